This is an optimization exercise on Yosys and OpenROAD, whose aim is small area and few clock cycles per item, not a production implementation. Function was checked by simulation only, so behaviour that the tests miss may differ from the original. Order is by start time. A run may have started before the one above it ended, and the first run may already hold edits. Some runs may be left out. An edit can pass the tests and still lose a function that they never use.

--- design.v ---
package invsqrt_pkg;
    localparam int M1_W   = 23 + 1;
    localparam int A0_W   = M1_W + 2;
    localparam int A1_W   = (A0_W + 20) / 2;
    localparam int A3_W   = (A1_W + 21) / 2;
    localparam int A5_W   = A3_W / 2;
    localparam int Y_W    = 23 - 3;
    localparam int Z2_W   = A1_W + 21 - 7;
    localparam int A3Y2_W = A1_W + 21 - 5;
    localparam int A1Y1_W = A0_W + 20 - 5;
    localparam int A4Z2_W = A1_W + 21 - 10;
    localparam int ZG1_W  = A0_W + 20 - 9;
    localparam int A5Y_W  = A3_W - 6;
    localparam int A45_W  = A3_W - 2;
    localparam int ZT_W   = A3_W - 7;
    localparam int Z_W    = A1_W - 7;
    localparam int A3Y_W  = A1_W - 5;
    localparam int A1Y_W  = A0_W - 5;
    localparam int A4Z_W  = A1_W - 10;
    localparam int GRP_W  = A1_W - 1;
    localparam int ZG_W   = A0_W - 9;
    localparam int SUM_W  = A0_W + 1;
    localparam int RES_W  = M1_W + 1;
    typedef struct packed {
        logic                 sign;
        logic [8-1:0] exp;
        logic [23-1:0] man;
    } fp32_t;
    typedef struct packed {
        logic neg;
        logic zero;
        logic nan_zero_neg;
        logic pos_inf;
    } case_flags_t;
    typedef struct packed {
        logic [A0_W-1:0] a0;
        logic [A1_W-1:0] a1;
        logic [A1_W-1:0] a2;
        logic [A3_W-1:0] a3;
        logic [A3_W-1:0] a4;
        logic [A5_W-1:0] a5;
    } coef_t;
    typedef struct packed {
        case_flags_t          flags;
        logic                 above;
        logic [8-1:0] exp;
        coef_t                coef;
        logic [Y_W-1:0]       y;
    } unpack_t;
    typedef struct packed {
        case_flags_t          flags;
        logic                 above;
        logic [8-1:0] exp;
        logic [A0_W-1:0]      a0;
        logic [A1_W-1:0]      a2;
        logic [A3_W-1:0]      a4;
        logic [A5Y_W-1:0]     a5y;
        logic [A1Y1_W-1:0]    a1y_w;
        logic [Z2_W-1:0]      z_w;
        logic [A3Y2_W-1:0]    a3y_w;
    } prod_t;
    typedef struct packed {
        case_flags_t          flags;
        logic                 above;
        logic [8-1:0] exp;
        logic [A0_W-1:0]      a0;
        logic [A1_W-1:0]      a2;
        logic [A45_W-1:0]     a45;
        logic [A1Y_W-1:0]     a1y;
        logic [Z_W-1:0]       z;
        logic [ZT_W-1:0]      z_top;
        logic [A3Y_W-1:0]     a3y;
    } inner_t;
    typedef struct packed {
        case_flags_t          flags;
        logic                 above;
        logic [8-1:0] exp;
        logic [A0_W-1:0]      a0;
        logic [A1Y_W-1:0]     a1y;
        logic [Z_W-1:0]       z;
        logic [GRP_W-1:0]     grp;
    } group_t;
    typedef struct packed {
        case_flags_t          flags;
        logic                 above;
        logic [8-1:0] exp;
        logic [A0_W-1:0]      a0;
        logic [A1Y_W-1:0]     a1y;
        logic [ZG_W-1:0]      zg;
    } sum_in_t;
    typedef struct packed {
        fp32_t word;
        logic  invalid_op;
        logic  divide_by_zero;
    } result_t;
    localparam int UNPACK_BITS = 4 + 1 + 8 + A0_W + 2*A1_W + 2*A3_W + A5_W + Y_W;
    localparam int PROD_BITS   = 4 + 1 + 8 + A0_W + A1_W + A3_W + A5Y_W + A1Y1_W + Z2_W + A3Y2_W;
    localparam int INNER_BITS  = 4 + 1 + 8 + A0_W + A1_W + A45_W + A1Y_W + Z_W + ZT_W + A3Y_W;
    localparam int GROUP_BITS  = 4 + 1 + 8 + A0_W + A1Y_W + Z_W + GRP_W;
    localparam int SUM_BITS    = 4 + 1 + 8 + A0_W + A1Y_W + ZG_W;
    localparam int RESULT_BITS = 1 + 8 + 23 + 2;
    function automatic logic [63:0] rne_round(input logic [63:0] val, input integer drop);
        logic [63:0] kept;
        logic [63:0] rest_mask;
        logic        round_bit;
        logic        sticky;
        kept      = val >> drop;
        round_bit = val[drop-1];
        rest_mask = (64'd1 << (drop - 1)) - 64'd1;
        sticky    = |(val & rest_mask);
        rne_round = kept + {63'd0, round_bit & (sticky | kept[0])};
    endfunction
endpackage
`timescale 1ns/1ps
module invsqrt_coef_rom (
    input  logic       i_odd_exp,
    input  logic [2:0] i_seg,
    output invsqrt_pkg::coef_t      o_coef
);
    always_comb begin
        if (!i_odd_exp) begin
            case (i_seg)
                3'd0: o_coef = {26'h3e16d09, 23'h3a6fd3, 23'h293fe0, 22'h102d21, 22'h0d5257, 11'h169};
                3'd1: o_coef = {26'h3abafd5, 23'h31750b, 23'h1f3c73, 22'h0af5c5, 22'h081369, 11'h0c4};
                3'd2: o_coef = {26'h37dd20b, 23'h2a9019, 23'h185257, 22'h07b89e, 22'h0525bf, 11'h071};
                3'd3: o_coef = {26'h3561336, 23'h25223a, 23'h135fc5, 22'h059d9d, 22'h036b12, 11'h044};
                3'd4: o_coef = {26'h3333333, 23'h20c49c, 23'h0fba88, 22'h0431be, 22'h02594c, 11'h02b};
                3'd5: o_coef = {26'h314468c, 23'h1d3205, 23'h0cf9c9, 22'h033432, 22'h01a949, 11'h01c};
                3'd6: o_coef = {26'h2f89bad, 23'h1a3a55, 23'h0ada58, 22'h027eb3, 22'h013457, 11'h013};
                default: begin
                    o_coef = {26'h2dfa9cf, 23'h17bb28, 23'h092fac, 22'h01f9bc, 22'h00e466, 11'h00d};
                end
            endcase
        end else begin
            case (i_seg)
                3'd0: o_coef = {26'h2be754d, 23'h295232, 23'h1d2af6, 22'h0b7038, 22'h096b7a, 11'h0ff};
                3'd1: o_coef = {26'h298757d, 23'h22f8b6, 23'h161658, 22'h07bffb, 22'h05b5e1, 11'h08a};
                3'd2: o_coef = {26'h27806ca, 23'h1e18b4, 23'h1132b0, 22'h0575ae, 22'h03a3c9, 11'h050};
                3'd3: o_coef = {26'h25bec19, 23'h1a41eb, 23'h0db316, 22'h03f88c, 22'h026ac5, 11'h030};
                3'd4: o_coef = {26'h243430a, 23'h172ba4, 23'h0b1f30, 22'h02f740, 22'h01a92e, 11'h01f};
                3'd5: o_coef = {26'h22d651f, 23'h14a4ee, 23'h092cdc, 22'h0243f7, 22'h012cb9, 11'h014};
                3'd6: o_coef = {26'h219d4c6, 23'h128bc0, 23'h07ac96, 22'h01c3a1, 22'h00da07, 11'h00e};
                default: begin
                    o_coef = {26'h2083149, 23'h10c7c9, 23'h067ee2, 22'h01659c, 22'h00a180, 11'h009};
                end
            endcase
        end
    end
endmodule
`timescale 1ns/1ps
module invsqrt_unpack (
    input  invsqrt_pkg::fp32_t   i_x,
    output invsqrt_pkg::unpack_t o_stage
);
    localparam int BIAS    = (1 << (8 - 1)) - 1;
    localparam int EXP_SUM = 3 * BIAS - 1;
    invsqrt_pkg::fp32_t                x;
    logic                 exp_ones;
    logic                 man_zero;
    invsqrt_pkg::case_flags_t          flags;
    logic [8+1:0] exp_diff;
    logic                 above;
    logic [invsqrt_pkg::Y_W-2:0]       man_low;
    logic [invsqrt_pkg::Y_W-1:0]       y;
    invsqrt_pkg::coef_t                coef;
    assign x = (i_x.exp == '0 && i_x.man != '0) ? '0 : i_x;
    assign exp_ones = (x.exp == '1);
    assign man_zero = (x.man == '0);
    assign flags.neg          = x.sign && ((exp_ones && man_zero) || (x.exp != '0 && !exp_ones));
    assign flags.zero         = (x.exp == '0) && man_zero;
    assign flags.nan_zero_neg = (exp_ones && !man_zero) || flags.zero || flags.neg;
    assign flags.pos_inf      = !x.sign && exp_ones && man_zero;
    assign exp_diff = (8+2)'(EXP_SUM) - {2'b00, x.exp};
    assign above   = x.man[23-4];
    assign man_low = x.man[23-5:0];
    assign y = above ? {1'b0, man_low} : ({1'b1, {(invsqrt_pkg::Y_W-1){1'b0}}} - {1'b0, man_low});
    invsqrt_coef_rom u_coef_rom (
        .i_odd_exp (!x.exp[0]),
        .i_seg     (x.man[23-1 -: 3]),
        .o_coef    (coef)
    );
    assign o_stage.flags = flags;
    assign o_stage.above = above;
    assign o_stage.exp = exp_diff[8:1];
    assign o_stage.coef = coef;
    assign o_stage.y = y;
endmodule
`timescale 1ns/1ps
module pipe_stage #(
    parameter int W = 1
) (
    input  logic     i_clk,
    input  logic     i_arst_n,
    input  logic     i_valid,
    output logic     o_ready,
    input  logic [W-1:0] i_data,
    output logic     o_valid,
    input  logic     i_ready,
    output logic [W-1:0] o_data
);
    logic     full_q;
    logic [W-1:0] data_q;
    assign o_ready = !full_q || i_ready;
    assign o_valid = full_q;
    assign o_data  = data_q;
    always_ff @(posedge i_clk or negedge i_arst_n) begin
        if (!i_arst_n) begin
            full_q <= 1'b0;
        end else if (o_ready) begin
            full_q <= i_valid;
        end
    end
    always_ff @(posedge i_clk) begin
        if (o_ready && i_valid) begin
            data_q <= i_data;
        end
    end
endmodule
`timescale 1ns/1ps
module invsqrt_taylor (
    input  logic    i_clk,
    input  logic    i_arst_n,
    input  logic    i_valid,
    output logic    o_ready,
    input  invsqrt_pkg::unpack_t i_stage,
    output logic    o_valid,
    input  logic    i_ready,
    output invsqrt_pkg::sum_in_t o_stage
);
    invsqrt_pkg::prod_t              prod_d;
    invsqrt_pkg::prod_t              prod_q;
    invsqrt_pkg::inner_t             inner_d;
    invsqrt_pkg::inner_t             inner_q;
    invsqrt_pkg::group_t             group_d;
    invsqrt_pkg::group_t             group_q;
    invsqrt_pkg::sum_in_t            sum_d;
    logic               s2_valid;
    logic               s3_valid;
    logic               s4_valid;
    logic               s3_ready;
    logic               s4_ready;
    logic               s5_ready;
    logic [invsqrt_pkg::A3_W-4:0]    y_hi;
    logic [invsqrt_pkg::A5_W-4:0]    y_a5;
    logic [invsqrt_pkg::A45_W-1:0]   a4_lo;
    logic [invsqrt_pkg::A4Z2_W-1:0]  a4z_w;
    logic [invsqrt_pkg::A4Z_W-1:0]   a4z;
    logic [invsqrt_pkg::GRP_W-1:0]   a2_a4z;
    logic [invsqrt_pkg::ZG1_W-1:0]   zg_w;
    assign y_hi = i_stage.y[invsqrt_pkg::Y_W-1 -: invsqrt_pkg::A3_W-3];
    assign y_a5 = i_stage.y[invsqrt_pkg::Y_W-1 -: invsqrt_pkg::A5_W-3];
    assign prod_d.flags = i_stage.flags;
    assign prod_d.above = i_stage.above;
    assign prod_d.exp = i_stage.exp;
    assign prod_d.a0 = i_stage.coef.a0;
    assign prod_d.a2 = i_stage.coef.a2;
    assign prod_d.a4 = i_stage.coef.a4;
    assign prod_d.a5y = invsqrt_pkg::A5Y_W'(i_stage.coef.a5) * invsqrt_pkg::A5Y_W'(y_a5);
    assign prod_d.a1y_w = invsqrt_pkg::A1Y1_W'(i_stage.coef.a1) * invsqrt_pkg::A1Y1_W'(i_stage.y);
    assign prod_d.z_w = invsqrt_pkg::Z2_W'(y_hi) * invsqrt_pkg::Z2_W'(y_hi);
    assign prod_d.a3y_w = invsqrt_pkg::A3Y2_W'(i_stage.coef.a3) * invsqrt_pkg::A3Y2_W'(y_hi);
    pipe_stage #(.W(invsqrt_pkg::PROD_BITS)) u_stage2 (
        .i_clk    (i_clk),
        .i_arst_n (i_arst_n),
        .i_valid  (i_valid),
        .o_ready  (o_ready),
        .i_data   (prod_d),
        .o_valid  (s2_valid),
        .i_ready  (s3_ready),
        .o_data   (prod_q)
    );
    assign a4_lo = prod_q.a4[invsqrt_pkg::A45_W-1:0];
    assign inner_d.flags = prod_q.flags;
    assign inner_d.above = prod_q.above;
    assign inner_d.exp = prod_q.exp;
    assign inner_d.a0 = prod_q.a0;
    assign inner_d.a2 = prod_q.a2;
    assign inner_d.a45 = prod_q.above ? a4_lo - invsqrt_pkg::A45_W'(prod_q.a5y) : a4_lo + invsqrt_pkg::A45_W'(prod_q.a5y);
    assign inner_d.a1y = invsqrt_pkg::A1Y_W'(invsqrt_pkg::rne_round(64'(prod_q.a1y_w), 20));
    assign inner_d.z = invsqrt_pkg::Z_W'(invsqrt_pkg::rne_round(64'(prod_q.z_w), 21));
    assign inner_d.z_top = prod_q.z_w[invsqrt_pkg::Z2_W-1 -: invsqrt_pkg::ZT_W];
    assign inner_d.a3y = invsqrt_pkg::A3Y_W'(invsqrt_pkg::rne_round(64'(prod_q.a3y_w), 21));
    pipe_stage #(.W(invsqrt_pkg::INNER_BITS)) u_stage3 (
        .i_clk    (i_clk),
        .i_arst_n (i_arst_n),
        .i_valid  (s2_valid),
        .o_ready  (s3_ready),
        .i_data   (inner_d),
        .o_valid  (s3_valid),
        .i_ready  (s4_ready),
        .o_data   (inner_q)
    );
    assign a4z_w  = invsqrt_pkg::A4Z2_W'(inner_q.a45) * invsqrt_pkg::A4Z2_W'(inner_q.z_top);
    assign a4z    = invsqrt_pkg::A4Z_W'(invsqrt_pkg::rne_round(64'(a4z_w), 21));
    assign a2_a4z = inner_q.a2[invsqrt_pkg::GRP_W-1:0] + invsqrt_pkg::GRP_W'(a4z);
    assign group_d.flags = inner_q.flags;
    assign group_d.above = inner_q.above;
    assign group_d.exp = inner_q.exp;
    assign group_d.a0 = inner_q.a0;
    assign group_d.a1y = inner_q.a1y;
    assign group_d.z = inner_q.z;
    assign group_d.grp = inner_q.above ? a2_a4z - invsqrt_pkg::GRP_W'(inner_q.a3y) : a2_a4z + invsqrt_pkg::GRP_W'(inner_q.a3y);
    pipe_stage #(.W(invsqrt_pkg::GROUP_BITS)) u_stage4 (
        .i_clk    (i_clk),
        .i_arst_n (i_arst_n),
        .i_valid  (s3_valid),
        .o_ready  (s4_ready),
        .i_data   (group_d),
        .o_valid  (s4_valid),
        .i_ready  (s5_ready),
        .o_data   (group_q)
    );
    assign zg_w = invsqrt_pkg::ZG1_W'(group_q.z) * invsqrt_pkg::ZG1_W'(group_q.grp);
    assign sum_d.flags = group_q.flags;
    assign sum_d.above = group_q.above;
    assign sum_d.exp = group_q.exp;
    assign sum_d.a0 = group_q.a0;
    assign sum_d.a1y = group_q.a1y;
    assign sum_d.zg = invsqrt_pkg::ZG_W'(invsqrt_pkg::rne_round(64'(zg_w), 20));
    pipe_stage #(.W(invsqrt_pkg::SUM_BITS)) u_stage5 (
        .i_clk    (i_clk),
        .i_arst_n (i_arst_n),
        .i_valid  (s4_valid),
        .o_ready  (s5_ready),
        .i_data   (sum_d),
        .o_valid  (o_valid),
        .i_ready  (i_ready),
        .o_data   (o_stage)
    );
endmodule
`timescale 1ns/1ps
module invsqrt_pack (
    input  invsqrt_pkg::sum_in_t i_stage,
    output invsqrt_pkg::fp32_t   o_result,
    output logic    o_invalid_op,
    output logic    o_divide_by_zero
);
    logic [invsqrt_pkg::SUM_W-1:0]     sum_w;
    logic [invsqrt_pkg::RES_W-1:0]     sum;
    logic [8-1:0] exp_up;
    logic [8-1:0] exp_dn;
    invsqrt_pkg::fp32_t                norm;
    assign sum_w = i_stage.above
        ? invsqrt_pkg::SUM_W'(i_stage.a0) - invsqrt_pkg::SUM_W'(i_stage.a1y) + invsqrt_pkg::SUM_W'(i_stage.zg)
        : invsqrt_pkg::SUM_W'(i_stage.a0) + invsqrt_pkg::SUM_W'(i_stage.a1y) + invsqrt_pkg::SUM_W'(i_stage.zg);
    assign sum = invsqrt_pkg::RES_W'(invsqrt_pkg::rne_round(64'(sum_w), 2));
    assign exp_up = i_stage.exp + 8'(1);
    assign exp_dn = i_stage.exp - 8'(1);
    always_comb begin
        norm.sign = 1'b0;
        if (sum[invsqrt_pkg::RES_W-1]) begin
            norm.exp = exp_up;
            norm.man = sum[invsqrt_pkg::RES_W-2:1];
        end else if (sum[invsqrt_pkg::RES_W-2]) begin
            norm.exp = i_stage.exp;
            norm.man = sum[invsqrt_pkg::RES_W-3:0];
        end else begin
            norm.exp = exp_dn;
            norm.man = {sum[invsqrt_pkg::RES_W-4:0], 1'b0};
        end
    end
    always_comb begin
        if (i_stage.flags.nan_zero_neg) begin
            o_result = 32'h7FC0_0000;
        end else if (i_stage.flags.pos_inf) begin
            o_result = '0;
        end else begin
            o_result = norm;
        end
    end
    assign o_invalid_op     = i_stage.flags.neg;
    assign o_divide_by_zero = i_stage.flags.zero;
endmodule
`timescale 1ns/1ps
module invsqrt_top (
    input  logic  i_clk,
    input  logic  i_arst_n,
    input  logic  i_valid,
    output logic  o_ready,
    input  logic [31:0] i_x,
    output logic  o_valid,
    input  logic  i_ready,
    output logic [31:0] o_result,
    output logic  o_invalid_op,
    output logic  o_divide_by_zero
);
    invsqrt_pkg::unpack_t unpack_d;
    invsqrt_pkg::unpack_t unpack_q;
    logic    s1_valid;
    logic    taylor_ready;
    invsqrt_pkg::sum_in_t sum_q;
    logic    sum_valid;
    logic    out_ready;
    invsqrt_pkg::fp32_t   pack_result;
    logic    pack_invalid;
    logic    pack_div0;
    invsqrt_unpack u_unpack (
        .i_x     (i_x),
        .o_stage (unpack_d)
    );
    pipe_stage #(.W(invsqrt_pkg::UNPACK_BITS)) u_stage1 (
        .i_clk    (i_clk),
        .i_arst_n (i_arst_n),
        .i_valid  (i_valid),
        .o_ready  (o_ready),
        .i_data   (unpack_d),
        .o_valid  (s1_valid),
        .i_ready  (taylor_ready),
        .o_data   (unpack_q)
    );
    invsqrt_taylor u_taylor (
        .i_clk    (i_clk),
        .i_arst_n (i_arst_n),
        .i_valid  (s1_valid),
        .o_ready  (taylor_ready),
        .i_stage  (unpack_q),
        .o_valid  (sum_valid),
        .i_ready  (out_ready),
        .o_stage  (sum_q)
    );
    invsqrt_pack u_pack (
        .i_stage          (sum_q),
        .o_result         (pack_result),
        .o_invalid_op     (pack_invalid),
        .o_divide_by_zero (pack_div0)
    );
    pipe_stage #(.W(invsqrt_pkg::RESULT_BITS)) u_stage6 (
        .i_clk    (i_clk),
        .i_arst_n (i_arst_n),
        .i_valid  (sum_valid),
        .o_ready  (out_ready),
        .i_data   ({pack_result, pack_invalid, pack_div0}),
        .o_valid  (o_valid),
        .i_ready  (i_ready),
        .o_data   ({o_result, o_invalid_op, o_divide_by_zero})
    );
endmodule
--- run.sh ---
#!/bin/bash
# synth_recipe.tcl (not shown) runs the flow's synth.tcl, then flattens the netlist and writes it again
# the make line also repeats each setting of config.mk as NAME=value (left out here)
make -C /OpenROAD-flow-scripts/flow DESIGN_CONFIG=/design/flow/config.mk WORK_HOME=/design/flow/orfs CLKGATE_MAP_FILE= SYNTH_SCRIPT=/design/flow/synth_recipe.tcl finish
--- config.mk ---
export PLATFORM = sky130hd
export DESIGN_NAME = invsqrt_top
export DESIGN_NICKNAME = invsqrt_top
export VERILOG_FILES = /design/flow/design.v
export SDC_FILE = /design/flow/constraint.sdc
export NUM_CORES = 4
export LEC_CHECK = 0
export CAP_MARGIN = 20
export CORE_MARGIN = 2
export CORE_UTILIZATION = 40
export SLEW_MARGIN = 20
--- constraint.sdc ---
create_clock -name core_clock -period 10.5 [get_ports {i_clk}]
set_input_delay 2.1000 -clock core_clock [delete_from_list [all_inputs] [get_ports {i_clk}]]
set_output_delay 2.1000 -clock core_clock [all_outputs]
set_load 0.01 [all_outputs]
==> summary.txt, run 1 <==
Status
  • Result of the run: timing/DRC/antenna clean

Synthesis
  • Xor-xnor portion of the synthesized cell area: 0.03796
  • Largest family of logic cells by synthesized area: adder cells
  • Most instantiated cells after synthesis: inv_1 (1883), fa_1 (1515), nand2_1 (1273)
  • Instance count of the mapped netlist: 9598
  • Most frequent cell after synthesis: inv_1
  • Number of synthesized register bits: 724
  • Synthesized netlist net count: 11907
  • Number of flops mapped to enable cells by yosys: 718
  • Post-synth cell types: 97
  • Main area contributors after synthesis: fa_1 (32%), edfxtp_1 (23%), ha_1 (10%)
  • Summed instance area of the synthesized netlist: 94430 um2
  • Simple-gate share of the synthesized area: 0.1410
  • Area share of the leading cell type in the synthesized netlist: 0.3212
  • Adder and majority gate portion of the synthesized area: 0.4216
  • Compound-gate portion of the synthesized area: 0.07224
  • Primary FF master, synth: edfxtp_1
  • Post-synthesis average cell area: 9.839 um2
  • Count of synthesis-stage warnings from yosys: 9
  • Dominant cell type by area after synthesis: fa_1
  • Async set or reset register ratio after synthesis: 0.008287
  • Mux share of post-synthesis cell area: 0.005207
  • Sequential-to-total area share from yosys stat: 0.2299

Floorplanning
  • Starting utilization of the core area: 0.4019
  • DIE HEIGHT: 489.9 um
  • Horizontal die dimension: 489.9 um
  • Area of the die: 240000 um2
  • Cell row count: 178
  • Core Region: 235000 um2
  • Number of top-level pins: 72

Layout
  • Final standard cell utilization of the core: 0.4385
  • Share of post-route cells with drive strength above 1: 0.05269
  • Filler instances: 22485
  • Nets@finish: 11920
  • Number of cells in the finished layout apart from fillers: 12836
  • Post-route design area: 103000 um2
  • Relative area change from synthesis to final layout: 9.101%

Worst setup path
  • Worst R2R Setup Slack: 420 ps
  • Critical Path Max Stage Delay: 560 ps
  • Start of the worst register-to-register path: u_taylor.u_stage3.data_q[75]$_DFFE_PP_
  • WP buf/inv: 6
  • Critical Path Fanout Max: 14
  • Endpoint arrival time on the critical path: 10550 ps
  • Endpoint of the most critical register-to-register path: u_taylor.u_stage4.data_q[21]$_DFFE_PP_
  • Delay-heaviest family, CP: adder cells
  • Worst setup path start: u_taylor.u_stage3.data_q[75]$_DFFE_PP_
  • Critical path launch point type: flop
  • Depth of the critical timing path with buffers and inverters included: 45
  • Worst-case reg-to-reg path depth: 45
  • Library cell contributing the largest single delay on the critical path: fa_1
  • Crit Path Class: flop to flop
  • Worst Setup EP: u_taylor.u_stage4.data_q[21]$_DFFE_PP_
  • Critical Path RT: 10960 ps
  • Element type at the critical path end: flop

STA
  • Number of max-slew violations in the final report: 0
  • Final Hold Viols: 0
  • Relative slew slack: 0.1146
  • Fin Clk Skew: 55.66 ps
  • Number of setup violations in the final report: 0
  • Post-layout min period: 10080 ps
  • Crit share post-route: 0.9603
  • Final hold slack: 410.0 ps
  • Maximum achievable frequency: 0.09917 GHz
  • Pin slew with the least headroom to its limit: 1314 ps

Route
  • Wire per inst: 19.40 um
  • Number of vias per cell: 5.167
  • Total iterations of the first detailed-routing run: 6
  • Post-detailed-routing wire length: 249.0 mm
  • DRC viols: 0
  • Vias after detailed routing: 66327
  • Drt initial violations: 4181
  • Antenna Nets Post-Route: 0

Run
  • Max-capacitance violation count: 0

Placed design
  • DP HPWL: 196.7 mm
  • Placed Cells incl. Taps: 12663
  • Last weighted congestion value of the routability-driven placer: 0.9526
  • Post-placement cell area: 99670 um2
  • Buffers on Ports: 70

Global routing
  • Pin count of the biggest net entering global routing: 82
  • Via count of the first global-routing pass: 70535
  • Number of antenna violations at the first check in global routing: 9
  • Overall routing resource usage: 0.2120
  • First-pass GRT wire length: 398.4 mm
  • Residual overflow from global routing: 0

CTS
  • Number of clock buffers inserted by TritonCTS: 86
  • Clock insertion delay at the later pin of the skew report: 720 ps
  • Hold Buf Count CTS: 0
  • Max clock buf depth: 3
  • Deepest level of the CTS H-tree: 3
  • CTS tree: done
  • Root Driver: clkbuf_16
  • Number of sinks driven by the clock tree: 724
  • Worst-path clk slew: 60 ps

Min path
  • Startpoint of the worst hold path: u_taylor.u_stage2.data_q[171]$_DFFE_PP_
  • Hold/Removal Path Class: flop to flop
[final cells by class]
| class | instances | area (um2) | share of cell area |
|---|---|---|---|
| multi-input cells | 6571 | 64320 | 0.6243 |
| flip-flops and latches | 724 | 21710 | 0.2107 |
| inverters | 1884 | 7072 | 0.06864 |
| well taps | 3150 | 3941 | 0.03826 |
| repair buffers | 344 | 2942 | 0.02855 |
| clock buffers | 98 | 2197 | 0.02133 |
| clock inverters | 59 | 824.5 | 0.008003 |
| diodes | 6 | 15.01 | 0.0001457 |
[logic make-up (layout without fill, tap and decap cells)]
logic type,Yosys count,in the layout
mux,46,46
flops,724,724
xor+xnor,406,406
fa+ha+maj,2273,2273
buf+inv,2303,2385
compound gates,1050,1050
simple gates,2795,2795
other cells,1,7
[repair_timing]
| action | CTS | global route |
|---|---|---|
| gates resized for setup | 8 | 49 |
| setup buffers | 0 | 9 |
| setup endpoints to repair | 7 | 11 |
| pin swaps | 4 | 31 |
[layout by cell type, fill, tap and decap left out, types with 26 or more instances in the layout]
cell             synthesis  final
a211oi_1                38     38
o21ai_0                168    159
nand2_1               1273   1271
o21a_1                  34     34
and2_1                 719    715
nor4_1                  34     34
nor2_1                 349    348
edfxtp_1               718    718
and3_1                  39     39
xnor2_1                284    283
a21oi_1                330    319
mux2i_1                 30     30
ha_1                   758    754
o31ai_1                 26     26
nor3_1                  77     76
a21o_1                 134    134
nand2b_1                50     50
fa_1                  1515   1513
buf_4                    3    258
o211ai_1                30     30
o21bai_1                40     40
clkdlybuf4s50_1          0     70
nand3_1                 93     93
xor2_1                 119    119
a31oi_1                 45     41
inv_1                 1883   1883
clkbuf_16                0     86
nand4_1                 33     33
nor2b_1                 40     37
[sequential cells by signal, summed over array words and instances, names as in the netlist]
register / cells
u_stage1.full_q: 1
u_taylor.u_stage5.full_q: 1
u_taylor.u_stage3.full_q: 1
u_taylor.u_stage4.full_q: 1
u_taylor.u_stage5.data_q: 76
u_taylor.u_stage2.data_q: 212
u_taylor.u_stage2.full_q: 1
u_taylor.u_stage4.data_q: 97
u_stage6.full_q: 1
u_stage1.data_q: 150
u_taylor.u_stage3.data_q: 150
u_stage6.data_q: 33
[worst min-delay path by stage]
stage,endpoint,cells after the start
3_5_place_dp,u_taylor.u_stage2.data_q[166]$_DFFE_PP_,0
2_1_floorplan,u_stage6.data_q[0]$_DFFE_PP_,0
5_1_grt,u_taylor.u_stage4.data_q[58]$_DFFE_PP_,0
4_1_cts,u_taylor.u_stage4.data_q[76]$_DFFE_PP_,0
3_3_place_gp,u_taylor.u_stage4.data_q[43]$_DFFE_PP_,0
6_report,u_taylor.u_stage3.data_q[106]$_DFFE_PP_,0
[routing by layer]
layer / GRT usage / wire [um] / up-vias
li1: - / - / 30177
met4: 0.06558 / 8090 / 4
met3: 0.03405 / 15570 / 386
met1: 0.2901 / 110100 / 33839
met5: 0 / 29 / -
met2: 0.3450 / 115200 / 1921
[stage by stage]
stage | setup WS [ps] | setup TNS (ps)
floorplan | 227.5 | 0
global placement | -540.2 | -2816
detailed placement | -411.4 | -1797
CTS | 0.4770 | 0
global route | -101.1 | -126.1
finish | 416.4 | 0
Testbench counts, summed over its fixed seeds: cycles 32,048, items 32,000.
Power of run 1 is left out: the tool's default activity adds up to more than one toggle a clock period on the data nets, which glitch-free logic cannot reach.
==> run 2: changes to the inputs <==
==> design.v (replaced) <==
`timescale 1ns/1ps
module invsqrt_coef_rom (
    input  logic [7:0] i_idx,
    output logic [25:0] o_c0,
    output logic [15:0] o_c1,
    output logic [7:0] o_c2
);
    always_comb begin
        case (i_idx)
            8'd0: {o_c0, o_c1, o_c2} = {26'h1a555aa, 16'hb3f7, 8'h86};
            8'd1: {o_c0, o_c1, o_c2} = {26'h19fbe4c, 16'hb1e2, 8'h84};
            8'd2: {o_c0, o_c1, o_c2} = {26'h19a376c, 16'hafd8, 8'h81};
            8'd3: {o_c0, o_c1, o_c2} = {26'h194c0b5, 16'hadd7, 8'h7f};
            8'd4: {o_c0, o_c1, o_c2} = {26'h18f59e0, 16'habe0, 8'h7c};
            8'd5: {o_c0, o_c1, o_c2} = {26'h18a0298, 16'ha9f3, 8'h7a};
            8'd6: {o_c0, o_c1, o_c2} = {26'h184ba97, 16'ha80e, 8'h78};
            8'd7: {o_c0, o_c1, o_c2} = {26'h17f8198, 16'ha633, 8'h75};
            8'd8: {o_c0, o_c1, o_c2} = {26'h17a574f, 16'ha460, 8'h73};
            8'd9: {o_c0, o_c1, o_c2} = {26'h1753b79, 16'ha296, 8'h71};
            8'd10: {o_c0, o_c1, o_c2} = {26'h1702dd4, 16'ha0d4, 8'h6f};
            8'd11: {o_c0, o_c1, o_c2} = {26'h16b2e1f, 16'h9f1a, 8'h6d};
            8'd12: {o_c0, o_c1, o_c2} = {26'h1663c19, 16'h9d68, 8'h6b};
            8'd13: {o_c0, o_c1, o_c2} = {26'h1615785, 16'h9bbe, 8'h69};
            8'd14: {o_c0, o_c1, o_c2} = {26'h15c8024, 16'h9a1b, 8'h68};
            8'd15: {o_c0, o_c1, o_c2} = {26'h157b5c1, 16'h987f, 8'h66};
            8'd16: {o_c0, o_c1, o_c2} = {26'h152f81e, 16'h96eb, 8'h64};
            8'd17: {o_c0, o_c1, o_c2} = {26'h14e4701, 16'h955d, 8'h63};
            8'd18: {o_c0, o_c1, o_c2} = {26'h149a238, 16'h93d6, 8'h61};
            8'd19: {o_c0, o_c1, o_c2} = {26'h145098c, 16'h9256, 8'h5f};
            8'd20: {o_c0, o_c1, o_c2} = {26'h1407cc8, 16'h90dc, 8'h5d};
            8'd21: {o_c0, o_c1, o_c2} = {26'h13bfbb6, 16'h8f69, 8'h5c};
            8'd22: {o_c0, o_c1, o_c2} = {26'h137862a, 16'h8dfb, 8'h5a};
            8'd23: {o_c0, o_c1, o_c2} = {26'h1331bed, 16'h8c94, 8'h59};
            8'd24: {o_c0, o_c1, o_c2} = {26'h12ebcd6, 16'h8b33, 8'h57};
            8'd25: {o_c0, o_c1, o_c2} = {26'h12a68b0, 16'h89d7, 8'h56};
            8'd26: {o_c0, o_c1, o_c2} = {26'h1261f51, 16'h8881, 8'h55};
            8'd27: {o_c0, o_c1, o_c2} = {26'h121e090, 16'h8730, 8'h53};
            8'd28: {o_c0, o_c1, o_c2} = {26'h11dac3a, 16'h85e5, 8'h52};
            8'd29: {o_c0, o_c1, o_c2} = {26'h119822b, 16'h849f, 8'h50};
            8'd30: {o_c0, o_c1, o_c2} = {26'h1156232, 16'h835f, 8'h50};
            8'd31: {o_c0, o_c1, o_c2} = {26'h1114c31, 16'h8223, 8'h4e};
            8'd32: {o_c0, o_c1, o_c2} = {26'h10d3ff8, 16'h80ec, 8'h4d};
            8'd33: {o_c0, o_c1, o_c2} = {26'h1093d62, 16'h7fba, 8'h4c};
            8'd34: {o_c0, o_c1, o_c2} = {26'h105444a, 16'h7e8c, 8'h4b};
            8'd35: {o_c0, o_c1, o_c2} = {26'h101548b, 16'h7d64, 8'h4a};
            8'd36: {o_c0, o_c1, o_c2} = {26'hfd6e03, 16'h7c3f, 8'h48};
            8'd37: {o_c0, o_c1, o_c2} = {26'hf99088, 16'h7b20, 8'h47};
            8'd38: {o_c0, o_c1, o_c2} = {26'hf5bbfb, 16'h7a04, 8'h46};
            8'd39: {o_c0, o_c1, o_c2} = {26'hf1f039, 16'h78ed, 8'h45};
            8'd40: {o_c0, o_c1, o_c2} = {26'hee2d21, 16'h77da, 8'h44};
            8'd41: {o_c0, o_c1, o_c2} = {26'hea7292, 16'h76ca, 8'h43};
            8'd42: {o_c0, o_c1, o_c2} = {26'he6c06c, 16'h75bf, 8'h42};
            8'd43: {o_c0, o_c1, o_c2} = {26'he31690, 16'h74b8, 8'h41};
            8'd44: {o_c0, o_c1, o_c2} = {26'hdf74de, 16'h73b5, 8'h40};
            8'd45: {o_c0, o_c1, o_c2} = {26'hdbdb37, 16'h72b5, 8'h40};
            8'd46: {o_c0, o_c1, o_c2} = {26'hd84982, 16'h71b9, 8'h3f};
            8'd47: {o_c0, o_c1, o_c2} = {26'hd4bf9e, 16'h70c0, 8'h3e};
            8'd48: {o_c0, o_c1, o_c2} = {26'hd13d71, 16'h6fcb, 8'h3d};
            8'd49: {o_c0, o_c1, o_c2} = {26'hcdc2dd, 16'h6eda, 8'h3c};
            8'd50: {o_c0, o_c1, o_c2} = {26'hca4fc8, 16'h6dec, 8'h3b};
            8'd51: {o_c0, o_c1, o_c2} = {26'hc6e417, 16'h6d01, 8'h3a};
            8'd52: {o_c0, o_c1, o_c2} = {26'hc37fb0, 16'h6c19, 8'h39};
            8'd53: {o_c0, o_c1, o_c2} = {26'hc02275, 16'h6b35, 8'h39};
            8'd54: {o_c0, o_c1, o_c2} = {26'hbccc53, 16'h6a54, 8'h38};
            8'd55: {o_c0, o_c1, o_c2} = {26'hb97d31, 16'h6976, 8'h37};
            8'd56: {o_c0, o_c1, o_c2} = {26'hb634f3, 16'h689a, 8'h36};
            8'd57: {o_c0, o_c1, o_c2} = {26'hb2f380, 16'h67c2, 8'h36};
            8'd58: {o_c0, o_c1, o_c2} = {26'hafb8c7, 16'h66ed, 8'h35};
            8'd59: {o_c0, o_c1, o_c2} = {26'hac84ad, 16'h661a, 8'h34};
            8'd60: {o_c0, o_c1, o_c2} = {26'ha9571c, 16'h654a, 8'h33};
            8'd61: {o_c0, o_c1, o_c2} = {26'ha62ffa, 16'h647e, 8'h33};
            8'd62: {o_c0, o_c1, o_c2} = {26'ha30f39, 16'h63b3, 8'h32};
            8'd63: {o_c0, o_c1, o_c2} = {26'h9ff4c0, 16'h62ec, 8'h31};
            8'd64: {o_c0, o_c1, o_c2} = {26'h9ce077, 16'h6227, 8'h31};
            8'd65: {o_c0, o_c1, o_c2} = {26'h99d24e, 16'h6164, 8'h30};
            8'd66: {o_c0, o_c1, o_c2} = {26'h96ca2e, 16'h60a4, 8'h30};
            8'd67: {o_c0, o_c1, o_c2} = {26'h93c807, 16'h5fe6, 8'h2f};
            8'd68: {o_c0, o_c1, o_c2} = {26'h90cbc0, 16'h5f2b, 8'h2f};
            8'd69: {o_c0, o_c1, o_c2} = {26'h8dd54b, 16'h5e72, 8'h2e};
            8'd70: {o_c0, o_c1, o_c2} = {26'h8ae494, 16'h5dbc, 8'h2d};
            8'd71: {o_c0, o_c1, o_c2} = {26'h87f984, 16'h5d08, 8'h2d};
            8'd72: {o_c0, o_c1, o_c2} = {26'h851411, 16'h5c56, 8'h2c};
            8'd73: {o_c0, o_c1, o_c2} = {26'h823420, 16'h5ba6, 8'h2c};
            8'd74: {o_c0, o_c1, o_c2} = {26'h7f59a9, 16'h5af8, 8'h2b};
            8'd75: {o_c0, o_c1, o_c2} = {26'h7c8492, 16'h5a4d, 8'h2b};
            8'd76: {o_c0, o_c1, o_c2} = {26'h79b4d1, 16'h59a4, 8'h2a};
            8'd77: {o_c0, o_c1, o_c2} = {26'h76ea50, 16'h58fc, 8'h2a};
            8'd78: {o_c0, o_c1, o_c2} = {26'h742505, 16'h5857, 8'h29};
            8'd79: {o_c0, o_c1, o_c2} = {26'h7164db, 16'h57b4, 8'h28};
            8'd80: {o_c0, o_c1, o_c2} = {26'h6ea9c1, 16'h5712, 8'h28};
            8'd81: {o_c0, o_c1, o_c2} = {26'h6bf3ab, 16'h5673, 8'h28};
            8'd82: {o_c0, o_c1, o_c2} = {26'h69428a, 16'h55d6, 8'h27};
            8'd83: {o_c0, o_c1, o_c2} = {26'h66964c, 16'h553a, 8'h27};
            8'd84: {o_c0, o_c1, o_c2} = {26'h63eee6, 16'h54a0, 8'h26};
            8'd85: {o_c0, o_c1, o_c2} = {26'h614c45, 16'h5408, 8'h26};
            8'd86: {o_c0, o_c1, o_c2} = {26'h5eae60, 16'h5372, 8'h25};
            8'd87: {o_c0, o_c1, o_c2} = {26'h5c1523, 16'h52dd, 8'h25};
            8'd88: {o_c0, o_c1, o_c2} = {26'h598086, 16'h524a, 8'h24};
            8'd89: {o_c0, o_c1, o_c2} = {26'h56f076, 16'h51b9, 8'h24};
            8'd90: {o_c0, o_c1, o_c2} = {26'h5464e9, 16'h512a, 8'h24};
            8'd91: {o_c0, o_c1, o_c2} = {26'h51ddd3, 16'h509c, 8'h23};
            8'd92: {o_c0, o_c1, o_c2} = {26'h4f5b23, 16'h5010, 8'h23};
            8'd93: {o_c0, o_c1, o_c2} = {26'h4cdcd1, 16'h4f85, 8'h22};
            8'd94: {o_c0, o_c1, o_c2} = {26'h4a62cc, 16'h4efc, 8'h22};
            8'd95: {o_c0, o_c1, o_c2} = {26'h47ed0b, 16'h4e75, 8'h21};
            8'd96: {o_c0, o_c1, o_c2} = {26'h457b7e, 16'h4dee, 8'h21};
            8'd97: {o_c0, o_c1, o_c2} = {26'h430e1c, 16'h4d6a, 8'h21};
            8'd98: {o_c0, o_c1, o_c2} = {26'h40a4da, 16'h4ce7, 8'h20};
            8'd99: {o_c0, o_c1, o_c2} = {26'h3e3faa, 16'h4c65, 8'h20};
            8'd100: {o_c0, o_c1, o_c2} = {26'h3bde81, 16'h4be5, 8'h20};
            8'd101: {o_c0, o_c1, o_c2} = {26'h398154, 16'h4b66, 8'h20};
            8'd102: {o_c0, o_c1, o_c2} = {26'h37281c, 16'h4ae9, 8'h1f};
            8'd103: {o_c0, o_c1, o_c2} = {26'h34d2c7, 16'h4a6d, 8'h1f};
            8'd104: {o_c0, o_c1, o_c2} = {26'h328150, 16'h49f2, 8'h1e};
            8'd105: {o_c0, o_c1, o_c2} = {26'h3033a8, 16'h4978, 8'h1e};
            8'd106: {o_c0, o_c1, o_c2} = {26'h2de9c6, 16'h4900, 8'h1e};
            8'd107: {o_c0, o_c1, o_c2} = {26'h2ba3a1, 16'h4889, 8'h1e};
            8'd108: {o_c0, o_c1, o_c2} = {26'h296131, 16'h4813, 8'h1d};
            8'd109: {o_c0, o_c1, o_c2} = {26'h272266, 16'h479f, 8'h1d};
            8'd110: {o_c0, o_c1, o_c2} = {26'h24e739, 16'h472c, 8'h1d};
            8'd111: {o_c0, o_c1, o_c2} = {26'h22afa4, 16'h46ba, 8'h1c};
            8'd112: {o_c0, o_c1, o_c2} = {26'h207b98, 16'h4649, 8'h1c};
            8'd113: {o_c0, o_c1, o_c2} = {26'h1e4b0d, 16'h45d9, 8'h1c};
            8'd114: {o_c0, o_c1, o_c2} = {26'h1c1dfd, 16'h456b, 8'h1b};
            8'd115: {o_c0, o_c1, o_c2} = {26'h19f45b, 16'h44fe, 8'h1b};
            8'd116: {o_c0, o_c1, o_c2} = {26'h17ce1f, 16'h4491, 8'h1b};
            8'd117: {o_c0, o_c1, o_c2} = {26'h15ab40, 16'h4426, 8'h1b};
            8'd118: {o_c0, o_c1, o_c2} = {26'h138bb9, 16'h43bc, 8'h1a};
            8'd119: {o_c0, o_c1, o_c2} = {26'h116f7b, 16'h4353, 8'h1a};
            8'd120: {o_c0, o_c1, o_c2} = {26'hf5681, 16'h42eb, 8'h1a};
            8'd121: {o_c0, o_c1, o_c2} = {26'hd40c2, 16'h4284, 8'h1a};
            8'd122: {o_c0, o_c1, o_c2} = {26'hb2e39, 16'h421e, 8'h19};
            8'd123: {o_c0, o_c1, o_c2} = {26'h91ed8, 16'h41ba, 8'h19};
            8'd124: {o_c0, o_c1, o_c2} = {26'h71299, 16'h4156, 8'h19};
            8'd125: {o_c0, o_c1, o_c2} = {26'h50979, 16'h40f3, 8'h18};
            8'd126: {o_c0, o_c1, o_c2} = {26'h30369, 16'h4091, 8'h18};
            8'd127: {o_c0, o_c1, o_c2} = {26'h10064, 16'h4030, 8'h18};
            8'd128: {o_c0, o_c1, o_c2} = {26'h3fc0307, 16'hfe81, 8'hbd};
            8'd129: {o_c0, o_c1, o_c2} = {26'h3f41ac5, 16'hfb90, 8'hba};
            8'd130: {o_c0, o_c1, o_c2} = {26'h3ec49d3, 16'hf8ae, 8'hb7};
            8'd131: {o_c0, o_c1, o_c2} = {26'h3e48fc2, 16'hf5d9, 8'hb3};
            8'd132: {o_c0, o_c1, o_c2} = {26'h3dcec1e, 16'hf312, 8'hb0};
            8'd133: {o_c0, o_c1, o_c2} = {26'h3d55e81, 16'hf058, 8'hac};
            8'd134: {o_c0, o_c1, o_c2} = {26'h3cde67a, 16'hedab, 8'haa};
            8'd135: {o_c0, o_c1, o_c2} = {26'h3c683ad, 16'heb0b, 8'ha6};
            8'd136: {o_c0, o_c1, o_c2} = {26'h3bf35ae, 16'he877, 8'ha3};
            8'd137: {o_c0, o_c1, o_c2} = {26'h3b7fc1f, 16'he5ef, 8'ha0};
            8'd138: {o_c0, o_c1, o_c2} = {26'h3b0d6a3, 16'he372, 8'h9d};
            8'd139: {o_c0, o_c1, o_c2} = {26'h3a9c4db, 16'he101, 8'h9a};
            8'd140: {o_c0, o_c1, o_c2} = {26'h3a2c66f, 16'hde9b, 8'h97};
            8'd141: {o_c0, o_c1, o_c2} = {26'h39bdb03, 16'hdc40, 8'h95};
            8'd142: {o_c0, o_c1, o_c2} = {26'h3950246, 16'hd9f0, 8'h93};
            8'd143: {o_c0, o_c1, o_c2} = {26'h38e3be6, 16'hd7aa, 8'h90};
            8'd144: {o_c0, o_c1, o_c2} = {26'h387878c, 16'hd56d, 8'h8e};
            8'd145: {o_c0, o_c1, o_c2} = {26'h380e4ef, 16'hd33b, 8'h8b};
            8'd146: {o_c0, o_c1, o_c2} = {26'h37a53bc, 16'hd113, 8'h89};
            8'd147: {o_c0, o_c1, o_c2} = {26'h373d3ab, 16'hcef3, 8'h86};
            8'd148: {o_c0, o_c1, o_c2} = {26'h36d646e, 16'hccdd, 8'h84};
            8'd149: {o_c0, o_c1, o_c2} = {26'h36705c0, 16'hcad0, 8'h82};
            8'd150: {o_c0, o_c1, o_c2} = {26'h360b759, 16'hc8cb, 8'h80};
            8'd151: {o_c0, o_c1, o_c2} = {26'h35a78f5, 16'hc6cf, 8'h7e};
            8'd152: {o_c0, o_c1, o_c2} = {26'h3544a51, 16'hc4db, 8'h7c};
            8'd153: {o_c0, o_c1, o_c2} = {26'h34e2b2a, 16'hc2ef, 8'h7a};
            8'd154: {o_c0, o_c1, o_c2} = {26'h3481b41, 16'hc10c, 8'h78};
            8'd155: {o_c0, o_c1, o_c2} = {26'h3421a57, 16'hbf30, 8'h76};
            8'd156: {o_c0, o_c1, o_c2} = {26'h33c282e, 16'hbd5b, 8'h74};
            8'd157: {o_c0, o_c1, o_c2} = {26'h336448a, 16'hbb8e, 8'h72};
            8'd158: {o_c0, o_c1, o_c2} = {26'h3306f2e, 16'hb9c9, 8'h71};
            8'd159: {o_c0, o_c1, o_c2} = {26'h32aa7e5, 16'hb80a, 8'h6f};
            8'd160: {o_c0, o_c1, o_c2} = {26'h324ee76, 16'hb653, 8'h6d};
            8'd161: {o_c0, o_c1, o_c2} = {26'h31f42a9, 16'hb4a2, 8'h6b};
            8'd162: {o_c0, o_c1, o_c2} = {26'h319a444, 16'hb2f8, 8'h6a};
            8'd163: {o_c0, o_c1, o_c2} = {26'h314131a, 16'hb154, 8'h68};
            8'd164: {o_c0, o_c1, o_c2} = {26'h30e8ef5, 16'hafb7, 8'h66};
            8'd165: {o_c0, o_c1, o_c2} = {26'h309179d, 16'hae20, 8'h65};
            8'd166: {o_c0, o_c1, o_c2} = {26'h303ace6, 16'hac8e, 8'h64};
            8'd167: {o_c0, o_c1, o_c2} = {26'h2fe4ea2, 16'hab04, 8'h62};
            8'd168: {o_c0, o_c1, o_c2} = {26'h2f8fc9f, 16'ha97e, 8'h60};
            8'd169: {o_c0, o_c1, o_c2} = {26'h2f3b6ab, 16'ha7ff, 8'h5f};
            8'd170: {o_c0, o_c1, o_c2} = {26'h2ee7c9b, 16'ha685, 8'h5e};
            8'd171: {o_c0, o_c1, o_c2} = {26'h2e94e48, 16'ha511, 8'h5c};
            8'd172: {o_c0, o_c1, o_c2} = {26'h2e42b7e, 16'ha3a2, 8'h5b};
            8'd173: {o_c0, o_c1, o_c2} = {26'h2df1416, 16'ha238, 8'h5a};
            8'd174: {o_c0, o_c1, o_c2} = {26'h2da07ea, 16'ha0d4, 8'h58};
            8'd175: {o_c0, o_c1, o_c2} = {26'h2d506cb, 16'h9f74, 8'h57};
            8'd176: {o_c0, o_c1, o_c2} = {26'h2d01092, 16'h9e1a, 8'h56};
            8'd177: {o_c0, o_c1, o_c2} = {26'h2cb251d, 16'h9cc4, 8'h54};
            8'd178: {o_c0, o_c1, o_c2} = {26'h2c6443e, 16'h9b74, 8'h53};
            8'd179: {o_c0, o_c1, o_c2} = {26'h2c16dd2, 16'h9a28, 8'h52};
            8'd180: {o_c0, o_c1, o_c2} = {26'h2bca1b5, 16'h98e0, 8'h51};
            8'd181: {o_c0, o_c1, o_c2} = {26'h2b7dfc1, 16'h979d, 8'h50};
            8'd182: {o_c0, o_c1, o_c2} = {26'h2b327d4, 16'h965e, 8'h4f};
            8'd183: {o_c0, o_c1, o_c2} = {26'h2ae79ca, 16'h9524, 8'h4e};
            8'd184: {o_c0, o_c1, o_c2} = {26'h2a9d582, 16'h93ee, 8'h4d};
            8'd185: {o_c0, o_c1, o_c2} = {26'h2a53ad8, 16'h92bc, 8'h4c};
            8'd186: {o_c0, o_c1, o_c2} = {26'h2a0a9ad, 16'h918f, 8'h4b};
            8'd187: {o_c0, o_c1, o_c2} = {26'h29c21df, 16'h9065, 8'h4a};
            8'd188: {o_c0, o_c1, o_c2} = {26'h297a34f, 16'h8f3f, 8'h49};
            8'd189: {o_c0, o_c1, o_c2} = {26'h2932dde, 16'h8e1d, 8'h48};
            8'd190: {o_c0, o_c1, o_c2} = {26'h28ec16d, 16'h8cff, 8'h47};
            8'd191: {o_c0, o_c1, o_c2} = {26'h28a5ddd, 16'h8be5, 8'h46};
            8'd192: {o_c0, o_c1, o_c2} = {26'h2860312, 16'h8ace, 8'h45};
            8'd193: {o_c0, o_c1, o_c2} = {26'h281b0ee, 16'h89bb, 8'h44};
            8'd194: {o_c0, o_c1, o_c2} = {26'h27d6755, 16'h88ac, 8'h43};
            8'd195: {o_c0, o_c1, o_c2} = {26'h279262a, 16'h879f, 8'h42};
            8'd196: {o_c0, o_c1, o_c2} = {26'h274ed50, 16'h8697, 8'h42};
            8'd197: {o_c0, o_c1, o_c2} = {26'h270bcb1, 16'h8591, 8'h41};
            8'd198: {o_c0, o_c1, o_c2} = {26'h26c942f, 16'h848f, 8'h40};
            8'd199: {o_c0, o_c1, o_c2} = {26'h26873b2, 16'h8391, 8'h3f};
            8'd200: {o_c0, o_c1, o_c2} = {26'h2645b1d, 16'h8295, 8'h3e};
            8'd201: {o_c0, o_c1, o_c2} = {26'h2604a57, 16'h819c, 8'h3e};
            8'd202: {o_c0, o_c1, o_c2} = {26'h25c414d, 16'h80a7, 8'h3d};
            8'd203: {o_c0, o_c1, o_c2} = {26'h2583fe1, 16'h7fb4, 8'h3c};
            8'd204: {o_c0, o_c1, o_c2} = {26'h25445fe, 16'h7ec5, 8'h3b};
            8'd205: {o_c0, o_c1, o_c2} = {26'h2505388, 16'h7dd8, 8'h3b};
            8'd206: {o_c0, o_c1, o_c2} = {26'h24c686f, 16'h7cef, 8'h3a};
            8'd207: {o_c0, o_c1, o_c2} = {26'h2488498, 16'h7c08, 8'h39};
            8'd208: {o_c0, o_c1, o_c2} = {26'h244a7ed, 16'h7b23, 8'h38};
            8'd209: {o_c0, o_c1, o_c2} = {26'h240d256, 16'h7a42, 8'h38};
            8'd210: {o_c0, o_c1, o_c2} = {26'h23d03c2, 16'h7963, 8'h37};
            8'd211: {o_c0, o_c1, o_c2} = {26'h2393c17, 16'h7887, 8'h37};
            8'd212: {o_c0, o_c1, o_c2} = {26'h2357b46, 16'h77ae, 8'h36};
            8'd213: {o_c0, o_c1, o_c2} = {26'h231c137, 16'h76d7, 8'h35};
            8'd214: {o_c0, o_c1, o_c2} = {26'h22e0dd3, 16'h7602, 8'h35};
            8'd215: {o_c0, o_c1, o_c2} = {26'h22a610c, 16'h7530, 8'h34};
            8'd216: {o_c0, o_c1, o_c2} = {26'h226bacc, 16'h7460, 8'h33};
            8'd217: {o_c0, o_c1, o_c2} = {26'h2231afc, 16'h7393, 8'h33};
            8'd218: {o_c0, o_c1, o_c2} = {26'h21f8190, 16'h72c8, 8'h32};
            8'd219: {o_c0, o_c1, o_c2} = {26'h21bee6e, 16'h7200, 8'h32};
            8'd220: {o_c0, o_c1, o_c2} = {26'h218618b, 16'h7139, 8'h31};
            8'd221: {o_c0, o_c1, o_c2} = {26'h214dad1, 16'h7075, 8'h30};
            8'd222: {o_c0, o_c1, o_c2} = {26'h2115a2d, 16'h6fb4, 8'h30};
            8'd223: {o_c0, o_c1, o_c2} = {26'h20ddf8e, 16'h6ef4, 8'h30};
            8'd224: {o_c0, o_c1, o_c2} = {26'h20a6ae8, 16'h6e36, 8'h2f};
            8'd225: {o_c0, o_c1, o_c2} = {26'h206fc25, 16'h6d7b, 8'h2e};
            8'd226: {o_c0, o_c1, o_c2} = {26'h2039334, 16'h6cc1, 8'h2e};
            8'd227: {o_c0, o_c1, o_c2} = {26'h2003005, 16'h6c0a, 8'h2e};
            8'd228: {o_c0, o_c1, o_c2} = {26'h1fcd28c, 16'h6b55, 8'h2d};
            8'd229: {o_c0, o_c1, o_c2} = {26'h1f97ab6, 16'h6aa1, 8'h2c};
            8'd230: {o_c0, o_c1, o_c2} = {26'h1f62871, 16'h69f0, 8'h2c};
            8'd231: {o_c0, o_c1, o_c2} = {26'h1f2dbb0, 16'h6940, 8'h2c};
            8'd232: {o_c0, o_c1, o_c2} = {26'h1ef9466, 16'h6893, 8'h2b};
            8'd233: {o_c0, o_c1, o_c2} = {26'h1ec527f, 16'h67e7, 8'h2b};
            8'd234: {o_c0, o_c1, o_c2} = {26'h1e915f2, 16'h673d, 8'h2a};
            8'd235: {o_c0, o_c1, o_c2} = {26'h1e5deab, 16'h6695, 8'h2a};
            8'd236: {o_c0, o_c1, o_c2} = {26'h1e2aca1, 16'h65ee, 8'h29};
            8'd237: {o_c0, o_c1, o_c2} = {26'h1df7fbf, 16'h654a, 8'h29};
            8'd238: {o_c0, o_c1, o_c2} = {26'h1dc57ff, 16'h64a7, 8'h28};
            8'd239: {o_c0, o_c1, o_c2} = {26'h1d9354d, 16'h6406, 8'h28};
            8'd240: {o_c0, o_c1, o_c2} = {26'h1d6179d, 16'h6366, 8'h28};
            8'd241: {o_c0, o_c1, o_c2} = {26'h1d2fee6, 16'h62c8, 8'h27};
            8'd242: {o_c0, o_c1, o_c2} = {26'h1cfeb15, 16'h622c, 8'h27};
            8'd243: {o_c0, o_c1, o_c2} = {26'h1ccdc22, 16'h6191, 8'h26};
            8'd244: {o_c0, o_c1, o_c2} = {26'h1c9d1fc, 16'h60f8, 8'h26};
            8'd245: {o_c0, o_c1, o_c2} = {26'h1c6cc97, 16'h6061, 8'h26};
            8'd246: {o_c0, o_c1, o_c2} = {26'h1c3cbec, 16'h5fcb, 8'h25};
            8'd247: {o_c0, o_c1, o_c2} = {26'h1c0cfe8, 16'h5f36, 8'h25};
            8'd248: {o_c0, o_c1, o_c2} = {26'h1bdd881, 16'h5ea3, 8'h25};
            8'd249: {o_c0, o_c1, o_c2} = {26'h1bae5b0, 16'h5e12, 8'h24};
            8'd250: {o_c0, o_c1, o_c2} = {26'h1b7f761, 16'h5d82, 8'h24};
            8'd251: {o_c0, o_c1, o_c2} = {26'h1b50d90, 16'h5cf3, 8'h23};
            8'd252: {o_c0, o_c1, o_c2} = {26'h1b2282d, 16'h5c66, 8'h23};
            8'd253: {o_c0, o_c1, o_c2} = {26'h1af472d, 16'h5bda, 8'h23};
            8'd254: {o_c0, o_c1, o_c2} = {26'h1ac6a88, 16'h5b50, 8'h22};
            8'd255: {o_c0, o_c1, o_c2} = {26'h1a99230, 16'h5ac6, 8'h22};
            default: {o_c0, o_c1, o_c2} = '0;
        endcase
    end
endmodule
`timescale 1ns/1ps
module invsqrt_top (
    input  logic        i_clk,
    input  logic        i_arst_n,
    input  logic        i_valid,
    output logic        o_ready,
    input  logic [31:0] i_x,
    output logic        o_valid,
    input  logic        i_ready,
    output logic [31:0] o_result,
    output logic        o_invalid_op,
    output logic        o_divide_by_zero
);
    localparam int K   = 7;
    localparam int W   = 16;
    localparam int FB  = 26;
    logic        sign;
    logic [7:0]  e;
    logic [22:0] f;
    logic        exp_zero;
    logic        exp_ones;
    logic        man_zero;
    logic        is_nan_out;
    logic        is_zero_out;
    logic        flag_inv;
    logic        flag_dz;
    logic        pow4;
    assign sign = i_x[31];
    assign e    = i_x[30:23];
    assign f    = i_x[22:0];
    assign exp_zero = (e == 8'h00);
    assign exp_ones = (e == 8'hFF);
    assign man_zero = (f == 23'd0);
    assign flag_dz     = exp_zero;
    assign flag_inv    = sign && !exp_zero && !(exp_ones && !man_zero);
    assign is_nan_out  = exp_zero || exp_ones && !man_zero || flag_inv;
    assign is_zero_out = !sign && exp_ones && man_zero;
    assign pow4        = e[0] && man_zero;
    logic [26-1:0]  c0;
    logic [16-1:0]  c1;
    logic [8-1:0]  c2;
    logic signed [W-1:0]          d;
    logic signed [9-1:0]       dh;
    logic signed [18-1:0]      sq;
    logic [8-1:0]              z;
    logic signed [33-1:0]      p1;
    logic [16-1:0]             p2;
    logic signed [FB+2:0]         g;
    logic signed [16:0]        c1s;
    logic signed [FB+2:0]         c0s;
    logic signed [16:0]        p2s;
    logic [23:0]                  sig;
    invsqrt_coef_rom u_rom (
        .i_idx ({e[0], f[22 -: K]}),
        .o_c0  (c0),
        .o_c1  (c1),
        .o_c2  (c2)
    );
    assign d  = {~f[W-1], f[W-2:0]};
    assign dh = d[W-1 -: 9];
    assign sq = dh * dh;
    assign z  = sq[9 +: 8];
    assign c1s = {1'b0, c1};
    assign p1 = c1s * d;
    assign p2 = c2 * z;
    assign c0s = {3'b001, c0};
    assign p2s = {1'b0, p2} >> 5;
    assign g  = c0s - (p1 >>> 13) + p2s;
    assign sig = g[3 +: 24];
    logic [7:0]  exp_res;
    logic [8:0]  exp_sum;
    logic [31:0] word;
    assign exp_sum = 9'd125 + {1'b0, ~e} + {8'd0, pow4};
    assign exp_res = exp_sum[8:1];
    always_comb begin
        if (is_nan_out) begin
            word = 32'h7FC0_0000;
        end else if (is_zero_out) begin
            word = 32'h0000_0000;
        end else if (pow4) begin
            word = {1'b0, exp_res, 23'd0};
        end else begin
            word = {1'b0, exp_res, sig[22:0]};
        end
    end
    logic        valid_q;
    logic [33:0] data_q;
    assign o_ready = !valid_q || i_ready;
    assign o_valid = valid_q;
    assign {o_invalid_op, o_divide_by_zero, o_result} = data_q;
    always_ff @(posedge i_clk or negedge i_arst_n) begin
        if (!i_arst_n) begin
            valid_q <= 1'b0;
        end else if (o_ready) begin
            valid_q <= i_valid;
        end
    end
    always_ff @(posedge i_clk) begin
        if (o_ready) begin
            data_q <= {flag_inv, flag_dz, word};
        end
    end
endmodule
--- a/config.mk
+++ b/config.mk
@@ -10,2 +10,3 @@
 export CORE_UTILIZATION = 40
 export SLEW_MARGIN = 20
+export SYNTH_MEMORY_MAX_BITS = 65536
==> run 2 against run 1 <==
  * Now fails the layout checks on negative setup slack
  * Sequential cell count down 690
  * Via count down 45%
  * Sequential share of layout area down 18 points
  * Hold slack better by 680 ps
  * Global-route usage up 31 points
  * Maximum frequency down 27%
  * Count of clock-buffer cells in the layout down 91
  * Final cell count down 56%
  * Setup slack worse by 3700 ps
  * Routed wire length down 25%
  * Critical path depth up 11
==> summary.txt, run 2 <==
Status
  • Result of the run: failed layout checks
  • List of failed layout checks: negative setup slack

Synthesis
  • Area share of the leading cell type in the synthesized netlist: 0.2142
  • Post-synthesis average cell area: 7.235 um2
  • Most frequent cell after synthesis: nand2_1
  • Instance count of the mapped netlist: 3773
  • Synthesized netlist net count: 4371
  • Post-synth cell types: 94
  • Main area contributors after synthesis: fa_1 (21%), ha_1 (12%), nand2_1 (6.5%)
  • Dominant cell type by area after synthesis: fa_1
  • Most instantiated cells after synthesis: nand2_1 (470), inv_1 (425), nor2_1 (326)
  • Async set or reset register ratio after synthesis: 0.02941
  • Primary FF master, synth: edfxtp_1
  • Count of synthesis-stage warnings from yosys: 2
  • Sequential-to-total area share from yosys stat: 0.03722
  • Number of synthesized register bits: 34
  • Summed instance area of the synthesized netlist: 27300 um2
  • Number of flops mapped to enable cells by yosys: 33

STA
  • Number of setup violations in the final report: 23
  • Number of max-slew violations in the final report: 0
  • Final hold slack: 1091 ps
  • Final Hold Viols: 0
  • Unrepaired setup endpoints after global routing: true
  • Post-route setup TNS: -59800 ps
  • Relative slew slack: 0.1500
  • Fin worst setup slack: -3236 ps
  • Crit share post-route: 1.308
  • Post-layout min period: 13740 ps
  • Maximum achievable frequency: 0.07280 GHz
  • Pin slew with the least headroom to its limit: 1259 ps
  • Fin Clk Skew: 6.740 ps

Route
  • Antenna Nets Post-Route: 0
  • Post-detailed-routing wire length: 187.8 mm
  • Total iterations of the first detailed-routing run: 8
  • Drt initial violations: 5511
  • Number of vias per cell: 6.481
  • Vias after detailed routing: 36314
  • Wire per inst: 33.52 um
  • DRC viols: 0

CTS
  • CTS tree: done
  • Number of sinks driven by the clock tree: 34
  • Hold Buf Count CTS: 0
  • Deepest level of the CTS H-tree: 2
  • Clock insertion delay at the later pin of the skew report: 280 ps
  • Number of clock buffers inserted by TritonCTS: 5
  • Root Driver: clkbuf_16
  • Max clock buf depth: 2
  • Worst-path clk slew: 60 ps

Global routing
  • Residual overflow from global routing: 0
  • Via count of the first global-routing pass: 35097
  • First-pass GRT wire length: 260.0 mm
  • Pin count of the biggest net entering global routing: 45
  • Number of antenna violations at the first check in global routing: 21
  • Overall routing resource usage: 0.5211

Floorplanning
  • Area of the die: 70350 um2
  • Cell row count: 95
  • Number of top-level pins: 72
  • Core Region: 67400 um2
  • Starting utilization of the core area: 0.4050
  • DIE HEIGHT: 265.2 um
  • Horizontal die dimension: 265.2 um

Placed design
  • Last weighted congestion value of the routability-driven placer: 1.177
  • DP HPWL: 152.6 mm
  • Placed Cells incl. Taps: 5542
  • Buffers on Ports: 70

Run
  • Max-capacitance violation count: 0

Layout
  • Largest registers: data_q (33), valid_q (1)
  • Relative area change from synthesis to final layout: 41.59%
  • Nets@finish: 5311
  • Number of cells in the finished layout apart from fillers: 5603
  • Flip-flop count of the largest register after layout: 33
  • Final standard cell utilization of the core: 0.5735
  • Largest register by flop count: data_q
  • Share of post-route cells with drive strength above 1: 0.3133
  • Leading cell types in the layout, fill and taps excluded: buf_4 (1089), nand2_1 (454), inv_1 (398), nor2_1 (311), fa_1 (289)
  • Most frequent standard cell in the layout excluding fill and tap cells: buf_4

Worst setup path
  • Worst R2R Setup Slack: 9110 ps
  • Crit Path Class: primary input to flop
  • Element type at the critical path end: flop
  • Cell with the most instances on the worst path: fa_1
  • Critical Path RT: 10510 ps
  • Critical Path Max Stage Delay: 570 ps
  • WP buf/inv: 14
  • Endpoint arrival time on the critical path: 13740 ps
  • Critical path launch point type: primary input
  • Critical Path Fanout Max: 3
  • Delay-heaviest family, CP: adder cells
  • Library cell contributing the largest single delay on the critical path: fa_1

Min path
  • Hold/Removal Path Class: flop to flop
[run 2: final timing paths]
kind	start	end	depth (start not counted)
max	i_x[13]	data_q[22]$_SDFFCE_PP1P_	56
min	valid_q$_DFFE_PN0P_	valid_q$_DFFE_PN0P_	2
max reg2reg	valid_q$_DFFE_PN0P_	data_q[3]$_SDFFCE_PP0P_	1
min reg2reg	valid_q$_DFFE_PN0P_	valid_q$_DFFE_PN0P_	2
max in group asynchronous	i_arst_n	valid_q$_DFFE_PN0P_	1
min in group asynchronous	i_arst_n	valid_q$_DFFE_PN0P_	1
[run 2: layout make-up]
cell class	instances	area, um2
antenna	16	40.04
clock buffer	7	142.6
clock inverter	1	5.005
fill	6306	28750
inverter	428	1620
multi-input combinational	2999	24410
sequential	34	1016
tap	873	1092
timing repair buffer	1245	10320
[run 2: logic make-up after synthesis]
| family | count (synthesis) | synth area share |
|---|---|---|
| multiplexers | 53 | 0.03479 |
| AO/OA/AOI/OAI | 1077 | 0.2522 |
| AND/OR/NAND/NOR | 1236 | 0.2066 |
| buffers and inverters | 740 | 0.1087 |
| XOR/XNOR | 70 | 0.02246 |
| adder cells (fa/ha/maj) | 562 | 0.3379 |
| flip-flops | 34 | 0.03722 |
| other | 1 | 0.0001374 |
[run 2: stage by stage]
step | setup WS, ps | area, um2
after floorplan | -2518 | 27580
after global placement | -3666 | 37200
after detailed placement | -3870 | 37200
after CTS | -2993 | 38100
after global routing | -3583 | 38610
final | -3236 | 38650
[run 2: what timing repair did]
action / 4_1_cts / 5_1_grt
pin swaps: 87 / 88
gates cloned: 0 / 0
endpoints found under the hold margin: 0 / 0
setup buffers: 26 / 19
resized for setup: 154 / 91
setup endpoints to repair: 23 / 23
[run 2: metal layers]
metal	share of wire	vias to the layer above	global-route usage	wire, um
li1	-	14943	-	-
met1	0.35	17342	0.6058	65620
met2	0.40	3018	0.7419	74950
met3	0.14	995	0.2180	26310
met4	0.11	16	0.4381	20810
met5	0.00055	-	0.001386	104
Testbench counts for the RTL of run 2, summed over its fixed seeds: cycles 32,008, items 32,000.
Power of run 2 is left out for the same reason.
==> run 3: changes to the inputs <==
==> design.v (replaced) <==
`timescale 1ns/1ps
module invsqrt_coef_rom (
    input  logic [7:0] i_idx,
    output logic [23:0] o_c0,
    output logic [15:0] o_c1,
    output logic [6:0] o_c2
);
    localparam logic [255:0] C0_0 = 256'h2007404010000b041011008015238320f04a2380000850c82969aa70112d069a;
    assign o_c0[0] = C0_0[i_idx];
    localparam logic [255:0] C0_1 = 256'h428010e50fd638e8fb3e0fcd6641414009a5409002808610d0181c812e2b212d;
    assign o_c0[1] = C0_1[i_idx];
    localparam logic [255:0] C0_2 = 256'h963c7bec5e2532ed625d43770b480e3ce8bb301859fa68cd54a4ee44b09d0250;
    assign o_c0[2] = C0_2[i_idx];
    localparam logic [255:0] C0_3 = 256'h6e4eda1acde357e1fbe4200cb3898f581f5db635fd1e3d8b589127414e55c9fb;
    assign o_c0[3] = C0_3[i_idx];
    localparam logic [255:0] C0_4 = 256'h384a32c89270d74d070047c899ad4dd2af72ff7372c347671322c9c2f886fda3;
    assign o_c0[4] = C0_4[i_idx];
    localparam logic [255:0] C0_5 = 256'heeaac418e1630ad967a8b0298e9d81f5fc122fa58b8f4ef594f20f58ae92cb09;
    assign o_c0[5] = C0_5[i_idx];
    localparam logic [255:0] C0_6 = 256'hb1b7238bcc0d163b96562fe0b72c61d48bb36039f904f93521d35a4ea864d472;
    assign o_c0[6] = C0_6[i_idx];
    localparam logic [255:0] C0_7 = 256'hf358d89a1ef4e4adf3dc5329afcc92f6be4086586131b6d72eb393bb74615103;
    assign o_c0[7] = C0_7[i_idx];
    localparam logic [255:0] C0_8 = 256'h4b712408739f3402c251b86c4aa6f47b917443da3ab71c7aac15859f24f124fc;
    assign o_c0[8] = C0_8[i_idx];
    localparam logic [255:0] C0_9 = 256'h798a17a9745de51120171b773ffbc1b88a728166b932082127ada25b5537ca66;
    assign o_c0[9] = C0_9[i_idx];
    localparam logic [255:0] C0_10 = 256'hd206a79d8d6344a0be920cc21111224e86db00d4c76405408869943324b22e96;
    assign o_c0[10] = C0_10[i_idx];
    localparam logic [255:0] C0_11 = 256'h63fe6d2e032a7b953e44057ea0a0be8481c9556700ed567f9ab18d5ceeceb1a6;
    assign o_c0[11] = C0_11[i_idx];
    localparam logic [255:0] C0_12 = 256'h7c01e36555b380736b67fcd4c06ac1a88038ccd2aab667807994d6601dab3f93;
    assign o_c0[12] = C0_12[i_idx];
    localparam logic [255:0] C0_13 = 256'h2aaab5b6663c000f192d5698ffe655308007c3ce666d2d5552d9187ffc669524;
    assign o_c0[13] = C0_13[i_idx];
    localparam logic [255:0] C0_14 = 256'h4cccc638783fffff071ccdb5aab499c0d5556a94b4b649999ce1e07ffc1e736d;
    assign o_c0[14] = C0_14[i_idx];
    localparam logic [255:0] C0_15 = 256'h25a5ad6ad56aaaaa55a96926ccc71e00b333264d926d24b4b5ab552aa954a5b6;
    assign o_c0[15] = C0_15[i_idx];
    localparam logic [255:0] C0_16 = 256'he39c6319cce66666cc9b24925a52b5558f0f1e3c71e31c738c6733199b326c92;
    assign o_c0[16] = C0_16[i_idx];
    localparam logic [255:0] C0_17 = 256'h1f83e0f83c1e1e1e3c78e38e39ce733380ff01fc0fe0fc0f83e0f0f878f1e38e;
    assign o_c0[17] = C0_17[i_idx];
    localparam logic [255:0] C0_18 = 256'hff801ff803fe01fe03f81f81f83e0f0f8000fffc001ffc007fe00ff807f01f81;
    assign o_c0[18] = C0_18[i_idx];
    localparam logic [255:0] C0_19 = 256'h7ffff80001fffe0007ff8007fe00ff80000003fffffc00001ffff8000fff80;
    assign o_c0[19] = C0_19[i_idx];
    localparam logic [255:0] C0_20 = 256'hfffffff800000001ffffff800001ffff80000000000003fffffffff80000007f;
    assign o_c0[20] = C0_20[i_idx];
    localparam logic [255:0] C0_21 = 256'hfffffff8000000000000007fffffffff800000000000000000000007ffffffff;
    assign o_c0[21] = C0_21[i_idx];
    localparam logic [255:0] C0_22 = 256'h7ffffffffffffffffffffffff80000000000000000000000000000000;
    assign o_c0[22] = C0_22[i_idx];
    localparam logic [255:0] C0_23 = 256'hffffffffffffffffffffffffffffffff7fffffffffffffffffffffffffffffff;
    assign o_c0[23] = C0_23[i_idx];
    localparam logic [255:0] C1_0 = 256'h1340c416000401102103005000002c00421004122034282111a2720400214040;
    assign o_c1[0] = C1_0[i_idx];
    localparam logic [255:0] C1_1 = 256'ha541712b305a44318d611552c015841f1a2b892007c903213b180302540f6a42;
    assign o_c1[1] = C1_1[i_idx];
    localparam logic [255:0] C1_2 = 256'h9805dc11e21d5f17afe6c5d9155b10c431ec50b8e886bb57e4e530cdd1de26e0;
    assign o_c1[2] = C1_2[i_idx];
    localparam logic [255:0] C1_3 = 256'h20d6360a1430e20727692144d55391ec094fcac64fa86cd8bd174b874273784d;
    assign o_c1[3] = C1_3[i_idx];
    localparam logic [255:0] C1_4 = 256'h6a980d53f2a02bf22265e91d3bbe573af8da9301dacfe56069f279024bde6ead;
    assign o_c1[4] = C1_4[i_idx];
    localparam logic [255:0] C1_5 = 256'h19b55663f1954c0e8b9cb1360a0bc744ad6ce3ffc65ab67fe4a478abb96131b3;
    assign o_c1[5] = C1_5[i_idx];
    localparam logic [255:0] C1_6 = 256'hf87332d6a52670019956c10d53f96728318f03ffc1c66d2ab6c78799527f153f;
    assign o_c1[6] = C1_6[i_idx];
    localparam logic [255:0] C1_7 = 256'had5a5b64c6387fff8732545663f8d24f6b5aa9556a94b64cc707ff8736d5a63f;
    assign o_c1[7] = C1_7[i_idx];
    localparam logic [255:0] C1_8 = 256'h64c936d252952aaad5a499987c07ceda18c66733264d92da52ad552a5b66383f;
    assign o_c1[8] = C1_8[i_idx];
    localparam logic [255:0] C1_9 = 256'he3c70e31ce731999b36db4b52aaa949307c1e0f0e1c38e39ce633366c92d6a95;
    assign o_c1[9] = C1_9[i_idx];
    localparam logic [255:0] C1_10 = 256'h1fc0fe0fc1f0f87870e38c731999b249003fe00fe03f81f83e1f0f1e38e3198c;
    assign o_c1[10] = C1_10[i_idx];
    localparam logic [255:0] C1_11 = 256'hffc001ffc00ff807f01f83f0f87871c700001fffe0007ff801ff00fe07e0f87c;
    assign o_c1[11] = C1_11[i_idx];
    localparam logic [255:0] C1_12 = 256'hffc000003ffff8000fff800ff807f03f000000001ffffff80000fffe001ff803;
    assign o_c1[12] = C1_12[i_idx];
    localparam logic [255:0] C1_13 = 256'h3ffffffffff80000007ffff8000fff0000000000000007fffffffe000007ff;
    assign o_c1[13] = C1_13[i_idx];
    localparam logic [255:0] C1_14 = 256'hfffffffffffff8000000000007fffffffffffffffffffffffffffffe00000000;
    assign o_c1[14] = C1_14[i_idx];
    localparam logic [255:0] C1_15 = 256'h7ffffffffffffffffff000000000000000000000001ffffffff;
    assign o_c1[15] = C1_15[i_idx];
    localparam logic [255:0] C2_0 = 256'h1010080a08006009049030b02aa2494028b83001e0042400e004040c10c22025;
    assign o_c2[0] = C2_0[i_idx];
    localparam logic [255:0] C2_1 = 256'h2fb007fa07e01c07838e0c731990042a0147f8001fc40bc01e0383830c311913;
    assign o_c2[1] = C2_1[i_idx];
    localparam logic [255:0] C2_2 = 256'h4ffffa001ffc007f81fc0f078e3ce6fffff800003bffc001ff807f03f0f8f0;
    assign o_c2[2] = C2_2[i_idx];
    localparam logic [255:0] C2_3 = 256'h5fffffc00007ffc00ff81fc1efffff8000000003fffff8000fff007f0;
    assign o_c2[3] = C2_3[i_idx];
    localparam logic [255:0] C2_4 = 256'hfffffffffffffc00000003ffff8003fe000007ffffffffffffff8000000ffff0;
    assign o_c2[4] = C2_4[i_idx];
    localparam logic [255:0] C2_5 = 256'h3ffffffffffff800001000000000000000000007ffffffffff0;
    assign o_c2[5] = C2_5[i_idx];
    localparam logic [255:0] C2_6 = 256'h7fffff0000000000000000000000000000000f;
    assign o_c2[6] = C2_6[i_idx];
endmodule
`timescale 1ns/1ps
module invsqrt_top (
    input  logic        i_clk,
    input  logic        i_arst_n,
    input  logic        i_valid,
    output logic        o_ready,
    input  logic [31:0] i_x,
    output logic        o_valid,
    input  logic        i_ready,
    output logic [31:0] o_result,
    output logic        o_invalid_op,
    output logic        o_divide_by_zero
);
    localparam int K    = 7;
    logic [31:0] x;
    logic        x_valid;
    logic        out_ready;
    logic [31:0] x_q;
    logic        x_valid_q;
    assign o_ready = !x_valid_q || out_ready;
    assign x       = x_q;
    assign x_valid = x_valid_q;
    always_ff @(posedge i_clk or negedge i_arst_n) begin
        if (!i_arst_n) begin
            x_valid_q <= 1'b0;
        end else if (o_ready) begin
            x_valid_q <= i_valid;
        end
    end
    always_ff @(posedge i_clk) begin
        if (o_ready) begin
            x_q <= i_x;
        end
    end
    logic [31:0] x_in;
    assign x_in = i_x;
    logic [8:0] u;
    logic sqc_1, sqc_2, sqc_3, sqc_4, sqc_5, sqc_6, sqc_7, sqc_8, sqc_9, sqc_10, sqc_11, sqc_12, sqc_13, sqc_14, sqc_15, sqc_16, sqc_17, sqc_18, sqc_19, sqc_20, sqc_21, sqc_22, sqc_23, sqc_24, sqc_25, sqc_26, sqc_27, sqc_28, sqc_29, sqc_30, sqc_31, sqc_32, sqc_33, sqc_34;
    logic [9:0] sq_a;
    logic [9:0] sq_b;
    logic [10:0] sq;
    logic [7:0] z_d;
    assign u = x_in[14:6] ^ {9{~x_in[15]}};
    assign sqc_1 = u[4] ^ u[8] ^ (u[0] & u[7]);
    assign sqc_2 = (u[4] & u[8]) | (u[4] & (u[0] & u[7])) | (u[8] & (u[0] & u[7]));
    assign sqc_3 = (u[0] & u[8]) ^ (u[1] & u[7]);
    assign sqc_4 = (u[0] & u[8]) & (u[1] & u[7]);
    assign sqc_5 = u[5] ^ (u[1] & u[8]) ^ (u[2] & u[7]);
    assign sqc_6 = (u[5] & (u[1] & u[8])) | (u[5] & (u[2] & u[7])) | ((u[1] & u[8]) & (u[2] & u[7]));
    assign sqc_7 = u[7] ^ (u[0] & u[6]);
    assign sqc_8 = u[7] & (u[0] & u[6]);
    assign sqc_9 = (u[1] & u[6]) ^ (u[2] & u[5]) ^ (u[3] & u[4]);
    assign sqc_10 = ((u[1] & u[6]) & (u[2] & u[5])) | ((u[1] & u[6]) & (u[3] & u[4])) | ((u[2] & u[5]) & (u[3] & u[4]));
    assign sqc_11 = (u[2] & u[6]) ^ (u[3] & u[5]) ^ sqc_3;
    assign sqc_12 = ((u[2] & u[6]) & (u[3] & u[5])) | ((u[2] & u[6]) & sqc_3) | ((u[3] & u[5]) & sqc_3);
    assign sqc_13 = (u[3] & u[6]) ^ (u[4] & u[5]) ^ sqc_4;
    assign sqc_14 = ((u[3] & u[6]) & (u[4] & u[5])) | ((u[3] & u[6]) & sqc_4) | ((u[4] & u[5]) & sqc_4);
    assign sqc_15 = (u[2] & u[8]) ^ (u[3] & u[7]) ^ (u[4] & u[6]);
    assign sqc_16 = ((u[2] & u[8]) & (u[3] & u[7])) | ((u[2] & u[8]) & (u[4] & u[6])) | ((u[3] & u[7]) & (u[4] & u[6]));
    assign sqc_17 = u[6] ^ (u[3] & u[8]) ^ (u[4] & u[7]);
    assign sqc_18 = (u[6] & (u[3] & u[8])) | (u[6] & (u[4] & u[7])) | ((u[3] & u[8]) & (u[4] & u[7]));
    assign sqc_19 = (u[1] & u[5]) ^ (u[2] & u[4]);
    assign sqc_20 = (u[1] & u[5]) & (u[2] & u[4]);
    assign sqc_21 = sqc_8 ^ sqc_9 ^ sqc_1;
    assign sqc_22 = (sqc_8 & sqc_9) | (sqc_8 & sqc_1) | (sqc_9 & sqc_1);
    assign sqc_23 = sqc_2 ^ sqc_10 ^ sqc_11;
    assign sqc_24 = (sqc_2 & sqc_10) | (sqc_2 & sqc_11) | (sqc_10 & sqc_11);
    assign sqc_25 = sqc_5 ^ sqc_12 ^ sqc_13;
    assign sqc_26 = (sqc_5 & sqc_12) | (sqc_5 & sqc_13) | (sqc_12 & sqc_13);
    assign sqc_27 = sqc_6 ^ sqc_15 ^ sqc_14;
    assign sqc_28 = (sqc_6 & sqc_15) | (sqc_6 & sqc_14) | (sqc_15 & sqc_14);
    assign sqc_29 = (u[5] & u[6]) ^ sqc_16 ^ sqc_17;
    assign sqc_30 = ((u[5] & u[6]) & sqc_16) | ((u[5] & u[6]) & sqc_17) | (sqc_16 & sqc_17);
    assign sqc_31 = (u[4] & u[8]) ^ (u[5] & u[7]) ^ sqc_18;
    assign sqc_32 = ((u[4] & u[8]) & (u[5] & u[7])) | ((u[4] & u[8]) & sqc_18) | ((u[5] & u[7]) & sqc_18);
    assign sqc_33 = u[7] ^ (u[5] & u[8]) ^ (u[6] & u[7]);
    assign sqc_34 = (u[7] & (u[5] & u[8])) | (u[7] & (u[6] & u[7])) | ((u[5] & u[8]) & (u[6] & u[7]));
    assign sq_a = {u[8], (u[6] & u[8]), sqc_33, sqc_31, sqc_29, sqc_27, sqc_25, sqc_23, sqc_21, sqc_19};
    assign sq_b = {(u[7] & u[8]), sqc_34, sqc_32, sqc_30, sqc_28, sqc_26, sqc_24, sqc_22, sqc_20, sqc_7};
    logic [9:0] sbk_p, sbk_g;
    logic sbk_gg1, sbk_gg2, sbk_pp2, sbk_gg3, sbk_pp3, sbk_gg4, sbk_pp4, sbk_gg5, sbk_pp5, sbk_gg6, sbk_gg7, sbk_pp7, sbk_gg8, sbk_gg9, sbk_gg10, sbk_gg11, sbk_gg12, sbk_gg13, sbk_gg14;
    assign sbk_p = sq_a ^ sq_b;
    assign sbk_g = sq_a & sq_b;
    assign sbk_gg1 = sbk_g[1] | (sbk_p[1] & sbk_g[0]);
    assign sbk_gg2 = sbk_g[3] | (sbk_p[3] & sbk_g[2]);
    assign sbk_pp2 = sbk_p[3] & sbk_p[2];
    assign sbk_gg3 = sbk_g[5] | (sbk_p[5] & sbk_g[4]);
    assign sbk_pp3 = sbk_p[5] & sbk_p[4];
    assign sbk_gg4 = sbk_g[7] | (sbk_p[7] & sbk_g[6]);
    assign sbk_pp4 = sbk_p[7] & sbk_p[6];
    assign sbk_gg5 = sbk_g[9] | (sbk_p[9] & sbk_g[8]);
    assign sbk_pp5 = sbk_p[9] & sbk_p[8];
    assign sbk_gg6 = sbk_gg2 | (sbk_pp2 & sbk_gg1);
    assign sbk_gg7 = sbk_gg4 | (sbk_pp4 & sbk_gg3);
    assign sbk_pp7 = sbk_pp4 & sbk_pp3;
    assign sbk_gg8 = sbk_gg7 | (sbk_pp7 & sbk_gg6);
    assign sbk_gg9 = sbk_gg3 | (sbk_pp3 & sbk_gg6);
    assign sbk_gg10 = sbk_gg5 | (sbk_pp5 & sbk_gg8);
    assign sbk_gg11 = sbk_g[2] | (sbk_p[2] & sbk_gg1);
    assign sbk_gg12 = sbk_g[4] | (sbk_p[4] & sbk_gg6);
    assign sbk_gg13 = sbk_g[6] | (sbk_p[6] & sbk_gg9);
    assign sbk_gg14 = sbk_g[8] | (sbk_p[8] & sbk_gg8);
    assign sq[0] = sbk_p[0];
    assign sq[1] = sbk_p[1] ^ sbk_g[0];
    assign sq[2] = sbk_p[2] ^ sbk_gg1;
    assign sq[3] = sbk_p[3] ^ sbk_gg11;
    assign sq[4] = sbk_p[4] ^ sbk_gg6;
    assign sq[5] = sbk_p[5] ^ sbk_gg12;
    assign sq[6] = sbk_p[6] ^ sbk_gg9;
    assign sq[7] = sbk_p[7] ^ sbk_gg13;
    assign sq[8] = sbk_p[8] ^ sbk_gg8;
    assign sq[9] = sbk_p[9] ^ sbk_gg14;
    assign sq[10] = sbk_gg10;
    assign z_d = sq[3 +: 8];
    logic [8-1:0] z_q;
    always_ff @(posedge i_clk) begin
        if (o_ready) begin
            z_q <= z_d;
        end
    end
    logic        sign;
    logic [7:0]  e;
    logic [22:0] f;
    logic        exp_zero;
    logic        exp_ones;
    logic        man_zero;
    logic        res_nan;
    logic        res_zero;
    logic        flag_inv;
    logic        flag_dz;
    logic        pow4;
    logic [K:0]  idx;
    assign sign = x[31];
    assign e    = x[30:23];
    assign f    = x[22:0];
    assign exp_zero = (e == 8'h00);
    assign exp_ones = (e == 8'hFF);
    assign man_zero = (f == 23'd0);
    assign flag_dz  = exp_zero;
    assign flag_inv = sign && !exp_zero && !(exp_ones && !man_zero);
    assign res_nan  = exp_zero || (exp_ones && !man_zero) || flag_inv;
    assign res_zero = !sign && exp_ones && man_zero;
    assign pow4     = e[0] && man_zero;
    assign idx = {e[0], f[22 -: K]};
    logic [23:0] c0;
    logic [15:0] c1;
    logic [6:0] c2;
    logic [15:0] t;
    logic [15:0] nt;
    logic [7:0] z;
    logic cs_1, cs_2, cs_3, cs_4, cs_5, cs_6, cs_7, cs_8, cs_9, cs_10, cs_11, cs_12, cs_13, cs_14, cs_15, cs_16, cs_17, cs_18, cs_19, cs_20, cs_21, cs_22, cs_23, cs_24, cs_25, cs_26, cs_27, cs_28, cs_29, cs_30, cs_31, cs_32, cs_33, cs_34, cs_35, cs_36, cs_37, cs_38, cs_39, cs_40, cs_41, cs_42, cs_43, cs_44, cs_45, cs_46, cs_47, cs_48, cs_49, cs_50, cs_51, cs_52, cs_53, cs_54, cs_55, cs_56, cs_57, cs_58, cs_59, cs_60, cs_61, cs_62, cs_63, cs_64, cs_65, cs_66, cs_67, cs_68, cs_69, cs_70, cs_71, cs_72, cs_73, cs_74, cs_75, cs_76, cs_77, cs_78, cs_79, cs_80, cs_81, cs_82, cs_83, cs_84, cs_85, cs_86, cs_87, cs_88, cs_89, cs_90, cs_91, cs_92, cs_93, cs_94, cs_95, cs_96, cs_97, cs_98, cs_99, cs_100, cs_101, cs_102, cs_103, cs_104, cs_105, cs_106, cs_107, cs_108, cs_109, cs_110, cs_111, cs_112, cs_113, cs_114, cs_115, cs_116, cs_117, cs_118, cs_119, cs_120, cs_121, cs_122, cs_123, cs_124, cs_125, cs_126, cs_127, cs_128, cs_129, cs_130, cs_131, cs_132, cs_133, cs_134, cs_135, cs_136, cs_137, cs_138, cs_139, cs_140, cs_141, cs_142, cs_143, cs_144, cs_145, cs_146, cs_147, cs_148, cs_149, cs_150, cs_151, cs_152, cs_153, cs_154, cs_155, cs_156, cs_157, cs_158, cs_159, cs_160, cs_161, cs_162, cs_163, cs_164, cs_165, cs_166, cs_167, cs_168, cs_169, cs_170, cs_171, cs_172, cs_173, cs_174, cs_175, cs_176, cs_177, cs_178, cs_179, cs_180, cs_181, cs_182, cs_183, cs_184, cs_185, cs_186, cs_187, cs_188, cs_189, cs_190, cs_191, cs_192, cs_193, cs_194, cs_195, cs_196, cs_197, cs_198, cs_199, cs_200, cs_201, cs_202, cs_203, cs_204, cs_205, cs_206, cs_207, cs_208, cs_209, cs_210, cs_211, cs_212, cs_213, cs_214, cs_215, cs_216, cs_217, cs_218, cs_219, cs_220, cs_221, cs_222, cs_223, cs_224, cs_225, cs_226, cs_227, cs_228, cs_229, cs_230, cs_231, cs_232, cs_233, cs_234, cs_235, cs_236, cs_237, cs_238, cs_239, cs_240, cs_241, cs_242, cs_243, cs_244, cs_245, cs_246, cs_247, cs_248, cs_249, cs_250, cs_251, cs_252, cs_253, cs_254, cs_255, cs_256, cs_257, cs_258, cs_259, cs_260, cs_261, cs_262, cs_263, cs_264, cs_265, cs_266, cs_267, cs_268, cs_269, cs_270, cs_271, cs_272, cs_273, cs_274, cs_275, cs_276, cs_277, cs_278, cs_279, cs_280, cs_281, cs_282, cs_283, cs_284, cs_285, cs_286, cs_287, cs_288, cs_289, cs_290, cs_291, cs_292, cs_293, cs_294, cs_295, cs_296, cs_297, cs_298, cs_299, cs_300, cs_301, cs_302, cs_303, cs_304, cs_305, cs_306, cs_307, cs_308, cs_309, cs_310, cs_311, cs_312, cs_313, cs_314, cs_315, cs_316, cs_317, cs_318, cs_319, cs_320, cs_321, cs_322, cs_323, cs_324, cs_325, cs_326, cs_327, cs_328, cs_329, cs_330, cs_331, cs_332, cs_333, cs_334, cs_335, cs_336, cs_337, cs_338, cs_339, cs_340, cs_341, cs_342, cs_343, cs_344, cs_345, cs_346, cs_347, cs_348, cs_349, cs_350, cs_351, cs_352, cs_353, cs_354, cs_355, cs_356, cs_357, cs_358, cs_359, cs_360, cs_361, cs_362, cs_363, cs_364, cs_365, cs_366, cs_367, cs_368, cs_369, cs_370, cs_371, cs_372, cs_373, cs_374, cs_375, cs_376, cs_377, cs_378, cs_379, cs_380, cs_381, cs_382, cs_383, cs_384, cs_385, cs_386, cs_387, cs_388, cs_389, cs_390, cs_391, cs_392, cs_393, cs_394, cs_395, cs_396, cs_397, cs_398, cs_399, cs_400, cs_401, cs_402, cs_403, cs_404, cs_405, cs_406, cs_407, cs_408, cs_409, cs_410, cs_411, cs_412, cs_413, cs_414, cs_415, cs_416, cs_417, cs_418, cs_419, cs_420, cs_421, cs_422, cs_423, cs_424, cs_425, cs_426, cs_427, cs_428, cs_429, cs_430, cs_431, cs_432, cs_433, cs_434, cs_435, cs_436, cs_437, cs_438;
    logic [27:0] row_a;
    logic [27:0] row_b;
    logic [28:0] acc;
    invsqrt_coef_rom u_rom (
        .i_idx (idx),
        .o_c0  (c0),
        .o_c1  (c1),
        .o_c2  (c2)
    );
    assign t  = f[15:0];
    assign nt = ~t;
    assign z  = z_q;
    assign cs_1 = (c2[0] & z[5]) ^ (c2[1] & z[4]);
    assign cs_2 = (c2[0] & z[5]) & (c2[1] & z[4]);
    assign cs_3 = (c2[0] & z[6]) ^ (c2[1] & z[5]) ^ (c2[2] & z[4]);
    assign cs_4 = ((c2[0] & z[6]) & (c2[1] & z[5])) | ((c2[0] & z[6]) & (c2[2] & z[4])) | ((c2[1] & z[5]) & (c2[2] & z[4]));
    assign cs_5 = (c2[3] & z[3]) ^ (c2[4] & z[2]) ^ (c2[5] & z[1]);
    assign cs_6 = ((c2[3] & z[3]) & (c2[4] & z[2])) | ((c2[3] & z[3]) & (c2[5] & z[1])) | ((c2[4] & z[2]) & (c2[5] & z[1]));
    assign cs_7 = (c2[0] & z[7]) ^ (c2[1] & z[6]) ^ (c2[2] & z[5]);
    assign cs_8 = ((c2[0] & z[7]) & (c2[1] & z[6])) | ((c2[0] & z[7]) & (c2[2] & z[5])) | ((c2[1] & z[6]) & (c2[2] & z[5]));
    assign cs_9 = (c2[3] & z[4]) ^ (c2[4] & z[3]) ^ (c2[5] & z[2]);
    assign cs_10 = ((c2[3] & z[4]) & (c2[4] & z[3])) | ((c2[3] & z[4]) & (c2[5] & z[2])) | ((c2[4] & z[3]) & (c2[5] & z[2]));
    assign cs_11 = (c2[6] & z[1]) ^ (c1[0] & nt[15]) ^ (c1[1] & nt[14]);
    assign cs_12 = ((c2[6] & z[1]) & (c1[0] & nt[15])) | ((c2[6] & z[1]) & (c1[1] & nt[14])) | ((c1[0] & nt[15]) & (c1[1] & nt[14]));
    assign cs_13 = (c2[1] & z[7]) ^ (c2[2] & z[6]) ^ (c2[3] & z[5]);
    assign cs_14 = ((c2[1] & z[7]) & (c2[2] & z[6])) | ((c2[1] & z[7]) & (c2[3] & z[5])) | ((c2[2] & z[6]) & (c2[3] & z[5]));
    assign cs_15 = (c2[4] & z[4]) ^ (c2[5] & z[3]) ^ (c2[6] & z[2]);
    assign cs_16 = ((c2[4] & z[4]) & (c2[5] & z[3])) | ((c2[4] & z[4]) & (c2[6] & z[2])) | ((c2[5] & z[3]) & (c2[6] & z[2]));
    assign cs_17 = c0[0] ^ (c1[1] & nt[15]) ^ (c1[2] & nt[14]);
    assign cs_18 = (c0[0] & (c1[1] & nt[15])) | (c0[0] & (c1[2] & nt[14])) | ((c1[1] & nt[15]) & (c1[2] & nt[14]));
    assign cs_19 = (c2[2] & z[7]) ^ (c2[3] & z[6]) ^ (c2[4] & z[5]);
    assign cs_20 = ((c2[2] & z[7]) & (c2[3] & z[6])) | ((c2[2] & z[7]) & (c2[4] & z[5])) | ((c2[3] & z[6]) & (c2[4] & z[5]));
    assign cs_21 = (c2[5] & z[4]) ^ (c2[6] & z[3]) ^ c0[1];
    assign cs_22 = ((c2[5] & z[4]) & (c2[6] & z[3])) | ((c2[5] & z[4]) & c0[1]) | ((c2[6] & z[3]) & c0[1]);
    assign cs_23 = (c2[3] & z[7]) ^ (c2[4] & z[6]);
    assign cs_24 = (c2[3] & z[7]) & (c2[4] & z[6]);
    assign cs_25 = (c2[0] & z[4]) ^ (c2[1] & z[3]) ^ (c2[2] & z[2]);
    assign cs_26 = ((c2[0] & z[4]) & (c2[1] & z[3])) | ((c2[0] & z[4]) & (c2[2] & z[2])) | ((c2[1] & z[3]) & (c2[2] & z[2]));
    assign cs_27 = (c2[3] & z[1]) ^ (c2[4] & z[0]) ^ (c1[0] & nt[12]);
    assign cs_28 = ((c2[3] & z[1]) & (c2[4] & z[0])) | ((c2[3] & z[1]) & (c1[0] & nt[12])) | ((c2[4] & z[0]) & (c1[0] & nt[12]));
    assign cs_29 = (c1[1] & nt[11]) ^ (c1[2] & nt[10]);
    assign cs_30 = (c1[1] & nt[11]) & (c1[2] & nt[10]);
    assign cs_31 = (c2[2] & z[3]) ^ (c2[3] & z[2]) ^ (c2[4] & z[1]);
    assign cs_32 = ((c2[2] & z[3]) & (c2[3] & z[2])) | ((c2[2] & z[3]) & (c2[4] & z[1])) | ((c2[3] & z[2]) & (c2[4] & z[1]));
    assign cs_33 = (c2[5] & z[0]) ^ cs_1 ^ (c1[0] & nt[13]);
    assign cs_34 = ((c2[5] & z[0]) & cs_1) | ((c2[5] & z[0]) & (c1[0] & nt[13])) | (cs_1 & (c1[0] & nt[13]));
    assign cs_35 = (c1[1] & nt[12]) ^ (c1[2] & nt[11]) ^ (c1[3] & nt[10]);
    assign cs_36 = ((c1[1] & nt[12]) & (c1[2] & nt[11])) | ((c1[1] & nt[12]) & (c1[3] & nt[10])) | ((c1[2] & nt[11]) & (c1[3] & nt[10]));
    assign cs_37 = (c1[4] & nt[9]) ^ (c1[5] & nt[8]) ^ (c1[6] & nt[7]);
    assign cs_38 = ((c1[4] & nt[9]) & (c1[5] & nt[8])) | ((c1[4] & nt[9]) & (c1[6] & nt[7])) | ((c1[5] & nt[8]) & (c1[6] & nt[7]));
    assign cs_39 = (c1[7] & nt[6]) ^ (c1[8] & nt[5]);
    assign cs_40 = (c1[7] & nt[6]) & (c1[8] & nt[5]);
    assign cs_41 = (c2[6] & z[0]) ^ cs_2 ^ cs_3;
    assign cs_42 = ((c2[6] & z[0]) & cs_2) | ((c2[6] & z[0]) & cs_3) | (cs_2 & cs_3);
    assign cs_43 = cs_5 ^ (c1[0] & nt[14]) ^ (c1[1] & nt[13]);
    assign cs_44 = (cs_5 & (c1[0] & nt[14])) | (cs_5 & (c1[1] & nt[13])) | ((c1[0] & nt[14]) & (c1[1] & nt[13]));
    assign cs_45 = (c1[2] & nt[12]) ^ (c1[3] & nt[11]) ^ (c1[4] & nt[10]);
    assign cs_46 = ((c1[2] & nt[12]) & (c1[3] & nt[11])) | ((c1[2] & nt[12]) & (c1[4] & nt[10])) | ((c1[3] & nt[11]) & (c1[4] & nt[10]));
    assign cs_47 = (c1[5] & nt[9]) ^ (c1[6] & nt[8]) ^ (c1[7] & nt[7]);
    assign cs_48 = ((c1[5] & nt[9]) & (c1[6] & nt[8])) | ((c1[5] & nt[9]) & (c1[7] & nt[7])) | ((c1[6] & nt[8]) & (c1[7] & nt[7]));
    assign cs_49 = (c1[8] & nt[6]) ^ (c1[9] & nt[5]) ^ (c1[10] & nt[4]);
    assign cs_50 = ((c1[8] & nt[6]) & (c1[9] & nt[5])) | ((c1[8] & nt[6]) & (c1[10] & nt[4])) | ((c1[9] & nt[5]) & (c1[10] & nt[4]));
    assign cs_51 = (c1[11] & nt[3]) ^ (c1[12] & nt[2]);
    assign cs_52 = (c1[11] & nt[3]) & (c1[12] & nt[2]);
    assign cs_53 = cs_4 ^ cs_6 ^ cs_7;
    assign cs_54 = (cs_4 & cs_6) | (cs_4 & cs_7) | (cs_6 & cs_7);
    assign cs_55 = cs_9 ^ (c1[2] & nt[13]) ^ (c1[3] & nt[12]);
    assign cs_56 = (cs_9 & (c1[2] & nt[13])) | (cs_9 & (c1[3] & nt[12])) | ((c1[2] & nt[13]) & (c1[3] & nt[12]));
    assign cs_57 = (c1[4] & nt[11]) ^ (c1[5] & nt[10]) ^ (c1[6] & nt[9]);
    assign cs_58 = ((c1[4] & nt[11]) & (c1[5] & nt[10])) | ((c1[4] & nt[11]) & (c1[6] & nt[9])) | ((c1[5] & nt[10]) & (c1[6] & nt[9]));
    assign cs_59 = (c1[7] & nt[8]) ^ (c1[8] & nt[7]) ^ (c1[9] & nt[6]);
    assign cs_60 = ((c1[7] & nt[8]) & (c1[8] & nt[7])) | ((c1[7] & nt[8]) & (c1[9] & nt[6])) | ((c1[8] & nt[7]) & (c1[9] & nt[6]));
    assign cs_61 = (c1[10] & nt[5]) ^ (c1[11] & nt[4]) ^ (c1[12] & nt[3]);
    assign cs_62 = ((c1[10] & nt[5]) & (c1[11] & nt[4])) | ((c1[10] & nt[5]) & (c1[12] & nt[3])) | ((c1[11] & nt[4]) & (c1[12] & nt[3]));
    assign cs_63 = (c1[13] & nt[2]) ^ (c1[14] & nt[1]) ^ (c1[15] & nt[0]);
    assign cs_64 = ((c1[13] & nt[2]) & (c1[14] & nt[1])) | ((c1[13] & nt[2]) & (c1[15] & nt[0])) | ((c1[14] & nt[1]) & (c1[15] & nt[0]));
    assign cs_65 = cs_8 ^ cs_10 ^ cs_13;
    assign cs_66 = (cs_8 & cs_10) | (cs_8 & cs_13) | (cs_10 & cs_13);
    assign cs_67 = cs_15 ^ (c1[3] & nt[13]) ^ (c1[4] & nt[12]);
    assign cs_68 = (cs_15 & (c1[3] & nt[13])) | (cs_15 & (c1[4] & nt[12])) | ((c1[3] & nt[13]) & (c1[4] & nt[12]));
    assign cs_69 = (c1[5] & nt[11]) ^ (c1[6] & nt[10]) ^ (c1[7] & nt[9]);
    assign cs_70 = ((c1[5] & nt[11]) & (c1[6] & nt[10])) | ((c1[5] & nt[11]) & (c1[7] & nt[9])) | ((c1[6] & nt[10]) & (c1[7] & nt[9]));
    assign cs_71 = (c1[8] & nt[8]) ^ (c1[9] & nt[7]) ^ (c1[10] & nt[6]);
    assign cs_72 = ((c1[8] & nt[8]) & (c1[9] & nt[7])) | ((c1[8] & nt[8]) & (c1[10] & nt[6])) | ((c1[9] & nt[7]) & (c1[10] & nt[6]));
    assign cs_73 = (c1[11] & nt[5]) ^ (c1[12] & nt[4]) ^ (c1[13] & nt[3]);
    assign cs_74 = ((c1[11] & nt[5]) & (c1[12] & nt[4])) | ((c1[11] & nt[5]) & (c1[13] & nt[3])) | ((c1[12] & nt[4]) & (c1[13] & nt[3]));
    assign cs_75 = (c1[14] & nt[2]) ^ (c1[15] & nt[1]) ^ cs_12;
    assign cs_76 = ((c1[14] & nt[2]) & (c1[15] & nt[1])) | ((c1[14] & nt[2]) & cs_12) | ((c1[15] & nt[1]) & cs_12);
    assign cs_77 = cs_14 ^ cs_16 ^ cs_19;
    assign cs_78 = (cs_14 & cs_16) | (cs_14 & cs_19) | (cs_16 & cs_19);
    assign cs_79 = (c1[2] & nt[15]) ^ (c1[3] & nt[14]) ^ (c1[4] & nt[13]);
    assign cs_80 = ((c1[2] & nt[15]) & (c1[3] & nt[14])) | ((c1[2] & nt[15]) & (c1[4] & nt[13])) | ((c1[3] & nt[14]) & (c1[4] & nt[13]));
    assign cs_81 = (c1[5] & nt[12]) ^ (c1[6] & nt[11]) ^ (c1[7] & nt[10]);
    assign cs_82 = ((c1[5] & nt[12]) & (c1[6] & nt[11])) | ((c1[5] & nt[12]) & (c1[7] & nt[10])) | ((c1[6] & nt[11]) & (c1[7] & nt[10]));
    assign cs_83 = (c1[8] & nt[9]) ^ (c1[9] & nt[8]) ^ (c1[10] & nt[7]);
    assign cs_84 = ((c1[8] & nt[9]) & (c1[9] & nt[8])) | ((c1[8] & nt[9]) & (c1[10] & nt[7])) | ((c1[9] & nt[8]) & (c1[10] & nt[7]));
    assign cs_85 = (c1[11] & nt[6]) ^ (c1[12] & nt[5]) ^ (c1[13] & nt[4]);
    assign cs_86 = ((c1[11] & nt[6]) & (c1[12] & nt[5])) | ((c1[11] & nt[6]) & (c1[13] & nt[4])) | ((c1[12] & nt[5]) & (c1[13] & nt[4]));
    assign cs_87 = (c1[14] & nt[3]) ^ (c1[15] & nt[2]) ^ cs_21;
    assign cs_88 = ((c1[14] & nt[3]) & (c1[15] & nt[2])) | ((c1[14] & nt[3]) & cs_21) | ((c1[15] & nt[2]) & cs_21);
    assign cs_89 = (c2[5] & z[5]) ^ (c2[6] & z[4]) ^ cs_23;
    assign cs_90 = ((c2[5] & z[5]) & (c2[6] & z[4])) | ((c2[5] & z[5]) & cs_23) | ((c2[6] & z[4]) & cs_23);
    assign cs_91 = cs_20 ^ c0[2] ^ (c1[3] & nt[15]);
    assign cs_92 = (cs_20 & c0[2]) | (cs_20 & (c1[3] & nt[15])) | (c0[2] & (c1[3] & nt[15]));
    assign cs_93 = (c1[4] & nt[14]) ^ (c1[5] & nt[13]) ^ (c1[6] & nt[12]);
    assign cs_94 = ((c1[4] & nt[14]) & (c1[5] & nt[13])) | ((c1[4] & nt[14]) & (c1[6] & nt[12])) | ((c1[5] & nt[13]) & (c1[6] & nt[12]));
    assign cs_95 = (c1[7] & nt[11]) ^ (c1[8] & nt[10]) ^ (c1[9] & nt[9]);
    assign cs_96 = ((c1[7] & nt[11]) & (c1[8] & nt[10])) | ((c1[7] & nt[11]) & (c1[9] & nt[9])) | ((c1[8] & nt[10]) & (c1[9] & nt[9]));
    assign cs_97 = (c1[10] & nt[8]) ^ (c1[11] & nt[7]) ^ (c1[12] & nt[6]);
    assign cs_98 = ((c1[10] & nt[8]) & (c1[11] & nt[7])) | ((c1[10] & nt[8]) & (c1[12] & nt[6])) | ((c1[11] & nt[7]) & (c1[12] & nt[6]));
    assign cs_99 = (c1[13] & nt[5]) ^ (c1[14] & nt[4]) ^ (c1[15] & nt[3]);
    assign cs_100 = ((c1[13] & nt[5]) & (c1[14] & nt[4])) | ((c1[13] & nt[5]) & (c1[15] & nt[3])) | ((c1[14] & nt[4]) & (c1[15] & nt[3]));
    assign cs_101 = (c2[4] & z[7]) ^ (c2[5] & z[6]) ^ (c2[6] & z[5]);
    assign cs_102 = ((c2[4] & z[7]) & (c2[5] & z[6])) | ((c2[4] & z[7]) & (c2[6] & z[5])) | ((c2[5] & z[6]) & (c2[6] & z[5]));
    assign cs_103 = cs_24 ^ c0[3] ^ (c1[4] & nt[15]);
    assign cs_104 = (cs_24 & c0[3]) | (cs_24 & (c1[4] & nt[15])) | (c0[3] & (c1[4] & nt[15]));
    assign cs_105 = (c1[5] & nt[14]) ^ (c1[6] & nt[13]) ^ (c1[7] & nt[12]);
    assign cs_106 = ((c1[5] & nt[14]) & (c1[6] & nt[13])) | ((c1[5] & nt[14]) & (c1[7] & nt[12])) | ((c1[6] & nt[13]) & (c1[7] & nt[12]));
    assign cs_107 = (c1[8] & nt[11]) ^ (c1[9] & nt[10]) ^ (c1[10] & nt[9]);
    assign cs_108 = ((c1[8] & nt[11]) & (c1[9] & nt[10])) | ((c1[8] & nt[11]) & (c1[10] & nt[9])) | ((c1[9] & nt[10]) & (c1[10] & nt[9]));
    assign cs_109 = (c1[11] & nt[8]) ^ (c1[12] & nt[7]) ^ (c1[13] & nt[6]);
    assign cs_110 = ((c1[11] & nt[8]) & (c1[12] & nt[7])) | ((c1[11] & nt[8]) & (c1[13] & nt[6])) | ((c1[12] & nt[7]) & (c1[13] & nt[6]));
    assign cs_111 = (c2[5] & z[7]) ^ (c2[6] & z[6]) ^ c0[4];
    assign cs_112 = ((c2[5] & z[7]) & (c2[6] & z[6])) | ((c2[5] & z[7]) & c0[4]) | ((c2[6] & z[6]) & c0[4]);
    assign cs_113 = (c1[5] & nt[15]) ^ (c1[6] & nt[14]) ^ (c1[7] & nt[13]);
    assign cs_114 = ((c1[5] & nt[15]) & (c1[6] & nt[14])) | ((c1[5] & nt[15]) & (c1[7] & nt[13])) | ((c1[6] & nt[14]) & (c1[7] & nt[13]));
    assign cs_115 = (c1[8] & nt[12]) ^ (c1[9] & nt[11]) ^ (c1[10] & nt[10]);
    assign cs_116 = ((c1[8] & nt[12]) & (c1[9] & nt[11])) | ((c1[8] & nt[12]) & (c1[10] & nt[10])) | ((c1[9] & nt[11]) & (c1[10] & nt[10]));
    assign cs_117 = (c2[6] & z[7]) ^ c0[5] ^ (c1[6] & nt[15]);
    assign cs_118 = ((c2[6] & z[7]) & c0[5]) | ((c2[6] & z[7]) & (c1[6] & nt[15])) | (c0[5] & (c1[6] & nt[15]));
    assign cs_119 = cs_25 ^ (c1[3] & nt[9]) ^ (c1[4] & nt[8]);
    assign cs_120 = (cs_25 & (c1[3] & nt[9])) | (cs_25 & (c1[4] & nt[8])) | ((c1[3] & nt[9]) & (c1[4] & nt[8]));
    assign cs_121 = (c1[5] & nt[7]) ^ (c1[6] & nt[6]) ^ (c1[7] & nt[5]);
    assign cs_122 = ((c1[5] & nt[7]) & (c1[6] & nt[6])) | ((c1[5] & nt[7]) & (c1[7] & nt[5])) | ((c1[6] & nt[6]) & (c1[7] & nt[5]));
    assign cs_123 = cs_26 ^ cs_31 ^ (c1[9] & nt[4]);
    assign cs_124 = (cs_26 & cs_31) | (cs_26 & (c1[9] & nt[4])) | (cs_31 & (c1[9] & nt[4]));
    assign cs_125 = (c1[10] & nt[3]) ^ (c1[11] & nt[2]) ^ (c1[12] & nt[1]);
    assign cs_126 = ((c1[10] & nt[3]) & (c1[11] & nt[2])) | ((c1[10] & nt[3]) & (c1[12] & nt[1])) | ((c1[11] & nt[2]) & (c1[12] & nt[1]));
    assign cs_127 = (c1[13] & nt[0]) ^ cs_30 ^ cs_39;
    assign cs_128 = ((c1[13] & nt[0]) & cs_30) | ((c1[13] & nt[0]) & cs_39) | (cs_30 & cs_39);
    assign cs_129 = cs_32 ^ cs_41 ^ (c1[13] & nt[1]);
    assign cs_130 = (cs_32 & cs_41) | (cs_32 & (c1[13] & nt[1])) | (cs_41 & (c1[13] & nt[1]));
    assign cs_131 = (c1[14] & nt[0]) ^ cs_40 ^ cs_51;
    assign cs_132 = ((c1[14] & nt[0]) & cs_40) | ((c1[14] & nt[0]) & cs_51) | (cs_40 & cs_51);
    assign cs_133 = cs_34 ^ cs_36 ^ cs_38;
    assign cs_134 = (cs_34 & cs_36) | (cs_34 & cs_38) | (cs_36 & cs_38);
    assign cs_135 = cs_43 ^ cs_45;
    assign cs_136 = cs_43 & cs_45;
    assign cs_137 = cs_42 ^ cs_53 ^ cs_52;
    assign cs_138 = (cs_42 & cs_53) | (cs_42 & cs_52) | (cs_53 & cs_52);
    assign cs_139 = cs_44 ^ cs_46 ^ cs_48;
    assign cs_140 = (cs_44 & cs_46) | (cs_44 & cs_48) | (cs_46 & cs_48);
    assign cs_141 = cs_50 ^ cs_55 ^ cs_57;
    assign cs_142 = (cs_50 & cs_55) | (cs_50 & cs_57) | (cs_55 & cs_57);
    assign cs_143 = cs_59 ^ cs_61 ^ cs_63;
    assign cs_144 = (cs_59 & cs_61) | (cs_59 & cs_63) | (cs_61 & cs_63);
    assign cs_145 = cs_54 ^ cs_65 ^ cs_56;
    assign cs_146 = (cs_54 & cs_65) | (cs_54 & cs_56) | (cs_65 & cs_56);
    assign cs_147 = cs_58 ^ cs_60 ^ cs_62;
    assign cs_148 = (cs_58 & cs_60) | (cs_58 & cs_62) | (cs_60 & cs_62);
    assign cs_149 = cs_64 ^ cs_67 ^ cs_69;
    assign cs_150 = (cs_64 & cs_67) | (cs_64 & cs_69) | (cs_67 & cs_69);
    assign cs_151 = cs_71 ^ cs_73 ^ cs_17;
    assign cs_152 = (cs_71 & cs_73) | (cs_71 & cs_17) | (cs_73 & cs_17);
    assign cs_153 = cs_66 ^ cs_77 ^ cs_18;
    assign cs_154 = (cs_66 & cs_77) | (cs_66 & cs_18) | (cs_77 & cs_18);
    assign cs_155 = cs_68 ^ cs_70 ^ cs_72;
    assign cs_156 = (cs_68 & cs_70) | (cs_68 & cs_72) | (cs_70 & cs_72);
    assign cs_157 = cs_74 ^ cs_79 ^ cs_81;
    assign cs_158 = (cs_74 & cs_79) | (cs_74 & cs_81) | (cs_79 & cs_81);
    assign cs_159 = cs_83 ^ cs_85 ^ cs_76;
    assign cs_160 = (cs_83 & cs_85) | (cs_83 & cs_76) | (cs_85 & cs_76);
    assign cs_161 = cs_89 ^ cs_78 ^ cs_22;
    assign cs_162 = (cs_89 & cs_78) | (cs_89 & cs_22) | (cs_78 & cs_22);
    assign cs_163 = cs_80 ^ cs_82 ^ cs_84;
    assign cs_164 = (cs_80 & cs_82) | (cs_80 & cs_84) | (cs_82 & cs_84);
    assign cs_165 = cs_86 ^ cs_91 ^ cs_93;
    assign cs_166 = (cs_86 & cs_91) | (cs_86 & cs_93) | (cs_91 & cs_93);
    assign cs_167 = cs_95 ^ cs_97 ^ cs_99;
    assign cs_168 = (cs_95 & cs_97) | (cs_95 & cs_99) | (cs_97 & cs_99);
    assign cs_169 = cs_101 ^ cs_90 ^ (c1[14] & nt[5]);
    assign cs_170 = (cs_101 & cs_90) | (cs_101 & (c1[14] & nt[5])) | (cs_90 & (c1[14] & nt[5]));
    assign cs_171 = (c1[15] & nt[4]) ^ cs_92 ^ cs_94;
    assign cs_172 = ((c1[15] & nt[4]) & cs_92) | ((c1[15] & nt[4]) & cs_94) | (cs_92 & cs_94);
    assign cs_173 = cs_96 ^ cs_98 ^ cs_100;
    assign cs_174 = (cs_96 & cs_98) | (cs_96 & cs_100) | (cs_98 & cs_100);
    assign cs_175 = cs_103 ^ cs_105 ^ cs_107;
    assign cs_176 = (cs_103 & cs_105) | (cs_103 & cs_107) | (cs_105 & cs_107);
    assign cs_177 = cs_102 ^ (c1[11] & nt[9]) ^ (c1[12] & nt[8]);
    assign cs_178 = (cs_102 & (c1[11] & nt[9])) | (cs_102 & (c1[12] & nt[8])) | ((c1[11] & nt[9]) & (c1[12] & nt[8]));
    assign cs_179 = (c1[13] & nt[7]) ^ (c1[14] & nt[6]) ^ (c1[15] & nt[5]);
    assign cs_180 = ((c1[13] & nt[7]) & (c1[14] & nt[6])) | ((c1[13] & nt[7]) & (c1[15] & nt[5])) | ((c1[14] & nt[6]) & (c1[15] & nt[5]));
    assign cs_181 = cs_111 ^ cs_104 ^ cs_106;
    assign cs_182 = (cs_111 & cs_104) | (cs_111 & cs_106) | (cs_104 & cs_106);
    assign cs_183 = cs_108 ^ cs_110 ^ cs_113;
    assign cs_184 = (cs_108 & cs_110) | (cs_108 & cs_113) | (cs_110 & cs_113);
    assign cs_185 = (c1[7] & nt[14]) ^ (c1[8] & nt[13]) ^ (c1[9] & nt[12]);
    assign cs_186 = ((c1[7] & nt[14]) & (c1[8] & nt[13])) | ((c1[7] & nt[14]) & (c1[9] & nt[12])) | ((c1[8] & nt[13]) & (c1[9] & nt[12]));
    assign cs_187 = (c1[10] & nt[11]) ^ (c1[11] & nt[10]) ^ (c1[12] & nt[9]);
    assign cs_188 = ((c1[10] & nt[11]) & (c1[11] & nt[10])) | ((c1[10] & nt[11]) & (c1[12] & nt[9])) | ((c1[11] & nt[10]) & (c1[12] & nt[9]));
    assign cs_189 = (c1[13] & nt[8]) ^ (c1[14] & nt[7]) ^ (c1[15] & nt[6]);
    assign cs_190 = ((c1[13] & nt[8]) & (c1[14] & nt[7])) | ((c1[13] & nt[8]) & (c1[15] & nt[6])) | ((c1[14] & nt[7]) & (c1[15] & nt[6]));
    assign cs_191 = cs_112 ^ cs_114 ^ cs_116;
    assign cs_192 = (cs_112 & cs_114) | (cs_112 & cs_116) | (cs_114 & cs_116);
    assign cs_193 = c0[6] ^ (c1[7] & nt[15]) ^ (c1[8] & nt[14]);
    assign cs_194 = (c0[6] & (c1[7] & nt[15])) | (c0[6] & (c1[8] & nt[14])) | ((c1[7] & nt[15]) & (c1[8] & nt[14]));
    assign cs_195 = (c1[9] & nt[13]) ^ (c1[10] & nt[12]) ^ (c1[11] & nt[11]);
    assign cs_196 = ((c1[9] & nt[13]) & (c1[10] & nt[12])) | ((c1[9] & nt[13]) & (c1[11] & nt[11])) | ((c1[10] & nt[12]) & (c1[11] & nt[11]));
    assign cs_197 = (c1[12] & nt[10]) ^ (c1[13] & nt[9]) ^ (c1[14] & nt[8]);
    assign cs_198 = ((c1[12] & nt[10]) & (c1[13] & nt[9])) | ((c1[12] & nt[10]) & (c1[14] & nt[8])) | ((c1[13] & nt[9]) & (c1[14] & nt[8]));
    assign cs_199 = c0[7] ^ (c1[8] & nt[15]) ^ (c1[9] & nt[14]);
    assign cs_200 = (c0[7] & (c1[8] & nt[15])) | (c0[7] & (c1[9] & nt[14])) | ((c1[8] & nt[15]) & (c1[9] & nt[14]));
    assign cs_201 = (c1[10] & nt[13]) ^ (c1[11] & nt[12]);
    assign cs_202 = (c1[10] & nt[13]) & (c1[11] & nt[12]);
    assign cs_203 = c0[8] ^ (c1[9] & nt[15]);
    assign cs_204 = c0[8] & (c1[9] & nt[15]);
    assign cs_205 = (c1[8] & nt[4]) ^ (c1[9] & nt[3]) ^ (c1[10] & nt[2]);
    assign cs_206 = ((c1[8] & nt[4]) & (c1[9] & nt[3])) | ((c1[8] & nt[4]) & (c1[10] & nt[2])) | ((c1[9] & nt[3]) & (c1[10] & nt[2]));
    assign cs_207 = (c1[11] & nt[1]) ^ (c1[12] & nt[0]);
    assign cs_208 = (c1[11] & nt[1]) & (c1[12] & nt[0]);
    assign cs_209 = cs_28 ^ cs_120 ^ cs_122;
    assign cs_210 = (cs_28 & cs_120) | (cs_28 & cs_122) | (cs_120 & cs_122);
    assign cs_211 = cs_123 ^ cs_125 ^ cs_33;
    assign cs_212 = (cs_123 & cs_125) | (cs_123 & cs_33) | (cs_125 & cs_33);
    assign cs_213 = cs_35 ^ cs_37;
    assign cs_214 = cs_35 & cs_37;
    assign cs_215 = cs_124 ^ cs_126 ^ cs_129;
    assign cs_216 = (cs_124 & cs_126) | (cs_124 & cs_129) | (cs_126 & cs_129);
    assign cs_217 = cs_47 ^ cs_49 ^ cs_128;
    assign cs_218 = (cs_47 & cs_49) | (cs_47 & cs_128) | (cs_49 & cs_128);
    assign cs_219 = cs_135 ^ cs_131 ^ cs_133;
    assign cs_220 = (cs_135 & cs_131) | (cs_135 & cs_133) | (cs_131 & cs_133);
    assign cs_221 = cs_130 ^ cs_11 ^ cs_132;
    assign cs_222 = (cs_130 & cs_11) | (cs_130 & cs_132) | (cs_11 & cs_132);
    assign cs_223 = cs_137 ^ cs_136 ^ cs_134;
    assign cs_224 = (cs_137 & cs_136) | (cs_137 & cs_134) | (cs_136 & cs_134);
    assign cs_225 = cs_139 ^ cs_141 ^ cs_143;
    assign cs_226 = (cs_139 & cs_141) | (cs_139 & cs_143) | (cs_141 & cs_143);
    assign cs_227 = cs_138 ^ cs_140 ^ cs_145;
    assign cs_228 = (cs_138 & cs_140) | (cs_138 & cs_145) | (cs_140 & cs_145);
    assign cs_229 = cs_147 ^ cs_75 ^ cs_142;
    assign cs_230 = (cs_147 & cs_75) | (cs_147 & cs_142) | (cs_75 & cs_142);
    assign cs_231 = cs_144 ^ cs_149 ^ cs_151;
    assign cs_232 = (cs_144 & cs_149) | (cs_144 & cs_151) | (cs_149 & cs_151);
    assign cs_233 = cs_146 ^ cs_148 ^ cs_87;
    assign cs_234 = (cs_146 & cs_148) | (cs_146 & cs_87) | (cs_148 & cs_87);
    assign cs_235 = cs_153 ^ cs_155 ^ cs_150;
    assign cs_236 = (cs_153 & cs_155) | (cs_153 & cs_150) | (cs_155 & cs_150);
    assign cs_237 = cs_152 ^ cs_157 ^ cs_159;
    assign cs_238 = (cs_152 & cs_157) | (cs_152 & cs_159) | (cs_157 & cs_159);
    assign cs_239 = cs_161 ^ cs_88 ^ cs_154;
    assign cs_240 = (cs_161 & cs_88) | (cs_161 & cs_154) | (cs_88 & cs_154);
    assign cs_241 = cs_156 ^ cs_163 ^ cs_158;
    assign cs_242 = (cs_156 & cs_163) | (cs_156 & cs_158) | (cs_163 & cs_158);
    assign cs_243 = cs_165 ^ cs_167 ^ cs_160;
    assign cs_244 = (cs_165 & cs_167) | (cs_165 & cs_160) | (cs_167 & cs_160);
    assign cs_245 = cs_169 ^ cs_109 ^ cs_162;
    assign cs_246 = (cs_169 & cs_109) | (cs_169 & cs_162) | (cs_109 & cs_162);
    assign cs_247 = cs_164 ^ cs_171 ^ cs_173;
    assign cs_248 = (cs_164 & cs_171) | (cs_164 & cs_173) | (cs_171 & cs_173);
    assign cs_249 = cs_166 ^ cs_168 ^ cs_175;
    assign cs_250 = (cs_166 & cs_168) | (cs_166 & cs_175) | (cs_168 & cs_175);
    assign cs_251 = cs_170 ^ cs_177 ^ cs_179;
    assign cs_252 = (cs_170 & cs_177) | (cs_170 & cs_179) | (cs_177 & cs_179);
    assign cs_253 = cs_115 ^ cs_172 ^ cs_174;
    assign cs_254 = (cs_115 & cs_172) | (cs_115 & cs_174) | (cs_172 & cs_174);
    assign cs_255 = cs_181 ^ cs_176 ^ cs_183;
    assign cs_256 = (cs_181 & cs_176) | (cs_181 & cs_183) | (cs_176 & cs_183);
    assign cs_257 = cs_178 ^ cs_180 ^ cs_185;
    assign cs_258 = (cs_178 & cs_180) | (cs_178 & cs_185) | (cs_180 & cs_185);
    assign cs_259 = cs_187 ^ cs_189 ^ cs_117;
    assign cs_260 = (cs_187 & cs_189) | (cs_187 & cs_117) | (cs_189 & cs_117);
    assign cs_261 = cs_182 ^ cs_191 ^ cs_184;
    assign cs_262 = (cs_182 & cs_191) | (cs_182 & cs_184) | (cs_191 & cs_184);
    assign cs_263 = (c1[15] & nt[7]) ^ cs_118 ^ cs_186;
    assign cs_264 = ((c1[15] & nt[7]) & cs_118) | ((c1[15] & nt[7]) & cs_186) | (cs_118 & cs_186);
    assign cs_265 = cs_188 ^ cs_190 ^ cs_193;
    assign cs_266 = (cs_188 & cs_190) | (cs_188 & cs_193) | (cs_190 & cs_193);
    assign cs_267 = cs_195 ^ cs_197 ^ cs_192;
    assign cs_268 = (cs_195 & cs_197) | (cs_195 & cs_192) | (cs_197 & cs_192);
    assign cs_269 = (c1[12] & nt[11]) ^ (c1[13] & nt[10]) ^ (c1[14] & nt[9]);
    assign cs_270 = ((c1[12] & nt[11]) & (c1[13] & nt[10])) | ((c1[12] & nt[11]) & (c1[14] & nt[9])) | ((c1[13] & nt[10]) & (c1[14] & nt[9]));
    assign cs_271 = (c1[15] & nt[8]) ^ cs_201 ^ cs_194;
    assign cs_272 = ((c1[15] & nt[8]) & cs_201) | ((c1[15] & nt[8]) & cs_194) | (cs_201 & cs_194);
    assign cs_273 = cs_196 ^ cs_198 ^ cs_199;
    assign cs_274 = (cs_196 & cs_198) | (cs_196 & cs_199) | (cs_198 & cs_199);
    assign cs_275 = (c1[10] & nt[14]) ^ (c1[11] & nt[13]) ^ (c1[12] & nt[12]);
    assign cs_276 = ((c1[10] & nt[14]) & (c1[11] & nt[13])) | ((c1[10] & nt[14]) & (c1[12] & nt[12])) | ((c1[11] & nt[13]) & (c1[12] & nt[12]));
    assign cs_277 = (c1[13] & nt[11]) ^ (c1[14] & nt[10]) ^ (c1[15] & nt[9]);
    assign cs_278 = ((c1[13] & nt[11]) & (c1[14] & nt[10])) | ((c1[13] & nt[11]) & (c1[15] & nt[9])) | ((c1[14] & nt[10]) & (c1[15] & nt[9]));
    assign cs_279 = cs_202 ^ cs_203 ^ cs_200;
    assign cs_280 = (cs_202 & cs_203) | (cs_202 & cs_200) | (cs_203 & cs_200);
    assign cs_281 = c0[9] ^ (c1[10] & nt[15]) ^ (c1[11] & nt[14]);
    assign cs_282 = (c0[9] & (c1[10] & nt[15])) | (c0[9] & (c1[11] & nt[14])) | ((c1[10] & nt[15]) & (c1[11] & nt[14]));
    assign cs_283 = (c1[12] & nt[13]) ^ (c1[13] & nt[12]) ^ (c1[14] & nt[11]);
    assign cs_284 = ((c1[12] & nt[13]) & (c1[13] & nt[12])) | ((c1[12] & nt[13]) & (c1[14] & nt[11])) | ((c1[13] & nt[12]) & (c1[14] & nt[11]));
    assign cs_285 = (c1[15] & nt[10]) ^ cs_204;
    assign cs_286 = (c1[15] & nt[10]) & cs_204;
    assign cs_287 = c0[10] ^ (c1[11] & nt[15]) ^ (c1[12] & nt[14]);
    assign cs_288 = (c0[10] & (c1[11] & nt[15])) | (c0[10] & (c1[12] & nt[14])) | ((c1[11] & nt[15]) & (c1[12] & nt[14]));
    assign cs_289 = (c1[13] & nt[13]) ^ (c1[14] & nt[12]);
    assign cs_290 = (c1[13] & nt[13]) & (c1[14] & nt[12]);
    assign cs_291 = c0[11] ^ (c1[12] & nt[15]);
    assign cs_292 = c0[11] & (c1[12] & nt[15]);
    assign cs_293 = cs_207 ^ cs_29 ^ cs_205;
    assign cs_294 = (cs_207 & cs_29) | (cs_207 & cs_205) | (cs_29 & cs_205);
    assign cs_295 = cs_208 ^ cs_206 ^ cs_213;
    assign cs_296 = (cs_208 & cs_206) | (cs_208 & cs_213) | (cs_206 & cs_213);
    assign cs_297 = cs_127 ^ cs_209;
    assign cs_298 = cs_127 & cs_209;
    assign cs_299 = cs_214 ^ cs_210 ^ cs_212;
    assign cs_300 = (cs_214 & cs_210) | (cs_214 & cs_212) | (cs_210 & cs_212);
    assign cs_301 = cs_215 ^ cs_217 ^ cs_219;
    assign cs_302 = (cs_215 & cs_217) | (cs_215 & cs_219) | (cs_217 & cs_219);
    assign cs_303 = cs_216 ^ cs_218 ^ cs_221;
    assign cs_304 = (cs_216 & cs_218) | (cs_216 & cs_221) | (cs_218 & cs_221);
    assign cs_305 = cs_223 ^ cs_220 ^ cs_225;
    assign cs_306 = (cs_223 & cs_220) | (cs_223 & cs_225) | (cs_220 & cs_225);
    assign cs_307 = cs_222 ^ cs_224 ^ cs_227;
    assign cs_308 = (cs_222 & cs_224) | (cs_222 & cs_227) | (cs_224 & cs_227);
    assign cs_309 = cs_229 ^ cs_226 ^ cs_231;
    assign cs_310 = (cs_229 & cs_226) | (cs_229 & cs_231) | (cs_226 & cs_231);
    assign cs_311 = cs_228 ^ cs_230 ^ cs_233;
    assign cs_312 = (cs_228 & cs_230) | (cs_228 & cs_233) | (cs_230 & cs_233);
    assign cs_313 = cs_235 ^ cs_232 ^ cs_237;
    assign cs_314 = (cs_235 & cs_232) | (cs_235 & cs_237) | (cs_232 & cs_237);
    assign cs_315 = cs_234 ^ cs_239 ^ cs_236;
    assign cs_316 = (cs_234 & cs_239) | (cs_234 & cs_236) | (cs_239 & cs_236);
    assign cs_317 = cs_241 ^ cs_243 ^ cs_238;
    assign cs_318 = (cs_241 & cs_243) | (cs_241 & cs_238) | (cs_243 & cs_238);
    assign cs_319 = cs_245 ^ cs_240 ^ cs_242;
    assign cs_320 = (cs_245 & cs_240) | (cs_245 & cs_242) | (cs_240 & cs_242);
    assign cs_321 = cs_247 ^ cs_249 ^ cs_244;
    assign cs_322 = (cs_247 & cs_249) | (cs_247 & cs_244) | (cs_249 & cs_244);
    assign cs_323 = cs_251 ^ cs_246 ^ cs_253;
    assign cs_324 = (cs_251 & cs_246) | (cs_251 & cs_253) | (cs_246 & cs_253);
    assign cs_325 = cs_248 ^ cs_250 ^ cs_255;
    assign cs_326 = (cs_248 & cs_250) | (cs_248 & cs_255) | (cs_250 & cs_255);
    assign cs_327 = cs_252 ^ cs_257 ^ cs_259;
    assign cs_328 = (cs_252 & cs_257) | (cs_252 & cs_259) | (cs_257 & cs_259);
    assign cs_329 = cs_254 ^ cs_261 ^ cs_256;
    assign cs_330 = (cs_254 & cs_261) | (cs_254 & cs_256) | (cs_261 & cs_256);
    assign cs_331 = cs_263 ^ cs_258 ^ cs_260;
    assign cs_332 = (cs_263 & cs_258) | (cs_263 & cs_260) | (cs_258 & cs_260);
    assign cs_333 = cs_265 ^ cs_267 ^ cs_262;
    assign cs_334 = (cs_265 & cs_267) | (cs_265 & cs_262) | (cs_267 & cs_262);
    assign cs_335 = cs_269 ^ cs_264 ^ cs_271;
    assign cs_336 = (cs_269 & cs_264) | (cs_269 & cs_271) | (cs_264 & cs_271);
    assign cs_337 = cs_266 ^ cs_273 ^ cs_268;
    assign cs_338 = (cs_266 & cs_273) | (cs_266 & cs_268) | (cs_273 & cs_268);
    assign cs_339 = cs_270 ^ cs_275 ^ cs_277;
    assign cs_340 = (cs_270 & cs_275) | (cs_270 & cs_277) | (cs_275 & cs_277);
    assign cs_341 = cs_272 ^ cs_279 ^ cs_274;
    assign cs_342 = (cs_272 & cs_279) | (cs_272 & cs_274) | (cs_279 & cs_274);
    assign cs_343 = cs_276 ^ cs_278 ^ cs_281;
    assign cs_344 = (cs_276 & cs_278) | (cs_276 & cs_281) | (cs_278 & cs_281);
    assign cs_345 = cs_283 ^ cs_285 ^ cs_280;
    assign cs_346 = (cs_283 & cs_285) | (cs_283 & cs_280) | (cs_285 & cs_280);
    assign cs_347 = (c1[15] & nt[11]) ^ cs_289 ^ cs_282;
    assign cs_348 = ((c1[15] & nt[11]) & cs_289) | ((c1[15] & nt[11]) & cs_282) | (cs_289 & cs_282);
    assign cs_349 = cs_284 ^ cs_287 ^ cs_286;
    assign cs_350 = (cs_284 & cs_287) | (cs_284 & cs_286) | (cs_287 & cs_286);
    assign cs_351 = (c1[13] & nt[14]) ^ (c1[14] & nt[13]) ^ (c1[15] & nt[12]);
    assign cs_352 = ((c1[13] & nt[14]) & (c1[14] & nt[13])) | ((c1[13] & nt[14]) & (c1[15] & nt[12])) | ((c1[14] & nt[13]) & (c1[15] & nt[12]));
    assign cs_353 = cs_290 ^ cs_291 ^ cs_288;
    assign cs_354 = (cs_290 & cs_291) | (cs_290 & cs_288) | (cs_291 & cs_288);
    assign cs_355 = c0[12] ^ (c1[13] & nt[15]) ^ (c1[14] & nt[14]);
    assign cs_356 = (c0[12] & (c1[13] & nt[15])) | (c0[12] & (c1[14] & nt[14])) | ((c1[13] & nt[15]) & (c1[14] & nt[14]));
    assign cs_357 = (c1[15] & nt[13]) ^ cs_292;
    assign cs_358 = (c1[15] & nt[13]) & cs_292;
    assign cs_359 = c0[13] ^ (c1[14] & nt[15]);
    assign cs_360 = c0[13] & (c1[14] & nt[15]);
    assign cs_361 = cs_119 ^ cs_121;
    assign cs_362 = cs_119 & cs_121;
    assign cs_363 = cs_294 ^ cs_211 ^ cs_297;
    assign cs_364 = (cs_294 & cs_211) | (cs_294 & cs_297) | (cs_211 & cs_297);
    assign cs_365 = cs_298 ^ cs_296 ^ cs_299;
    assign cs_366 = (cs_298 & cs_296) | (cs_298 & cs_299) | (cs_296 & cs_299);
    assign cs_367 = cs_300 ^ cs_303 ^ cs_302;
    assign cs_368 = (cs_300 & cs_303) | (cs_300 & cs_302) | (cs_303 & cs_302);
    assign cs_369 = cs_304 ^ cs_307 ^ cs_306;
    assign cs_370 = (cs_304 & cs_307) | (cs_304 & cs_306) | (cs_307 & cs_306);
    assign cs_371 = cs_308 ^ cs_311 ^ cs_310;
    assign cs_372 = (cs_308 & cs_311) | (cs_308 & cs_310) | (cs_311 & cs_310);
    assign cs_373 = cs_312 ^ cs_315 ^ cs_317;
    assign cs_374 = (cs_312 & cs_315) | (cs_312 & cs_317) | (cs_315 & cs_317);
    assign cs_375 = cs_316 ^ cs_319 ^ cs_321;
    assign cs_376 = (cs_316 & cs_319) | (cs_316 & cs_321) | (cs_319 & cs_321);
    assign cs_377 = cs_320 ^ cs_323 ^ cs_322;
    assign cs_378 = (cs_320 & cs_323) | (cs_320 & cs_322) | (cs_323 & cs_322);
    assign cs_379 = cs_327 ^ cs_324 ^ cs_329;
    assign cs_380 = (cs_327 & cs_324) | (cs_327 & cs_329) | (cs_324 & cs_329);
    assign cs_381 = cs_331 ^ cs_328 ^ cs_333;
    assign cs_382 = (cs_331 & cs_328) | (cs_331 & cs_333) | (cs_328 & cs_333);
    assign cs_383 = cs_332 ^ cs_335 ^ cs_337;
    assign cs_384 = (cs_332 & cs_335) | (cs_332 & cs_337) | (cs_335 & cs_337);
    assign cs_385 = cs_339 ^ cs_336 ^ cs_341;
    assign cs_386 = (cs_339 & cs_336) | (cs_339 & cs_341) | (cs_336 & cs_341);
    assign cs_387 = cs_340 ^ cs_343 ^ cs_345;
    assign cs_388 = (cs_340 & cs_343) | (cs_340 & cs_345) | (cs_343 & cs_345);
    assign cs_389 = cs_347 ^ cs_344 ^ cs_349;
    assign cs_390 = (cs_347 & cs_344) | (cs_347 & cs_349) | (cs_344 & cs_349);
    assign cs_391 = cs_351 ^ cs_348 ^ cs_353;
    assign cs_392 = (cs_351 & cs_348) | (cs_351 & cs_353) | (cs_348 & cs_353);
    assign cs_393 = cs_352 ^ cs_355 ^ cs_357;
    assign cs_394 = (cs_352 & cs_355) | (cs_352 & cs_357) | (cs_355 & cs_357);
    assign cs_395 = (c1[15] & nt[14]) ^ cs_359 ^ cs_356;
    assign cs_396 = ((c1[15] & nt[14]) & cs_359) | ((c1[15] & nt[14]) & cs_356) | (cs_359 & cs_356);
    assign cs_397 = c0[14] ^ (c1[15] & nt[15]);
    assign cs_398 = c0[14] & (c1[15] & nt[15]);
    assign cs_399 = cs_27 ^ cs_361;
    assign cs_400 = cs_27 & cs_361;
    assign cs_401 = cs_362 ^ cs_295 ^ cs_363;
    assign cs_402 = (cs_362 & cs_295) | (cs_362 & cs_363) | (cs_295 & cs_363);
    assign cs_403 = cs_364 ^ cs_365 ^ cs_301;
    assign cs_404 = (cs_364 & cs_365) | (cs_364 & cs_301) | (cs_365 & cs_301);
    assign cs_405 = cs_366 ^ cs_305 ^ cs_367;
    assign cs_406 = (cs_366 & cs_305) | (cs_366 & cs_367) | (cs_305 & cs_367);
    assign cs_407 = cs_309 ^ cs_368 ^ cs_369;
    assign cs_408 = (cs_309 & cs_368) | (cs_309 & cs_369) | (cs_368 & cs_369);
    assign cs_409 = cs_313 ^ cs_370 ^ cs_371;
    assign cs_410 = (cs_313 & cs_370) | (cs_313 & cs_371) | (cs_370 & cs_371);
    assign cs_411 = cs_314 ^ cs_372 ^ cs_373;
    assign cs_412 = (cs_314 & cs_372) | (cs_314 & cs_373) | (cs_372 & cs_373);
    assign cs_413 = cs_318 ^ cs_375 ^ cs_374;
    assign cs_414 = (cs_318 & cs_375) | (cs_318 & cs_374) | (cs_375 & cs_374);
    assign cs_415 = cs_325 ^ cs_377 ^ cs_376;
    assign cs_416 = (cs_325 & cs_377) | (cs_325 & cs_376) | (cs_377 & cs_376);
    assign cs_417 = cs_326 ^ cs_379 ^ cs_378;
    assign cs_418 = (cs_326 & cs_379) | (cs_326 & cs_378) | (cs_379 & cs_378);
    assign cs_419 = cs_330 ^ cs_381 ^ cs_380;
    assign cs_420 = (cs_330 & cs_381) | (cs_330 & cs_380) | (cs_381 & cs_380);
    assign cs_421 = cs_334 ^ cs_383 ^ cs_382;
    assign cs_422 = (cs_334 & cs_383) | (cs_334 & cs_382) | (cs_383 & cs_382);
    assign cs_423 = cs_338 ^ cs_385 ^ cs_384;
    assign cs_424 = (cs_338 & cs_385) | (cs_338 & cs_384) | (cs_385 & cs_384);
    assign cs_425 = cs_342 ^ cs_387 ^ cs_386;
    assign cs_426 = (cs_342 & cs_387) | (cs_342 & cs_386) | (cs_387 & cs_386);
    assign cs_427 = cs_346 ^ cs_389 ^ cs_388;
    assign cs_428 = (cs_346 & cs_389) | (cs_346 & cs_388) | (cs_389 & cs_388);
    assign cs_429 = cs_350 ^ cs_391 ^ cs_390;
    assign cs_430 = (cs_350 & cs_391) | (cs_350 & cs_390) | (cs_391 & cs_390);
    assign cs_431 = cs_354 ^ cs_393 ^ cs_392;
    assign cs_432 = (cs_354 & cs_393) | (cs_354 & cs_392) | (cs_393 & cs_392);
    assign cs_433 = cs_358 ^ cs_395 ^ cs_394;
    assign cs_434 = (cs_358 & cs_395) | (cs_358 & cs_394) | (cs_395 & cs_394);
    assign cs_435 = cs_360 ^ cs_397 ^ cs_396;
    assign cs_436 = (cs_360 & cs_397) | (cs_360 & cs_396) | (cs_397 & cs_396);
    assign cs_437 = c0[15] ^ cs_398;
    assign cs_438 = c0[15] & cs_398;
    assign row_a = {c0[23], c0[22], c0[21], c0[20], c0[19], c0[18], c0[17], c0[16], cs_437, cs_435, cs_433, cs_431, cs_429, cs_427, cs_425, cs_423, cs_421, cs_419, cs_417, cs_415, cs_413, cs_411, cs_409, cs_407, cs_405, cs_403, cs_401, cs_399};
    assign row_b = {1'b0, 1'b0, 1'b0, 1'b0, 1'b0, 1'b0, 1'b0, cs_438, cs_436, cs_434, cs_432, cs_430, cs_428, cs_426, cs_424, cs_422, cs_420, cs_418, cs_416, cs_414, cs_412, cs_410, cs_408, cs_406, cs_404, cs_402, cs_400, cs_293};
    logic [27:0] bk_p, bk_g;
    logic bk_gg1, bk_gg2, bk_pp2, bk_gg3, bk_pp3, bk_gg4, bk_pp4, bk_gg5, bk_pp5, bk_gg6, bk_pp6, bk_gg7, bk_pp7, bk_gg8, bk_pp8, bk_gg9, bk_pp9, bk_gg10, bk_pp10, bk_gg11, bk_pp11, bk_gg12, bk_pp12, bk_gg13, bk_pp13, bk_gg14, bk_pp14, bk_gg15, bk_gg16, bk_pp16, bk_gg17, bk_pp17, bk_gg18, bk_pp18, bk_gg19, bk_pp19, bk_gg20, bk_pp20, bk_gg21, bk_pp21, bk_gg22, bk_gg23, bk_pp23, bk_gg24, bk_pp24, bk_gg25, bk_gg26, bk_gg27, bk_gg28, bk_gg29, bk_gg30, bk_gg31, bk_gg32, bk_gg33, bk_gg34, bk_gg35, bk_gg36, bk_gg37, bk_gg38, bk_gg39, bk_gg40, bk_gg41, bk_gg42, bk_gg43, bk_gg44, bk_gg45, bk_gg46, bk_gg47, bk_gg48;
    assign bk_p = row_a ^ row_b;
    assign bk_g = row_a & row_b;
    assign bk_gg1 = bk_g[1] | (bk_p[1] & bk_g[0]);
    assign bk_gg2 = bk_g[3] | (bk_p[3] & bk_g[2]);
    assign bk_pp2 = bk_p[3] & bk_p[2];
    assign bk_gg3 = bk_g[5] | (bk_p[5] & bk_g[4]);
    assign bk_pp3 = bk_p[5] & bk_p[4];
    assign bk_gg4 = bk_g[7] | (bk_p[7] & bk_g[6]);
    assign bk_pp4 = bk_p[7] & bk_p[6];
    assign bk_gg5 = bk_g[9] | (bk_p[9] & bk_g[8]);
    assign bk_pp5 = bk_p[9] & bk_p[8];
    assign bk_gg6 = bk_g[11] | (bk_p[11] & bk_g[10]);
    assign bk_pp6 = bk_p[11] & bk_p[10];
    assign bk_gg7 = bk_g[13] | (bk_p[13] & bk_g[12]);
    assign bk_pp7 = bk_p[13] & bk_p[12];
    assign bk_gg8 = bk_g[15] | (bk_p[15] & bk_g[14]);
    assign bk_pp8 = bk_p[15] & bk_p[14];
    assign bk_gg9 = bk_g[17] | (bk_p[17] & bk_g[16]);
    assign bk_pp9 = bk_p[17] & bk_p[16];
    assign bk_gg10 = bk_g[19] | (bk_p[19] & bk_g[18]);
    assign bk_pp10 = bk_p[19] & bk_p[18];
    assign bk_gg11 = bk_g[21] | (bk_p[21] & bk_g[20]);
    assign bk_pp11 = bk_p[21] & bk_p[20];
    assign bk_gg12 = bk_g[23] | (bk_p[23] & bk_g[22]);
    assign bk_pp12 = bk_p[23] & bk_p[22];
    assign bk_gg13 = bk_g[25] | (bk_p[25] & bk_g[24]);
    assign bk_pp13 = bk_p[25] & bk_p[24];
    assign bk_gg14 = bk_g[27] | (bk_p[27] & bk_g[26]);
    assign bk_pp14 = bk_p[27] & bk_p[26];
    assign bk_gg15 = bk_gg2 | (bk_pp2 & bk_gg1);
    assign bk_gg16 = bk_gg4 | (bk_pp4 & bk_gg3);
    assign bk_pp16 = bk_pp4 & bk_pp3;
    assign bk_gg17 = bk_gg6 | (bk_pp6 & bk_gg5);
    assign bk_pp17 = bk_pp6 & bk_pp5;
    assign bk_gg18 = bk_gg8 | (bk_pp8 & bk_gg7);
    assign bk_pp18 = bk_pp8 & bk_pp7;
    assign bk_gg19 = bk_gg10 | (bk_pp10 & bk_gg9);
    assign bk_pp19 = bk_pp10 & bk_pp9;
    assign bk_gg20 = bk_gg12 | (bk_pp12 & bk_gg11);
    assign bk_pp20 = bk_pp12 & bk_pp11;
    assign bk_gg21 = bk_gg14 | (bk_pp14 & bk_gg13);
    assign bk_pp21 = bk_pp14 & bk_pp13;
    assign bk_gg22 = bk_gg16 | (bk_pp16 & bk_gg15);
    assign bk_gg23 = bk_gg18 | (bk_pp18 & bk_gg17);
    assign bk_pp23 = bk_pp18 & bk_pp17;
    assign bk_gg24 = bk_gg20 | (bk_pp20 & bk_gg19);
    assign bk_pp24 = bk_pp20 & bk_pp19;
    assign bk_gg25 = bk_gg23 | (bk_pp23 & bk_gg22);
    assign bk_gg26 = bk_gg24 | (bk_pp24 & bk_gg25);
    assign bk_gg27 = bk_gg17 | (bk_pp17 & bk_gg22);
    assign bk_gg28 = bk_gg19 | (bk_pp19 & bk_gg25);
    assign bk_gg29 = bk_gg21 | (bk_pp21 & bk_gg26);
    assign bk_gg30 = bk_gg3 | (bk_pp3 & bk_gg15);
    assign bk_gg31 = bk_gg5 | (bk_pp5 & bk_gg22);
    assign bk_gg32 = bk_gg7 | (bk_pp7 & bk_gg27);
    assign bk_gg33 = bk_gg9 | (bk_pp9 & bk_gg25);
    assign bk_gg34 = bk_gg11 | (bk_pp11 & bk_gg28);
    assign bk_gg35 = bk_gg13 | (bk_pp13 & bk_gg26);
    assign bk_gg36 = bk_g[2] | (bk_p[2] & bk_gg1);
    assign bk_gg37 = bk_g[4] | (bk_p[4] & bk_gg15);
    assign bk_gg38 = bk_g[6] | (bk_p[6] & bk_gg30);
    assign bk_gg39 = bk_g[8] | (bk_p[8] & bk_gg22);
    assign bk_gg40 = bk_g[10] | (bk_p[10] & bk_gg31);
    assign bk_gg41 = bk_g[12] | (bk_p[12] & bk_gg27);
    assign bk_gg42 = bk_g[14] | (bk_p[14] & bk_gg32);
    assign bk_gg43 = bk_g[16] | (bk_p[16] & bk_gg25);
    assign bk_gg44 = bk_g[18] | (bk_p[18] & bk_gg33);
    assign bk_gg45 = bk_g[20] | (bk_p[20] & bk_gg28);
    assign bk_gg46 = bk_g[22] | (bk_p[22] & bk_gg34);
    assign bk_gg47 = bk_g[24] | (bk_p[24] & bk_gg26);
    assign bk_gg48 = bk_g[26] | (bk_p[26] & bk_gg35);
    assign acc[0] = bk_p[0];
    assign acc[1] = bk_p[1] ^ bk_g[0];
    assign acc[2] = bk_p[2] ^ bk_gg1;
    assign acc[3] = bk_p[3] ^ bk_gg36;
    assign acc[4] = bk_p[4] ^ bk_gg15;
    assign acc[5] = bk_p[5] ^ bk_gg37;
    assign acc[6] = bk_p[6] ^ bk_gg30;
    assign acc[7] = bk_p[7] ^ bk_gg38;
    assign acc[8] = bk_p[8] ^ bk_gg22;
    assign acc[9] = bk_p[9] ^ bk_gg39;
    assign acc[10] = bk_p[10] ^ bk_gg31;
    assign acc[11] = bk_p[11] ^ bk_gg40;
    assign acc[12] = bk_p[12] ^ bk_gg27;
    assign acc[13] = bk_p[13] ^ bk_gg41;
    assign acc[14] = bk_p[14] ^ bk_gg32;
    assign acc[15] = bk_p[15] ^ bk_gg42;
    assign acc[16] = bk_p[16] ^ bk_gg25;
    assign acc[17] = bk_p[17] ^ bk_gg43;
    assign acc[18] = bk_p[18] ^ bk_gg33;
    assign acc[19] = bk_p[19] ^ bk_gg44;
    assign acc[20] = bk_p[20] ^ bk_gg28;
    assign acc[21] = bk_p[21] ^ bk_gg45;
    assign acc[22] = bk_p[22] ^ bk_gg34;
    assign acc[23] = bk_p[23] ^ bk_gg46;
    assign acc[24] = bk_p[24] ^ bk_gg26;
    assign acc[25] = bk_p[25] ^ bk_gg47;
    assign acc[26] = bk_p[26] ^ bk_gg35;
    assign acc[27] = bk_p[27] ^ bk_gg48;
    assign acc[28] = bk_gg29;
    logic [24:0] m;
    logic [22:0] frac;
    assign m = acc[4 +: 25];
    assign frac = m[22:0];
    logic [8:0]  exp_sum;
    logic [7:0]  exp_res;
    logic [31:0] word;
    assign exp_sum = 9'd125 + {1'b0, ~e} + {8'd0, pow4};
    assign exp_res = exp_sum[8:1];
    always_comb begin
        if (res_nan) begin
            word = 32'h7FC0_0000;
        end else if (res_zero) begin
            word = 32'h0000_0000;
        end else if (pow4) begin
            word = {1'b0, exp_res, 23'd0};
        end else begin
            word = {1'b0, exp_res, frac};
        end
    end
    logic        valid_q;
    logic [33:0] data_q;
    assign out_ready = !valid_q || i_ready;
    assign o_valid   = valid_q;
    assign {o_invalid_op, o_divide_by_zero, o_result} = data_q;
    always_ff @(posedge i_clk or negedge i_arst_n) begin
        if (!i_arst_n) begin
            valid_q <= 1'b0;
        end else if (out_ready) begin
            valid_q <= x_valid;
        end
    end
    always_ff @(posedge i_clk) begin
        if (out_ready) begin
            data_q <= {flag_inv, flag_dz, word};
        end
    end
endmodule
--- a/config.mk
+++ b/config.mk
@@ -6,7 +6,9 @@
 export NUM_CORES = 4
 export LEC_CHECK = 0
-export CAP_MARGIN = 20
+export ABC_AREA = 1
+export CAP_MARGIN = 35
 export CORE_MARGIN = 2
-export CORE_UTILIZATION = 40
-export SLEW_MARGIN = 20
-export SYNTH_MEMORY_MAX_BITS = 65536
+export CORE_UTILIZATION = 22
+export PLACE_DENSITY = 0.3
+export SETUP_SLACK_MARGIN = 0.35
+export SLEW_MARGIN = 35
==> run 3 against run 2 <==
  * The run now finishes clean
  * Critical path depth is 18 lower
  * Non-clock buffer count decreased by 922
  * Highest routed layer unchanged
  * Setup slack better by 3800 ps
==> summary.txt, run 3 <==
Worst setup path
  • Delay-heaviest family, CP: adder cells
  • Critical Path Fanout Max: 12
  • Worst setup path start: x_q[17]$_DFFE_PP_
  • Depth of the critical timing path with buffers and inverters included: 38
  • Critical Path Max Stage Delay: 620 ps
  • Endpoint arrival time on the critical path: 10060 ps
  • Crit Path Class: flop to flop
  • Worst Setup EP: data_q[19]$_SDFFCE_PP0P_
  • Worst-case reg-to-reg path depth: 38
  • Critical Path RT: 10660 ps
  • Element type at the critical path end: flop
  • Worst R2R Setup Slack: 600 ps
  • Cell with the most instances on the worst path: nand2_1
  • Endpoint of the most critical register-to-register path: data_q[19]$_SDFFCE_PP0P_
  • Critical path launch point type: flop
  • Library cell contributing the largest single delay on the critical path: nand2_1
  • WP buf/inv: 8
  • Start of the worst register-to-register path: x_q[17]$_DFFE_PP_

STA
  • Relative slew slack: 0.3005
  • Fin worst setup slack: 601.8 ps
  • Final Hold Viols: 0
  • Unrepaired setup endpoints after global routing: false
  • Maximum achievable frequency: 0.1010 GHz
  • Post-route setup TNS: 0 ps
  • Pin slew with the least headroom to its limit: 1045 ps
  • Crit share post-route: 0.9427
  • Number of max-slew violations in the final report: 0
  • Fin Clk Skew: 30.52 ps
  • Number of setup violations in the final report: 0
  • Post-layout min period: 9898 ps

CTS
  • CTS tree: done
  • Max clock buf depth: 2
  • Number of clock buffers inserted by TritonCTS: 9
  • Root Driver: clkbuf_16
  • Deepest level of the CTS H-tree: 3
  • Hold Buf Count CTS: 0
  • Clock insertion delay at the later pin of the skew report: 430 ps
  • Worst-path clk slew: 70 ps
  • Number of sinks driven by the clock tree: 75

Synthesis
  • Number of flops mapped to enable cells by yosys: 73
  • Area share of the leading cell type in the synthesized netlist: 0.2351
  • Synthesized netlist net count: 3168
  • Post-synthesis average cell area: 6.725 um2
  • Dominant cell type by area after synthesis: fa_1
  • Sequential-to-total area share from yosys stat: 0.1176
  • Primary FF master, synth: edfxtp_1
  • Most instantiated cells after synthesis: nand2_1 (610), inv_1 (411), nor2_1 (363)
  • Post-synth cell types: 65
  • Main area contributors after synthesis: fa_1 (24%), nand2_1 (12%), edfxtp_1 (11%)
  • Count of synthesis-stage warnings from yosys: 1
  • Most frequent cell after synthesis: nand2_1
  • Instance count of the mapped netlist: 2836
  • Number of synthesized register bits: 75
  • Summed instance area of the synthesized netlist: 19070 um2
  • Async set or reset register ratio after synthesis: 0.02667

Route
  • DRC viols: 0
  • Number of vias per cell: 5.878
  • Total iterations of the first detailed-routing run: 6
  • Vias after detailed routing: 24669
  • Post-detailed-routing wire length: 173.3 mm
  • Drt initial violations: 3654
  • Antenna Nets Post-Route: 0
  • Wire per inst: 41.30 um

Status
  • Result of the run: timing/DRC/antenna clean

Layout
  • Largest registers: data_q (33), x_q (32), z_q (8)
  • Largest register by flop count: data_q
  • Relative area change from synthesis to final layout: 20.61%
  • Filler instances: 9677
  • Most frequent standard cell in the layout excluding fill and tap cells: nand2_1
  • Share of post-route cells with drive strength above 1: 0.1262
  • Leading cell types in the layout, fill and taps excluded: nand2_1 (607), inv_1 (411), nor2_1 (359), buf_4 (238), fa_1 (224)
  • Number of cells in the finished layout apart from fillers: 4197
  • Nets@finish: 3370
  • Flip-flop count of the largest register after layout: 33

Global routing
  • Residual overflow from global routing: 0
  • Pin count of the biggest net entering global routing: 64
  • Overall routing resource usage: 0.3842
  • Via count of the first global-routing pass: 24787
  • First-pass GRT wire length: 229.9 mm
  • Number of antenna violations at the first check in global routing: 18

Run
  • Max-capacitance violation count: 0

Floorplanning
  • Starting utilization of the core area: 0.2229
  • Number of top-level pins: 72
  • DIE HEIGHT: 298.4 um
  • Area of the die: 89060 um2
  • Cell row count: 107
  • Horizontal die dimension: 298.4 um
  • Core Region: 85550 um2

Placed design
  • DP HPWL: 138.4 mm
  • Post-place setup slack: 107.4 ps
  • Buffers on Ports: 70
  • Placed Cells incl. Taps: 4166
  • Last weighted congestion value of the routability-driven placer: 1.131

Min path
  • Hold/Removal Path Class: flop to flop
  • Hold Crit Depth: 2
[run 3: changes by cell type in the layout (fill, tap and decap cells not counted), moves of 42 or more]
cell and change:
buf_4 -851, and2_1 -86, a21oi_1 -71, nor2_1 +48, a211oi_1 -55, nand3_1 +46, buf_12 -42, fa_1 -65
nand2b_1 -52, nand2_1 +153, ha_1 -179
[run 3: worst reg2reg max path, delay by kind of cell (launching register included)]
family	cells	cell delay (ps)
adders and majority gates	9	3990
and+or+nand+nor	12	2550
AOI/OAI and AO/OA	9	1330
buffers and inverters	8	1270
DFF	1	490
[run 3: layout make-up]
class                   instances  area (um2)  share of cell area
flip-flops and latches         75        2242             0.09747
repair buffers                323        2788              0.1212
inverters                     461        1735             0.07544
multi-input cells            2168       14490              0.6298
diodes                         10       25.02            0.001088
clock buffers                   9       225.2            0.009791
clock inverters                 7       70.07            0.003046
well taps                    1144        1431             0.06222
[run 3: how the worst min path moves through the flow]
stage / start / slack, ps / end
after floorplan: x_valid_q$_DFFE_PN0P_ / 440 / valid_q$_DFFE_PN0P_
after global placement: x_valid_q$_DFFE_PN0P_ / 490 / valid_q$_DFFE_PN0P_
after detailed placement: x_valid_q$_DFFE_PN0P_ / 490 / valid_q$_DFFE_PN0P_
after CTS: x_valid_q$_DFFE_PN0P_ / 510 / valid_q$_DFFE_PN0P_
after global routing: x_valid_q$_DFFE_PN0P_ / 540 / valid_q$_DFFE_PN0P_
final: x_valid_q$_DFFE_PN0P_ / 500 / valid_q$_DFFE_PN0P_
[run 3: logic make-up (layout without fill, tap and decap cells)]
group                    count (synthesis)  in the layout  share of synthesized area
other                                    1             11                  0.0001966
buffers and inverters                  593            800                     0.1259
flip-flops                              75             75                     0.1176
AO/OA/AOI/OAI                          655            655                     0.2043
adder cells (fa/ha/maj)                296            296                     0.2824
AND/OR/NAND/NOR                       1193           1193                     0.2591
XOR/XNOR                                23             23                    0.01056
[run 3: what timing repair did]
action,4_1_cts,5_1_grt
endpoints found under the setup margin,11,17
setup buffers,1,4
gates resized for setup,1,3
[run 3: stage by stage]
step	utilization	instance area (um2)	hold WS [ps]
2_1_floorplan	-	19070	435.2
3_3_place_gp	0.2644	22620	494.6
3_5_place_dp	0.2645	22630	488.6
4_1_cts	0.2681	22940	507.4
5_1_grt	0.2686	22980	537.6
6_report	0.2689	23000	499.3
[run 3: layer usage]
layer	wire length, um	track usage	up-vias
li1	-	-	9687
met1	73920	0.5134	12563
met2	65820	0.5135	1921
met3	21190	0.1514	486
met4	12130	0.2280	12
met5	278	0.01746	-
Testbench counts for the RTL of run 3, summed over its fixed seeds: cycles 32,016, items 32,000.
Power of run 3 is not shown: the default activity estimate is doubtful for this run.
==> run 4: changes to the inputs <==
--- a/config.mk
+++ b/config.mk
@@ -7,8 +7,8 @@
 export LEC_CHECK = 0
 export ABC_AREA = 1
-export CAP_MARGIN = 35
+export CAP_MARGIN = 30
 export CORE_MARGIN = 2
-export CORE_UTILIZATION = 22
-export PLACE_DENSITY = 0.3
-export SETUP_SLACK_MARGIN = 0.35
-export SLEW_MARGIN = 35
+export CORE_UTILIZATION = 30
+export PLACE_DENSITY = 0.4
+export SETUP_SLACK_MARGIN = 0.25
+export SLEW_MARGIN = 30
==> run 4 against run 3 <==
  * Still clean on timing, DRC and antenna
  * Hold slack improved by 16 ps
  * Non-clock buffer count down 59
  * Clock skew decreased by 15 ps
  * Cell area decreased by 3.5%
  * Synthesized area unchanged
  * Setup slack worse by 130 ps
  * Count of clock-buffer cells in the layout is the same
  * Register-to-register slack lost 130 ps
  * Sequential share of layout area grew 0.36 points
==> summary.txt, run 4 <==
Synthesis
  • Synthesized netlist net count: 3168
  • Area share of the leading cell type in the synthesized netlist: 0.2351
  • Instance count of the mapped netlist: 2836
  • Adder and majority gate portion of the synthesized area: 0.2824
  • Largest family of logic cells by synthesized area: adder cells
  • Most instantiated cells after synthesis: nand2_1 (610), inv_1 (411), nor2_1 (363)
  • Number of flops mapped to enable cells by yosys: 73
  • Count of synthesis-stage warnings from yosys: 1
  • Primary FF master, synth: edfxtp_1
  • Mux share of post-synthesis cell area: 0
  • Dominant cell type by area after synthesis: fa_1
  • Post-synthesis average cell area: 6.725 um2
  • Async set or reset register ratio after synthesis: 0.02667
  • Summed instance area of the synthesized netlist: 19070 um2
  • Compound-gate portion of the synthesized area: 0.2043
  • Main area contributors after synthesis: fa_1 (24%), nand2_1 (12%), edfxtp_1 (11%)
  • Most frequent cell after synthesis: nand2_1
  • Xor-xnor portion of the synthesized cell area: 0.01056
  • Simple-gate share of the synthesized area: 0.2591
  • Number of synthesized register bits: 75
  • Sequential-to-total area share from yosys stat: 0.1176
  • Post-synth cell types: 65

Placed design
  • Last weighted congestion value of the routability-driven placer: 1.254
  • DP HPWL: 124.2 mm
  • Buffers on Ports: 70
  • Placed Cells incl. Taps: 3809
  • Post-place setup slack: 647.3 ps

Worst setup path
  • Library cell contributing the largest single delay on the critical path: ha_1
  • Critical path launch point type: flop
  • Crit Path Class: flop to flop
  • Critical Path Fanout Max: 12
  • Worst R2R Setup Slack: 470 ps
  • Worst-case reg-to-reg path depth: 33
  • Critical Path RT: 10640 ps
  • Element type at the critical path end: flop
  • Endpoint arrival time on the critical path: 10170 ps
  • Start of the worst register-to-register path: x_q[16]$_DFFE_PP_
  • Endpoint of the most critical register-to-register path: data_q[19]$_SDFFCE_PP0P_
  • Critical Path Max Stage Delay: 910 ps

STA
  • Crit share post-route: 0.9551
  • Fin worst setup slack: 471.9 ps
  • Fin Clk Skew: 15.36 ps
  • Number of max-slew violations in the final report: 0
  • Final Hold Viols: 0
  • Unrepaired setup endpoints after global routing: false
  • Post-route setup TNS: 0 ps
  • Relative slew slack: 0.2674
  • Number of setup violations in the final report: 0
  • Maximum achievable frequency: 0.09972 GHz
  • Pin slew with the least headroom to its limit: 1087 ps
  • Post-layout min period: 10030 ps

Global routing
  • First-pass GRT wire length: 213.7 mm
  • Number of antenna violations at the first check in global routing: 20
  • Overall routing resource usage: 0.4774
  • Pin count of the biggest net entering global routing: 90
  • Via count of the first global-routing pass: 25246
  • Residual overflow from global routing: 0

Floorplanning
  • Starting utilization of the core area: 0.3029
  • Core Region: 62970 um2
  • Cell row count: 92
  • Area of the die: 65610 um2
  • DIE HEIGHT: 256.1 um
  • Number of top-level pins: 72
  • Horizontal die dimension: 256.1 um

Layout
  • Flip-flop count of the largest register after layout: 33
  • Number of cells in the finished layout apart from fillers: 3857
  • Largest registers: data_q (33), x_q (32), z_q (8)
  • Final standard cell utilization of the core: 0.3525
  • Largest register by flop count: data_q
  • Relative area change from synthesis to final layout: 16.37%
  • Share of post-route cells with drive strength above 1: 0.1089
  • Nets@finish: 3311
  • Leading cell types in the layout, fill and taps excluded: nand2_1 (609), inv_1 (411), nor2_1 (356), o21ai_0 (228), fa_1 (224)
  • Most frequent standard cell in the layout excluding fill and tap cells: nand2_1

Route
  • Vias after detailed routing: 25792
  • Drt initial violations: 4791
  • Post-detailed-routing wire length: 159.9 mm
  • Wire per inst: 41.47 um
  • Number of vias per cell: 6.687
  • Total iterations of the first detailed-routing run: 10
  • Antenna Nets Post-Route: 0
  • DRC viols: 0

Status
  • Result of the run: timing/DRC/antenna clean

Min path
  • Startpoint of the worst hold path: x_valid_q$_DFFE_PN0P_
  • End point of the worst hold path: valid_q$_DFFE_PN0P_
  • Hold Crit Depth: 2
  • Hold/Removal Path Class: flop to flop

CTS
  • Number of sinks driven by the clock tree: 75
  • Worst-path clk slew: 90 ps
  • Clock insertion delay at the later pin of the skew report: 390 ps
  • Hold Buf Count CTS: 0
  • Max clock buf depth: 2
  • Deepest level of the CTS H-tree: 3
  • CTS tree: done
  • Number of clock buffers inserted by TritonCTS: 9
  • Root Driver: clkbuf_16

Run
  • Max-capacitance violation count: 0
==> run 4: cell counts after synthesis <==
No cell type changed its count.
==> run 4: worst max path at each step <==
stage / from / slack [ps] / to
floorplan: x_q[17]$_DFFE_PP_ / 2630 / data_q[11]$_SDFFCE_PP0P_
global placement: x_q[17]$_DFFE_PP_ / 530 / data_q[21]$_SDFFCE_PP0P_
detailed placement: x_q[17]$_DFFE_PP_ / 650 / data_q[19]$_SDFFCE_PP0P_
CTS: x_q[17]$_DFFE_PP_ / 640 / data_q[19]$_SDFFCE_PP0P_
global route: x_q[16]$_DFFE_PP_ / 260 / data_q[21]$_SDFFCE_PP0P_
finish: x_q[16]$_DFFE_PP_ / 470 / data_q[19]$_SDFFCE_PP0P_
==> run 4: area by class of cell <==
cell class / count / area, um2
diodes: 27 / 67.56
clock buffers: 9 / 225.2
clock inverters: 7 / 95.09
fillers: 6863 / 40770
inverters: 461 / 1735
multi-input cells: 2168 / 14500
flip-flops and latches: 75 / 2242
well taps: 846 / 1059
repair buffers: 264 / 2275
==> run 4: kinds of logic after synthesis <==
kind of cell | after synthesis
XOR/XNOR | 23
other | 1
flip-flops | 75
AND/OR/NAND/NOR | 1193
buffers and inverters | 593
adder cells (fa/ha/maj) | 296
AO/OA/AOI/OAI | 655
==> run 4: timing repair <==
action | CTS | global route
resized for setup | 0 | 1
setup buffers | 0 | 3
endpoints found under the setup margin | 0 | 12
==> run 4: critical path, delay by kind of cell, from the launching register on <==
family	cells	cell delay (ps)
buffers and inverters	7	1080
adders and majority gates	9	4460
DFF	1	540
AOI/OAI and AO/OA	7	1050
and+or+nand+nor	10	2600
==> run 4: layer usage <==
| layer | routed length, um | GRT usage |
|---|---|---|
| met5 | 494 | 0.08114 |
| met4 | 13600 | 0.3025 |
| met3 | 27880 | 0.2878 |
| met2 | 58790 | 0.6169 |
| met1 | 59180 | 0.5816 |
==> run 4: stage by stage <==
step / instance area [um2] / hold WS [ps]
global route: 22140 / 546.3
floorplan: 19070 / 435.2
global placement: 21710 / 468.3
detailed placement: 21740 / 496.6
CTS: 22060 / 522.3
finish: 22190 / 515.0
Power of run 4 is not shown: the default activity estimate is doubtful for this run.
==> run 5: changes to the inputs <==
--- a/config.mk
+++ b/config.mk
@@ -7,8 +7,9 @@
 export LEC_CHECK = 0
 export ABC_AREA = 1
-export CAP_MARGIN = 30
+export CAP_MARGIN = 25
 export CORE_MARGIN = 2
-export CORE_UTILIZATION = 30
-export PLACE_DENSITY = 0.4
-export SETUP_SLACK_MARGIN = 0.25
-export SLEW_MARGIN = 30
+export CORE_UTILIZATION = 22
+export CTS_BUF_LIST = sky130_fd_sc_hd__clkbuf_4 sky130_fd_sc_hd__clkbuf_8
+export PLACE_DENSITY = 0.3
+export SETUP_SLACK_MARGIN = 0.1
+export SLEW_MARGIN = 25
==> run 5 against run 4 <==
  * Still clean
  * First-iteration DRC count down 23%
  * Setup slack worse by 210 ps
  * Final cell count up 9.1%
  * Synthesized area unchanged
  * Hold slack worse by 8.3 ps
  * Sequential share of layout area down 0.32 points
  * Largest cell class unchanged
==> summary.txt, run 5 <==
Status
  • Result of the run: timing/DRC/antenna clean

Synthesis
  • Post-synthesis average cell area: 6.725 um2
  • Area share of the leading cell type in the synthesized netlist: 0.2351
  • Number of flops mapped to enable cells by yosys: 73
  • Primary FF master, synth: edfxtp_1
  • Count of synthesis-stage warnings from yosys: 1
  • Number of synthesized register bits: 75
  • Main area contributors after synthesis: fa_1 (24%), nand2_1 (12%), edfxtp_1 (11%)
  • Dominant cell type by area after synthesis: fa_1
  • Summed instance area of the synthesized netlist: 19070 um2
  • Most instantiated cells after synthesis: nand2_1 (610), inv_1 (411), nor2_1 (363)
  • Synthesized netlist net count: 3168
  • Instance count of the mapped netlist: 2836
  • Async set or reset register ratio after synthesis: 0.02667
  • Sequential-to-total area share from yosys stat: 0.1176
  • Most frequent cell after synthesis: nand2_1
  • Post-synth cell types: 65

Layout
  • Relative area change from synthesis to final layout: 20.20%
  • Flip-flop count of the largest register after layout: 33
  • Nets@finish: 3372
  • Largest register by flop count: data_q
  • Leading cell types in the layout, fill and taps excluded: nand2_1 (607), inv_1 (411), nor2_1 (362), buf_4 (240), o21ai_0 (228)
  • Most frequent standard cell in the layout excluding fill and tap cells: nand2_1
  • Largest registers: data_q (33), x_q (32), z_q (8)
  • Area taken by multi-input logic gates: 14460 um2
  • Share of post-route cells with drive strength above 1: 0.1245
  • Filler instances: 9659
  • Area taken by flip-flops and latches: 2242 um2

STA
  • Relative slew slack: 0.1328
  • Maximum achievable frequency: 0.09766 GHz
  • Number of setup violations in the final report: 0
  • Number of max-slew violations in the final report: 0
  • Final Hold Viols: 0
  • Fin Clk Skew: 20.35 ps
  • Fin worst setup slack: 260.2 ps
  • Crit share post-route: 0.9752
  • Post-route setup TNS: 0 ps
  • Post-layout min period: 10240 ps
  • Pin slew with the least headroom to its limit: 1296 ps
  • Unrepaired setup endpoints after global routing: false

Min path
  • Hold/Removal Path Class: flop to flop
  • Hold Crit Depth: 2
  • End point of the worst hold path: valid_q$_DFFE_PN0P_
  • Startpoint of the worst hold path: x_valid_q$_DFFE_PN0P_

Worst setup path
  • Delay-heaviest family, CP: adder cells
  • Cell with the most instances on the worst path: nand2_1
  • Critical path launch point type: flop
  • Worst-case reg-to-reg path depth: 31
  • Endpoint arrival time on the critical path: 10480 ps
  • Endpoint of the most critical register-to-register path: data_q[17]$_SDFFCE_PP0P_
  • Critical Path Max Stage Delay: 810 ps
  • Crit Path Class: flop to flop
  • WP buf/inv: 4
  • Element type at the critical path end: flop
  • Start of the worst register-to-register path: x_q[16]$_DFFE_PP_
  • Critical Path Fanout Max: 9
  • Depth of the critical timing path with buffers and inverters included: 31
  • Critical Path RT: 10740 ps
  • Worst R2R Setup Slack: 260 ps
  • Library cell contributing the largest single delay on the critical path: nor2_1

CTS
  • CTS tree: done
  • Number of clock buffers inserted by TritonCTS: 9
  • Worst-path clk slew: 110 ps
  • Deepest level of the CTS H-tree: 3
  • Root Driver: clkbuf_8
  • Clock insertion delay at the later pin of the skew report: 480 ps
  • Number of sinks driven by the clock tree: 75
  • Max clock buf depth: 2

Global routing
  • Residual overflow from global routing: 0
  • Via count of the first global-routing pass: 24650
  • First-pass GRT wire length: 228.9 mm
  • Overall routing resource usage: 0.3830
  • Number of antenna violations at the first check in global routing: 26
  • Pin count of the biggest net entering global routing: 64

Route
  • Antenna Nets Post-Route: 0
  • Drt initial violations: 3713
  • DRC viols: 0
  • Number of vias per cell: 5.922
  • Vias after detailed routing: 24921
  • Wire per inst: 41.16 um
  • Post-detailed-routing wire length: 173.2 mm
  • Total iterations of the first detailed-routing run: 7

Placed design
  • DP HPWL: 138.4 mm
  • Post-place setup slack: 139.1 ps
  • Buffers on Ports: 70
  • Last weighted congestion value of the routability-driven placer: 1.131

Floorplanning
  • Core Region: 85550 um2
  • Horizontal die dimension: 298.4 um
  • Starting utilization of the core area: 0.2229
  • Area of the die: 89060 um2
  • Number of top-level pins: 72
  • DIE HEIGHT: 298.4 um
  • Cell row count: 107

Run
  • Max-capacitance violation count: 0
run 5: cell types whose count changed in the layout (fill, tap and decap cells not counted), sizes merged:
cell / change
clkbuf: -1
clkinv: -2
clkinvlp: +1
buf: +62
diode: -8
inv: +1
run 5: stage by stage:
step | cells | instance area [um2] | hold slack [ps] | utilization
floorplan | 2836 | 19070 | 435.2 | -
global placement | 4166 | 22620 | 494.6 | 0.2644
detailed placement | 4166 | 22620 | 487.7 | 0.2644
CTS | 4182 | 22820 | 515.3 | 0.2668
global route | 4192 | 22880 | 550.8 | 0.2675
finish | 4208 | 22920 | 506.7 | 0.2680
run 5: worst max-delay path by stage:
stage                                  from  slack, ps                  endpoint
after global routing      x_q[16]$_DFFE_PP_        140  data_q[19]$_SDFFCE_PP0P_
after CTS                 x_q[17]$_DFFE_PP_        110  data_q[19]$_SDFFCE_PP0P_
after global placement    x_q[17]$_DFFE_PP_         50  data_q[19]$_SDFFCE_PP0P_
after detailed placement  x_q[17]$_DFFE_PP_        140  data_q[19]$_SDFFCE_PP0P_
after floorplan           x_q[17]$_DFFE_PP_       2630  data_q[11]$_SDFFCE_PP0P_
final                     x_q[16]$_DFFE_PP_        260  data_q[17]$_SDFFCE_PP0P_
run 5: cells by family (layout without fill, tap and decap cells):
group / Yosys count / in the layout / synth area share
other cells: 1 / 20 / 0.0001966
compound gates: 655 / 655 / 0.2043
buf+inv: 593 / 802 / 0.1259
xor+xnor: 23 / 23 / 0.01056
simple gates: 1193 / 1193 / 0.2591
flops: 75 / 75 / 0.1176
fa+ha+maj: 296 / 296 / 0.2824
run 5: tightest hold or removal path, cell delays in order, from the launching register on:
cell     delay [ps]
dfrtp_1         380
inv_1            50
nand2_1          50
run 5: final cells by class:
cell class              instances  share of cell area
diodes                         19            0.002074
clock buffers                   9            0.005403
clock inverters                 7            0.003493
inverters                     461             0.07570
multi-input cells            2168              0.6308
flip-flops and latches         75             0.09781
well taps                    1144             0.06244
repair buffers                325              0.1223
run 5: metal layers:
metal,vias to the layer above,part of all wire,wire length [um],global-route usage
met3,479,0.13,22530,0.1568
met1,12675,0.42,72940,0.5131
met4,12,0.066,11350,0.2160
li1,9693,-,-,-
met2,2062,0.38,66330,0.5125
met5,-,0.00040,69,0
run 5: repair_timing:
item                                    4_1_cts  5_1_grt
setup buffers                                 0        7
endpoints found under the setup margin        0       18
gates resized for setup                       0        1
hold buffers                                  0        0
Power of run 5 is not shown: the default activity estimate is doubtful for this run.
==> run 6: too many edits to list; what changed since run 5 <==
design.v: 845 -> 1007 lines; modules unchanged: 0
  invsqrt_coef_rom: edited, 101 -> 107 lines
  invsqrt_top: edited, 742 -> 898 lines, shown in part
==> module invsqrt_coef_rom as of run 6 <==
module invsqrt_coef_rom (
    input  logic [7:0] i_idx,
    output logic [23:0] o_c0,
    output logic [16:0] o_c1,
    output logic [8:0] o_c2
);
    localparam logic [255:0] C0_0 = 256'hc0300030030300f00c30033010800680c30cc000000300000303c3f30cf0cff;
    assign o_c0[0] = C0_0[i_idx];
    localparam logic [255:0] C0_1 = 256'hcfcf000333f00c03f0c0ff3104ba32000003c0f00cc00cc0f3c0c00f00cf0cc;
    assign o_c0[1] = C0_1[i_idx];
    localparam logic [255:0] C0_2 = 256'h30033ff03ccf30f00000cfcc99910a46003fc3c3f3f0fc3c33333033cccfc0c0;
    assign o_c0[2] = C0_2[i_idx];
    localparam logic [255:0] C0_3 = 256'h3f3cf0c03fcfcf30f0cc0fc12d103870c33c3330ff03cf0cffcf3c3fff3c30c;
    assign o_c0[3] = C0_3[i_idx];
    localparam logic [255:0] C0_4 = 256'hc30333ccf0c3c00f0cf0ccccd3eecfc7ff0030cfcfcc0303fff3cc3ffc3fff03;
    assign o_c0[4] = C0_4[i_idx];
    localparam logic [255:0] C0_5 = 256'hc3f3c00cc0fcf330c0fc3cc323cf3cf703fcc0c0ffcc0ff03f0cf0ccfffc33fc;
    assign o_c0[5] = C0_5[i_idx];
    localparam logic [255:0] C0_6 = 256'h3300cc30333f0cf3f0033333c0c0f0c7cc0ff0f303fc03cff030000ffc0cf3cc;
    assign o_c0[6] = C0_6[i_idx];
    localparam logic [255:0] C0_7 = 256'hf00c00ff3c0f0c0f0f33fcc000f0c3f4ff0c03cf33ccf00cc0cf3300cfc3cc30;
    assign o_c0[7] = C0_7[i_idx];
    localparam logic [255:0] C0_8 = 256'hf30303c03c03c00cf3300ff0f000fc4c03c030c3c3f0c333c0cf0cfff3fcf00;
    assign o_c0[8] = C0_8[i_idx];
    localparam logic [255:0] C0_9 = 256'h3ccf03cc300cfc003c300ff03fffcf38cf3fc033fc3f0c3033f0c30fcf3c0033;
    assign o_c0[9] = C0_9[i_idx];
    localparam logic [255:0] C0_10 = 256'hc303f3cccc330cf0f3f30c0300003c0fc3c300c0c33c0000cc3cc033ffff3fc3;
    assign o_c0[10] = C0_10[i_idx];
    localparam logic [255:0] C0_11 = 256'h33ff3c3f033f33c03f30003ff0f0f3c0c0cc003300f0033fcff0cc0c30c3f0f3;
    assign o_c0[11] = C0_11[i_idx];
    localparam logic [255:0] C0_12 = 256'h3c00f33000f3c0333f03fcc0c03fc0fcc03cccc3fff333c03cc0c3300cff3fc3;
    assign o_c0[12] = C0_12[i_idx];
    localparam logic [255:0] C0_13 = 256'h3ffff0f3333c000f0c3c03ccfff30030c003c3cf333c3c0003cc0c3ffc33c030;
    assign o_c0[13] = C0_13[i_idx];
    localparam logic [255:0] C0_14 = 256'hcccc33c3c3fffff030cccf0fff0ccc0c0003fc0f0f30cccccf0f03ffc0f333c;
    assign o_c0[14] = C0_14[i_idx];
    localparam logic [255:0] C0_15 = 256'h30f0fc3fc03fffff00fc3c33ccc30f00f333330cc33c30f0f0ff003ffc00f0f3;
    assign o_c0[15] = C0_15[i_idx];
    localparam logic [255:0] C0_16 = 256'hf3cc330cccf33333cccf30c30f03f000cf0f0f3c30f30c33cc33330ccf333cc3;
    assign o_c0[16] = C0_16[i_idx];
    localparam logic [255:0] C0_17 = 256'hfc3f0fc3c0f0f0f3c3cf3cf3ccf3333c0ff00fc0ff0fc0fc3f0f0fc3cf0f3cf;
    assign o_c0[17] = C0_17[i_idx];
    localparam logic [255:0] C0_18 = 256'hffc00ffc03ff00ff03fc0fc0fc3f0f0fc000fffc000ffc003ff00ffc03f00fc0;
    assign o_c0[18] = C0_18[i_idx];
    localparam logic [255:0] C0_19 = 256'h3ffffc0000ffff0003ffc003ff00ffc0000003fffffc00000ffffc000fffc0;
    assign o_c0[19] = C0_19[i_idx];
    localparam logic [255:0] C0_20 = 256'hfffffffc00000000ffffffc00000ffffc0000000000003fffffffffc0000003f;
    assign o_c0[20] = C0_20[i_idx];
    localparam logic [255:0] C0_21 = 256'hfffffffc000000000000003fffffffffc00000000000000000000003ffffffff;
    assign o_c0[21] = C0_21[i_idx];
    localparam logic [255:0] C0_22 = 256'h3ffffffffffffffffffffffffc0000000000000000000000000000000;
    assign o_c0[22] = C0_22[i_idx];
    localparam logic [255:0] C0_23 = 256'hffffffffffffffffffffffffffffffff3fffffffffffffffffffffffffffffff;
    assign o_c0[23] = C0_23[i_idx];
    localparam logic [255:0] C1_0 = 256'h33c0030000fc00000300f006005093f00c0c30f0000c3c03fcc0c03030cc3f;
    assign o_c1[0] = C1_0[i_idx];
    localparam logic [255:0] C1_1 = 256'hc0c30f3000cfcf0300333ff00004401500c3f3f00c03000fc0333003cf00fffc;
    assign o_c1[1] = C1_1[i_idx];
    localparam logic [255:0] C1_2 = 256'hcf0fc03c0333f00cffff0f3fefb46fdf00c0c0cc3f03cff0c33f0303303c3f0c;
    assign o_c1[2] = C1_2[i_idx];
    localparam logic [255:0] C1_3 = 256'h3ff30ccc0c3c3f333ff30c95511a893cfc0f3f0030c33ffffcfc00030fcc0f;
    assign o_c1[3] = C1_3[i_idx];
    localparam logic [255:0] C1_4 = 256'hcf3c3ff333c0ff003c3f3ff34cc0f6480f3030c3f0cc0330c300cccc0cc0c333;
    assign o_c1[4] = C1_4[i_idx];
    localparam logic [255:0] C1_5 = 256'hf0ff3f3f3cfc3f0cf3003033c330df8033ff300c0303300000fffff0c0c3f0c;
    assign o_c1[5] = C1_5[i_idx];
    localparam logic [255:0] C1_6 = 256'h3c300f3c0f0fcc0cfc33f33ff3003f38ff0cc3ffccc00fc033fcfcfc00330ff3;
    assign o_c1[6] = C1_6[i_idx];
    localparam logic [255:0] C1_7 = 256'h30ccc3fff3cf003cfcf3cf3f3f3f0c4cc30fc003c3333fff0cf03cffcc0cf3f;
    assign o_c1[7] = C1_7[i_idx];
    localparam logic [255:0] C1_8 = 256'hfc3cf333cf00003ccc3ff0c3f0c0300fc0fffffc0f0f333cf0003ccf003c3f;
    assign o_c1[8] = C1_8[i_idx];
    localparam logic [255:0] C1_9 = 256'hcccf30c3c3f0000003c30cc303f0333f3ccc333330cc33c3c0fffffc3ccccfc0;
    assign o_c1[9] = C1_9[i_idx];
    localparam logic [255:0] C1_10 = 256'hc3c30c30cf333333330c30fc03f00f0c03c3f0f0f3c30f30cc333330cf0f0fff;
    assign o_c1[10] = C1_10[i_idx];
    localparam logic [255:0] C1_11 = 256'h3fc0fc0fc0f0f0f0f0c30c3330c333cf003ff00ff03f00f03c0f0f0c3cc33ccc;
    assign o_c1[11] = C1_11[i_idx];
    localparam logic [255:0] C1_12 = 256'hffc003ffc00ff00ff03f03f0f030f0c300000ffff000fff003ff00fc03c0fc3c;
    assign o_c1[12] = C1_12[i_idx];
    localparam logic [255:0] C1_13 = 256'hffc000003ffff0000fff000ff00ff03f000000000ffffff00000fffc003ffc03;
    assign o_c1[13] = C1_13[i_idx];
    localparam logic [255:0] C1_14 = 256'h3ffffffffff0000000fffff0000fff000000000000000ffffffffc000003ff;
    assign o_c1[14] = C1_14[i_idx];
    localparam logic [255:0] C1_15 = 256'hfffffffffffff000000000000ffffffffffffffffffffffffffffffc00000000;
    assign o_c1[15] = C1_15[i_idx];
    localparam logic [255:0] C1_16 = 256'hfffffffffffffffffff000000000000000000000003ffffffff;
    assign o_c1[16] = C1_16[i_idx];
    localparam logic [255:0] C2_0 = 256'hc03c00000c30cfc3300000a02418c000c00c300000c33003c30300333c3c;
    assign o_c2[0] = C2_0[i_idx];
    localparam logic [255:0] C2_1 = 256'h30cc330f330c303f003f0ccc0d8181533c3c30c30ccccc00303cc300c303c3f3;
    assign o_c2[1] = C2_1[i_idx];
    localparam logic [255:0] C2_2 = 256'hf03c0f030f3cf30ccccc30f0a70ac99c03fc0fc0fc3c3c30f30c0fccf3c3fff0;
    assign o_c2[2] = C2_2[i_idx];
    localparam logic [255:0] C2_3 = 256'hffc00ff00fc0f03c3c30c339c99a4b50003ffc003fc03f00f03c0c3cf30ccc3;
    assign o_c2[3] = C2_3[i_idx];
    localparam logic [255:0] C2_4 = 256'h3ffff0003ff003fc0fc0f83879c73ffffffc00003fff000ffc03fc0f03c30;
    assign o_c2[4] = C2_4[i_idx];
    localparam logic [255:0] C2_5 = 256'hffffff00003ffc007f807c0fffffffc00000000fffffc0003ff003f0;
    assign o_c2[5] = C2_5[i_idx];
    localparam logic [255:0] C2_6 = 256'hffffffffffffff00000003ffff8003ff0000003fffffffffffffc000000ffff0;
    assign o_c2[6] = C2_6[i_idx];
    localparam logic [255:0] C2_7 = 256'hffffffffffff800000000000000000000000003ffffffffff0;
    assign o_c2[7] = C2_7[i_idx];
    localparam logic [255:0] C2_8 = 256'h7fffff0000000000000000000000000000000f;
    assign o_c2[8] = C2_8[i_idx];
endmodule
==> module invsqrt_top as of run 6, first 45 of 898 lines <==
module invsqrt_top (
    input  logic        i_clk,
    input  logic        i_arst_n,
    input  logic        i_valid,
    output logic        o_ready,
    input  logic [31:0] i_x,
    output logic        o_valid,
    input  logic        i_ready,
    output logic [31:0] o_result,
    output logic        o_invalid_op,
    output logic        o_divide_by_zero
);
    localparam int K    = 7;
    logic [31:0] x;
    logic        x_valid;
    logic        out_ready;
    logic [31:0] x_q;
    logic        x_valid_q;
    assign o_ready = !x_valid_q || out_ready;
    assign x       = x_q;
    assign x_valid = x_valid_q;
    always_ff @(posedge i_clk or negedge i_arst_n) begin
        if (!i_arst_n) begin
            x_valid_q <= 1'b0;
        end else if (o_ready) begin
            x_valid_q <= i_valid;
        end
    end
    always_ff @(posedge i_clk) begin
        if (o_ready) begin
            x_q <= i_x;
        end
    end
    logic [31:0] x_in;
    assign x_in = i_x;
    logic [10:0] u;
    logic sqc_1, sqc_2, sqc_3, sqc_4, sqc_5, sqc_6, sqc_7, sqc_8, sqc_9, sqc_10, sqc_11, sqc_12, sqc_13, sqc_14, sqc_15, sqc_16, sqc_17, sqc_18, sqc_19, sqc_20, sqc_21, sqc_22, sqc_23, sqc_24, sqc_25, sqc_26, sqc_27, sqc_28, sqc_29, sqc_30, sqc_31, sqc_32, sqc_33, sqc_34, sqc_35, sqc_36, sqc_37, sqc_38, sqc_39, sqc_40, sqc_41, sqc_42, sqc_43, sqc_44, sqc_45, sqc_46, sqc_47, sqc_48, sqc_49, sqc_50, sqc_51, sqc_52, sqc_53, sqc_54, sqc_55, sqc_56, sqc_57, sqc_58, sqc_59, sqc_60, sqc_61, sqc_62;
    logic [12:0] sq_a;
    logic [12:0] sq_b;
    logic [13:0] sq;
    logic [9:0] z_d;
    assign u = x_in[15:5] ^ {11{~x_in[16]}};
    assign sqc_1 = u[5] ^ u[10];
    assign sqc_2 = u[5] & u[10];
    assign sqc_3 = u[4] ^ u[8] ^ (u[0] & u[7]);
--- a/config.mk
+++ b/config.mk
@@ -10,5 +10,5 @@
 export CORE_MARGIN = 2
 export CORE_UTILIZATION = 22
-export CTS_BUF_LIST = sky130_fd_sc_hd__clkbuf_4 sky130_fd_sc_hd__clkbuf_8
+export GPL_TIMING_DRIVEN = 0
 export PLACE_DENSITY = 0.3
 export SETUP_SLACK_MARGIN = 0.1
==> run 6 against run 5 <==
  * Via count decreased by 19%
  * Final cell count decreased by 8.6%
  * Cell area decreased by 5.4%
  * Die area decreased by 0.49%
==> summary.txt, run 6 <==
Global routing
  • First-pass GRT wire length: 183.5 mm
  • Overall routing resource usage: 0.3066
  • Number of antenna violations at the first check in global routing: 9
  • Pin count of the biggest net entering global routing: 40
  • Residual overflow from global routing: 0
  • Via count of the first global-routing pass: 20682

Worst setup path
  • Critical Path RT: 10650 ps
  • Critical Path Fanout Max: 9
  • Element type at the critical path end: flop
  • Critical path launch point type: flop
  • Crit Path Class: flop to flop
  • Critical Path Max Stage Delay: 680 ps
  • Library cell contributing the largest single delay on the critical path: inv_1
  • Endpoint arrival time on the critical path: 10230 ps
  • Cell with the most instances on the worst path: fa_1

Floorplanning
  • Cell row count: 107
  • Starting utilization of the core area: 0.2225
  • Horizontal die dimension: 297.7 um
  • DIE HEIGHT: 297.7 um
  • Number of top-level pins: 72
  • Core Region: 85280 um2
  • Area of the die: 88630 um2

CTS
  • Number of clock buffers inserted by TritonCTS: 9
  • CTS tree: done
  • Worst-path clk slew: 70 ps
  • Clock insertion delay at the later pin of the skew report: 420 ps
  • Deepest level of the CTS H-tree: 3
  • Hold Buf Count CTS: 0
  • Root Driver: clkbuf_16
  • Max clock buf depth: 2
  • Number of sinks driven by the clock tree: 77

Route
  • Number of vias per cell: 5.274
  • Total iterations of the first detailed-routing run: 6
  • Wire per inst: 35.68 um
  • Vias after detailed routing: 20282
  • DRC viols: 0
  • Antenna Nets Post-Route: 0
  • Post-detailed-routing wire length: 137.2 mm
  • Drt initial violations: 2328

Synthesis
  • Most instantiated cells after synthesis: nand2_1 (541), inv_1 (442), nor2_1 (340)
  • Number of synthesized register bits: 77
  • Main area contributors after synthesis: fa_1 (31%), edfxtp_1 (12%), nand2_1 (11%)
  • Most frequent cell after synthesis: nand2_1
  • Instance count of the mapped netlist: 2604
  • Sequential-to-total area share from yosys stat: 0.1213
  • Area share of the leading cell type in the synthesized netlist: 0.3122
  • Post-synthesis average cell area: 7.288 um2
  • Number of flops mapped to enable cells by yosys: 75
  • Summed instance area of the synthesized netlist: 18980 um2
  • Async set or reset register ratio after synthesis: 0.02597
  • Count of synthesis-stage warnings from yosys: 1
  • Synthesized netlist net count: 3024
  • Post-synth cell types: 57
  • Primary FF master, synth: edfxtp_1
  • Dominant cell type by area after synthesis: fa_1

STA
  • Maximum achievable frequency: 0.09919 GHz
  • Fin worst setup slack: 418.4 ps
  • Unrepaired setup endpoints after global routing: false
  • Pin slew with the least headroom to its limit: 1146 ps
  • Crit share post-route: 0.9602
  • Fin Clk Skew: 13.18 ps
  • Post-layout min period: 10080 ps
  • Number of max-slew violations in the final report: 0
  • Final Hold Viols: 0
  • Number of setup violations in the final report: 0
  • Relative slew slack: 0.2360
  • Final hold slack: 536.6 ps

Placed design
  • DP HPWL: 111.6 mm
  • Post-place setup slack: -1012 ps
  • Last weighted congestion value of the routability-driven placer: 1.023
  • Buffers on Ports: 70
  • Placed Cells incl. Taps: 3821

Layout
  • Area taken by flip-flops and latches: 2302 um2
  • Filler instances: 9694
  • Share of post-route cells with drive strength above 1: 0.07698
  • Number of cells in the finished layout apart from fillers: 3846
  • Diode count: 0
  • Largest registers: data_q (33), x_q (32), z_q (10)
  • Nets@finish: 3117
  • Most frequent standard cell in the layout excluding fill and tap cells: nand2_1
  • Largest register by flop count: data_q
  • Flip-flop count of the largest register after layout: 33
  • Leading cell types in the layout, fill and taps excluded: nand2_1 (528), inv_1 (442), nor2_1 (331), fa_1 (296), nand3_1 (143)
  • Relative area change from synthesis to final layout: 14.25%
  • Area taken by multi-input logic gates: 14550 um2

Status
  • Result of the run: timing/DRC/antenna clean

Run
  • Max-capacitance violation count: 0

Min path
  • Hold/Removal Path Class: flop to flop
-- run 6: cell count changes after synthesis, moves of 22 or more --
cell,previous run,this run
clkbuf_1,41,19
nor2_1,363,340
a21oi_1,194,114
inv_1,411,442
nand3_1,103,146
fa_1,224,296
nand2_1,610,541
o21ai_0,230,125
o21ai_1,12,35
-- run 6: final timing paths --
| check | start | end | slack (ps) | cells past startpoint |
|---|---|---|---|---|
| min in group asynchronous | i_arst_n | valid_q$_DFFE_PN0P_ | 1840 | 1 |
| setup / recovery | x_q[17]$_DFFE_PP_ | data_q[22]$_SDFFCE_PP1P_ | 420 | 32 |
| hold / removal | x_valid_q$_DFFE_PN0P_ | valid_q$_DFFE_PN0P_ | 540 | 2 |
| hold reg to reg | x_valid_q$_DFFE_PN0P_ | valid_q$_DFFE_PN0P_ | 540 | 2 |
| max in group asynchronous | i_arst_n | x_valid_q$_DFFE_PN0P_ | 8540 | 1 |
| setup reg to reg | x_q[17]$_DFFE_PP_ | data_q[22]$_SDFFCE_PP1P_ | 420 | 32 |
-- run 6: cell type report --
type,instances,area share
flip-flops and latches,77,0.1062
clock buffers,9,0.01039
multi-input cells,1957,0.6708
repair buffers,82,0.03832
inverters,475,0.08223
plain buffers,95,0.02337
clock inverters,7,0.002655
well taps,1144,0.06602
-- run 6: metrics by stage --
| step | utilization | TNS [ps] | cell area, um2 |
|---|---|---|---|
| 2_1_floorplan | - | 0 | 18980 |
| 3_3_place_gp | 0.2475 | -9043 | 21110 |
| 3_5_place_dp | 0.2488 | -7350 | 21220 |
| 4_1_cts | 0.2530 | 0 | 21580 |
| 5_1_grt | 0.2542 | 0 | 21680 |
| 6_report | 0.2542 | 0 | 21680 |
-- run 6: logic make-up (layout without fill, tap and decap cells) --
logic type,count (synthesis),in the layout,synth area share
other,1,1,0.0001976
DFF,77,77,0.1213
xor gates and xnor gates,29,29,0.01338
adders and majority gates,384,384,0.3703
and+or+nand+nor,1141,1141,0.2509
buffers and inverters,570,668,0.1199
AOI/OAI and AO/OA,402,402,0.1240
-- run 6: layer usage --
metal,share of wire,GRT usage
met3,0.080,0.07358
met1,0.44,0.4153
met4,0.054,0.1443
met2,0.43,0.4579
met5,0.00070,0
-- run 6: critical path: cells and delay by family, from the launching register on --
| family | cells | cell delay, ps |
|---|---|---|
| adder cells (fa/ha/maj) | 10 | 4660 |
| AND/OR/NAND/NOR | 12 | 2440 |
| buffers and inverters | 4 | 1040 |
| AO/OA/AOI/OAI | 5 | 920 |
| flip-flops | 1 | 410 |
| XOR/XNOR | 1 | 290 |
-- run 6: what timing repair did --
item / 4_1_cts / 5_1_grt
setup buffers: 5 / 4
setup endpoints to repair: 20 / 7
pin swaps: 1 / 0
resized for setup: 12 / 26
Testbench counts for the RTL of run 6, summed over its fixed seeds: cycles 32,016, items 32,000.
Power of run 6 is left out: the tool's default activity adds up to more than one toggle a clock period on the data nets, which glitch-free logic cannot reach.
==> run 7: changes to the inputs <==
--- a/config.mk
+++ b/config.mk
@@ -9,7 +9,6 @@
 export CAP_MARGIN = 25
 export CORE_MARGIN = 2
-export CORE_UTILIZATION = 22
+export CORE_UTILIZATION = 35
 export GPL_TIMING_DRIVEN = 0
-export PLACE_DENSITY = 0.3
-export SETUP_SLACK_MARGIN = 0.1
+export PLACE_DENSITY = 0.45
 export SLEW_MARGIN = 25
==> run 7 against run 6 <==
  * Sequential share of layout area increased by 0.36 points
  * Core utilization grew 14 points
  * Hold slack got worse by 3.9 ps
  * First-iteration DRC count grew 37%
  * Sequential cell count is the same
  * Synthesized area is the same
  * Final cell count fell by 12%
  * Setup slack worse by 160 ps
==> summary.txt, run 7 <==
CTS
  • Root Driver: clkbuf_16
  • Worst-path clk slew: 70 ps
  • Max clock buf depth: 2
  • Number of clock buffers inserted by TritonCTS: 9
  • Deepest level of the CTS H-tree: 3
  • CTS tree: done
  • Number of sinks driven by the clock tree: 77
  • Clock insertion delay at the later pin of the skew report: 370 ps
  • Hold Buf Count CTS: 0

STA
  • Maximum achievable frequency: 0.09766 GHz
  • Pin slew with the least headroom to its limit: 1181 ps
  • Unrepaired setup endpoints after global routing: false
  • Fin Clk Skew: 10.39 ps
  • Number of max-slew violations in the final report: 0
  • Relative slew slack: 0.2128
  • Post-layout min period: 10240 ps
  • Number of setup violations in the final report: 0
  • Crit share post-route: 0.9752
  • Final Hold Viols: 0
  • Final hold slack: 532.7 ps
  • Fin worst setup slack: 259.9 ps
  • Post-route setup TNS: 0 ps

Synthesis
  • Xor-xnor portion of the synthesized cell area: 0.01338
  • Async set or reset register ratio after synthesis: 0.02597
  • Main area contributors after synthesis: fa_1 (31%), edfxtp_1 (12%), nand2_1 (11%)
  • Most instantiated cells after synthesis: nand2_1 (541), inv_1 (442), nor2_1 (340)
  • Post-synthesis average cell area: 7.288 um2
  • Instance count of the mapped netlist: 2604
  • Post-synth cell types: 57
  • Area share of the leading cell type in the synthesized netlist: 0.3122
  • Sequential-to-total area share from yosys stat: 0.1213
  • Largest family of logic cells by synthesized area: adder cells
  • Count of synthesis-stage warnings from yosys: 1
  • Primary FF master, synth: edfxtp_1
  • Adder and majority gate portion of the synthesized area: 0.3703
  • Synthesized netlist net count: 3024
  • Compound-gate portion of the synthesized area: 0.1240
  • Summed instance area of the synthesized netlist: 18980 um2
  • Dominant cell type by area after synthesis: fa_1
  • Simple-gate share of the synthesized area: 0.2509
  • Number of flops mapped to enable cells by yosys: 75
  • Number of synthesized register bits: 77
  • Mux share of post-synthesis cell area: 0
  • Most frequent cell after synthesis: nand2_1

Global routing
  • Pin count of the biggest net entering global routing: 39
  • Residual overflow from global routing: 0
  • Overall routing resource usage: 0.4197
  • Number of antenna violations at the first check in global routing: 5
  • First-pass GRT wire length: 162.1 mm
  • Via count of the first global-routing pass: 20798

Route
  • Total iterations of the first detailed-routing run: 9
  • Vias after detailed routing: 21147
  • Drt initial violations: 3182
  • DRC viols: 0
  • Number of vias per cell: 6.223
  • Post-detailed-routing wire length: 118.3 mm
  • Wire per inst: 34.80 um
  • Antenna Nets Post-Route: 0

Layout
  • Area taken by flip-flops and latches: 2302 um2
  • Filler instances: 5682
  • Relative area change from synthesis to final layout: 10.51%
  • Leading cell types in the layout, fill and taps excluded: nand2_1 (539), inv_1 (442), nor2_1 (338), fa_1 (296), nand3_1 (145)
  • Post-route design area: 20970 um2
  • Nets@finish: 3110
  • Flip-flop count of the largest register after layout: 33
  • Largest registers: data_q (33), x_q (32), z_q (10)
  • Largest register by flop count: data_q
  • Most frequent standard cell in the layout excluding fill and tap cells: nand2_1
  • Area taken by multi-input logic gates: 14430 um2
  • Share of post-route cells with drive strength above 1: 0.06308

Floorplanning
  • Horizontal die dimension: 236.9 um
  • Area of the die: 56100 um2
  • Starting utilization of the core area: 0.3534
  • DIE HEIGHT: 236.9 um
  • Core Region: 53710 um2
  • Cell row count: 85
  • Number of top-level pins: 72

Worst setup path
  • Element type at the critical path end: flop
  • Library cell contributing the largest single delay on the critical path: edfxtp_1
  • Endpoint arrival time on the critical path: 10370 ps
  • Cell with the most instances on the worst path: fa_1
  • Critical Path Fanout Max: 14
  • Worst R2R Setup Slack: 260 ps
  • Critical Path RT: 10630 ps
  • Crit Path Class: flop to flop
  • Critical Path Max Stage Delay: 730 ps
  • Critical path launch point type: flop

Placed design
  • Post-placement cell area: 20610 um2
  • DP HPWL: 94.29 mm
  • Last weighted congestion value of the routability-driven placer: 1.100
  • Buffers on Ports: 70
  • Post-place setup slack: -266.0 ps

Min path
  • Hold/Removal Path Class: flop to flop

Status
  • Result of the run: timing/DRC/antenna clean

Run
  • Max-capacitance violation count: 0
run 7: cell count changes in the layout (fill, tap and decap cells not counted), sizes merged:
cell	before	now
buf	88	80
diode	0	7
bufinv	0	1
clkbuf	28	29
clkinvlp	2	1
run 7: cell type report:
type / count / area share
antenna: 7 / 0.0008352
buffer: 95 / 0.02398
clock buffer: 9 / 0.01074
clock inverter: 7 / 0.003878
inverter: 475 / 0.08501
multi-input combinational: 1957 / 0.6881
sequential: 77 / 0.1098
tap: 696 / 0.04152
timing repair buffer: 75 / 0.03615
run 7: timing repair:
item,4_1_cts,5_1_grt
endpoints found under the setup margin,13,17
resized for setup,1,4
setup buffers,0,3
gates cloned,0,0
run 7: routing by layer:
layer | global-route usage | share of wire
met3 | 0.1576 | 0.14
met2 | 0.5831 | 0.40
met4 | 0.2046 | 0.059
met1 | 0.5704 | 0.40
met5 | 0 | 0.00022
run 7: logic make-up after synthesis:
| logic type | after synthesis |
|---|---|
| and+or+nand+nor | 1141 |
| buffers and inverters | 570 |
| AOI/OAI and AO/OA | 402 |
| adders and majority gates | 384 |
| DFF | 77 |
| xor gates and xnor gates | 29 |
| other | 1 |
run 7: path summary, 6_finish.rpt:
kind	from	endpoint	cells past startpoint
max	x_q[17]$_DFFE_PP_	data_q[18]$_SDFFCE_PP0P_	32
min reg2reg	x_valid_q$_DFFE_PN0P_	valid_q$_DFFE_PN0P_	2
min	x_valid_q$_DFFE_PN0P_	valid_q$_DFFE_PN0P_	2
min in group asynchronous	i_arst_n	valid_q$_DFFE_PN0P_	1
max reg2reg	x_q[17]$_DFFE_PP_	data_q[18]$_SDFFCE_PP0P_	32
max in group asynchronous	i_arst_n	x_valid_q$_DFFE_PN0P_	1
run 7: worst max-delay path, delay by kind of cell, from the launching register on:
kind | cells | cell delay, ps
DFF | 1 | 730
adders and majority gates | 10 | 4540
buffers and inverters | 5 | 1060
and+or+nand+nor | 12 | 2590
AOI/OAI and AO/OA | 5 | 990
run 7: per-stage QoR:
stage | utilization | std cells
finish | 0.3905 | 3398
global route | 0.3902 | 3391
CTS | 0.3896 | 3388
detailed placement | 0.3838 | 3372
global placement | 0.3826 | 3370
floorplan | - | 2604
Power of run 7 is left out for the same reason.
==> run 8: changes to the inputs <==
--- a/config.mk
+++ b/config.mk
@@ -7,8 +7,8 @@
 export LEC_CHECK = 0
 export ABC_AREA = 1
-export CAP_MARGIN = 25
+export CAP_MARGIN = 20
 export CORE_MARGIN = 2
 export CORE_UTILIZATION = 35
 export GPL_TIMING_DRIVEN = 0
 export PLACE_DENSITY = 0.45
-export SLEW_MARGIN = 25
+export SLEW_MARGIN = 20
==> run 8 against run 7 <==
  * Non-clock buffer count rose by 2
  * Count of clock-buffer cells in the layout did not move
  * Largest cell class unchanged
  * Highest routed layer is now met4
  * Sequential cell count did not move
  * Synthesized area did not move
==> summary.txt, run 8 <==
Status
  • Result of the run: timing/DRC/antenna clean

Synthesis
  • Number of flops mapped to enable cells by yosys: 75
  • Count of synthesis-stage warnings from yosys: 1
  • Summed instance area of the synthesized netlist: 18980 um2
  • Sequential-to-total area share from yosys stat: 0.1213
  • Async set or reset register ratio after synthesis: 0.02597
  • Post-synth cell types: 57
  • Most frequent cell after synthesis: nand2_1
  • Area share of the leading cell type in the synthesized netlist: 0.3122
  • Primary FF master, synth: edfxtp_1
  • Synthesized netlist net count: 3024
  • Most instantiated cells after synthesis: nand2_1 (541), inv_1 (442), nor2_1 (340)
  • Dominant cell type by area after synthesis: fa_1
  • Number of synthesized register bits: 77
  • Post-synthesis average cell area: 7.288 um2
  • Main area contributors after synthesis: fa_1 (31%), edfxtp_1 (12%), nand2_1 (11%)
  • Instance count of the mapped netlist: 2604

Route
  • Highest routed layer: met4
  • Metal1 wirelength: 47.28 mm
  • Post-detailed-routing wire length: 118.2 mm
  • Number of vias per cell: 6.201
  • Antenna Nets Post-Route: 0
  • Routed met2 length: 46.15 mm
  • Vias after detailed routing: 21082
  • Total iterations of the first detailed-routing run: 6
  • DRC viols: 0
  • Met3 Routed Length: 17.10 mm
  • Wire per inst: 34.77 um
  • Drt initial violations: 3214

Floorplanning
  • Horizontal die dimension: 236.9 um
  • DIE HEIGHT: 236.9 um
  • Cell row count: 85
  • Area of the die: 56100 um2
  • Number of top-level pins: 72
  • Starting utilization of the core area: 0.3534
  • Core Region: 53710 um2

CTS
  • Hold Buf Count CTS: 0
  • Worst-path clk slew: 70 ps
  • Number of sinks driven by the clock tree: 77
  • Deepest level of the CTS H-tree: 3
  • CTS tree: done
  • Max clock buf depth: 2
  • Clock insertion delay at the later pin of the skew report: 370 ps
  • Root Driver: clkbuf_16
  • Number of clock buffers inserted by TritonCTS: 9

STA
  • Number of max-slew violations in the final report: 0
  • Post-route setup TNS: 0 ps
  • Pin slew with the least headroom to its limit: 1266 ps
  • Fin Clk Skew: 12.26 ps
  • Relative slew slack: 0.1557
  • Crit share post-route: 0.9746
  • Maximum achievable frequency: 0.09772 GHz
  • Post-layout min period: 10230 ps
  • Final Hold Viols: 0
  • Number of setup violations in the final report: 0
  • Fin worst setup slack: 267.1 ps
  • Unrepaired setup endpoints after global routing: false

Global routing
  • Overall routing resource usage: 0.4201
  • Via count of the first global-routing pass: 21063
  • Pin count of the biggest net entering global routing: 45
  • Residual overflow from global routing: 0
  • Number of antenna violations at the first check in global routing: 5
  • First-pass GRT wire length: 162.2 mm

Layout
  • Number of cells in the finished layout apart from fillers: 3400
  • Nets@finish: 3112
  • Post-route design area: 20950 um2
  • Flip-flop count of the largest register after layout: 33
  • Share of post-route cells with drive strength above 1: 0.06155
  • Largest registers: data_q (33), x_q (32), z_q (10)
  • Relative area change from synthesis to final layout: 10.38%
  • Largest register by flop count: data_q
  • Leading cell types in the layout, fill and taps excluded: nand2_1 (539), inv_1 (442), nor2_1 (339), fa_1 (296), nand3_1 (145)
  • Most frequent standard cell in the layout excluding fill and tap cells: nand2_1

Placed design
  • Placed Cells incl. Taps: 3372
  • Last weighted congestion value of the routability-driven placer: 1.100
  • Buffers on Ports: 70
  • Post-place setup slack: -409.7 ps
  • Post-placement cell area: 20590 um2
  • DP HPWL: 94.29 mm

Worst setup path
  • Endpoint arrival time on the critical path: 10350 ps
  • Start of the worst register-to-register path: x_q[18]$_DFFE_PP_
  • Critical Path Max Stage Delay: 560 ps
  • Crit Path Class: flop to flop
  • Critical path launch point type: flop
  • Worst-case reg-to-reg path depth: 34
  • Worst setup path start: x_q[18]$_DFFE_PP_
  • Library cell contributing the largest single delay on the critical path: fa_1
  • Endpoint of the most critical register-to-register path: data_q[18]$_SDFFCE_PP0P_
  • Worst Setup EP: data_q[18]$_SDFFCE_PP0P_
  • Cell with the most instances on the worst path: nand2_1
  • Element type at the critical path end: flop
  • Worst R2R Setup Slack: 270 ps
  • Critical Path RT: 10620 ps
  • Critical Path Fanout Max: 16

Min path
  • Hold Crit Depth: 2
  • Hold/Removal Path Class: flop to flop

Run
  • Max-capacitance violation count: 0
run 8: cell counts after synthesis:
No cell type changed its count.
run 8: repair_timing:
item,in CTS,in global routing
gates resized for setup,1,4
endpoints found under the hold margin,0,0
pin swaps,0,0
setup buffers,2,3
endpoints found under the setup margin,16,14
run 8: layout make-up:
class / count / area (um2)
fill: 5692 / 32760
multi-input combinational: 1957 / 14430
sequential: 77 / 2302
inverter: 475 / 1783
tap: 696 / 870.8
timing repair buffer: 77 / 769.5
buffer: 95 / 498.0
clock buffer: 9 / 225.2
clock inverter: 7 / 57.56
antenna: 7 / 17.52
run 8: per-layer routing:
metal	track usage	up-vias
met5	0	-
met4	0.2250	0
met3	0.1785	378
met2	0.5703	1682
met1	0.5608	10574
li1	-	8448
run 8: cells by family after synthesis:
logic type,synth area share
AND/OR/NAND/NOR,0.2509
buffers and inverters,0.1199
AO/OA/AOI/OAI,0.1240
adder cells (fa/ha/maj),0.3703
flip-flops,0.1213
XOR/XNOR,0.01338
other,0.0001976
run 8: worst max-delay path, delay by kind of cell (launching register included):
family / cells / cell delay [ps]
adders and majority gates: 10 / 4600
and+or+nand+nor: 14 / 2390
buffers and inverters: 5 / 1260
AOI/OAI and AO/OA: 5 / 1130
DFF: 1 / 550
run 8: how the worst min path moves through the flow:
stage,startpoint,end,slack (ps)
after detailed placement,x_valid_q$_DFFE_PN0P_,valid_q$_DFFE_PN0P_,510
after global routing,x_valid_q$_DFFE_PN0P_,valid_q$_DFFE_PN0P_,560
final,x_valid_q$_DFFE_PN0P_,valid_q$_DFFE_PN0P_,530
after global placement,x_valid_q$_DFFE_PN0P_,valid_q$_DFFE_PN0P_,450
after floorplan,x_valid_q$_DFFE_PN0P_,valid_q$_DFFE_PN0P_,440
after CTS,x_valid_q$_DFFE_PN0P_,valid_q$_DFFE_PN0P_,520
run 8: per-stage QoR:
stage	hold WS, ps	util
finish	529.4	0.3901
detailed placement	507.3	0.3833
global route	556.4	0.3897
floorplan	435.2	-
CTS	524.9	0.3892
global placement	446.4	0.3826
Power of run 8 is left out for the same reason.
==> run 9: changes to the inputs <==
==> design.v (replaced) <==
`timescale 1ns/1ps
module invsqrt_coef_rom (
    input  logic [7:0] i_idx,
    output logic [25:0] o_c0,
    output logic [16:0] o_c1,
    output logic [8:0] o_c2
);
    localparam logic [255:0] C0_0 = 256'h300000000000000000000000000440000000000000000000000000000000cc0;
    assign o_c0[0] = C0_0[i_idx];
    localparam logic [255:0] C0_1 = 256'hc000003000c030000010018000000000000000000000300300c300f030;
    assign o_c0[1] = C0_1[i_idx];
    localparam logic [255:0] C0_2 = 256'hcc0c00c0030cc0f30c300c00f080210fc300c000c000000cf00ff3f30cf0ccf;
    assign o_c0[2] = C0_2[i_idx];
    localparam logic [255:0] C0_3 = 256'hcfff00f333f0cc00f0c0fc39a6d413700c0fc0f0ccc30cfc33ccf00f00cf0cc;
    assign o_c0[3] = C0_3[i_idx];
    localparam logic [255:0] C0_4 = 256'h30033ffc3ccf3cf00000cffc13b14a5500ffc3c3fff0fc3ff333f333cccfc0c0;
    assign o_c0[4] = C0_4[i_idx];
    localparam logic [255:0] C0_5 = 256'h3f3cf0003fcf0f30f0cc0fc10f143960cf3c33303f03cf30ffc30c3fff3c30c;
    assign o_c0[5] = C0_5[i_idx];
    localparam logic [255:0] C0_6 = 256'hc30333ccf0c3c00f0cf0ccccd3ce8fd7ffc030cfcfcc0300fff3cc3ffc3fff03;
    assign o_c0[6] = C0_6[i_idx];
    localparam logic [255:0] C0_7 = 256'hc3f3c00cc0fcf330c0fc3cc323cf3ce7033cc0c0ffcc0ff03f0cf0ccfffc33fc;
    assign o_c0[7] = C0_7[i_idx];
    localparam logic [255:0] C0_8 = 256'h3300cc30333f0cf3f0033333c0c0f0c7cc0ff0f303fc03cff030000ffc0cf3cc;
    assign o_c0[8] = C0_8[i_idx];
    localparam logic [255:0] C0_9 = 256'hf00c00ff3c0f0c0f0f33fcc000f0c3f4ff0c03cf33ccf00cc0cf3300cfc3cc30;
    assign o_c0[9] = C0_9[i_idx];
    localparam logic [255:0] C0_10 = 256'hf30303c03c03c00cf3300ff0f000fc4c03c030c3c3f0c333c0cf0cfff3fcf00;
    assign o_c0[10] = C0_10[i_idx];
    localparam logic [255:0] C0_11 = 256'h3ccf03cc300cfc003c300ff03fffcf38cf3fc033fc3f0c3033f0c30fcf3c0033;
    assign o_c0[11] = C0_11[i_idx];
    localparam logic [255:0] C0_12 = 256'hc303f3cccc330cf0f3f30c0300003c0fc3c300c0c33c0000cc3cc033ffff3fc3;
    assign o_c0[12] = C0_12[i_idx];
    localparam logic [255:0] C0_13 = 256'h33ff3c3f033f33c03f30003ff0f0f3c0c0cc003300f0033fcff0cc0c30c3f0f3;
    assign o_c0[13] = C0_13[i_idx];
    localparam logic [255:0] C0_14 = 256'h3c00f33000f3c0333f03fcc0c03fc0fcc03cccc3fff333c03cc0c3300cff3fc3;
    assign o_c0[14] = C0_14[i_idx];
    localparam logic [255:0] C0_15 = 256'h3ffff0f3333c000f0c3c03ccfff30030c003c3cf333c3c0003cc0c3ffc33c030;
    assign o_c0[15] = C0_15[i_idx];
    localparam logic [255:0] C0_16 = 256'hcccc33c3c3fffff030cccf0fff0ccc0c0003fc0f0f30cccccf0f03ffc0f333c;
    assign o_c0[16] = C0_16[i_idx];
    localparam logic [255:0] C0_17 = 256'h30f0fc3fc03fffff00fc3c33ccc30f00f333330cc33c30f0f0ff003ffc00f0f3;
    assign o_c0[17] = C0_17[i_idx];
    localparam logic [255:0] C0_18 = 256'hf3cc330cccf33333cccf30c30f03f000cf0f0f3c30f30c33cc33330ccf333cc3;
    assign o_c0[18] = C0_18[i_idx];
    localparam logic [255:0] C0_19 = 256'hfc3f0fc3c0f0f0f3c3cf3cf3ccf3333c0ff00fc0ff0fc0fc3f0f0fc3cf0f3cf;
    assign o_c0[19] = C0_19[i_idx];
    localparam logic [255:0] C0_20 = 256'hffc00ffc03ff00ff03fc0fc0fc3f0f0fc000fffc000ffc003ff00ffc03f00fc0;
    assign o_c0[20] = C0_20[i_idx];
    localparam logic [255:0] C0_21 = 256'h3ffffc0000ffff0003ffc003ff00ffc0000003fffffc00000ffffc000fffc0;
    assign o_c0[21] = C0_21[i_idx];
    localparam logic [255:0] C0_22 = 256'hfffffffc00000000ffffffc00000ffffc0000000000003fffffffffc0000003f;
    assign o_c0[22] = C0_22[i_idx];
    localparam logic [255:0] C0_23 = 256'hfffffffc000000000000003fffffffffc00000000000000000000003ffffffff;
    assign o_c0[23] = C0_23[i_idx];
    localparam logic [255:0] C0_24 = 256'h3ffffffffffffffffffffffffc0000000000000000000000000000000;
    assign o_c0[24] = C0_24[i_idx];
    localparam logic [255:0] C0_25 = 256'hffffffffffffffffffffffffffffffff3fffffffffffffffffffffffffffffff;
    assign o_c0[25] = C0_25[i_idx];
    localparam logic [255:0] C1_0 = 256'hcf0c003000000003003000320005110c000f030c000000c00c000cc30300f0f;
    assign o_c1[0] = C1_0[i_idx];
    localparam logic [255:0] C1_1 = 256'hc00f0f3000cff30300333ff00000004100033ff00c030c3c000ff003cf00ffcc;
    assign o_c1[1] = C1_1[i_idx];
    localparam logic [255:0] C1_2 = 256'hcf0fc03c0333fc0cffff0f3f65968d660000c0cc3f03cff3030f0303303c3f3c;
    assign o_c1[2] = C1_2[i_idx];
    localparam logic [255:0] C1_3 = 256'h3ff30ccc0c3c3f333ff30c1f7178123c3c0f3f0030c33f3fccfc00030fcc0f;
    assign o_c1[3] = C1_3[i_idx];
    localparam logic [255:0] C1_4 = 256'hcf3c3ff333c0ff003c3f3ff3ccc0f4c10ff030c3f0cc03300330cccc0cc0c333;
    assign o_c1[4] = C1_4[i_idx];
    localparam logic [255:0] C1_5 = 256'hf0ff3f3f3cfc3f0cf3003033c330ff0033ff300c0303300c00fffff0c0c3f0c;
    assign o_c1[5] = C1_5[i_idx];
    localparam logic [255:0] C1_6 = 256'h3c300f3c0f0fcc0cfc33f33ff3003f30ff0cc3ffccc00fc033fcfcfc00330ff3;
    assign o_c1[6] = C1_6[i_idx];
    localparam logic [255:0] C1_7 = 256'h30ccc3fff3cf003cfcf3cf3f3f3f0cccc30fc003c3333fff0cf03cffcc0cf3f;
    assign o_c1[7] = C1_7[i_idx];
    localparam logic [255:0] C1_8 = 256'hfc3cf333cf00003ccc3ff0c3f0c0300fc0fffffc0f0f333cf0003ccf003c3f;
    assign o_c1[8] = C1_8[i_idx];
    localparam logic [255:0] C1_9 = 256'hcccf30c3c3f0000003c30cc303f0333f3ccc333330cc33c3c0fffffc3ccccfc0;
    assign o_c1[9] = C1_9[i_idx];
    localparam logic [255:0] C1_10 = 256'hc3c30c30cf333333330c30fc03f00f0c03c3f0f0f3c30f30cc333330cf0f0fff;
    assign o_c1[10] = C1_10[i_idx];
    localparam logic [255:0] C1_11 = 256'h3fc0fc0fc0f0f0f0f0c30c3330c333cf003ff00ff03f00f03c0f0f0c3cc33ccc;
    assign o_c1[11] = C1_11[i_idx];
    localparam logic [255:0] C1_12 = 256'hffc003ffc00ff00ff03f03f0f030f0c300000ffff000fff003ff00fc03c0fc3c;
    assign o_c1[12] = C1_12[i_idx];
    localparam logic [255:0] C1_13 = 256'hffc000003ffff0000fff000ff00ff03f000000000ffffff00000fffc003ffc03;
    assign o_c1[13] = C1_13[i_idx];
    localparam logic [255:0] C1_14 = 256'h3ffffffffff0000000fffff0000fff000000000000000ffffffffc000003ff;
    assign o_c1[14] = C1_14[i_idx];
    localparam logic [255:0] C1_15 = 256'hfffffffffffff000000000000ffffffffffffffffffffffffffffffc00000000;
    assign o_c1[15] = C1_15[i_idx];
    localparam logic [255:0] C1_16 = 256'hfffffffffffffffffff000000000000000000000003ffffffff;
    assign o_c1[16] = C1_16[i_idx];
    localparam logic [255:0] C2_0 = 256'hf003300c00c30ff0030030080056000ccc00c000000003003000300333c3f;
    assign o_c2[0] = C2_0[i_idx];
    localparam logic [255:0] C2_1 = 256'h30c33300330c303f00fc0ccc858300193c3c30c330ccccc33c3c0000c303c3f3;
    assign o_c2[1] = C2_1[i_idx];
    localparam logic [255:0] C2_2 = 256'hf03f0f0f0f3cf30ccccf30f0af2a699e03fc0fc0f03c3c30f30cccccf3c3fff0;
    assign o_c2[2] = C2_2[i_idx];
    localparam logic [255:0] C2_3 = 256'hfff00ff00fc0f03c3c30c339c9924b50003ffc00ffc03f00f03c3c3cf30ccc3;
    assign o_c2[3] = C2_3[i_idx];
    localparam logic [255:0] C2_4 = 256'hffff0003ff003fc0fc0f83871c73ffffffc00003fff000ffc03fc0f03c30;
    assign o_c2[4] = C2_4[i_idx];
    localparam logic [255:0] C2_5 = 256'hffffff00003ffc007f80fc0fffffffc00000000fffffc0003ff003f0;
    assign o_c2[5] = C2_5[i_idx];
    localparam logic [255:0] C2_6 = 256'hffffffffffffff00000003ffff8003ff0000003fffffffffffffc000000ffff0;
    assign o_c2[6] = C2_6[i_idx];
    localparam logic [255:0] C2_7 = 256'hffffffffffff800000000000000000000000003ffffffffff0;
    assign o_c2[7] = C2_7[i_idx];
    localparam logic [255:0] C2_8 = 256'h7fffff0000000000000000000000000000000f;
    assign o_c2[8] = C2_8[i_idx];
endmodule
`timescale 1ns/1ps
module invsqrt_top (
    input  logic        i_clk,
    input  logic        i_arst_n,
    input  logic        i_valid,
    output logic        o_ready,
    input  logic [31:0] i_x,
    output logic        o_valid,
    input  logic        i_ready,
    output logic [31:0] o_result,
    output logic        o_invalid_op,
    output logic        o_divide_by_zero
);
    localparam int K    = 7;
    logic [31:0] x;
    logic        x_valid;
    logic        out_ready;
    logic [31:0] x_q;
    logic        x_valid_q;
    assign o_ready = !x_valid_q || out_ready;
    assign x       = x_q;
    assign x_valid = x_valid_q;
    always_ff @(posedge i_clk or negedge i_arst_n) begin
        if (!i_arst_n) begin
            x_valid_q <= 1'b0;
        end else if (o_ready) begin
            x_valid_q <= i_valid;
        end
    end
    always_ff @(posedge i_clk) begin
        if (o_ready) begin
            x_q <= i_x;
        end
    end
    logic [31:0] x_in;
    assign x_in = i_x;
    logic [10:0] u;
    logic sqc_1, sqc_2, sqc_3, sqc_4, sqc_5, sqc_6, sqc_7, sqc_8, sqc_9, sqc_10, sqc_11, sqc_12, sqc_13, sqc_14, sqc_15, sqc_16, sqc_17, sqc_18, sqc_19, sqc_20, sqc_21, sqc_22, sqc_23, sqc_24, sqc_25, sqc_26, sqc_27, sqc_28, sqc_29, sqc_30, sqc_31, sqc_32, sqc_33, sqc_34, sqc_35, sqc_36, sqc_37, sqc_38, sqc_39, sqc_40, sqc_41, sqc_42, sqc_43, sqc_44, sqc_45, sqc_46, sqc_47, sqc_48;
    logic [10:0] sq_a;
    logic [10:0] sq_b;
    logic [11:0] sq;
    logic [9:0] z_d;
    assign u = x_in[15:5] ^ {11{~x_in[16]}};
    assign sqc_1 = u[5] ^ u[10];
    assign sqc_2 = u[5] & u[10];
    assign sqc_3 = (u[0] & u[9]) ^ (u[1] & u[8]) ^ (u[2] & u[7]);
    assign sqc_4 = ((u[0] & u[9]) & (u[1] & u[8])) | ((u[0] & u[9]) & (u[2] & u[7])) | ((u[1] & u[8]) & (u[2] & u[7]));
    assign sqc_5 = (u[0] & u[10]) ^ (u[1] & u[9]) ^ (u[2] & u[8]);
    assign sqc_6 = ((u[0] & u[10]) & (u[1] & u[9])) | ((u[0] & u[10]) & (u[2] & u[8])) | ((u[1] & u[9]) & (u[2] & u[8]));
    assign sqc_7 = (u[3] & u[7]) ^ (u[4] & u[6]);
    assign sqc_8 = (u[3] & u[7]) & (u[4] & u[6]);
    assign sqc_9 = u[6] ^ (u[1] & u[10]) ^ (u[2] & u[9]);
    assign sqc_10 = (u[6] & (u[1] & u[10])) | (u[6] & (u[2] & u[9])) | ((u[1] & u[10]) & (u[2] & u[9]));
    assign sqc_11 = (u[3] & u[8]) ^ (u[4] & u[7]) ^ (u[5] & u[6]);
    assign sqc_12 = ((u[3] & u[8]) & (u[4] & u[7])) | ((u[3] & u[8]) & (u[5] & u[6])) | ((u[4] & u[7]) & (u[5] & u[6]));
    assign sqc_13 = (u[2] & u[10]) ^ (u[3] & u[9]) ^ (u[4] & u[8]);
    assign sqc_14 = ((u[2] & u[10]) & (u[3] & u[9])) | ((u[2] & u[10]) & (u[4] & u[8])) | ((u[3] & u[9]) & (u[4] & u[8]));
    assign sqc_15 = u[7] ^ (u[3] & u[10]) ^ (u[4] & u[9]);
    assign sqc_16 = (u[7] & (u[3] & u[10])) | (u[7] & (u[4] & u[9])) | ((u[3] & u[10]) & (u[4] & u[9]));
    assign sqc_17 = (u[3] & u[6]) ^ (u[4] & u[5]);
    assign sqc_18 = (u[3] & u[6]) & (u[4] & u[5]);
    assign sqc_19 = sqc_2 ^ sqc_7 ^ sqc_4;
    assign sqc_20 = (sqc_2 & sqc_7) | (sqc_2 & sqc_4) | (sqc_7 & sqc_4);
    assign sqc_21 = sqc_8 ^ sqc_6 ^ sqc_9;
    assign sqc_22 = (sqc_8 & sqc_6) | (sqc_8 & sqc_9) | (sqc_6 & sqc_9);
    assign sqc_23 = (u[5] & u[7]) ^ sqc_10 ^ sqc_12;
    assign sqc_24 = ((u[5] & u[7]) & sqc_10) | ((u[5] & u[7]) & sqc_12) | (sqc_10 & sqc_12);
    assign sqc_25 = (u[5] & u[8]) ^ (u[6] & u[7]) ^ sqc_14;
    assign sqc_26 = ((u[5] & u[8]) & (u[6] & u[7])) | ((u[5] & u[8]) & sqc_14) | ((u[6] & u[7]) & sqc_14);
    assign sqc_27 = (u[4] & u[10]) ^ (u[5] & u[9]) ^ (u[6] & u[8]);
    assign sqc_28 = ((u[4] & u[10]) & (u[5] & u[9])) | ((u[4] & u[10]) & (u[6] & u[8])) | ((u[5] & u[9]) & (u[6] & u[8]));
    assign sqc_29 = u[8] ^ (u[5] & u[10]) ^ (u[6] & u[9]);
    assign sqc_30 = (u[8] & (u[5] & u[10])) | (u[8] & (u[6] & u[9])) | ((u[5] & u[10]) & (u[6] & u[9]));
    assign sqc_31 = sqc_1 ^ sqc_17;
    assign sqc_32 = sqc_1 & sqc_17;
    assign sqc_33 = sqc_18 ^ sqc_5 ^ sqc_19;
    assign sqc_34 = (sqc_18 & sqc_5) | (sqc_18 & sqc_19) | (sqc_5 & sqc_19);
    assign sqc_35 = sqc_11 ^ sqc_20 ^ sqc_21;
    assign sqc_36 = (sqc_11 & sqc_20) | (sqc_11 & sqc_21) | (sqc_20 & sqc_21);
    assign sqc_37 = sqc_13 ^ sqc_23 ^ sqc_22;
    assign sqc_38 = (sqc_13 & sqc_23) | (sqc_13 & sqc_22) | (sqc_23 & sqc_22);
    assign sqc_39 = sqc_15 ^ sqc_24 ^ sqc_25;
    assign sqc_40 = (sqc_15 & sqc_24) | (sqc_15 & sqc_25) | (sqc_24 & sqc_25);
    assign sqc_41 = sqc_16 ^ sqc_27 ^ sqc_26;
    assign sqc_42 = (sqc_16 & sqc_27) | (sqc_16 & sqc_26) | (sqc_27 & sqc_26);
    assign sqc_43 = (u[7] & u[8]) ^ sqc_28 ^ sqc_29;
    assign sqc_44 = ((u[7] & u[8]) & sqc_28) | ((u[7] & u[8]) & sqc_29) | (sqc_28 & sqc_29);
    assign sqc_45 = (u[6] & u[10]) ^ (u[7] & u[9]) ^ sqc_30;
    assign sqc_46 = ((u[6] & u[10]) & (u[7] & u[9])) | ((u[6] & u[10]) & sqc_30) | ((u[7] & u[9]) & sqc_30);
    assign sqc_47 = u[9] ^ (u[7] & u[10]) ^ (u[8] & u[9]);
    assign sqc_48 = (u[9] & (u[7] & u[10])) | (u[9] & (u[8] & u[9])) | ((u[7] & u[10]) & (u[8] & u[9]));
    assign sq_a = {u[10], (u[8] & u[10]), sqc_47, sqc_45, sqc_43, sqc_41, sqc_39, sqc_37, sqc_35, sqc_33, sqc_31};
    assign sq_b = {(u[9] & u[10]), sqc_48, sqc_46, sqc_44, sqc_42, sqc_40, sqc_38, sqc_36, sqc_34, sqc_32, sqc_3};
    logic [10:0] sbk_p, sbk_g;
    logic sbk_gg1, sbk_gg2, sbk_pp2, sbk_gg3, sbk_pp3, sbk_gg4, sbk_pp4, sbk_gg5, sbk_pp5, sbk_gg6, sbk_gg7, sbk_pp7, sbk_gg8, sbk_gg9, sbk_gg10, sbk_gg11, sbk_gg12, sbk_gg13, sbk_gg14, sbk_gg15;
    assign sbk_p = sq_a ^ sq_b;
    assign sbk_g = sq_a & sq_b;
    assign sbk_gg1 = sbk_g[1] | (sbk_p[1] & sbk_g[0]);
    assign sbk_gg2 = sbk_g[3] | (sbk_p[3] & sbk_g[2]);
    assign sbk_pp2 = sbk_p[3] & sbk_p[2];
    assign sbk_gg3 = sbk_g[5] | (sbk_p[5] & sbk_g[4]);
    assign sbk_pp3 = sbk_p[5] & sbk_p[4];
    assign sbk_gg4 = sbk_g[7] | (sbk_p[7] & sbk_g[6]);
    assign sbk_pp4 = sbk_p[7] & sbk_p[6];
    assign sbk_gg5 = sbk_g[9] | (sbk_p[9] & sbk_g[8]);
    assign sbk_pp5 = sbk_p[9] & sbk_p[8];
    assign sbk_gg6 = sbk_gg2 | (sbk_pp2 & sbk_gg1);
    assign sbk_gg7 = sbk_gg4 | (sbk_pp4 & sbk_gg3);
    assign sbk_pp7 = sbk_pp4 & sbk_pp3;
    assign sbk_gg8 = sbk_gg7 | (sbk_pp7 & sbk_gg6);
    assign sbk_gg9 = sbk_gg3 | (sbk_pp3 & sbk_gg6);
    assign sbk_gg10 = sbk_gg5 | (sbk_pp5 & sbk_gg8);
    assign sbk_gg11 = sbk_g[2] | (sbk_p[2] & sbk_gg1);
    assign sbk_gg12 = sbk_g[4] | (sbk_p[4] & sbk_gg6);
    assign sbk_gg13 = sbk_g[6] | (sbk_p[6] & sbk_gg9);
    assign sbk_gg14 = sbk_g[8] | (sbk_p[8] & sbk_gg8);
    assign sbk_gg15 = sbk_g[10] | (sbk_p[10] & sbk_gg10);
    assign sq[0] = sbk_p[0];
    assign sq[1] = sbk_p[1] ^ sbk_g[0];
    assign sq[2] = sbk_p[2] ^ sbk_gg1;
    assign sq[3] = sbk_p[3] ^ sbk_gg11;
    assign sq[4] = sbk_p[4] ^ sbk_gg6;
    assign sq[5] = sbk_p[5] ^ sbk_gg12;
    assign sq[6] = sbk_p[6] ^ sbk_gg9;
    assign sq[7] = sbk_p[7] ^ sbk_gg13;
    assign sq[8] = sbk_p[8] ^ sbk_gg8;
    assign sq[9] = sbk_p[9] ^ sbk_gg14;
    assign sq[10] = sbk_p[10] ^ sbk_gg10;
    assign sq[11] = sbk_gg15;
    assign z_d = sq[2 +: 10];
    logic [10-1:0] z_q;
    always_ff @(posedge i_clk) begin
        if (o_ready) begin
            z_q <= z_d;
        end
    end
    logic        sign;
    logic [7:0]  e;
    logic [22:0] f;
    logic        exp_zero;
    logic        exp_ones;
    logic        man_zero;
    logic        res_nan;
    logic        res_zero;
    logic        flag_inv;
    logic        flag_dz;
    logic        pow4;
    logic [K:0]  idx;
    assign sign = x[31];
    assign e    = x[30:23];
    assign f    = x[22:0];
    assign exp_zero = (e == 8'h00);
    assign exp_ones = (e == 8'hFF);
    assign man_zero = (f == 23'd0);
    assign flag_dz  = exp_zero;
    assign flag_inv = sign && !exp_zero && !(exp_ones && !man_zero);
    assign res_nan  = exp_zero || (exp_ones && !man_zero) || flag_inv;
    assign res_zero = !sign && exp_ones && man_zero;
    assign pow4     = e[0] && man_zero;
    assign idx = {e[0], f[22 -: K]};
    logic [25:0] c0;
    logic [16:0] c1;
    logic [8:0] c2;
    logic [16:0] t;
    logic [16:0] nt;
    logic [9:0] z;
    logic cs_1, cs_2, cs_3, cs_4, cs_5, cs_6, cs_7, cs_8, cs_9, cs_10, cs_11, cs_12, cs_13, cs_14, cs_15, cs_16, cs_17, cs_18, cs_19, cs_20, cs_21, cs_22, cs_23, cs_24, cs_25, cs_26, cs_27, cs_28, cs_29, cs_30, cs_31, cs_32, cs_33, cs_34, cs_35, cs_36, cs_37, cs_38, cs_39, cs_40, cs_41, cs_42, cs_43, cs_44, cs_45, cs_46, cs_47, cs_48, cs_49, cs_50, cs_51, cs_52, cs_53, cs_54, cs_55, cs_56, cs_57, cs_58, cs_59, cs_60, cs_61, cs_62, cs_63, cs_64, cs_65, cs_66, cs_67, cs_68, cs_69, cs_70, cs_71, cs_72, cs_73, cs_74, cs_75, cs_76, cs_77, cs_78, cs_79, cs_80, cs_81, cs_82, cs_83, cs_84, cs_85, cs_86, cs_87, cs_88, cs_89, cs_90, cs_91, cs_92, cs_93, cs_94, cs_95, cs_96, cs_97, cs_98, cs_99, cs_100, cs_101, cs_102, cs_103, cs_104, cs_105, cs_106, cs_107, cs_108, cs_109, cs_110, cs_111, cs_112, cs_113, cs_114, cs_115, cs_116, cs_117, cs_118, cs_119, cs_120, cs_121, cs_122, cs_123, cs_124, cs_125, cs_126, cs_127, cs_128, cs_129, cs_130, cs_131, cs_132, cs_133, cs_134, cs_135, cs_136, cs_137, cs_138, cs_139, cs_140, cs_141, cs_142, cs_143, cs_144, cs_145, cs_146, cs_147, cs_148, cs_149, cs_150, cs_151, cs_152, cs_153, cs_154, cs_155, cs_156, cs_157, cs_158, cs_159, cs_160, cs_161, cs_162, cs_163, cs_164, cs_165, cs_166, cs_167, cs_168, cs_169, cs_170, cs_171, cs_172, cs_173, cs_174, cs_175, cs_176, cs_177, cs_178, cs_179, cs_180, cs_181, cs_182, cs_183, cs_184, cs_185, cs_186, cs_187, cs_188, cs_189, cs_190, cs_191, cs_192, cs_193, cs_194, cs_195, cs_196, cs_197, cs_198, cs_199, cs_200, cs_201, cs_202, cs_203, cs_204, cs_205, cs_206, cs_207, cs_208, cs_209, cs_210, cs_211, cs_212, cs_213, cs_214, cs_215, cs_216, cs_217, cs_218, cs_219, cs_220, cs_221, cs_222, cs_223, cs_224, cs_225, cs_226, cs_227, cs_228, cs_229, cs_230, cs_231, cs_232, cs_233, cs_234, cs_235, cs_236, cs_237, cs_238, cs_239, cs_240, cs_241, cs_242, cs_243, cs_244, cs_245, cs_246, cs_247, cs_248, cs_249, cs_250, cs_251, cs_252, cs_253, cs_254, cs_255, cs_256, cs_257, cs_258, cs_259, cs_260, cs_261, cs_262, cs_263, cs_264, cs_265, cs_266, cs_267, cs_268, cs_269, cs_270, cs_271, cs_272, cs_273, cs_274, cs_275, cs_276, cs_277, cs_278, cs_279, cs_280, cs_281, cs_282, cs_283, cs_284, cs_285, cs_286, cs_287, cs_288, cs_289, cs_290, cs_291, cs_292, cs_293, cs_294, cs_295, cs_296, cs_297, cs_298, cs_299, cs_300, cs_301, cs_302, cs_303, cs_304, cs_305, cs_306, cs_307, cs_308, cs_309, cs_310, cs_311, cs_312, cs_313, cs_314, cs_315, cs_316, cs_317, cs_318, cs_319, cs_320, cs_321, cs_322, cs_323, cs_324, cs_325, cs_326, cs_327, cs_328, cs_329, cs_330, cs_331, cs_332, cs_333, cs_334, cs_335, cs_336, cs_337, cs_338, cs_339, cs_340, cs_341, cs_342, cs_343, cs_344, cs_345, cs_346, cs_347, cs_348, cs_349, cs_350, cs_351, cs_352, cs_353, cs_354, cs_355, cs_356, cs_357, cs_358, cs_359, cs_360, cs_361, cs_362, cs_363, cs_364, cs_365, cs_366, cs_367, cs_368, cs_369, cs_370, cs_371, cs_372, cs_373, cs_374, cs_375, cs_376, cs_377, cs_378, cs_379, cs_380, cs_381, cs_382, cs_383, cs_384, cs_385, cs_386, cs_387, cs_388, cs_389, cs_390, cs_391, cs_392, cs_393, cs_394, cs_395, cs_396, cs_397, cs_398, cs_399, cs_400, cs_401, cs_402, cs_403, cs_404, cs_405, cs_406, cs_407, cs_408, cs_409, cs_410, cs_411, cs_412, cs_413, cs_414, cs_415, cs_416, cs_417, cs_418, cs_419, cs_420, cs_421, cs_422, cs_423, cs_424, cs_425, cs_426, cs_427, cs_428, cs_429, cs_430, cs_431, cs_432, cs_433, cs_434, cs_435, cs_436, cs_437, cs_438, cs_439, cs_440, cs_441, cs_442, cs_443, cs_444, cs_445, cs_446, cs_447, cs_448, cs_449, cs_450, cs_451, cs_452, cs_453, cs_454, cs_455, cs_456, cs_457, cs_458, cs_459, cs_460, cs_461, cs_462, cs_463, cs_464, cs_465, cs_466, cs_467, cs_468, cs_469, cs_470, cs_471, cs_472, cs_473, cs_474, cs_475, cs_476, cs_477, cs_478, cs_479, cs_480, cs_481, cs_482, cs_483, cs_484, cs_485, cs_486, cs_487, cs_488, cs_489, cs_490, cs_491, cs_492, cs_493, cs_494, cs_495, cs_496, cs_497, cs_498, cs_499, cs_500, cs_501, cs_502, cs_503, cs_504, cs_505, cs_506, cs_507, cs_508, cs_509, cs_510, cs_511, cs_512, cs_513, cs_514, cs_515, cs_516, cs_517, cs_518, cs_519, cs_520, cs_521, cs_522, cs_523, cs_524, cs_525, cs_526;
    logic [27:0] row_a;
    logic [27:0] row_b;
    logic [28:0] acc;
    invsqrt_coef_rom u_rom (
        .i_idx (idx),
        .o_c0  (c0),
        .o_c1  (c1),
        .o_c2  (c2)
    );
    assign t  = f[16:0];
    assign nt = ~t;
    assign z  = z_q;
    assign cs_1 = (c2[0] & z[6]) ^ (c2[1] & z[5]) ^ (c2[2] & z[4]);
    assign cs_2 = ((c2[0] & z[6]) & (c2[1] & z[5])) | ((c2[0] & z[6]) & (c2[2] & z[4])) | ((c2[1] & z[5]) & (c2[2] & z[4]));
    assign cs_3 = (c2[0] & z[7]) ^ (c2[1] & z[6]) ^ (c2[2] & z[5]);
    assign cs_4 = ((c2[0] & z[7]) & (c2[1] & z[6])) | ((c2[0] & z[7]) & (c2[2] & z[5])) | ((c2[1] & z[6]) & (c2[2] & z[5]));
    assign cs_5 = (c2[3] & z[4]) ^ (c2[4] & z[3]) ^ (c2[5] & z[2]);
    assign cs_6 = ((c2[3] & z[4]) & (c2[4] & z[3])) | ((c2[3] & z[4]) & (c2[5] & z[2])) | ((c2[4] & z[3]) & (c2[5] & z[2]));
    assign cs_7 = (c2[6] & z[1]) ^ (c2[7] & z[0]);
    assign cs_8 = (c2[6] & z[1]) & (c2[7] & z[0]);
    assign cs_9 = (c2[0] & z[8]) ^ (c2[1] & z[7]) ^ (c2[2] & z[6]);
    assign cs_10 = ((c2[0] & z[8]) & (c2[1] & z[7])) | ((c2[0] & z[8]) & (c2[2] & z[6])) | ((c2[1] & z[7]) & (c2[2] & z[6]));
    assign cs_11 = (c2[3] & z[5]) ^ (c2[4] & z[4]) ^ (c2[5] & z[3]);
    assign cs_12 = ((c2[3] & z[5]) & (c2[4] & z[4])) | ((c2[3] & z[5]) & (c2[5] & z[3])) | ((c2[4] & z[4]) & (c2[5] & z[3]));
    assign cs_13 = (c2[6] & z[2]) ^ (c2[7] & z[1]) ^ (c2[8] & z[0]);
    assign cs_14 = ((c2[6] & z[2]) & (c2[7] & z[1])) | ((c2[6] & z[2]) & (c2[8] & z[0])) | ((c2[7] & z[1]) & (c2[8] & z[0]));
    assign cs_15 = c0[0] ^ (c1[0] & nt[15]) ^ (c1[1] & nt[14]);
    assign cs_16 = (c0[0] & (c1[0] & nt[15])) | (c0[0] & (c1[1] & nt[14])) | ((c1[0] & nt[15]) & (c1[1] & nt[14]));
    assign cs_17 = (c1[2] & nt[13]) ^ (c1[3] & nt[12]) ^ (c1[4] & nt[11]);
    assign cs_18 = ((c1[2] & nt[13]) & (c1[3] & nt[12])) | ((c1[2] & nt[13]) & (c1[4] & nt[11])) | ((c1[3] & nt[12]) & (c1[4] & nt[11]));
    assign cs_19 = (c2[0] & z[9]) ^ (c2[1] & z[8]) ^ (c2[2] & z[7]);
    assign cs_20 = ((c2[0] & z[9]) & (c2[1] & z[8])) | ((c2[0] & z[9]) & (c2[2] & z[7])) | ((c2[1] & z[8]) & (c2[2] & z[7]));
    assign cs_21 = (c2[3] & z[6]) ^ (c2[4] & z[5]) ^ (c2[5] & z[4]);
    assign cs_22 = ((c2[3] & z[6]) & (c2[4] & z[5])) | ((c2[3] & z[6]) & (c2[5] & z[4])) | ((c2[4] & z[5]) & (c2[5] & z[4]));
    assign cs_23 = (c2[6] & z[3]) ^ (c2[7] & z[2]) ^ (c2[8] & z[1]);
    assign cs_24 = ((c2[6] & z[3]) & (c2[7] & z[2])) | ((c2[6] & z[3]) & (c2[8] & z[1])) | ((c2[7] & z[2]) & (c2[8] & z[1]));
    assign cs_25 = c0[1] ^ (c1[0] & nt[16]) ^ (c1[1] & nt[15]);
    assign cs_26 = (c0[1] & (c1[0] & nt[16])) | (c0[1] & (c1[1] & nt[15])) | ((c1[0] & nt[16]) & (c1[1] & nt[15]));
    assign cs_27 = (c1[2] & nt[14]) ^ (c1[3] & nt[13]) ^ (c1[4] & nt[12]);
    assign cs_28 = ((c1[2] & nt[14]) & (c1[3] & nt[13])) | ((c1[2] & nt[14]) & (c1[4] & nt[12])) | ((c1[3] & nt[13]) & (c1[4] & nt[12]));
    assign cs_29 = (c1[5] & nt[11]) ^ (c1[6] & nt[10]) ^ (c1[7] & nt[9]);
    assign cs_30 = ((c1[5] & nt[11]) & (c1[6] & nt[10])) | ((c1[5] & nt[11]) & (c1[7] & nt[9])) | ((c1[6] & nt[10]) & (c1[7] & nt[9]));
    assign cs_31 = (c1[8] & nt[8]) ^ (c1[9] & nt[7]);
    assign cs_32 = (c1[8] & nt[8]) & (c1[9] & nt[7]);
    assign cs_33 = (c2[1] & z[9]) ^ (c2[2] & z[8]) ^ (c2[3] & z[7]);
    assign cs_34 = ((c2[1] & z[9]) & (c2[2] & z[8])) | ((c2[1] & z[9]) & (c2[3] & z[7])) | ((c2[2] & z[8]) & (c2[3] & z[7]));
    assign cs_35 = (c2[4] & z[6]) ^ (c2[5] & z[5]) ^ (c2[6] & z[4]);
    assign cs_36 = ((c2[4] & z[6]) & (c2[5] & z[5])) | ((c2[4] & z[6]) & (c2[6] & z[4])) | ((c2[5] & z[5]) & (c2[6] & z[4]));
    assign cs_37 = (c2[7] & z[3]) ^ (c2[8] & z[2]) ^ c0[2];
    assign cs_38 = ((c2[7] & z[3]) & (c2[8] & z[2])) | ((c2[7] & z[3]) & c0[2]) | ((c2[8] & z[2]) & c0[2]);
    assign cs_39 = (c1[1] & nt[16]) ^ (c1[2] & nt[15]) ^ (c1[3] & nt[14]);
    assign cs_40 = ((c1[1] & nt[16]) & (c1[2] & nt[15])) | ((c1[1] & nt[16]) & (c1[3] & nt[14])) | ((c1[2] & nt[15]) & (c1[3] & nt[14]));
    assign cs_41 = (c1[4] & nt[13]) ^ (c1[5] & nt[12]) ^ (c1[6] & nt[11]);
    assign cs_42 = ((c1[4] & nt[13]) & (c1[5] & nt[12])) | ((c1[4] & nt[13]) & (c1[6] & nt[11])) | ((c1[5] & nt[12]) & (c1[6] & nt[11]));
    assign cs_43 = (c1[7] & nt[10]) ^ (c1[8] & nt[9]) ^ (c1[9] & nt[8]);
    assign cs_44 = ((c1[7] & nt[10]) & (c1[8] & nt[9])) | ((c1[7] & nt[10]) & (c1[9] & nt[8])) | ((c1[8] & nt[9]) & (c1[9] & nt[8]));
    assign cs_45 = (c1[10] & nt[7]) ^ (c1[11] & nt[6]);
    assign cs_46 = (c1[10] & nt[7]) & (c1[11] & nt[6]);
    assign cs_47 = (c2[2] & z[9]) ^ (c2[3] & z[8]) ^ (c2[4] & z[7]);
    assign cs_48 = ((c2[2] & z[9]) & (c2[3] & z[8])) | ((c2[2] & z[9]) & (c2[4] & z[7])) | ((c2[3] & z[8]) & (c2[4] & z[7]));
    assign cs_49 = (c2[5] & z[6]) ^ (c2[6] & z[5]) ^ (c2[7] & z[4]);
    assign cs_50 = ((c2[5] & z[6]) & (c2[6] & z[5])) | ((c2[5] & z[6]) & (c2[7] & z[4])) | ((c2[6] & z[5]) & (c2[7] & z[4]));
    assign cs_51 = (c2[8] & z[3]) ^ c0[3] ^ (c1[2] & nt[16]);
    assign cs_52 = ((c2[8] & z[3]) & c0[3]) | ((c2[8] & z[3]) & (c1[2] & nt[16])) | (c0[3] & (c1[2] & nt[16]));
    assign cs_53 = (c1[3] & nt[15]) ^ (c1[4] & nt[14]) ^ (c1[5] & nt[13]);
    assign cs_54 = ((c1[3] & nt[15]) & (c1[4] & nt[14])) | ((c1[3] & nt[15]) & (c1[5] & nt[13])) | ((c1[4] & nt[14]) & (c1[5] & nt[13]));
    assign cs_55 = (c1[6] & nt[12]) ^ (c1[7] & nt[11]) ^ (c1[8] & nt[10]);
    assign cs_56 = ((c1[6] & nt[12]) & (c1[7] & nt[11])) | ((c1[6] & nt[12]) & (c1[8] & nt[10])) | ((c1[7] & nt[11]) & (c1[8] & nt[10]));
    assign cs_57 = (c1[9] & nt[9]) ^ (c1[10] & nt[8]);
    assign cs_58 = (c1[9] & nt[9]) & (c1[10] & nt[8]);
    assign cs_59 = (c2[3] & z[9]) ^ (c2[4] & z[8]) ^ (c2[5] & z[7]);
    assign cs_60 = ((c2[3] & z[9]) & (c2[4] & z[8])) | ((c2[3] & z[9]) & (c2[5] & z[7])) | ((c2[4] & z[8]) & (c2[5] & z[7]));
    assign cs_61 = (c2[6] & z[6]) ^ (c2[7] & z[5]) ^ (c2[8] & z[4]);
    assign cs_62 = ((c2[6] & z[6]) & (c2[7] & z[5])) | ((c2[6] & z[6]) & (c2[8] & z[4])) | ((c2[7] & z[5]) & (c2[8] & z[4]));
    assign cs_63 = c0[4] ^ (c1[3] & nt[16]) ^ (c1[4] & nt[15]);
    assign cs_64 = (c0[4] & (c1[3] & nt[16])) | (c0[4] & (c1[4] & nt[15])) | ((c1[3] & nt[16]) & (c1[4] & nt[15]));
    assign cs_65 = (c1[5] & nt[14]) ^ (c1[6] & nt[13]) ^ (c1[7] & nt[12]);
    assign cs_66 = ((c1[5] & nt[14]) & (c1[6] & nt[13])) | ((c1[5] & nt[14]) & (c1[7] & nt[12])) | ((c1[6] & nt[13]) & (c1[7] & nt[12]));
    assign cs_67 = (c2[4] & z[9]) ^ (c2[5] & z[8]) ^ (c2[6] & z[7]);
    assign cs_68 = ((c2[4] & z[9]) & (c2[5] & z[8])) | ((c2[4] & z[9]) & (c2[6] & z[7])) | ((c2[5] & z[8]) & (c2[6] & z[7]));
    assign cs_69 = (c2[7] & z[6]) ^ (c2[8] & z[5]) ^ c0[5];
    assign cs_70 = ((c2[7] & z[6]) & (c2[8] & z[5])) | ((c2[7] & z[6]) & c0[5]) | ((c2[8] & z[5]) & c0[5]);
    assign cs_71 = (c2[3] & z[3]) ^ (c2[4] & z[2]) ^ (c2[5] & z[1]);
    assign cs_72 = ((c2[3] & z[3]) & (c2[4] & z[2])) | ((c2[3] & z[3]) & (c2[5] & z[1])) | ((c2[4] & z[2]) & (c2[5] & z[1]));
    assign cs_73 = (c2[6] & z[0]) ^ cs_1 ^ (c1[0] & nt[13]);
    assign cs_74 = ((c2[6] & z[0]) & cs_1) | ((c2[6] & z[0]) & (c1[0] & nt[13])) | (cs_1 & (c1[0] & nt[13]));
    assign cs_75 = (c1[1] & nt[12]) ^ (c1[2] & nt[11]) ^ (c1[3] & nt[10]);
    assign cs_76 = ((c1[1] & nt[12]) & (c1[2] & nt[11])) | ((c1[1] & nt[12]) & (c1[3] & nt[10])) | ((c1[2] & nt[11]) & (c1[3] & nt[10]));
    assign cs_77 = cs_7 ^ cs_2 ^ cs_3;
    assign cs_78 = (cs_7 & cs_2) | (cs_7 & cs_3) | (cs_2 & cs_3);
    assign cs_79 = cs_5 ^ (c1[0] & nt[14]) ^ (c1[1] & nt[13]);
    assign cs_80 = (cs_5 & (c1[0] & nt[14])) | (cs_5 & (c1[1] & nt[13])) | ((c1[0] & nt[14]) & (c1[1] & nt[13]));
    assign cs_81 = (c1[2] & nt[12]) ^ (c1[3] & nt[11]) ^ (c1[4] & nt[10]);
    assign cs_82 = ((c1[2] & nt[12]) & (c1[3] & nt[11])) | ((c1[2] & nt[12]) & (c1[4] & nt[10])) | ((c1[3] & nt[11]) & (c1[4] & nt[10]));
    assign cs_83 = (c1[5] & nt[9]) ^ (c1[6] & nt[8]) ^ (c1[7] & nt[7]);
    assign cs_84 = ((c1[5] & nt[9]) & (c1[6] & nt[8])) | ((c1[5] & nt[9]) & (c1[7] & nt[7])) | ((c1[6] & nt[8]) & (c1[7] & nt[7]));
    assign cs_85 = (c1[8] & nt[6]) ^ (c1[9] & nt[5]);
    assign cs_86 = (c1[8] & nt[6]) & (c1[9] & nt[5]);
    assign cs_87 = cs_8 ^ cs_4 ^ cs_6;
    assign cs_88 = (cs_8 & cs_4) | (cs_8 & cs_6) | (cs_4 & cs_6);
    assign cs_89 = cs_9 ^ cs_11 ^ cs_13;
    assign cs_90 = (cs_9 & cs_11) | (cs_9 & cs_13) | (cs_11 & cs_13);
    assign cs_91 = (c1[5] & nt[10]) ^ (c1[6] & nt[9]) ^ (c1[7] & nt[8]);
    assign cs_92 = ((c1[5] & nt[10]) & (c1[6] & nt[9])) | ((c1[5] & nt[10]) & (c1[7] & nt[8])) | ((c1[6] & nt[9]) & (c1[7] & nt[8]));
    assign cs_93 = (c1[8] & nt[7]) ^ (c1[9] & nt[6]) ^ (c1[10] & nt[5]);
    assign cs_94 = ((c1[8] & nt[7]) & (c1[9] & nt[6])) | ((c1[8] & nt[7]) & (c1[10] & nt[5])) | ((c1[9] & nt[6]) & (c1[10] & nt[5]));
    assign cs_95 = (c1[11] & nt[4]) ^ (c1[12] & nt[3]) ^ (c1[13] & nt[2]);
    assign cs_96 = ((c1[11] & nt[4]) & (c1[12] & nt[3])) | ((c1[11] & nt[4]) & (c1[13] & nt[2])) | ((c1[12] & nt[3]) & (c1[13] & nt[2]));
    assign cs_97 = (c1[14] & nt[1]) ^ (c1[15] & nt[0]);
    assign cs_98 = (c1[14] & nt[1]) & (c1[15] & nt[0]);
    assign cs_99 = cs_10 ^ cs_12 ^ cs_14;
    assign cs_100 = (cs_10 & cs_12) | (cs_10 & cs_14) | (cs_12 & cs_14);
    assign cs_101 = cs_19 ^ cs_21 ^ cs_23;
    assign cs_102 = (cs_19 & cs_21) | (cs_19 & cs_23) | (cs_21 & cs_23);
    assign cs_103 = (c1[10] & nt[6]) ^ (c1[11] & nt[5]) ^ (c1[12] & nt[4]);
    assign cs_104 = ((c1[10] & nt[6]) & (c1[11] & nt[5])) | ((c1[10] & nt[6]) & (c1[12] & nt[4])) | ((c1[11] & nt[5]) & (c1[12] & nt[4]));
    assign cs_105 = (c1[13] & nt[3]) ^ (c1[14] & nt[2]) ^ (c1[15] & nt[1]);
    assign cs_106 = ((c1[13] & nt[3]) & (c1[14] & nt[2])) | ((c1[13] & nt[3]) & (c1[15] & nt[1])) | ((c1[14] & nt[2]) & (c1[15] & nt[1]));
    assign cs_107 = (c1[16] & nt[0]) ^ cs_31 ^ cs_16;
    assign cs_108 = ((c1[16] & nt[0]) & cs_31) | ((c1[16] & nt[0]) & cs_16) | (cs_31 & cs_16);
    assign cs_109 = cs_18 ^ cs_25 ^ cs_27;
    assign cs_110 = (cs_18 & cs_25) | (cs_18 & cs_27) | (cs_25 & cs_27);
    assign cs_111 = cs_20 ^ cs_22 ^ cs_24;
    assign cs_112 = (cs_20 & cs_22) | (cs_20 & cs_24) | (cs_22 & cs_24);
    assign cs_113 = cs_33 ^ cs_35 ^ (c1[12] & nt[5]);
    assign cs_114 = (cs_33 & cs_35) | (cs_33 & (c1[12] & nt[5])) | (cs_35 & (c1[12] & nt[5]));
    assign cs_115 = (c1[13] & nt[4]) ^ (c1[14] & nt[3]) ^ (c1[15] & nt[2]);
    assign cs_116 = ((c1[13] & nt[4]) & (c1[14] & nt[3])) | ((c1[13] & nt[4]) & (c1[15] & nt[2])) | ((c1[14] & nt[3]) & (c1[15] & nt[2]));
    assign cs_117 = (c1[16] & nt[1]) ^ cs_32 ^ cs_45;
    assign cs_118 = ((c1[16] & nt[1]) & cs_32) | ((c1[16] & nt[1]) & cs_45) | (cs_32 & cs_45);
    assign cs_119 = cs_37 ^ cs_26 ^ cs_28;
    assign cs_120 = (cs_37 & cs_26) | (cs_37 & cs_28) | (cs_26 & cs_28);
    assign cs_121 = cs_30 ^ cs_39 ^ cs_41;
    assign cs_122 = (cs_30 & cs_39) | (cs_30 & cs_41) | (cs_39 & cs_41);
    assign cs_123 = cs_34 ^ cs_36 ^ cs_47;
    assign cs_124 = (cs_34 & cs_36) | (cs_34 & cs_47) | (cs_36 & cs_47);
    assign cs_125 = cs_49 ^ (c1[11] & nt[7]) ^ (c1[12] & nt[6]);
    assign cs_126 = (cs_49 & (c1[11] & nt[7])) | (cs_49 & (c1[12] & nt[6])) | ((c1[11] & nt[7]) & (c1[12] & nt[6]));
    assign cs_127 = (c1[13] & nt[5]) ^ (c1[14] & nt[4]) ^ (c1[15] & nt[3]);
    assign cs_128 = ((c1[13] & nt[5]) & (c1[14] & nt[4])) | ((c1[13] & nt[5]) & (c1[15] & nt[3])) | ((c1[14] & nt[4]) & (c1[15] & nt[3]));
    assign cs_129 = (c1[16] & nt[2]) ^ cs_38 ^ cs_46;
    assign cs_130 = ((c1[16] & nt[2]) & cs_38) | ((c1[16] & nt[2]) & cs_46) | (cs_38 & cs_46);
    assign cs_131 = cs_57 ^ cs_40 ^ cs_42;
    assign cs_132 = (cs_57 & cs_40) | (cs_57 & cs_42) | (cs_40 & cs_42);
    assign cs_133 = cs_44 ^ cs_51 ^ cs_53;
    assign cs_134 = (cs_44 & cs_51) | (cs_44 & cs_53) | (cs_51 & cs_53);
    assign cs_135 = cs_48 ^ cs_50 ^ cs_59;
    assign cs_136 = (cs_48 & cs_50) | (cs_48 & cs_59) | (cs_50 & cs_59);
    assign cs_137 = cs_61 ^ (c1[8] & nt[11]) ^ (c1[9] & nt[10]);
    assign cs_138 = (cs_61 & (c1[8] & nt[11])) | (cs_61 & (c1[9] & nt[10])) | ((c1[8] & nt[11]) & (c1[9] & nt[10]));
    assign cs_139 = (c1[10] & nt[9]) ^ (c1[11] & nt[8]) ^ (c1[12] & nt[7]);
    assign cs_140 = ((c1[10] & nt[9]) & (c1[11] & nt[8])) | ((c1[10] & nt[9]) & (c1[12] & nt[7])) | ((c1[11] & nt[8]) & (c1[12] & nt[7]));
    assign cs_141 = (c1[13] & nt[6]) ^ (c1[14] & nt[5]) ^ (c1[15] & nt[4]);
    assign cs_142 = ((c1[13] & nt[6]) & (c1[14] & nt[5])) | ((c1[13] & nt[6]) & (c1[15] & nt[4])) | ((c1[14] & nt[5]) & (c1[15] & nt[4]));
    assign cs_143 = (c1[16] & nt[3]) ^ cs_58 ^ cs_52;
    assign cs_144 = ((c1[16] & nt[3]) & cs_58) | ((c1[16] & nt[3]) & cs_52) | (cs_58 & cs_52);
    assign cs_145 = cs_54 ^ cs_56 ^ cs_63;
    assign cs_146 = (cs_54 & cs_56) | (cs_54 & cs_63) | (cs_56 & cs_63);
    assign cs_147 = cs_60 ^ cs_62 ^ cs_67;
    assign cs_148 = (cs_60 & cs_62) | (cs_60 & cs_67) | (cs_62 & cs_67);
    assign cs_149 = (c1[4] & nt[16]) ^ (c1[5] & nt[15]) ^ (c1[6] & nt[14]);
    assign cs_150 = ((c1[4] & nt[16]) & (c1[5] & nt[15])) | ((c1[4] & nt[16]) & (c1[6] & nt[14])) | ((c1[5] & nt[15]) & (c1[6] & nt[14]));
    assign cs_151 = (c1[7] & nt[13]) ^ (c1[8] & nt[12]) ^ (c1[9] & nt[11]);
    assign cs_152 = ((c1[7] & nt[13]) & (c1[8] & nt[12])) | ((c1[7] & nt[13]) & (c1[9] & nt[11])) | ((c1[8] & nt[12]) & (c1[9] & nt[11]));
    assign cs_153 = (c1[10] & nt[10]) ^ (c1[11] & nt[9]) ^ (c1[12] & nt[8]);
    assign cs_154 = ((c1[10] & nt[10]) & (c1[11] & nt[9])) | ((c1[10] & nt[10]) & (c1[12] & nt[8])) | ((c1[11] & nt[9]) & (c1[12] & nt[8]));
    assign cs_155 = (c1[13] & nt[7]) ^ (c1[14] & nt[6]) ^ (c1[15] & nt[5]);
    assign cs_156 = ((c1[13] & nt[7]) & (c1[14] & nt[6])) | ((c1[13] & nt[7]) & (c1[15] & nt[5])) | ((c1[14] & nt[6]) & (c1[15] & nt[5]));
    assign cs_157 = (c1[16] & nt[4]) ^ cs_69 ^ cs_64;
    assign cs_158 = ((c1[16] & nt[4]) & cs_69) | ((c1[16] & nt[4]) & cs_64) | (cs_69 & cs_64);
    assign cs_159 = (c2[5] & z[9]) ^ (c2[6] & z[8]) ^ (c2[7] & z[7]);
    assign cs_160 = ((c2[5] & z[9]) & (c2[6] & z[8])) | ((c2[5] & z[9]) & (c2[7] & z[7])) | ((c2[6] & z[8]) & (c2[7] & z[7]));
    assign cs_161 = (c2[8] & z[6]) ^ cs_68 ^ c0[6];
    assign cs_162 = ((c2[8] & z[6]) & cs_68) | ((c2[8] & z[6]) & c0[6]) | (cs_68 & c0[6]);
    assign cs_163 = (c1[5] & nt[16]) ^ (c1[6] & nt[15]) ^ (c1[7] & nt[14]);
    assign cs_164 = ((c1[5] & nt[16]) & (c1[6] & nt[15])) | ((c1[5] & nt[16]) & (c1[7] & nt[14])) | ((c1[6] & nt[15]) & (c1[7] & nt[14]));
    assign cs_165 = (c1[8] & nt[13]) ^ (c1[9] & nt[12]) ^ (c1[10] & nt[11]);
    assign cs_166 = ((c1[8] & nt[13]) & (c1[9] & nt[12])) | ((c1[8] & nt[13]) & (c1[10] & nt[11])) | ((c1[9] & nt[12]) & (c1[10] & nt[11]));
    assign cs_167 = (c1[11] & nt[10]) ^ (c1[12] & nt[9]) ^ (c1[13] & nt[8]);
    assign cs_168 = ((c1[11] & nt[10]) & (c1[12] & nt[9])) | ((c1[11] & nt[10]) & (c1[13] & nt[8])) | ((c1[12] & nt[9]) & (c1[13] & nt[8]));
    assign cs_169 = (c1[14] & nt[7]) ^ (c1[15] & nt[6]) ^ (c1[16] & nt[5]);
    assign cs_170 = ((c1[14] & nt[7]) & (c1[15] & nt[6])) | ((c1[14] & nt[7]) & (c1[16] & nt[5])) | ((c1[15] & nt[6]) & (c1[16] & nt[5]));
    assign cs_171 = (c2[6] & z[9]) ^ (c2[7] & z[8]) ^ (c2[8] & z[7]);
    assign cs_172 = ((c2[6] & z[9]) & (c2[7] & z[8])) | ((c2[6] & z[9]) & (c2[8] & z[7])) | ((c2[7] & z[8]) & (c2[8] & z[7]));
    assign cs_173 = c0[7] ^ (c1[6] & nt[16]) ^ (c1[7] & nt[15]);
    assign cs_174 = (c0[7] & (c1[6] & nt[16])) | (c0[7] & (c1[7] & nt[15])) | ((c1[6] & nt[16]) & (c1[7] & nt[15]));
    assign cs_175 = (c1[8] & nt[14]) ^ (c1[9] & nt[13]) ^ (c1[10] & nt[12]);
    assign cs_176 = ((c1[8] & nt[14]) & (c1[9] & nt[13])) | ((c1[8] & nt[14]) & (c1[10] & nt[12])) | ((c1[9] & nt[13]) & (c1[10] & nt[12]));
    assign cs_177 = (c1[11] & nt[11]) ^ (c1[12] & nt[10]) ^ (c1[13] & nt[9]);
    assign cs_178 = ((c1[11] & nt[11]) & (c1[12] & nt[10])) | ((c1[11] & nt[11]) & (c1[13] & nt[9])) | ((c1[12] & nt[10]) & (c1[13] & nt[9]));
    assign cs_179 = (c2[7] & z[9]) ^ (c2[8] & z[8]) ^ c0[8];
    assign cs_180 = ((c2[7] & z[9]) & (c2[8] & z[8])) | ((c2[7] & z[9]) & c0[8]) | ((c2[8] & z[8]) & c0[8]);
    assign cs_181 = (c1[7] & nt[16]) ^ (c1[8] & nt[15]) ^ (c1[9] & nt[14]);
    assign cs_182 = ((c1[7] & nt[16]) & (c1[8] & nt[15])) | ((c1[7] & nt[16]) & (c1[9] & nt[14])) | ((c1[8] & nt[15]) & (c1[9] & nt[14]));
    assign cs_183 = cs_71 ^ (c1[4] & nt[9]) ^ (c1[5] & nt[8]);
    assign cs_184 = (cs_71 & (c1[4] & nt[9])) | (cs_71 & (c1[5] & nt[8])) | ((c1[4] & nt[9]) & (c1[5] & nt[8]));
    assign cs_185 = (c1[6] & nt[7]) ^ (c1[7] & nt[6]) ^ (c1[8] & nt[5]);
    assign cs_186 = ((c1[6] & nt[7]) & (c1[7] & nt[6])) | ((c1[6] & nt[7]) & (c1[8] & nt[5])) | ((c1[7] & nt[6]) & (c1[8] & nt[5]));
    assign cs_187 = cs_72 ^ cs_77 ^ (c1[10] & nt[4]);
    assign cs_188 = (cs_72 & cs_77) | (cs_72 & (c1[10] & nt[4])) | (cs_77 & (c1[10] & nt[4]));
    assign cs_189 = (c1[11] & nt[3]) ^ (c1[12] & nt[2]) ^ (c1[13] & nt[1]);
    assign cs_190 = ((c1[11] & nt[3]) & (c1[12] & nt[2])) | ((c1[11] & nt[3]) & (c1[13] & nt[1])) | ((c1[12] & nt[2]) & (c1[13] & nt[1]));
    assign cs_191 = (c1[14] & nt[0]) ^ cs_85 ^ cs_74;
    assign cs_192 = ((c1[14] & nt[0]) & cs_85) | ((c1[14] & nt[0]) & cs_74) | (cs_85 & cs_74);
    assign cs_193 = cs_87 ^ cs_78 ^ cs_89;
    assign cs_194 = (cs_87 & cs_78) | (cs_87 & cs_89) | (cs_78 & cs_89);
    assign cs_195 = cs_86 ^ cs_97 ^ cs_80;
    assign cs_196 = (cs_86 & cs_97) | (cs_86 & cs_80) | (cs_97 & cs_80);
    assign cs_197 = cs_82 ^ cs_84 ^ cs_91;
    assign cs_198 = (cs_82 & cs_84) | (cs_82 & cs_91) | (cs_84 & cs_91);
    assign cs_199 = cs_93 ^ cs_95;
    assign cs_200 = cs_93 & cs_95;
    assign cs_201 = cs_88 ^ cs_99 ^ cs_90;
    assign cs_202 = (cs_88 & cs_99) | (cs_88 & cs_90) | (cs_99 & cs_90);
    assign cs_203 = cs_101 ^ cs_98 ^ cs_92;
    assign cs_204 = (cs_101 & cs_98) | (cs_101 & cs_92) | (cs_98 & cs_92);
    assign cs_205 = cs_94 ^ cs_96 ^ cs_103;
    assign cs_206 = (cs_94 & cs_96) | (cs_94 & cs_103) | (cs_96 & cs_103);
    assign cs_207 = cs_105 ^ cs_29 ^ cs_107;
    assign cs_208 = (cs_105 & cs_29) | (cs_105 & cs_107) | (cs_29 & cs_107);
    assign cs_209 = cs_100 ^ cs_111 ^ cs_102;
    assign cs_210 = (cs_100 & cs_111) | (cs_100 & cs_102) | (cs_111 & cs_102);
    assign cs_211 = cs_104 ^ cs_106 ^ cs_113;
    assign cs_212 = (cs_104 & cs_106) | (cs_104 & cs_113) | (cs_106 & cs_113);
    assign cs_213 = cs_115 ^ cs_43 ^ cs_108;
    assign cs_214 = (cs_115 & cs_43) | (cs_115 & cs_108) | (cs_43 & cs_108);
    assign cs_215 = cs_117 ^ cs_119 ^ cs_110;
    assign cs_216 = (cs_117 & cs_119) | (cs_117 & cs_110) | (cs_119 & cs_110);
    assign cs_217 = cs_112 ^ cs_123 ^ cs_114;
    assign cs_218 = (cs_112 & cs_123) | (cs_112 & cs_114) | (cs_123 & cs_114);
    assign cs_219 = cs_116 ^ cs_125 ^ cs_127;
    assign cs_220 = (cs_116 & cs_125) | (cs_116 & cs_127) | (cs_125 & cs_127);
    assign cs_221 = cs_55 ^ cs_118 ^ cs_129;
    assign cs_222 = (cs_55 & cs_118) | (cs_55 & cs_129) | (cs_118 & cs_129);
    assign cs_223 = cs_120 ^ cs_131 ^ cs_122;
    assign cs_224 = (cs_120 & cs_131) | (cs_120 & cs_122) | (cs_131 & cs_122);
    assign cs_225 = cs_124 ^ cs_135 ^ cs_126;
    assign cs_226 = (cs_124 & cs_135) | (cs_124 & cs_126) | (cs_135 & cs_126);
    assign cs_227 = cs_128 ^ cs_137 ^ cs_139;
    assign cs_228 = (cs_128 & cs_137) | (cs_128 & cs_139) | (cs_137 & cs_139);
    assign cs_229 = cs_141 ^ cs_65 ^ cs_130;
    assign cs_230 = (cs_141 & cs_65) | (cs_141 & cs_130) | (cs_65 & cs_130);
    assign cs_231 = cs_132 ^ cs_143 ^ cs_134;
    assign cs_232 = (cs_132 & cs_143) | (cs_132 & cs_134) | (cs_143 & cs_134);
    assign cs_233 = cs_136 ^ cs_147 ^ cs_66;
    assign cs_234 = (cs_136 & cs_147) | (cs_136 & cs_66) | (cs_147 & cs_66);
    assign cs_235 = cs_138 ^ cs_140 ^ cs_142;
    assign cs_236 = (cs_138 & cs_140) | (cs_138 & cs_142) | (cs_140 & cs_142);
    assign cs_237 = cs_149 ^ cs_151 ^ cs_153;
    assign cs_238 = (cs_149 & cs_151) | (cs_149 & cs_153) | (cs_151 & cs_153);
    assign cs_239 = cs_155 ^ cs_144 ^ cs_157;
    assign cs_240 = (cs_155 & cs_144) | (cs_155 & cs_157) | (cs_144 & cs_157);
    assign cs_241 = cs_159 ^ cs_148 ^ cs_70;
    assign cs_242 = (cs_159 & cs_148) | (cs_159 & cs_70) | (cs_148 & cs_70);
    assign cs_243 = cs_161 ^ cs_150 ^ cs_152;
    assign cs_244 = (cs_161 & cs_150) | (cs_161 & cs_152) | (cs_150 & cs_152);
    assign cs_245 = cs_154 ^ cs_156 ^ cs_163;
    assign cs_246 = (cs_154 & cs_156) | (cs_154 & cs_163) | (cs_156 & cs_163);
    assign cs_247 = cs_165 ^ cs_167 ^ cs_169;
    assign cs_248 = (cs_165 & cs_167) | (cs_165 & cs_169) | (cs_167 & cs_169);
    assign cs_249 = cs_160 ^ cs_171 ^ (c1[14] & nt[8]);
    assign cs_250 = (cs_160 & cs_171) | (cs_160 & (c1[14] & nt[8])) | (cs_171 & (c1[14] & nt[8]));
    assign cs_251 = (c1[15] & nt[7]) ^ (c1[16] & nt[6]) ^ cs_162;
    assign cs_252 = ((c1[15] & nt[7]) & (c1[16] & nt[6])) | ((c1[15] & nt[7]) & cs_162) | ((c1[16] & nt[6]) & cs_162);
    assign cs_253 = cs_164 ^ cs_166 ^ cs_168;
    assign cs_254 = (cs_164 & cs_166) | (cs_164 & cs_168) | (cs_166 & cs_168);
    assign cs_255 = cs_170 ^ cs_173 ^ cs_175;
    assign cs_256 = (cs_170 & cs_173) | (cs_170 & cs_175) | (cs_173 & cs_175);
    assign cs_257 = cs_172 ^ (c1[10] & nt[13]) ^ (c1[11] & nt[12]);
    assign cs_258 = (cs_172 & (c1[10] & nt[13])) | (cs_172 & (c1[11] & nt[12])) | ((c1[10] & nt[13]) & (c1[11] & nt[12]));
    assign cs_259 = (c1[12] & nt[11]) ^ (c1[13] & nt[10]) ^ (c1[14] & nt[9]);
    assign cs_260 = ((c1[12] & nt[11]) & (c1[13] & nt[10])) | ((c1[12] & nt[11]) & (c1[14] & nt[9])) | ((c1[13] & nt[10]) & (c1[14] & nt[9]));
    assign cs_261 = (c1[15] & nt[8]) ^ (c1[16] & nt[7]) ^ cs_179;
    assign cs_262 = ((c1[15] & nt[8]) & (c1[16] & nt[7])) | ((c1[15] & nt[8]) & cs_179) | ((c1[16] & nt[7]) & cs_179);
    assign cs_263 = cs_174 ^ cs_176 ^ cs_178;
    assign cs_264 = (cs_174 & cs_176) | (cs_174 & cs_178) | (cs_176 & cs_178);
    assign cs_265 = (c2[8] & z[9]) ^ c0[9] ^ (c1[8] & nt[16]);
    assign cs_266 = ((c2[8] & z[9]) & c0[9]) | ((c2[8] & z[9]) & (c1[8] & nt[16])) | (c0[9] & (c1[8] & nt[16]));
    assign cs_267 = (c1[9] & nt[15]) ^ (c1[10] & nt[14]) ^ (c1[11] & nt[13]);
    assign cs_268 = ((c1[9] & nt[15]) & (c1[10] & nt[14])) | ((c1[9] & nt[15]) & (c1[11] & nt[13])) | ((c1[10] & nt[14]) & (c1[11] & nt[13]));
    assign cs_269 = (c1[12] & nt[12]) ^ (c1[13] & nt[11]) ^ (c1[14] & nt[10]);
    assign cs_270 = ((c1[12] & nt[12]) & (c1[13] & nt[11])) | ((c1[12] & nt[12]) & (c1[14] & nt[10])) | ((c1[13] & nt[11]) & (c1[14] & nt[10]));
    assign cs_271 = (c1[15] & nt[9]) ^ (c1[16] & nt[8]) ^ cs_180;
    assign cs_272 = ((c1[15] & nt[9]) & (c1[16] & nt[8])) | ((c1[15] & nt[9]) & cs_180) | ((c1[16] & nt[8]) & cs_180);
    assign cs_273 = c0[10] ^ (c1[9] & nt[16]) ^ (c1[10] & nt[15]);
    assign cs_274 = (c0[10] & (c1[9] & nt[16])) | (c0[10] & (c1[10] & nt[15])) | ((c1[9] & nt[16]) & (c1[10] & nt[15]));
    assign cs_275 = (c1[11] & nt[14]) ^ (c1[12] & nt[13]) ^ (c1[13] & nt[12]);
    assign cs_276 = ((c1[11] & nt[14]) & (c1[12] & nt[13])) | ((c1[11] & nt[14]) & (c1[13] & nt[12])) | ((c1[12] & nt[13]) & (c1[13] & nt[12]));
    assign cs_277 = c0[11] ^ (c1[10] & nt[16]);
    assign cs_278 = c0[11] & (c1[10] & nt[16]);
    assign cs_279 = (c1[9] & nt[4]) ^ (c1[10] & nt[3]) ^ (c1[11] & nt[2]);
    assign cs_280 = ((c1[9] & nt[4]) & (c1[10] & nt[3])) | ((c1[9] & nt[4]) & (c1[11] & nt[2])) | ((c1[10] & nt[3]) & (c1[11] & nt[2]));
    assign cs_281 = (c1[12] & nt[1]) ^ (c1[13] & nt[0]);
    assign cs_282 = (c1[12] & nt[1]) & (c1[13] & nt[0]);
    assign cs_283 = cs_76 ^ cs_184 ^ cs_186;
    assign cs_284 = (cs_76 & cs_184) | (cs_76 & cs_186) | (cs_184 & cs_186);
    assign cs_285 = cs_187 ^ cs_189 ^ cs_79;
    assign cs_286 = (cs_187 & cs_189) | (cs_187 & cs_79) | (cs_189 & cs_79);
    assign cs_287 = cs_81 ^ cs_83;
    assign cs_288 = cs_81 & cs_83;
    assign cs_289 = cs_193 ^ cs_188 ^ cs_190;
    assign cs_290 = (cs_193 & cs_188) | (cs_193 & cs_190) | (cs_188 & cs_190);
    assign cs_291 = cs_15 ^ cs_17 ^ cs_199;
    assign cs_292 = (cs_15 & cs_17) | (cs_15 & cs_199) | (cs_17 & cs_199);
    assign cs_293 = cs_192 ^ cs_195 ^ cs_197;
    assign cs_294 = (cs_192 & cs_195) | (cs_192 & cs_197) | (cs_195 & cs_197);
    assign cs_295 = cs_194 ^ cs_201 ^ cs_200;
    assign cs_296 = (cs_194 & cs_201) | (cs_194 & cs_200) | (cs_201 & cs_200);
    assign cs_297 = cs_196 ^ cs_203 ^ cs_198;
    assign cs_298 = (cs_196 & cs_203) | (cs_196 & cs_198) | (cs_203 & cs_198);
    assign cs_299 = cs_205 ^ cs_109 ^ cs_207;
    assign cs_300 = (cs_205 & cs_109) | (cs_205 & cs_207) | (cs_109 & cs_207);
    assign cs_301 = cs_202 ^ cs_209 ^ cs_204;
    assign cs_302 = (cs_202 & cs_209) | (cs_202 & cs_204) | (cs_209 & cs_204);
    assign cs_303 = cs_206 ^ cs_211 ^ cs_121;
    assign cs_304 = (cs_206 & cs_211) | (cs_206 & cs_121) | (cs_211 & cs_121);
    assign cs_305 = cs_213 ^ cs_208 ^ cs_215;
    assign cs_306 = (cs_213 & cs_208) | (cs_213 & cs_215) | (cs_208 & cs_215);
    assign cs_307 = cs_210 ^ cs_217 ^ cs_212;
    assign cs_308 = (cs_210 & cs_217) | (cs_210 & cs_212) | (cs_217 & cs_212);
    assign cs_309 = cs_219 ^ cs_133 ^ cs_214;
    assign cs_310 = (cs_219 & cs_133) | (cs_219 & cs_214) | (cs_133 & cs_214);
    assign cs_311 = cs_221 ^ cs_216 ^ cs_223;
    assign cs_312 = (cs_221 & cs_216) | (cs_221 & cs_223) | (cs_216 & cs_223);
    assign cs_313 = cs_218 ^ cs_225 ^ cs_220;
    assign cs_314 = (cs_218 & cs_225) | (cs_218 & cs_220) | (cs_225 & cs_220);
    assign cs_315 = cs_227 ^ cs_145 ^ cs_229;
    assign cs_316 = (cs_227 & cs_145) | (cs_227 & cs_229) | (cs_145 & cs_229);
    assign cs_317 = cs_222 ^ cs_224 ^ cs_231;
    assign cs_318 = (cs_222 & cs_224) | (cs_222 & cs_231) | (cs_224 & cs_231);
    assign cs_319 = cs_226 ^ cs_233 ^ cs_235;
    assign cs_320 = (cs_226 & cs_233) | (cs_226 & cs_235) | (cs_233 & cs_235);
    assign cs_321 = cs_146 ^ cs_228 ^ cs_237;
    assign cs_322 = (cs_146 & cs_228) | (cs_146 & cs_237) | (cs_228 & cs_237);
    assign cs_323 = cs_230 ^ cs_232 ^ cs_239;
    assign cs_324 = (cs_230 & cs_232) | (cs_230 & cs_239) | (cs_232 & cs_239);
    assign cs_325 = cs_241 ^ cs_158 ^ cs_234;
    assign cs_326 = (cs_241 & cs_158) | (cs_241 & cs_234) | (cs_158 & cs_234);
    assign cs_327 = cs_236 ^ cs_243 ^ cs_238;
    assign cs_328 = (cs_236 & cs_243) | (cs_236 & cs_238) | (cs_243 & cs_238);
    assign cs_329 = cs_245 ^ cs_247 ^ cs_240;
    assign cs_330 = (cs_245 & cs_247) | (cs_245 & cs_240) | (cs_247 & cs_240);
    assign cs_331 = cs_249 ^ cs_177 ^ cs_242;
    assign cs_332 = (cs_249 & cs_177) | (cs_249 & cs_242) | (cs_177 & cs_242);
    assign cs_333 = cs_251 ^ cs_244 ^ cs_253;
    assign cs_334 = (cs_251 & cs_244) | (cs_251 & cs_253) | (cs_244 & cs_253);
    assign cs_335 = cs_246 ^ cs_248 ^ cs_255;
    assign cs_336 = (cs_246 & cs_248) | (cs_246 & cs_255) | (cs_248 & cs_255);
    assign cs_337 = cs_250 ^ cs_257 ^ cs_259;
    assign cs_338 = (cs_250 & cs_257) | (cs_250 & cs_259) | (cs_257 & cs_259);
    assign cs_339 = cs_181 ^ cs_252 ^ cs_254;
    assign cs_340 = (cs_181 & cs_252) | (cs_181 & cs_254) | (cs_252 & cs_254);
    assign cs_341 = cs_261 ^ cs_263 ^ cs_256;
    assign cs_342 = (cs_261 & cs_263) | (cs_261 & cs_256) | (cs_263 & cs_256);
    assign cs_343 = cs_182 ^ cs_258 ^ cs_260;
    assign cs_344 = (cs_182 & cs_258) | (cs_182 & cs_260) | (cs_258 & cs_260);
    assign cs_345 = cs_265 ^ cs_267 ^ cs_269;
    assign cs_346 = (cs_265 & cs_267) | (cs_265 & cs_269) | (cs_267 & cs_269);
    assign cs_347 = cs_271 ^ cs_262 ^ cs_264;
    assign cs_348 = (cs_271 & cs_262) | (cs_271 & cs_264) | (cs_262 & cs_264);
    assign cs_349 = (c1[14] & nt[11]) ^ (c1[15] & nt[10]) ^ (c1[16] & nt[9]);
    assign cs_350 = ((c1[14] & nt[11]) & (c1[15] & nt[10])) | ((c1[14] & nt[11]) & (c1[16] & nt[9])) | ((c1[15] & nt[10]) & (c1[16] & nt[9]));
    assign cs_351 = cs_266 ^ cs_268 ^ cs_270;
    assign cs_352 = (cs_266 & cs_268) | (cs_266 & cs_270) | (cs_268 & cs_270);
    assign cs_353 = cs_273 ^ cs_275 ^ cs_272;
    assign cs_354 = (cs_273 & cs_275) | (cs_273 & cs_272) | (cs_275 & cs_272);
    assign cs_355 = (c1[11] & nt[15]) ^ (c1[12] & nt[14]) ^ (c1[13] & nt[13]);
    assign cs_356 = ((c1[11] & nt[15]) & (c1[12] & nt[14])) | ((c1[11] & nt[15]) & (c1[13] & nt[13])) | ((c1[12] & nt[14]) & (c1[13] & nt[13]));
    assign cs_357 = (c1[14] & nt[12]) ^ (c1[15] & nt[11]) ^ (c1[16] & nt[10]);
    assign cs_358 = ((c1[14] & nt[12]) & (c1[15] & nt[11])) | ((c1[14] & nt[12]) & (c1[16] & nt[10])) | ((c1[15] & nt[11]) & (c1[16] & nt[10]));
    assign cs_359 = cs_277 ^ cs_274 ^ cs_276;
    assign cs_360 = (cs_277 & cs_274) | (cs_277 & cs_276) | (cs_274 & cs_276);
    assign cs_361 = c0[12] ^ (c1[11] & nt[16]) ^ (c1[12] & nt[15]);
    assign cs_362 = (c0[12] & (c1[11] & nt[16])) | (c0[12] & (c1[12] & nt[15])) | ((c1[11] & nt[16]) & (c1[12] & nt[15]));
    assign cs_363 = (c1[13] & nt[14]) ^ (c1[14] & nt[13]) ^ (c1[15] & nt[12]);
    assign cs_364 = ((c1[13] & nt[14]) & (c1[14] & nt[13])) | ((c1[13] & nt[14]) & (c1[15] & nt[12])) | ((c1[14] & nt[13]) & (c1[15] & nt[12]));
    assign cs_365 = (c1[16] & nt[11]) ^ cs_278;
    assign cs_366 = (c1[16] & nt[11]) & cs_278;
    assign cs_367 = c0[13] ^ (c1[12] & nt[16]) ^ (c1[13] & nt[15]);
    assign cs_368 = (c0[13] & (c1[12] & nt[16])) | (c0[13] & (c1[13] & nt[15])) | ((c1[12] & nt[16]) & (c1[13] & nt[15]));
    assign cs_369 = (c1[14] & nt[14]) ^ (c1[15] & nt[13]);
    assign cs_370 = (c1[14] & nt[14]) & (c1[15] & nt[13]);
    assign cs_371 = c0[14] ^ (c1[13] & nt[16]);
    assign cs_372 = c0[14] & (c1[13] & nt[16]);
    assign cs_373 = cs_281 ^ cs_279 ^ cs_183;
    assign cs_374 = (cs_281 & cs_279) | (cs_281 & cs_183) | (cs_279 & cs_183);
    assign cs_375 = cs_282 ^ cs_280 ^ cs_287;
    assign cs_376 = (cs_282 & cs_280) | (cs_282 & cs_287) | (cs_280 & cs_287);
    assign cs_377 = cs_283 ^ cs_191;
    assign cs_378 = cs_283 & cs_191;
    assign cs_379 = cs_288 ^ cs_284 ^ cs_289;
    assign cs_380 = (cs_288 & cs_284) | (cs_288 & cs_289) | (cs_284 & cs_289);
    assign cs_381 = cs_286 ^ cs_291 ^ cs_293;
    assign cs_382 = (cs_286 & cs_291) | (cs_286 & cs_293) | (cs_291 & cs_293);
    assign cs_383 = cs_290 ^ cs_292 ^ cs_295;
    assign cs_384 = (cs_290 & cs_292) | (cs_290 & cs_295) | (cs_292 & cs_295);
    assign cs_385 = cs_297 ^ cs_294 ^ cs_299;
    assign cs_386 = (cs_297 & cs_294) | (cs_297 & cs_299) | (cs_294 & cs_299);
    assign cs_387 = cs_296 ^ cs_301 ^ cs_298;
    assign cs_388 = (cs_296 & cs_301) | (cs_296 & cs_298) | (cs_301 & cs_298);
    assign cs_389 = cs_303 ^ cs_300 ^ cs_305;
    assign cs_390 = (cs_303 & cs_300) | (cs_303 & cs_305) | (cs_300 & cs_305);
    assign cs_391 = cs_302 ^ cs_307 ^ cs_304;
    assign cs_392 = (cs_302 & cs_307) | (cs_302 & cs_304) | (cs_307 & cs_304);
    assign cs_393 = cs_309 ^ cs_306 ^ cs_311;
    assign cs_394 = (cs_309 & cs_306) | (cs_309 & cs_311) | (cs_306 & cs_311);
    assign cs_395 = cs_308 ^ cs_313 ^ cs_310;
    assign cs_396 = (cs_308 & cs_313) | (cs_308 & cs_310) | (cs_313 & cs_310);
    assign cs_397 = cs_315 ^ cs_312 ^ cs_317;
    assign cs_398 = (cs_315 & cs_312) | (cs_315 & cs_317) | (cs_312 & cs_317);
    assign cs_399 = cs_314 ^ cs_319 ^ cs_321;
    assign cs_400 = (cs_314 & cs_319) | (cs_314 & cs_321) | (cs_319 & cs_321);
    assign cs_401 = cs_316 ^ cs_318 ^ cs_323;
    assign cs_402 = (cs_316 & cs_318) | (cs_316 & cs_323) | (cs_318 & cs_323);
    assign cs_403 = cs_325 ^ cs_320 ^ cs_327;
    assign cs_404 = (cs_325 & cs_320) | (cs_325 & cs_327) | (cs_320 & cs_327);
    assign cs_405 = cs_322 ^ cs_329 ^ cs_324;
    assign cs_406 = (cs_322 & cs_329) | (cs_322 & cs_324) | (cs_329 & cs_324);
    assign cs_407 = cs_331 ^ cs_326 ^ cs_328;
    assign cs_408 = (cs_331 & cs_326) | (cs_331 & cs_328) | (cs_326 & cs_328);
    assign cs_409 = cs_333 ^ cs_335 ^ cs_330;
    assign cs_410 = (cs_333 & cs_335) | (cs_333 & cs_330) | (cs_335 & cs_330);
    assign cs_411 = cs_337 ^ cs_332 ^ cs_339;
    assign cs_412 = (cs_337 & cs_332) | (cs_337 & cs_339) | (cs_332 & cs_339);
    assign cs_413 = cs_334 ^ cs_341 ^ cs_336;
    assign cs_414 = (cs_334 & cs_341) | (cs_334 & cs_336) | (cs_341 & cs_336);
    assign cs_415 = cs_343 ^ cs_338 ^ cs_345;
    assign cs_416 = (cs_343 & cs_338) | (cs_343 & cs_345) | (cs_338 & cs_345);
    assign cs_417 = cs_340 ^ cs_347 ^ cs_342;
    assign cs_418 = (cs_340 & cs_347) | (cs_340 & cs_342) | (cs_347 & cs_342);
    assign cs_419 = cs_349 ^ cs_344 ^ cs_351;
    assign cs_420 = (cs_349 & cs_344) | (cs_349 & cs_351) | (cs_344 & cs_351);
    assign cs_421 = cs_346 ^ cs_353 ^ cs_348;
    assign cs_422 = (cs_346 & cs_353) | (cs_346 & cs_348) | (cs_353 & cs_348);
    assign cs_423 = cs_350 ^ cs_355 ^ cs_357;
    assign cs_424 = (cs_350 & cs_355) | (cs_350 & cs_357) | (cs_355 & cs_357);
    assign cs_425 = cs_352 ^ cs_359 ^ cs_354;
    assign cs_426 = (cs_352 & cs_359) | (cs_352 & cs_354) | (cs_359 & cs_354);
    assign cs_427 = cs_356 ^ cs_358 ^ cs_361;
    assign cs_428 = (cs_356 & cs_358) | (cs_356 & cs_361) | (cs_358 & cs_361);
    assign cs_429 = cs_363 ^ cs_365 ^ cs_360;
    assign cs_430 = (cs_363 & cs_365) | (cs_363 & cs_360) | (cs_365 & cs_360);
    assign cs_431 = (c1[16] & nt[12]) ^ cs_369 ^ cs_362;
    assign cs_432 = ((c1[16] & nt[12]) & cs_369) | ((c1[16] & nt[12]) & cs_362) | (cs_369 & cs_362);
    assign cs_433 = cs_364 ^ cs_367 ^ cs_366;
    assign cs_434 = (cs_364 & cs_367) | (cs_364 & cs_366) | (cs_367 & cs_366);
    assign cs_435 = (c1[14] & nt[15]) ^ (c1[15] & nt[14]) ^ (c1[16] & nt[13]);
    assign cs_436 = ((c1[14] & nt[15]) & (c1[15] & nt[14])) | ((c1[14] & nt[15]) & (c1[16] & nt[13])) | ((c1[15] & nt[14]) & (c1[16] & nt[13]));
    assign cs_437 = cs_370 ^ cs_371 ^ cs_368;
    assign cs_438 = (cs_370 & cs_371) | (cs_370 & cs_368) | (cs_371 & cs_368);
    assign cs_439 = c0[15] ^ (c1[14] & nt[16]) ^ (c1[15] & nt[15]);
    assign cs_440 = (c0[15] & (c1[14] & nt[16])) | (c0[15] & (c1[15] & nt[15])) | ((c1[14] & nt[16]) & (c1[15] & nt[15]));
    assign cs_441 = (c1[16] & nt[14]) ^ cs_372;
    assign cs_442 = (c1[16] & nt[14]) & cs_372;
    assign cs_443 = c0[16] ^ (c1[15] & nt[16]);
    assign cs_444 = c0[16] & (c1[15] & nt[16]);
    assign cs_445 = cs_185 ^ cs_73;
    assign cs_446 = cs_185 & cs_73;
    assign cs_447 = cs_374 ^ cs_285 ^ cs_377;
    assign cs_448 = (cs_374 & cs_285) | (cs_374 & cs_377) | (cs_285 & cs_377);
    assign cs_449 = cs_378 ^ cs_376 ^ cs_379;
    assign cs_450 = (cs_378 & cs_376) | (cs_378 & cs_379) | (cs_376 & cs_379);
    assign cs_451 = cs_380 ^ cs_383 ^ cs_382;
    assign cs_452 = (cs_380 & cs_383) | (cs_380 & cs_382) | (cs_383 & cs_382);
    assign cs_453 = cs_384 ^ cs_387 ^ cs_386;
    assign cs_454 = (cs_384 & cs_387) | (cs_384 & cs_386) | (cs_387 & cs_386);
    assign cs_455 = cs_388 ^ cs_391 ^ cs_390;
    assign cs_456 = (cs_388 & cs_391) | (cs_388 & cs_390) | (cs_391 & cs_390);
    assign cs_457 = cs_392 ^ cs_395 ^ cs_394;
    assign cs_458 = (cs_392 & cs_395) | (cs_392 & cs_394) | (cs_395 & cs_394);
    assign cs_459 = cs_396 ^ cs_399 ^ cs_398;
    assign cs_460 = (cs_396 & cs_399) | (cs_396 & cs_398) | (cs_399 & cs_398);
    assign cs_461 = cs_403 ^ cs_400 ^ cs_405;
    assign cs_462 = (cs_403 & cs_400) | (cs_403 & cs_405) | (cs_400 & cs_405);
    assign cs_463 = cs_407 ^ cs_404 ^ cs_409;
    assign cs_464 = (cs_407 & cs_404) | (cs_407 & cs_409) | (cs_404 & cs_409);
    assign cs_465 = cs_408 ^ cs_411 ^ cs_413;
    assign cs_466 = (cs_408 & cs_411) | (cs_408 & cs_413) | (cs_411 & cs_413);
    assign cs_467 = cs_415 ^ cs_412 ^ cs_417;
    assign cs_468 = (cs_415 & cs_412) | (cs_415 & cs_417) | (cs_412 & cs_417);
    assign cs_469 = cs_419 ^ cs_416 ^ cs_421;
    assign cs_470 = (cs_419 & cs_416) | (cs_419 & cs_421) | (cs_416 & cs_421);
    assign cs_471 = cs_423 ^ cs_420 ^ cs_425;
    assign cs_472 = (cs_423 & cs_420) | (cs_423 & cs_425) | (cs_420 & cs_425);
    assign cs_473 = cs_424 ^ cs_427 ^ cs_429;
    assign cs_474 = (cs_424 & cs_427) | (cs_424 & cs_429) | (cs_427 & cs_429);
    assign cs_475 = cs_431 ^ cs_428 ^ cs_433;
    assign cs_476 = (cs_431 & cs_428) | (cs_431 & cs_433) | (cs_428 & cs_433);
    assign cs_477 = cs_435 ^ cs_432 ^ cs_437;
    assign cs_478 = (cs_435 & cs_432) | (cs_435 & cs_437) | (cs_432 & cs_437);
    assign cs_479 = cs_436 ^ cs_439 ^ cs_441;
    assign cs_480 = (cs_436 & cs_439) | (cs_436 & cs_441) | (cs_439 & cs_441);
    assign cs_481 = (c1[16] & nt[15]) ^ cs_443 ^ cs_440;
    assign cs_482 = ((c1[16] & nt[15]) & cs_443) | ((c1[16] & nt[15]) & cs_440) | (cs_443 & cs_440);
    assign cs_483 = c0[17] ^ (c1[16] & nt[16]);
    assign cs_484 = c0[17] & (c1[16] & nt[16]);
    assign cs_485 = cs_75 ^ cs_445;
    assign cs_486 = cs_75 & cs_445;
    assign cs_487 = cs_446 ^ cs_375 ^ cs_447;
    assign cs_488 = (cs_446 & cs_375) | (cs_446 & cs_447) | (cs_375 & cs_447);
    assign cs_489 = cs_448 ^ cs_449 ^ cs_381;
    assign cs_490 = (cs_448 & cs_449) | (cs_448 & cs_381) | (cs_449 & cs_381);
    assign cs_491 = cs_450 ^ cs_451 ^ cs_385;
    assign cs_492 = (cs_450 & cs_451) | (cs_450 & cs_385) | (cs_451 & cs_385);
    assign cs_493 = cs_452 ^ cs_389 ^ cs_453;
    assign cs_494 = (cs_452 & cs_389) | (cs_452 & cs_453) | (cs_389 & cs_453);
    assign cs_495 = cs_393 ^ cs_454 ^ cs_455;
    assign cs_496 = (cs_393 & cs_454) | (cs_393 & cs_455) | (cs_454 & cs_455);
    assign cs_497 = cs_397 ^ cs_456 ^ cs_457;
    assign cs_498 = (cs_397 & cs_456) | (cs_397 & cs_457) | (cs_456 & cs_457);
    assign cs_499 = cs_401 ^ cs_458 ^ cs_459;
    assign cs_500 = (cs_401 & cs_458) | (cs_401 & cs_459) | (cs_458 & cs_459);
    assign cs_501 = cs_402 ^ cs_460 ^ cs_461;
    assign cs_502 = (cs_402 & cs_460) | (cs_402 & cs_461) | (cs_460 & cs_461);
    assign cs_503 = cs_406 ^ cs_463 ^ cs_462;
    assign cs_504 = (cs_406 & cs_463) | (cs_406 & cs_462) | (cs_463 & cs_462);
    assign cs_505 = cs_410 ^ cs_465 ^ cs_464;
    assign cs_506 = (cs_410 & cs_465) | (cs_410 & cs_464) | (cs_465 & cs_464);
    assign cs_507 = cs_414 ^ cs_467 ^ cs_466;
    assign cs_508 = (cs_414 & cs_467) | (cs_414 & cs_466) | (cs_467 & cs_466);
    assign cs_509 = cs_418 ^ cs_469 ^ cs_468;
    assign cs_510 = (cs_418 & cs_469) | (cs_418 & cs_468) | (cs_469 & cs_468);
    assign cs_511 = cs_422 ^ cs_471 ^ cs_470;
    assign cs_512 = (cs_422 & cs_471) | (cs_422 & cs_470) | (cs_471 & cs_470);
    assign cs_513 = cs_426 ^ cs_473 ^ cs_472;
    assign cs_514 = (cs_426 & cs_473) | (cs_426 & cs_472) | (cs_473 & cs_472);
    assign cs_515 = cs_430 ^ cs_475 ^ cs_474;
    assign cs_516 = (cs_430 & cs_475) | (cs_430 & cs_474) | (cs_475 & cs_474);
    assign cs_517 = cs_434 ^ cs_477 ^ cs_476;
    assign cs_518 = (cs_434 & cs_477) | (cs_434 & cs_476) | (cs_477 & cs_476);
    assign cs_519 = cs_438 ^ cs_479 ^ cs_478;
    assign cs_520 = (cs_438 & cs_479) | (cs_438 & cs_478) | (cs_479 & cs_478);
    assign cs_521 = cs_442 ^ cs_481 ^ cs_480;
    assign cs_522 = (cs_442 & cs_481) | (cs_442 & cs_480) | (cs_481 & cs_480);
    assign cs_523 = cs_444 ^ cs_483 ^ cs_482;
    assign cs_524 = (cs_444 & cs_483) | (cs_444 & cs_482) | (cs_483 & cs_482);
    assign cs_525 = c0[18] ^ cs_484;
    assign cs_526 = c0[18] & cs_484;
    assign row_a = {c0[25], c0[24], c0[23], c0[22], c0[21], c0[20], c0[19], cs_525, cs_523, cs_521, cs_519, cs_517, cs_515, cs_513, cs_511, cs_509, cs_507, cs_505, cs_503, cs_501, cs_499, cs_497, cs_495, cs_493, cs_491, cs_489, cs_487, cs_485};
    assign row_b = {1'b0, 1'b0, 1'b0, 1'b0, 1'b0, 1'b0, cs_526, cs_524, cs_522, cs_520, cs_518, cs_516, cs_514, cs_512, cs_510, cs_508, cs_506, cs_504, cs_502, cs_500, cs_498, cs_496, cs_494, cs_492, cs_490, cs_488, cs_486, cs_373};
    logic [27:0] bk_p, bk_g;
    logic bk_gg1, bk_gg2, bk_pp2, bk_gg3, bk_pp3, bk_gg4, bk_pp4, bk_gg5, bk_pp5, bk_gg6, bk_pp6, bk_gg7, bk_pp7, bk_gg8, bk_pp8, bk_gg9, bk_pp9, bk_gg10, bk_pp10, bk_gg11, bk_pp11, bk_gg12, bk_pp12, bk_gg13, bk_pp13, bk_gg14, bk_pp14, bk_gg15, bk_gg16, bk_pp16, bk_gg17, bk_pp17, bk_gg18, bk_pp18, bk_gg19, bk_pp19, bk_gg20, bk_pp20, bk_gg21, bk_pp21, bk_gg22, bk_gg23, bk_pp23, bk_gg24, bk_pp24, bk_gg25, bk_gg26, bk_gg27, bk_gg28, bk_gg29, bk_gg30, bk_gg31, bk_gg32, bk_gg33, bk_gg34, bk_gg35, bk_gg36, bk_gg37, bk_gg38, bk_gg39, bk_gg40, bk_gg41, bk_gg42, bk_gg43, bk_gg44, bk_gg45, bk_gg46, bk_gg47, bk_gg48;
    assign bk_p = row_a ^ row_b;
    assign bk_g = row_a & row_b;
    assign bk_gg1 = bk_g[1] | (bk_p[1] & bk_g[0]);
    assign bk_gg2 = bk_g[3] | (bk_p[3] & bk_g[2]);
    assign bk_pp2 = bk_p[3] & bk_p[2];
    assign bk_gg3 = bk_g[5] | (bk_p[5] & bk_g[4]);
    assign bk_pp3 = bk_p[5] & bk_p[4];
    assign bk_gg4 = bk_g[7] | (bk_p[7] & bk_g[6]);
    assign bk_pp4 = bk_p[7] & bk_p[6];
    assign bk_gg5 = bk_g[9] | (bk_p[9] & bk_g[8]);
    assign bk_pp5 = bk_p[9] & bk_p[8];
    assign bk_gg6 = bk_g[11] | (bk_p[11] & bk_g[10]);
    assign bk_pp6 = bk_p[11] & bk_p[10];
    assign bk_gg7 = bk_g[13] | (bk_p[13] & bk_g[12]);
    assign bk_pp7 = bk_p[13] & bk_p[12];
    assign bk_gg8 = bk_g[15] | (bk_p[15] & bk_g[14]);
    assign bk_pp8 = bk_p[15] & bk_p[14];
    assign bk_gg9 = bk_g[17] | (bk_p[17] & bk_g[16]);
    assign bk_pp9 = bk_p[17] & bk_p[16];
    assign bk_gg10 = bk_g[19] | (bk_p[19] & bk_g[18]);
    assign bk_pp10 = bk_p[19] & bk_p[18];
    assign bk_gg11 = bk_g[21] | (bk_p[21] & bk_g[20]);
    assign bk_pp11 = bk_p[21] & bk_p[20];
    assign bk_gg12 = bk_g[23] | (bk_p[23] & bk_g[22]);
    assign bk_pp12 = bk_p[23] & bk_p[22];
    assign bk_gg13 = bk_g[25] | (bk_p[25] & bk_g[24]);
    assign bk_pp13 = bk_p[25] & bk_p[24];
    assign bk_gg14 = bk_g[27] | (bk_p[27] & bk_g[26]);
    assign bk_pp14 = bk_p[27] & bk_p[26];
    assign bk_gg15 = bk_gg2 | (bk_pp2 & bk_gg1);
    assign bk_gg16 = bk_gg4 | (bk_pp4 & bk_gg3);
    assign bk_pp16 = bk_pp4 & bk_pp3;
    assign bk_gg17 = bk_gg6 | (bk_pp6 & bk_gg5);
    assign bk_pp17 = bk_pp6 & bk_pp5;
    assign bk_gg18 = bk_gg8 | (bk_pp8 & bk_gg7);
    assign bk_pp18 = bk_pp8 & bk_pp7;
    assign bk_gg19 = bk_gg10 | (bk_pp10 & bk_gg9);
    assign bk_pp19 = bk_pp10 & bk_pp9;
    assign bk_gg20 = bk_gg12 | (bk_pp12 & bk_gg11);
    assign bk_pp20 = bk_pp12 & bk_pp11;
    assign bk_gg21 = bk_gg14 | (bk_pp14 & bk_gg13);
    assign bk_pp21 = bk_pp14 & bk_pp13;
    assign bk_gg22 = bk_gg16 | (bk_pp16 & bk_gg15);
    assign bk_gg23 = bk_gg18 | (bk_pp18 & bk_gg17);
    assign bk_pp23 = bk_pp18 & bk_pp17;
    assign bk_gg24 = bk_gg20 | (bk_pp20 & bk_gg19);
    assign bk_pp24 = bk_pp20 & bk_pp19;
    assign bk_gg25 = bk_gg23 | (bk_pp23 & bk_gg22);
    assign bk_gg26 = bk_gg24 | (bk_pp24 & bk_gg25);
    assign bk_gg27 = bk_gg17 | (bk_pp17 & bk_gg22);
    assign bk_gg28 = bk_gg19 | (bk_pp19 & bk_gg25);
    assign bk_gg29 = bk_gg21 | (bk_pp21 & bk_gg26);
    assign bk_gg30 = bk_gg3 | (bk_pp3 & bk_gg15);
    assign bk_gg31 = bk_gg5 | (bk_pp5 & bk_gg22);
    assign bk_gg32 = bk_gg7 | (bk_pp7 & bk_gg27);
    assign bk_gg33 = bk_gg9 | (bk_pp9 & bk_gg25);
    assign bk_gg34 = bk_gg11 | (bk_pp11 & bk_gg28);
    assign bk_gg35 = bk_gg13 | (bk_pp13 & bk_gg26);
    assign bk_gg36 = bk_g[2] | (bk_p[2] & bk_gg1);
    assign bk_gg37 = bk_g[4] | (bk_p[4] & bk_gg15);
    assign bk_gg38 = bk_g[6] | (bk_p[6] & bk_gg30);
    assign bk_gg39 = bk_g[8] | (bk_p[8] & bk_gg22);
    assign bk_gg40 = bk_g[10] | (bk_p[10] & bk_gg31);
    assign bk_gg41 = bk_g[12] | (bk_p[12] & bk_gg27);
    assign bk_gg42 = bk_g[14] | (bk_p[14] & bk_gg32);
    assign bk_gg43 = bk_g[16] | (bk_p[16] & bk_gg25);
    assign bk_gg44 = bk_g[18] | (bk_p[18] & bk_gg33);
    assign bk_gg45 = bk_g[20] | (bk_p[20] & bk_gg28);
    assign bk_gg46 = bk_g[22] | (bk_p[22] & bk_gg34);
    assign bk_gg47 = bk_g[24] | (bk_p[24] & bk_gg26);
    assign bk_gg48 = bk_g[26] | (bk_p[26] & bk_gg35);
    assign acc[0] = bk_p[0];
    assign acc[1] = bk_p[1] ^ bk_g[0];
    assign acc[2] = bk_p[2] ^ bk_gg1;
    assign acc[3] = bk_p[3] ^ bk_gg36;
    assign acc[4] = bk_p[4] ^ bk_gg15;
    assign acc[5] = bk_p[5] ^ bk_gg37;
    assign acc[6] = bk_p[6] ^ bk_gg30;
    assign acc[7] = bk_p[7] ^ bk_gg38;
    assign acc[8] = bk_p[8] ^ bk_gg22;
    assign acc[9] = bk_p[9] ^ bk_gg39;
    assign acc[10] = bk_p[10] ^ bk_gg31;
    assign acc[11] = bk_p[11] ^ bk_gg40;
    assign acc[12] = bk_p[12] ^ bk_gg27;
    assign acc[13] = bk_p[13] ^ bk_gg41;
    assign acc[14] = bk_p[14] ^ bk_gg32;
    assign acc[15] = bk_p[15] ^ bk_gg42;
    assign acc[16] = bk_p[16] ^ bk_gg25;
    assign acc[17] = bk_p[17] ^ bk_gg43;
    assign acc[18] = bk_p[18] ^ bk_gg33;
    assign acc[19] = bk_p[19] ^ bk_gg44;
    assign acc[20] = bk_p[20] ^ bk_gg28;
    assign acc[21] = bk_p[21] ^ bk_gg45;
    assign acc[22] = bk_p[22] ^ bk_gg34;
    assign acc[23] = bk_p[23] ^ bk_gg46;
    assign acc[24] = bk_p[24] ^ bk_gg26;
    assign acc[25] = bk_p[25] ^ bk_gg47;
    assign acc[26] = bk_p[26] ^ bk_gg35;
    assign acc[27] = bk_p[27] ^ bk_gg48;
    assign acc[28] = bk_gg29;
    logic [24:0] m;
    logic [22:0] frac;
    assign m = acc[4 +: 25];
    assign frac = m[22:0];
    logic [8:0]  exp_sum;
    logic [7:0]  exp_res;
    logic [31:0] word;
    assign exp_sum = 9'd125 + {1'b0, ~e} + {8'd0, pow4};
    assign exp_res = exp_sum[8:1];
    always_comb begin
        if (res_nan) begin
            word = 32'h7FC0_0000;
        end else if (res_zero) begin
            word = 32'h0000_0000;
        end else if (pow4) begin
            word = {1'b0, exp_res, 23'd0};
        end else begin
            word = {1'b0, exp_res, frac};
        end
    end
    logic        valid_q;
    logic [33:0] data_q;
    assign out_ready = !valid_q || i_ready;
    assign o_valid   = valid_q;
    assign {o_invalid_op, o_divide_by_zero, o_result} = data_q;
    always_ff @(posedge i_clk or negedge i_arst_n) begin
        if (!i_arst_n) begin
            valid_q <= 1'b0;
        end else if (out_ready) begin
            valid_q <= x_valid;
        end
    end
    always_ff @(posedge i_clk) begin
        if (out_ready) begin
            data_q <= {flag_inv, flag_dz, word};
        end
    end
endmodule
--- a/config.mk
+++ b/config.mk
@@ -7,8 +7,9 @@
 export LEC_CHECK = 0
 export ABC_AREA = 1
-export CAP_MARGIN = 20
+export CAP_MARGIN = 25
 export CORE_MARGIN = 2
 export CORE_UTILIZATION = 35
 export GPL_TIMING_DRIVEN = 0
 export PLACE_DENSITY = 0.45
-export SLEW_MARGIN = 20
+export SETUP_SLACK_MARGIN = 0.15
+export SLEW_MARGIN = 25
==> run 9 against run 8 <==
  * Cell area is 3.9% lower
  * Die area is 5.0% lower
  * Non-clock buffer count is 16 higher
  * Sequential cell count stayed put
  * Synthesized cell count is 5.1% lower
  * First-iteration DRC count is 11% higher
  * Hold slack hardly changed
  * Synthesized area is 5.1% lower
  * Critical path type unchanged
  * Critical path depth is 1 lower
  * Register-to-register slack worse by 30 ps
==> summary.txt, run 9 <==
Route
  • Total iterations of the first detailed-routing run: 6
  • Vias after detailed routing: 20416
  • Antenna Nets Post-Route: 0
  • Number of vias per cell: 6.274
  • Wire per inst: 36.42 um
  • Drt initial violations: 3558
  • DRC viols: 0
  • Post-detailed-routing wire length: 118.5 mm

Layout
  • Largest registers: data_q (33), x_q (32), z_q (10)
  • Largest register by flop count: data_q
  • Flip-flop count of the largest register after layout: 33
  • Nets@finish: 2957
  • Share of post-route cells with drive strength above 1: 0.06418
  • Leading cell types in the layout, fill and taps excluded: inv_1 (454), nand2_1 (443), nor2_1 (354), fa_1 (275), o21ai_0 (152)
  • Most frequent standard cell in the layout excluding fill and tap cells: inv_1
  • Relative area change from synthesis to final layout: 11.72%

Synthesis
  • Number of flops mapped to enable cells by yosys: 75
  • Synthesized netlist net count: 2863
  • Sequential-to-total area share from yosys stat: 0.1278
  • Main area contributors after synthesis: fa_1 (31%), edfxtp_1 (13%), inv_1 (9.5%)
  • Count of synthesis-stage warnings from yosys: 1
  • Summed instance area of the synthesized netlist: 18010 um2
  • Instance count of the mapped netlist: 2472
  • Async set or reset register ratio after synthesis: 0.02597
  • Post-synthesis average cell area: 7.287 um2
  • Most frequent cell after synthesis: inv_1
  • Primary FF master, synth: edfxtp_1
  • Most instantiated cells after synthesis: inv_1 (458), nand2_1 (451), nor2_1 (363)
  • Area share of the leading cell type in the synthesized netlist: 0.3056
  • Dominant cell type by area after synthesis: fa_1
  • Number of synthesized register bits: 77
  • Post-synth cell types: 58

Global routing
  • Residual overflow from global routing: 0
  • First-pass GRT wire length: 159.9 mm
  • Overall routing resource usage: 0.4416
  • Pin count of the biggest net entering global routing: 45
  • Number of antenna violations at the first check in global routing: 9
  • Via count of the first global-routing pass: 20105

Worst setup path
  • Worst R2R Setup Slack: 240 ps
  • Endpoint of the most critical register-to-register path: data_q[21]$_SDFFCE_PP0P_
  • Endpoint arrival time on the critical path: 10500 ps
  • Library cell contributing the largest single delay on the critical path: fa_1
  • Critical Path Fanout Max: 9
  • Start of the worst register-to-register path: x_q[17]$_DFFE_PP_
  • Critical path launch point type: flop
  • Crit Path Class: flop to flop
  • WP buf/inv: 6
  • Cell with the most instances on the worst path: fa_1
  • Element type at the critical path end: flop
  • Delay-heaviest family, CP: adder cells
  • Worst-case reg-to-reg path depth: 33
  • Critical Path RT: 10740 ps
  • Critical Path Max Stage Delay: 690 ps

CTS
  • Number of clock buffers inserted by TritonCTS: 9
  • Number of sinks driven by the clock tree: 77
  • Root Driver: clkbuf_16
  • Max clock buf depth: 2
  • Worst-path clk slew: 70 ps
  • Deepest level of the CTS H-tree: 3
  • CTS tree: done
  • Clock insertion delay at the later pin of the skew report: 390 ps
  • Hold Buf Count CTS: 0

STA
  • Fin Clk Skew: 14.93 ps
  • Fin worst setup slack: 240.2 ps
  • Crit share post-route: 0.9771
  • Number of setup violations in the final report: 0
  • Number of max-slew violations in the final report: 0
  • Final Hold Viols: 0
  • Relative slew slack: 0.1572
  • Maximum achievable frequency: 0.09747 GHz
  • Final hold slack: 529.9 ps
  • Pin slew with the least headroom to its limit: 1264 ps
  • Post-layout min period: 10260 ps
  • Unrepaired setup endpoints after global routing: true

Min path
  • Hold/Removal Path Class: flop to flop
  • End point of the worst hold path: valid_q$_DFFE_PN0P_
  • Startpoint of the worst hold path: x_valid_q$_DFFE_PN0P_
  • Hold Crit Depth: 2

Placed design
  • Post-place setup slack: -1179 ps
  • Last weighted congestion value of the routability-driven placer: 1.138
  • Buffers on Ports: 70
  • DP HPWL: 94.39 mm

Run
  • Max-capacitance violation count: 0

Floorplanning
  • Core Region: 51090 um2
  • Cell row count: 83
  • Starting utilization of the core area: 0.3526
  • Area of the die: 53300 um2
  • Horizontal die dimension: 230.9 um
  • Number of top-level pins: 72
  • DIE HEIGHT: 230.9 um

Status
  • Result of the run: timing/DRC/antenna clean
run 9: how the worst max path moves through the flow:
| stage | from | endpoint | slack [ps] | cells past startpoint |
|---|---|---|---|---|
| after floorplan | x_q[18]$_DFFE_PP_ | data_q[11]$_SDFFCE_PP0P_ | 2210 | 37 |
| after global placement | x_q[18]$_DFFE_PP_ | data_q[11]$_SDFFCE_PP0P_ | -1340 | 32 |
| after detailed placement | x_q[18]$_DFFE_PP_ | data_q[11]$_SDFFCE_PP0P_ | -1180 | 32 |
| after CTS | x_q[17]$_DFFE_PP_ | data_q[11]$_SDFFCE_PP0P_ | 170 | 35 |
| after global routing | x_q[17]$_DFFE_PP_ | data_q[21]$_SDFFCE_PP0P_ | 110 | 40 |
| final | x_q[17]$_DFFE_PP_ | data_q[21]$_SDFFCE_PP0P_ | 240 | 33 |
run 9: logic make-up after synthesis:
kind of cell    after synthesis  share of synthesized area
simple gates                987                     0.2212
buf+inv                     583                     0.1265
compound gates              442                     0.1500
fa+ha+maj                   355                     0.3612
flops                        77                     0.1278
xor+xnor                     27                    0.01313
other cells                   1                  0.0002082
run 9: layout make-up:
cell class                      count  area (um2)
Inverter                          478        1812
Timing Repair Buffer               84       818.3
Multi-Input combinational cell   1812       13570
Buffer                            104       486.7
Tap cell                          680       850.8
Sequential cell                    77        2302
Clock inverter                      6       47.55
Fill cell                        5411       30970
Antenna cell                        3       7.507
Clock buffer                       10       229.0
run 9: through the flow:
step                instance area (um2)  utilization  TNS, ps  instances
global route                      20120       0.3938        0       3252
detailed placement                19610       0.3839   -15940       3223
CTS                               19960       0.3907        0       3242
finish                            20130       0.3939        0       3254
global placement                  19570       0.3829   -19010       3222
floorplan                         18010            -        0       2472
run 9: what timing repair did:
item	in CTS	in global routing
setup endpoints to repair	21	19
gates resized for setup	14	28
setup buffers	4	9
pin swaps	2	0
run 9: per-layer routing:
metal  global-route usage  part of all wire  routed length (um)
met2               0.6477              0.42               49280
met4               0.2925             0.083                9837
met3               0.1472              0.13               15170
met1               0.5518              0.37               44130
met5                    0           0.00079                  94
run 9: worst register-to-register path, delay by kind of cell, from the launching register on:
kind | cells | cell delay, ps
and+or+nand+nor | 10 | 2300
adders and majority gates | 10 | 4720
AOI/OAI and AO/OA | 7 | 1590
buffers and inverters | 6 | 1080
DFF | 1 | 450
Testbench counts for the RTL of run 9, summed over its fixed seeds: cycles 32,016, items 32,000.
Power of run 9 is left out for the same reason.
==> run 10: changes to the inputs <==
--- a/config.mk
+++ b/config.mk
@@ -9,7 +9,7 @@
 export CAP_MARGIN = 25
 export CORE_MARGIN = 2
-export CORE_UTILIZATION = 35
+export CORE_UTILIZATION = 22
 export GPL_TIMING_DRIVEN = 0
-export PLACE_DENSITY = 0.45
-export SETUP_SLACK_MARGIN = 0.15
+export PLACE_DENSITY = 0.3
+export SETUP_SLACK_MARGIN = 0.1
 export SLEW_MARGIN = 25
==> run 10 against run 9 <==
  * Non-clock buffer count increased by 10
  * Critical path type unchanged
  * Maximum frequency increased by 0.71%
  * Global-route usage decreased by 12 points
  * Cell area increased by 3.6%
  * Synthesized cell count unchanged
  * Die area increased by 58%
==> summary.txt, run 10 <==
Status
  • Result of the run: timing/DRC/antenna clean

CTS
  • Number of clock buffers inserted by TritonCTS: 9
  • Number of sinks driven by the clock tree: 77
  • Clock insertion delay at the later pin of the skew report: 400 ps
  • Worst-path clk slew: 70 ps
  • CTS tree: done
  • Deepest level of the CTS H-tree: 3
  • Hold Buf Count CTS: 0
  • Max clock buf depth: 2
  • Root Driver: clkbuf_16

Worst setup path
  • Critical path launch point type: flop
  • Element type at the critical path end: flop
  • WP buf/inv: 8
  • Crit Path Class: flop to flop
  • Critical Path Max Stage Delay: 630 ps
  • Critical Path Fanout Max: 12
  • Library cell contributing the largest single delay on the critical path: edfxtp_1
  • Endpoint arrival time on the critical path: 10340 ps
  • Cell with the most instances on the worst path: fa_1
  • Critical Path RT: 10660 ps
  • Delay-heaviest family, CP: adder cells

Synthesis
  • Post-synthesis average cell area: 7.287 um2
  • Async set or reset register ratio after synthesis: 0.02597
  • Count of synthesis-stage warnings from yosys: 1
  • Instance count of the mapped netlist: 2472
  • Number of synthesized register bits: 77
  • Most instantiated cells after synthesis: inv_1 (458), nand2_1 (451), nor2_1 (363)
  • Largest family of logic cells by synthesized area: adder cells
  • Dominant cell type by area after synthesis: fa_1
  • Sequential-to-total area share from yosys stat: 0.1278
  • Xor-xnor portion of the synthesized cell area: 0.01313
  • Area share of the leading cell type in the synthesized netlist: 0.3056
  • Simple-gate share of the synthesized area: 0.2212
  • Post-synth cell types: 58
  • Summed instance area of the synthesized netlist: 18010 um2
  • Mux share of post-synthesis cell area: 0
  • Compound-gate portion of the synthesized area: 0.1500
  • Number of flops mapped to enable cells by yosys: 75
  • Adder and majority gate portion of the synthesized area: 0.3612
  • Most frequent cell after synthesis: inv_1
  • Main area contributors after synthesis: fa_1 (31%), edfxtp_1 (13%), inv_1 (9.5%)
  • Synthesized netlist net count: 2863
  • Primary FF master, synth: edfxtp_1

STA
  • Final Hold Viols: 0
  • Fin Clk Skew: 10.31 ps
  • Number of setup violations in the final report: 0
  • Pin slew with the least headroom to its limit: 1170 ps
  • Relative slew slack: 0.2200
  • Post-layout min period: 10190 ps
  • Unrepaired setup endpoints after global routing: true
  • Final hold slack: 532.7 ps
  • Maximum achievable frequency: 0.09815 GHz
  • Number of max-slew violations in the final report: 0
  • Fin worst setup slack: 312.0 ps
  • Crit share post-route: 0.9703

Placed design
  • Post-place setup slack: -1324 ps
  • Last weighted congestion value of the routability-driven placer: 1.005
  • DP HPWL: 112.2 mm
  • Buffers on Ports: 70
  • Post-placement cell area: 20180 um2

Floorplanning
  • DIE HEIGHT: 290.1 um
  • Number of top-level pins: 72
  • Cell row count: 104
  • Area of the die: 84180 um2
  • Horizontal die dimension: 290.1 um
  • Core Region: 80810 um2
  • Starting utilization of the core area: 0.2229

Global routing
  • Number of antenna violations at the first check in global routing: 10
  • Pin count of the biggest net entering global routing: 31
  • Via count of the first global-routing pass: 20042
  • Overall routing resource usage: 0.3204
  • Residual overflow from global routing: 0
  • First-pass GRT wire length: 181.1 mm

Run
  • Max-capacitance violation count: 0

Layout
  • Relative area change from synthesis to final layout: 15.72%
  • Post-route design area: 20850 um2
  • Final standard cell utilization of the core: 0.2580
  • Nets@finish: 2967
  • Most frequent standard cell in the layout excluding fill and tap cells: inv_1
  • Largest registers: data_q (33), x_q (32), z_q (10)
  • Largest register by flop count: data_q
  • Flip-flop count of the largest register after layout: 33
  • Share of post-route cells with drive strength above 1: 0.07555
  • Leading cell types in the layout, fill and taps excluded: inv_1 (453), nand2_1 (441), nor2_1 (352), fa_1 (275), o21ai_0 (146)

Route
  • DRC viols: 0
  • Number of vias per cell: 5.394
  • Post-detailed-routing wire length: 136.5 mm
  • Vias after detailed routing: 19671
  • Drt initial violations: 2170
  • Total iterations of the first detailed-routing run: 8
  • Wire per inst: 37.43 um
  • Antenna Nets Post-Route: 0

Min path
  • Hold/Removal Path Class: flop to flop
run 10: cell families after synthesis:
kind of cell | count (synthesis)
simple gates | 987
buf+inv | 583
compound gates | 442
fa+ha+maj | 355
flops | 77
xor+xnor | 27
other cells | 1
run 10: layout make-up:
| type | instances | area, um2 |
|---|---|---|
| Antenna cell | 6 | 15.01 |
| Buffer | 105 | 501.7 |
| Clock buffer | 10 | 229.0 |
| Clock inverter | 6 | 72.57 |
| Fill cell | 9122 | 59960 |
| Inverter | 478 | 1810 |
| Multi-Input combinational cell | 1812 | 13660 |
| Sequential cell | 77 | 2302 |
| Tap cell | 1060 | 1326 |
| Timing Repair Buffer | 93 | 925.9 |
run 10: path summary, 6_finish.rpt:
| kind | cells after the start | end | start | slack, ps |
|---|---|---|---|---|
| min in group asynchronous | 1 | valid_q$_DFFE_PN0P_ | i_arst_n | 1870 |
| hold reg to reg | 2 | valid_q$_DFFE_PN0P_ | x_valid_q$_DFFE_PN0P_ | 530 |
| setup reg to reg | 33 | data_q[11]$_SDFFCE_PP0P_ | x_q[19]$_DFFE_PP_ | 310 |
| max in group asynchronous | 1 | x_valid_q$_DFFE_PN0P_ | i_arst_n | 8510 |
| setup / recovery | 33 | data_q[11]$_SDFFCE_PP0P_ | x_q[19]$_DFFE_PP_ | 310 |
| hold / removal | 2 | valid_q$_DFFE_PN0P_ | x_valid_q$_DFFE_PN0P_ | 530 |
run 10: metal layers:
| layer | GRT usage | routed length [um] |
|---|---|---|
| met5 | 0 | 48 |
| met1 | 0.4069 | 56790 |
| met2 | 0.5062 | 60690 |
| met3 | 0.05928 | 9185 |
| met4 | 0.1917 | 9781 |
run 10: worst reg2reg max path, delay by kind of cell, from the launching register on:
| kind | cells | cell delay, ps |
|---|---|---|
| adders and majority gates | 10 | 4320 |
| xor gates and xnor gates | 1 | 150 |
| and+or+nand+nor | 8 | 1500 |
| AOI/OAI and AO/OA | 6 | 1370 |
| DFF | 1 | 630 |
| buffers and inverters | 8 | 1990 |
run 10: through the flow:
stage          cells  setup TNS, ps
6_report        3647              0
5_1_grt         3641              0
4_1_cts         3630              0
3_5_place_dp    3609         -20640
3_3_place_gp    3602         -25560
2_1_floorplan   2472              0
run 10: repair_timing:
| action | CTS | global route |
|---|---|---|
| setup buffers | 5 | 11 |
| gates resized for setup | 32 | 32 |
| setup endpoints to repair | 23 | 10 |
| cloned | 0 | 0 |
| pin swaps | 2 | 2 |
Power of run 10 is left out for the same reason.
==> run 11: changes to the inputs <==
==> flow/run.sh (new file) <==
#!/bin/bash
# Standard layout, with one extra netlist step between synthesis and floorplan:
# flow/fixinv.py pushes inverters through full-adder cells (a full adder is
# self-dual), which removes inverters and leaves the logic, registers and ports as
# they were. Each tool's output goes to a log file in this folder.
set -euo pipefail
cp standard.sh log_standard_sh.txt
bash standard.sh synth > log_synth.txt 2>&1
R=$(dirname "$(find orfs/results -name 1_2_yosys.v | head -1)")
cp "$R/1_2_yosys.v" log_1_2_yosys_std.v.txt
python3 flow/fixinv.py "$R/1_2_yosys.v" "$R/1_2_yosys.fix.v" > log_fixinv.txt 2>&1
cp "$R/1_2_yosys.fix.v" "$R/1_2_yosys.v"
rm -f "$R/1_synth.odb"
bash standard.sh finish > log_finish.txt 2>&1
==> flow/fixinv.py (new file) <==
#!/usr/bin/env python3
"""Push inverters through full adders in a flat sky130 netlist.

A full adder is self-dual: FA(~a,~b,~c) = (~sum, ~cout). Each fa cell may
therefore be fed complemented inputs, which complements its outputs. This script
chooses, per full adder, the polarity that needs the fewest inverters, then
rebuilds the inverters (one per signal that is needed complemented). Logic
function, registers and ports are unchanged.
usage: fixinv.py IN.v OUT.v
"""
import re, sys
from collections import defaultdict

OUTPINS = {'X', 'Y', 'Q', 'Q_N', 'SUM', 'COUT', 'HI', 'LO'}

def main(src, dst):
    lines = open(src).read().split('\n')
    head, insts, tail = [], [], []
    i = 0
    while i < len(lines) and not re.match(r'^\s+sky130_fd_sc_hd__\w+ \S', lines[i]):
        head.append(lines[i]); i += 1
    while i < len(lines):
        m = re.match(r'^\s+(sky130_fd_sc_hd__\w+) (.+?) \($', lines[i])
        if not m:
            break
        typ, name = m.group(1), m.group(2)
        pins = []
        i += 1
        while not re.match(r'^\s+\);$', lines[i]):
            pm = re.match(r'^\s+\.(\w+)\((.*)\),?$', lines[i])
            pins.append([pm.group(1), pm.group(2)])
            i += 1
        i += 1
        insts.append([typ, name, pins])
    tail = lines[i:]
    # ports
    ports = set()
    for l in head:
        m = re.match(r'^\s+(input|output)\s+(\[\d+:\d+\]\s+)?(\S+);', l)
        if m:
            ports.add(m.group(3))
    def isport(net):
        b = net.split('[')[0].strip()
        return b in ports
    isinv = lambda t: re.match(r'sky130_fd_sc_hd__(clk)?inv(lp)?_\d+$', t) is not None
    isfa = lambda t: re.match(r'sky130_fd_sc_hd__fa_\d+$', t) is not None
    drv = {}
    for k, (t, n, pins) in enumerate(insts):
        for p, net in pins:
            if p in OUTPINS:
                drv[net] = (k, p)
    # inverters kept as they are: those driving a port
    keep = set()
    for k, (t, n, pins) in enumerate(insts):
        if isinv(t):
            y = [net for p, net in pins if p == 'Y'][0]
            if isport(y):
                keep.add(k)
    def base(net):
        par = 0
        seen = 0
        while net in drv and isinv(insts[drv[net][0]][0]) and drv[net][0] not in keep:
            a = [x for p, x in insts[drv[net][0]][2] if p == 'A'][0]
            net = a; par ^= 1; seen += 1
            if seen > 50: break
        return net, par
    # consumers: (inst k, pin index) -> (source net, parity)
    cons = []
    for k, (t, n, pins) in enumerate(insts):
        if isinv(t) and k not in keep:
            continue
        for pi, (p, net) in enumerate(pins):
            if p in OUTPINS:
                continue
            if net.startswith("1'b") or net == '':
                continue
            s, par = base(net)
            cons.append((k, pi, s, par))
    fa_idx = [k for k, (t, n, p) in enumerate(insts) if isfa(t)]
    flip = defaultdict(int)
    srcflip = lambda s: flip[drv[s][0]] if (s in drv and isfa(insts[drv[s][0]][0])) else 0
    by_src = defaultdict(list)
    by_inst = defaultdict(list)
    for c in cons:
        by_src[c[2]].append(c)
        by_inst[c[0]].append(c)
    def req(c):
        k, pi, s, par = c
        r = par ^ srcflip(s)
        if isfa(insts[k][0]) and insts[k][2][pi][0] in ('A', 'B', 'CIN'):
            r ^= flip[k]
        return r
    def need(s):
        return any(req(c) for c in by_src[s])
    def outnets(k):
        return [net for p, net in insts[k][2] if p in ('SUM', 'COUT')]
    def affected(k):
        ss = set(c[2] for c in by_inst[k])
        ss.update(outnets(k))
        return ss
    before = sum(1 for s in by_src if need(s))
    changed = True; rounds = 0
    while changed and rounds < 50:
        changed = False; rounds += 1
        for k in fa_idx:
            A = affected(k)
            c0 = sum(1 for s in A if need(s))
            flip[k] ^= 1
            c1 = sum(1 for s in A if need(s))
            if c1 < c0:
                changed = True
            else:
                flip[k] ^= 1
    after = sum(1 for s in by_src if need(s))
    # rebuild
    invnet = {}
    newinst = []
    cnt = 0
    for s in sorted(by_src):
        if need(s):
            cnt += 1
            nn = 'fxinv_n%d' % cnt
            invnet[s] = nn
            newinst.append(['sky130_fd_sc_hd__inv_1', 'fxinv_%d' % cnt, [['A', s], ['Y', nn]]])
    for c in cons:
        k, pi, s, par = c
        insts[k][2][pi][1] = invnet[s] if req(c) else s
    out = [x for k, x in enumerate(insts) if not (isinv(x[0]) and k not in keep)]
    out += newinst
    # nets still used
    used = set()
    for t, n, pins in out:
        for p, net in pins:
            used.add(net)
    nh = []
    for l in head:
        m = re.match(r'^\s+wire\s+(\S+);$', l)
        if m and not isport(m.group(1)) and m.group(1) not in used and not m.group(1).startswith('['):
            continue
        nh.append(l)
    # insert new wire declarations before first instance
    for k in range(1, cnt + 1):
        nh.append('  wire fxinv_n%d;' % k)
    res = nh[:]
    for t, n, pins in out:
        res.append('  %s %s (' % (t, n))
        for j, (p, net) in enumerate(pins):
            res.append('    .%s(%s)%s' % (p, net, ',' if j < len(pins) - 1 else ''))
        res.append('  );')
    res += tail
    open(dst, 'w').write('\n'.join(res))
    ninv_old = sum(1 for t, n, p in insts if isinv(t))
    print('full adders %d, flipped %d, inverters %d -> %d (needed before %d, after %d, kept %d)'
          % (len(fa_idx), sum(flip[k] for k in fa_idx), ninv_old, cnt + len(keep), before, after, len(keep)))

if __name__ == '__main__':
    main(sys.argv[1], sys.argv[2])
==> standard.sh (new file) <==
#!/bin/bash
# synth_recipe.tcl (not shown) runs the flow's synth.tcl, then flattens the netlist and writes it again
# the make line also repeats each setting of config.mk as NAME=value (left out here)
make -C /OpenROAD-flow-scripts/flow DESIGN_CONFIG=/design/flow/config.mk WORK_HOME=/design/flow/orfs CLKGATE_MAP_FILE= SYNTH_SCRIPT=/design/flow/synth_recipe.tcl "${@:-finish}"
--- a/config.mk
+++ b/config.mk
@@ -9,7 +9,7 @@
 export CAP_MARGIN = 25
 export CORE_MARGIN = 2
-export CORE_UTILIZATION = 22
+export CORE_UTILIZATION = 35
 export GPL_TIMING_DRIVEN = 0
-export PLACE_DENSITY = 0.3
-export SETUP_SLACK_MARGIN = 0.1
+export PLACE_DENSITY = 0.45
+export SETUP_SLACK_MARGIN = 0.15
 export SLEW_MARGIN = 25
removed: run.sh
==> run 11 against run 10 <==
  * Non-clock buffer count up 4
  * Critical path depth down 2
  * Maximum frequency down 0.28%
  * Hold slack better by 13 ps
  * Final cell count down 16%
  * Cell area down 5.4%
  * Count of clock-buffer cells in the layout down 1
  * Sequential cell count unchanged
  * Register-to-register slack worse by 30 ps
  * Core utilization up 14 points
  * Global-route usage up 15 points
  * Routed wire length down 11%
  * Critical path type unchanged
  * Highest routed layer unchanged
==> summary.txt, run 11 <==
Status
  • Result of the run: timing/DRC/antenna clean

Route
  • Drt initial violations: 3614
  • DRC viols: 0
  • Total iterations of the first detailed-routing run: 8
  • Vias after detailed routing: 20401
  • Wire per inst: 39.29 um
  • Number of vias per cell: 6.622
  • Antenna Nets Post-Route: 0
  • Post-detailed-routing wire length: 121.1 mm

Run
  • Max-capacitance violation count: 0

Global routing
  • Residual overflow from global routing: 0
  • Met3 layer usage reported by global route: 0.2209
  • Global-route track usage on met2: 0.6353
  • Top Usage Layer GRT: met2
  • M1 GR Usage: 0.6005
  • First-pass GRT wire length: 162.7 mm
  • Via count of the first global-routing pass: 20383
  • Pin count of the biggest net entering global routing: 35
  • Overall routing resource usage: 0.4726
  • Number of antenna violations at the first check in global routing: 8

STA
  • Fin Clk Skew: 16.89 ps
  • Maximum achievable frequency: 0.09788 GHz
  • Unrepaired setup endpoints after global routing: false
  • Post-layout min period: 10220 ps
  • Pin slew with the least headroom to its limit: 1237 ps
  • Relative slew slack: 0.1725
  • Number of max-slew violations in the final report: 0
  • Crit share post-route: 0.9730
  • Number of setup violations in the final report: 0
  • Final Hold Viols: 0

Synthesis
  • Post-synthesis average cell area: 7.555 um2
  • Instance count of the mapped netlist: 2298
  • Synthesized netlist net count: 2689
  • Count of synthesis-stage warnings from yosys: 1
  • Summed instance area of the synthesized netlist: 17360 um2

Layout
  • Flip-flop count of the largest register after layout: 33
  • Area taken by flip-flops and latches: 2302 um2
  • Final standard cell utilization of the core: 0.4027
  • Nets@finish: 2797
  • Leading cell types in the layout, fill and taps excluded: nand2_1 (439), nor2_1 (347), inv_1 (297), fa_1 (275), o21ai_0 (149)
  • Share of post-route cells with drive strength above 1: 0.07756
  • Filler instances: 5011
  • Area taken by multi-input logic gates: 13630 um2
  • Largest register by flop count: data_q
  • Most frequent standard cell in the layout excluding fill and tap cells: nand2_1
  • Relative area change from synthesis to final layout: 13.54%
  • Largest registers: data_q (33), x_q (32), z_q (10)

Floorplanning
  • Cell row count: 81
  • Number of top-level pins: 72
  • Starting utilization of the core area: 0.3547
  • DIE HEIGHT: 226.7 um
  • Core Region: 48950 um2
  • Area of the die: 51400 um2
  • Horizontal die dimension: 226.7 um

CTS
  • Hold Buf Count CTS: 0
  • Max clock buf depth: 2
  • Root Driver: clkbuf_16
  • Number of sinks driven by the clock tree: 77
  • Number of clock buffers inserted by TritonCTS: 9
  • CTS tree: done
  • Clock insertion delay at the later pin of the skew report: 390 ps
  • Worst-path clk slew: 80 ps
  • Deepest level of the CTS H-tree: 3

Worst setup path
  • Endpoint arrival time on the critical path: 10340 ps
  • Library cell contributing the largest single delay on the critical path: fa_1
  • Cell with the most instances on the worst path: fa_1
  • Critical Path RT: 10630 ps
  • Crit Path Class: flop to flop
  • Critical Path Fanout Max: 12
  • Critical path launch point type: flop
  • Critical Path Max Stage Delay: 570 ps
  • Element type at the critical path end: flop

Placed design
  • Last weighted congestion value of the routability-driven placer: 1.135
  • Buffers on Ports: 70
  • DP HPWL: 95.59 mm

Min path
  • Hold/Removal Path Class: flop to flop
[run 11: cell count changes in the layout (fill, tap and decap cells not counted), moves of 3 or more]
cell,change
buf_2,-4
buf_4,+9
clkbuf_4,+3
clkinv_1,-4
clkinv_4,-3
clkinvlp_4,+4
inv_1,-156
inv_2,-16
nor2_1,-5
nor2_2,+6
o21ai_0,+3
[run 11: path summary, 6_finish.rpt]
| kind | from | endpoint | slack [ps] | depth (start not counted) |
|---|---|---|---|---|
| setup / recovery | x_q[19]$_DFFE_PP_ | data_q[11]$_SDFFCE_PP0P_ | 280 | 31 |
| hold / removal | x_valid_q$_DFFE_PN0P_ | valid_q$_DFFE_PN0P_ | 550 | 2 |
| setup reg to reg | x_q[19]$_DFFE_PP_ | data_q[11]$_SDFFCE_PP0P_ | 280 | 31 |
| hold reg to reg | x_valid_q$_DFFE_PN0P_ | valid_q$_DFFE_PN0P_ | 550 | 2 |
| max in group asynchronous | i_arst_n | valid_q$_DFFE_PN0P_ | 8510 | 1 |
| min in group asynchronous | i_arst_n | valid_q$_DFFE_PN0P_ | 1870 | 1 |
[run 11: what timing repair did]
action / CTS / global route
setup endpoints to repair: 19 / 15
endpoints found under the hold margin: 0 / 0
cloned: 0 / 0
pin swaps: 2 / 1
resized for setup: 22 / 41
setup buffers: 4 / 19
[run 11: critical path: cells and delay by family, from the launching register on]
kind            cells  cell delay, ps
fa+ha+maj          10            4530
buf+inv             6            1810
simple gates        8            1500
compound gates      6            1310
flops               1             550
xor+xnor            1             160
[run 11: layout make-up]
class                      count  share of cell area
multi-input combinational   1812              0.6917
sequential                    77              0.1168
inverter                     304             0.05922
timing repair buffer          97             0.04646
tap                          664             0.04215
buffer                       105             0.02564
clock buffer                   9             0.01143
clock inverter                 7            0.005840
antenna                        6           0.0007617
[run 11: metal layers]
metal	vias up	share of wire
met5	-	0.00022
met4	4	0.081
met3	520	0.16
met2	2004	0.39
met1	10129	0.38
li1	7744	-
[run 11: through the flow]
step | cell area [um2] | instances | TNS [ps] | hold slack (ps) | worst slack, ps
CTS | 19430 | 3056 | 0 | 558.7 | 159.2
finish | 19710 | 3081 | 0 | 545.5 | 283.2
global placement | 18890 | 3032 | -27360 | 445.8 | -1629
floorplan | 17360 | 2298 | 0 | 435.2 | 2135
detailed placement | 18990 | 3036 | -5821 | 541.0 | -617.5
global route | 19700 | 3075 | 0 | 578.5 | 140.6
Power of run 11 is left out for the same reason.
==> run 12: changes to the inputs <==
--- a/flow/fixinv.py
+++ b/flow/fixinv.py
@@ -100,16 +100,41 @@
         return ss
     before = sum(1 for s in by_src if need(s))
-    changed = True; rounds = 0
-    while changed and rounds < 50:
-        changed = False; rounds += 1
-        for k in fa_idx:
-            A = affected(k)
-            c0 = sum(1 for s in A if need(s))
+    import random, math
+    rng = random.Random(12345)
+    def greedy():
+        changed = True; rounds = 0
+        while changed and rounds < 50:
+            changed = False; rounds += 1
+            for k in fa_idx:
+                A = affected(k)
+                c0 = sum(1 for s in A if need(s))
+                flip[k] ^= 1
+                c1 = sum(1 for s in A if need(s))
+                if c1 < c0:
+                    changed = True
+                else:
+                    flip[k] ^= 1
+    greedy()
+    best = sum(1 for s in by_src if need(s)); bestflip = dict(flip)
+    cur = best
+    # simulated annealing over single full-adder flips
+    T = 1.0
+    steps = 40000
+    for it in range(steps):
+        k = fa_idx[rng.randrange(len(fa_idx))]
+        A = affected(k)
+        c0 = sum(1 for s in A if need(s))
+        flip[k] ^= 1
+        c1 = sum(1 for s in A if need(s))
+        d = c1 - c0
+        if d <= 0 or rng.random() < math.exp(-d / T):
+            cur += d
+            if cur < best:
+                best = cur; bestflip = dict(flip)
+        else:
             flip[k] ^= 1
-            c1 = sum(1 for s in A if need(s))
-            if c1 < c0:
-                changed = True
-            else:
-                flip[k] ^= 1
+        T = max(0.05, 1.0 * (1 - it / steps))
+    flip.clear(); flip.update(bestflip)
+    greedy()
     after = sum(1 for s in by_src if need(s))
     # rebuild
--- a/config.mk
+++ b/config.mk
@@ -9,7 +9,7 @@
 export CAP_MARGIN = 25
 export CORE_MARGIN = 2
-export CORE_UTILIZATION = 35
+export CORE_UTILIZATION = 22
 export GPL_TIMING_DRIVEN = 0
-export PLACE_DENSITY = 0.45
-export SETUP_SLACK_MARGIN = 0.15
+export PLACE_DENSITY = 0.3
+export SETUP_SLACK_MARGIN = 0.1
 export SLEW_MARGIN = 25
==> run 12 against run 11 <==
  * Still clean
  * Sequential share of layout area down 0.39 points
  * Via count down 6.5%
  * Setup slack better by 41 ps
  * Final cell count up 13%
  * Register-to-register slack better by 40 ps
  * Maximum frequency up 0.41%
  * First-iteration DRC count down 36%
  * Core utilization down 14 points
  * Sequential cell count unchanged
  * Critical path depth down 7
  * Hold slack worse by 7.5 ps
  * Highest routed layer unchanged
==> summary.txt, run 12 <==
Layout
  • Flip-flop count of the largest register after layout: 33
  • Largest registers: data_q (33), x_q (32), z_q (10)
  • Largest register by flop count: data_q
  • Most frequent standard cell in the layout excluding fill and tap cells: nand2_1
  • Share of post-route cells with drive strength above 1: 0.08591
  • Relative area change from synthesis to final layout: 17.52%
  • Leading cell types in the layout, fill and taps excluded: nand2_1 (436), nor2_1 (348), inv_1 (292), fa_1 (275), o21ai_0 (152)
  • Final standard cell utilization of the core: 0.2599
  • Nets@finish: 2807
  • Filler instances: 8797
  • Post-route design area: 20400 um2

Worst setup path
  • Element type at the critical path end: flop
  • Endpoint of the most critical register-to-register path: data_q[15]$_SDFFCE_PP0P_
  • Worst-case reg-to-reg path depth: 24
  • Critical Path RT: 10630 ps
  • Start of the worst register-to-register path: x_q[22]$_DFFE_PP_
  • Critical Path Fanout Max: 10
  • Crit Path Class: flop to flop
  • Endpoint arrival time on the critical path: 10310 ps
  • Critical path launch point type: flop
  • Worst R2R Setup Slack: 320 ps

STA
  • Pin slew with the least headroom to its limit: 1161 ps
  • Final Hold Viols: 0
  • Fin worst setup slack: 324.4 ps
  • Maximum achievable frequency: 0.09827 GHz
  • Post-layout min period: 10180 ps
  • Fin Clk Skew: 39.26 ps
  • Relative slew slack: 0.2232
  • Number of setup violations in the final report: 0
  • Post-route setup TNS: 0 ps
  • Unrepaired setup endpoints after global routing: false
  • Crit share post-route: 0.9691
  • Number of max-slew violations in the final report: 0

CTS
  • Clock insertion delay at the later pin of the skew report: 420 ps
  • Root Driver: clkbuf_16
  • Number of clock buffers inserted by TritonCTS: 9
  • Worst-path clk slew: 70 ps
  • Deepest level of the CTS H-tree: 3
  • Number of sinks driven by the clock tree: 77
  • CTS tree: done
  • Max clock buf depth: 2

Synthesis
  • Post-synthesis average cell area: 7.556 um2
  • Instance count of the mapped netlist: 2297
  • Count of synthesis-stage warnings from yosys: 1
  • Synthesized netlist net count: 2688
  • Summed instance area of the synthesized netlist: 17360 um2

Placed design
  • Buffers on Ports: 70
  • Post-placement cell area: 19520 um2
  • Last weighted congestion value of the routability-driven placer: 1.041
  • Post-place setup slack: -1205 ps
  • DP HPWL: 110.0 mm

Route
  • Total iterations of the first detailed-routing run: 6
  • Wire per inst: 38.74 um
  • Antenna Nets Post-Route: 0
  • DRC viols: 0
  • Number of vias per cell: 5.476
  • Vias after detailed routing: 19068
  • Post-detailed-routing wire length: 134.9 mm
  • Drt initial violations: 2298

Min path
  • End point of the worst hold path: valid_q$_DFFE_PN0P_
  • Hold Crit Depth: 2
  • Startpoint of the worst hold path: x_valid_q$_DFFE_PN0P_
  • Hold/Removal Path Class: flop to flop

Floorplanning
  • Cell row count: 103
  • Area of the die: 81160 um2
  • Core Region: 78480 um2
  • Starting utilization of the core area: 0.2211
  • Number of top-level pins: 72
  • DIE HEIGHT: 284.9 um
  • Horizontal die dimension: 284.9 um

Global routing
  • Via count of the first global-routing pass: 19378
  • Number of antenna violations at the first check in global routing: 23
  • First-pass GRT wire length: 179.1 mm
  • Residual overflow from global routing: 0
  • Pin count of the biggest net entering global routing: 35
  • Overall routing resource usage: 0.3311

Status
  • Result of the run: timing/DRC/antenna clean

Run
  • Max-capacitance violation count: 0
run 12: worst max path at each step:
stage	endpoint	cells after the start	start
floorplan	data_q[11]$_SDFFCE_PP0P_	32	x_q[18]$_DFFE_PP_
global placement	data_q[15]$_SDFFCE_PP0P_	30	x_q[18]$_DFFE_PP_
detailed placement	data_q[15]$_SDFFCE_PP0P_	30	x_q[18]$_DFFE_PP_
CTS	data_q[15]$_SDFFCE_PP0P_	32	x_q[19]$_DFFE_PP_
global route	data_q[15]$_SDFFCE_PP0P_	36	x_q[18]$_DFFE_PP_
finish	data_q[15]$_SDFFCE_PP0P_	24	x_q[22]$_DFFE_PP_
run 12: repair_timing:
| action | 4_1_cts | 5_1_grt |
|---|---|---|
| hold buffers | 0 | 0 |
| setup endpoints to repair | 22 | 15 |
| gates resized for setup | 38 | 36 |
| setup buffers | 9 | 25 |
| pin swaps | 2 | 4 |
run 12: cell type report:
class / count / area, um2 / area share
buffer: 105 / 510.5 / 0.02503
antenna: 11 / 27.53 / 0.001350
inverter: 303 / 1175 / 0.05760
multi-input combinational: 1812 / 13710 / 0.6722
clock buffer: 9 / 225.2 / 0.01104
clock inverter: 7 / 81.33 / 0.003987
tap: 1050 / 1314 / 0.06441
timing repair buffer: 108 / 1051 / 0.05153
sequential: 77 / 2302 / 0.1129
run 12: critical path: stages, from the launching register on:
cell	delay, ps
edfxtp_1	390
inv_1	330
clkbuf_1	890
buf_1	830
clkbuf_1	800
o21ai_0	480
o21ai_0	780
fa_1	360
fa_1	460
fa_1	540
fa_1	480
fa_1	520
fa_1	510
fa_1	450
ha_1	370
a21o_1	230
nand3_1	70
nand2_1	80
a21oi_1	130
nand2_1	240
nand3_1	140
nand2_1	90
fa_1	430
xnor2_1	210
nor2_1	80
run 12: per-layer routing:
| metal | track usage | wire length [um] |
|---|---|---|
| met5 | 0 | 74 |
| met4 | 0.1284 | 6152 |
| met3 | 0.08984 | 14320 |
| met2 | 0.4673 | 54030 |
| met1 | 0.4756 | 60310 |
run 12: stage by stage:
stage / hold WS (ps) / instances
floorplan: 435.2 / 2297
global placement: 448.3 / 3417
detailed placement: 520.1 / 3421
CTS: 538.6 / 3446
global route: 570.8 / 3471
finish: 538.1 / 3482
Power of run 12 is left out for the same reason.
==> run 13: changes to the inputs <==
==> flow/run.sh (replaced) <==
#!/bin/bash
# Standard layout with two netlist steps between synthesis and floorplan:
#  flow/resyn.sh re-maps the combinational cells with a stronger area-oriented ABC
#  script (registers, full/half adders and ports untouched), and flow/fixinv.py
#  pushes inverters through the full adders (a full adder is self-dual).
# Each tool's output goes to a log file in this folder.
set -euo pipefail
cp standard.sh log_standard_sh.txt
bash standard.sh synth > log_synth.txt 2>&1
R=$(dirname "$(find orfs/results -name 1_2_yosys.v | head -1)")
cp "$R/1_2_yosys.v" log_1_2_yosys_std.v.txt
LIB="$FLOW_HOME/platforms/sky130hd/lib/sky130_fd_sc_hd__tt_025C_1v80.lib"
bash flow/resyn.sh "$R/1_2_yosys.v" "$R/1_2_yosys.rs.v" "$LIB" flow/dontuse.txt flow/heavy.abc > log_resyn.txt 2>&1
python3 flow/fixinv.py "$R/1_2_yosys.rs.v" "$R/1_2_yosys.fix.v" > log_fixinv.txt 2>&1
cp "$R/1_2_yosys.fix.v" "$R/1_2_yosys.v"
rm -f "$R/1_synth.odb"
bash standard.sh finish > log_finish.txt 2>&1
==> flow/dontuse.txt (new file) <==
-dont_use sky130_fd_sc_hd__lpflow_bleeder_1 -dont_use sky130_fd_sc_hd__lpflow_clkbufkapwr_1 -dont_use sky130_fd_sc_hd__lpflow_clkbufkapwr_16 -dont_use sky130_fd_sc_hd__lpflow_clkbufkapwr_2 -dont_use sky130_fd_sc_hd__lpflow_clkbufkapwr_4 -dont_use sky130_fd_sc_hd__lpflow_clkbufkapwr_8 -dont_use sky130_fd_sc_hd__lpflow_clkinvkapwr_1 -dont_use sky130_fd_sc_hd__lpflow_clkinvkapwr_16 -dont_use sky130_fd_sc_hd__lpflow_clkinvkapwr_2 -dont_use sky130_fd_sc_hd__lpflow_clkinvkapwr_4 -dont_use sky130_fd_sc_hd__lpflow_clkinvkapwr_8 -dont_use sky130_fd_sc_hd__lpflow_decapkapwr_12 -dont_use sky130_fd_sc_hd__lpflow_decapkapwr_3 -dont_use sky130_fd_sc_hd__lpflow_decapkapwr_4 -dont_use sky130_fd_sc_hd__lpflow_decapkapwr_6 -dont_use sky130_fd_sc_hd__lpflow_decapkapwr_8 -dont_use sky130_fd_sc_hd__lpflow_inputiso0n_1 -dont_use sky130_fd_sc_hd__lpflow_inputiso0p_1 -dont_use sky130_fd_sc_hd__lpflow_inputiso1n_1 -dont_use sky130_fd_sc_hd__lpflow_inputiso1p_1 -dont_use sky130_fd_sc_hd__lpflow_inputisolatch_1 -dont_use sky130_fd_sc_hd__lpflow_isobufsrc_1 -dont_use sky130_fd_sc_hd__lpflow_isobufsrc_16 -dont_use sky130_fd_sc_hd__lpflow_isobufsrc_2 -dont_use sky130_fd_sc_hd__lpflow_isobufsrc_4 -dont_use sky130_fd_sc_hd__lpflow_isobufsrc_8 -dont_use sky130_fd_sc_hd__lpflow_isobufsrckapwr_16 -dont_use sky130_fd_sc_hd__lpflow_lsbuf_lh_hl_isowell_tap_1 -dont_use sky130_fd_sc_hd__lpflow_lsbuf_lh_hl_isowell_tap_2 -dont_use sky130_fd_sc_hd__lpflow_lsbuf_lh_hl_isowell_tap_4 -dont_use sky130_fd_sc_hd__lpflow_lsbuf_lh_isowell_4 -dont_use sky130_fd_sc_hd__lpflow_lsbuf_lh_isowell_tap_1 -dont_use sky130_fd_sc_hd__lpflow_lsbuf_lh_isowell_tap_2 -dont_use sky130_fd_sc_hd__lpflow_lsbuf_lh_isowell_tap_4 -dont_use sky130_fd_sc_hd__probe_p_8 -dont_use sky130_fd_sc_hd__probec_p_8 
==> flow/heavy.abc (new file) <==
strash
balance
rewrite
refactor
balance
rewrite
rewrite -z
balance
refactor -z
rewrite -z
balance
dch -f
map -a
topo
==> flow/resyn.sh (new file) <==
#!/bin/bash
# Re-map the combinational standard cells of a synthesized netlist with a stronger
# area-oriented ABC script. Registers, full/half adders and the tie cell are kept as
# they are (blackboxed); only the logic between them is re-mapped.
# usage: resyn.sh IN.v OUT.v LIB DONTUSEFILE ABCSCRIPT
set -euo pipefail
IN=$1; OUT=$2; LIB=$3; DU=$(cat "$4"); SC=$(realpath "$5")
YOSYS=yosys
[ -x "${FLOW_HOME:-/nonexistent}/../tools/install/yosys/bin/yosys" ] && YOSYS="$FLOW_HOME/../tools/install/yosys/bin/yosys"
cat > resyn.ys <<EOY
read_liberty -overwrite -ignore_miss_func $LIB
read_verilog $IN
hierarchy -top invsqrt_top
blackbox sky130_fd_sc_hd__fa_1 sky130_fd_sc_hd__fa_2 sky130_fd_sc_hd__fa_4 sky130_fd_sc_hd__ha_1 sky130_fd_sc_hd__ha_2 sky130_fd_sc_hd__ha_4 sky130_fd_sc_hd__edfxtp_1 sky130_fd_sc_hd__dfrtp_1 sky130_fd_sc_hd__dfxtp_1 sky130_fd_sc_hd__conb_1
flatten
opt_clean
stat
abc -liberty $LIB $DU -script $SC
opt_clean -purge
rename -hide w:*.*
rename -enumerate -pattern rs_%_
hierarchy -top invsqrt_top
stat
write_verilog -noattr -nohex -nodec $OUT
EOY
"$YOSYS" -s resyn.ys
==> run 13 against run 12 <==
  * Clock skew decreased by 2.1 ps
  * Via count decreased by 3.9%
  * Hold slack got worse by 3.6 ps
  * Final cell count decreased by 5.5%
  * Non-clock buffer count decreased by 66
  * Sequential cell count unchanged
  * Cell area decreased by 0.17%
==> summary.txt, run 13 <==
Status
  • Result of the run: timing/DRC/antenna clean

STA
  • Number of max-slew violations in the final report: 0
  • Pin slew with the least headroom to its limit: 1184 ps
  • Post-layout min period: 10120 ps
  • Fin Clk Skew: 37.14 ps
  • Maximum achievable frequency: 0.09878 GHz
  • Unrepaired setup endpoints after global routing: true
  • Relative slew slack: 0.2021
  • Fin worst setup slack: 376.9 ps
  • Final Hold Viols: 0
  • Number of setup violations in the final report: 0
  • Crit share post-route: 0.9641

Layout
  • Leading cell types in the layout, fill and taps excluded: nor2_1 (428), inv_1 (307), nand2_1 (298), fa_1 (275), a21oi_1 (133)
  • Nets@finish: 2701
  • Largest registers: data_q (33), x_q (32), z_q (10)
  • Relative area change from synthesis to final layout: 22.13%
  • Flip-flop count of the largest register after layout: 33
  • Most frequent standard cell in the layout excluding fill and tap cells: nor2_1
  • Share of post-route cells with drive strength above 1: 0.09071
  • Final standard cell utilization of the core: 0.2726
  • Largest register by flop count: data_q

Global routing
  • Residual overflow from global routing: 0
  • First-pass GRT wire length: 159.8 mm
  • Overall routing resource usage: 0.3003
  • Pin count of the biggest net entering global routing: 71
  • Via count of the first global-routing pass: 18623
  • Number of antenna violations at the first check in global routing: 9

Route
  • Total iterations of the first detailed-routing run: 6
  • Post-detailed-routing wire length: 117.1 mm
  • Antenna Nets Post-Route: 0
  • Drt initial violations: 2478
  • Vias after detailed routing: 18333
  • Number of vias per cell: 5.572
  • DRC viols: 0
  • Wire per inst: 35.58 um

Synthesis
  • Instance count of the mapped netlist: 2152
  • Count of synthesis-stage warnings from yosys: 1
  • Post-synthesis average cell area: 7.748 um2
  • Synthesized netlist net count: 2543
  • Summed instance area of the synthesized netlist: 16670 um2

Floorplanning
  • DIE HEIGHT: 279.3 um
  • Area of the die: 78010 um2
  • Starting utilization of the core area: 0.2232
  • Number of top-level pins: 72
  • Cell row count: 100
  • Core Region: 74700 um2
  • Horizontal die dimension: 279.3 um

Worst setup path
  • Worst setup path start: x_q[17]$_DFFE_PP_
  • Element type at the critical path end: flop
  • Critical path launch point type: flop
  • Endpoint of the most critical register-to-register path: data_q[22]$_SDFFCE_PP1P_
  • Worst R2R Setup Slack: 380 ps
  • Critical Path Max Stage Delay: 940 ps
  • Cell with the most instances on the worst path: fa_1
  • Worst-case reg-to-reg path depth: 37
  • Worst Setup EP: data_q[22]$_SDFFCE_PP1P_
  • Critical Path RT: 10610 ps
  • Crit Path Class: flop to flop
  • Endpoint arrival time on the critical path: 10240 ps
  • Library cell contributing the largest single delay on the critical path: o311ai_0
  • Start of the worst register-to-register path: x_q[17]$_DFFE_PP_
  • Critical Path Fanout Max: 12

CTS
  • Worst-path clk slew: 80 ps
  • Root Driver: clkbuf_16
  • Number of clock buffers inserted by TritonCTS: 9
  • Max clock buf depth: 2
  • Clock insertion delay at the later pin of the skew report: 410 ps
  • CTS tree: done
  • Deepest level of the CTS H-tree: 3
  • Number of sinks driven by the clock tree: 77

Min path
  • Hold/Removal Path Class: flop to flop

Placed design
  • Buffers on Ports: 70
  • Last weighted congestion value of the routability-driven placer: 0.9984
  • Post-place setup slack: -1688 ps
  • DP HPWL: 95.38 mm

Run
  • Max-capacitance violation count: 0
## run 13: cell count changes in the layout (fill, tap and decap cells not counted), moves of 10 or more
cell | before | now
nand3_1 | 109 | 46
nor3_1 | 19 | 41
o21ai_0 | 152 | 131
nand2_1 | 436 | 298
o211ai_1 | 34 | 19
a21oi_1 | 111 | 133
buf_2 | 49 | 1
clkbuf_1 | 28 | 0
buf_8 | 0 | 24
nor2_4 | 7 | 21
nor2_1 | 348 | 428
nor2_2 | 15 | 32
inv_1 | 292 | 307
xor2_1 | 19 | 9
## run 13: area by class of cell
type	count	area (um2)
antenna	6	15.01
clock buffer	9	225.2
clock inverter	7	65.06
fill	8211	54330
inverter	325	1274
multi-input combinational	1750	13550
sequential	77	2302
tap	969	1212
timing repair buffer	147	1718
## run 13: worst min path at each step
| stage | start | slack, ps | cells past startpoint | to |
|---|---|---|---|---|
| after floorplan | x_valid_q$_DFFE_PN0P_ | 440 | 2 | valid_q$_DFFE_PN0P_ |
| after detailed placement | x_valid_q$_DFFE_PN0P_ | 510 | 2 | valid_q$_DFFE_PN0P_ |
| after global placement | x_valid_q$_DFFE_PN0P_ | 450 | 2 | valid_q$_DFFE_PN0P_ |
| after global routing | x_valid_q$_DFFE_PN0P_ | 580 | 2 | valid_q$_DFFE_PN0P_ |
| after CTS | x_valid_q$_DFFE_PN0P_ | 550 | 2 | valid_q$_DFFE_PN0P_ |
| final | x_valid_q$_DFFE_PN0P_ | 530 | 2 | valid_q$_DFFE_PN0P_ |
## run 13: what timing repair did
action                                  CTS  global route
endpoints found under the setup margin   21            12
gates cloned                              0             0
resized for setup                        51            30
setup buffers                            16            15
hold buffers                              0             0
pin swaps                                 2             5
## run 13: critical path: cells and delay by family (launching register included)
kind	cells	cell delay [ps]
flip-flops	1	320
buffers and inverters	11	1710
AND/OR/NAND/NOR	9	1580
AO/OA/AOI/OAI	8	1860
adder cells (fa/ha/maj)	9	4330
## run 13: metrics by stage
step           instance area, um2  std cells  hold WS [ps]  TNS [ps]
6_report                    20360       3290         534.4         0
4_1_cts                     20120       3269         546.2         0
3_3_place_gp                18590       3191         449.0   -178300
2_1_floorplan               16670       2152         435.2         0
5_1_grt                     20350       3284         576.4         0
3_5_place_dp                19530       3237         514.7    -20660
## run 13: per-layer routing
| metal | GRT usage | routed length [um] | vias to the layer above |
|---|---|---|---|
| met4 | 0.09457 | 4046 | 6 |
| met3 | 0.07481 | 10430 | 169 |
| met2 | 0.4260 | 47830 | 1000 |
| met1 | 0.4419 | 54700 | 9641 |
| met5 | 0 | 40 | - |
| li1 | - | - | 7517 |
Power of run 13 is left out for the same reason.
==> run 14: changes to the inputs <==
--- a/flow/run.sh
+++ b/flow/run.sh
@@ -1,5 +1,5 @@
 #!/bin/bash
 # Standard layout with two netlist steps between synthesis and floorplan:
-#  flow/resyn.sh re-maps the combinational cells with a stronger area-oriented ABC
+#  flow/resyn.sh re-maps the combinational cells with a stronger ABC
 #  script (registers, full/half adders and ports untouched), and flow/fixinv.py
 #  pushes inverters through the full adders (a full adder is self-dual).
@@ -11,5 +11,5 @@
 cp "$R/1_2_yosys.v" log_1_2_yosys_std.v.txt
 LIB="$FLOW_HOME/platforms/sky130hd/lib/sky130_fd_sc_hd__tt_025C_1v80.lib"
-bash flow/resyn.sh "$R/1_2_yosys.v" "$R/1_2_yosys.rs.v" "$LIB" flow/dontuse.txt flow/heavy.abc > log_resyn.txt 2>&1
+bash flow/resyn.sh "$R/1_2_yosys.v" "$R/1_2_yosys.rs.v" "$LIB" flow/dontuse.txt flow/heavy.abc flow/abc.constr 10500 > log_resyn.txt 2>&1
 python3 flow/fixinv.py "$R/1_2_yosys.rs.v" "$R/1_2_yosys.fix.v" > log_fixinv.txt 2>&1
 cp "$R/1_2_yosys.fix.v" "$R/1_2_yosys.v"
==> flow/abc.constr (new file) <==
set_driving_cell sky130_fd_sc_hd__buf_1
set_load 5
--- a/flow/heavy.abc
+++ b/flow/heavy.abc
@@ -11,4 +11,8 @@
 balance
 dch -f
-map -a
+map
 topo
+stime -c
+buffer -c
+upsize -c
+dnsize -c
--- a/flow/resyn.sh
+++ b/flow/resyn.sh
@@ -5,5 +5,6 @@
 # usage: resyn.sh IN.v OUT.v LIB DONTUSEFILE ABCSCRIPT
 set -euo pipefail
-IN=$1; OUT=$2; LIB=$3; DU=$(cat "$4"); SC=$(realpath "$5")
+IN=$1; OUT=$2; LIB=$3; DU=$(cat "$4"); SC=$(realpath "$5"); X=""
+if [ $# -ge 6 ]; then X="-constr $(realpath "$6") -D $7"; fi
 YOSYS=yosys
 [ -x "${FLOW_HOME:-/nonexistent}/../tools/install/yosys/bin/yosys" ] && YOSYS="$FLOW_HOME/../tools/install/yosys/bin/yosys"
@@ -16,5 +17,5 @@
 opt_clean
 stat
-abc -liberty $LIB $DU -script $SC
+abc -liberty $LIB $DU -script $SC $X
 opt_clean -purge
 rename -hide w:*.*
==> run 14 against run 13 <==
  * Highest routed layer unchanged
  * Synthesized cell count up 3.4%
  * Routed wire length up 14%
  * Critical path depth down 10
  * Count of clock-buffer cells in the layout unchanged
  * First-iteration DRC count up 5.7%
  * Synthesized area up 3.2%
  * Still clean on timing, DRC and antenna
  * Setup slack worse by 98 ps
==> summary.txt, run 14 <==
Floorplanning
  • DIE HEIGHT: 283.7 um
  • Starting utilization of the core area: 0.2222
  • Number of top-level pins: 72
  • Core Region: 77470 um2
  • Horizontal die dimension: 283.7 um
  • Cell row count: 102
  • Area of the die: 80500 um2

Global routing
  • Residual overflow from global routing: 0
  • Number of antenna violations at the first check in global routing: 14
  • Global-route track usage on met2: 0.4537
  • Via count of the first global-routing pass: 19675
  • Met3 layer usage reported by global route: 0.1133
  • First-pass GRT wire length: 177.9 mm
  • Top Usage Layer GRT: met1
  • Overall routing resource usage: 0.3295
  • M1 GR Usage: 0.4644
  • Pin count of the biggest net entering global routing: 39

STA
  • Maximum achievable frequency: 0.09783 GHz
  • Pin slew with the least headroom to its limit: 1255 ps
  • Crit share post-route: 0.9735
  • Number of setup violations in the final report: 0
  • Unrepaired setup endpoints after global routing: false
  • Number of max-slew violations in the final report: 0
  • Final Hold Viols: 0
  • Post-layout min period: 10220 ps
  • Fin Clk Skew: 23.85 ps
  • Relative slew slack: 0.1632
  • Final hold slack: 532.9 ps

CTS
  • Worst-path clk slew: 90 ps
  • Number of sinks driven by the clock tree: 77
  • CTS tree: done
  • Max clock buf depth: 2
  • Clock insertion delay at the later pin of the skew report: 390 ps
  • Number of clock buffers inserted by TritonCTS: 9
  • Deepest level of the CTS H-tree: 3
  • Root Driver: clkbuf_16

Layout
  • Number of cells in the finished layout apart from fillers: 3391
  • Flip-flop count of the largest register after layout: 33
  • Largest register by flop count: data_q
  • Largest registers: data_q (33), x_q (32), z_q (10)
  • Nets@finish: 2730
  • Leading cell types in the layout, fill and taps excluded: nand2_1 (361), nor2_1 (329), inv_1 (288), fa_1 (275), a21oi_1 (143)
  • Most frequent standard cell in the layout excluding fill and tap cells: nand2_1
  • Filler instances: 8673
  • Share of post-route cells with drive strength above 1: 0.09343
  • Final standard cell utilization of the core: 0.2623
  • Relative area change from synthesis to final layout: 18.02%

Route
  • Antenna Nets Post-Route: 0
  • Vias after detailed routing: 19206
  • Wire per inst: 39.48 um
  • Drt initial violations: 2620
  • DRC viols: 0
  • Number of vias per cell: 5.664
  • Post-detailed-routing wire length: 133.9 mm
  • Total iterations of the first detailed-routing run: 6

Worst setup path
  • Worst R2R Setup Slack: 280 ps
  • Element type at the critical path end: flop
  • Worst-case reg-to-reg path depth: 27
  • Critical path launch point type: flop
  • Critical Path RT: 10630 ps
  • Start of the worst register-to-register path: x_q[19]$_DFFE_PP_
  • Endpoint arrival time on the critical path: 10350 ps
  • Critical Path Fanout Max: 12
  • Crit Path Class: flop to flop
  • Endpoint of the most critical register-to-register path: data_q[15]$_SDFFCE_PP0P_

Min path
  • Hold Crit Depth: 2
  • Startpoint of the worst hold path: x_valid_q$_DFFE_PN0P_
  • Hold/Removal Path Class: flop to flop
  • End point of the worst hold path: valid_q$_DFFE_PN0P_

Synthesis
  • Instance count of the mapped netlist: 2225
  • Count of synthesis-stage warnings from yosys: 1
  • Synthesized netlist net count: 2616
  • Summed instance area of the synthesized netlist: 17210 um2
  • Post-synthesis average cell area: 7.737 um2

Status
  • Result of the run: timing/DRC/antenna clean

Placed design
  • Last weighted congestion value of the routability-driven placer: 1.073
  • Placed Cells incl. Taps: 3341
  • DP HPWL: 108.9 mm
  • Buffers on Ports: 70

Run
  • Max-capacitance violation count: 0
run 14: cell types whose count changed in the layout (fill, tap and decap cells not counted), moves of 13 or more:
cell and change:
nand2_1 +63, clkbuf_1 +18, nor2_1 -99, inv_1 -19
buf_8 -19, o21ai_0 -20, o211ai_1 +14, buf_2 +45
nor2_2 -19, nand3_1 +35, nor3_1 -13
run 14: area by class of cell:
type                       instances  area (um2)  area share
multi-input combinational       1756       13740      0.6764
clock inverter                     7       63.81    0.003141
tap                             1040        1301     0.06405
timing repair buffer             103        1056     0.05198
sequential                        77        2302      0.1133
clock buffer                       9       225.2     0.01109
inverter                         297        1145     0.05635
antenna                            7       17.52   0.0008622
buffer                            95       462.9     0.02279
run 14: worst max-delay path by stage:
stage	start	to	slack, ps	depth (start not counted)
4_1_cts	x_q[18]$_DFFE_PP_	data_q[14]$_SDFFCE_PP0P_	150	33
5_1_grt	x_q[17]$_DFFE_PP_	data_q[15]$_SDFFCE_PP0P_	110	31
6_report	x_q[19]$_DFFE_PP_	data_q[15]$_SDFFCE_PP0P_	280	27
3_3_place_gp	x_q[18]$_DFFE_PP_	data_q[15]$_SDFFCE_PP0P_	-2090	33
2_1_floorplan	x_q[18]$_DFFE_PP_	data_q[15]$_SDFFCE_PP0P_	2080	33
3_5_place_dp	x_q[18]$_DFFE_PP_	data_q[15]$_SDFFCE_PP0P_	-1620	31
run 14: timing repair:
action | CTS | global route
pin swaps | 2 | 4
setup buffers | 9 | 17
endpoints found under the setup margin | 23 | 17
hold buffers | 0 | 0
gates resized for setup | 38 | 53
run 14: per-stage QoR:
| stage | setup WS (ps) | instance area, um2 | TNS (ps) |
|---|---|---|---|
| finish | 278.5 | 20320 | 0 |
| detailed placement | -1619 | 19410 | -26620 |
| global placement | -2090 | 19220 | -37480 |
| global route | 107.6 | 20300 | 0 |
| floorplan | 2079 | 17210 | 0 |
| CTS | 148.0 | 19910 | 0 |
run 14: worst max-delay path, stage by stage (launching register included):
cell,delay (ps)
edfxtp_1,560
clkinvlp_4,480
buf_2,420
buf_2,340
ha_1,290
nor2_1,430
nand2_1,390
a32o_1,390
o21ai_0,690
nor2_1,140
fa_1,540
fa_1,470
fa_1,550
fa_1,520
fa_1,460
fa_1,570
fa_1,420
ha_1,370
a21oi_1,220
o21bai_1,90
a21oi_1,170
o21ai_2,190
a21oi_4,290
inv_1,120
a31o_2,220
fa_1,430
nor2_1,110
nor3b_1,50
run 14: layer usage:
| metal | up-vias | part of all wire |
|---|---|---|
| li1 | 7635 | - |
| met1 | 9999 | 0.45 |
| met2 | 1305 | 0.39 |
| met3 | 261 | 0.11 |
| met4 | 6 | 0.047 |
| met5 | - | 0.00081 |
Power of run 14 is left out for the same reason.
==> run 15: changes to the inputs <==
==> flow/run.sh (replaced) <==
#!/bin/bash
# Standard layout, with one extra netlist step between synthesis and floorplan:
# flow/fixinv.py pushes inverters through full-adder cells (a full adder is
# self-dual), which removes inverters and leaves the logic, registers and ports as
# they were. Each tool's output goes to a log file in this folder.
set -euo pipefail
cp standard.sh log_standard_sh.txt
bash standard.sh synth > log_synth.txt 2>&1
R=$(dirname "$(find orfs/results -name 1_2_yosys.v | head -1)")
cp "$R/1_2_yosys.v" log_1_2_yosys_std.v.txt
python3 flow/fixinv.py "$R/1_2_yosys.v" "$R/1_2_yosys.fix.v" > log_fixinv.txt 2>&1
cp "$R/1_2_yosys.fix.v" "$R/1_2_yosys.v"
rm -f "$R/1_synth.odb"
bash standard.sh finish > log_finish.txt 2>&1
--- a/config.mk
+++ b/config.mk
@@ -7,9 +7,9 @@
 export LEC_CHECK = 0
 export ABC_AREA = 1
-export CAP_MARGIN = 25
+export CAP_MARGIN = 20
 export CORE_MARGIN = 2
 export CORE_UTILIZATION = 22
 export GPL_TIMING_DRIVEN = 0
 export PLACE_DENSITY = 0.3
-export SETUP_SLACK_MARGIN = 0.1
-export SLEW_MARGIN = 25
+export SETUP_SLACK_MARGIN = 0.05
+export SLEW_MARGIN = 20
removed: flow/abc.constr
removed: flow/dontuse.txt
removed: flow/heavy.abc
removed: flow/resyn.sh
==> run 15 against run 14 <==
  * First-iteration DRC count shrank 0.80%
  * Die area grew 0.82%
  * Largest cell class unchanged
  * Highest routed layer unchanged
  * Still clean on timing, DRC and antenna
  * Synthesized area grew 0.83%
==> summary.txt, run 15 <==
Status
  • Result of the run: timing/DRC/antenna clean

CTS
  • Deepest level of the CTS H-tree: 3
  • Number of sinks driven by the clock tree: 77
  • Clock insertion delay at the later pin of the skew report: 390 ps
  • Number of clock buffers inserted by TritonCTS: 9
  • Root Driver: clkbuf_16
  • Worst-path clk slew: 70 ps
  • CTS tree: done
  • Hold Buf Count CTS: 0
  • Max clock buf depth: 2

Worst setup path
  • Cell with the most instances on the worst path: fa_1
  • Critical Path Fanout Max: 10
  • Critical Path Max Stage Delay: 900 ps
  • Delay-heaviest family, CP: adder cells
  • Critical path launch point type: flop
  • Endpoint arrival time on the critical path: 10270 ps
  • Element type at the critical path end: flop
  • Library cell contributing the largest single delay on the critical path: clkbuf_1
  • Worst-path cell chain: inv_1, clkbuf_1, buf_1, clkbuf_1, o21ai_0, o21ai_0, fa_1, fa_1, fa_1, fa_1, fa_1, fa_1, fa_1, ha_1, a21o_1, nand3_1, nand2_1, a21oi_1, nand2_2, nand2_1, nand2_1, fa_1, xnor2_1, nor2_1
  • Crit Path Class: flop to flop
  • Critical Path RT: 10620 ps
  • WP buf/inv: 4

Layout
  • Nets@finish: 2812
  • Most frequent standard cell in the layout excluding fill and tap cells: nand2_1
  • Largest register by flop count: data_q
  • Flip-flop count of the largest register after layout: 33
  • Final standard cell utilization of the core: 0.2601
  • Share of post-route cells with drive strength above 1: 0.08615
  • Relative area change from synthesis to final layout: 17.63%
  • Filler instances: 8683
  • Largest registers: data_q (33), x_q (32), z_q (10)
  • Post-route design area: 20420 um2
  • Leading cell types in the layout, fill and taps excluded: nand2_1 (435), nor2_1 (350), inv_1 (292), fa_1 (275), o21ai_0 (152)

Route
  • Drt initial violations: 2599
  • Total iterations of the first detailed-routing run: 5
  • DRC viols: 0
  • Post-detailed-routing wire length: 135.1 mm
  • Vias after detailed routing: 19399
  • Number of vias per cell: 5.565
  • Wire per inst: 38.74 um
  • Antenna Nets Post-Route: 0

Global routing
  • Met3 layer usage reported by global route: 0.08728
  • Top Usage Layer GRT: met1
  • Number of antenna violations at the first check in global routing: 24
  • Overall routing resource usage: 0.3303
  • Residual overflow from global routing: 0
  • First-pass GRT wire length: 179.6 mm
  • Via count of the first global-routing pass: 19368
  • M1 GR Usage: 0.4766
  • Global-route track usage on met2: 0.4711
  • Pin count of the biggest net entering global routing: 37

STA
  • Unrepaired setup endpoints after global routing: false
  • Post-layout min period: 10150 ps
  • Crit share post-route: 0.9671
  • Fin Clk Skew: 24.55 ps
  • Pin slew with the least headroom to its limit: 1271 ps
  • Maximum achievable frequency: 0.09848 GHz
  • Number of setup violations in the final report: 0
  • Relative slew slack: 0.1494
  • Final Hold Viols: 0
  • Final hold slack: 533.6 ps
  • Number of max-slew violations in the final report: 0

Placed design
  • DP HPWL: 109.9 mm
  • Last weighted congestion value of the routability-driven placer: 1.041
  • Post-placement cell area: 19490 um2
  • Buffers on Ports: 70

Floorplanning
  • Horizontal die dimension: 284.9 um
  • Cell row count: 103
  • Number of top-level pins: 72
  • Area of the die: 81160 um2
  • DIE HEIGHT: 284.9 um
  • Starting utilization of the core area: 0.2211
  • Core Region: 78480 um2

Synthesis
  • Synthesized netlist net count: 2688
  • Post-synthesis average cell area: 7.556 um2
  • Count of synthesis-stage warnings from yosys: 1
  • Instance count of the mapped netlist: 2297
  • Summed instance area of the synthesized netlist: 17360 um2

Run
  • Max-capacitance violation count: 0

Min path
  • Hold/Removal Path Class: flop to flop
-- run 15: layout make-up --
class,instances,area (um2),share of cell area
clock inverter,7,63.81,0.003126
multi-input combinational,1812,13690,0.6707
sequential,77,2302,0.1128
buffer,105,508.0,0.02488
timing repair buffer,113,1110,0.05436
inverter,303,1175,0.05755
tap,1050,1314,0.06435
clock buffer,9,225.2,0.01103
antenna,10,25.02,0.001226
-- run 15: worst reg2reg max path: stages (launching register included) --
cell and delay (ps):
edfxtp_1 390, inv_1 350, clkbuf_1 900, buf_1 830, clkbuf_1 810, o21ai_0 510
o21ai_0 790, fa_1 360, fa_1 460, fa_1 550, fa_1 480, fa_1 520
fa_1 510, fa_1 450, ha_1 380, a21o_1 230, nand3_1 70, nand2_1 80
a21oi_1 160, nand2_2 170, nand2_1 100, nand2_1 100, fa_1 450, xnor2_1 160
nor2_1 90
-- run 15: through the flow --
step                setup slack, ps  TNS (ps)  cells
global route                  95.96         0   3477
global placement              -2049    -37290   3417
detailed placement            -1211    -18590   3420
floorplan                      2135         0   2297
finish                        345.5         0   3486
CTS                           53.00         0   3444
-- run 15: repair_timing --
action | in CTS | in global routing
setup buffers | 8 | 31
gates resized for setup | 36 | 41
pin swaps | 2 | 5
endpoints found under the setup margin | 23 | 15
-- run 15: metal layers --
metal | up-vias | part of all wire
li1 | 7786 | -
met1 | 10126 | 0.45
met2 | 1252 | 0.40
met3 | 225 | 0.10
met4 | 10 | 0.041
met5 | - | 0.00049
-- run 15: final timing paths --
kind                       cells after the start                   from                  endpoint  slack, ps
setup / recovery                              24      x_q[22]$_DFFE_PP_  data_q[17]$_SDFFCE_PP0P_        350
hold / removal                                 2  x_valid_q$_DFFE_PN0P_       valid_q$_DFFE_PN0P_        530
setup reg to reg                              24      x_q[22]$_DFFE_PP_  data_q[17]$_SDFFCE_PP0P_        350
hold reg to reg                                2  x_valid_q$_DFFE_PN0P_       valid_q$_DFFE_PN0P_        530
max in group asynchronous                      1               i_arst_n     x_valid_q$_DFFE_PN0P_       8490
min in group asynchronous                      1               i_arst_n       valid_q$_DFFE_PN0P_       1890
Power of run 15 is left out for the same reason.
==> run 16: changes to the inputs <==
--- a/flow/run.sh
+++ b/flow/run.sh
@@ -3,5 +3,6 @@
 # flow/fixinv.py pushes inverters through full-adder cells (a full adder is
 # self-dual), which removes inverters and leaves the logic, registers and ports as
-# they were. Each tool's output goes to a log file in this folder.
+# they were. Every port gets its own buffer, as in the standard flow, but the
+# buffer is a buf_1 cell. Each tool's output goes to a log file in this folder.
 set -euo pipefail
 cp standard.sh log_standard_sh.txt
@@ -12,3 +13,3 @@
 cp "$R/1_2_yosys.fix.v" "$R/1_2_yosys.v"
 rm -f "$R/1_synth.odb"
-bash standard.sh finish > log_finish.txt 2>&1
+bash standard.sh finish "BUFFER_PORTS_ARGS=-buffer_cell sky130_fd_sc_hd__buf_1" > log_finish.txt 2>&1
--- a/config.mk
+++ b/config.mk
@@ -7,9 +7,9 @@
 export LEC_CHECK = 0
 export ABC_AREA = 1
-export CAP_MARGIN = 20
+export CAP_MARGIN = 25
 export CORE_MARGIN = 2
-export CORE_UTILIZATION = 22
+export CORE_UTILIZATION = 35
 export GPL_TIMING_DRIVEN = 0
-export PLACE_DENSITY = 0.3
-export SETUP_SLACK_MARGIN = 0.05
-export SLEW_MARGIN = 20
+export PLACE_DENSITY = 0.45
+export SETUP_SLACK_MARGIN = 0.15
+export SLEW_MARGIN = 25
==> run 16 against run 15 <==
  * Synthesized cell count is the same
  * Still clean
  * Sequential share of layout area grew 0.64 points
  * Critical path depth grew 8
  * Critical endpoint is now data_q[11]$_SDFFCE_PP0P_
==> summary.txt, run 16 <==
Placed design
  • Last weighted congestion value of the routability-driven placer: 1.145
  • Post-placement cell area: 18530 um2
  • DP HPWL: 95.14 mm
  • Buffers on Ports: 70

Route
  • Drt initial violations: 3600
  • Metal1 wirelength: 45.48 mm
  • Highest routed layer: met5
  • Wire per inst: 39.08 um
  • DRC viols: 0
  • Total iterations of the first detailed-routing run: 8
  • Vias after detailed routing: 20242
  • Antenna Nets Post-Route: 0
  • Routed met2 length: 47.31 mm
  • Post-detailed-routing wire length: 120.4 mm
  • Met3 Routed Length: 18.69 mm
  • Number of vias per cell: 6.570

Floorplanning
  • Core Region: 48950 um2
  • DIE HEIGHT: 226.7 um
  • Starting utilization of the core area: 0.3546
  • Number of top-level pins: 72
  • Cell row count: 81
  • Horizontal die dimension: 226.7 um
  • Area of the die: 51390 um2

STA
  • Unrepaired setup endpoints after global routing: false
  • Number of setup violations in the final report: 0
  • Pin slew with the least headroom to its limit: 1257 ps
  • Post-layout min period: 10250 ps
  • Relative slew slack: 0.1621
  • Number of max-slew violations in the final report: 0
  • Fin Clk Skew: 23.27 ps
  • Final hold slack: 542.0 ps
  • Maximum achievable frequency: 0.09759 GHz
  • Crit share post-route: 0.9759
  • Final Hold Viols: 0

Worst setup path
  • Crit Path Class: flop to flop
  • Library cell contributing the largest single delay on the critical path: fa_1
  • Critical Path Fanout Max: 16
  • Critical Path Max Stage Delay: 570 ps
  • Endpoint arrival time on the critical path: 10390 ps
  • Element type at the critical path end: flop
  • Cell with the most instances on the worst path: fa_1
  • Critical path launch point type: flop
  • Critical Path RT: 10640 ps

Synthesis
  • Instance count of the mapped netlist: 2297
  • Count of synthesis-stage warnings from yosys: 1
  • Synthesized netlist net count: 2688
  • Summed instance area of the synthesized netlist: 17360 um2
  • Post-synthesis average cell area: 7.556 um2

Status
  • Result of the run: timing/DRC/antenna clean

Layout
  • Leading cell types in the layout, fill and taps excluded: nand2_1 (435), nor2_1 (349), inv_1 (294), fa_1 (275), o21ai_0 (150)
  • Final standard cell utilization of the core: 0.3946
  • Largest registers: data_q (33), x_q (32), z_q (10)
  • Most frequent standard cell in the layout excluding fill and tap cells: nand2_1
  • Largest register by flop count: data_q
  • Relative area change from synthesis to final layout: 11.28%
  • Flip-flop count of the largest register after layout: 33
  • Nets@finish: 2797
  • Filler instances: 5105
  • Post-route design area: 19310 um2
  • Share of post-route cells with drive strength above 1: 0.07922

Global routing
  • Pin count of the biggest net entering global routing: 35
  • Number of antenna violations at the first check in global routing: 10
  • First-pass GRT wire length: 162.1 mm
  • Residual overflow from global routing: 0
  • Overall routing resource usage: 0.4719
  • Via count of the first global-routing pass: 20093

CTS
  • Deepest level of the CTS H-tree: 3
  • Max clock buf depth: 2
  • Number of sinks driven by the clock tree: 77
  • Root Driver: clkbuf_16
  • Clock insertion delay at the later pin of the skew report: 400 ps
  • Worst-path clk slew: 70 ps
  • CTS tree: done
  • Number of clock buffers inserted by TritonCTS: 9

Min path
  • Hold/Removal Path Class: flop to flop

Run
  • Max-capacitance violation count: 0
[run 16: critical path: cells and delay by family (launching register included)]
family / cells / cell delay (ps)
flops: 1 / 520
buf+inv: 7 / 1710
xor+xnor: 1 / 160
simple gates: 7 / 1220
compound gates: 7 / 1790
fa+ha+maj: 10 / 4530
[run 16: worst paths after layout]
| path | startpoint | end | slack (ps) | depth (start not counted) |
|---|---|---|---|---|
| hold / removal | x_valid_q$_DFFE_PN0P_ | valid_q$_DFFE_PN0P_ | 540 | 2 |
| hold reg to reg | x_valid_q$_DFFE_PN0P_ | valid_q$_DFFE_PN0P_ | 540 | 2 |
| min in group asynchronous | i_arst_n | x_valid_q$_DFFE_PN0P_ | 1480 | 1 |
| setup reg to reg | x_q[18]$_DFFE_PP_ | data_q[11]$_SDFFCE_PP0P_ | 250 | 32 |
| max in group asynchronous | i_arst_n | valid_q$_DFFE_PN0P_ | 8890 | 1 |
| setup / recovery | x_q[18]$_DFFE_PP_ | data_q[11]$_SDFFCE_PP0P_ | 250 | 32 |
[run 16: layout make-up]
type | instances | area (um2) | share of cell area
multi-input cells | 1812 | 13700 | 0.7091
flip-flops and latches | 77 | 2302 | 0.1192
inverters | 303 | 1171 | 0.06063
well taps | 664 | 830.8 | 0.04301
plain buffers | 105 | 496.7 | 0.02572
repair buffers | 98 | 485.5 | 0.02513
clock buffers | 9 | 225.2 | 0.01166
clock inverters | 7 | 91.34 | 0.004729
diodes | 6 | 15.01 | 0.0007774
[run 16: through the flow]
step / std cells / worst slack (ps) / setup TNS [ps]
2_1_floorplan: 2297 / 2135 / 0
3_3_place_gp: 3031 / -1336 / -20350
3_5_place_dp: 3034 / -797.7 / -7980
4_1_cts: 3061 / 224.6 / 0
5_1_grt: 3075 / 137.0 / 0
6_report: 3081 / 252.9 / 0
[run 16: layer usage]
metal	up-vias	global-route usage
li1	7739	-
met3	474	0.2230
met2	1889	0.6436
met4	6	0.2893
met5	-	0
met1	10134	0.5973
[run 16: repair_timing]
action                                  in CTS  in global routing
endpoints found under the setup margin      19                 15
pin swaps                                    1                  0
setup buffers                               11                 14
hold buffers                                 0                  0
gates resized for setup                     26                 49
gates cloned                                 0                  0
Power of run 16 is left out for the same reason.
==> run 17: changes to the inputs <==
--- a/flow/run.sh
+++ b/flow/run.sh
@@ -1,5 +1,6 @@
 #!/bin/bash
 # Standard layout, with one extra netlist step between synthesis and floorplan:
-# flow/fixinv.py pushes inverters through full-adder cells (a full adder is
+# flow/fixinv.py drops the buffers synthesis left in (placement re-buffers the nets
+# that need it) and pushes inverters through full-adder cells (a full adder is
 # self-dual), which removes inverters and leaves the logic, registers and ports as
 # they were. Every port gets its own buffer, as in the standard flow, but the
--- a/flow/fixinv.py
+++ b/flow/fixinv.py
@@ -45,4 +45,31 @@
     isinv = lambda t: re.match(r'sky130_fd_sc_hd__(clk)?inv(lp)?_\d+$', t) is not None
     isfa = lambda t: re.match(r'sky130_fd_sc_hd__fa_\d+$', t) is not None
+    # optional: drop the buffers synthesis left in (not those driving a port);
+    # the placer's repair re-buffers the nets that need it
+    import os
+    nbuf = 0
+    if os.environ.get('FIXINV_NOBUF', '1') == '1':
+        isbuf = lambda t: re.match(r'sky130_fd_sc_hd__(clk)?buf_\d+$', t) is not None
+        alias = {}
+        keepi = []
+        for t, n, pins in insts:
+            if isbuf(t):
+                a = [x for p, x in pins if p == 'A'][0]
+                y = [x for p, x in pins if p == 'X'][0]
+                if not isport(y):
+                    alias[y] = a
+                    nbuf += 1
+                    continue
+            keepi.append([t, n, pins])
+        def res(x):
+            seen = 0
+            while x in alias and seen < 100:
+                x = alias[x]; seen += 1
+            return x
+        for t, n, pins in keepi:
+            for pp in pins:
+                if pp[0] not in OUTPINS:
+                    pp[1] = res(pp[1])
+        insts[:] = keepi
     drv = {}
     for k, (t, n, pins) in enumerate(insts):
@@ -176,6 +203,6 @@
     open(dst, 'w').write('\n'.join(res))
     ninv_old = sum(1 for t, n, p in insts if isinv(t))
-    print('full adders %d, flipped %d, inverters %d -> %d (needed before %d, after %d, kept %d)'
-          % (len(fa_idx), sum(flip[k] for k in fa_idx), ninv_old, cnt + len(keep), before, after, len(keep)))
+    print('buffers removed %d; full adders %d, flipped %d, inverters %d -> %d (needed before %d, after %d, kept %d)'
+          % (nbuf, len(fa_idx), sum(flip[k] for k in fa_idx), ninv_old, cnt + len(keep), before, after, len(keep)))
 
 if __name__ == '__main__':
--- a/config.mk
+++ b/config.mk
@@ -12,4 +12,4 @@
 export GPL_TIMING_DRIVEN = 0
 export PLACE_DENSITY = 0.45
-export SETUP_SLACK_MARGIN = 0.15
+export SETUP_SLACK_MARGIN = 0.2
 export SLEW_MARGIN = 25
==> run 17 against run 16 <==
  * Highest routed layer unchanged
  * First-iteration DRC count down 25%
  * Die area decreased by 2.7%
  * Final cell count is 4.5% lower
  * Count of clock-buffer cells in the layout stayed put
  * Register-to-register slack better by 50 ps
  * Sequential share of layout area increased by 0.20 points
  * Maximum frequency is 0.47% higher
  * Non-clock buffer count fell by 89
  * Synthesized cell count shrank 4.5%
  * Via count is 9.5% lower
==> summary.txt, run 17 <==
Status
  • Result of the run: timing/DRC/antenna clean

Worst setup path
  • Library cell contributing the largest single delay on the critical path: ha_2
  • Worst R2R Setup Slack: 300 ps
  • Element type at the critical path end: flop
  • Cell with the most instances on the worst path: fa_1
  • Critical Path RT: 10630 ps
  • WP buf/inv: 5
  • Critical Path Fanout Max: 17
  • Critical Path Max Stage Delay: 680 ps
  • Delay-heaviest family, CP: adder cells
  • Endpoint arrival time on the critical path: 10320 ps
  • Start of the worst register-to-register path: x_q[18]$_DFFE_PP_
  • Worst-case reg-to-reg path depth: 29
  • Critical path launch point type: flop
  • Crit Path Class: flop to flop
  • Endpoint of the most critical register-to-register path: data_q[11]$_SDFFCE_PP0P_

Layout
  • Leading cell types in the layout, fill and taps excluded: nand2_1 (448), nor2_1 (356), inv_1 (295), fa_1 (275), o21ai_0 (155)
  • Largest register by flop count: data_q
  • Flip-flop count of the largest register after layout: 33
  • Largest registers: data_q (33), x_q (32), z_q (10)
  • Most frequent standard cell in the layout excluding fill and tap cells: nand2_1
  • Share of post-route cells with drive strength above 1: 0.04821
  • Filler instances: 5075
  • Relative area change from synthesis to final layout: 12.50%
  • Post-route design area: 18990 um2
  • Nets@finish: 2709

Global routing
  • Residual overflow from global routing: 0
  • Pin count of the biggest net entering global routing: 64
  • Via count of the first global-routing pass: 18219
  • Number of antenna violations at the first check in global routing: 6
  • First-pass GRT wire length: 135.1 mm
  • Overall routing resource usage: 0.3849

Min path
  • Startpoint of the worst hold path: x_valid_q$_DFFE_PN0P_
  • Hold Crit Depth: 2
  • Hold/Removal Path Class: flop to flop
  • End point of the worst hold path: valid_q$_DFFE_PN0P_

CTS
  • Deepest level of the CTS H-tree: 3
  • Number of sinks driven by the clock tree: 77
  • CTS tree: done
  • Max clock buf depth: 2
  • Worst-path clk slew: 70 ps
  • Root Driver: clkbuf_16
  • Number of clock buffers inserted by TritonCTS: 9
  • Clock insertion delay at the later pin of the skew report: 370 ps

STA
  • Final Hold Viols: 0
  • Number of max-slew violations in the final report: 0
  • Fin Clk Skew: 13.03 ps
  • Pin slew with the least headroom to its limit: 1150 ps
  • Post-layout min period: 10200 ps
  • Maximum achievable frequency: 0.09805 GHz
  • Relative slew slack: 0.2280
  • Crit share post-route: 0.9714
  • Number of setup violations in the final report: 0
  • Post-route setup TNS: 0 ps
  • Unrepaired setup endpoints after global routing: false

Route
  • Antenna Nets Post-Route: 0
  • Number of vias per cell: 6.230
  • DRC viols: 0
  • Post-detailed-routing wire length: 95.67 mm
  • Total iterations of the first detailed-routing run: 6
  • Wire per inst: 32.53 um
  • Vias after detailed routing: 18321
  • Drt initial violations: 2693

Synthesis
  • Count of synthesis-stage warnings from yosys: 1
  • Synthesized netlist net count: 2584
  • Summed instance area of the synthesized netlist: 16880 um2
  • Instance count of the mapped netlist: 2193
  • Post-synthesis average cell area: 7.697 um2

Placed design
  • Buffers on Ports: 70
  • Last weighted congestion value of the routability-driven placer: 1.042
  • Post-placement cell area: 18570 um2
  • DP HPWL: 77.45 mm

Floorplanning
  • Starting utilization of the core area: 0.3543
  • Horizontal die dimension: 223.6 um
  • DIE HEIGHT: 223.6 um
  • Area of the die: 50000 um2
  • Core Region: 47650 um2
  • Cell row count: 80
  • Number of top-level pins: 72

Run
  • Max-capacitance violation count: 0
==> run 17: what timing repair did <==
action | in CTS | in global routing
pin swaps | 1 | 1
hold buffers | 0 | 0
gates resized for setup | 2 | 12
setup buffers | 3 | 4
cloned | 1 | 0
endpoints found under the setup margin | 19 | 13
endpoints found under the hold margin | 0 | 0
==> run 17: layer usage <==
layer | GRT usage | vias to the layer above | part of all wire
li1 | - | 7558 | -
met1 | 0.5427 | 9169 | 0.41
met2 | 0.5329 | 1369 | 0.40
met3 | 0.1358 | 223 | 0.14
met4 | 0.1585 | 2 | 0.048
met5 | 0 | - | 0.00026
==> run 17: area by class of cell <==
| class | count | area (um2) | area share |
|---|---|---|---|
| Timing Repair Buffer | 113 | 912.1 | 0.04803 |
| Clock inverter | 7 | 80.08 | 0.004217 |
| Tap cell | 615 | 769.5 | 0.04052 |
| Inverter | 303 | 1161 | 0.06114 |
| Sequential cell | 77 | 2302 | 0.1212 |
| Multi-Input combinational cell | 1812 | 13520 | 0.7119 |
| Buffer | 1 | 7.507 | 0.0003953 |
| Clock buffer | 9 | 225.2 | 0.01186 |
| Antenna cell | 3 | 7.507 | 0.0003953 |
| Timing Repair inverter | 1 | 5.005 | 0.0002636 |
==> run 17: tightest hold or removal path, stage by stage, from the launching register on <==
cell and delay, ps:
dfrtp_1 390, inv_1 50, nand2_1 50
==> run 17: per-stage QoR <==
step	util	worst slack, ps	hold WS [ps]	cells
3_3_place_gp	0.3759	-5190	446.4	2878
6_report	0.3986	300.7	528.4	2941
3_5_place_dp	0.3898	-537.3	507.9	2913
5_1_grt	0.3984	211.7	582.0	2938
4_1_cts	0.3970	383.9	527.6	2933
2_1_floorplan	-	226.1	435.2	2193
==> run 17: how the worst max path moves through the flow <==
stage | cells after the start | startpoint | slack, ps | end
after global placement | 25 | x_q[21]$_DFFE_PP_ | -5190 | data_q[11]$_SDFFCE_PP0P_
after global routing | 31 | x_q[18]$_DFFE_PP_ | 210 | data_q[11]$_SDFFCE_PP0P_
after CTS | 33 | x_q[17]$_DFFE_PP_ | 380 | data_q[11]$_SDFFCE_PP0P_
final | 29 | x_q[18]$_DFFE_PP_ | 300 | data_q[11]$_SDFFCE_PP0P_
after floorplan | 26 | x_q[21]$_DFFE_PP_ | 230 | data_q[11]$_SDFFCE_PP0P_
after detailed placement | 31 | x_q[17]$_DFFE_PP_ | -540 | data_q[11]$_SDFFCE_PP0P_
Power of run 17 is left out for the same reason.
==> run 18: changes to the inputs <==
--- a/config.mk
+++ b/config.mk
@@ -10,4 +10,6 @@
 export CORE_MARGIN = 2
 export CORE_UTILIZATION = 35
+export CTS_CLUSTER_DIAMETER = 150
+export CTS_CLUSTER_SIZE = 40
 export GPL_TIMING_DRIVEN = 0
 export PLACE_DENSITY = 0.45
==> run 18 against run 17 <==
  * Still clean on timing, DRC and antenna
  * Hold slack is the same
  * Routed wire length is the same
  * Core utilization is the same
  * Count of clock-buffer cells in the layout is the same
  * Die area is the same
  * Global-route usage is the same
  * Critical path depth is the same
  * First-iteration DRC count is the same
  * Register-to-register slack is essentially flat
  * Maximum frequency is the same
  * Largest cell class unchanged
==> summary.txt, run 18 <==
Status
  • Result of the run: timing/DRC/antenna clean

STA
  • Relative slew slack: 0.2280
  • Crit share post-route: 0.9714
  • Pin slew with the least headroom to its limit: 1150 ps
  • Final Hold Viols: 0
  • Post-route setup TNS: 0 ps
  • Unrepaired setup endpoints after global routing: false
  • Fin Clk Skew: 13.03 ps
  • Number of max-slew violations in the final report: 0
  • Maximum achievable frequency: 0.09805 GHz
  • Post-layout min period: 10200 ps
  • Number of setup violations in the final report: 0

Layout
  • Largest registers: data_q (33), x_q (32), z_q (10)
  • Largest register by flop count: data_q
  • Nets@finish: 2709
  • Most frequent standard cell in the layout excluding fill and tap cells: nand2_1
  • Share of post-route cells with drive strength above 1: 0.04821
  • Flip-flop count of the largest register after layout: 33
  • Relative area change from synthesis to final layout: 12.50%
  • Leading cell types in the layout, fill and taps excluded: nand2_1 (448), nor2_1 (356), inv_1 (295), fa_1 (275), o21ai_0 (155)

Worst setup path
  • Critical path launch point type: flop
  • Cell with the most instances on the worst path: fa_1
  • Library cell contributing the largest single delay on the critical path: ha_2
  • Critical Path Max Stage Delay: 680 ps
  • Endpoint arrival time on the critical path: 10320 ps
  • Critical Path RT: 10630 ps
  • Critical Path Fanout Max: 17
  • Crit Path Class: flop to flop
  • Element type at the critical path end: flop

Synthesis
  • Count of synthesis-stage warnings from yosys: 1
  • Synthesized netlist net count: 2584
  • Post-synthesis average cell area: 7.697 um2
  • Summed instance area of the synthesized netlist: 16880 um2
  • Instance count of the mapped netlist: 2193

Placed design
  • Last weighted congestion value of the routability-driven placer: 1.042
  • Buffers on Ports: 70
  • DP HPWL: 77.45 mm

Min path
  • Hold/Removal Path Class: flop to flop

CTS
  • Max clock buf depth: 2
  • Worst-path clk slew: 70 ps
  • CTS tree: done
  • Number of clock buffers inserted by TritonCTS: 9
  • Hold Buf Count CTS: 0
  • Number of sinks driven by the clock tree: 77
  • Clock insertion delay at the later pin of the skew report: 370 ps
  • Deepest level of the CTS H-tree: 3
  • Root Driver: clkbuf_16

Global routing
  • Residual overflow from global routing: 0
  • Top Usage Layer GRT: met1
  • Met3 layer usage reported by global route: 0.1358
  • Pin count of the biggest net entering global routing: 64
  • Overall routing resource usage: 0.3849
  • Number of antenna violations at the first check in global routing: 6
  • First-pass GRT wire length: 135.1 mm
  • Global-route track usage on met2: 0.5329
  • M1 GR Usage: 0.5427
  • Via count of the first global-routing pass: 18219

Floorplanning
  • Number of top-level pins: 72
  • Horizontal die dimension: 223.6 um
  • Cell row count: 80
  • Area of the die: 50000 um2
  • Starting utilization of the core area: 0.3543
  • Core Region: 47650 um2
  • DIE HEIGHT: 223.6 um

Route
  • Antenna Nets Post-Route: 0
  • Vias after detailed routing: 18321
  • Total iterations of the first detailed-routing run: 6
  • Post-detailed-routing wire length: 95.67 mm
  • DRC viols: 0
  • Number of vias per cell: 6.230
  • Wire per inst: 32.53 um
  • Drt initial violations: 2693

Run
  • Max-capacitance violation count: 0
run 18: per-layer routing:
layer  up-vias  share of wire
met1      9169           0.41
met2      1369           0.40
met3       223           0.14
met5         -        0.00026
li1       7558              -
met4         2          0.048
run 18: timing repair:
| item | in CTS | in global routing |
|---|---|---|
| resized for setup | 2 | 12 |
| cloned | 1 | 0 |
| endpoints found under the setup margin | 19 | 13 |
| pin swaps | 1 | 1 |
| setup buffers | 3 | 4 |
run 18: cell type report:
cell class / count / area (um2)
inverters: 303 / 1161
clock inverters: 7 / 80.08
well taps: 615 / 769.5
flip-flops and latches: 77 / 2302
repair buffers: 113 / 912.1
clock buffers: 9 / 225.2
diodes: 3 / 7.507
multi-input cells: 1812 / 13520
fillers: 5075 / 28660
repair inverters: 1 / 5.005
plain buffers: 1 / 7.507
run 18: worst paths after layout:
check                                       from  cells past startpoint                        to  slack [ps]
setup / recovery               x_q[18]$_DFFE_PP_                     29  data_q[11]$_SDFFCE_PP0P_         300
hold / removal             x_valid_q$_DFFE_PN0P_                      2       valid_q$_DFFE_PN0P_         530
setup reg to reg               x_q[18]$_DFFE_PP_                     29  data_q[11]$_SDFFCE_PP0P_         300
hold reg to reg            x_valid_q$_DFFE_PN0P_                      2       valid_q$_DFFE_PN0P_         530
max in group asynchronous               i_arst_n                      1       valid_q$_DFFE_PN0P_        8870
min in group asynchronous               i_arst_n                      1     x_valid_q$_DFFE_PN0P_        1500
run 18: stage by stage:
stage	util	cells	hold WS (ps)	setup slack [ps]	area, um2
floorplan	-	2193	435.2	226.1	16880
global placement	0.3759	2878	446.4	-5190	17910
detailed placement	0.3898	2913	507.9	-537.3	18570
CTS	0.3970	2933	527.6	383.9	18910
global route	0.3984	2938	582.0	211.7	18980
finish	0.3986	2941	528.4	300.7	18990
run 18: worst max-delay path, delay by kind of cell (launching register included):
family	cells	cell delay, ps
xor+xnor	1	140
fa+ha+maj	10	4790
flops	1	530
buf+inv	5	1690
compound gates	6	1720
simple gates	7	970
Power of run 18 is left out for the same reason.
==> run 19: changes to the inputs <==
--- a/flow/run.sh
+++ b/flow/run.sh
@@ -4,6 +4,5 @@
 # that need it) and pushes inverters through full-adder cells (a full adder is
 # self-dual), which removes inverters and leaves the logic, registers and ports as
-# they were. Every port gets its own buffer, as in the standard flow, but the
-# buffer is a buf_1 cell. Each tool's output goes to a log file in this folder.
+# they were. Each tool's output goes to a log file in this folder.
 set -euo pipefail
 cp standard.sh log_standard_sh.txt
@@ -14,3 +13,3 @@
 cp "$R/1_2_yosys.fix.v" "$R/1_2_yosys.v"
 rm -f "$R/1_synth.odb"
-bash standard.sh finish "BUFFER_PORTS_ARGS=-buffer_cell sky130_fd_sc_hd__buf_1" > log_finish.txt 2>&1
+bash standard.sh finish > log_finish.txt 2>&1
--- a/config.mk
+++ b/config.mk
@@ -10,6 +10,4 @@
 export CORE_MARGIN = 2
 export CORE_UTILIZATION = 35
-export CTS_CLUSTER_DIAMETER = 150
-export CTS_CLUSTER_SIZE = 40
 export GPL_TIMING_DRIVEN = 0
 export PLACE_DENSITY = 0.45
==> run 19 against run 18 <==
  * Still clean
  * Via count grew 0.21%
  * Routed wire length shrank 1.7%
  * Synthesized area is the same
  * Maximum frequency grew 0.53%
  * First-iteration DRC count grew 8.8%
  * Non-clock buffer count is the same
  * Final cell count shrank 0.10%
  * Critical path type unchanged
  * Largest cell class unchanged
==> summary.txt, run 19 <==
Status
  • Result of the run: timing/DRC/antenna clean

Run
  • Max-capacitance violation count: 0

STA
  • Unrepaired setup endpoints after global routing: false
  • Relative slew slack: 0.2392
  • Final Hold Viols: 0
  • Number of max-slew violations in the final report: 0
  • Crit share post-route: 0.9662
  • Number of setup violations in the final report: 0
  • Fin Clk Skew: 7.415 ps
  • Post-layout min period: 10150 ps
  • Fin worst setup slack: 354.4 ps
  • Maximum achievable frequency: 0.09857 GHz
  • Pin slew with the least headroom to its limit: 1138 ps

Min path
  • Startpoint of the worst hold path: x_valid_q$_DFFE_PN0P_
  • End point of the worst hold path: valid_q$_DFFE_PN0P_
  • Hold/Removal Path Class: flop to flop
  • Hold Crit Depth: 2

Global routing
  • Pin count of the biggest net entering global routing: 64
  • Residual overflow from global routing: 0
  • Overall routing resource usage: 0.3794
  • Number of antenna violations at the first check in global routing: 4
  • Via count of the first global-routing pass: 18317
  • First-pass GRT wire length: 133.4 mm

CTS
  • CTS tree: done
  • Clock insertion delay at the later pin of the skew report: 360 ps
  • Root Driver: clkbuf_16
  • Number of clock buffers inserted by TritonCTS: 9
  • Max clock buf depth: 2
  • Worst-path clk slew: 70 ps
  • Deepest level of the CTS H-tree: 3
  • Hold Buf Count CTS: 0
  • Number of sinks driven by the clock tree: 77

Route
  • Vias after detailed routing: 18359
  • Post-detailed-routing wire length: 94.03 mm
  • Wire per inst: 32.00 um
  • Drt initial violations: 2931
  • Antenna Nets Post-Route: 0
  • DRC viols: 0
  • Total iterations of the first detailed-routing run: 7
  • Number of vias per cell: 6.249

Floorplanning
  • Area of the die: 50000 um2
  • Core Region: 47650 um2
  • Starting utilization of the core area: 0.3543
  • DIE HEIGHT: 223.6 um
  • Number of top-level pins: 72
  • Cell row count: 80
  • Horizontal die dimension: 223.6 um

Worst setup path
  • Start of the worst register-to-register path: x_q[17]$_DFFE_PP_
  • Critical Path Max Stage Delay: 670 ps
  • Element type at the critical path end: flop
  • Worst-case reg-to-reg path depth: 31
  • Cell with the most instances on the worst path: fa_1
  • Critical Path Fanout Max: 9
  • Worst R2R Setup Slack: 350 ps
  • Endpoint arrival time on the critical path: 10260 ps
  • Critical path launch point type: flop
  • Crit Path Class: flop to flop
  • Endpoint of the most critical register-to-register path: data_q[11]$_SDFFCE_PP0P_
  • Library cell contributing the largest single delay on the critical path: edfxtp_1
  • Critical Path RT: 10620 ps

Layout
  • Nets@finish: 2708
  • Share of post-route cells with drive strength above 1: 0.04953
  • Flip-flop count of the largest register after layout: 33
  • Largest registers: data_q (33), x_q (32), z_q (10)
  • Most frequent standard cell in the layout excluding fill and tap cells: nand2_1
  • Leading cell types in the layout, fill and taps excluded: nand2_1 (448), nor2_1 (356), inv_1 (291), fa_1 (275), o21ai_0 (155)
  • Relative area change from synthesis to final layout: 15.15%
  • Largest register by flop count: data_q
  • Final standard cell utilization of the core: 0.4080

Synthesis
  • Summed instance area of the synthesized netlist: 16880 um2
  • Synthesized netlist net count: 2584
  • Instance count of the mapped netlist: 2193
  • Post-synthesis average cell area: 7.697 um2
  • Count of synthesis-stage warnings from yosys: 1

Placed design
  • Post-place setup slack: -707.5 ps
  • DP HPWL: 75.63 mm
  • Last weighted congestion value of the routability-driven placer: 1.061
  • Buffers on Ports: 70
run 19: worst max path at each step:
stage,cells after the start,startpoint,to
final,31,x_q[17]$_DFFE_PP_,data_q[11]$_SDFFCE_PP0P_
after detailed placement,29,x_q[17]$_DFFE_PP_,data_q[11]$_SDFFCE_PP0P_
after global routing,31,x_q[17]$_DFFE_PP_,data_q[11]$_SDFFCE_PP0P_
after CTS,32,x_q[18]$_DFFE_PP_,data_q[11]$_SDFFCE_PP0P_
after global placement,25,x_q[21]$_DFFE_PP_,data_q[11]$_SDFFCE_PP0P_
after floorplan,26,x_q[21]$_DFFE_PP_,data_q[11]$_SDFFCE_PP0P_
run 19: worst max-delay path, delay by kind of cell (launching register included):
family	cells	cell delay, ps
fa+ha+maj	10	4490
simple gates	10	1990
buf+inv	4	1300
compound gates	6	1280
flops	1	670
xor+xnor	1	150
run 19: final cells by class:
class | count | area, um2
Clock inverter | 7 | 60.06
Sequential cell | 77 | 2302
Antenna cell | 1 | 2.502
Buffer | 1 | 7.507
Tap cell | 615 | 769.5
Multi-Input combinational cell | 1812 | 13540
Timing Repair Buffer | 113 | 1359
Inverter | 303 | 1175
Clock buffer | 9 | 225.2
Fill cell | 4998 | 28210
run 19: what timing repair did:
action | in CTS | in global routing
resized for setup | 5 | 17
setup buffers | 1 | 9
setup endpoints to repair | 20 | 15
pin swaps | 0 | 1
run 19: stage by stage:
stage                     hold WS (ps)  instances  instance area [um2]  setup TNS [ps]
after detailed placement         529.4       2911                18980           -7362
final                            546.6       2938                19440               0
after global placement           450.2       2878                18350         -114580
after floorplan                  435.2       2193                16880               0
after global routing             589.6       2937                19430               0
after CTS                        551.4       2928                19290               0
run 19: per-layer routing:
layer / GRT usage / wire, um / share of wire
met3: 0.1213 / 12700 / 0.14
met5: 0 / 0 / 0
met1: 0.5403 / 39210 / 0.42
met2: 0.5199 / 36820 / 0.39
met4: 0.1748 / 5294 / 0.056
Power of run 19 is left out for the same reason.
==> run 20: changes to the inputs <==
--- a/flow/run.sh
+++ b/flow/run.sh
@@ -4,5 +4,6 @@
 # that need it) and pushes inverters through full-adder cells (a full adder is
 # self-dual), which removes inverters and leaves the logic, registers and ports as
-# they were. Each tool's output goes to a log file in this folder.
+# they were. Every port gets its own buffer, as in the standard flow, but the
+# buffer is a buf_1 cell. Each tool's output goes to a log file in this folder.
 set -euo pipefail
 cp standard.sh log_standard_sh.txt
@@ -13,3 +14,3 @@
 cp "$R/1_2_yosys.fix.v" "$R/1_2_yosys.v"
 rm -f "$R/1_synth.odb"
-bash standard.sh finish > log_finish.txt 2>&1
+bash standard.sh finish "BUFFER_PORTS_ARGS=-buffer_cell sky130_fd_sc_hd__buf_1" > log_finish.txt 2>&1
--- a/config.mk
+++ b/config.mk
@@ -9,7 +9,7 @@
 export CAP_MARGIN = 25
 export CORE_MARGIN = 2
-export CORE_UTILIZATION = 35
+export CORE_UTILIZATION = 45
 export GPL_TIMING_DRIVEN = 0
-export PLACE_DENSITY = 0.45
+export PLACE_DENSITY = 0.55
 export SETUP_SLACK_MARGIN = 0.2
 export SLEW_MARGIN = 25
==> run 20 against run 19 <==
  * Critical path depth is 1 lower
  * Routed wire length is essentially flat
  * Synthesized cell count did not move
  * Critical path type unchanged
==> summary.txt, run 20 <==
Status
  • Result of the run: timing/DRC/antenna clean

STA
  • Pin slew with the least headroom to its limit: 1125 ps
  • Post-route setup TNS: 0 ps
  • Maximum achievable frequency: 0.09893 GHz
  • Relative slew slack: 0.2494
  • Final Hold Viols: 0
  • Number of max-slew violations in the final report: 0
  • Post-layout min period: 10110 ps
  • Fin Clk Skew: 16.40 ps
  • Unrepaired setup endpoints after global routing: false
  • Number of setup violations in the final report: 0
  • Crit share post-route: 0.9627

Route
  • DRC viols: 0
  • Number of vias per cell: 6.896
  • Drt initial violations: 3540
  • Total iterations of the first detailed-routing run: 10
  • Wire per inst: 33.63 um
  • Antenna Nets Post-Route: 0
  • Post-detailed-routing wire length: 94.10 mm
  • Vias after detailed routing: 19294

Worst setup path
  • Critical path launch point type: flop
  • Critical Path Max Stage Delay: 570 ps
  • Crit Path Class: flop to flop
  • Critical Path Fanout Max: 9
  • Library cell contributing the largest single delay on the critical path: nor2_1
  • Critical Path RT: 10620 ps
  • Element type at the critical path end: flop
  • Worst-case reg-to-reg path depth: 30
  • Depth of the critical timing path with buffers and inverters included: 30
  • WP buf/inv: 3
  • Endpoint arrival time on the critical path: 10230 ps
  • Cell with the most instances on the worst path: fa_1
  • Delay-heaviest family, CP: adder cells

CTS
  • Root Driver: clkbuf_16
  • CTS tree: done
  • Number of clock buffers inserted by TritonCTS: 9
  • Worst-path clk slew: 70 ps
  • Max clock buf depth: 2
  • Number of sinks driven by the clock tree: 77
  • Clock insertion delay at the later pin of the skew report: 380 ps
  • Deepest level of the CTS H-tree: 3

Layout
  • Relative area change from synthesis to final layout: 11.36%
  • Largest register by flop count: data_q
  • Final standard cell utilization of the core: 0.5110
  • Filler instances: 3456
  • Flip-flop count of the largest register after layout: 33
  • Area taken by multi-input logic gates: 13520 um2
  • Area taken by flip-flops and latches: 2302 um2
  • Nets@finish: 2712
  • Leading cell types in the layout, fill and taps excluded: nand2_1 (447), nor2_1 (355), inv_1 (292), fa_1 (275), o21ai_0 (156)
  • Most frequent standard cell in the layout excluding fill and tap cells: nand2_1
  • Number of cells in the finished layout apart from fillers: 2798
  • Share of post-route cells with drive strength above 1: 0.05030
  • Post-route design area: 18800 um2
  • Largest registers: data_q (33), x_q (32), z_q (10)

Placed design
  • Placed Cells incl. Taps: 2758
  • Buffers on Ports: 70
  • DP HPWL: 73.62 mm
  • Post-placement cell area: 18250 um2
  • Last weighted congestion value of the routability-driven placer: 1.131

Floorplanning
  • Area of the die: 39080 um2
  • Cell row count: 70
  • Starting utilization of the core area: 0.4589
  • Number of top-level pins: 72
  • DIE HEIGHT: 197.7 um
  • Core Region: 36790 um2
  • Horizontal die dimension: 197.7 um

Synthesis
  • Instance count of the mapped netlist: 2193
  • Post-synthesis average cell area: 7.697 um2
  • Synthesized netlist net count: 2584
  • Summed instance area of the synthesized netlist: 16880 um2
  • Count of synthesis-stage warnings from yosys: 1

Global routing
  • Via count of the first global-routing pass: 19425
  • Number of antenna violations at the first check in global routing: 5
  • First-pass GRT wire length: 134.4 mm
  • Pin count of the biggest net entering global routing: 60
  • Overall routing resource usage: 0.4916
  • Residual overflow from global routing: 0

Run
  • Max-capacitance violation count: 0

Min path
  • Hold Crit Depth: 2
  • Hold/Removal Path Class: flop to flop
-- run 20: per-layer routing --
layer / wire length [um] / part of all wire / up-vias / global-route usage
met3: 15510 / 0.16 / 555 / 0.2199
met4: 7536 / 0.080 / 8 / 0.3010
met2: 36810 / 0.39 / 1932 / 0.6776
li1: - / - / 7573 / -
met1: 34160 / 0.36 / 9226 / 0.6284
met5: 99 / 0.0011 / - / 0
-- run 20: area by class of cell --
type                       count  share of cell area
sequential                    77              0.1225
clock buffer                   9             0.01198
clock inverter                 7            0.004726
multi-input combinational   1812              0.7194
antenna                        4           0.0005325
timing repair buffer         116             0.04673
inverter                     303             0.06237
buffer                         1           0.0003994
timing repair inverter         1           0.0002663
tap                          468             0.03115
-- run 20: tightest hold or removal path: cells and delay by family (launching register included) --
kind                   cells  cell delay (ps)
AND/OR/NAND/NOR            1               60
buffers and inverters      1               50
flip-flops                 1              400
-- run 20: final timing paths --
| check | slack [ps] | startpoint | to |
|---|---|---|---|
| min reg2reg | 540 | x_valid_q$_DFFE_PN0P_ | valid_q$_DFFE_PN0P_ |
| min in group asynchronous | 1510 | i_arst_n | x_valid_q$_DFFE_PN0P_ |
| max | 390 | x_q[17]$_DFFE_PP_ | data_q[11]$_SDFFCE_PP0P_ |
| min | 540 | x_valid_q$_DFFE_PN0P_ | valid_q$_DFFE_PN0P_ |
| max reg2reg | 390 | x_q[17]$_DFFE_PP_ | data_q[11]$_SDFFCE_PP0P_ |
| max in group asynchronous | 8860 | i_arst_n | valid_q$_DFFE_PN0P_ |
-- run 20: metrics by stage --
stage,hold slack [ps],setup WS [ps]
after CTS,529.5,252.6
after floorplan,435.2,226.1
after global placement,447.3,-4689
after detailed placement,521.6,-256.4
after global routing,585.3,232.5
final,537.0,392.0
-- run 20: what timing repair did --
| action | in CTS | in global routing |
|---|---|---|
| hold buffers | 0 | 0 |
| endpoints found under the setup margin | 14 | 15 |
| gates resized for setup | 1 | 17 |
| setup buffers | 4 | 14 |
| pin swaps | 0 | 2 |
| gates cloned | 1 | 0 |
Power of run 20 is left out for the same reason.
==> run 21: changes to the inputs <==
==> flow/run.sh (replaced) <==
#!/bin/bash
# Standard layout with two netlist steps between synthesis and floorplan:
#  flow/resyn.sh re-maps the combinational cells with a stronger ABC script
#  (registers, full/half adders, the tie cell and ports untouched), and
#  flow/fixinv.py drops the buffers synthesis left in (placement re-buffers the
#  nets that need it) and pushes inverters through the full adders (a full adder
#  is self-dual).
# Every port gets its own buffer, as in the standard flow, but the buffer is a
# buf_1 cell. Each tool's output goes to a log file in this folder.
set -euo pipefail
cp standard.sh log_standard_sh.txt
bash standard.sh synth > log_synth.txt 2>&1
R=$(dirname "$(find orfs/results -name 1_2_yosys.v | head -1)")
cp "$R/1_2_yosys.v" log_1_2_yosys_std.v.txt
LIB="$FLOW_HOME/platforms/sky130hd/lib/sky130_fd_sc_hd__tt_025C_1v80.lib"
bash flow/resyn.sh "$R/1_2_yosys.v" "$R/1_2_yosys.rs.v" "$LIB" flow/dontuse.txt flow/heavy.abc flow/abc.constr 10500 > log_resyn.txt 2>&1
python3 flow/fixinv.py "$R/1_2_yosys.rs.v" "$R/1_2_yosys.fix.v" > log_fixinv.txt 2>&1
cp "$R/1_2_yosys.fix.v" "$R/1_2_yosys.v"
rm -f "$R/1_synth.odb"
bash standard.sh finish "BUFFER_PORTS_ARGS=-buffer_cell sky130_fd_sc_hd__buf_1" > log_finish.txt 2>&1
==> flow/abc.constr (new file) <==
set_driving_cell sky130_fd_sc_hd__buf_1
set_load 5
==> flow/dontuse.txt (new file) <==
-dont_use sky130_fd_sc_hd__lpflow_bleeder_1 -dont_use sky130_fd_sc_hd__lpflow_clkbufkapwr_1 -dont_use sky130_fd_sc_hd__lpflow_clkbufkapwr_16 -dont_use sky130_fd_sc_hd__lpflow_clkbufkapwr_2 -dont_use sky130_fd_sc_hd__lpflow_clkbufkapwr_4 -dont_use sky130_fd_sc_hd__lpflow_clkbufkapwr_8 -dont_use sky130_fd_sc_hd__lpflow_clkinvkapwr_1 -dont_use sky130_fd_sc_hd__lpflow_clkinvkapwr_16 -dont_use sky130_fd_sc_hd__lpflow_clkinvkapwr_2 -dont_use sky130_fd_sc_hd__lpflow_clkinvkapwr_4 -dont_use sky130_fd_sc_hd__lpflow_clkinvkapwr_8 -dont_use sky130_fd_sc_hd__lpflow_decapkapwr_12 -dont_use sky130_fd_sc_hd__lpflow_decapkapwr_3 -dont_use sky130_fd_sc_hd__lpflow_decapkapwr_4 -dont_use sky130_fd_sc_hd__lpflow_decapkapwr_6 -dont_use sky130_fd_sc_hd__lpflow_decapkapwr_8 -dont_use sky130_fd_sc_hd__lpflow_inputiso0n_1 -dont_use sky130_fd_sc_hd__lpflow_inputiso0p_1 -dont_use sky130_fd_sc_hd__lpflow_inputiso1n_1 -dont_use sky130_fd_sc_hd__lpflow_inputiso1p_1 -dont_use sky130_fd_sc_hd__lpflow_inputisolatch_1 -dont_use sky130_fd_sc_hd__lpflow_isobufsrc_1 -dont_use sky130_fd_sc_hd__lpflow_isobufsrc_16 -dont_use sky130_fd_sc_hd__lpflow_isobufsrc_2 -dont_use sky130_fd_sc_hd__lpflow_isobufsrc_4 -dont_use sky130_fd_sc_hd__lpflow_isobufsrc_8 -dont_use sky130_fd_sc_hd__lpflow_isobufsrckapwr_16 -dont_use sky130_fd_sc_hd__lpflow_lsbuf_lh_hl_isowell_tap_1 -dont_use sky130_fd_sc_hd__lpflow_lsbuf_lh_hl_isowell_tap_2 -dont_use sky130_fd_sc_hd__lpflow_lsbuf_lh_hl_isowell_tap_4 -dont_use sky130_fd_sc_hd__lpflow_lsbuf_lh_isowell_4 -dont_use sky130_fd_sc_hd__lpflow_lsbuf_lh_isowell_tap_1 -dont_use sky130_fd_sc_hd__lpflow_lsbuf_lh_isowell_tap_2 -dont_use sky130_fd_sc_hd__lpflow_lsbuf_lh_isowell_tap_4 -dont_use sky130_fd_sc_hd__probe_p_8 -dont_use sky130_fd_sc_hd__probec_p_8 
==> flow/heavy.abc (new file) <==
strash
balance
rewrite
refactor
balance
rewrite
rewrite -z
balance
refactor -z
rewrite -z
balance
dch -f
map
topo
stime -c
buffer -c
upsize -c
dnsize -c
==> flow/resyn.sh (new file) <==
#!/bin/bash
# Re-map the combinational standard cells of a synthesized netlist with a stronger
# area-oriented ABC script. Registers, full/half adders and the tie cell are kept as
# they are (blackboxed); only the logic between them is re-mapped.
# usage: resyn.sh IN.v OUT.v LIB DONTUSEFILE ABCSCRIPT
set -euo pipefail
IN=$1; OUT=$2; LIB=$3; DU=$(cat "$4"); SC=$(realpath "$5"); X=""
if [ $# -ge 6 ]; then X="-constr $(realpath "$6") -D $7"; fi
YOSYS=yosys
[ -x "${FLOW_HOME:-/nonexistent}/../tools/install/yosys/bin/yosys" ] && YOSYS="$FLOW_HOME/../tools/install/yosys/bin/yosys"
cat > resyn.ys <<EOY
read_liberty -overwrite -ignore_miss_func $LIB
read_verilog $IN
hierarchy -top invsqrt_top
blackbox sky130_fd_sc_hd__fa_1 sky130_fd_sc_hd__fa_2 sky130_fd_sc_hd__fa_4 sky130_fd_sc_hd__ha_1 sky130_fd_sc_hd__ha_2 sky130_fd_sc_hd__ha_4 sky130_fd_sc_hd__edfxtp_1 sky130_fd_sc_hd__dfrtp_1 sky130_fd_sc_hd__dfxtp_1 sky130_fd_sc_hd__conb_1
flatten
opt_clean
stat
abc -liberty $LIB $DU -script $SC $X
opt_clean -purge
rename -hide w:*.*
rename -enumerate -pattern rs_%_
hierarchy -top invsqrt_top
stat
write_verilog -noattr -nohex -nodec $OUT
EOY
"$YOSYS" -s resyn.ys
--- a/config.mk
+++ b/config.mk
@@ -9,7 +9,7 @@
 export CAP_MARGIN = 25
 export CORE_MARGIN = 2
-export CORE_UTILIZATION = 45
+export CORE_UTILIZATION = 35
 export GPL_TIMING_DRIVEN = 0
-export PLACE_DENSITY = 0.55
+export PLACE_DENSITY = 0.45
 export SETUP_SLACK_MARGIN = 0.2
 export SLEW_MARGIN = 25
==> run 21 against run 20 <==
  * Synthesized cell count decreased by 2.9%
  * Still clean
  * Sequential share of layout area decreased by 0.059 points
  * Synthesized area decreased by 0.54%
  * Count of clock-buffer cells in the layout unchanged
  * Register-to-register slack got worse by 50 ps
  * Clock skew increased by 9.1 ps
  * Setup slack got worse by 48 ps
==> summary.txt, run 21 <==
Status
  • Result of the run: timing/DRC/antenna clean

Min path
  • Hold/Removal Path Class: flop to flop

Global routing
  • Pin count of the biggest net entering global routing: 75
  • Number of antenna violations at the first check in global routing: 5
  • Overall routing resource usage: 0.4118
  • Via count of the first global-routing pass: 18449
  • First-pass GRT wire length: 141.0 mm
  • Residual overflow from global routing: 0

Route
  • Total iterations of the first detailed-routing run: 8
  • Antenna Nets Post-Route: 0
  • Vias after detailed routing: 18588
  • Drt initial violations: 2890
  • Wire per inst: 35.52 um
  • Number of vias per cell: 6.468
  • Post-detailed-routing wire length: 102.1 mm
  • DRC viols: 0

Synthesis
  • Summed instance area of the synthesized netlist: 16790 um2
  • Count of synthesis-stage warnings from yosys: 1
  • Post-synthesis average cell area: 7.882 um2
  • Instance count of the mapped netlist: 2130
  • Synthesized netlist net count: 2521

Placed design
  • Post-placement cell area: 18390 um2
  • DP HPWL: 82.26 mm
  • Last weighted congestion value of the routability-driven placer: 1.091
  • Post-place setup slack: -1437 ps
  • Buffers on Ports: 70

STA
  • Unrepaired setup endpoints after global routing: false
  • Pin slew with the least headroom to its limit: 1172 ps
  • Relative slew slack: 0.2103
  • Fin Clk Skew: 25.54 ps
  • Crit share post-route: 0.9673
  • Post-route setup TNS: 0 ps
  • Number of setup violations in the final report: 0
  • Number of max-slew violations in the final report: 0
  • Post-layout min period: 10160 ps
  • Final Hold Viols: 0
  • Maximum achievable frequency: 0.09846 GHz
  • Fin worst setup slack: 343.8 ps

Floorplanning
  • DIE HEIGHT: 223.0 um
  • Core Region: 47550 um2
  • Starting utilization of the core area: 0.3531
  • Area of the die: 49740 um2
  • Cell row count: 80
  • Number of top-level pins: 72
  • Horizontal die dimension: 223.0 um

CTS
  • Max clock buf depth: 2
  • Clock insertion delay at the later pin of the skew report: 400 ps
  • Root Driver: clkbuf_16
  • Number of clock buffers inserted by TritonCTS: 9
  • Deepest level of the CTS H-tree: 3
  • CTS tree: done
  • Worst-path clk slew: 70 ps
  • Number of sinks driven by the clock tree: 77

Worst setup path
  • Cell with the most instances on the worst path: fa_1
  • Critical Path Max Stage Delay: 670 ps
  • Critical Path RT: 10620 ps
  • Element type at the critical path end: flop
  • Critical path launch point type: flop
  • Critical Path Fanout Max: 10
  • Endpoint arrival time on the critical path: 10280 ps
  • Crit Path Class: flop to flop
  • Library cell contributing the largest single delay on the critical path: nand2_1

Layout
  • Nets@finish: 2642
  • Share of post-route cells with drive strength above 1: 0.05585
  • Filler instances: 4927
  • Largest register by flop count: data_q
  • Relative area change from synthesis to final layout: 12.51%
  • Most frequent standard cell in the layout excluding fill and tap cells: nand2_1
  • Flip-flop count of the largest register after layout: 33
  • Leading cell types in the layout, fill and taps excluded: nand2_1 (373), nor2_1 (334), inv_1 (290), fa_1 (275), a21oi_1 (145)
  • Post-route design area: 18890 um2
  • Largest registers: data_q (33), x_q (32), z_q (10)

Run
  • Max-capacitance violation count: 0
run 21: stage by stage:
step / std cells / utilization / hold WS (ps)
finish: 2874 / 0.3973 / 539.6
global route: 2871 / 0.3971 / 577.5
detailed placement: 2843 / 0.3868 / 512.6
floorplan: 2130 / - / 435.2
global placement: 2815 / 0.3748 / 446.6
CTS: 2864 / 0.3947 / 535.4
run 21: worst paths after layout:
| check | from | to | slack (ps) | cells past startpoint |
|---|---|---|---|---|
| worst max-delay path | x_q[17]$_DFFE_PP_ | data_q[15]$_SDFFCE_PP0P_ | 340 | 31 |
| worst min-delay path | x_valid_q$_DFFE_PN0P_ | valid_q$_DFFE_PN0P_ | 540 | 2 |
| worst max register to register | x_q[17]$_DFFE_PP_ | data_q[15]$_SDFFCE_PP0P_ | 340 | 31 |
| worst min register to register | x_valid_q$_DFFE_PN0P_ | valid_q$_DFFE_PN0P_ | 540 | 2 |
| max in group asynchronous | i_arst_n | valid_q$_DFFE_PN0P_ | 8890 | 1 |
| min in group asynchronous | i_arst_n | x_valid_q$_DFFE_PN0P_ | 1480 | 1 |
run 21: final cells by class:
| class | count | area (um2) | area share |
|---|---|---|---|
| sequential | 77 | 2302 | 0.1219 |
| timing repair buffer | 110 | 845.8 | 0.04478 |
| antenna | 3 | 7.507 | 0.0003975 |
| inverter | 297 | 1136 | 0.06015 |
| tap | 615 | 769.5 | 0.04074 |
| clock inverter | 7 | 65.06 | 0.003445 |
| clock buffer | 9 | 225.2 | 0.01192 |
| multi-input combinational | 1756 | 13540 | 0.7167 |
run 21: routing by layer:
| layer | routed length (um) | GRT usage | vias up |
|---|---|---|---|
| met2 | 40820 | 0.5680 | 1500 |
| met3 | 13980 | 0.1476 | 281 |
| met4 | 5627 | 0.1948 | 6 |
| met5 | 206 | 0.01857 | - |
| li1 | - | - | 7450 |
| met1 | 41450 | 0.5690 | 9351 |
run 21: repair_timing:
item / in CTS / in global routing
setup buffers: 5 / 5
endpoints found under the setup margin: 23 / 18
hold buffers: 0 / 0
resized for setup: 10 / 12
pin swaps: 2 / 2
run 21: critical path: cells and delay by family, from the launching register on:
| kind | cells | cell delay, ps |
|---|---|---|
| buffers and inverters | 7 | 1030 |
| flip-flops | 1 | 370 |
| adder cells (fa/ha/maj) | 10 | 4750 |
| AO/OA/AOI/OAI | 9 | 2110 |
| AND/OR/NAND/NOR | 5 | 1590 |
Power of run 21 is left out for the same reason.
==> run 22: changes to the inputs <==
--- a/flow/run.sh
+++ b/flow/run.sh
@@ -6,6 +6,5 @@
 #  nets that need it) and pushes inverters through the full adders (a full adder
 #  is self-dual).
-# Every port gets its own buffer, as in the standard flow, but the buffer is a
-# buf_1 cell. Each tool's output goes to a log file in this folder.
+# Each tool's output goes to a log file in this folder.
 set -euo pipefail
 cp standard.sh log_standard_sh.txt
@@ -18,3 +17,3 @@
 cp "$R/1_2_yosys.fix.v" "$R/1_2_yosys.v"
 rm -f "$R/1_synth.odb"
-bash standard.sh finish "BUFFER_PORTS_ARGS=-buffer_cell sky130_fd_sc_hd__buf_1" > log_finish.txt 2>&1
+bash standard.sh finish > log_finish.txt 2>&1
==> run 22 against run 21 <==
  * Still clean on timing, DRC and antenna
  * Die area is the same
  * Sequential share of layout area shrank 0.45 points
  * Global-route usage shrank 0.19 points
  * Synthesized area is the same
  * Clock skew shrank 6.6 ps
  * Sequential cell count is the same
  * Hold slack gained 0.71 ps
  * Critical path depth shrank 2
  * Synthesized cell count is the same
  * Maximum frequency shrank 0.53%
  * Cell area grew 3.8%
  * Register-to-register slack lost 50 ps
==> summary.txt, run 22 <==
Floorplanning
  • Area of the die: 49740 um2
  • Starting utilization of the core area: 0.3531
  • Number of top-level pins: 72
  • DIE HEIGHT: 223.0 um
  • Cell row count: 80
  • Core Region: 47550 um2
  • Horizontal die dimension: 223.0 um

STA
  • Maximum achievable frequency: 0.09794 GHz
  • Final Hold Viols: 0
  • Pin slew with the least headroom to its limit: 1092 ps
  • Fin Clk Skew: 18.92 ps
  • Unrepaired setup endpoints after global routing: false
  • Relative slew slack: 0.2674
  • Crit share post-route: 0.9724
  • Number of max-slew violations in the final report: 0
  • Post-layout min period: 10210 ps
  • Number of setup violations in the final report: 0

Global routing
  • Via count of the first global-routing pass: 18323
  • Residual overflow from global routing: 0
  • Number of antenna violations at the first check in global routing: 2
  • First-pass GRT wire length: 141.0 mm
  • Pin count of the biggest net entering global routing: 77
  • Overall routing resource usage: 0.4099

Placed design
  • Last weighted congestion value of the routability-driven placer: 1.065
  • Post-placement cell area: 18920 um2
  • DP HPWL: 80.73 mm
  • Buffers on Ports: 70

Synthesis
  • Instance count of the mapped netlist: 2130
  • Synthesized netlist net count: 2521
  • Post-synthesis average cell area: 7.882 um2
  • Summed instance area of the synthesized netlist: 16790 um2
  • Count of synthesis-stage warnings from yosys: 1

Worst setup path
  • Library cell contributing the largest single delay on the critical path: edfxtp_1
  • Critical Path Fanout Max: 19
  • Start of the worst register-to-register path: x_q[19]$_DFFE_PP_
  • Endpoint of the most critical register-to-register path: data_q[14]$_SDFFCE_PP0P_
  • Critical path launch point type: flop
  • Worst R2R Setup Slack: 290 ps
  • Endpoint arrival time on the critical path: 10320 ps
  • Cell with the most instances on the worst path: fa_1
  • Worst-case reg-to-reg path depth: 29
  • Element type at the critical path end: flop
  • Critical Path RT: 10610 ps
  • Critical Path Max Stage Delay: 780 ps
  • Crit Path Class: flop to flop

Layout
  • Flip-flop count of the largest register after layout: 33
  • Leading cell types in the layout, fill and taps excluded: nand2_1 (369), nor2_1 (332), inv_1 (284), fa_1 (275), a21oi_1 (146)
  • Largest registers: data_q (33), x_q (32), z_q (10)
  • Post-route design area: 19610 um2
  • Most frequent standard cell in the layout excluding fill and tap cells: nand2_1
  • Share of post-route cells with drive strength above 1: 0.06869
  • Area taken by multi-input logic gates: 13620 um2
  • Filler instances: 4861
  • Relative area change from synthesis to final layout: 16.81%
  • Nets@finish: 2657
  • Area taken by flip-flops and latches: 2302 um2
  • Largest register by flop count: data_q

CTS
  • Number of sinks driven by the clock tree: 77
  • Root Driver: clkbuf_16
  • Worst-path clk slew: 70 ps
  • CTS tree: done
  • Clock insertion delay at the later pin of the skew report: 390 ps
  • Hold Buf Count CTS: 0
  • Number of clock buffers inserted by TritonCTS: 9
  • Max clock buf depth: 2
  • Deepest level of the CTS H-tree: 3

Route
  • Post-detailed-routing wire length: 101.4 mm
  • Wire per inst: 35.09 um
  • Total iterations of the first detailed-routing run: 7
  • Number of vias per cell: 6.414
  • DRC viols: 0
  • Vias after detailed routing: 18536
  • Drt initial violations: 3119
  • Antenna Nets Post-Route: 0

Min path
  • End point of the worst hold path: valid_q$_DFFE_PN0P_
  • Hold Crit Depth: 2
  • Startpoint of the worst hold path: x_valid_q$_DFFE_PN0P_
  • Hold/Removal Path Class: flop to flop

Status
  • Result of the run: timing/DRC/antenna clean

Run
  • Max-capacitance violation count: 0
run 22: layer usage:
layer,GRT usage,up-vias,share of wire
met5,0,-,0.00013
met4,0.1957,2,0.055
met3,0.1508,299,0.14
met2,0.5571,1436,0.39
met1,0.5716,9323,0.41
li1,-,7476,-
run 22: how the worst max path moves through the flow:
stage                           start                  endpoint  slack [ps]
finish              x_q[19]$_DFFE_PP_  data_q[14]$_SDFFCE_PP0P_         290
global route        x_q[19]$_DFFE_PP_  data_q[17]$_SDFFCE_PP0P_         200
CTS                 x_q[18]$_DFFE_PP_  data_q[14]$_SDFFCE_PP0P_         250
detailed placement  x_q[17]$_DFFE_PP_  data_q[14]$_SDFFCE_PP0P_       -1050
global placement    x_q[21]$_DFFE_PP_  data_q[14]$_SDFFCE_PP0P_       -6170
floorplan           x_q[21]$_DFFE_PP_  data_q[15]$_SDFFCE_PP0P_         250
run 22: stage by stage:
step / worst slack (ps) / TNS [ps] / hold slack [ps] / util / instances
2_1_floorplan: 246.2 / 0 / 435.2 / - / 2130
3_3_place_gp: -6170 / -128490 / 446.4 / 0.3840 / 2815
3_5_place_dp: -1054 / -14220 / 527.9 / 0.3978 / 2848
4_1_cts: 246.2 / 0 / 545.9 / 0.4060 / 2869
5_1_grt: 198.6 / 0 / 552.3 / 0.4123 / 2886
6_report: 289.4 / 0 / 540.3 / 0.4125 / 2890
run 22: worst max-delay path, delay by kind of cell (launching register included):
family          cells  cell delay [ps]
compound gates      8             2330
fa+ha+maj           9             4330
buf+inv             6             1400
flops               1              780
simple gates        6             1050
run 22: layout make-up:
class	count	share of cell area
clock inverter	7	0.003318
multi-input combinational	1756	0.6943
clock buffer	9	0.01148
inverter	297	0.05882
sequential	77	0.1174
antenna	4	0.0005104
tap	615	0.03924
timing repair buffer	125	0.07490
run 22: repair_timing:
item	in CTS	in global routing
pin swaps	0	5
resized for setup	16	27
endpoints found under the setup margin	19	14
setup buffers	5	16
Power of run 22 is left out for the same reason.
==> run 23: changes to the inputs <==
--- a/flow/run.sh
+++ b/flow/run.sh
@@ -6,5 +6,6 @@
 #  nets that need it) and pushes inverters through the full adders (a full adder
 #  is self-dual).
-# Each tool's output goes to a log file in this folder.
+# Every port gets its own buffer, as in the standard flow, but the buffer is a
+# buf_1 cell. Each tool's output goes to a log file in this folder.
 set -euo pipefail
 cp standard.sh log_standard_sh.txt
@@ -17,3 +18,3 @@
 cp "$R/1_2_yosys.fix.v" "$R/1_2_yosys.v"
 rm -f "$R/1_synth.odb"
-bash standard.sh finish > log_finish.txt 2>&1
+bash standard.sh finish "BUFFER_PORTS_ARGS=-buffer_cell sky130_fd_sc_hd__buf_1" > log_finish.txt 2>&1
--- a/config.mk
+++ b/config.mk
@@ -7,9 +7,9 @@
 export LEC_CHECK = 0
 export ABC_AREA = 1
-export CAP_MARGIN = 25
+export CAP_MARGIN = 20
 export CORE_MARGIN = 2
 export CORE_UTILIZATION = 35
 export GPL_TIMING_DRIVEN = 0
 export PLACE_DENSITY = 0.45
-export SETUP_SLACK_MARGIN = 0.2
-export SLEW_MARGIN = 25
+export SETUP_SLACK_MARGIN = 0.1
+export SLEW_MARGIN = 20
==> run 23 against run 22 <==
  * Still clean
  * Die area did not move
  * Critical path depth rose by 2
  * Via count barely moved
  * Non-clock buffer count fell by 15
  * Maximum frequency fell by 0.97%
  * Setup slack got worse by 100 ps
  * Core utilization fell by 1.5 points
  * Final cell count fell by 0.55%
  * Clock skew rose by 6.5 ps
  * Largest cell class unchanged
  * Highest routed layer unchanged
==> summary.txt, run 23 <==
Status
  • Result of the run: timing/DRC/antenna clean

Worst setup path
  • Critical Path Max Stage Delay: 870 ps
  • Start of the worst register-to-register path: x_q[18]$_DFFE_PP_
  • Library cell contributing the largest single delay on the critical path: nor2_1
  • Delay-heaviest family, CP: adder cells
  • Endpoint arrival time on the critical path: 10400 ps
  • Element type at the critical path end: flop
  • Crit Path Class: flop to flop
  • Cell with the most instances on the worst path: fa_1
  • Critical Path RT: 10590 ps
  • Critical Path Fanout Max: 18
  • WP buf/inv: 7
  • Critical path launch point type: flop
  • Worst setup path start: x_q[18]$_DFFE_PP_

Placed design
  • Post-place setup slack: -1539 ps
  • DP HPWL: 82.34 mm
  • Buffers on Ports: 70
  • Last weighted congestion value of the routability-driven placer: 1.091

Route
  • Antenna Nets Post-Route: 0
  • Wire per inst: 35.72 um
  • Total iterations of the first detailed-routing run: 7
  • DRC viols: 0
  • Post-detailed-routing wire length: 102.7 mm
  • Number of vias per cell: 6.451
  • Drt initial violations: 3013
  • Vias after detailed routing: 18540

Layout
  • Relative area change from synthesis to final layout: 12.57%
  • Leading cell types in the layout, fill and taps excluded: nand2_1 (373), nor2_1 (333), inv_1 (290), fa_1 (275), a21oi_1 (146)
  • Nets@finish: 2643
  • Largest register by flop count: data_q
  • Flip-flop count of the largest register after layout: 33
  • Area taken by multi-input logic gates: 13530 um2
  • Largest registers: data_q (33), x_q (32), z_q (10)
  • Share of post-route cells with drive strength above 1: 0.05627
  • Filler instances: 4915
  • Most frequent standard cell in the layout excluding fill and tap cells: nand2_1
  • Area taken by flip-flops and latches: 2302 um2

Synthesis
  • Count of synthesis-stage warnings from yosys: 1
  • Synthesized netlist net count: 2521
  • Instance count of the mapped netlist: 2130
  • Post-synthesis average cell area: 7.882 um2
  • Summed instance area of the synthesized netlist: 16790 um2

STA
  • Fin Clk Skew: 25.38 ps
  • Unrepaired setup endpoints after global routing: false
  • Relative slew slack: 0.2266
  • Number of setup violations in the final report: 0
  • Number of max-slew violations in the final report: 0
  • Pin slew with the least headroom to its limit: 1157 ps
  • Post-layout min period: 10310 ps
  • Post-route setup TNS: 0 ps
  • Crit share post-route: 0.9820
  • Final Hold Viols: 0
  • Maximum achievable frequency: 0.09699 GHz
  • Fin worst setup slack: 189.3 ps

Floorplanning
  • Starting utilization of the core area: 0.3531
  • Cell row count: 80
  • Horizontal die dimension: 223.0 um
  • DIE HEIGHT: 223.0 um
  • Area of the die: 49740 um2
  • Core Region: 47550 um2
  • Number of top-level pins: 72

Min path
  • Startpoint of the worst hold path: x_valid_q$_DFFE_PN0P_
  • Hold/Removal Path Class: flop to flop

CTS
  • Number of sinks driven by the clock tree: 77
  • CTS tree: done
  • Deepest level of the CTS H-tree: 3
  • Number of clock buffers inserted by TritonCTS: 9
  • Worst-path clk slew: 80 ps
  • Clock insertion delay at the later pin of the skew report: 390 ps
  • Root Driver: clkbuf_16
  • Max clock buf depth: 2

Global routing
  • Overall routing resource usage: 0.4148
  • First-pass GRT wire length: 142.8 mm
  • Pin count of the biggest net entering global routing: 75
  • Residual overflow from global routing: 0
  • Via count of the first global-routing pass: 18457
  • Number of antenna violations at the first check in global routing: 4

Run
  • Max-capacitance violation count: 0
-- run 23: changes by cell type in the layout (fill, tap and decap cells not counted), sizes merged, moves of 2 or more --
cell,change
clkdlybuf4s50,-70
buf,+53
diode,-2
clkinvlp,-4
inv,+4
-- run 23: stage by stage --
step / hold WS, ps / util / instances / area (um2)
3_3_place_gp: 446.6 / 0.3748 / 2815 / 17820
5_1_grt: 575.5 / 0.3974 / 2872 / 18890
3_5_place_dp: 512.6 / 0.3875 / 2846 / 18420
6_report: 540.4 / 0.3975 / 2874 / 18900
4_1_cts: 538.5 / 0.3958 / 2870 / 18820
2_1_floorplan: 435.2 / - / 2130 / 16790
-- run 23: cell type report --
| cell class | instances | area share |
|---|---|---|
| clock buffers | 9 | 0.01192 |
| repair inverters | 1 | 0.0002648 |
| flip-flops and latches | 77 | 0.1218 |
| repair buffers | 110 | 0.04568 |
| well taps | 615 | 0.04072 |
| clock inverters | 7 | 0.003443 |
| inverters | 297 | 0.05992 |
| diodes | 2 | 0.0002648 |
| multi-input cells | 1756 | 0.7160 |
-- run 23: path summary, 6_finish.rpt --
check                      cells after the start                       end  slack [ps]
hold reg to reg                                2       valid_q$_DFFE_PN0P_         540
hold / removal                                 2       valid_q$_DFFE_PN0P_         540
setup reg to reg                              31  data_q[15]$_SDFFCE_PP0P_         190
max in group asynchronous                      1       valid_q$_DFFE_PN0P_        8890
min in group asynchronous                      1     x_valid_q$_DFFE_PN0P_        1480
setup / recovery                              31  data_q[15]$_SDFFCE_PP0P_         190
-- run 23: routing by layer --
layer	up-vias	track usage	share of wire
met5	-	0	0.00013
met4	2	0.1721	0.050
met3	258	0.1370	0.14
met2	1545	0.5833	0.41
met1	9272	0.5824	0.41
li1	7463	-	-
-- run 23: worst min-delay path: stages (launching register included) --
cell     delay [ps]
dfrtp_1         390
inv_1            50
nand2_1          60
-- run 23: what timing repair did --
| action | 4_1_cts | 5_1_grt |
|---|---|---|
| gates resized for setup | 10 | 15 |
| hold buffers | 0 | 0 |
| setup endpoints to repair | 23 | 17 |
| setup buffers | 7 | 2 |
| pin swaps | 2 | 0 |
| gates cloned | 1 | 0 |
| hold endpoints to repair | 0 | 0 |
Power of run 23 is left out for the same reason.

## separate check: timing with driven ports
Ports are ideal in the flow. The routed layouts listed here were re-timed in OpenROAD.
Step 1 assumes that a clkbuf_16 drives the clock port and a buf_2 every other input.
Step 2 also shifts input and output timing later by t, the mid clock arrival at the registers, as if the neighbouring blocks saw the same clock.
Three values: no drivers, after step 1, after step 2; two values: the first two.
run	t, ns	setup WS [ns]	cell pins on the clock port's net
run 1	0.788	0.416 / 0.416 / 0.416	1
run 2	0.310	-3.236 / -3.240 / -3.550	1
run 3	0.484	0.602 / 0.602 / 0.602	1
run 4	0.443	0.472 / 0.472 / 0.472	1
run 5	0.544	0.260 / 0.260 / 0.260	1
run 6	0.484	0.418 / 0.418 / 0.418	1
run 7	0.427	0.260 / 0.260 / 0.260	1
run 8	0.422	0.267 / 0.267 / 0.267	1
run 9	0.449	0.240 / 0.240 / 0.240	1
run 10	0.460	0.312 / 0.312 / 0.312	1
run 11	0.438	0.283 / 0.283 / 0.283	1
run 12	0.461	0.324 / 0.324 / 0.324	1
run 13	0.450	0.377 / 0.377 / 0.377	1
run 14	0.452	0.278 / 0.278 / 0.278	1
run 15	0.439	0.346 / 0.346 / 0.346	1
run 16	0.449	0.253 / 0.253 / 0.253	1
run 17	0.415	0.301 / 0.301 / 0.301	1
run 18	0.415	0.301 / 0.301 / 0.301	1
run 19	0.415	0.354 / 0.354 / 0.354	1
run 20	0.422	0.392 / 0.392 / 0.392	1
run 21	0.446	0.344 / 0.344 / 0.344	1
run 22	0.439	0.289 / 0.289 / 0.289	1
run 23	0.440	0.189 / 0.189 / 0.189	1
For run 2, which loses most, drivers alone change the setup slack by -0.004 ns; drivers and shift together by -0.314 ns.
